This is an optimization exercise on Yosys and OpenROAD, whose aim is a short achievable clock period and few clock cycles per item, not a production implementation. At most, simulation tests tie the RTL to the original design; equivalence was not proved. Order is by start time. A run may have started before the one above it ended, and the first run may already hold edits. Not every run is shown, and edits may drop behaviour that the tests do not exercise. The RTL of runs 1 to 7, 9 to 12, 14, 16, 17 and 19 to 34 was laid out without a check of its function.

<file path="design/flow/design.v">
`timescale 1ns/100ps
module cpu_top
(
    input  logic        clk,
    input  logic        reset,
    input  logic [15:0] mem_rdata,
    output logic [15:0] mem_addr,
    output logic        mem_we,
    output logic [15:0] mem_wdata,
    output logic        halted
);
    logic [15:0] regs [8];
    logic        z;
    logic [15:0] ma;
    logic        we;
    logic [15:0] wd;
    logic        ir_v;
    logic [2:0]  ir_rx;
    logic [2:0]  ir_ry;
    logic        c_alu;    
    logic        c_cmp;
    logic        c_mov;
    logic        c_ldi;
    logic        c_jmp;
    logic        c_jz;
    logic        c_jnz;
    logic        c_ld;
    logic        c_st;
    logic        f_arith;   
    logic        f_useb;    
    logic        f_invb;    
    logic        f_cin;
    logic        f_not;
    logic        f_and;
    logic        f_or;
    logic        dcyc;
    logic [15:0] ib;        
    logic [15:0] ra;        
    logic        stale;     
    logic        hlt;
    typedef struct packed {
        logic       halt;
        logic [2:0] rx;
        logic [2:0] ry;
        logic       alu, cmp, mov, ldi, jmp, jz, jnz, ld, st;
        logic       arith, useb, invb, cin, fnot, fand, f_or;
    } dec_t;
    function automatic dec_t decode(input logic [15:0] w);
        dec_t d;
        logic [5:0] op;
        op = w[15:10];
        d = '0;
        d.rx   = w[9:7];
        d.ry   = w[6:4];
        d.halt = (op == 6'd0);
        d.alu  = (op == 6'd4) || (op == 6'd5) || (op == 6'd6) ||
                 (op == 6'd7) || (op == 6'd8)  || (op == 6'd9) ||
                 (op == 6'd10) || (op == 6'd12);
        d.cmp  = (op == 6'd16);
        d.mov  = (op == 6'd32);
        d.ldi  = (op == 6'd35);
        d.jmp  = (op == 6'd23);
        d.jz   = (op == 6'd24);
        d.jnz  = (op == 6'd25);
        d.ld   = (op == 6'd33);
        d.st   = (op == 6'd37);
        d.arith = (op == 6'd5) || (op == 6'd6) || (op == 6'd10) ||
                  (op == 6'd12) || (op == 6'd16);
        d.useb  = (op == 6'd10) || (op == 6'd12) || (op == 6'd16);
        d.invb  = (op == 6'd6) || (op == 6'd12) || (op == 6'd16);
        d.cin   = (op == 6'd5) || (op == 6'd12) || (op == 6'd16);
        d.fnot  = (op == 6'd4);
        d.fand  = (op == 6'd7);
        d.f_or  = (op == 6'd8);
        decode = d;
    endfunction
    logic [15:0] a, b, bx, sum, logic_res, alu_res;
    logic        z_arith, z_new;
    assign a  = regs[ir_rx];
    assign b  = regs[ir_ry];
    assign bx = (b & {16{f_useb}}) ^ {16{f_invb}};
    assign sum = a + bx + {15'd0, f_cin};
    always_comb begin
        if (f_not)      logic_res = ~a;
        else if (f_and) logic_res = a & b;
        else if (f_or)  logic_res = a | b;
        else            logic_res = a ^ b;
    end
    assign alu_res = f_arith ? sum : (c_mov ? b : logic_res);
    assign z_arith = ((a ^ bx) == {a[14:0] | bx[14:0], f_cin});
    assign z_new   = f_arith ? z_arith : (logic_res == 16'd0);
    logic x1;           
    logic one_cyc;      
    logic taken;
    logic load_rd;      
    logic load_ib;      
    dec_t nd;
    dec_t d_rd, d_ib;
    assign x1      = ir_v && !dcyc;
    assign one_cyc = !(c_ldi || c_jmp || c_jz || c_jnz || c_ld || c_st);
    assign taken   = (c_jz && z) || (c_jnz && !z) || c_jmp;
    assign load_rd = !dcyc && (!ir_v || one_cyc);
    assign load_ib = dcyc && !(c_st && stale);
    assign d_rd    = decode(mem_rdata);
    assign d_ib    = decode(ib);
    assign nd      = dcyc ? d_ib : d_rd;
    logic        rf_we;
    logic [15:0] rf_wd;
    assign rf_we = (x1 && (c_alu || c_mov || c_ldi)) || (dcyc && c_ld);
    assign rf_wd = (c_ldi || c_ld) ? mem_rdata : alu_res;
    always_ff @(posedge clk or posedge reset) begin
        if (reset) begin
            for (int i = 0; i < 8; i++) regs[i] <= 16'd0;
        end else if (!hlt && rf_we) begin
            regs[ir_rx] <= rf_wd;
        end
    end
    always_ff @(posedge clk or posedge reset) begin
        if (reset) begin
            z     <= 1'b0;
            ma    <= 16'h0000;
            we    <= 1'b0;
            ir_v  <= 1'b0;
            dcyc  <= 1'b0;
            hlt   <= 1'b0;
        end else if (!hlt) begin
            if (x1 && (c_alu || c_cmp))
                z <= z_new;
            we   <= 1'b0;
            dcyc <= 1'b0;
            if (load_rd || load_ib) begin
                ir_v <= !nd.halt;
                hlt  <= nd.halt;
            end else begin
                ir_v <= 1'b0;
            end
            if (dcyc) begin
                ma <= (c_st && stale) ? ra : ra + 16'd1;
            end else if (!ir_v || one_cyc || c_ldi) begin
                ma <= ma + 16'd1;
            end else if (c_jz || c_jnz || c_jmp) begin
                ma <= taken ? mem_rdata : ma + 16'd1;
            end else if (c_ld) begin
                ma   <= b;
                dcyc <= 1'b1;
            end else begin
                ma   <= a;
                we   <= 1'b1;
                dcyc <= 1'b1;
            end
        end
    end
    always_ff @(posedge clk) begin
        if (load_rd || load_ib) begin
            ir_rx   <= nd.rx;
            ir_ry   <= nd.ry;
            c_alu   <= nd.alu;
            c_cmp   <= nd.cmp;
            c_mov   <= nd.mov;
            c_ldi   <= nd.ldi;
            c_jmp   <= nd.jmp;
            c_jz    <= nd.jz;
            c_jnz   <= nd.jnz;
            c_ld    <= nd.ld;
            c_st    <= nd.st;
            f_arith <= nd.arith;
            f_useb  <= nd.useb;
            f_invb  <= nd.invb;
            f_cin   <= nd.cin;
            f_not   <= nd.fnot;
            f_and   <= nd.fand;
            f_or    <= nd.f_or;
        end
        if (x1 && (c_ld || c_st)) begin
            ib    <= mem_rdata;
            ra    <= ma;
            stale <= (a == ma);
        end
        if (x1 && c_st)
            wd <= b;
    end
    assign mem_addr  = ma;
    assign mem_we    = we;
    assign mem_wdata = wd;
    assign halted    = hlt;
endmodule
</file>
<file path="design/flow/run.sh">
#!/bin/bash
# synth_recipe.tcl (not shown) runs the flow's synth.tcl, then flattens the netlist and writes it again
# the make line also repeats each setting of config.mk as NAME=value (left out here)
make -C /OpenROAD-flow-scripts/flow DESIGN_CONFIG=/design/flow/config.mk WORK_HOME=/design/flow/orfs CLKGATE_MAP_FILE= SYNTH_SCRIPT=/design/flow/synth_recipe.tcl finish
</file>
<file path="design/flow/config.mk">
export PLATFORM = sky130hd
export DESIGN_NAME = cpu_top
export DESIGN_NICKNAME = cpu_top
export VERILOG_FILES = /design/flow/design.v
export SDC_FILE = /design/flow/constraint.sdc
export NUM_CORES = 4
export LEC_CHECK = 0
export CAP_MARGIN = 20
export CORE_MARGIN = 2
export CORE_UTILIZATION = 40
export SLEW_MARGIN = 20
</file>
<file path="design/flow/constraint.sdc">
create_clock -name core_clock -period 8.0 [get_ports {clk}]
set_input_delay 1.6000 -clock core_clock [delete_from_list [all_inputs] [get_ports {clk}]]
set_output_delay 1.6000 -clock core_clock [all_outputs]
set_load 0.01 [all_outputs]
</file>
==> results of run 1 <==
## synthesized netlist by cell type, types with 6 or more instances
cell type  count
nand2_1      136
buf_1         12
inv_1         77
o21ai_0       61
mux2i_1       47
buf_2         13
nand4_1       11
o31ai_1       18
a221oi_1      17
a31oi_1        8
xnor2_1       52
nor2_1       115
nand2b_1      24
o22ai_1       23
xor2_1        31
nand4b_1       6
a211o_1        7
edfxtp_1      67
dfrtp_1      149
a221o_1        8
a21oi_1       77
nor3_1        23
mux2_2       106
o211ai_1      16
a22oi_1       10
and2_1         8
o21ai_1       14
a22o_1         7
a21o_1         6
ha_1          63
nor2b_1       28
o21a_1        13
mux4_2        12
nand3_1       29
or3_1         11
nand3b_1      13
nor4_1         6
a211oi_1      24
clkbuf_1      64
or2_2          8
## layout make-up
class	count	area, sq um	share of cell area (%)
Clock buffer	39	759.5	4.581
Clock inverter	9	147.6	0.8906
Inverter	81	309.0	1.864
Multi-Input combinational cell	1129	8269	49.88
Sequential cell	216	5742	34.63
Tap cell	468	585.6	3.532
Timing Repair Buffer	85	765.7	4.619
## layout by cell type, fill, tap and decap left out, types with 13 or more instances in the layout
cell / instances
a211oi_1: 24
a21oi_1: 77
a221oi_1: 17
buf_4: 34
clkbuf_16: 26
clkdlybuf4s50_1: 51
dfrtp_1: 148
edfxtp_1: 67
ha_1: 63
inv_1: 76
mux2_2: 106
mux2i_1: 47
nand2_1: 136
nand2b_1: 24
nand3_1: 29
nand3b_1: 13
nor2_1: 115
nor2b_1: 28
nor3_1: 20
o211ai_1: 16
o21a_1: 13
o21ai_0: 61
o21ai_1: 14
o22ai_1: 23
o31ai_1: 18
xnor2_1: 52
xor2_1: 31
## sequential cells by signal, indices dropped and copies added (netlist names), 3 cells and up
name,count
ra,16
ir_ry,3
ma,16
wd,16
ib,12
ir_rx,3
regs,128
## worst paths after layout
path	to	slack (ns)
worst max-delay path	regs[1][12]	2.24
worst min-delay path	regs[6][6]	0.50
worst max register to register	regs[1][12]	2.24
worst min register to register	regs[6][6]	0.50
max in group asynchronous	dcyc	5.07
min in group asynchronous	regs[5][9]	1.54
## worst register-to-register path: cells and delay by family, from the launching register on
family                     cells  cell delay, ns
buffers and inverters          2            0.59
AOI/OAI and AO/OA              7            2.38
adders and majority gates      2            0.97
and+or+nand+nor                3            0.69
DFF                            1            0.89
xor gates and xnor gates       1            0.09
## routing by layer
layer / GRT usage (%) / vias up
li1: - / 5583
met3: 3.180 / 110
met5: 0 / -
met2: 39.58 / 512
met4: 10.58 / 0
met1: 36.15 / 6168
## cells by family (layout without fill, tap and decap cells)
| group | count (synthesis) | in the layout | synth area share, % |
|---|---|---|---|
| multiplexers | 170 | 170 | 13.56 |
| XOR/XNOR | 84 | 84 | 5.054 |
| adder cells (fa/ha/maj) | 66 | 66 | 5.700 |
| flip-flops | 216 | 216 | 39.03 |
| buffers and inverters | 178 | 214 | 4.960 |
| AND/OR/NAND/NOR | 433 | 433 | 14.03 |
| AO/OA/AOI/OAI | 376 | 376 | 17.66 |
## metrics by stage
| stage | setup WS [ns] | cells | cell area [sq um] | utilization [%] |
|---|---|---|---|---|
| 2_1_floorplan | 2.392 | 1523 | 14710 | - |
| 3_3_place_gp | 2.519 | 1979 | 15670 | 42.99 |
| 3_5_place_dp | 2.343 | 1979 | 15670 | 42.99 |
| 4_1_cts | 2.318 | 2027 | 16570 | 45.48 |
| 5_1_grt | 1.784 | 2027 | 16580 | 45.50 |
| 6_report | 2.236 | 2027 | 16580 | 45.50 |
==> reports/results.tsv, run 1 <==
metric	value	unit
status	no timing/DRC/antenna violations	
drc_errors	0	
fin_skew	0.01671	ns
core	36430	sq um
path_buf_inv	2	
crit_path_start	ir_rx[1]	
syn_area	14710	sq um
crit_required	8.40	ns
hp-start	regs[6][6]	
cts.repair.resized	0	
rsz0062_at_grt	no	
top_layer	met4	
wl_per_cell	24.14	microns
synth_largest_area_cell	dfrtp_1	
synthCells	1523	
ys_async_sr_fraction	68.98	%
portBuffers	51	
clk_latency	0.57	ns
seq_area_frac_synth	39.03	%
routedLengthMet1	21.94	mm
via_count	12373	
postCtsHoldBufs	0	
yosysWarningCount	2	
synth-main-ff-cell	dfrtp_1	
worstPathMaxFanout	21	
ys_seq_elements	216	
grt.total_usage	25.50	%
antenna_left	0	
tns	0	ns
synth_edf_count	67	
cp-end-kind	flip-flop	
layout-drive-gt1-share	14.43	%
path_clk_slew	0.06	ns
crit_type	reg2reg	
r2r_cells	15	
worst-path-stages	15	
fin_crit	5.764	ns
slew_violations	0	
grt_pass1_wl	74.71	mm
rows	70	
tightest_slew	1.076	ns
setup_viol	0	
grt_max_degree	90	
clkSinkCount	216	
start_util	40.36	%
syn_to_final_growth	12.73	%
crit_path_cell_trace	buf_4, nor2b_1, nand2_1, a41oi_1, inv_1, fa_1, fa_1, nor2b_1, o21a_1, o21ai_0, a21oi_1, a41o_1, xor2_1, a211oi_1, o22ai_1	
met2_length	21.70	mm
path_delay_family	compound AO/OA/AOI/OAI gates	
first_global_vias	11984	
synthDistinctLibCells	83	
syn_nets	1606	
fmax	173.5	MHz
period_share	72.05	%
hold_violations	0	
cts_tree	built	
cap_violations	0	
wl_met3	3.297	mm
post_cts_buffers	0	
arrival	6.16	ns
ios	52	
dieArea	38320	sq um
r2r_start	ir_rx[1]	
die-width	195.7	microns
firstDrtPassIters	5	
slew_headroom	28.28	%
cts_buffers	26	
synth_top_area_share	25.35	%
routed_wl	48.93	mm
drt_iter0_markers	1079	
fill_cells	3431	
avgViaCountPerCell	6.104	
critical_path.slowest_cell	edfxtp_1	
synthTopCellsByArea	dfrtp_1 25%, edfxtp_1 14%, mux2_2 8.1%	
syn_avg_cell_area	9.656	sq um
grt-ovfl-total	0	
holdWs	0.4965	ns
cts_root_buffer	clkbuf_16	
antenna_found_initial	0	
die_h	195.7	microns
diodes	0	
dp_hpwl	34.83	mm
h-tree-depth	1	
cts_max_path_buffers	3	
start_kind	flip-flop	
hold_path_depth	2	
gp_congestion	0.9326	
hold_class	reg2reg	
nNetsFinal	1622	
cpPeakStageDelay	0.89	ns
Power of run 1 is left out: the tool's default activity adds up to more than one toggle a clock period on the data nets, which glitch-free logic cannot reach.
==> run 2, diff against run 1 <==
--- a/design/flow/config.mk
+++ b/design/flow/config.mk
@@ -6,6 +6,8 @@
 export NUM_CORES = 4
 export LEC_CHECK = 0
+export ABC_CLOCK_PERIOD_IN_PS = 2500
 export CAP_MARGIN = 20
 export CORE_MARGIN = 2
 export CORE_UTILIZATION = 40
+export SETUP_SLACK_MARGIN = 5
 export SLEW_MARGIN = 20
==> run 2 against run 1 <==
  * Worst hold slack worse by 0.0043 ns
  * Register-to-register slack improved by 1.5 ns
  * Setup slack gained 1.5 ns
  * Synthesized cell count stayed put
  * First-iteration DRC count rose by 25%
  * Sequential share of layout area fell by 4.3 points
  * Count of clock-buffer cells in the layout decreased by 5
  * Clock skew shrank 0.0017 ns
  * Routed wire length grew 7.6%
  * Non-clock buffer count grew 114
  * Largest cell class unchanged
==> reports/results.tsv, run 2 <==
metric	value	unit
worstPathMaxFanout	8	
antenna_left	0	
top_usage_layer	met2	
diodes	0	
synthTopCellsByArea	dfrtp_1 25%, edfxtp_1 14%, mux2_2 8.1%	
fmax	234.8	MHz
tns	0	ns
cp-end-kind	flip-flop	
synth-main-ff-cell	dfrtp_1	
cap_violations	0	
grt-ovfl-total	0	
seq_area_frac_synth	39.03	%
routed_wl	52.66	mm
layout-drive-gt1-share	30.97	%
synth_fa_ha_area_share	5.700	%
final_common_cell	dfrtp_1	
postCtsHoldBufs	0	
synthMostInstantiatedCell	dfrtp_1	
nNetsFinal	1739	
syn_nets	1606	
wl_per_cell	24.56	microns
h-tree-depth	1	
hold_violations	0	
synthMuxAreaShare	13.56	%
gp_congestion	0.9456	
dp_hpwl	34.19	mm
period_share	53.25	%
hold_class	reg2reg	
cts_max_path_buffers	3	
setup_viol	0	
grt_use_met1	37.84	%
rows	70	
path_clk_slew	0.06	ns
synth_top_area_share	25.35	%
via_count	13283	
slew_violations	0	
fin_crit	4.260	ns
crit_required	8.44	ns
arrival	4.70	ns
clkSinkCount	216	
synthCells	1523	
clk_latency	0.56	ns
firstDrtPassIters	6	
start_kind	flip-flop	
start_util	40.36	%
ys_top_cells_by_count	149 x dfrtp_1, 136 x nand2_1, 115 x nor2_1, 106 x mux2_2	
syn_avg_cell_area	9.656	sq um
yosysWarningCount	2	
tightest_slew	1.059	ns
avgViaCountPerCell	6.195	
largest_reg_flops	128	
syn_to_final_growth	29.22	%
drc_errors	0	
grtUsageMet2	40.29	%
synth_largest_area_cell	dfrtp_1	
die_h	195.7	microns
cts_buffers	26	
grt.total_usage	26.51	%
syn_area	14710	sq um
antenna_found_initial	2	
synth_edf_count	67	
portBuffers	51	
core	36430	sq um
final_cell_mix	132 x dfrtp_1, 126 x nand2_1, 109 x buf_4	
crit_type	reg2reg	
first_global_vias	12686	
ys_async_sr_fraction	68.98	%
drt_iter0_markers	1346	
slew_headroom	29.40	%
rsz0062_at_grt	yes	
cts_tree	built	
yosys.area_share.simple	14.03	%
ios	52	
fin_skew	0.01504	ns
die-width	195.7	microns
status	no timing/DRC/antenna violations	
dieArea	38320	sq um
synth_comb_area_leader	compound AO/OA/AOI/OAI gates	
grt_pass1_wl	77.77	mm
grt_max_degree	69	
ys_seq_elements	216	
synthXorXnorAreaFrac	5.054	%
grt_use_met3	4.177	%
cts_root_buffer	clkbuf_16	
synth_compound_area_share	17.66	%
synthDistinctLibCells	83	
==> run 2: cell counts after synthesis <==
No cell type changed its count.
==> run 2: critical path, stage by stage, from the launching register on <==
cell	delay (ns)
edfxtp_1	0.52
buf_12	0.20
buf_6	0.11
mux2i_1	0.12
mux4_2	0.47
a21boi_2	0.17
o22ai_2	0.25
nand2_2	0.11
xnor2_2	0.28
ha_4	0.25
o21a_1	0.10
o31a_1	0.14
o41ai_4	0.29
nand2_1	0.11
xor2_1	0.15
o211ai_1	0.33
nand2_2	0.21
mux2_4	0.31
==> run 2: cell families after synthesis <==
logic type | count (synthesis)
compound gates | 376
xor+xnor | 84
fa+ha+maj | 66
buf+inv | 178
flops | 216
mux | 170
simple gates | 433
==> run 2: cell type report <==
cell class | instances | area (sq um)
Clock buffer | 34 | 754.5
Clock inverter | 14 | 121.4
Fill cell | 3246 | 17430
Inverter | 81 | 331.6
Multi-Input combinational cell | 1130 | 9489
Sequential cell | 216 | 5762
Tap cell | 468 | 585.6
Timing Repair Buffer | 199 | 1948
Timing Repair inverter | 2 | 12.51
==> run 2: timing repair <==
item / 4_1_cts / 5_1_grt
pin swaps: 45 / 44
cloned: 5 / 3
endpoints found under the setup margin: 253 / 150
setup buffers: 70 / 36
resized for setup: 181 / 144
==> run 2: path summary, 6_finish.rpt <==
path	depth (start not counted)	start	slack, ns	end
max	17	ir_ry[0]	3.74	regs[2][7]
max in group asynchronous	3	reset	5.36	ma[8]
min in group asynchronous	2	reset	1.59	regs[1][4]
min reg2reg	2	regs[6][6]	0.49	regs[6][6]
min	2	regs[6][6]	0.49	regs[6][6]
max reg2reg	17	ir_ry[0]	3.74	regs[2][7]
==> run 2: through the flow <==
stage	cell area, sq um	std cells	util, %	worst slack [ns]	hold WS [ns]
6_report	19000	2144	52.16	3.740	0.4922
3_5_place_dp	15900	1982	43.63	2.646	0.4770
4_1_cts	18080	2105	49.63	3.827	0.4946
5_1_grt	19000	2144	52.16	3.658	0.5218
2_1_floorplan	15000	1523	-	4.002	0.4485
3_3_place_gp	15900	1982	43.63	2.696	0.4660
==> run 2: routing by layer <==
metal / share of wire (%) / vias up
met5: 0.025 / -
met3: 8.4 / 167
met2: 44 / 693
li1: - / 5831
met4: 4.5 / 2
met1: 43 / 6590
Power of run 2 is left out for the same reason.
==> run 3, diff against run 2 <==
--- a/design/flow/design.v
+++ b/design/flow/design.v
@@ -22,7 +22,8 @@
     logic        c_mov;
     logic        c_ldi;
-    logic        c_jmp;
-    logic        c_jz;
-    logic        c_jnz;
+    logic        c_jmp;    
+    logic        c_ldic;   
+    logic [15:0] imm;
+    logic [15:0] ir_pc;    
     logic        c_ld;
     logic        c_st;
@@ -80,5 +81,7 @@
     assign b  = regs[ir_ry];
     assign bx = (b & {16{f_useb}}) ^ {16{f_invb}};
-    assign sum = a + bx + {15'd0, f_cin};
+    logic [16:0] sum_c;
+    assign sum_c = {a, 1'b1} + {bx, f_cin};
+    assign sum   = sum_c[16:1];
     always_comb begin
         if (f_not)      logic_res = ~a;
@@ -87,25 +90,48 @@
         else            logic_res = a ^ b;
     end
-    assign alu_res = f_arith ? sum : (c_mov ? b : logic_res);
+    assign alu_res = f_arith ? sum : (c_mov ? b : (c_ldic ? imm : logic_res));
     assign z_arith = ((a ^ bx) == {a[14:0] | bx[14:0], f_cin});
     assign z_new   = f_arith ? z_arith : (logic_res == 16'd0);
+    localparam int XC_N = 8;
+    localparam int XC_B = 3;
+    logic [15:0]        xc_d [XC_N];
+    logic [15-XC_B:0]   xc_t [XC_N];
+    logic [XC_N-1:0]    xc_v;
     logic x1;           
     logic one_cyc;      
-    logic taken;
     logic load_rd;      
     logic load_ib;      
+    logic load;
     dec_t nd;
     dec_t d_rd, d_ib;
+    logic [15:0] la;    
+    logic [15:0] la1, la2;
+    logic        z_next;
+    logic        n_jcc, n_cond, n_skip, n_hit, n_fast_j, n_fast_ldi;
+    logic [15:0] n_xd;
+    logic [XC_B-1:0] n_idx;
     assign x1      = ir_v && !dcyc;
-    assign one_cyc = !(c_ldi || c_jmp || c_jz || c_jnz || c_ld || c_st);
-    assign taken   = (c_jz && z) || (c_jnz && !z) || c_jmp;
+    assign one_cyc = !(c_ldi || c_jmp || c_ld || c_st);
     assign load_rd = !dcyc && (!ir_v || one_cyc);
     assign load_ib = dcyc && !(c_st && stale);
+    assign load    = load_rd || load_ib;
     assign d_rd    = decode(mem_rdata);
     assign d_ib    = decode(ib);
     assign nd      = dcyc ? d_ib : d_rd;
+    assign la      = dcyc ? ra : ma;
+    assign la1     = la + 16'd1;
+    assign la2     = la + 16'd2;
+    assign z_next  = (x1 && (c_alu || c_cmp)) ? z_new : z;
+    assign n_idx   = la[XC_B-1:0];
+    assign n_hit   = xc_v[n_idx] && (xc_t[n_idx] == la[15:XC_B]);
+    assign n_xd    = xc_d[n_idx];
+    assign n_jcc   = nd.jz || nd.jnz;
+    assign n_cond  = (nd.jz && z_next) || (nd.jnz && !z_next);
+    assign n_skip  = n_jcc && !n_cond;
+    assign n_fast_j   = (nd.jmp || n_cond) && n_hit;
+    assign n_fast_ldi = nd.ldi && n_hit;
     logic        rf_we;
     logic [15:0] rf_wd;
-    assign rf_we = (x1 && (c_alu || c_mov || c_ldi)) || (dcyc && c_ld);
+    assign rf_we = (x1 && (c_alu || c_mov || c_ldi || c_ldic)) || (dcyc && c_ld);
     assign rf_wd = (c_ldi || c_ld) ? mem_rdata : alu_res;
     always_ff @(posedge clk or posedge reset) begin
@@ -124,4 +150,5 @@
             dcyc  <= 1'b0;
             hlt   <= 1'b0;
+            xc_v  <= '0;
         end else if (!hlt) begin
             if (x1 && (c_alu || c_cmp))
@@ -129,16 +156,23 @@
             we   <= 1'b0;
             dcyc <= 1'b0;
-            if (load_rd || load_ib) begin
-                ir_v <= !nd.halt;
+            if (load) begin
+                ir_v <= !nd.halt && !n_skip && !n_fast_j;
                 hlt  <= nd.halt;
             end else begin
                 ir_v <= 1'b0;
             end
-            if (dcyc) begin
-                ma <= (c_st && stale) ? ra : ra + 16'd1;
-            end else if (!ir_v || one_cyc || c_ldi) begin
+            if (load) begin
+                if (n_skip || n_fast_ldi)
+                    ma <= la2;
+                else if (n_fast_j)
+                    ma <= n_xd;
+                else
+                    ma <= la1;
+            end else if (dcyc) begin
+                ma <= ra;
+            end else if (c_ldi) begin
                 ma <= ma + 16'd1;
-            end else if (c_jz || c_jnz || c_jmp) begin
-                ma <= taken ? mem_rdata : ma + 16'd1;
+            end else if (c_jmp) begin
+                ma <= mem_rdata;
             end else if (c_ld) begin
                 ma   <= b;
@@ -149,17 +183,21 @@
                 dcyc <= 1'b1;
             end
+            if (x1 && (c_ldi || c_jmp))
+                xc_v[ir_pc[XC_B-1:0]] <= 1'b1;
+            if (x1 && c_st)
+                xc_v[a[XC_B-1:0] - 1'b1] <= 1'b0;
         end
     end
     always_ff @(posedge clk) begin
-        if (load_rd || load_ib) begin
+        if (load) begin
             ir_rx   <= nd.rx;
             ir_ry   <= nd.ry;
+            ir_pc   <= la;
             c_alu   <= nd.alu;
             c_cmp   <= nd.cmp;
             c_mov   <= nd.mov;
-            c_ldi   <= nd.ldi;
-            c_jmp   <= nd.jmp;
-            c_jz    <= nd.jz;
-            c_jnz   <= nd.jnz;
+            c_ldi   <= nd.ldi && !n_hit;
+            c_ldic  <= nd.ldi && n_hit;
+            c_jmp   <= nd.jmp || n_jcc;
             c_ld    <= nd.ld;
             c_st    <= nd.st;
@@ -171,4 +209,5 @@
             f_and   <= nd.fand;
             f_or    <= nd.f_or;
+            imm     <= n_xd;
         end
         if (x1 && (c_ld || c_st)) begin
@@ -179,4 +218,8 @@
         if (x1 && c_st)
             wd <= b;
+        if (!hlt && x1 && (c_ldi || c_jmp)) begin
+            xc_d[ir_pc[XC_B-1:0]] <= mem_rdata;
+            xc_t[ir_pc[XC_B-1:0]] <= ir_pc[15:XC_B];
+        end
     end
     assign mem_addr  = ma;
==> run 3 against run 2 <==
  * Maximum frequency is 10% lower
  * Area after synthesis rose by 84%
  * Count of clock-buffer cells in the layout rose by 37
  * Worst hold slack improved by 0.022 ns
  * Cell count grew 75%
  * Via count up 74%
  * Flip-flop and latch count is 271 higher
  * Critical endpoint is now ma[7]
==> reports/results.tsv, run 3 <==
metric	value	unit
status	no timing/DRC/antenna violations	
path_delay_family	simple AND/OR/NAND/NOR gates	
fmax	210.9	MHz
fin_crit	4.742	ns
wl_per_cell	27.03	microns
synth_compound_area_share	15.42	%
dieArea	69640	sq um
syn_to_final_growth	30.75	%
die-width	263.9	microns
ys_top_cells_by_count	330 x edfxtp_1, 311 x nand2_1, 199 x nor2_1, 157 x dfrtp_1, 140 x a21oi_1	
endpoint	ma[7]	
hold_class	reg2reg	
dp_hpwl	61.31	mm
avgViaCountPerCell	6.170	
hold_violations	0	
drc_errors	0	
drt_iter0_markers	2764	
start_util	40.30	%
arrival	5.29	ns
cp-end-kind	flip-flop	
period_share	59.28	%
path_clk_slew	0.06	ns
h-tree-depth	2	
syn_area	27020	sq um
slew_violations	0	
cts_root_buffer	clkbuf_16	
postCtsHoldBufs	0	
yosys.area_share.simple	13.41	%
synthDistinctLibCells	96	
placed_area	29100	sq um
tns	0	ns
slew_headroom	35.44	%
final_common_cell	edfxtp_1	
via_count	23102	
rows	95	
seq_area_frac_synth	51.22	%
firstDrtPassIters	5	
final_cell_mix	330 x edfxtp_1, 300 x nand2_1, 216 x buf_4	
synth_fa_ha_area_share	3.455	%
crit_path_cell_trace	buf_12, buf_4, nor2_4, buf_4, nand2_1, o21ai_1, a221oi_2, nor2_2, inv_2, nor2_4, xor2_2, inv_1, ha_1, xnor2_1, or3b_4, nor4_4, nand2_1, mux2i_1, a211o_1, o211ai_4, or3_4, and3_4, o21bai_1, o211a_1	
die_h	263.9	microns
yosysWarningCount	2	
worstPathMaxFanout	6	
synthXorXnorAreaFrac	3.534	%
crit_type	reg2reg	
ios	52	
grt-ovfl-total	0	
gp_congestion	0.9649	
crit_path_start	ir_ry[2]	
holdWs	0.5143	ns
worst-path-stages	24	
clk_latency	0.65	ns
first_global_vias	22268	
r2r_cells	24	
start_kind	flip-flop	
crit_required	8.55	ns
grt_max_degree	76	
cpPeakStageDelay	0.47	ns
syn_avg_cell_area	10.47	sq um
cts_max_path_buffers	3	
grt.total_usage	28.22	%
nNetsFinal	2918	
antenna_left	0	
grt_pass1_wl	147.8	mm
setup_viol	0	
regToRegSetupSlack	3.26	ns
r2r-end	ma[7]	
fin_skew	0.04104	ns
synth_edf_count	330	
syn_nets	2673	
synthMuxAreaShare	8.373	%
core	67040	sq um
r2r_start	ir_ry[2]	
antenna_found_initial	4	
synth-main-ff-cell	edfxtp_1	
routed_wl	101.2	mm
synth_largest_area_cell	edfxtp_1	
synthCells	2581	
fin_area	35320	sq um
critical_path.slowest_cell	or3_4	
layout-drive-gt1-share	31.06	%
path_buf_inv	5	
ys_seq_elements	487	
portBuffers	51	
rsz0062_at_grt	yes	
cap_violations	0	
cts_tree	built	
clkSinkCount	487	
tightest_slew	0.9598	ns
synthMostInstantiatedCell	edfxtp_1	
synth_comb_area_leader	compound AO/OA/AOI/OAI gates	
cts_buffers	54	
synth_top_area_share	36.68	%
ys_async_sr_fraction	32.24	%
synthTopCellsByArea	edfxtp_1 37%, dfrtp_1 15%, mux2_2 4.7%	
[run 3: changes by cell type after synthesis, moves of 28 or more]
| cell | before | now |
|---|---|---|
| a21oi_1 | 77 | 140 |
| nand2_1 | 136 | 311 |
| a211oi_1 | 24 | 96 |
| mux2i_1 | 47 | 75 |
| inv_1 | 77 | 132 |
| clkbuf_1 | 64 | 101 |
| edfxtp_1 | 67 | 330 |
| nand3_1 | 29 | 128 |
| nor2_1 | 115 | 199 |
[run 3: worst min path at each step]
stage                           from          to  slack [ns]  depth (start not counted)
after floorplan              xc_v[4]     xc_v[4]        0.47                          2
after global placement    regs[2][2]  regs[2][2]        0.49                          1
after detailed placement  regs[2][2]  regs[2][2]        0.50                          1
after CTS                 regs[2][2]  regs[2][2]        0.51                          1
after global routing          ma[14]      ra[14]        0.53                          0
final                         ma[14]      ra[14]        0.51                          0
[run 3: cells by family after synthesis]
kind of cell             count (synthesis)
adder cells (fa/ha/maj)                 74
flip-flops                             487
AND/OR/NAND/NOR                        808
multiplexers                           200
AO/OA/AOI/OAI                          600
XOR/XNOR                               106
buffers and inverters                  306
[run 3: stage by stage]
stage | setup WS [ns] | instances | utilization (%)
after floorplan | 3.794 | 2581 | -
after global placement | 1.915 | 3400 | 43.41
after detailed placement | 1.855 | 3400 | 43.41
after CTS | 3.510 | 3711 | 51.75
after global routing | 3.123 | 3742 | 52.68
final | 3.258 | 3744 | 52.69
[run 3: repair_timing]
action | CTS | global route
cloned | 15 | 1
pin swaps | 117 | 46
setup buffers | 197 | 30
gates resized for setup | 467 | 82
endpoints found under the setup margin | 388 | 239
[run 3: metal layers]
layer  part of all wire, %  vias to the layer above  global-route usage [%]
met5                 0.036                        -                       0
met1                    42                    11476                   39.70
li1                      -                     9981                       -
met4                   5.0                        6                   12.55
met3                   9.5                      307                   5.621
met2                    43                     1332                   42.14
[run 3: area by class of cell]
cell class	count	area (sq um)
multi-input combinational	1791	14340
timing repair buffer	353	3615
sequential	487	13860
tap	873	1092
timing repair inverter	1	7.507
inverter	138	605.6
clock inverter	28	335.3
clock buffer	71	1456
fill	5800	31720
antenna	2	5.005
Power of run 3 is left out for the same reason.
==> run 4, diff against run 3 <==
--- a/design/flow/config.mk
+++ b/design/flow/config.mk
@@ -6,5 +6,4 @@
 export NUM_CORES = 4
 export LEC_CHECK = 0
-export ABC_CLOCK_PERIOD_IN_PS = 2500
 export CAP_MARGIN = 20
 export CORE_MARGIN = 2
==> run 4 against run 3 <==
  * Critical path type unchanged
  * Critical endpoint unchanged
  * Flip-flop and latch count is the same
  * Maximum frequency did not move
  * Synthesized cell count did not move
  * Area after synthesis stayed put
  * Largest cell class unchanged
  * Cell count stayed put
  * Routed wire length unchanged
  * Core utilization did not move
  * Global-route usage is the same
==> reports/results.tsv, run 4 <==
metric	value	unit
fin_crit	4.742	ns
regArea	13860	sq um
dieArea	69640	sq um
period_share	59.28	%
clkSinkCount	487	
path_buf_inv	5	
nNetsFinal	2918	
status	no timing/DRC/antenna violations	
tightest_slew	0.9598	ns
cts_max_path_buffers	3	
yosysWarningCount	2	
syn_nets	2673	
rsz0062_at_grt	yes	
die-width	263.9	microns
slew_violations	0	
crit_type	reg2reg	
start_kind	flip-flop	
routed_wl	101.2	mm
antenna_found_initial	4	
ys_seq_elements	487	
crit_required	8.55	ns
syn_to_final_growth	30.75	%
final_common_cell	edfxtp_1	
cts_root_buffer	clkbuf_16	
start_util	40.30	%
cts_buffers	54	
fmax	210.9	MHz
gp_congestion	0.9649	
final_cell_mix	330 x edfxtp_1, 300 x nand2_1, 216 x buf_4	
cpPeakStageDelay	0.47	ns
synth-main-ff-cell	edfxtp_1	
arrival	5.29	ns
tns	0	ns
core	67040	sq um
ios	52	
seq_area_frac_synth	51.22	%
ys_async_sr_fraction	32.24	%
syn_area	27020	sq um
synth_top_area_share	36.68	%
path_delay_family	simple AND/OR/NAND/NOR gates	
synth_largest_area_cell	edfxtp_1	
postCtsHoldBufs	0	
die_h	263.9	microns
ys_top_cells_by_count	330 x edfxtp_1, 311 x nand2_1, 199 x nor2_1, 157 x dfrtp_1, 140 x a21oi_1	
via_count	23102	
fill_cells	5800	
drc_errors	0	
synthDistinctLibCells	96	
grt_pass1_wl	147.8	mm
worstPathMaxFanout	6	
setup_viol	0	
holdWs	0.5143	ns
grt.total_usage	28.22	%
slew_headroom	35.44	%
drt_iter0_markers	2764	
crit_path_cell_trace	buf_12, buf_4, nor2_4, buf_4, nand2_1, o21ai_1, a221oi_2, nor2_2, inv_2, nor2_4, xor2_2, inv_1, ha_1, xnor2_1, or3b_4, nor4_4, nand2_1, mux2i_1, a211o_1, o211ai_4, or3_4, and3_4, o21bai_1, o211a_1	
synthCells	2581	
first_global_vias	22268	
clk_latency	0.65	ns
critical_path.slowest_cell	or3_4	
wl_per_cell	27.03	microns
avgViaCountPerCell	6.170	
layout-drive-gt1-share	31.06	%
hold_class	reg2reg	
synthMostInstantiatedCell	edfxtp_1	
grt-ovfl-total	0	
cts_tree	built	
synthTopCellsByArea	edfxtp_1 37%, dfrtp_1 15%, mux2_2 4.7%	
portBuffers	51	
hold_violations	0	
syn_avg_cell_area	10.47	sq um
path_clk_slew	0.06	ns
h-tree-depth	2	
firstDrtPassIters	5	
multiInputGateArea	14340	sq um
fin_skew	0.04104	ns
grt_max_degree	76	
cap_violations	0	
synth_edf_count	330	
rows	95	
antenna_left	0	
cp-end-kind	flip-flop	
dp_hpwl	61.31	mm
## run 4: cell counts in the layout (fill, tap and decap cells not counted)
No cell type changed its count.
## run 4: metrics by stage
| stage | setup slack [ns] | instance area, sq um | utilization (%) | std cells |
|---|---|---|---|---|
| finish | 3.258 | 35320 | 52.69 | 3744 |
| global route | 3.123 | 35320 | 52.68 | 3742 |
| CTS | 3.510 | 34690 | 51.75 | 3711 |
| detailed placement | 1.855 | 29100 | 43.41 | 3400 |
| global placement | 1.915 | 29100 | 43.41 | 3400 |
| floorplan | 3.794 | 27810 | - | 2581 |
## run 4: metal layers
layer | vias up | wire length [microns] | GRT usage, %
li1 | 9981 | - | -
met1 | 11476 | 42550 | 39.70
met2 | 1332 | 43910 | 42.14
met3 | 307 | 9619 | 5.621
met4 | 6 | 5080 | 12.55
met5 | - | 36 | 0
## run 4: cells by family (layout without fill, tap and decap cells)
group	after synthesis	after routing	share of synthesized area [%]
other	0	2	0
adders and majority gates	74	74	3.455
muxes	200	200	8.373
buffers and inverters	306	591	4.585
DFF	487	487	51.22
xor gates and xnor gates	106	106	3.534
AOI/OAI and AO/OA	600	601	15.42
and+or+nand+nor	808	810	13.41
## run 4: worst register-to-register path: stages, from the launching register on
cell      delay [ns]
edfxtp_1        0.43
buf_12          0.17
buf_4           0.17
nor2_4          0.18
buf_4           0.16
nand2_1         0.06
o21ai_1         0.11
a221oi_2        0.10
nor2_2          0.28
inv_2           0.11
nor2_4          0.11
xor2_2          0.16
inv_1           0.06
ha_1            0.20
xnor2_1         0.17
or3b_4          0.43
nor4_4          0.24
nand2_1         0.08
mux2i_1         0.17
a211o_1         0.19
o211ai_4        0.12
or3_4           0.47
and3_4          0.17
o21bai_1        0.15
o211a_1         0.17
## run 4: final timing paths
check	from	to	slack (ns)	cells past startpoint
setup / recovery	ir_ry[2]	ma[7]	3.26	24
hold / removal	ma[14]	ra[14]	0.51	0
setup reg to reg	ir_ry[2]	ma[7]	3.26	24
hold reg to reg	ma[14]	ra[14]	0.51	0
max in group asynchronous	reset	regs[7][11]	5.30	3
min in group asynchronous	reset	ma[3]	1.42	2
## run 4: cell type report
cell class	count	area share (%)
antenna	2	0.01417
clock buffer	71	4.123
clock inverter	28	0.9493
inverter	138	1.714
multi-input combinational	1791	40.61
sequential	487	39.24
tap	873	3.092
timing repair buffer	353	10.23
timing repair inverter	1	0.02125
## run 4: what timing repair did
item / in CTS / in global routing
setup endpoints to repair: 388 / 239
setup buffers: 197 / 30
resized for setup: 467 / 82
hold endpoints to repair: 0 / 0
pin swaps: 117 / 46
cloned: 15 / 1
Power of run 4 is left out for the same reason.
==> run 5, diff against run 4 <==
--- a/design/flow/design.v
+++ b/design/flow/design.v
@@ -17,13 +17,14 @@
     logic        ir_v;
     logic [2:0]  ir_rx;
-    logic [2:0]  ir_ry;
+    logic [15:0] ir_pc;    
+    logic [15:0] opa;      
+    logic [15:0] opb;      
+    logic [15:0] imm;      
     logic        c_alu;    
     logic        c_cmp;
     logic        c_mov;
-    logic        c_ldi;
+    logic        c_ldi;    
+    logic        c_ldic;   
     logic        c_jmp;    
-    logic        c_ldic;   
-    logic [15:0] imm;
-    logic [15:0] ir_pc;    
     logic        c_ld;
     logic        c_st;
@@ -35,7 +36,15 @@
     logic        f_and;
     logic        f_or;
+    logic        zs_eq;     
+    logic        zs_ff;     
+    logic        zs_one;    
+    logic        zs_and;
+    logic        zs_or;
+    logic        zs_add;
     logic        dcyc;
     logic [15:0] ib;        
     logic [15:0] ra;        
+    logic [15:0] ra1;       
+    logic [15:0] ra2;       
     logic        stale;     
     logic        hlt;
@@ -46,4 +55,5 @@
         logic       alu, cmp, mov, ldi, jmp, jz, jnz, ld, st;
         logic       arith, useb, invb, cin, fnot, fand, f_or;
+        logic       zeq, zff, zone, zand, zor, zadd;
     } dec_t;
     function automatic dec_t decode(input logic [15:0] w);
@@ -74,23 +84,51 @@
         d.fand  = (op == 6'd7);
         d.f_or  = (op == 6'd8);
+        d.zeq   = (op == 6'd12) || (op == 6'd16) || (op == 6'd9);
+        d.zff   = (op == 6'd4) || (op == 6'd5);
+        d.zone  = (op == 6'd6);
+        d.zand  = (op == 6'd7);
+        d.zor   = (op == 6'd8);
+        d.zadd  = (op == 6'd10);
         decode = d;
     endfunction
-    logic [15:0] a, b, bx, sum, logic_res, alu_res;
-    logic        z_arith, z_new;
-    assign a  = regs[ir_rx];
-    assign b  = regs[ir_ry];
-    assign bx = (b & {16{f_useb}}) ^ {16{f_invb}};
-    logic [16:0] sum_c;
-    assign sum_c = {a, 1'b1} + {bx, f_cin};
-    assign sum   = sum_c[16:1];
+    logic [15:0] bx, sum, logic_res, other_res, alu_res;
+    logic        z_new;
+    assign bx = (opb & {16{f_useb}}) ^ {16{f_invb}};
     always_comb begin
-        if (f_not)      logic_res = ~a;
-        else if (f_and) logic_res = a & b;
-        else if (f_or)  logic_res = a | b;
-        else            logic_res = a ^ b;
-    end
-    assign alu_res = f_arith ? sum : (c_mov ? b : (c_ldic ? imm : logic_res));
-    assign z_arith = ((a ^ bx) == {a[14:0] | bx[14:0], f_cin});
-    assign z_new   = f_arith ? z_arith : (logic_res == 16'd0);
+        logic [15:0] g, p, gg, pp, ng, np, c;
+        g  = opa & bx;
+        p  = opa ^ bx;
+        gg = g;
+        gg[0] = g[0] | (p[0] & f_cin);
+        pp = p;
+        for (int l = 0; l < 4; l++) begin
+            ng = gg;
+            np = pp;
+            for (int i = 0; i < 16; i++) begin
+                if (i >= (1 << l)) begin
+                    ng[i] = gg[i] | (pp[i] & gg[i - (1 << l)]);
+                    np[i] = pp[i] & pp[i - (1 << l)];
+                end
+            end
+            gg = ng;
+            pp = np;
+        end
+        c   = {gg[14:0], f_cin};
+        sum = p ^ c;
+    end
+    always_comb begin
+        if (f_not)      logic_res = ~opa;
+        else if (f_and) logic_res = opa & opb;
+        else if (f_or)  logic_res = opa | opb;
+        else            logic_res = opa ^ opb;
+    end
+    assign other_res = c_mov ? opb : (c_ldic ? imm : logic_res);
+    assign alu_res   = f_arith ? sum : other_res;
+    assign z_new = (zs_eq  && (opa == opb)) ||
+                   (zs_ff  && (opa == 16'hffff)) ||
+                   (zs_one && (opa == 16'h0001)) ||
+                   (zs_and && ((opa & opb) == 16'h0000)) ||
+                   (zs_or  && ((opa | opb) == 16'h0000)) ||
+                   (zs_add && ((opa ^ opb) == {opa[14:0] | opb[14:0], 1'b0}));
     localparam int XC_N = 8;
     localparam int XC_B = 3;
@@ -106,7 +144,7 @@
     dec_t d_rd, d_ib;
     logic [15:0] la;    
-    logic [15:0] la1, la2;
+    logic [15:0] ma1, ma2, la1, la2;
     logic        z_next;
-    logic        n_jcc, n_cond, n_skip, n_hit, n_fast_j, n_fast_ldi;
+    logic        n_jcc, n_hit;
     logic [15:0] n_xd;
     logic [XC_B-1:0] n_idx;
@@ -119,7 +157,9 @@
     assign d_ib    = decode(ib);
     assign nd      = dcyc ? d_ib : d_rd;
+    assign ma1     = ma + 16'd1;
+    assign ma2     = ma + 16'd2;
     assign la      = dcyc ? ra : ma;
-    assign la1     = la + 16'd1;
-    assign la2     = la + 16'd2;
+    assign la1     = dcyc ? ra1 : ma1;
+    assign la2     = dcyc ? ra2 : ma2;
     assign z_next  = (x1 && (c_alu || c_cmp)) ? z_new : z;
     assign n_idx   = la[XC_B-1:0];
@@ -127,8 +167,4 @@
     assign n_xd    = xc_d[n_idx];
     assign n_jcc   = nd.jz || nd.jnz;
-    assign n_cond  = (nd.jz && z_next) || (nd.jnz && !z_next);
-    assign n_skip  = n_jcc && !n_cond;
-    assign n_fast_j   = (nd.jmp || n_cond) && n_hit;
-    assign n_fast_ldi = nd.ldi && n_hit;
     logic        rf_we;
     logic [15:0] rf_wd;
@@ -140,4 +176,27 @@
         end else if (!hlt && rf_we) begin
             regs[ir_rx] <= rf_wd;
+        end
+    end
+    logic [15:0] ma_j;      
+    logic [15:0] ma_nj;     
+    assign ma_j = (z_next ^ nd.jnz) ? (n_hit ? n_xd : la1) : la2;
+    always_comb begin
+        if (load) begin
+            if (nd.jmp && n_hit)
+                ma_nj = n_xd;
+            else if (nd.ldi && n_hit)
+                ma_nj = la2;
+            else
+                ma_nj = la1;
+        end else if (dcyc) begin
+            ma_nj = ra;
+        end else if (c_ldi) begin
+            ma_nj = ma1;
+        end else if (c_jmp) begin
+            ma_nj = mem_rdata;
+        end else if (c_ld) begin
+            ma_nj = opb;
+        end else begin
+            ma_nj = opa;
         end
     end
@@ -154,37 +213,18 @@
             if (x1 && (c_alu || c_cmp))
                 z <= z_new;
-            we   <= 1'b0;
-            dcyc <= 1'b0;
+            ma   <= (load && n_jcc) ? ma_j : ma_nj;
+            we   <= x1 && c_st;
+            dcyc <= x1 && (c_ld || c_st);
             if (load) begin
-                ir_v <= !nd.halt && !n_skip && !n_fast_j;
+                ir_v <= !nd.halt && !(n_jcc && !(z_next ^ nd.jnz)) &&
+                        !((nd.jmp || n_jcc) && (z_next ^ nd.jnz || nd.jmp) && n_hit);
                 hlt  <= nd.halt;
             end else begin
                 ir_v <= 1'b0;
             end
-            if (load) begin
-                if (n_skip || n_fast_ldi)
-                    ma <= la2;
-                else if (n_fast_j)
-                    ma <= n_xd;
-                else
-                    ma <= la1;
-            end else if (dcyc) begin
-                ma <= ra;
-            end else if (c_ldi) begin
-                ma <= ma + 16'd1;
-            end else if (c_jmp) begin
-                ma <= mem_rdata;
-            end else if (c_ld) begin
-                ma   <= b;
-                dcyc <= 1'b1;
-            end else begin
-                ma   <= a;
-                we   <= 1'b1;
-                dcyc <= 1'b1;
-            end
             if (x1 && (c_ldi || c_jmp))
                 xc_v[ir_pc[XC_B-1:0]] <= 1'b1;
             if (x1 && c_st)
-                xc_v[a[XC_B-1:0] - 1'b1] <= 1'b0;
+                xc_v[opa[XC_B-1:0] - 1'b1] <= 1'b0;
         end
     end
@@ -192,6 +232,8 @@
         if (load) begin
             ir_rx   <= nd.rx;
-            ir_ry   <= nd.ry;
             ir_pc   <= la;
+            opa     <= (rf_we && ir_rx == nd.rx) ? rf_wd : regs[nd.rx];
+            opb     <= (rf_we && ir_rx == nd.ry) ? rf_wd : regs[nd.ry];
+            imm     <= n_xd;
             c_alu   <= nd.alu;
             c_cmp   <= nd.cmp;
@@ -209,13 +251,20 @@
             f_and   <= nd.fand;
             f_or    <= nd.f_or;
-            imm     <= n_xd;
+            zs_eq   <= nd.zeq;
+            zs_ff   <= nd.zff;
+            zs_one  <= nd.zone;
+            zs_and  <= nd.zand;
+            zs_or   <= nd.zor;
+            zs_add  <= nd.zadd;
         end
         if (x1 && (c_ld || c_st)) begin
             ib    <= mem_rdata;
             ra    <= ma;
-            stale <= (a == ma);
+            ra1   <= ma1;
+            ra2   <= ma2;
+            stale <= (opa == ma);
         end
         if (x1 && c_st)
-            wd <= b;
+            wd <= opb;
         if (!hlt && x1 && (c_ldi || c_jmp)) begin
             xc_d[ir_pc[XC_B-1:0]] <= mem_rdata;
--- a/design/flow/config.mk
+++ b/design/flow/config.mk
@@ -8,5 +8,6 @@
 export CAP_MARGIN = 20
 export CORE_MARGIN = 2
-export CORE_UTILIZATION = 40
+export CORE_UTILIZATION = 55
 export SETUP_SLACK_MARGIN = 5
 export SLEW_MARGIN = 20
+export TNS_END_PERCENT = 20
==> run 5 against run 4 <==
  * Worst hold slack got worse by 0.025 ns
  * Count of clock-buffer cells in the layout is 4 higher
  * Via count grew 7.1%
  * Non-clock buffer count grew 8
  * Critical endpoint is now ma[13]
  * Routed wire length rose by 6.5%
  * Core utilization is 18 points higher
  * Critical path type unchanged
  * Flip-flop and latch count increased by 64
  * Global-route usage is 11 points higher
  * Still clean
==> reports/results.tsv, run 5 <==
metric	value	unit
status	no timing/DRC/antenna violations	
period_share	46.84	%
gp_congestion	0.9568	
avgViaCountPerCell	6.790	
path_common_cell	buf_6	
crit_required	8.53	ns
nNetsFinal	2988	
cts_root_buffer	clkbuf_16	
fin_skew	0.06210	ns
dieArea	54830	sq um
ys_seq_elements	551	
arrival	4.27	ns
rsz0062_at_grt	yes	
fin_crit	3.747	ns
antenna_left	0	
ys_async_sr_fraction	28.49	%
cap_violations	0	
grt-ovfl-total	0	
layout-drive-gt1-share	26.02	%
syn_to_final_growth	26.44	%
final_cell_mix	435 x nand2_1, 394 x edfxtp_1, 219 x buf_4	
synth_edf_count	394	
syn_nets	2722	
drt_iter0_markers	3275	
critical_path.slowest_cell	dfrtp_4	
syn_area	29140	sq um
path_buf_inv	4	
h-tree-depth	2	
grt.total_usage	38.77	%
final_common_cell	nand2_1	
crit_path_cell_trace	mux2i_4, clkinvlp_4, buf_4, a221o_1, a221oi_2, or3b_4, nand4_1, a211oi_4, buf_6, nand3_4, buf_6, or4_4, o311ai_2, o31ai_1	
grt_max_degree	60	
tns	0	ns
start_kind	flip-flop	
yosysWarningCount	2	
cpPeakStageDelay	0.53	ns
hold_violations	0	
path_clk_slew	0.07	ns
synthCells	2644	
cts_max_path_buffers	3	
synth_largest_area_cell	edfxtp_1	
core	52450	sq um
dp_hpwl	62.63	mm
wl_per_cell	29.58	microns
fmax	266.9	MHz
hold_class	reg2reg	
endpoint	ma[13]	
worst-path-stages	14	
synthTopCellsByArea	edfxtp_1 41%, dfrtp_1 13%, nand2_1 5.7%	
synthDistinctLibCells	89	
die_h	234.2	microns
ys_top_cells_by_count	446 x nand2_1, 394 x edfxtp_1, 169 x nor2_1, 158 x o21ai_0, 157 x dfrtp_1	
clk_latency	0.67	ns
regToRegSetupSlack	4.25	ns
routed_wl	107.8	mm
first_global_vias	23082	
tightest_slew	1.369	ns
cp-end-kind	flip-flop	
crit_type	reg2reg	
clkSinkCount	551	
synthMostInstantiatedCell	nand2_1	
seq_area_frac_synth	54.09	%
firstDrtPassIters	8	
setup_viol	0	
crit_path_start	dcyc	
drc_errors	0	
cts_buffers	57	
grt_pass1_wl	154.1	mm
syn_avg_cell_area	11.02	sq um
r2r_cells	14	
die-width	234.2	microns
path_delay_family	compound AO/OA/AOI/OAI gates	
antenna_found_initial	3	
rows	84	
slew_violations	0	
worstPathMaxFanout	7	
portBuffers	51	
r2r-end	ma[13]	
synth_top_area_share	40.61	%
cts_tree	built	
slew_headroom	8.370	%
r2r_start	dcyc	
via_count	24750	
ios	52	
start_util	55.55	%
synth-main-ff-cell	edfxtp_1	
[run 5: cell types whose count changed after synthesis, sizes merged, moves of 41 or more]
cell,delta
a211oi,-41
edfxtp,+64
inv,-52
mux2,-83
mux4,+48
nand2,+135
nand3,-89
o21ai,+62
[run 5: worst min-delay path by stage]
stage | from | endpoint | slack, ns | cells after the start
2_1_floorplan | regs[4][14] | regs[4][14] | 0.46 | 2
3_3_place_gp | we | we | 0.47 | 1
3_5_place_dp | we | we | 0.48 | 1
4_1_cts | we | we | 0.49 | 1
5_1_grt | we | we | 0.51 | 1
6_report | we | we | 0.49 | 1
[run 5: stage by stage]
stage / worst slack, ns / hold slack [ns] / area, sq um / instances / utilization [%]
finish: 4.253 / 0.4894 / 36840 / 3645 / 70.25
floorplan: 4.247 / 0.4610 / 29290 / 2644 / -
CTS: 4.323 / 0.4913 / 35770 / 3572 / 68.21
detailed placement: 2.427 / 0.4819 / 30380 / 3257 / 57.93
global placement: 2.532 / 0.4682 / 30380 / 3257 / 57.93
global route: 4.168 / 0.5050 / 36840 / 3643 / 70.24
[run 5: timing repair]
item                                    4_1_cts  5_1_grt
gates cloned                                 26        2
hold buffers                                  0        0
endpoints found under the setup margin      664      477
resized for setup                           381      113
setup buffers                               185       64
pin swaps                                    86       53
[run 5: area by class of cell]
type | count | area (sq um)
Multi-Input combinational cell | 1849 | 14090
Timing Repair inverter | 5 | 56.30
Timing Repair Buffer | 361 | 3780
Antenna cell | 2 | 5.005
Sequential cell | 551 | 15790
Tap cell | 688 | 860.8
Inverter | 85 | 386.6
Fill cell | 3717 | 15610
Clock buffer | 75 | 1575
Clock inverter | 29 | 301.5
[run 5: cell families (layout without fill, tap and decap cells)]
group	Yosys count	after routing	synth area share [%]
other cells	0	2	0
compound gates	614	616	13.88
flops	551	551	54.09
simple gates	862	870	13.29
xor+xnor	100	100	3.006
fa+ha+maj	60	60	2.628
buf+inv	257	555	3.552
mux	200	203	9.555
[run 5: layer usage]
metal	GRT usage, %	wire length [microns]	up-vias
li1	-	-	10418
met1	52.83	41580	12199
met2	55.20	45510	1741
met3	14.77	14910	388
met4	17.17	5791	4
met5	0	21	-
Power of run 5 is not shown: the default activity estimate is doubtful for this run.
==> run 6, diff against run 5 <==
--- a/design/flow/config.mk
+++ b/design/flow/config.mk
@@ -8,6 +8,5 @@
 export CAP_MARGIN = 20
 export CORE_MARGIN = 2
-export CORE_UTILIZATION = 55
+export CORE_UTILIZATION = 40
 export SETUP_SLACK_MARGIN = 5
 export SLEW_MARGIN = 20
-export TNS_END_PERCENT = 20
==> run 6 against run 5 <==
  * Non-clock buffer count grew 39
  * Still clean on timing, DRC and antenna
  * Via count grew 0.61%
  * Critical path depth shrank 2
  * First-iteration DRC count shrank 6.8%
  * Die area grew 37%
  * Register-to-register slack lost 0.11 ns
  * Critical path type unchanged
==> reports/results.tsv, run 6 <==
metric	value	unit
gp_congestion	0.9199	
cts_tree	built	
avgViaCountPerCell	6.290	
synth_edf_count	394	
cp-end-kind	flip-flop	
final_cell_mix	421 x nand2_1, 394 x edfxtp_1, 214 x buf_4	
fmax	259.3	MHz
grt-ovfl-total	0	
syn_area	29140	sq um
die-width	273.9	microns
syn_nets	2722	
grt_pass1_wl	161.9	mm
syn_avg_cell_area	11.02	sq um
start_util	40.55	%
setup_viol	0	
grt_use_met3	5.692	%
hold_violations	0	
period_share	48.20	%
synth_largest_area_cell	edfxtp_1	
die_h	273.9	microns
ys_seq_elements	551	
crit_required	8.55	ns
ios	52	
syn_to_final_growth	31.00	%
via_count	24902	
regArea	15780	sq um
grtUsageMet2	46.27	%
cts_max_path_buffers	3	
worstPathMaxFanout	6	
dp_hpwl	64.31	mm
antenna_found_initial	1	
drt_iter0_markers	3051	
grt.total_usage	29.13	%
slew_headroom	14.90	%
fill_cells	6147	
synthMostInstantiatedCell	nand2_1	
fin_crit	3.856	ns
hold_class	reg2reg	
slew_violations	0	
synth_top_area_share	40.61	%
rows	98	
holdWs	0.4999	ns
arrival	4.41	ns
path_clk_slew	0.06	ns
top_usage_layer	met2	
first_global_vias	24052	
tns	0	ns
portBuffers	51	
ys_top_cells_by_count	446 x nand2_1, 394 x edfxtp_1, 169 x nor2_1, 158 x o21ai_0, 157 x dfrtp_1	
layout-drive-gt1-share	28.81	%
drc_errors	0	
wl_per_cell	28.21	microns
final_common_cell	nand2_1	
tightest_slew	1.272	ns
yosysWarningCount	2	
start_kind	flip-flop	
seq_area_frac_synth	54.09	%
synth-main-ff-cell	edfxtp_1	
nNetsFinal	3036	
grt_max_degree	158	
ys_async_sr_fraction	28.49	%
rsz0062_at_grt	yes	
diodes	0	
dieArea	75010	sq um
fin_skew	0.08172	ns
grt_use_met1	37.77	%
synthTopCellsByArea	edfxtp_1 41%, dfrtp_1 13%, nand2_1 5.7%	
status	no timing/DRC/antenna violations	
clk_latency	0.68	ns
h-tree-depth	2	
cap_violations	0	
routed_wl	111.7	mm
cts_root_buffer	clkbuf_16	
crit_type	reg2reg	
dpl.cell_count	3533	
antenna_left	0	
firstDrtPassIters	8	
synthCells	2644	
cts_buffers	61	
core	71850	sq um
instances_no_fill	3959	
multiInputGateArea	14460	sq um
synthDistinctLibCells	89	
clkSinkCount	551	
[run 6: changes by cell type in the layout (fill, tap and decap cells not counted), moves of 8 or more]
cell | before | now
clkdlybuf4s50_1 | 26 | 8
clkbuf_1 | 11 | 21
o21ai_0 | 117 | 99
dlygate4sd2_1 | 5 | 27
nor2_4 | 16 | 24
dlymetal6s2s_1 | 12 | 0
buf_6 | 35 | 66
nand2_2 | 3 | 14
mux2i_2 | 15 | 7
o21ai_1 | 16 | 27
buf_12 | 39 | 51
nand2_1 | 435 | 421
[run 6: logic make-up after synthesis]
| family | synth area share (%) |
|---|---|
| AND/OR/NAND/NOR | 13.29 |
| multiplexers | 9.555 |
| flip-flops | 54.09 |
| adder cells (fa/ha/maj) | 2.628 |
| buffers and inverters | 3.552 |
| XOR/XNOR | 3.006 |
| AO/OA/AOI/OAI | 13.88 |
[run 6: final timing paths]
check	cells past startpoint	startpoint	endpoint	slack (ns)
min	1	we	we	0.50
max	12	dcyc	ma[6]	4.14
min in group asynchronous	3	reset	regs[6][2]	1.55
max in group asynchronous	3	reset	dcyc	5.59
min reg2reg	1	we	we	0.50
max reg2reg	12	dcyc	ma[6]	4.14
[run 6: timing repair]
item | 4_1_cts | 5_1_grt
endpoints found under the setup margin | 550 | 255
hold buffers | 0 | 0
gates resized for setup | 464 | 134
setup buffers | 208 | 71
gates cloned | 27 | 5
pin swaps | 114 | 76
[run 6: metrics by stage]
stage	instance area (sq um)	setup slack, ns	util [%]
after floorplan	29670	4.271	-
after CTS	36830	4.245	51.26
after detailed placement	31030	2.268	43.18
final	38170	4.144	53.12
after global routing	38170	4.103	53.12
after global placement	31000	2.369	43.15
[run 6: worst max-delay path, stage by stage, from the launching register on]
cell and delay [ns]:
dfrtp_4 0.56, buf_12 0.16, mux2i_4 0.20, bufinv_16 0.23, mux4_2 0.54, o31ai_4 0.18, nand4bb_1 0.25, a211oi_4 0.35
buf_6 0.20, nand2_8 0.07, nor3_4 0.26, mux4_2 0.52, a21bo_1 0.17
[run 6: final cells by class]
class,count,share of cell area (%)
multi-input combinational,1856,37.90
timing repair inverter,3,0.06884
timing repair buffer,400,11.22
tap,950,3.114
inverter,85,1.033
clock buffer,88,4.422
clock inverter,26,0.8982
sequential,551,41.35
[run 6: layer usage]
metal  wire [microns]  up-vias
met5               13        -
met1            42140    12341
li1                 -    10532
met2            51030     1642
met3            11270      385
met4             7221        2
Power of run 6 is not shown: the default activity estimate is doubtful for this run.
==> run 7, diff against run 6 <==
--- a/design/flow/design.v
+++ b/design/flow/design.v
@@ -31,6 +31,7 @@
     logic        f_arith;   
     logic        f_useb;    
-    logic        f_invb;    
-    logic        f_cin;
+    logic        f_inc;     
+    logic        f_dec;     
+    logic        f_sub;     
     logic        f_not;
     logic        f_and;
@@ -54,5 +55,5 @@
         logic [2:0] ry;
         logic       alu, cmp, mov, ldi, jmp, jz, jnz, ld, st;
-        logic       arith, useb, invb, cin, fnot, fand, f_or;
+        logic       arith, useb, inc, dec, sub, fnot, fand, f_or;
         logic       zeq, zff, zone, zand, zor, zadd;
     } dec_t;
@@ -79,6 +80,7 @@
                   (op == 6'd12) || (op == 6'd16);
         d.useb  = (op == 6'd10) || (op == 6'd12) || (op == 6'd16);
-        d.invb  = (op == 6'd6) || (op == 6'd12) || (op == 6'd16);
-        d.cin   = (op == 6'd5) || (op == 6'd12) || (op == 6'd16);
+        d.inc   = (op == 6'd5);
+        d.dec   = (op == 6'd6);
+        d.sub   = (op == 6'd12) || (op == 6'd16);
         d.fnot  = (op == 6'd4);
         d.fand  = (op == 6'd7);
@@ -92,13 +94,13 @@
         decode = d;
     endfunction
-    logic [15:0] bx, sum, logic_res, other_res, alu_res;
+    logic [15:0] ax, by, sum, arith_res, logic_res, other_res, alu_res;
     logic        z_new;
-    assign bx = (opb & {16{f_useb}}) ^ {16{f_invb}};
+    assign ax = opa ^ {16{f_sub}};
+    assign by = (opb & {16{f_useb}}) | {{15{f_dec}}, f_dec | f_inc};
     always_comb begin
-        logic [15:0] g, p, gg, pp, ng, np, c;
-        g  = opa & bx;
-        p  = opa ^ bx;
+        logic [15:0] g, p, gg, pp, ng, np;
+        g  = ax & by;
+        p  = ax ^ by;
         gg = g;
-        gg[0] = g[0] | (p[0] & f_cin);
         pp = p;
         for (int l = 0; l < 4; l++) begin
@@ -114,7 +116,7 @@
             pp = np;
         end
-        c   = {gg[14:0], f_cin};
-        sum = p ^ c;
-    end
+        sum = p ^ {gg[14:0], 1'b0};
+    end
+    assign arith_res = sum ^ {16{f_sub}};
     always_comb begin
         if (f_not)      logic_res = ~opa;
@@ -124,5 +126,5 @@
     end
     assign other_res = c_mov ? opb : (c_ldic ? imm : logic_res);
-    assign alu_res   = f_arith ? sum : other_res;
+    assign alu_res   = f_arith ? arith_res : other_res;
     assign z_new = (zs_eq  && (opa == opb)) ||
                    (zs_ff  && (opa == 16'hffff)) ||
@@ -163,7 +165,13 @@
     assign la2     = dcyc ? ra2 : ma2;
     assign z_next  = (x1 && (c_alu || c_cmp)) ? z_new : z;
-    assign n_idx   = la[XC_B-1:0];
-    assign n_hit   = xc_v[n_idx] && (xc_t[n_idx] == la[15:XC_B]);
-    assign n_xd    = xc_d[n_idx];
+    logic        hit_ma;
+    logic [15:0] xd_ma;
+    logic        ra_hit;
+    logic [15:0] ra_xd;
+    assign n_idx   = ma[XC_B-1:0];
+    assign hit_ma  = xc_v[n_idx] && (xc_t[n_idx] == ma[15:XC_B]);
+    assign xd_ma   = xc_d[n_idx];
+    assign n_hit   = dcyc ? ra_hit : hit_ma;
+    assign n_xd    = dcyc ? ra_xd : xd_ma;
     assign n_jcc   = nd.jz || nd.jnz;
     logic        rf_we;
@@ -246,6 +254,7 @@
             f_arith <= nd.arith;
             f_useb  <= nd.useb;
-            f_invb  <= nd.invb;
-            f_cin   <= nd.cin;
+            f_inc   <= nd.inc;
+            f_dec   <= nd.dec;
+            f_sub   <= nd.sub;
             f_not   <= nd.fnot;
             f_and   <= nd.fand;
@@ -264,4 +273,6 @@
             ra2   <= ma2;
             stale <= (opa == ma);
+            ra_xd <= xd_ma;
+            ra_hit <= hit_ma && !(c_st && (opa[XC_B-1:0] - 1'b1) == n_idx);
         end
         if (x1 && c_st)
==> run 7 against run 6 <==
  * Register-to-register slack better by 0.33 ns
  * Clock skew is 0.011 ns lower
  * Core utilization is 1.7 points lower
  * Critical path depth stayed put
  * Synthesized cell count is 0.98% higher
  * Flip-flop and latch count is 17 higher
  * Setup slack better by 0.33 ns
  * Highest routed layer unchanged
  * Global-route usage is 1.7 points lower
  * Worst hold slack worse by 0.018 ns
  * Die area is 2.5% higher
  * Critical path type unchanged
==> reports/results.tsv, run 7 <==
metric	value	unit
status	no timing/DRC/antenna violations	
start_util	40.28	%
crit_path_cell_trace	a211o_1, ha_4, fa_2, a21o_1, a21o_1, a21o_1, a211oi_4, nor3_2, or4b_4, o2111ai_4, nand2_4, a21o_1	
worstPathMaxFanout	5	
rows	100	
ys_top_cells_by_count	411 x edfxtp_1, 352 x nand2_1, 201 x a21oi_1, 171 x nor2_1, 166 x o21ai_0	
crit_type	reg2reg	
synthMostInstantiatedCell	edfxtp_1	
portBuffers	51	
setup_slack	4.473	ns
layout-drive-gt1-share	27.93	%
seq_area_frac_synth	54.44	%
cpPeakStageDelay	0.54	ns
grt_max_degree	79	
grt_use_met3	4.801	%
ys_async_sr_fraction	27.64	%
crit_required	8.43	ns
dp_hpwl	63.91	mm
period_share	44.08	%
grt-ovfl-total	0	
grt_use_met1	36.27	%
synthTopCellsByArea	edfxtp_1 41%, dfrtp_1 13%, nand2_1 4.4%	
dieArea	76920	sq um
gp_congestion	0.9222	
first_global_vias	23176	
ys_seq_elements	568	
core	74200	sq um
drt_iter0_markers	3122	
synthDistinctLibCells	94	
cap_violations	0	
cp-end-kind	flip-flop	
fin_crit	3.527	ns
wl_per_cell	27.63	microns
cts_max_path_buffers	3	
avgViaCountPerCell	6.168	
holdWs	0.4818	ns
syn_area	29890	sq um
critical_path.slowest_cell	or4b_4	
path_clk_slew	0.06	ns
setup_viol	0	
synth_top_area_share	41.29	%
syn_nets	2748	
clkSinkCount	568	
firstDrtPassIters	6	
fin_skew	0.07075	ns
arrival	3.95	ns
cts_tree	built	
final_common_cell	edfxtp_1	
antenna_found_initial	2	
antenna_left	0	
drc_errors	0	
slew_headroom	21.98	%
die_h	277.3	microns
top_usage_layer	met2	
grtUsageMet2	43.89	%
yosysWarningCount	2	
synth-main-ff-cell	edfxtp_1	
start_kind	flip-flop	
ios	52	
hold_class	reg2reg	
dpl.cell_count	3555	
rsz0062_at_grt	yes	
grt_pass1_wl	157.8	mm
instances_no_fill	3931	
die-width	277.3	microns
synth_largest_area_cell	edfxtp_1	
path_common_cell	a21o_1	
clk_latency	0.67	ns
tightest_slew	1.170	ns
syn_avg_cell_area	11.19	sq um
final_cell_mix	411 x edfxtp_1, 345 x nand2_1, 192 x buf_4	
cts_buffers	61	
fmax	283.5	MHz
grt.total_usage	27.38	%
tns	0	ns
synth_edf_count	411	
cts_root_buffer	clkbuf_16	
syn_to_final_growth	27.54	%
h-tree-depth	2	
hold_violations	0	
post-place-ws	2.717	ns
via_count	24247	
synthCells	2670	
routed_wl	108.6	mm
slew_violations	0	
nNetsFinal	2988	
==> run 7: changes by cell type in the layout (fill, tap and decap cells not counted), moves of 18 or more <==
cell,before,now
nand2_1,421,345
mux2_2,29,63
a21oi_1,93,159
nand3_1,32,59
mux2_4,6,36
buf_4,214,192
o21ai_0,99,117
a21o_1,9,41
==> run 7: stage by stage <==
step                util (%)  area (sq um)
floorplan                  -         30470
global placement       42.72         31700
detailed placement     42.74         31710
CTS                    50.02         37110
global route           51.37         38120
finish                 51.37         38120
==> run 7: routing by layer <==
metal  vias up  part of all wire (%)
met1     12100                    39
met5         -                 0.012
met4         2                   5.6
met2      1457                    46
met3       314                   9.5
li1      10374                     -
==> run 7: final cells by class <==
class                           instances  area, sq um
Fill cell                            6323        36080
Clock buffer                           80         1680
Multi-Input combinational cell       1847        14270
Antenna cell                            1        2.502
Sequential cell                       568        16300
Timing Repair inverter                  3        22.52
Clock inverter                         34        354.1
Timing Repair Buffer                  361         3974
Inverter                               68        304.0
Tap cell                              969         1212
==> run 7: final timing paths <==
check | start | endpoint | slack, ns | cells after the start
worst max-delay path | opb[0] | opb[12] | 4.47 | 12
max in group asynchronous | reset | ma[0] | 5.33 | 3
worst min register to register | we | we | 0.48 | 2
worst max register to register | opb[0] | opb[12] | 4.47 | 12
min in group asynchronous | reset | regs[2][14] | 1.45 | 2
worst min-delay path | we | we | 0.48 | 2
==> run 7: cell families (layout without fill, tap and decap cells) <==
family | after synthesis | count (layout) | synth area share [%]
adders and majority gates | 60 | 60 | 2.537
AOI/OAI and AO/OA | 638 | 641 | 13.47
DFF | 568 | 568 | 54.44
muxes | 237 | 237 | 10.26
and+or+nand+nor | 788 | 790 | 12.08
xor gates and xnor gates | 119 | 119 | 3.487
buffers and inverters | 260 | 546 | 3.722
other | 0 | 1 | 0
==> run 7: what timing repair did <==
action,in CTS,in global routing
pin swaps,55,66
gates cloned,25,4
endpoints found under the setup margin,316,226
setup buffers,195,37
gates resized for setup,363,138
hold buffers,0,0
==> run 7: worst max-delay path: cells and delay by family, from the launching register on <==
family	cells	cell delay [ns]
AND/OR/NAND/NOR	3	0.78
AO/OA/AOI/OAI	7	1.46
adder cells (fa/ha/maj)	2	0.54
flip-flops	1	0.48
Power of run 7 is not shown: the default activity estimate is doubtful for this run.
==> run 8, diff against run 7 <==
--- a/design/flow/design.v
+++ b/design/flow/design.v
@@ -1,3 +1,30 @@
 `timescale 1ns/100ps
+module ks_add16
+(
+    input  logic [15:0] x,
+    input  logic [15:0] y,
+    output logic [15:0] s
+);
+    always_comb begin
+        logic [15:0] g, p, gg, pp, ng, np;
+        g  = x & y;
+        p  = x ^ y;
+        gg = g;
+        pp = p;
+        for (int l = 0; l < 4; l++) begin
+            ng = gg;
+            np = pp;
+            for (int i = 0; i < 16; i++) begin
+                if (i >= (1 << l)) begin
+                    ng[i] = gg[i] | (pp[i] & gg[i - (1 << l)]);
+                    np[i] = pp[i] & pp[i - (1 << l)];
+                end
+            end
+            gg = ng;
+            pp = np;
+        end
+        s = p ^ {gg[14:0], 1'b0};
+    end
+endmodule
 module cpu_top
 (
@@ -98,24 +125,9 @@
     assign ax = opa ^ {16{f_sub}};
     assign by = (opb & {16{f_useb}}) | {{15{f_dec}}, f_dec | f_inc};
-    always_comb begin
-        logic [15:0] g, p, gg, pp, ng, np;
-        g  = ax & by;
-        p  = ax ^ by;
-        gg = g;
-        pp = p;
-        for (int l = 0; l < 4; l++) begin
-            ng = gg;
-            np = pp;
-            for (int i = 0; i < 16; i++) begin
-                if (i >= (1 << l)) begin
-                    ng[i] = gg[i] | (pp[i] & gg[i - (1 << l)]);
-                    np[i] = pp[i] & pp[i - (1 << l)];
-                end
-            end
-            gg = ng;
-            pp = np;
-        end
-        sum = p ^ {gg[14:0], 1'b0};
-    end
+    ks_add16 u_add (
+        .x (ax),
+        .y (by),
+        .s (sum)
+    );
     assign arith_res = sum ^ {16{f_sub}};
     always_comb begin
--- a/design/flow/config.mk
+++ b/design/flow/config.mk
@@ -11,2 +11,3 @@
 export SETUP_SLACK_MARGIN = 5
 export SLEW_MARGIN = 20
+export SYNTH_HIERARCHICAL = 1
==> run 8 against run 7 <==
  * Count of clock-buffer cells in the layout is 7 lower
  * Largest cell class unchanged
  * Cell count is 0.28% lower
  * Flip-flop and latch count stayed put
  * Core utilization hardly changed
  * Setup slack better by 0.15 ns
  * Maximum frequency is 4.4% higher
  * Routed wire length is 1.7% higher
  * Area after synthesis hardly changed
  * First-iteration DRC count hardly changed
  * Critical path depth is 2 higher
  * Still clean
  * Highest routed layer is now met4
==> reports/results.tsv, run 8 <==
metric	value	unit
path_clk_slew	0.06	ns
ys_top_cells_by_count	411 x edfxtp_1, 341 x nand2_1, 186 x a21oi_1, 174 x nor2_1, 157 x dfrtp_1	
layout-drive-gt1-share	27.58	%
diodes	0	
synthTopCellsByArea	edfxtp_1 41%, dfrtp_1 13%, mux2i_1 4.5%	
grt.total_usage	27.81	%
grt-ovfl-total	0	
syn_area	29860	sq um
hold_violations	0	
grt_max_degree	158	
status	no timing/DRC/antenna violations	
crit_required	8.40	ns
fin_area	38140	sq um
synthCells	2661	
r2r_start	opb[0]	
wl_per_cell	28.18	microns
postCtsHoldBufs	0	
cap_violations	0	
die_h	277.2	microns
fin_skew	0.04198	ns
nNetsFinal	2977	
first_global_vias	23061	
synth_edf_count	411	
core	74200	sq um
arrival	3.78	ns
avgViaCountPerCell	6.191	
final_cell_mix	411 x edfxtp_1, 332 x nand2_1, 212 x buf_4	
portBuffers	51	
h-tree-depth	2	
syn_nets	2739	
start_util	40.25	%
tightest_slew	1.105	ns
clkSinkCount	568	
drc_errors	0	
multiInputGateArea	14230	sq um
synth_top_area_share	41.33	%
cts_root_buffer	clkbuf_16	
crit_type	reg2reg	
setup_viol	0	
syn_avg_cell_area	11.22	sq um
seq_area_frac_synth	54.49	%
fill_cells	6368	
cts_buffers	61	
rows	100	
ys_seq_elements	568	
cp-end-kind	flip-flop	
synthMostInstantiatedCell	edfxtp_1	
yosysWarningCount	9	
dp_hpwl	62.28	mm
synth-main-ff-cell	edfxtp_1	
regToRegSetupSlack	4.62	ns
slew_violations	0	
final_util	51.40	%
crit_path_cell_trace	a211o_1, ha_4, buf_6, a211oi_4, o21ai_2, buf_12, a31oi_4, a21oi_2, xor2_1, xor2_1, nand2_1, a31oi_4, buf_12, mux2_2	
crit_path_start	opb[0]	
critical_path.slowest_cell	edfxtp_1	
fin_crit	3.378	ns
cts_max_path_buffers	3	
synth_largest_area_cell	edfxtp_1	
cpPeakStageDelay	0.50	ns
die-width	277.2	microns
antenna_left	0	
via_count	24270	
drt_iter0_markers	3125	
ys_async_sr_fraction	27.64	%
ios	52	
start_kind	flip-flop	
routed_wl	110.5	mm
regArea	16300	sq um
period_share	42.22	%
r2r_cells	14	
hold_class	reg2reg	
final_common_cell	edfxtp_1	
tns	0	ns
worstPathMaxFanout	5	
firstDrtPassIters	6	
dieArea	76860	sq um
placed_area	31790	sq um
antenna_found_initial	0	
grt_pass1_wl	159.1	mm
syn_to_final_growth	27.71	%
cts_tree	built	
endpoint	opa[13]	
gp_congestion	0.9192	
r2r-end	opa[13]	
rsz0062_at_grt	yes	
synthDistinctLibCells	83	
clk_latency	0.66	ns
slew_headroom	25.79	%
fmax	296.0	MHz
[run 8: worst min path at each step]
stage	start	end	depth (start not counted)
2_1_floorplan	z	z	1
3_3_place_gp	we	we	1
3_5_place_dp	z	z	1
4_1_cts	we	we	1
5_1_grt	z	z	1
6_report	we	we	1
[run 8: worst max-delay path: cells and delay by family, from the launching register on]
kind | cells | cell delay (ns)
fa+ha+maj | 1 | 0.18
xor+xnor | 2 | 0.33
mux | 1 | 0.27
simple gates | 1 | 0.13
flops | 1 | 0.50
buf+inv | 3 | 0.48
compound gates | 6 | 1.22
[run 8: layer usage]
metal  global-route usage (%)  vias to the layer above  wire [microns]
met2                    43.41                     1478           49700
met3                    5.172                      319           10700
met5                        0                        -               0
li1                         -                    10347               -
met4                    13.02                        0            5987
met1                    37.55                    12126           44070
[run 8: Yosys stat by module, one instance, submodules excluded]
module	area, sq um	flip-flops and latches
ks_add16	686.9	0
cpu_top	29180	568
[run 8: kinds of logic after synthesis]
kind of cell | Yosys count | synth area share, %
flip-flops | 568 | 54.49
AO/OA/AOI/OAI | 627 | 13.44
adder cells (fa/ha/maj) | 60 | 2.539
multiplexers | 273 | 11.07
buffers and inverters | 264 | 3.599
XOR/XNOR | 118 | 3.461
AND/OR/NAND/NOR | 751 | 11.41
[run 8: what timing repair did]
| action | in CTS | in global routing |
|---|---|---|
| setup buffers | 169 | 62 |
| pin swaps | 47 | 72 |
| endpoints found under the setup margin | 322 | 177 |
| cloned | 25 | 5 |
| resized for setup | 316 | 130 |
[run 8: final cells by class]
| cell class | count | area share, % |
|---|---|---|
| inverters | 70 | 0.8268 |
| flip-flops and latches | 568 | 42.75 |
| clock inverters | 42 | 1.365 |
| repair inverters | 3 | 0.06562 |
| clock buffers | 73 | 4.177 |
| multi-input cells | 1835 | 37.33 |
| repair buffers | 360 | 10.31 |
| well taps | 969 | 3.179 |
[run 8: stage by stage]
step / hold WS [ns] / worst slack (ns) / std cells
global placement: 0.4682 / 3.134 / 3543
CTS: 0.4948 / 4.733 / 3852
detailed placement: 0.4823 / 3.112 / 3543
global route: 0.5202 / 4.579 / 3920
floorplan: 0.4608 / 4.413 / 2661
finish: 0.4891 / 4.622 / 3920
Testbench counts for the RTL of run 8, summed over its fixed seeds: cycles 27,781, instrs 20,286.
Power of run 8 is not shown: the default activity estimate is doubtful for this run.
==> run 9, diff against run 8 <==
--- a/design/flow/design.v
+++ b/design/flow/design.v
@@ -39,5 +39,7 @@
     logic [15:0] regs [8];
     logic        z;
-    logic [15:0] ma;
+    logic [15:0] ma;       
+    logic [15:0] man;      
+    logic [15:0] mai;
     logic        we;
     logic [15:0] wd;
@@ -47,4 +49,6 @@
     logic [15:0] opa;      
     logic [15:0] opb;      
+    logic [15:0] opx;      
+    logic [15:0] opy;      
     logic [15:0] imm;      
     logic        c_alu;    
@@ -56,9 +60,7 @@
     logic        c_ld;
     logic        c_st;
-    logic        f_arith;   
-    logic        f_useb;    
-    logic        f_inc;     
-    logic        f_dec;     
+    logic        f_add;     
     logic        f_sub;     
+    logic        f_oth;     
     logic        f_not;
     logic        f_and;
@@ -76,5 +78,6 @@
     logic [15:0] ra2;       
     logic        stale;     
-    logic        hlt;
+    logic        hlt;       
+    logic        run;       
     typedef struct packed {
         logic       halt;
@@ -121,14 +124,11 @@
         decode = d;
     endfunction
-    logic [15:0] ax, by, sum, arith_res, logic_res, other_res, alu_res;
+    logic [15:0] sum, logic_res, other_res, alu_res;
     logic        z_new;
-    assign ax = opa ^ {16{f_sub}};
-    assign by = (opb & {16{f_useb}}) | {{15{f_dec}}, f_dec | f_inc};
     ks_add16 u_add (
-        .x (ax),
-        .y (by),
+        .x (opx),
+        .y (opy),
         .s (sum)
     );
-    assign arith_res = sum ^ {16{f_sub}};
     always_comb begin
         if (f_not)      logic_res = ~opa;
@@ -138,5 +138,5 @@
     end
     assign other_res = c_mov ? opb : (c_ldic ? imm : logic_res);
-    assign alu_res   = f_arith ? arith_res : other_res;
+    assign alu_res   = ({16{f_add}} & sum) | ({16{f_sub}} & ~sum) | ({16{f_oth}} & other_res);
     assign z_new = (zs_eq  && (opa == opb)) ||
                    (zs_ff  && (opa == 16'hffff)) ||
@@ -171,7 +171,8 @@
     assign d_ib    = decode(ib);
     assign nd      = dcyc ? d_ib : d_rd;
-    assign ma1     = ma + 16'd1;
-    assign ma2     = ma + 16'd2;
-    assign la      = dcyc ? ra : ma;
+    assign mai     = ~man;
+    assign ma1     = mai + 16'd1;
+    assign ma2     = mai + 16'd2;
+    assign la      = dcyc ? ra : mai;
     assign la1     = dcyc ? ra1 : ma1;
     assign la2     = dcyc ? ra2 : ma2;
@@ -181,24 +182,45 @@
     logic        ra_hit;
     logic [15:0] ra_xd;
-    assign n_idx   = ma[XC_B-1:0];
-    assign hit_ma  = xc_v[n_idx] && (xc_t[n_idx] == ma[15:XC_B]);
+    assign n_idx   = mai[XC_B-1:0];
+    assign hit_ma  = xc_v[n_idx] && (xc_t[n_idx] == mai[15:XC_B]);
     assign xd_ma   = xc_d[n_idx];
     assign n_hit   = dcyc ? ra_hit : hit_ma;
     assign n_xd    = dcyc ? ra_xd : xd_ma;
     assign n_jcc   = nd.jz || nd.jnz;
-    logic        rf_we;
-    logic [15:0] rf_wd;
-    assign rf_we = (x1 && (c_alu || c_mov || c_ldi || c_ldic)) || (dcyc && c_ld);
-    assign rf_wd = (c_ldi || c_ld) ? mem_rdata : alu_res;
+    logic        wr_alu;
+    logic        wr_mem;
+    assign wr_alu = x1 && (c_alu || c_mov || c_ldic);
+    assign wr_mem = (x1 && c_ldi) || (dcyc && c_ld);
     always_ff @(posedge clk or posedge reset) begin
         if (reset) begin
             for (int i = 0; i < 8; i++) regs[i] <= 16'd0;
-        end else if (!hlt && rf_we) begin
-            regs[ir_rx] <= rf_wd;
+        end else if (run) begin
+            for (int i = 0; i < 8; i++) begin
+                if (wr_alu && ir_rx == 3'(i))
+                    regs[i] <= alu_res;
+                else if (wr_mem && ir_rx == 3'(i))
+                    regs[i] <= mem_rdata;
+            end
         end
     end
+    logic [15:0] rd_a, rd_b;
+    logic        fa_alu, fa_mem, fb_alu, fb_mem;
+    assign fa_alu = wr_alu && ir_rx == nd.rx;
+    assign fb_alu = wr_alu && ir_rx == nd.ry;
+    assign fa_mem = wr_mem && ir_rx == nd.rx;
+    assign fb_mem = wr_mem && ir_rx == nd.ry;
+    assign rd_a = fa_alu ? alu_res : (fa_mem ? mem_rdata : regs[nd.rx]);
+    assign rd_b = fb_alu ? alu_res : (fb_mem ? mem_rdata : regs[nd.ry]);
     logic [15:0] ma_j;      
     logic [15:0] ma_nj;     
-    assign ma_j = (z_next ^ nd.jnz) ? (n_hit ? n_xd : la1) : la2;
+    logic        sel_j;
+    logic        taken;
+    logic [15:0] ma_jt;
+    logic [15:0] ma_d;
+    assign sel_j = load && n_jcc;
+    assign taken = z_next ^ nd.jnz;
+    assign ma_jt = n_hit ? n_xd : la1;
+    assign ma_d  = ({16{sel_j && taken}} & ma_jt) | ({16{sel_j && !taken}} & la2) |
+                   ({16{!sel_j}} & ma_nj);
     always_comb begin
         if (load) begin
@@ -225,13 +247,16 @@
             z     <= 1'b0;
             ma    <= 16'h0000;
+            man   <= ~16'h0000;
             we    <= 1'b0;
             ir_v  <= 1'b0;
             dcyc  <= 1'b0;
             hlt   <= 1'b0;
+            run   <= 1'b1;
             xc_v  <= '0;
-        end else if (!hlt) begin
+        end else if (run) begin
             if (x1 && (c_alu || c_cmp))
                 z <= z_new;
-            ma   <= (load && n_jcc) ? ma_j : ma_nj;
+            ma   <= ma_d;
+            man  <= ~ma_d;
             we   <= x1 && c_st;
             dcyc <= x1 && (c_ld || c_st);
@@ -240,4 +265,5 @@
                         !((nd.jmp || n_jcc) && (z_next ^ nd.jnz || nd.jmp) && n_hit);
                 hlt  <= nd.halt;
+                run  <= !nd.halt;
             end else begin
                 ir_v <= 1'b0;
@@ -253,6 +279,8 @@
             ir_rx   <= nd.rx;
             ir_pc   <= la;
-            opa     <= (rf_we && ir_rx == nd.rx) ? rf_wd : regs[nd.rx];
-            opb     <= (rf_we && ir_rx == nd.ry) ? rf_wd : regs[nd.ry];
+            opa     <= rd_a;
+            opb     <= rd_b;
+            opx     <= rd_a ^ {16{nd.sub}};
+            opy     <= nd.useb ? rd_b : {{15{nd.dec}}, nd.dec | nd.inc};
             imm     <= n_xd;
             c_alu   <= nd.alu;
@@ -264,9 +292,7 @@
             c_ld    <= nd.ld;
             c_st    <= nd.st;
-            f_arith <= nd.arith;
-            f_useb  <= nd.useb;
-            f_inc   <= nd.inc;
-            f_dec   <= nd.dec;
+            f_add   <= nd.arith && !nd.sub;
             f_sub   <= nd.sub;
+            f_oth   <= !nd.arith;
             f_not   <= nd.fnot;
             f_and   <= nd.fand;
@@ -281,8 +307,8 @@
         if (x1 && (c_ld || c_st)) begin
             ib    <= mem_rdata;
-            ra    <= ma;
+            ra    <= mai;
             ra1   <= ma1;
             ra2   <= ma2;
-            stale <= (opa == ma);
+            stale <= (opa == mai);
             ra_xd <= xd_ma;
             ra_hit <= hit_ma && !(c_st && (opa[XC_B-1:0] - 1'b1) == n_idx);
@@ -290,5 +316,5 @@
         if (x1 && c_st)
             wd <= opb;
-        if (!hlt && x1 && (c_ldi || c_jmp)) begin
+        if (run && x1 && (c_ldi || c_jmp)) begin
             xc_d[ir_pc[XC_B-1:0]] <= mem_rdata;
             xc_t[ir_pc[XC_B-1:0]] <= ir_pc[15:XC_B];
==> run 9 against run 8 <==
  * Die area grew 7.3%
  * Maximum frequency shrank 9.9%
  * Critical path type unchanged
  * Routed wire length grew 8.8%
  * Clock skew shrank 0.00070 ns
  * Largest cell class unchanged
  * Area after synthesis grew 7.4%
  * Critical path depth shrank 3
  * Worst hold slack lost 0.018 ns
  * Sequential share of layout area shrank 0.27 points
  * Cell count grew 6.5%
==> reports/results.tsv, run 9 <==
metric	value	unit
r2r-end	ma[15]	
crit_required	8.52	ns
cpPeakStageDelay	0.71	ns
cap_violations	0	
tightest_slew	1.196	ns
syn_area	32080	sq um
synth_largest_area_cell	edfxtp_1	
routed_wl	120.2	mm
wl_per_cell	28.80	microns
grt_pass1_wl	173.1	mm
start_kind	flip-flop	
hold_violations	0	
core	79130	sq um
setup_slack	4.252	ns
r2r_cells	11	
crit_path_cell_trace	buf_12, mux4_2, mux2i_4, xnor2_2, o2111ai_2, or4_4, o31a_4, and2_4, a21o_1, a221o_1, o21a_1	
fin_crit	3.748	ns
clkSinkCount	616	
ys_seq_elements	616	
diodes	0	
yosysWarningCount	9	
firstDrtPassIters	6	
dieArea	82480	sq um
drt_iter0_markers	3315	
arrival	4.27	ns
syn_avg_cell_area	11.45	sq um
antenna_found_initial	2	
dp_hpwl	70.46	mm
path_delay_family	compound AO/OA/AOI/OAI gates	
hold_class	reg2reg	
syn_to_final_growth	29.62	%
regToRegSetupSlack	4.25	ns
rows	103	
cts_max_path_buffers	3	
seq_area_frac_synth	55.02	%
status	no timing/DRC/antenna violations	
r2r_start	man[0]	
final_common_cell	edfxtp_1	
fmax	266.8	MHz
critical_path.slowest_cell	dfstp_4	
ios	52	
cts_buffers	71	
die-width	287.2	microns
slew_headroom	19.97	%
clk_latency	0.64	ns
final_util	52.55	%
hp-start	ma[4]	
start_util	40.54	%
avgViaCountPerCell	6.293	
fin_skew	0.04127	ns
post-place-ws	2.555	ns
antenna_left	0	
synthCells	2802	
worstPathMaxFanout	7	
h-tree-depth	3	
min_to	ma[4]	
synthDistinctLibCells	82	
nNetsFinal	3143	
die_h	287.2	microns
synth_top_area_share	41.38	%
tns	0	ns
ys_top_cells_by_count	442 x edfxtp_1, 312 x nand2_1, 166 x nor2_1, 157 x dfrtp_1	
syn_nets	2880	
layout-drive-gt1-share	27.51	%
synth_edf_count	442	
grt_max_degree	68	
crit_type	reg2reg	
synthMostInstantiatedCell	edfxtp_1	
grt-ovfl-total	0	
grt.total_usage	28.27	%
hold_path_depth	1	
path_clk_slew	0.06	ns
path_buf_inv	1	
setup_viol	0	
drc_errors	0	
synthTopCellsByArea	edfxtp_1 41%, dfrtp_1 12%, mux2i_1 3.7%	
first_global_vias	25499	
cp-end-kind	flip-flop	
slew_violations	0	
fill_cells	6718	
period_share	46.85	%
rsz0062_at_grt	yes	
final_cell_mix	442 x edfxtp_1, 299 x nand2_1, 183 x buf_4	
cts_tree	built	
ys_async_sr_fraction	28.25	%
cts_root_buffer	clkbuf_16	
synth-main-ff-cell	edfxtp_1	
portBuffers	51	
gp_congestion	0.9499	
via_count	26260	
## run 9: logic make-up (layout without fill, tap and decap cells)
logic type | Yosys count | count (layout) | share of synthesized area [%]
flops | 616 | 616 | 55.02
compound gates | 808 | 811 | 17.34
xor+xnor | 110 | 110 | 3.003
buf+inv | 268 | 579 | 3.370
mux | 211 | 213 | 8.636
fa+ha+maj | 60 | 60 | 2.364
simple gates | 729 | 734 | 10.27
## run 9: repair_timing
item | CTS | global route
cloned | 29 | 6
setup endpoints to repair | 528 | 266
pin swaps | 95 | 84
resized for setup | 395 | 186
setup buffers | 155 | 68
hold buffers | 0 | 0
## run 9: final cells by class
cell class / instances / area, sq um / share of cell area [%]
clock inverter: 44 / 565.5 / 1.360
clock buffer: 87 / 1878 / 4.517
timing repair buffer: 367 / 4267 / 10.26
inverter: 78 / 347.8 / 0.8365
timing repair inverter: 3 / 25.02 / 0.06018
sequential: 616 / 17660 / 42.48
multi-input combinational: 1928 / 15520 / 37.32
tap: 1050 / 1314 / 3.160
## run 9: per-module statistics from Yosys, one instance, submodules excluded
module    cells inside  cell area, sq um
cpu_top           2712             31390
ks_add16            90             686.9
## run 9: worst register-to-register path: stages (launching register included)
cell	delay, ns
dfstp_4	0.71
buf_12	0.15
mux4_2	0.52
mux2i_4	0.19
xnor2_2	0.16
o2111ai_2	0.19
or4_4	0.50
o31a_4	0.38
and2_4	0.25
a21o_1	0.17
a221o_1	0.30
o21a_1	0.12
## run 9: worst max-delay path by stage
stage	startpoint	endpoint	slack [ns]	cells past startpoint
3_3_place_gp	mem_rdata[7]	opx[10]	2.54	11
3_5_place_dp	mem_rdata[7]	opx[8]	2.55	11
4_1_cts	man[0]	ma[15]	4.25	11
5_1_grt	man[0]	ma[1]	4.21	11
6_report	man[0]	ma[15]	4.25	11
2_1_floorplan	dcyc	ma[13]	4.07	10
## run 9: metal layers
metal,vias up,routed length (microns),global-route usage [%]
li1,11147,-,-
met1,13120,46240,36.24
met2,1515,55460,45.45
met3,476,9646,4.738
met4,2,8820,16.12
met5,-,13,0
## run 9: metrics by stage
stage               hold slack, ns  instance area, sq um  std cells
floorplan                   0.4471                 32640       2802
global placement            0.4593                 34110       3781
detailed placement          0.4669                 34140       3783
CTS                         0.4756                 40010       4098
global route                0.4996                 41580       4173
finish                      0.4716                 41580       4173
Power of run 9 is not shown: the default activity estimate is doubtful for this run.
==> run 10, diff against run 9 <==
--- a/design/flow/design.v
+++ b/design/flow/design.v
@@ -195,5 +195,5 @@
         if (reset) begin
             for (int i = 0; i < 8; i++) regs[i] <= 16'd0;
-        end else if (run) begin
+        end else begin
             for (int i = 0; i < 8; i++) begin
                 if (wr_alu && ir_rx == 3'(i))
@@ -254,16 +254,18 @@
             run   <= 1'b1;
             xc_v  <= '0;
-        end else if (run) begin
+        end else begin
             if (x1 && (c_alu || c_cmp))
                 z <= z_new;
             ma   <= ma_d;
             man  <= ~ma_d;
-            we   <= x1 && c_st;
+            we   <= x1 && c_st && run;
             dcyc <= x1 && (c_ld || c_st);
             if (load) begin
                 ir_v <= !nd.halt && !(n_jcc && !(z_next ^ nd.jnz)) &&
                         !((nd.jmp || n_jcc) && (z_next ^ nd.jnz || nd.jmp) && n_hit);
-                hlt  <= nd.halt;
-                run  <= !nd.halt;
+                if (nd.halt) begin
+                    hlt <= 1'b1;
+                    run <= 1'b0;
+                end
             end else begin
                 ir_v <= 1'b0;
@@ -316,5 +318,5 @@
         if (x1 && c_st)
             wd <= opb;
-        if (run && x1 && (c_ldi || c_jmp)) begin
+        if (x1 && (c_ldi || c_jmp)) begin
             xc_d[ir_pc[XC_B-1:0]] <= mem_rdata;
             xc_t[ir_pc[XC_B-1:0]] <= ir_pc[15:XC_B];
==> run 10 against run 9 <==
  * Still clean
  * Count of clock-buffer cells in the layout rose by 8
  * Routed wire length fell by 2.0%
  * Cell area fell by 0.16%
  * Flip-flop and latch count did not move
  * Synthesized cell count fell by 0.86%
  * Highest routed layer unchanged
==> reports/results.tsv, run 10 <==
metric	value	unit
cap_violations	0	
final_common_cell	edfxtp_1	
period_share	44.23	%
synth_fa_ha_area_share	2.423	%
die-width	286.0	microns
antenna_left	0	
synthTopCellsByArea	edfxtp_1 42%, dfrtp_1 12%, a211oi_1 3.9%	
start_util	40.33	%
crit_path_cell_trace	mux4_2, mux2i_2, xnor2_1, or4b_4, nor4_4, buf_4, a31oi_4, buf_12, buf_12, mux2_4, o22ai_4, a21o_1	
clkSinkCount	616	
gp_congestion	0.9602	
synth_compound_area_share	17.07	%
fin_skew	0.05270	ns
slew_violations	0	
synth_largest_area_cell	edfxtp_1	
avgViaCountPerCell	6.307	
tns	0	ns
cpPeakStageDelay	0.72	ns
fmax	282.6	MHz
slew_headroom	16.42	%
postCtsHoldBufs	0	
clk_latency	0.65	ns
wl_per_cell	28.51	microns
cts_root_buffer	clkbuf_16	
cts_buffers	71	
setup_viol	0	
rsz0062_at_grt	yes	
synthMuxAreaShare	7.781	%
synth_comb_area_leader	compound AO/OA/AOI/OAI gates	
path_common_cell	buf_12	
ys_top_cells_by_count	442 x edfxtp_1, 318 x nand2_1, 167 x a211oi_1, 164 x nor2_1, 161 x a21oi_1	
critical_path.slowest_cell	dfstp_4	
core	78870	sq um
ys_seq_elements	616	
seq_area_frac_synth	55.49	%
synth-main-ff-cell	edfxtp_1	
arrival	4.11	ns
status	no timing/DRC/antenna violations	
cp-end-kind	flip-flop	
grt-ovfl-total	0	
first_global_vias	25134	
layout-drive-gt1-share	28.58	%
synth_top_area_share	41.73	%
syn_to_final_growth	30.52	%
syn_avg_cell_area	11.45	sq um
path_clk_slew	0.07	ns
synthDistinctLibCells	79	
crit_required	8.57	ns
hold_violations	0	
dp_hpwl	69.06	mm
fin_crit	3.538	ns
cts_tree	built	
grt_pass1_wl	168.9	mm
yosys.area_share.simple	10.66	%
grt.total_usage	27.79	%
drc_errors	0	
synth_edf_count	442	
drt_iter0_markers	3241	
synthCells	2778	
h-tree-depth	3	
crit_type	reg2reg	
cts_max_path_buffers	3	
final_cell_mix	442 x edfxtp_1, 296 x nand2_1, 168 x buf_4	
ios	52	
nNetsFinal	3100	
grt_max_degree	160	
syn_area	31810	sq um
portBuffers	51	
die_h	286.0	microns
rows	103	
synthMostInstantiatedCell	edfxtp_1	
tightest_slew	1.249	ns
routed_wl	117.8	mm
via_count	26046	
antenna_found_initial	1	
dieArea	81780	sq um
ys_async_sr_fraction	28.25	%
syn_nets	2857	
start_kind	flip-flop	
synthXorXnorAreaFrac	3.194	%
hold_class	reg2reg	
firstDrtPassIters	7	
yosysWarningCount	9	
worstPathMaxFanout	8	
## run 10: changes by cell type after synthesis, sizes merged, moves of 13 or more
cell	previous run	this run
nand2b	24	41
o21a	23	7
xnor2	59	84
a21oi	148	161
mux2i	120	101
o21ai	122	87
o211ai	22	4
xor2	51	32
## run 10: cell type report
cell class,instances,area [sq um]
Clock inverter,36,451.7
Tap cell,1050,1314
Multi-Input combinational cell,1899,15530
Clock buffer,95,1907
Sequential cell,616,17660
Timing Repair inverter,4,77.57
Fill cell,6559,37360
Inverter,86,407.9
Timing Repair Buffer,343,4154
Antenna cell,1,2.502
## run 10: Yosys stat by module, one instance, submodules excluded
module | times used | area (sq um) | flops+latches | cells
cpu_top | 1 | 31120 | 616 | 2688
ks_add16 | 1 | 686.9 | 0 | 90
## run 10: final timing paths
check	end	start	slack, ns	depth (start not counted)
min in group asynchronous	regs[5][2]	reset	1.35	2
worst max-delay path	ma[5]	man[1]	4.46	12
worst min register to register	run	run	0.50	1
worst min-delay path	run	run	0.50	1
worst max register to register	ma[5]	man[1]	4.46	12
max in group asynchronous	regs[0][11]	reset	5.37	3
## run 10: per-stage QoR
| step | util (%) | instances | hold WS [ns] | setup slack [ns] | instance area [sq um] |
|---|---|---|---|---|---|
| 3_3_place_gp | 43.36 | 3761 | 0.4789 | 2.686 | 34200 |
| 5_1_grt | 52.63 | 4129 | 0.5160 | 4.408 | 41510 |
| 6_report | 52.63 | 4130 | 0.5045 | 4.462 | 41510 |
| 2_1_floorplan | - | 2778 | 0.4613 | 4.189 | 32780 |
| 3_5_place_dp | 43.36 | 3761 | 0.4838 | 2.518 | 34200 |
| 4_1_cts | 50.26 | 4049 | 0.5052 | 4.522 | 39640 |
## run 10: critical path, delay by kind of cell (launching register included)
family | cells | cell delay [ns]
AO/OA/AOI/OAI | 3 | 0.37
XOR/XNOR | 1 | 0.12
buffers and inverters | 3 | 0.55
flip-flops | 1 | 0.72
multiplexers | 3 | 1.05
AND/OR/NAND/NOR | 2 | 0.64
## run 10: kinds of logic (layout without fill, tap and decap cells)
group / after synthesis / count (layout)
simple gates: 743 / 748
compound gates: 785 / 785
flops: 616 / 616
mux: 187 / 189
buf+inv: 270 / 564
xor+xnor: 116 / 116
fa+ha+maj: 61 / 61
other cells: 0 / 1
## run 10: per-layer routing
| metal | part of all wire, % | wire length, microns | vias up | GRT usage [%] |
|---|---|---|---|---|
| met5 | 0.011 | 13 | - | 0 |
| met4 | 5.8 | 6796 | 2 | 14.28 |
| met3 | 8.8 | 10410 | 439 | 5.159 |
| met2 | 47 | 55130 | 1567 | 44.90 |
| met1 | 39 | 45420 | 13039 | 35.73 |
| li1 | - | - | 10999 | - |
## run 10: what timing repair did
item | 4_1_cts | 5_1_grt
endpoints found under the setup margin | 652 | 210
pin swaps | 75 | 104
gates resized for setup | 340 | 215
setup buffers | 131 | 75
gates cloned | 26 | 5
Power of run 10 is not shown: the default activity estimate is doubtful for this run.
==> run 11, diff against run 10 <==
--- a/design/flow/design.v
+++ b/design/flow/design.v
@@ -183,5 +183,10 @@
     logic [15:0] ra_xd;
     assign n_idx   = mai[XC_B-1:0];
-    assign hit_ma  = xc_v[n_idx] && (xc_t[n_idx] == mai[15:XC_B]);
+    logic [XC_N-1:0] tag_eq;
+    always_comb begin
+        for (int k = 0; k < XC_N; k++)
+            tag_eq[k] = xc_v[k] && (xc_t[k] == mai[15:XC_B]);
+    end
+    assign hit_ma  = tag_eq[n_idx];
     assign xd_ma   = xc_d[n_idx];
     assign n_hit   = dcyc ? ra_hit : hit_ma;
@@ -217,10 +222,12 @@
     logic        taken;
     logic [15:0] ma_jt;
+    logic [15:0] ma_t, ma_n;
     logic [15:0] ma_d;
     assign sel_j = load && n_jcc;
     assign taken = z_next ^ nd.jnz;
     assign ma_jt = n_hit ? n_xd : la1;
-    assign ma_d  = ({16{sel_j && taken}} & ma_jt) | ({16{sel_j && !taken}} & la2) |
-                   ({16{!sel_j}} & ma_nj);
+    assign ma_t  = sel_j ? ma_jt : ma_nj;
+    assign ma_n  = sel_j ? la2 : ma_nj;
+    assign ma_d  = taken ? ma_t : ma_n;
     always_comb begin
         if (load) begin
@@ -262,6 +269,6 @@
             dcyc <= x1 && (c_ld || c_st);
             if (load) begin
-                ir_v <= !nd.halt && !(n_jcc && !(z_next ^ nd.jnz)) &&
-                        !((nd.jmp || n_jcc) && (z_next ^ nd.jnz || nd.jmp) && n_hit);
+                ir_v <= taken ? !nd.halt && !((nd.jmp || n_jcc) && n_hit)
+                              : !nd.halt && !n_jcc && !(nd.jmp && n_hit);
                 if (nd.halt) begin
                     hlt <= 1'b1;
==> run 11 against run 10 <==
  * Global-route usage is 1.9 points higher
  * Worst hold slack worse by 0.041 ns
  * Maximum frequency is 3.5% lower
  * Critical path depth is 1 higher
  * Core utilization is 0.61 points higher
  * Count of clock-buffer cells in the layout is 3 higher
  * Routed wire length is 8.3% higher
  * First-iteration DRC count is 8.6% higher
  * Via count is 4.9% higher
  * Synthesized cell count is 3.9% higher
  * Non-clock buffer count is 96 higher
==> reports/results.tsv, run 11 <==
metric	value	unit
diodes	0	
grt.total_usage	29.72	%
hold_violations	0	
synthMostInstantiatedCell	edfxtp_1	
ys_seq_elements	616	
rows	104	
wl_per_cell	29.50	microns
die-width	288.5	microns
clk_latency	0.63	ns
firstDrtPassIters	6	
instances_no_fill	4322	
syn_area	32370	sq um
path_clk_slew	0.06	ns
crit_required	8.50	ns
routed_wl	127.5	mm
start_util	40.31	%
ys_top_cells_by_count	442 x edfxtp_1, 298 x nand2_1, 181 x nor2_1, 170 x a211oi_1, 157 x dfrtp_1	
slew_violations	0	
fin_skew	0.02745	ns
cts_max_path_buffers	3	
syn_nets	2963	
first_global_vias	26343	
h-tree-depth	3	
ios	52	
avgViaCountPerCell	6.323	
worstPathMaxFanout	5	
crit_path_cell_trace	buf_6, xnor2_2, nor4_4, nand4_1, and4_1, or4_4, o21ai_4, buf_12, nor2_4, buf_4, buf_6, buf_6, a2111oi_4	
cts_root_buffer	clkbuf_16	
die_h	288.5	microns
antenna_left	0	
layout-drive-gt1-share	31.12	%
drc_errors	0	
gp_congestion	0.9838	
hold_class	reg2reg	
placed_area	34370	sq um
cpPeakStageDelay	0.71	ns
grt-ovfl-total	0	
synth_largest_area_cell	edfxtp_1	
dp_hpwl	76.47	mm
setup_viol	0	
cts_buffers	70	
yosysWarningCount	9	
synth_edf_count	442	
drt_iter0_markers	3521	
seq_area_frac_synth	54.53	%
grt_pass1_wl	181.4	mm
fin_area	42750	sq um
period_share	45.83	%
rsz0062_at_grt	yes	
final_common_cell	edfxtp_1	
final_util	53.24	%
start_kind	flip-flop	
ys_async_sr_fraction	28.25	%
syn_avg_cell_area	11.22	sq um
fmax	272.7	MHz
status	no timing/DRC/antenna violations	
core	80290	sq um
nNetsFinal	3284	
fin_crit	3.666	ns
synth-main-ff-cell	edfxtp_1	
postCtsHoldBufs	0	
antenna_found_initial	5	
cap_violations	0	
via_count	27327	
syn_to_final_growth	32.07	%
synthDistinctLibCells	90	
dieArea	83210	sq um
synth_top_area_share	41.01	%
cts_tree	built	
final_cell_mix	442 x edfxtp_1, 269 x nand2_1, 237 x buf_4	
slew_headroom	19.66	%
arrival	4.16	ns
grt_max_degree	79	
tightest_slew	1.201	ns
clkSinkCount	616	
cp-end-kind	flip-flop	
crit_type	reg2reg	
synthTopCellsByArea	edfxtp_1 41%, dfrtp_1 12%, a211oi_1 3.9%	
dpl.cell_count	3863	
synthCells	2885	
path_common_cell	buf_6	
portBuffers	51	
tns	0	ns
critical_path.slowest_cell	dfstp_4	
-- run 11: modules after synthesis, one instance, submodules excluded --
module | copies in the design | cell area (sq um) | cells
ks_add16 | 1 | 686.9 | 90
cpu_top | 1 | 31680 | 2795
-- run 11: worst max-delay path: cells and delay by family (launching register included) --
family                 cells  cell delay [ns]
AND/OR/NAND/NOR            5             1.50
flip-flops                 1             0.71
buffers and inverters      5             0.69
AO/OA/AOI/OAI              2             0.56
XOR/XNOR                   1             0.07
-- run 11: stage by stage --
stage	hold WS [ns]	worst slack [ns]
2_1_floorplan	0.4565	3.929
3_3_place_gp	0.4671	1.919
3_5_place_dp	0.4582	1.920
4_1_cts	0.4684	4.509
5_1_grt	0.4812	4.279
6_report	0.4634	4.334
-- run 11: path summary, 6_finish.rpt --
check / startpoint / cells after the start / slack [ns] / to
setup reg to reg: man[12] / 13 / 4.33 / ma[5]
hold reg to reg: hlt / 1 / 0.46 / hlt
max in group asynchronous: reset / 3 / 5.36 / regs[0][3]
hold / removal: hlt / 1 / 0.46 / hlt
min in group asynchronous: reset / 2 / 1.33 / hlt
setup / recovery: man[12] / 13 / 4.33 / ma[5]
-- run 11: layout make-up --
type / count / area, sq um
Clock inverter: 30 / 292.8
Multi-Input combinational cell: 1972 / 16250
Fill cell: 6624 / 37540
Inverter: 105 / 450.4
Sequential cell: 616 / 17700
Clock buffer: 98 / 2021
Timing Repair Buffer: 439 / 4690
Tap cell: 1060 / 1326
Timing Repair inverter: 2 / 15.01
-- run 11: cell families after synthesis --
logic type                 share of synthesized area, %
xor gates and xnor gates                          5.547
adders and majority gates                         2.343
and+or+nand+nor                                   10.77
muxes                                             5.400
buffers and inverters                             3.866
AOI/OAI and AO/OA                                 17.54
DFF                                               54.53
-- run 11: repair_timing --
item                       4_1_cts  5_1_grt
setup endpoints to repair      505      258
pin swaps                      149      130
setup buffers                  233       74
gates cloned                    15        5
resized for setup              534      199
-- run 11: layer usage --
metal | global-route usage [%] | up-vias | wire, microns | part of all wire [%]
li1 | - | 11487 | - | -
met4 | 13.38 | 4 | 6454 | 5.1
met3 | 7.717 | 377 | 14440 | 11
met1 | 40.32 | 13695 | 50270 | 39
met2 | 44.83 | 1764 | 56320 | 44
met5 | 0 | - | 26 | 0.020
Power of run 11 is not shown: the default activity estimate is doubtful for this run.
==> run 12, diff against run 11 <==
--- a/design/flow/design.v
+++ b/design/flow/design.v
@@ -178,18 +178,26 @@
     assign la2     = dcyc ? ra2 : ma2;
     assign z_next  = (x1 && (c_alu || c_cmp)) ? z_new : z;
+    logic        hit1_r, hit2_r;      
+    logic [15:0] xd1_r, xd2_r;
+    logic        seq1, seq2;          
     logic        hit_ma;
     logic [15:0] xd_ma;
     logic        ra_hit;
     logic [15:0] ra_xd;
-    assign n_idx   = mai[XC_B-1:0];
-    logic [XC_N-1:0] tag_eq;
-    always_comb begin
-        for (int k = 0; k < XC_N; k++)
-            tag_eq[k] = xc_v[k] && (xc_t[k] == mai[15:XC_B]);
-    end
-    assign hit_ma  = tag_eq[n_idx];
-    assign xd_ma   = xc_d[n_idx];
+    logic        hit1, hit2;
+    logic [XC_B-1:0] idx1, idx2;
+    logic [XC_B-1:0] upd_idx;         
+    logic        upd;
+    assign hit_ma  = (seq1 && hit1_r) || (seq2 && hit2_r);
+    assign xd_ma   = seq1 ? xd1_r : xd2_r;
     assign n_hit   = dcyc ? ra_hit : hit_ma;
     assign n_xd    = dcyc ? ra_xd : xd_ma;
+    assign n_idx   = mai[XC_B-1:0];
+    assign idx1    = la1[XC_B-1:0];
+    assign idx2    = la2[XC_B-1:0];
+    assign hit1    = xc_v[idx1] && (xc_t[idx1] == la1[15:XC_B]);
+    assign hit2    = xc_v[idx2] && (xc_t[idx2] == la2[15:XC_B]);
+    assign upd     = x1 && (c_ldi || c_jmp || c_st);
+    assign upd_idx = c_st ? opa[XC_B-1:0] - 1'b1 : ir_pc[XC_B-1:0];
     assign n_jcc   = nd.jz || nd.jnz;
     logic        wr_alu;
@@ -211,12 +219,16 @@
     logic [15:0] rd_a, rd_b;
     logic        fa_alu, fa_mem, fb_alu, fb_mem;
-    assign fa_alu = wr_alu && ir_rx == nd.rx;
-    assign fb_alu = wr_alu && ir_rx == nd.ry;
-    assign fa_mem = wr_mem && ir_rx == nd.rx;
-    assign fb_mem = wr_mem && ir_rx == nd.ry;
-    assign rd_a = fa_alu ? alu_res : (fa_mem ? mem_rdata : regs[nd.rx]);
-    assign rd_b = fb_alu ? alu_res : (fb_mem ? mem_rdata : regs[nd.ry]);
+    assign fa_alu = wr_alu && ir_rx == d_rd.rx;
+    assign fb_alu = wr_alu && ir_rx == d_rd.ry;
+    assign fa_mem = dcyc && c_ld && ir_rx == d_ib.rx;
+    assign fb_mem = dcyc && c_ld && ir_rx == d_ib.ry;
+    assign rd_a = fa_alu ? alu_res : (fa_mem ? mem_rdata : (dcyc ? regs[d_ib.rx] : regs[d_rd.rx]));
+    assign rd_b = fb_alu ? alu_res : (fb_mem ? mem_rdata : (dcyc ? regs[d_ib.ry] : regs[d_rd.ry]));
     logic [15:0] ma_j;      
     logic [15:0] ma_nj;     
+    logic        s1_nj;     
+    logic        s2_nj;     
+    assign s1_nj = load ? !(nd.jmp && n_hit) && !(nd.ldi && n_hit) : (!dcyc && c_ldi);
+    assign s2_nj = load && !(nd.jmp && n_hit) && (nd.ldi && n_hit);
     logic        sel_j;
     logic        taken;
@@ -255,4 +267,8 @@
             ma    <= 16'h0000;
             man   <= ~16'h0000;
+            seq1  <= 1'b0;
+            seq2  <= 1'b0;
+            hit1_r <= 1'b0;
+            hit2_r <= 1'b0;
             we    <= 1'b0;
             ir_v  <= 1'b0;
@@ -266,4 +282,8 @@
             ma   <= ma_d;
             man  <= ~ma_d;
+            seq1 <= taken ? ((sel_j && !n_hit) || (!sel_j && s1_nj)) : (!sel_j && s1_nj);
+            seq2 <= taken ? (!sel_j && s2_nj) : (sel_j || s2_nj);
+            hit1_r <= hit1 && !(upd && upd_idx == idx1);
+            hit2_r <= hit2 && !(upd && upd_idx == idx2);
             we   <= x1 && c_st && run;
             dcyc <= x1 && (c_ld || c_st);
@@ -314,4 +334,6 @@
             zs_add  <= nd.zadd;
         end
+        xd1_r <= xc_d[idx1];
+        xd2_r <= xc_d[idx2];
         if (x1 && (c_ld || c_st)) begin
             ib    <= mem_rdata;
@@ -321,5 +343,5 @@
             stale <= (opa == mai);
             ra_xd <= xd_ma;
-            ra_hit <= hit_ma && !(c_st && (opa[XC_B-1:0] - 1'b1) == n_idx);
+            ra_hit <= hit_ma && !(c_st && upd_idx == n_idx);
         end
         if (x1 && c_st)
==> run 12 against run 11 <==
  * Core utilization down 3.1 points
  * Area after synthesis up 15%
  * Global-route usage down 1.7 points
  * First-iteration DRC count up 14%
  * Critical path type unchanged
  * Highest routed layer unchanged
==> reports/results.tsv, run 12 <==
metric	value	unit
status	no timing/DRC/antenna violations	
setup_viol	0	
tns	0	ns
cap_violations	0	
synthTopCellsByArea	edfxtp_1 36%, dfrtp_1 11%, mux4_2 9.1%	
fin_crit	3.232	ns
die-width	309.3	microns
grt_max_degree	81	
cts_buffers	74	
rows	111	
synthDistinctLibCells	89	
gp_congestion	0.9458	
wl_per_cell	29.61	microns
first_global_vias	28250	
syn_nets	3244	
grt.total_usage	27.99	%
clk_latency	0.66	ns
crit_required	8.53	ns
h-tree-depth	3	
r2r_cells	13	
antenna_left	0	
r2r-end	regs[0][8]	
hold_violations	0	
portBuffers	51	
hold_path_depth	1	
path_buf_inv	2	
hp-start	hlt	
critical_path.slowest_cell	edfxtp_1	
ys_top_cells_by_count	442 x edfxtp_1, 220 x nand2_1, 170 x clkbuf_1, 164 x a211oi_1, 163 x mux2i_1	
hold_class	reg2reg	
start_kind	flip-flop	
fmax	309.4	MHz
regToRegSetupSlack	4.77	ns
nNetsFinal	3404	
min_to	hlt	
syn_to_final_growth	23.57	%
fin_skew	0.04409	ns
period_share	40.40	%
worstPathMaxFanout	8	
yosysWarningCount	9	
synthCells	3166	
cts_root_buffer	clkbuf_16	
die_h	309.3	microns
path_delay_family	compound AO/OA/AOI/OAI gates	
antenna_found_initial	1	
dieArea	95640	sq um
ys_seq_elements	652	
layout-drive-gt1-share	29.24	%
start_util	40.54	%
path_clk_slew	0.06	ns
syn_area	37270	sq um
synth_edf_count	442	
routedLengthMet1	53.88	mm
cp-end-kind	flip-flop	
seq_area_frac_synth	49.34	%
routed_wl	137.2	mm
core	91940	sq um
firstDrtPassIters	6	
holdWs	0.4588	ns
synth_top_area_share	35.61	%
slew_headroom	13.39	%
final_common_cell	edfxtp_1	
tightest_slew	1.295	ns
met2_length	62.44	mm
synthMostInstantiatedCell	edfxtp_1	
ys_async_sr_fraction	27.30	%
postCtsHoldBufs	0	
final_cell_mix	442 x edfxtp_1, 215 x nand2_1, 194 x buf_4	
drt_iter0_markers	4023	
drc_errors	0	
clkSinkCount	652	
crit_type	reg2reg	
cts_max_path_buffers	3	
ios	52	
cpPeakStageDelay	0.44	ns
r2r_start	opy[0]	
crit_path_cell_trace	ha_4, fa_2, a211oi_4, buf_4, o21bai_1, a21oi_2, o21ai_2, xor2_1, mux2_4, a221oi_4, buf_6, a211oi_2, a21o_1	
dp_hpwl	81.31	mm
grt_pass1_wl	196.3	mm
synth_largest_area_cell	edfxtp_1	
rsz0062_at_grt	yes	
via_count	29787	
cts_tree	built	
top_layer	met5	
grt-ovfl-total	0	
wl_met3	14.34	mm
synth-main-ff-cell	edfxtp_1	
syn_avg_cell_area	11.77	sq um
arrival	3.76	ns
avgViaCountPerCell	6.431	
slew_violations	0	
run 12: cell types whose count changed in the layout (fill, tap and decap cells not counted), sizes merged, moves of 32 or more:
cell,previous run,this run
buf,392,276
dfxtp,0,32
mux2,33,107
mux2i,62,164
mux4,34,150
nand2,299,220
nand3,58,26
o211ai,22,59
xnor2,110,70
run 12: final cells by class:
| class | count | area (sq um) |
|---|---|---|
| clock inverters | 41 | 483.0 |
| flip-flops and latches | 652 | 18400 |
| multi-input cells | 2150 | 19250 |
| well taps | 1243 | 1555 |
| fillers | 8001 | 45880 |
| inverters | 111 | 514.2 |
| repair inverters | 2 | 25.02 |
| clock buffers | 95 | 2023 |
| diodes | 3 | 7.507 |
| repair buffers | 335 | 3799 |
run 12: kinds of logic (layout without fill, tap and decap cells):
group           Yosys count  count (layout)  share of synthesized area [%]
mux                     420             421                          16.69
buf+inv                 366             584                          3.985
xor+xnor                137             137                          3.270
other cells               0               3                              0
flops                   652             652                          49.34
compound gates          933             933                          17.22
fa+ha+maj                60              60                          2.034
simple gates            598             599                          7.456
run 12: how the worst max path moves through the flow:
stage / start / endpoint / cells past startpoint
2_1_floorplan: reset / dcyc / 1
3_3_place_gp: mem_rdata[13] / ma[15] / 8
3_5_place_dp: mem_rdata[13] / ma[15] / 8
4_1_cts: man[0] / hit1_r / 10
5_1_grt: opy[0] / opy[12] / 12
6_report: opy[0] / regs[0][8] / 13
run 12: stage by stage:
step	setup WS (ns)	cell area, sq um	util [%]	instances
2_1_floorplan	4.133	38050	-	3166
3_3_place_gp	3.186	39450	42.90	4288
3_5_place_dp	3.072	39490	42.95	4290
4_1_cts	4.790	44630	48.54	4557
5_1_grt	4.669	46050	50.09	4629
6_report	4.768	46060	50.09	4632
run 12: per-layer routing:
layer	global-route usage [%]	vias to the layer above
met5	0	-
met4	12.44	2
met3	5.902	397
met2	43.83	1901
met1	37.53	14917
li1	-	12570
run 12: modules after synthesis, one instance, submodules excluded:
module / times used / cells
cpu_top: 1 / 3076
ks_add16: 1 / 90
run 12: what timing repair did:
action,CTS,global route
gates resized for setup,333,153
pin swaps,62,55
cloned,19,5
setup endpoints to repair,776,305
endpoints found under the hold margin,0,0
setup buffers,112,66
run 12: worst reg2reg max path: cells and delay by family (launching register included):
| family | cells | cell delay, ns |
|---|---|---|
| buffers and inverters | 2 | 0.38 |
| multiplexers | 1 | 0.33 |
| XOR/XNOR | 1 | 0.18 |
| flip-flops | 1 | 0.44 |
| adder cells (fa/ha/maj) | 2 | 0.59 |
| AO/OA/AOI/OAI | 7 | 1.22 |
Power of run 12 is not shown: the default activity estimate is doubtful for this run.
==> run 13, diff against run 12 <==
--- a/design/flow/design.v
+++ b/design/flow/design.v
@@ -219,10 +219,10 @@
     logic [15:0] rd_a, rd_b;
     logic        fa_alu, fa_mem, fb_alu, fb_mem;
-    assign fa_alu = wr_alu && ir_rx == d_rd.rx;
-    assign fb_alu = wr_alu && ir_rx == d_rd.ry;
-    assign fa_mem = dcyc && c_ld && ir_rx == d_ib.rx;
-    assign fb_mem = dcyc && c_ld && ir_rx == d_ib.ry;
-    assign rd_a = fa_alu ? alu_res : (fa_mem ? mem_rdata : (dcyc ? regs[d_ib.rx] : regs[d_rd.rx]));
-    assign rd_b = fb_alu ? alu_res : (fb_mem ? mem_rdata : (dcyc ? regs[d_ib.ry] : regs[d_rd.ry]));
+    assign fa_alu = wr_alu && ir_rx == nd.rx;
+    assign fb_alu = wr_alu && ir_rx == nd.ry;
+    assign fa_mem = wr_mem && ir_rx == nd.rx;
+    assign fb_mem = wr_mem && ir_rx == nd.ry;
+    assign rd_a = fa_alu ? alu_res : (fa_mem ? mem_rdata : regs[nd.rx]);
+    assign rd_b = fb_alu ? alu_res : (fb_mem ? mem_rdata : regs[nd.ry]);
     logic [15:0] ma_j;      
     logic [15:0] ma_nj;     
==> run 13 against run 12 <==
  * Still clean on timing, DRC and antenna
  * Setup slack improved by 0.031 ns
  * Die area fell by 4.6%
  * Cell count rose by 2.8%
  * Flip-flop and latch count did not move
  * Worst hold slack improved by 0.015 ns
  * Area after synthesis fell by 4.7%
  * Critical path depth fell by 3
  * Global-route usage rose by 0.89 points
  * Via count rose by 0.52%
  * Count of clock-buffer cells in the layout rose by 3
  * Sequential share of layout area fell by 0.28 points
==> reports/results.tsv, run 13 <==
metric	value	unit
status	no timing/DRC/antenna violations	
first_global_vias	28501	
clk_latency	0.64	ns
path_buf_inv	2	
dieArea	91240	sq um
rsz0062_at_grt	yes	
holdWs	0.4738	ns
critical_path.slowest_cell	o221a_2	
seq_area_frac_synth	51.75	%
cts_tree	built	
synthCells	3263	
syn_area	35540	sq um
grt_max_degree	69	
fin_skew	0.04644	ns
cts_buffers	73	
ys_seq_elements	652	
fmax	312.4	MHz
hold_class	reg2reg	
synth_top_area_share	37.35	%
antenna_found_initial	1	
crit_type	in2reg	
core	88240	sq um
crit_path_cell_trace	buf_12, mux2i_4, buf_8, mux2_4, a221oi_2, a31oi_2, o221a_2, a211oi_2, a21oi_4, a21o_1	
cp-end-kind	flip-flop	
cpPeakStageDelay	0.32	ns
drt_iter0_markers	3640	
wl_per_cell	28.63	microns
final_cell_mix	454 x nand2_1, 442 x edfxtp_1, 222 x buf_4	
slew_headroom	17.33	%
period_share	40.02	%
rows	109	
start_util	40.27	%
syn_nets	3342	
syn_to_final_growth	30.48	%
tightest_slew	1.236	ns
nNetsFinal	3618	
ys_top_cells_by_count	467 x nand2_1, 442 x edfxtp_1, 201 x nor2_1, 172 x a211oi_1, 161 x dfrtp_1	
crit_required	8.38	ns
antenna_left	0	
h-tree-depth	3	
setup_viol	0	
portBuffers	51	
layout-drive-gt1-share	29.95	%
ys_async_sr_fraction	27.30	%
diodes	0	
cap_violations	0	
grt_pass1_wl	194.4	mm
dp_hpwl	76.96	mm
synthDistinctLibCells	86	
cts_root_buffer	clkbuf_16	
die-width	302.1	microns
arrival	3.58	ns
path_clk_slew	0.06	ns
grt-ovfl-total	0	
synthTopCellsByArea	edfxtp_1 37%, dfrtp_1 11%, nand2_1 4.9%	
postCtsHoldBufs	0	
synth_edf_count	442	
final_common_cell	nand2_1	
cts_max_path_buffers	3	
yosysWarningCount	9	
synthMostInstantiatedCell	nand2_1	
drc_errors	0	
clkSinkCount	652	
path_delay_family	compound AO/OA/AOI/OAI gates	
slew_violations	0	
via_count	29942	
syn_avg_cell_area	10.89	sq um
firstDrtPassIters	6	
hold_violations	0	
gp_congestion	0.9203	
avgViaCountPerCell	6.285	
start_kind	input pin	
routed_wl	136.4	mm
grt.total_usage	28.88	%
die_h	302.1	microns
synth-main-ff-cell	edfxtp_1	
synth_largest_area_cell	edfxtp_1	
fin_crit	3.201	ns
ios	52	
tns	0	ns
worstPathMaxFanout	5	
## run 13: changes by cell type in the layout (fill, tap and decap cells not counted), moves of 28 or more
cell	change
mux4_2	-94
mux2i_1	-56
buf_4	+28
mux2_2	-37
nand3_1	+65
nand2_1	+239
o211ai_1	-30
## run 13: path summary, 6_finish.rpt
check / startpoint / end / slack, ns / cells after the start
max: mem_rdata[6] / opy[14] / 4.80 / 10
min: hlt / hlt / 0.47 / 1
max reg2reg: opa[7] / ma[10] / 4.81 / 13
min reg2reg: hlt / hlt / 0.47 / 1
max in group asynchronous: reset / dcyc / 5.33 / 3
min in group asynchronous: reset / regs[2][0] / 1.59 / 2
## run 13: what timing repair did
action / 4_1_cts / 5_1_grt
setup buffers: 229 / 30
setup endpoints to repair: 459 / 435
pin swaps: 138 / 85
resized for setup: 516 / 174
hold endpoints to repair: 0 / 0
cloned: 33 / 8
## run 13: cell type report
type                       count  area, sq um
clock buffer                  98         2012
clock inverter                37        429.2
fill                        7358        41870
inverter                     110        511.7
multi-input combinational   2282        18710
sequential                   652        18400
tap                         1165         1458
timing repair buffer         415         4811
timing repair inverter         5        36.28
## run 13: per-layer routing
layer  wire [microns]  global-route usage [%]  vias to the layer above  part of all wire (%)
met5                0                       0                        -                     0
met4             7709                   13.73                        0                   5.7
met3            13780                   6.091                      407                    10
met2            62030                   45.43                     1834                    45
met1            52890                   38.17                    14881                    39
li1                 -                       -                    12820                     -
## run 13: worst reg2reg max path, delay by kind of cell, from the launching register on
kind	cells	cell delay, ns
AO/OA/AOI/OAI	3	0.72
XOR/XNOR	1	0.18
adder cells (fa/ha/maj)	1	0.24
buffers and inverters	4	0.61
flip-flops	1	0.52
multiplexers	1	0.14
AND/OR/NAND/NOR	3	0.69
## run 13: metrics by stage
| step | setup WS, ns | cells | util [%] | area [sq um] |
|---|---|---|---|---|
| floorplan | 4.133 | 3263 | - | 36250 |
| global placement | 2.699 | 4328 | 42.80 | 37770 |
| detailed placement | 2.608 | 4329 | 42.81 | 37780 |
| CTS | 4.754 | 4726 | 51.04 | 45040 |
| global route | 4.723 | 4764 | 52.55 | 46370 |
| finish | 4.799 | 4764 | 52.55 | 46370 |
## run 13: cell families (layout without fill, tap and decap cells)
group           Yosys count  in the layout  share of synthesized area (%)
mux                     240            245                          9.496
compound gates          888            889                          17.49
fa+ha+maj                61             61                          2.169
flops                   652            652                          51.75
buf+inv                 337            665                          3.936
simple gates            959            961                          12.05
xor+xnor                126            126                          3.106
## run 13: modules after synthesis, one instance, submodules excluded
module / cells inside / flip-flops and latches / copies in the design / area (sq um)
ks_add16: 90 / 0 / 1 / 686.9
cpu_top: 3173 / 652 / 1 / 34850
Testbench counts for the RTL of run 13, summed over its fixed seeds: cycles 28,113, instrs 20,286.
Power of run 13 is not shown: the default activity estimate is doubtful for this run.
==> run 14, diff against run 13 <==
--- a/design/flow/design.v
+++ b/design/flow/design.v
@@ -24,5 +24,5 @@
             pp = np;
         end
-        s = p ^ {gg[14:0], 1'b0};
+        s = p ^ {gg[14:1], ~(~x[0] | ~y[0]), 1'b0};
     end
 endmodule
@@ -179,16 +179,18 @@
     assign z_next  = (x1 && (c_alu || c_cmp)) ? z_new : z;
     logic        hit1_r, hit2_r;      
-    logic [15:0] xd1_r, xd2_r;
+    logic        hit3_r, hit4_r;      
+    logic [15:0] xd1_r, xd2_r, xd3_r, xd4_r;
     logic        seq1, seq2;          
+    logic        seq3, seq4;          
     logic        hit_ma;
     logic [15:0] xd_ma;
     logic        ra_hit;
     logic [15:0] ra_xd;
-    logic        hit1, hit2;
-    logic [XC_B-1:0] idx1, idx2;
+    logic        hit1, hit2, hit3, hit4;
+    logic [XC_B-1:0] idx1, idx2, idx3, idx4;
     logic [XC_B-1:0] upd_idx;         
     logic        upd;
-    assign hit_ma  = (seq1 && hit1_r) || (seq2 && hit2_r);
-    assign xd_ma   = seq1 ? xd1_r : xd2_r;
+    assign hit_ma  = (seq1 && hit1_r) || (seq2 && hit2_r) || (seq3 && hit3_r) || (seq4 && hit4_r);
+    assign xd_ma   = seq1 ? xd1_r : (seq2 ? xd2_r : (seq3 ? xd3_r : xd4_r));
     assign n_hit   = dcyc ? ra_hit : hit_ma;
     assign n_xd    = dcyc ? ra_xd : xd_ma;
@@ -198,4 +200,8 @@
     assign hit1    = xc_v[idx1] && (xc_t[idx1] == la1[15:XC_B]);
     assign hit2    = xc_v[idx2] && (xc_t[idx2] == la2[15:XC_B]);
+    assign idx3    = n_xd[XC_B-1:0];
+    assign idx4    = mem_rdata[XC_B-1:0];
+    assign hit3    = xc_v[idx3] && (xc_t[idx3] == n_xd[15:XC_B]);
+    assign hit4    = xc_v[idx4] && (xc_t[idx4] == mem_rdata[15:XC_B]);
     assign upd     = x1 && (c_ldi || c_jmp || c_st);
     assign upd_idx = c_st ? opa[XC_B-1:0] - 1'b1 : ir_pc[XC_B-1:0];
@@ -203,4 +209,7 @@
     logic        wr_alu;
     logic        wr_mem;
+    logic        wb_v;
+    logic [2:0]  wb_rx;
+    logic [15:0] wb_d;
     assign wr_alu = x1 && (c_alu || c_mov || c_ldic);
     assign wr_mem = (x1 && c_ldi) || (dcyc && c_ld);
@@ -208,21 +217,31 @@
         if (reset) begin
             for (int i = 0; i < 8; i++) regs[i] <= 16'd0;
+            wb_v <= 1'b0;
         end else begin
             for (int i = 0; i < 8; i++) begin
-                if (wr_alu && ir_rx == 3'(i))
-                    regs[i] <= alu_res;
-                else if (wr_mem && ir_rx == 3'(i))
+                if (wr_mem && ir_rx == 3'(i))
                     regs[i] <= mem_rdata;
+                else if (wb_v && wb_rx == 3'(i))
+                    regs[i] <= wb_d;
             end
+            wb_v <= wr_alu;
         end
     end
-    logic [15:0] rd_a, rd_b;
+    always_ff @(posedge clk) begin
+        wb_rx <= ir_rx;
+        wb_d  <= alu_res;
+    end
+    logic [15:0] rd_a, rd_b, rf_a, rf_b;
     logic        fa_alu, fa_mem, fb_alu, fb_mem;
-    assign fa_alu = wr_alu && ir_rx == nd.rx;
-    assign fb_alu = wr_alu && ir_rx == nd.ry;
-    assign fa_mem = wr_mem && ir_rx == nd.rx;
-    assign fb_mem = wr_mem && ir_rx == nd.ry;
-    assign rd_a = fa_alu ? alu_res : (fa_mem ? mem_rdata : regs[nd.rx]);
-    assign rd_b = fb_alu ? alu_res : (fb_mem ? mem_rdata : regs[nd.ry]);
+    assign fa_alu = wr_alu && ir_rx == d_rd.rx;
+    assign fb_alu = wr_alu && ir_rx == d_rd.ry;
+    assign fa_mem = dcyc && c_ld && ir_rx == d_ib.rx;
+    assign fb_mem = dcyc && c_ld && ir_rx == d_ib.ry;
+    assign rf_a = dcyc ? ((wb_v && wb_rx == d_ib.rx) ? wb_d : regs[d_ib.rx])
+                       : ((wb_v && wb_rx == d_rd.rx) ? wb_d : regs[d_rd.rx]);
+    assign rf_b = dcyc ? ((wb_v && wb_rx == d_ib.ry) ? wb_d : regs[d_ib.ry])
+                       : ((wb_v && wb_rx == d_rd.ry) ? wb_d : regs[d_rd.ry]);
+    assign rd_a = fa_alu ? alu_res : (fa_mem ? mem_rdata : rf_a);
+    assign rd_b = fb_alu ? alu_res : (fb_mem ? mem_rdata : rf_b);
     logic [15:0] ma_j;      
     logic [15:0] ma_nj;     
@@ -231,4 +250,6 @@
     assign s1_nj = load ? !(nd.jmp && n_hit) && !(nd.ldi && n_hit) : (!dcyc && c_ldi);
     assign s2_nj = load && !(nd.jmp && n_hit) && (nd.ldi && n_hit);
+    logic        s3_nj;     
+    assign s3_nj = load && nd.jmp && n_hit;
     logic        sel_j;
     logic        taken;
@@ -269,6 +290,10 @@
             seq1  <= 1'b0;
             seq2  <= 1'b0;
+            seq3  <= 1'b0;
+            seq4  <= 1'b0;
             hit1_r <= 1'b0;
             hit2_r <= 1'b0;
+            hit3_r <= 1'b0;
+            hit4_r <= 1'b0;
             we    <= 1'b0;
             ir_v  <= 1'b0;
@@ -284,6 +309,10 @@
             seq1 <= taken ? ((sel_j && !n_hit) || (!sel_j && s1_nj)) : (!sel_j && s1_nj);
             seq2 <= taken ? (!sel_j && s2_nj) : (sel_j || s2_nj);
+            seq3 <= taken ? ((sel_j && n_hit) || (!sel_j && s3_nj)) : (!sel_j && s3_nj);
+            seq4 <= !load && !dcyc && !c_ldi && c_jmp;
             hit1_r <= hit1 && !(upd && upd_idx == idx1);
             hit2_r <= hit2 && !(upd && upd_idx == idx2);
+            hit3_r <= hit3 && !(upd && upd_idx == idx3);
+            hit4_r <= hit4 && !(upd && upd_idx == idx4);
             we   <= x1 && c_st && run;
             dcyc <= x1 && (c_ld || c_st);
@@ -307,4 +336,8 @@
         if (load) begin
             ir_rx   <= nd.rx;
+            c_ld    <= nd.ld;
+            c_st    <= nd.st;
+        end
+        begin
             ir_pc   <= la;
             opa     <= rd_a;
@@ -319,6 +352,4 @@
             c_ldic  <= nd.ldi && n_hit;
             c_jmp   <= nd.jmp || n_jcc;
-            c_ld    <= nd.ld;
-            c_st    <= nd.st;
             f_add   <= nd.arith && !nd.sub;
             f_sub   <= nd.sub;
@@ -336,4 +367,6 @@
         xd1_r <= xc_d[idx1];
         xd2_r <= xc_d[idx2];
+        xd3_r <= xc_d[idx3];
+        xd4_r <= xc_d[idx4];
         if (x1 && (c_ld || c_st)) begin
             ib    <= mem_rdata;
==> run 14 against run 13 <==
  * Synthesized cell count rose by 26%
  * Critical endpoint is now hit1_r
  * First-iteration DRC count rose by 69%
  * Clock skew decreased by 0.023 ns
  * Maximum frequency up 2.9%
  * Register-to-register slack improved by 0.08 ns
  * Critical path depth shrank 1
  * Largest cell class unchanged
  * Via count up 25%
  * Highest routed layer is now met5
  * Global-route usage rose by 0.80 points
==> reports/results.tsv, run 14 <==
metric	value	unit
synthCells	4102	
path_clk_slew	0.07	ns
crit_type	reg2reg	
syn_area	43400	sq um
via_count	37326	
drc_errors	0	
synth_top_area_share	22.83	%
cp-end-kind	flip-flop	
dpl.cell_count	5297	
crit_path_cell_trace	inv_1, ha_2, nor2b_1, xnor2_1, mux2i_1, xor2_1, a2111oi_2, nand3_1, nor4b_2	
grt_pass1_wl	244.8	mm
nNetsFinal	4230	
setup_viol	0	
die-width	333.4	microns
syn_avg_cell_area	10.58	sq um
ys_top_cells_by_count	397 x nand2_1, 336 x mux2i_1, 330 x edfxtp_1, 261 x o21ai_0, 239 x nor2_1	
final_cell_mix	390 x nand2_1, 330 x edfxtp_1, 315 x mux2i_1	
start_util	40.43	%
wl_per_cell	30.69	microns
diodes	0	
fin_skew	0.02371	ns
tightest_slew	1.105	ns
gp_congestion	0.9521	
hold_class	reg2reg	
grt-ovfl-total	0	
hold_violations	0	
critical_path.slowest_cell	dfstp_2	
portBuffers	51	
cts_tree	built	
avgViaCountPerCell	6.640	
syn_nets	4180	
fill_cells	9533	
fin_area	52330	sq um
cpPeakStageDelay	0.71	ns
clkSinkCount	708	
crit_required	8.59	ns
yosysWarningCount	9	
routed_wl	172.5	mm
rows	120	
cap_violations	0	
die_h	333.4	microns
synthMostInstantiatedCell	nand2_1	
firstDrtPassIters	6	
synth_largest_area_cell	edfxtp_1	
h-tree-depth	3	
synth_edf_count	330	
start_kind	flip-flop	
path_buf_inv	1	
worstPathMaxFanout	6	
dieArea	111200	sq um
ios	52	
slew_headroom	26.21	%
tns	0	ns
core	107400	sq um
cts_root_buffer	clkbuf_16	
fin_crit	3.111	ns
cts_max_path_buffers	3	
status	no timing/DRC/antenna violations	
rsz0062_at_grt	yes	
antenna_found_initial	5	
synth-main-ff-cell	edfxtp_1	
layout-drive-gt1-share	25.75	%
ys_async_sr_fraction	25.85	%
synthTopCellsByArea	edfxtp_1 23%, mux4_2 11%, dfrtp_1 9.6%	
syn_to_final_growth	20.57	%
first_global_vias	34761	
clk_latency	0.68	ns
fmax	321.4	MHz
cts_buffers	79	
arrival	3.70	ns
grt.total_usage	29.68	%
path_delay_family	flip-flops	
instances_no_fill	5621	
dp_hpwl	103.8	mm
grt_max_degree	93	
period_share	38.89	%
ys_seq_elements	708	
placed_area	45570	sq um
drt_iter0_markers	6153	
seq_area_frac_synth	42.42	%
final_common_cell	nand2_1	
synthDistinctLibCells	100	
antenna_left	0	
slew_violations	0	
## run 14: stage by stage
step	hold slack (ns)	utilization, %	setup WS [ns]
finish	0.4713	48.75	4.889
CTS	0.4707	47.36	4.850
floorplan	0.3462	-	4.063
detailed placement	0.4624	42.45	3.222
global placement	0.4568	42.45	3.241
global route	0.4911	48.75	4.794
## run 14: repair_timing
| action | in CTS | in global routing |
|---|---|---|
| gates resized for setup | 378 | 174 |
| setup buffers | 103 | 41 |
| pin swaps | 26 | 50 |
| setup endpoints to repair | 631 | 386 |
| cloned | 19 | 13 |
| hold buffers | 0 | 0 |
## run 14: per-module statistics from Yosys (local to each module, per instance)
module,copies in the design,flops+latches,cells inside
cpu_top,1,708,4012
ks_add16,1,0,90
## run 14: path summary, 6_finish.rpt
kind                            startpoint           to  slack, ns  depth (start not counted)
worst max-delay path                man[2]       hit1_r       4.89                          9
min in group asynchronous            reset  regs[1][11]       1.38                          2
worst min-delay path                   hlt          hlt       0.47                          1
worst min register to register         hlt          hlt       0.47                          1
worst max register to register      man[2]       hit1_r       4.89                          9
max in group asynchronous            reset   regs[6][8]       5.47                          3
## run 14: final cells by class
type / instances / area [sq um] / area share [%]
multi-input cells: 2915 / 24830 / 47.45
repair buffers: 322 / 3831 / 7.321
well taps: 1403 / 1755 / 3.354
clock buffers: 114 / 2345 / 4.481
repair inverters: 2 / 17.52 / 0.03347
flip-flops and latches: 708 / 18550 / 35.44
clock inverters: 33 / 404.1 / 0.7723
inverters: 124 / 604.3 / 1.155
## run 14: cells by family (layout without fill, tap and decap cells)
group / count (synthesis) / count (layout) / synth area share, %
simple gates: 1051 / 1053 / 11.18
compound gates: 961 / 963 / 14.83
flops: 708 / 708 / 42.42
mux: 660 / 661 / 21.72
buf+inv: 484 / 595 / 4.491
xor+xnor: 178 / 178 / 3.609
fa+ha+maj: 60 / 60 / 1.747
## run 14: worst reg2reg max path, cell delays in order (launching register included)
cell and delay, ns:
dfstp_2 0.71, inv_1 0.15, ha_2 0.26, nor2b_1 0.20
xnor2_1 0.20, mux2i_1 0.71, xor2_1 0.18, a2111oi_2 0.23
nand3_1 0.13, nor4b_2 0.25
## run 14: layer usage
metal	global-route usage [%]	routed length (microns)	share of wire, %
met5	0	28	0.016
met1	40.02	66400	38
met4	13.69	9491	5.5
met3	7.454	21030	12
met2	44.88	75550	44
Power of run 14 is not shown: the default activity estimate is doubtful for this run.
==> run 15, diff against run 14 <==
--- a/design/flow/design.v
+++ b/design/flow/design.v
@@ -179,18 +179,16 @@
     assign z_next  = (x1 && (c_alu || c_cmp)) ? z_new : z;
     logic        hit1_r, hit2_r;      
-    logic        hit3_r, hit4_r;      
-    logic [15:0] xd1_r, xd2_r, xd3_r, xd4_r;
+    logic [15:0] xd1_r, xd2_r;
     logic        seq1, seq2;          
-    logic        seq3, seq4;          
     logic        hit_ma;
     logic [15:0] xd_ma;
     logic        ra_hit;
     logic [15:0] ra_xd;
-    logic        hit1, hit2, hit3, hit4;
-    logic [XC_B-1:0] idx1, idx2, idx3, idx4;
+    logic        hit1, hit2;
+    logic [XC_B-1:0] idx1, idx2;
     logic [XC_B-1:0] upd_idx;         
     logic        upd;
-    assign hit_ma  = (seq1 && hit1_r) || (seq2 && hit2_r) || (seq3 && hit3_r) || (seq4 && hit4_r);
-    assign xd_ma   = seq1 ? xd1_r : (seq2 ? xd2_r : (seq3 ? xd3_r : xd4_r));
+    assign hit_ma  = (seq1 && hit1_r) || (seq2 && hit2_r);
+    assign xd_ma   = seq1 ? xd1_r : xd2_r;
     assign n_hit   = dcyc ? ra_hit : hit_ma;
     assign n_xd    = dcyc ? ra_xd : xd_ma;
@@ -200,8 +198,4 @@
     assign hit1    = xc_v[idx1] && (xc_t[idx1] == la1[15:XC_B]);
     assign hit2    = xc_v[idx2] && (xc_t[idx2] == la2[15:XC_B]);
-    assign idx3    = n_xd[XC_B-1:0];
-    assign idx4    = mem_rdata[XC_B-1:0];
-    assign hit3    = xc_v[idx3] && (xc_t[idx3] == n_xd[15:XC_B]);
-    assign hit4    = xc_v[idx4] && (xc_t[idx4] == mem_rdata[15:XC_B]);
     assign upd     = x1 && (c_ldi || c_jmp || c_st);
     assign upd_idx = c_st ? opa[XC_B-1:0] - 1'b1 : ir_pc[XC_B-1:0];
@@ -250,6 +244,4 @@
     assign s1_nj = load ? !(nd.jmp && n_hit) && !(nd.ldi && n_hit) : (!dcyc && c_ldi);
     assign s2_nj = load && !(nd.jmp && n_hit) && (nd.ldi && n_hit);
-    logic        s3_nj;     
-    assign s3_nj = load && nd.jmp && n_hit;
     logic        sel_j;
     logic        taken;
@@ -290,10 +282,6 @@
             seq1  <= 1'b0;
             seq2  <= 1'b0;
-            seq3  <= 1'b0;
-            seq4  <= 1'b0;
             hit1_r <= 1'b0;
             hit2_r <= 1'b0;
-            hit3_r <= 1'b0;
-            hit4_r <= 1'b0;
             we    <= 1'b0;
             ir_v  <= 1'b0;
@@ -309,10 +297,6 @@
             seq1 <= taken ? ((sel_j && !n_hit) || (!sel_j && s1_nj)) : (!sel_j && s1_nj);
             seq2 <= taken ? (!sel_j && s2_nj) : (sel_j || s2_nj);
-            seq3 <= taken ? ((sel_j && n_hit) || (!sel_j && s3_nj)) : (!sel_j && s3_nj);
-            seq4 <= !load && !dcyc && !c_ldi && c_jmp;
             hit1_r <= hit1 && !(upd && upd_idx == idx1);
             hit2_r <= hit2 && !(upd && upd_idx == idx2);
-            hit3_r <= hit3 && !(upd && upd_idx == idx3);
-            hit4_r <= hit4 && !(upd && upd_idx == idx4);
             we   <= x1 && c_st && run;
             dcyc <= x1 && (c_ld || c_st);
@@ -367,6 +351,4 @@
         xd1_r <= xc_d[idx1];
         xd2_r <= xc_d[idx2];
-        xd3_r <= xc_d[idx3];
-        xd4_r <= xc_d[idx4];
         if (x1 && (c_ld || c_st)) begin
             ib    <= mem_rdata;
==> run 15 against run 14 <==
  * Critical path type is now in2reg
  * Setup slack better by 0.062 ns
  * Critical endpoint is now ma[5]
  * Maximum frequency up 2.0%
  * Cell count down 11%
  * Cell area down 12%
  * Count of clock-buffer cells in the layout down 17
  * Core utilization up 0.069 points
  * Synthesized cell count down 12%
  * First-iteration DRC count down 27%
  * Via count down 15%
  * Flip-flop and latch count down 36
  * Area after synthesis down 12%
==> reports/results.tsv, run 15 <==
metric	value	unit
status	no timing/DRC/antenna violations	
synthMostInstantiatedCell	edfxtp_1	
rsz0062_at_grt	yes	
wl_met3	15.02	mm
worstPathMaxFanout	11	
regArea	17790	sq um
hp-start	hlt	
antenna_found_initial	3	
grt_max_degree	72	
ys_seq_elements	672	
cts_max_path_buffers	3	
grt_pass1_wl	207.3	mm
hold_violations	0	
hold_class	reg2reg	
critical_path.slowest_cell	o32a_1	
fill_cells	8498	
crit_path_cell_trace	buf_8, or3b_4, o32a_1, nor2_4, xnor2_4, buf_6, mux2_4, o211a_1	
synthTopCellsByArea	edfxtp_1 26%, dfrtp_1 11%, dfxtp_1 8.5%	
cts_tree	built	
slew_headroom	41.24	%
routed_wl	144.5	mm
synth-main-ff-cell	edfxtp_1	
path_buf_inv	2	
gp_congestion	0.9173	
fmax	327.9	MHz
rows	113	
ios	52	
cts_root_buffer	clkbuf_16	
clk_latency	0.66	ns
syn_to_final_growth	21.02	%
crit_type	in2reg	
synthDistinctLibCells	95	
yosysWarningCount	9	
path_clk_slew	0.06	ns
routedLengthMet1	57.68	mm
arrival	3.59	ns
cpPeakStageDelay	0.42	ns
nNetsFinal	3772	
portBuffers	51	
fin_crit	3.050	ns
ys_top_cells_by_count	330 x edfxtp_1, 299 x nand2_1, 288 x mux2i_1, 285 x a21oi_1, 243 x o21ai_0	
layout-drive-gt1-share	23.70	%
period_share	38.12	%
ys_async_sr_fraction	26.64	%
met2_length	64.14	mm
start_kind	input pin	
h-tree-depth	3	
seq_area_frac_synth	46.18	%
synth_largest_area_cell	edfxtp_1	
wl_per_cell	28.77	microns
path_delay_family	compound AO/OA/AOI/OAI gates	
via_count	31685	
dieArea	98160	sq um
crit_path_start	mem_rdata[15]	
die_h	313.3	microns
dp_hpwl	86.96	mm
grt-ovfl-total	0	
drc_errors	0	
tightest_slew	0.8568	ns
first_global_vias	29736	
die-width	313.3	microns
synth_edf_count	330	
start_util	40.34	%
syn_area	38270	sq um
crit_required	8.54	ns
top_layer	met5	
cap_violations	0	
syn_avg_cell_area	10.59	sq um
drt_iter0_markers	4473	
slew_violations	0	
final_cell_mix	330 x edfxtp_1, 295 x nand2_1, 275 x a21oi_1	
syn_nets	3691	
core	94870	sq um
multiInputGateArea	20230	sq um
synth_top_area_share	25.90	%
synthCells	3614	
setup_viol	0	
r2r_start	opa[4]	
final_common_cell	edfxtp_1	
antenna_left	0	
clkSinkCount	672	
postCtsHoldBufs	0	
cp-end-kind	flip-flop	
tns	0	ns
avgViaCountPerCell	6.308	
firstDrtPassIters	7	
grt.total_usage	28.37	%
fin_skew	0.04471	ns
cts_buffers	74	
-- run 15: timing repair --
action / CTS / global route
pin swaps: 22 / 36
setup buffers: 83 / 73
gates resized for setup: 286 / 156
endpoints found under the setup margin: 401 / 110
cloned: 16 / 8
-- run 15: path summary, 6_finish.rpt --
check,endpoint,cells past startpoint,slack [ns]
hold / removal,hlt,1,0.47
max in group asynchronous,seq1,3,5.72
min in group asynchronous,regs[7][0],2,1.22
setup reg to reg,ma[5],12,4.97
hold reg to reg,hlt,1,0.47
setup / recovery,ma[5],8,4.95
-- run 15: per-module statistics from Yosys, one instance, submodules excluded --
module | flops+latches | cells inside | area (sq um)
ks_add16 | 0 | 90 | 686.9
cpu_top | 672 | 3524 | 37580
-- run 15: routing by layer --
metal / track usage [%] / vias to the layer above
met1: 38.85 / 15627
met4: 12.22 / 2
met5: 0 / -
met3: 5.740 / 407
li1: - / 13646
met2: 43.78 / 2003
-- run 15: layout make-up --
class	instances	area share, %
Multi-Input combinational cell	2531	43.69
Inverter	100	0.9240
Timing Repair Buffer	316	7.970
Clock inverter	39	1.005
Tap cell	1265	3.418
Clock buffer	97	4.560
Antenna cell	3	0.01621
Sequential cell	672	38.42
-- run 15: kinds of logic after synthesis --
group / Yosys count / share of synthesized area [%]
AND/OR/NAND/NOR: 845 / 10.33
buffers and inverters: 412 / 4.270
XOR/XNOR: 148 / 3.476
multiplexers: 512 / 17.85
AO/OA/AOI/OAI: 966 / 15.95
adder cells (fa/ha/maj): 59 / 1.949
flip-flops: 672 / 46.18
-- run 15: stage by stage --
step | worst slack, ns | hold WS [ns] | utilization [%] | instances | instance area [sq um]
6_report | 4.950 | 0.4654 | 48.82 | 5023 | 46310
4_1_cts | 4.777 | 0.4738 | 47.19 | 4939 | 44770
2_1_floorplan | 4.119 | 0.3462 | - | 3614 | 38860
3_3_place_gp | 3.285 | 0.4508 | 42.38 | 4704 | 40200
5_1_grt | 4.883 | 0.4923 | 48.81 | 5020 | 46300
3_5_place_dp | 3.222 | 0.4615 | 42.38 | 4704 | 40200
Testbench counts for the RTL of run 15, summed over its fixed seeds: cycles 28,113, instrs 20,286.
Power of run 15 is not shown: the default activity estimate is doubtful for this run.
==> run 16, diff against run 15 <==
--- a/design/flow/design.v
+++ b/design/flow/design.v
@@ -179,23 +179,32 @@
     assign z_next  = (x1 && (c_alu || c_cmp)) ? z_new : z;
     logic        hit1_r, hit2_r;      
-    logic [15:0] xd1_r, xd2_r;
+    logic        hit3_r, hit4_r;      
+    logic [15:0] xd1_r, xd2_r, xd3_r, xd4_r;
     logic        seq1, seq2;          
+    logic        seq3, seq4;          
     logic        hit_ma;
     logic [15:0] xd_ma;
     logic        ra_hit;
     logic [15:0] ra_xd;
-    logic        hit1, hit2;
-    logic [XC_B-1:0] idx1, idx2;
+    logic        hit1, hit2, hit3, hit4;
+    logic [XC_B-1:0] idx1, idx2, idx3, idx4;
     logic [XC_B-1:0] upd_idx;         
     logic        upd;
-    assign hit_ma  = (seq1 && hit1_r) || (seq2 && hit2_r);
-    assign xd_ma   = seq1 ? xd1_r : xd2_r;
+    assign hit_ma  = (seq1 && hit1_r) || (seq2 && hit2_r) || (seq3 && hit3_r) || (seq4 && hit4_r);
+    assign xd_ma   = seq1 ? xd1_r : (seq2 ? xd2_r : (seq3 ? xd3_r : xd4_r));
     assign n_hit   = dcyc ? ra_hit : hit_ma;
     assign n_xd    = dcyc ? ra_xd : xd_ma;
     assign n_idx   = mai[XC_B-1:0];
+    function automatic logic xc_hit(input logic [15:0] adr);
+        xc_hit = xc_v[adr[XC_B-1:0]] && (xc_t[adr[XC_B-1:0]] == adr[15:XC_B]);
+    endfunction
     assign idx1    = la1[XC_B-1:0];
     assign idx2    = la2[XC_B-1:0];
-    assign hit1    = xc_v[idx1] && (xc_t[idx1] == la1[15:XC_B]);
-    assign hit2    = xc_v[idx2] && (xc_t[idx2] == la2[15:XC_B]);
+    assign hit1    = dcyc ? xc_hit(ra1) : xc_hit(ma1);
+    assign hit2    = dcyc ? xc_hit(ra2) : xc_hit(ma2);
+    assign idx3    = n_xd[XC_B-1:0];
+    assign idx4    = mem_rdata[XC_B-1:0];
+    assign hit3    = dcyc ? xc_hit(ra_xd) : xc_hit(xd_ma);
+    assign hit4    = xc_hit(mem_rdata);
     assign upd     = x1 && (c_ldi || c_jmp || c_st);
     assign upd_idx = c_st ? opa[XC_B-1:0] - 1'b1 : ir_pc[XC_B-1:0];
@@ -244,4 +253,6 @@
     assign s1_nj = load ? !(nd.jmp && n_hit) && !(nd.ldi && n_hit) : (!dcyc && c_ldi);
     assign s2_nj = load && !(nd.jmp && n_hit) && (nd.ldi && n_hit);
+    logic        s3_nj;     
+    assign s3_nj = load && nd.jmp && n_hit;
     logic        sel_j;
     logic        taken;
@@ -282,6 +293,10 @@
             seq1  <= 1'b0;
             seq2  <= 1'b0;
+            seq3  <= 1'b0;
+            seq4  <= 1'b0;
             hit1_r <= 1'b0;
             hit2_r <= 1'b0;
+            hit3_r <= 1'b0;
+            hit4_r <= 1'b0;
             we    <= 1'b0;
             ir_v  <= 1'b0;
@@ -297,6 +312,10 @@
             seq1 <= taken ? ((sel_j && !n_hit) || (!sel_j && s1_nj)) : (!sel_j && s1_nj);
             seq2 <= taken ? (!sel_j && s2_nj) : (sel_j || s2_nj);
+            seq3 <= taken ? ((sel_j && n_hit) || (!sel_j && s3_nj)) : (!sel_j && s3_nj);
+            seq4 <= !load && !dcyc && !c_ldi && c_jmp;
             hit1_r <= hit1 && !(upd && upd_idx == idx1);
             hit2_r <= hit2 && !(upd && upd_idx == idx2);
+            hit3_r <= hit3 && !(upd && upd_idx == idx3);
+            hit4_r <= hit4 && !(upd && upd_idx == idx4);
             we   <= x1 && c_st && run;
             dcyc <= x1 && (c_ld || c_st);
@@ -351,4 +370,6 @@
         xd1_r <= xc_d[idx1];
         xd2_r <= xc_d[idx2];
+        xd3_r <= xc_d[idx3];
+        xd4_r <= xc_d[idx4];
         if (x1 && (c_ld || c_st)) begin
             ib    <= mem_rdata;
==> run 16 against run 15 <==
  * Highest routed layer unchanged
  * Still clean
  * Flip-flop and latch count rose by 45
  * First-iteration DRC count increased by 35%
  * Register-to-register slack lost 0.20 ns
==> reports/results.tsv, run 16 <==
metric	value	unit
yosysWarningCount	9	
first_global_vias	38051	
status	no timing/DRC/antenna violations	
cts_buffers	83	
synth_top_area_share	20.94	%
portBuffers	51	
crit_type	in2reg	
endpoint	ma[10]	
period_share	40.94	%
die_h	347.9	microns
final_cell_mix	470 x nand2_1, 405 x mux2i_1, 330 x edfxtp_1	
rows	126	
r2r_start	seq3	
grt_pass1_wl	274.8	mm
hold_path_depth	1	
dieArea	121100	sq um
synthMostInstantiatedCell	nand2_1	
hold_violations	0	
crit_path_start	mem_rdata[11]	
ys_async_sr_fraction	25.52	%
fin_skew	0.05026	ns
dp_hpwl	119.4	mm
layout-drive-gt1-share	28.77	%
r2r_cells	13	
syn_avg_cell_area	10.49	sq um
arrival	3.83	ns
avgViaCountPerCell	6.595	
drc_errors	0	
antenna_found_initial	3	
synth_edf_count	330	
crit_required	8.56	ns
clkSinkCount	717	
regToRegSetupSlack	4.77	ns
syn_to_final_growth	21.45	%
cts_max_path_buffers	3	
syn_area	47320	sq um
seq_area_frac_synth	39.30	%
firstDrtPassIters	8	
synth-main-ff-cell	edfxtp_1	
die-width	347.9	microns
ys_top_cells_by_count	487 x nand2_1, 435 x mux2i_1, 330 x edfxtp_1, 290 x mux4_2, 278 x nor2_1	
hp-start	hlt	
hold_class	reg2reg	
fmax	305.3	MHz
syn_nets	4588	
path_clk_slew	0.06	ns
tns	0	ns
synthCells	4510	
slew_violations	0	
setup_viol	0	
gp_congestion	0.9749	
rsz0062_at_grt	yes	
grt_max_degree	128	
postCtsHoldBufs	0	
slew_headroom	14.31	%
routed_wl	195.9	mm
synth_largest_area_cell	edfxtp_1	
antenna_left	0	
drt_iter0_markers	6025	
tightest_slew	1.272	ns
cap_violations	0	
cp-end-kind	flip-flop	
cts_root_buffer	clkbuf_16	
clk_latency	0.69	ns
final_common_cell	nand2_1	
r2r-end	hit3_r	
start_kind	input pin	
core	117800	sq um
grt-ovfl-total	0	
ios	52	
grt.total_usage	30.88	%
ys_seq_elements	717	
fin_crit	3.275	ns
synthDistinctLibCells	89	
wl_per_cell	31.61	microns
nNetsFinal	4667	
start_util	40.18	%
synthTopCellsByArea	edfxtp_1 21%, mux4_2 14%, mux2i_1 9.2%	
cts_tree	built	
via_count	40870	
worstPathMaxFanout	7	
h-tree-depth	3	
run 16: cell count changes in the layout (fill, tap and decap cells not counted), moves of 34 or more:
cell,change
nand2_1,+175
mux4_2,+165
mux2i_1,+135
a21oi_1,-80
nand3_1,+63
mux2_2,+51
xnor2_1,+49
o221ai_1,+37
buf_4,+34
run 16: metrics by stage:
| stage | area [sq um] | setup slack [ns] | std cells | hold WS (ns) | utilization (%) |
|---|---|---|---|---|---|
| 3_5_place_dp | 49660 | 2.869 | 5817 | 0.4622 | 42.17 |
| 6_report | 57470 | 4.725 | 6197 | 0.4715 | 48.80 |
| 3_3_place_gp | 49650 | 2.901 | 5817 | 0.4619 | 42.16 |
| 4_1_cts | 55380 | 4.723 | 6101 | 0.4819 | 47.03 |
| 5_1_grt | 57460 | 4.685 | 6195 | 0.4902 | 48.79 |
| 2_1_floorplan | 48240 | 4.063 | 4510 | 0.3462 | - |
run 16: cell type report:
cell class	count	area (sq um)
fillers	10458	60300
multi-input cells	3285	28850
flip-flops and latches	717	18740
repair buffers	389	4559
clock buffers	112	2401
well taps	1536	1922
clock inverters	42	500.5
inverters	113	486.7
diodes	3	7.507
run 16: per-layer routing:
layer / GRT usage, % / share of wire, %
met1: 40.97 / 37
met2: 46.61 / 44
met3: 6.113 / 11
met4: 18.76 / 7.4
met5: 0 / 0.0066
run 16: cell families (layout without fill, tap and decap cells):
group | after synthesis | in the layout | share of synthesized area (%)
compound gates | 952 | 952 | 13.04
xor+xnor | 225 | 225 | 4.181
fa+ha+maj | 60 | 60 | 1.602
buf+inv | 510 | 656 | 4.239
flops | 717 | 717 | 39.30
mux | 868 | 868 | 26.41
other cells | 0 | 3 | 0
simple gates | 1178 | 1180 | 11.24
run 16: worst max-delay path: stages:
cell and delay, ns:
buf_12 0.08, buf_12 0.12, nand2_4 0.07, nor2_4 0.11, a31oi_2 0.06, or3_4 0.41, or2_1 0.22, buf_6 0.15
mux4_2 0.42, nand2_1 0.08, a31oi_1 0.11, or3_1 0.38
run 16: worst min-delay path by stage:
stage,end
after detailed placement,hlt
after CTS,hlt
after global routing,run
final,hlt
after floorplan,wb_rx[0]
after global placement,hlt
run 16: what timing repair did:
action | 4_1_cts | 5_1_grt
gates resized for setup | 400 | 240
endpoints found under the setup margin | 235 | 175
pin swaps | 60 | 98
cloned | 17 | 16
setup buffers | 113 | 77
run 16: modules after synthesis (local to each module, per instance):
module    copies in the design  cells
cpu_top                      1   4420
ks_add16                     1     90
Power of run 16 is not shown: the default activity estimate is doubtful for this run.
==> run 17, diff against run 16 <==
--- a/design/flow/design.v
+++ b/design/flow/design.v
@@ -145,6 +145,6 @@
                    (zs_or  && ((opa | opb) == 16'h0000)) ||
                    (zs_add && ((opa ^ opb) == {opa[14:0] | opb[14:0], 1'b0}));
-    localparam int XC_N = 8;
-    localparam int XC_B = 3;
+    localparam int XC_N = 16;
+    localparam int XC_B = 4;
     logic [15:0]        xc_d [XC_N];
     logic [15-XC_B:0]   xc_t [XC_N];
==> run 17 against run 16 <==
  * Non-clock buffer count is 160 higher
  * Still clean
  * Cell count is 33% higher
  * Critical path depth is 1 lower
  * Critical path type is now reg2reg
==> reports/results.tsv, run 17 <==
metric	value	unit
status	no timing/DRC/antenna violations	
postCtsHoldBufs	0	
slew_headroom	13.38	%
dieArea	168600	sq um
ios	52	
start_kind	flip-flop	
tightest_slew	1.274	ns
hp-start	hlt	
rsz0062_at_grt	yes	
synthDistinctLibCells	96	
grt.total_usage	32.97	%
fill_cells	14241	
crit_path_start	man[0]	
worstPathMaxFanout	7	
layout-drive-gt1-share	30.98	%
tns	0	ns
arrival	4.03	ns
die-width	410.6	microns
grt_pass1_wl	403.2	mm
synth_edf_count	546	
grtUsageMet2	47.09	%
h-tree-depth	3	
avgViaCountPerCell	7.107	
hold_class	reg2reg	
syn_to_final_growth	21.47	%
grt-ovfl-total	0	
first_global_vias	53595	
largest_reg_flops	256	
drc_errors	0	
die_h	410.6	microns
fin_crit	3.407	ns
grt_use_met1	43.84	%
cp-end-kind	flip-flop	
placed_area	69120	sq um
ys_seq_elements	944	
slew_violations	0	
wl_per_cell	35.66	microns
path_clk_slew	0.06	ns
gp_congestion	0.9796	
grt_use_met3	10.92	%
antenna_found_initial	9	
synthTopCellsByArea	edfxtp_1 25%, mux4_2 21%, mux2i_1 7.6%	
grt_max_degree	99	
synth_top_area_share	24.80	%
cts_tree	built	
cap_violations	0	
clkSinkCount	944	
synthMostInstantiatedCell	mux4_2	
drt_iter0_markers	10364	
dp_hpwl	166.6	mm
post-place-ws	3.238	ns
fmax	293.5	MHz
top_usage_layer	met2	
ys_top_cells_by_count	629 x mux4_2, 620 x nand2_1, 546 x edfxtp_1, 505 x mux2i_1, 329 x clkbuf_1	
portBuffers	51	
crit_required	8.62	ns
antenna_left	0	
ys_async_sr_fraction	20.23	%
crit_type	reg2reg	
final_cell_mix	629 x mux4_2, 606 x nand2_1, 546 x edfxtp_1	
syn_avg_cell_area	11.26	sq um
syn_nets	5950	
clk_latency	0.79	ns
seq_area_frac_synth	38.32	%
nNetsFinal	6051	
cts_root_buffer	clkbuf_16	
cts_max_path_buffers	3	
fin_area	80320	sq um
period_share	42.59	%
core	164600	sq um
firstDrtPassIters	6	
setup_viol	0	
synth-main-ff-cell	edfxtp_1	
yosysWarningCount	9	
syn_area	66120	sq um
via_count	58720	
r2r_start	man[0]	
fin_skew	0.07871	ns
rows	149	
cts_buffers	109	
synth_largest_area_cell	edfxtp_1	
synthCells	5870	
routed_wl	294.7	mm
setup_slack	4.593	ns
final_common_cell	mux4_2	
hold_violations	0	
start_util	40.17	%
==> run 17: worst max-delay path, cell delays in order, from the launching register on <==
cell and delay [ns]:
dfstp_4 0.64, clkinvlp_4 0.13, ha_4 0.32, buf_12 0.14
buf_12 0.10, buf_16 0.15, mux4_2 0.34, mux4_2 0.50
xor2_1 0.48, nor4_4 0.11, a31oi_4 0.28, a21oi_2 0.06
==> run 17: worst paths after layout <==
kind	cells past startpoint	slack, ns	to
max	11	4.59	hit1_r
max reg2reg	11	4.59	hit1_r
min in group asynchronous	2	1.41	ma[4]
min	1	0.47	hlt
min reg2reg	1	0.47	hlt
max in group asynchronous	3	5.51	regs[0][10]
==> run 17: timing repair <==
action,in CTS,in global routing
endpoints found under the setup margin,763,158
cloned,46,31
setup buffers,151,124
pin swaps,79,84
gates resized for setup,551,228
==> run 17: layout make-up <==
| cell class | instances | area, sq um | area share [%] |
|---|---|---|---|
| Multi-Input combinational cell | 4254 | 40380 | 50.27 |
| Sequential cell | 944 | 25510 | 31.76 |
| Timing Repair Buffer | 549 | 7370 | 9.175 |
| Clock buffer | 138 | 3127 | 3.893 |
| Tap cell | 2189 | 2739 | 3.410 |
| Clock inverter | 67 | 591.8 | 0.7368 |
| Inverter | 110 | 556.8 | 0.6932 |
| Timing Repair inverter | 3 | 31.28 | 0.03894 |
| Antenna cell | 8 | 20.02 | 0.02492 |
==> run 17: logic make-up after synthesis <==
group	Yosys count	synth area share [%]
XOR/XNOR	234	3.099
buffers and inverters	675	4.165
adder cells (fa/ha/maj)	62	1.185
AO/OA/AOI/OAI	1237	12.39
AND/OR/NAND/NOR	1508	10.47
flip-flops	944	38.32
multiplexers	1210	30.37
==> run 17: per-layer routing <==
layer	wire (microns)	vias to the layer above
met5	35	-
met4	20610	6
met3	45440	1121
met2	123000	5292
met1	105600	29174
li1	-	23127
==> run 17: modules after synthesis, one instance, submodules excluded <==
module    cells inside  flops+latches
cpu_top           5780            944
ks_add16            90              0
==> run 17: stage by stage <==
| stage | hold WS, ns | cells | utilization [%] |
|---|---|---|---|
| 5_1_grt | 0.4841 | 8255 | 48.78 |
| 2_1_floorplan | 0.3462 | 5870 | - |
| 3_3_place_gp | 0.4646 | 7695 | 41.98 |
| 3_5_place_dp | 0.4661 | 7696 | 41.99 |
| 6_report | 0.4724 | 8262 | 48.79 |
| 4_1_cts | 0.4709 | 8098 | 47.07 |
Power of run 17 is not shown: the default activity estimate is doubtful for this run.
==> run 18, diff against run 17 <==
==> design/flow/design.v: back to that of run 15 <==
--- a/design/flow/config.mk
+++ b/design/flow/config.mk
@@ -8,5 +8,6 @@
 export CAP_MARGIN = 20
 export CORE_MARGIN = 2
-export CORE_UTILIZATION = 40
+export CORE_UTILIZATION = 60
+export PLACE_DENSITY = 0.75
 export SETUP_SLACK_MARGIN = 5
 export SLEW_MARGIN = 20
==> run 18 against run 17 <==
  * Flip-flop and latch count fell by 272
  * Global-route usage rose by 10 points
  * Register-to-register slack improved by 0.30 ns
  * Synthesized cell count fell by 38%
  * Highest routed layer unchanged
  * First-iteration DRC count fell by 44%
  * Area after synthesis fell by 42%
  * Critical path type is now in2reg
==> reports/results.tsv, run 18 <==
metric	value	unit
status	no timing/DRC/antenna violations	
grt_pass1_wl	211.3	mm
slew_violations	0	
period_share	39.14	%
cts_root_buffer	clkbuf_16	
synth-main-ff-cell	edfxtp_1	
cap_violations	0	
cp-end-kind	flip-flop	
via_count	33933	
ys_seq_elements	672	
synth_edf_count	330	
placed_area	39670	sq um
clkSinkCount	672	
syn_area	38270	sq um
crit_type	in2reg	
path_clk_slew	0.06	ns
setup_viol	0	
seq_area_frac_synth	46.18	%
syn_avg_cell_area	10.59	sq um
ys_async_sr_fraction	26.64	%
worstPathMaxFanout	6	
arrival	3.66	ns
cts_max_path_buffers	3	
cts_tree	built	
clk_latency	0.65	ns
routed_wl	149.0	mm
hold_violations	0	
cpPeakStageDelay	0.42	ns
rsz0062_at_grt	yes	
wl_per_cell	32.27	microns
synthDistinctLibCells	95	
die-width	256.5	microns
antenna_left	0	
final_cell_mix	330 x edfxtp_1, 294 x nand2_1, 276 x a21oi_1	
dp_hpwl	88.53	mm
cts_buffers	73	
crit_required	8.53	ns
crit_path_cell_trace	buf_8, buf_12, or3b_4, o32a_1, nor2_4, xnor2_4, buf_12, buf_8, buf_12, mux2i_4, o21a_1	
synth_top_area_share	25.90	%
first_global_vias	31571	
fill_cells	4195	
layout-drive-gt1-share	24.82	%
portBuffers	51	
core	63080	sq um
rows	92	
fmax	319.4	MHz
ys_top_cells_by_count	330 x edfxtp_1, 299 x nand2_1, 288 x mux2i_1, 285 x a21oi_1, 243 x o21ai_0	
postCtsHoldBufs	0	
antenna_found_initial	5	
tns	0	ns
path_common_cell	buf_12	
start_kind	input pin	
slew_headroom	19.61	%
ios	52	
fin_area	46300	sq um
grt.total_usage	43.11	%
nNetsFinal	3779	
die_h	256.5	microns
holdWs	0.4885	ns
synthMostInstantiatedCell	edfxtp_1	
start_util	60.67	%
dieArea	65820	sq um
hold_class	reg2reg	
h-tree-depth	3	
synthTopCellsByArea	edfxtp_1 26%, dfrtp_1 11%, dfxtp_1 8.5%	
synth_largest_area_cell	edfxtp_1	
drt_iter0_markers	5835	
drc_errors	0	
grt-ovfl-total	0	
syn_to_final_growth	20.99	%
grt_max_degree	178	
synthCells	3614	
gp_congestion	1.020	
syn_nets	3691	
firstDrtPassIters	10	
fin_crit	3.131	ns
fin_skew	0.05013	ns
critical_path.slowest_cell	o32a_1	
tightest_slew	1.172	ns
final_common_cell	edfxtp_1	
avgViaCountPerCell	7.350	
yosysWarningCount	9	
-- run 18: cell types whose count changed after synthesis, moves of 77 or more --
| cell | change |
|---|---|
| nand3_1 | -112 |
| clkbuf_1 | -108 |
| edfxtp_1 | -216 |
| xnor2_1 | -77 |
| mux2i_1 | -217 |
| mux4_2 | -504 |
| nand2_1 | -321 |
-- run 18: area by class of cell --
class	count	area, sq um	share of cell area [%]
tap	846	1059	2.286
clock inverter	42	576.8	1.246
sequential	672	17800	38.44
multi-input combinational	2530	20510	44.31
clock buffer	94	2038	4.402
inverter	100	427.9	0.9242
timing repair buffer	325	3867	8.353
antenna	8	20.02	0.04324
-- run 18: logic make-up after synthesis --
logic type	count (synthesis)	share of synthesized area, %
compound gates	966	15.95
mux	512	17.85
fa+ha+maj	59	1.949
buf+inv	412	4.270
flops	672	46.18
simple gates	845	10.33
xor+xnor	148	3.476
-- run 18: metrics by stage --
step / util (%) / instances / setup WS (ns)
floorplan: - / 3614 / 4.119
global placement: 62.87 / 4284 / 3.326
detailed placement: 62.88 / 4284 / 3.259
CTS: 70.80 / 4513 / 4.758
global route: 73.37 / 4609 / 4.818
finish: 73.40 / 4617 / 4.869
-- run 18: critical path, delay by kind of cell --
family / cells / cell delay [ns]
AO/OA/AOI/OAI: 2 / 0.61
multiplexers: 1 / 0.18
AND/OR/NAND/NOR: 2 / 0.53
buffers and inverters: 5 / 0.63
XOR/XNOR: 1 / 0.10
-- run 18: final timing paths --
check / from / end / slack, ns / depth (start not counted)
worst max-delay path: mem_rdata[15] / ma[14] / 4.87 / 11
worst min-delay path: run / run / 0.49 / 1
worst max register to register: opb[13] / ma[14] / 4.89 / 14
worst min register to register: run / run / 0.49 / 1
max in group asynchronous: reset / dcyc / 5.61 / 4
min in group asynchronous: reset / regs[3][12] / 1.18 / 2
-- run 18: modules after synthesis (local to each module, per instance) --
module	flip-flops and latches	cells inside	area [sq um]
ks_add16	0	90	686.9
cpu_top	672	3524	37580
-- run 18: repair_timing --
item | 4_1_cts | 5_1_grt
resized for setup | 328 | 157
setup buffers | 69 | 89
setup endpoints to repair | 194 | 131
gates cloned | 24 | 6
endpoints found under the hold margin | 0 | 0
pin swaps | 30 | 74
-- run 18: layer usage --
metal  track usage, %  part of all wire, %  wire, microns
met2            63.42                   43          64000
met5                0                0.082            122
met4            23.24                  7.0          10360
met3            12.87                   15          22400
met1            57.58                   35          52110
Testbench counts for the RTL of run 18, summed over its fixed seeds: cycles 28,113, instrs 20,286.
Power of run 18 is not shown: the default activity estimate is doubtful for this run.
==> run 19, diff against run 18 <==
--- a/design/flow/design.v
+++ b/design/flow/design.v
@@ -179,23 +179,34 @@
     assign z_next  = (x1 && (c_alu || c_cmp)) ? z_new : z;
     logic        hit1_r, hit2_r;      
-    logic [15:0] xd1_r, xd2_r;
+    logic        hit3_r, hit4_r;      
+    logic [15:0] xd1_r, xd2_r, xd3_r, xd4_r;
     logic        seq1, seq2;          
+    logic        seq3, seq4;          
     logic        hit_ma;
     logic [15:0] xd_ma;
     logic        ra_hit;
     logic [15:0] ra_xd;
-    logic        hit1, hit2;
-    logic [XC_B-1:0] idx1, idx2;
+    logic        hit1, hit2, hit3, hit4;
+    logic [XC_B-1:0] idx1, idx2, idx3, idx4;
     logic [XC_B-1:0] upd_idx;         
     logic        upd;
-    assign hit_ma  = (seq1 && hit1_r) || (seq2 && hit2_r);
-    assign xd_ma   = seq1 ? xd1_r : xd2_r;
+    assign hit_ma  = (seq1 && hit1_r) || (seq2 && hit2_r) || (seq3 && hit3_r) || (seq4 && hit4_r);
+    assign xd_ma   = seq1 ? xd1_r : (seq2 ? xd2_r : (seq3 ? xd3_r : xd4_r));
     assign n_hit   = dcyc ? ra_hit : hit_ma;
     assign n_xd    = dcyc ? ra_xd : xd_ma;
     assign n_idx   = mai[XC_B-1:0];
+    function automatic logic xc_hit(input logic [15:0] adr);
+        xc_hit = xc_v[adr[XC_B-1:0]] && (xc_t[adr[XC_B-1:0]] == adr[15:XC_B]);
+    endfunction
     assign idx1    = la1[XC_B-1:0];
     assign idx2    = la2[XC_B-1:0];
-    assign hit1    = xc_v[idx1] && (xc_t[idx1] == la1[15:XC_B]);
-    assign hit2    = xc_v[idx2] && (xc_t[idx2] == la2[15:XC_B]);
+    assign hit1    = dcyc ? xc_hit(ra1) : xc_hit(ma1);
+    assign hit2    = dcyc ? xc_hit(ra2) : xc_hit(ma2);
+    assign idx3    = n_xd[XC_B-1:0];
+    assign idx4    = mem_rdata[XC_B-1:0];
+    assign hit3    = dcyc ? xc_hit(ra_xd) :
+                     ((seq1 && xc_hit(xd1_r)) || (seq2 && xc_hit(xd2_r)) ||
+                      (seq3 && xc_hit(xd3_r)) || (!seq1 && !seq2 && !seq3 && xc_hit(xd4_r)));
+    assign hit4    = xc_hit(mem_rdata);
     assign upd     = x1 && (c_ldi || c_jmp || c_st);
     assign upd_idx = c_st ? opa[XC_B-1:0] - 1'b1 : ir_pc[XC_B-1:0];
@@ -244,4 +255,6 @@
     assign s1_nj = load ? !(nd.jmp && n_hit) && !(nd.ldi && n_hit) : (!dcyc && c_ldi);
     assign s2_nj = load && !(nd.jmp && n_hit) && (nd.ldi && n_hit);
+    logic        s3_nj;     
+    assign s3_nj = load && nd.jmp && n_hit;
     logic        sel_j;
     logic        taken;
@@ -282,6 +295,10 @@
             seq1  <= 1'b0;
             seq2  <= 1'b0;
+            seq3  <= 1'b0;
+            seq4  <= 1'b0;
             hit1_r <= 1'b0;
             hit2_r <= 1'b0;
+            hit3_r <= 1'b0;
+            hit4_r <= 1'b0;
             we    <= 1'b0;
             ir_v  <= 1'b0;
@@ -297,6 +314,10 @@
             seq1 <= taken ? ((sel_j && !n_hit) || (!sel_j && s1_nj)) : (!sel_j && s1_nj);
             seq2 <= taken ? (!sel_j && s2_nj) : (sel_j || s2_nj);
+            seq3 <= taken ? ((sel_j && n_hit) || (!sel_j && s3_nj)) : (!sel_j && s3_nj);
+            seq4 <= !load && !dcyc && !c_ldi && c_jmp;
             hit1_r <= hit1 && !(upd && upd_idx == idx1);
             hit2_r <= hit2 && !(upd && upd_idx == idx2);
+            hit3_r <= hit3 && !(upd && upd_idx == idx3);
+            hit4_r <= hit4 && !(upd && upd_idx == idx4);
             we   <= x1 && c_st && run;
             dcyc <= x1 && (c_ld || c_st);
@@ -351,4 +372,6 @@
         xd1_r <= xc_d[idx1];
         xd2_r <= xc_d[idx2];
+        xd3_r <= xc_d[idx3];
+        xd4_r <= xc_d[idx4];
         if (x1 && (c_ld || c_st)) begin
             ib    <= mem_rdata;
--- a/design/flow/config.mk
+++ b/design/flow/config.mk
@@ -8,6 +8,5 @@
 export CAP_MARGIN = 20
 export CORE_MARGIN = 2
-export CORE_UTILIZATION = 60
-export PLACE_DENSITY = 0.75
+export CORE_UTILIZATION = 40
 export SETUP_SLACK_MARGIN = 5
 export SLEW_MARGIN = 20
==> run 19 against run 18 <==
  * Critical path depth up 1
  * Setup slack better by 0.025 ns
  * Worst hold slack worse by 0.023 ns
  * Still clean on timing, DRC and antenna
  * Die area up 89%
  * Cell area up 22%
  * Flip-flop and latch count up 45
  * Critical endpoint is now ma[13]
  * Register-to-register slack about the same
  * Maximum frequency up 0.81%
  * First-iteration DRC count down 1.7%
  * Non-clock buffer count down 49
  * Core utilization down 26 points
==> reports/results.tsv, run 19 <==
metric	value	unit
hold_violations	0	
dieArea	124200	sq um
die-width	352.5	microns
grt-ovfl-total	0	
first_global_vias	36478	
status	no timing/DRC/antenna violations	
slew_headroom	21.07	%
rsz0062_at_grt	yes	
setup_viol	0	
hold_class	reg2reg	
synth_top_area_share	20.40	%
cts_buffers	81	
syn_to_final_growth	16.62	%
tns	0	ns
placed_area	50880	sq um
fin_crit	3.106	ns
gp_congestion	0.9773	
worstPathMaxFanout	11	
die_h	352.5	microns
rows	127	
arrival	3.66	ns
holdWs	0.4650	ns
portBuffers	51	
wl_met3	23.57	mm
via_count	38924	
cp-end-kind	flip-flop	
nNetsFinal	4275	
cap_violations	0	
clk_latency	0.68	ns
top_layer	met5	
routed_wl	186.5	mm
path_clk_slew	0.07	ns
ios	52	
drc_errors	0	
cts_max_path_buffers	3	
syn_avg_cell_area	11.48	sq um
core	120100	sq um
period_share	38.83	%
grt_max_degree	125	
antenna_found_initial	6	
synth-main-ff-cell	edfxtp_1	
final_cell_mix	436 x mux4_2, 373 x mux2i_1, 366 x nand2_1	
slew_violations	0	
synth_largest_area_cell	edfxtp_1	
clkSinkCount	717	
dp_hpwl	118.1	mm
final_common_cell	mux4_2	
firstDrtPassIters	6	
h-tree-depth	3	
grt_pass1_wl	264.2	mm
start_util	40.43	%
postCtsHoldBufs	0	
seq_area_frac_synth	38.29	%
syn_nets	4307	
synthTopCellsByArea	edfxtp_1 20%, mux4_2 20%, dfrtp_1 8.6%	
ys_async_sr_fraction	25.52	%
start_kind	flip-flop	
ys_seq_elements	717	
crit_required	8.55	ns
setup_slack	4.894	ns
antenna_left	0	
yosysWarningCount	9	
post-place-ws	3.111	ns
routedLengthMet1	70.43	mm
syn_area	48570	sq um
grt.total_usage	28.78	%
crit_type	reg2reg	
tightest_slew	1.151	ns
met2_length	82.88	mm
ys_top_cells_by_count	436 x mux4_2, 402 x mux2i_1, 373 x nand2_1, 330 x edfxtp_1, 245 x clkbuf_1	
drt_iter0_markers	5735	
layout-drive-gt1-share	29.40	%
synth_edf_count	330	
synthCells	4229	
synthMostInstantiatedCell	mux4_2	
synthDistinctLibCells	96	
fmax	322.0	MHz
cts_root_buffer	clkbuf_16	
cts_tree	built	
fin_skew	0.04411	ns
wl_per_cell	31.70	microns
fin_area	56640	sq um
avgViaCountPerCell	6.617	
-- run 19: changes by cell type after synthesis, moves of 41 or more --
cell and delta:
mux2i_1 +114, buf_2 +54, nand2_1 +74, a21oi_1 -93, mux4_2 +311, xor2_1 +74
xnor2_1 +43, dfxtp_1 +41
-- run 19: worst paths after layout --
path / from / endpoint / slack, ns / cells after the start
worst min register to register: hlt / hlt / 0.46 / 1
worst max-delay path: opa[1] / ma[13] / 4.89 / 12
min in group asynchronous: reset / we / 1.41 / 3
max in group asynchronous: reset / regs[1][2] / 5.41 / 4
worst max register to register: opa[1] / ma[13] / 4.89 / 12
worst min-delay path: hlt / hlt / 0.46 / 1
-- run 19: repair_timing --
item	4_1_cts	5_1_grt
setup buffers	46	52
endpoints found under the setup margin	320	253
cloned	11	9
gates resized for setup	249	179
pin swaps	24	53
-- run 19: logic make-up (layout without fill, tap and decap cells) --
group / after synthesis / in the layout / share of synthesized area (%)
buf+inv: 511 / 545 / 4.315
other cells: 0 / 4 / 0
flops: 717 / 717 / 38.29
compound gates: 819 / 819 / 11.08
simple gates: 902 / 905 / 8.705
mux: 956 / 956 / 31.26
xor+xnor: 264 / 264 / 4.792
fa+ha+maj: 60 / 60 / 1.561
-- run 19: area by class of cell --
class,instances,area (sq um)
Antenna cell,4,10.01
Clock buffer,114,2377
Clock inverter,38,427.9
Fill cell,10694,63490
Inverter,117,483.0
Multi-Input combinational cell,3004,29460
Sequential cell,717,18700
Tap cell,1612,2017
Timing Repair Buffer,276,3164
-- run 19: modules after synthesis, one instance, submodules excluded --
module / cells inside / area, sq um / flip-flops and latches
cpu_top: 4139 / 47880 / 717
ks_add16: 90 / 686.9 / 0
-- run 19: per-layer routing --
metal,up-vias,GRT usage (%)
li1,16179,-
met5,-,0
met4,6,13.05
met3,466,8.021
met2,2724,43.54
met1,19549,38.41
-- run 19: metrics by stage --
stage               cells  utilization, %
floorplan            4229               -
global placement     5608           42.35
detailed placement   5608           42.36
CTS                  5817           45.92
global route         5878           47.14
finish               5882           47.15
-- run 19: worst max-delay path, stage by stage, from the launching register on --
cell and delay, ns:
dfxtp_4 0.46, clkinvlp_4 0.13, ha_1 0.35, xnor2_1 0.22
nor4_2 0.08, nand4_1 0.16, nand4_2 0.14, o32ai_4 0.32
inv_6 0.09, mux2i_4 0.21, buf_12 0.15, and2_1 0.17
or4_1 0.50
Power of run 19 is not shown: the default activity estimate is doubtful for this run.
==> run 20, diff against run 19 <==
--- a/design/flow/config.mk
+++ b/design/flow/config.mk
@@ -8,5 +8,6 @@
 export CAP_MARGIN = 20
 export CORE_MARGIN = 2
-export CORE_UTILIZATION = 40
+export CORE_UTILIZATION = 50
+export GPL_ROUTABILITY_DRIVEN = 0
 export SETUP_SLACK_MARGIN = 5
 export SLEW_MARGIN = 20
==> run 20 against run 19 <==
  * Critical path type unchanged
  * Global-route usage increased by 8.7 points
  * Highest routed layer is now met4
  * Cell count decreased by 5.0%
  * Cell area increased by 0.64%
  * Largest cell class unchanged
  * Critical path depth decreased by 3
  * Register-to-register slack got worse by 0.12 ns
  * Count of clock-buffer cells in the layout decreased by 4
  * Clock skew decreased by 0.0093 ns
==> reports/results.tsv, run 20 <==
metric	value	unit
ios	52	
dp_hpwl	119.9	mm
h-tree-depth	3	
fmax	310.2	MHz
antenna_left	0	
cts_root_buffer	clkbuf_16	
regToRegSetupSlack	4.78	ns
grtUsageMet2	53.60	%
worstPathMaxFanout	18	
r2r_cells	9	
syn_to_final_growth	17.37	%
synth-main-ff-cell	edfxtp_1	
yosysWarningCount	9	
synth_top_area_share	20.40	%
syn_nets	4307	
synthMostInstantiatedCell	mux4_2	
cts_tree	built	
seq_area_frac_synth	38.29	%
min_to	hlt	
start_kind	flip-flop	
cts_max_path_buffers	3	
portBuffers	51	
synthTopCellsByArea	edfxtp_1 20%, mux4_2 20%, dfrtp_1 8.6%	
cts_buffers	84	
regArea	18710	sq um
synth_largest_area_cell	edfxtp_1	
postCtsHoldBufs	0	
clkSinkCount	717	
dieArea	99640	sq um
drt_iter0_markers	6086	
tightest_slew	1.140	ns
rsz0062_at_grt	yes	
status	no timing/DRC/antenna violations	
die_h	315.7	microns
tns	0	ns
nNetsFinal	4317	
first_global_vias	36251	
start_util	50.37	%
period_share	40.29	%
fill_cells	7822	
wl_per_cell	34.26	microns
hold_class	reg2reg	
cap_violations	0	
setup_viol	0	
grt-ovfl-total	0	
top_usage_layer	met2	
clk_latency	0.68	ns
r2r-end	hit1_r	
antenna_found_initial	3	
hold_path_depth	1	
syn_area	48570	sq um
path_clk_slew	0.06	ns
syn_avg_cell_area	11.48	sq um
slew_violations	0	
final_cell_mix	436 x mux4_2, 366 x mux2i_1, 363 x nand2_1	
fin_crit	3.224	ns
rows	114	
grt_use_met1	53.42	%
fin_skew	0.03483	ns
multiInputGateArea	29870	sq um
ys_top_cells_by_count	436 x mux4_2, 402 x mux2i_1, 373 x nand2_1, 330 x edfxtp_1, 245 x clkbuf_1	
drc_errors	0	
arrival	3.81	ns
slew_headroom	21.82	%
routed_wl	191.4	mm
grt_use_met3	11.42	%
die-width	315.7	microns
synthDistinctLibCells	96	
via_count	39720	
grt_pass1_wl	270.1	mm
firstDrtPassIters	8	
synthCells	4229	
synth_edf_count	330	
layout-drive-gt1-share	30.98	%
ys_seq_elements	717	
crit_required	8.59	ns
hold_violations	0	
core	96420	sq um
grt_max_degree	68	
cp-end-kind	flip-flop	
r2r_start	man[0]	
grt.total_usage	37.50	%
avgViaCountPerCell	7.111	
final_common_cell	mux4_2	
ys_async_sr_fraction	25.52	%
hp-start	hlt	
crit_type	reg2reg	
[run 20: cell counts after synthesis]
No cell type changed its count.
[run 20: layout make-up]
type	instances	share of cell area (%)
Timing Repair Buffer	310	6.111
Tap cell	1276	2.801
Inverter	117	0.8363
Sequential cell	717	32.83
Clock inverter	46	0.8517
Multi-Input combinational cell	3009	52.40
Antenna cell	1	0.004390
Clock buffer	110	4.168
[run 20: cells by family after synthesis]
logic type	Yosys count	share of synthesized area (%)
multiplexers	956	31.26
AND/OR/NAND/NOR	902	8.705
AO/OA/AOI/OAI	819	11.08
flip-flops	717	38.29
buffers and inverters	511	4.315
XOR/XNOR	264	4.792
adder cells (fa/ha/maj)	60	1.561
[run 20: stage by stage]
step | std cells | area, sq um | setup WS [ns] | hold slack (ns) | utilization [%]
3_5_place_dp | 5268 | 50420 | 3.178 | 0.4586 | 52.29
2_1_floorplan | 4229 | 49500 | 4.063 | 0.3462 | -
6_report | 5586 | 57000 | 4.776 | 0.4609 | 59.12
5_1_grt | 5585 | 57000 | 4.779 | 0.4768 | 59.11
3_3_place_gp | 5268 | 50410 | 3.225 | 0.4554 | 52.28
4_1_cts | 5513 | 55410 | 4.819 | 0.4670 | 57.47
[run 20: worst max path at each step]
stage	from	to
CTS	man[0]	hit1_r
floorplan	reset	dcyc
detailed placement	mem_rdata[14]	man[8]
finish	man[0]	hit1_r
global placement	mem_rdata[14]	man[8]
global route	mem_rdata[13]	ma[13]
[run 20: repair_timing]
item | CTS | global route
gates resized for setup | 325 | 171
gates cloned | 17 | 9
setup buffers | 72 | 62
pin swaps | 62 | 88
setup endpoints to repair | 539 | 179
[run 20: per-module statistics from Yosys (local to each module, per instance)]
module	flops+latches	cells	area [sq um]
cpu_top	717	4139	47880
ks_add16	0	90	686.9
[run 20: worst max-delay path: stages, from the launching register on]
cell and delay (ns):
dfstp_4 0.68, inv_1 0.17, ha_4 0.24, xor2_2 0.12, buf_4 0.45, mux2i_2 0.46, xnor2_1 0.14, nor4_2 0.46
a31oi_1 0.21, a21oi_1 0.19
[run 20: metal layers]
layer,part of all wire [%],routed length (microns)
met1,38,73410
met5,0,0
met2,42,81100
met3,14,27500
met4,4.9,9381
Power of run 20 is not shown: the default activity estimate is doubtful for this run.
==> run 21, diff against run 20 <==
--- a/design/flow/design.v
+++ b/design/flow/design.v
@@ -60,4 +60,9 @@
     logic        c_ld;
     logic        c_st;
+    logic        c_ovl;    
+    logic [15:0] ovl_w;    
+    logic [15:0] ovl_a;    
+    logic        ld_wr;    
+    logic [2:0]  ld_rx;    
     logic        f_add;     
     logic        f_sub;     
@@ -87,4 +92,5 @@
         logic       arith, useb, inc, dec, sub, fnot, fand, f_or;
         logic       zeq, zff, zone, zand, zor, zadd;
+        logic       simple;    
     } dec_t;
     function automatic dec_t decode(input logic [15:0] w);
@@ -122,4 +128,5 @@
         d.zor   = (op == 6'd8);
         d.zadd  = (op == 6'd10);
+        d.simple = !(d.halt || d.ldi || d.jmp || d.jz || d.jnz || d.ld || d.st);
         decode = d;
     endfunction
@@ -154,7 +161,9 @@
     logic load_rd;      
     logic load_ib;      
-    logic load;
+    logic lseq;         
+    logic ovsel;        
+    logic stale_i2;     
     dec_t nd;
-    dec_t d_rd, d_ib;
+    dec_t d_rd, d_ib, d_ov, d_nx;
     logic [15:0] la;    
     logic [15:0] ma1, ma2, la1, la2;
@@ -163,12 +172,15 @@
     logic [15:0] n_xd;
     logic [XC_B-1:0] n_idx;
-    assign x1      = ir_v && !dcyc;
+    assign x1      = ir_v;
     assign one_cyc = !(c_ldi || c_jmp || c_ld || c_st);
     assign load_rd = !dcyc && (!ir_v || one_cyc);
-    assign load_ib = dcyc && !(c_st && stale);
-    assign load    = load_rd || load_ib;
+    assign load_ib = dcyc && !stale;
+    assign lseq    = load_rd || load_ib;
+    assign ovsel   = x1 && (c_ld || c_st) && c_ovl;
+    assign stale_i2 = c_st && c_ovl && (opa == ovl_a);
     assign d_rd    = decode(mem_rdata);
     assign d_ib    = decode(ib);
-    assign nd      = dcyc ? d_ib : d_rd;
+    assign d_ov    = decode(ovl_w);
+    assign nd      = dcyc ? d_ib : (ovsel ? d_ov : d_rd);
     assign mai     = ~man;
     assign ma1     = mai + 16'd1;
@@ -209,7 +221,18 @@
                       (seq3 && xc_hit(xd3_r)) || (!seq1 && !seq2 && !seq3 && xc_hit(xd4_r)));
     assign hit4    = xc_hit(mem_rdata);
-    assign upd     = x1 && (c_ldi || c_jmp || c_st);
-    assign upd_idx = c_st ? opa[XC_B-1:0] - 1'b1 : ir_pc[XC_B-1:0];
+    logic        fill, inval;
+    logic [XC_B-1:0] fill_idx, inval_idx;
+    assign fill      = x1 && (c_ldi || c_jmp || ((c_ld || c_st) && !c_ovl));
+    assign fill_idx  = ir_pc[XC_B-1:0];
+    assign inval     = x1 && c_st;
+    assign inval_idx = opa[XC_B-1:0] - 1'b1;
+    function automatic logic xc_upd(input logic [XC_B-1:0] idx);
+        xc_upd = (fill && fill_idx == idx) || (inval && inval_idx == idx);
+    endfunction
     assign n_jcc   = nd.jz || nd.jnz;
+    logic        ovl_ok;
+    assign d_nx    = decode(n_xd);
+    assign ovl_ok  = (nd.ld || nd.st) && n_hit && d_nx.simple &&
+                     !(nd.ld && (d_nx.rx == nd.rx || d_nx.ry == nd.rx));
     logic        wr_alu;
     logic        wr_mem;
@@ -218,5 +241,5 @@
     logic [15:0] wb_d;
     assign wr_alu = x1 && (c_alu || c_mov || c_ldic);
-    assign wr_mem = (x1 && c_ldi) || (dcyc && c_ld);
+    assign wr_mem = (x1 && c_ldi) || (dcyc && ld_wr);
     always_ff @(posedge clk or posedge reset) begin
         if (reset) begin
@@ -225,5 +248,5 @@
         end else begin
             for (int i = 0; i < 8; i++) begin
-                if (wr_mem && ir_rx == 3'(i))
+                if ((x1 && c_ldi && ir_rx == 3'(i)) || (dcyc && ld_wr && ld_rx == 3'(i)))
                     regs[i] <= mem_rdata;
                 else if (wb_v && wb_rx == 3'(i))
@@ -239,12 +262,13 @@
     logic [15:0] rd_a, rd_b, rf_a, rf_b;
     logic        fa_alu, fa_mem, fb_alu, fb_mem;
-    assign fa_alu = wr_alu && ir_rx == d_rd.rx;
-    assign fb_alu = wr_alu && ir_rx == d_rd.ry;
-    assign fa_mem = dcyc && c_ld && ir_rx == d_ib.rx;
-    assign fb_mem = dcyc && c_ld && ir_rx == d_ib.ry;
-    assign rf_a = dcyc ? ((wb_v && wb_rx == d_ib.rx) ? wb_d : regs[d_ib.rx])
-                       : ((wb_v && wb_rx == d_rd.rx) ? wb_d : regs[d_rd.rx]);
-    assign rf_b = dcyc ? ((wb_v && wb_rx == d_ib.ry) ? wb_d : regs[d_ib.ry])
-                       : ((wb_v && wb_rx == d_rd.ry) ? wb_d : regs[d_rd.ry]);
+    assign fa_alu = wr_alu && (dcyc ? ir_rx == d_ib.rx : ir_rx == d_rd.rx);
+    assign fb_alu = wr_alu && (dcyc ? ir_rx == d_ib.ry : ir_rx == d_rd.ry);
+    assign fa_mem = dcyc && ld_wr && ld_rx == d_ib.rx;
+    assign fb_mem = dcyc && ld_wr && ld_rx == d_ib.ry;
+    function automatic logic [15:0] rf_rd(input logic [2:0] r);
+        rf_rd = (wb_v && wb_rx == r) ? wb_d : regs[r];
+    endfunction
+    assign rf_a = dcyc ? rf_rd(d_ib.rx) : (ovsel ? rf_rd(d_ov.rx) : rf_rd(d_rd.rx));
+    assign rf_b = dcyc ? rf_rd(d_ib.ry) : (ovsel ? rf_rd(d_ov.ry) : rf_rd(d_rd.ry));
     assign rd_a = fa_alu ? alu_res : (fa_mem ? mem_rdata : rf_a);
     assign rd_b = fb_alu ? alu_res : (fb_mem ? mem_rdata : rf_b);
@@ -253,8 +277,8 @@
     logic        s1_nj;     
     logic        s2_nj;     
-    assign s1_nj = load ? !(nd.jmp && n_hit) && !(nd.ldi && n_hit) : (!dcyc && c_ldi);
-    assign s2_nj = load && !(nd.jmp && n_hit) && (nd.ldi && n_hit);
+    assign s1_nj = lseq ? !(nd.jmp && n_hit) && !(nd.ldi && n_hit) && !ovl_ok : (!dcyc && c_ldi);
+    assign s2_nj = lseq && !(nd.jmp && n_hit) && ((nd.ldi && n_hit) || ovl_ok);
     logic        s3_nj;     
-    assign s3_nj = load && nd.jmp && n_hit;
+    assign s3_nj = lseq && nd.jmp && n_hit;
     logic        sel_j;
     logic        taken;
@@ -262,5 +286,5 @@
     logic [15:0] ma_t, ma_n;
     logic [15:0] ma_d;
-    assign sel_j = load && n_jcc;
+    assign sel_j = lseq && n_jcc;
     assign taken = z_next ^ nd.jnz;
     assign ma_jt = n_hit ? n_xd : la1;
@@ -269,8 +293,8 @@
     assign ma_d  = taken ? ma_t : ma_n;
     always_comb begin
-        if (load) begin
+        if (lseq) begin
             if (nd.jmp && n_hit)
                 ma_nj = n_xd;
-            else if (nd.ldi && n_hit)
+            else if ((nd.ldi && n_hit) || ovl_ok)
                 ma_nj = la2;
             else
@@ -315,12 +339,12 @@
             seq2 <= taken ? (!sel_j && s2_nj) : (sel_j || s2_nj);
             seq3 <= taken ? ((sel_j && n_hit) || (!sel_j && s3_nj)) : (!sel_j && s3_nj);
-            seq4 <= !load && !dcyc && !c_ldi && c_jmp;
-            hit1_r <= hit1 && !(upd && upd_idx == idx1);
-            hit2_r <= hit2 && !(upd && upd_idx == idx2);
-            hit3_r <= hit3 && !(upd && upd_idx == idx3);
-            hit4_r <= hit4 && !(upd && upd_idx == idx4);
+            seq4 <= !lseq && !dcyc && !c_ldi && c_jmp;
+            hit1_r <= hit1 && !xc_upd(idx1);
+            hit2_r <= hit2 && !xc_upd(idx2);
+            hit3_r <= hit3 && !xc_upd(idx3);
+            hit4_r <= hit4 && !xc_upd(idx4);
             we   <= x1 && c_st && run;
             dcyc <= x1 && (c_ld || c_st);
-            if (load) begin
+            if (lseq) begin
                 ir_v <= taken ? !nd.halt && !((nd.jmp || n_jcc) && n_hit)
                               : !nd.halt && !n_jcc && !(nd.jmp && n_hit);
@@ -330,20 +354,23 @@
                 end
             end else begin
-                ir_v <= 1'b0;
+                ir_v <= ovsel && !stale_i2;
             end
-            if (x1 && (c_ldi || c_jmp))
-                xc_v[ir_pc[XC_B-1:0]] <= 1'b1;
-            if (x1 && c_st)
-                xc_v[opa[XC_B-1:0] - 1'b1] <= 1'b0;
+            if (fill)
+                xc_v[fill_idx] <= 1'b1;
+            if (inval)
+                xc_v[inval_idx] <= 1'b0;
         end
     end
     always_ff @(posedge clk) begin
-        if (load) begin
+        begin
             ir_rx   <= nd.rx;
             c_ld    <= nd.ld;
             c_st    <= nd.st;
-        end
-        begin
-            ir_pc   <= la;
+            c_ovl   <= ovl_ok;
+            ovl_w   <= n_xd;
+            ovl_a   <= la1;
+            ld_wr   <= x1 && c_ld;
+            ld_rx   <= ir_rx;
+            ir_pc   <= ovsel ? ovl_a : la;
             opa     <= rd_a;
             opb     <= rd_b;
@@ -376,16 +403,16 @@
         if (x1 && (c_ld || c_st)) begin
             ib    <= mem_rdata;
-            ra    <= mai;
+            ra    <= stale_i2 ? ovl_a : mai;
             ra1   <= ma1;
             ra2   <= ma2;
-            stale <= (opa == mai);
+            stale <= c_st && (stale_i2 || opa == mai);
             ra_xd <= xd_ma;
-            ra_hit <= hit_ma && !(c_st && upd_idx == n_idx);
+            ra_hit <= hit_ma && !xc_upd(n_idx);
         end
         if (x1 && c_st)
             wd <= opb;
-        if (x1 && (c_ldi || c_jmp)) begin
-            xc_d[ir_pc[XC_B-1:0]] <= mem_rdata;
-            xc_t[ir_pc[XC_B-1:0]] <= ir_pc[15:XC_B];
+        if (fill) begin
+            xc_d[fill_idx] <= mem_rdata;
+            xc_t[fill_idx] <= ir_pc[15:XC_B];
         end
     end
--- a/design/flow/config.mk
+++ b/design/flow/config.mk
@@ -8,6 +8,5 @@
 export CAP_MARGIN = 20
 export CORE_MARGIN = 2
-export CORE_UTILIZATION = 50
-export GPL_ROUTABILITY_DRIVEN = 0
+export CORE_UTILIZATION = 40
 export SETUP_SLACK_MARGIN = 5
 export SLEW_MARGIN = 20
==> run 21 against run 20 <==
  * Non-clock buffer count increased by 114
  * Largest cell class unchanged
  * Worst hold slack got worse by 0.033 ns
  * Core utilization fell by 10 points
  * Via count up 20%
  * Highest routed layer is now met5
  * Maximum frequency increased by 1.9%
  * Clock skew increased by 0.0027 ns
  * Cell count up 24%
  * Critical endpoint is now ma[8]
  * Global-route usage is 3.7 points lower
  * Cell area up 13%
==> reports/results.tsv, run 21 <==
metric	value	unit
synth_edf_count	326	
drt_iter0_markers	7531	
synthDistinctLibCells	98	
gp_congestion	1.007	
synth-main-ff-cell	edfxtp_1	
die-width	367.1	microns
grt.total_usage	33.76	%
syn_avg_cell_area	10.50	sq um
status	no timing/DRC/antenna violations	
synth_largest_area_cell	edfxtp_1	
synth_top_area_share	18.56	%
nNetsFinal	5158	
first_global_vias	44435	
path_clk_slew	0.06	ns
drc_errors	0	
syn_nets	5101	
start_util	40.23	%
antenna_left	0	
ys_top_cells_by_count	515 x nand2_1, 430 x mux2i_1, 420 x mux4_2, 373 x o21ai_0, 327 x clkbuf_1	
clkSinkCount	736	
cap_violations	0	
avgViaCountPerCell	6.921	
cts_buffers	86	
layout-drive-gt1-share	30.49	%
cp-end-kind	flip-flop	
crit_type	reg2reg	
fmax	316.0	MHz
dieArea	134800	sq um
h-tree-depth	3	
path_buf_inv	1	
slew_headroom	19.41	%
final_common_cell	nand2_1	
setup_viol	0	
postCtsHoldBufs	0	
hold_class	reg2reg	
synthMostInstantiatedCell	nand2_1	
fill_cells	11759	
final_cell_mix	504 x nand2_1, 420 x mux4_2, 382 x mux2i_1	
routed_wl	237.0	mm
start_kind	flip-flop	
fin_skew	0.03751	ns
critical_path.slowest_cell	or4_4	
die_h	367.1	microns
seq_area_frac_synth	35.90	%
synthTopCellsByArea	edfxtp_1 19%, mux4_2 18%, dfxtp_1 8.6%	
portBuffers	51	
period_share	39.55	%
grt-ovfl-total	0	
clk_latency	0.73	ns
antenna_found_initial	10	
cts_max_path_buffers	3	
firstDrtPassIters	8	
syn_to_final_growth	21.76	%
wl_per_cell	34.27	microns
synthCells	5024	
ys_async_sr_fraction	24.86	%
ys_seq_elements	736	
core	131100	sq um
dp_hpwl	146.6	mm
crit_required	8.58	ns
worstPathMaxFanout	7	
tightest_slew	1.209	ns
cts_tree	built	
rows	133	
cts_root_buffer	clkbuf_16	
yosysWarningCount	9	
arrival	3.74	ns
regToRegSetupSlack	4.84	ns
path_delay_family	compound AO/OA/AOI/OAI gates	
syn_area	52750	sq um
ios	52	
crit_path_cell_trace	ha_4, nor4_4, nand4_1, or4_4, a41oi_4, nor2_4, xor2_4, buf_6, o31a_4, o22a_1, o221a_4	
grt_pass1_wl	331.4	mm
via_count	47860	
tns	0	ns
fin_crit	3.164	ns
cpPeakStageDelay	0.46	ns
grt_max_degree	127	
slew_violations	0	
rsz0062_at_grt	yes	
hold_violations	0	
run 21: per-module statistics from Yosys, one instance, submodules excluded:
module / flip-flops and latches / cell area, sq um / cells
ks_add16: 0 / 686.9 / 90
cpu_top: 736 / 52060 / 4934
run 21: cells by family after synthesis:
group	after synthesis	share of synthesized area, %
adder cells (fa/ha/maj)	59	1.414
XOR/XNOR	296	4.915
flip-flops	736	35.90
buffers and inverters	611	4.587
AO/OA/AOI/OAI	1115	13.60
multiplexers	976	28.79
AND/OR/NAND/NOR	1231	10.81
run 21: cell type report:
cell class	instances	area, sq um	share of cell area [%]
Multi-Input combinational cell	3686	34430	53.61
Sequential cell	736	19080	29.71
Timing Repair inverter	1	7.507	0.01169
Timing Repair Buffer	424	4947	7.703
Inverter	146	625.6	0.9741
Clock inverter	27	280.3	0.4364
Tap cell	1755	2196	3.419
Clock buffer	133	2639	4.109
Antenna cell	7	17.52	0.02727
run 21: path summary, 6_finish.rpt:
check,startpoint,endpoint,cells after the start
hold / removal,ir_rx[2],ld_rx[2],0
setup / recovery,opa[13],ma[8],11
min in group asynchronous,reset,regs[7][1],3
max in group asynchronous,reset,regs[1][9],4
hold reg to reg,ir_rx[2],ld_rx[2],0
setup reg to reg,opa[13],ma[8],11
run 21: repair_timing:
item,4_1_cts,5_1_grt
setup buffers,120,83
gates cloned,29,7
pin swaps,84,105
endpoints found under the setup margin,246,183
gates resized for setup,552,202
run 21: layer usage:
layer / part of all wire (%) / track usage (%) / up-vias
li1: - / - / 19288
met1: 37 / 43.81 / 23614
met2: 43 / 49.76 / 3947
met3: 13 / 10.43 / 1005
met4: 7.4 / 19.41 / 6
met5: 0.015 / 0 / -
run 21: through the flow:
stage | setup slack [ns] | utilization [%] | cells | area (sq um) | hold slack (ns)
detailed placement | 2.701 | 42.30 | 6509 | 55470 | 0.4493
CTS | 4.854 | 47.53 | 6818 | 62330 | 0.4204
global placement | 2.672 | 42.30 | 6509 | 55460 | 0.4454
floorplan | 4.063 | - | 5024 | 53820 | 0.3258
finish | 4.836 | 48.98 | 6915 | 64230 | 0.4278
global route | 4.788 | 48.96 | 6908 | 64210 | 0.4462
Power of run 21 is not shown: the default activity estimate is doubtful for this run.
==> run 22, diff against run 21 <==
--- a/design/flow/config.mk
+++ b/design/flow/config.mk
@@ -8,5 +8,5 @@
 export CAP_MARGIN = 20
 export CORE_MARGIN = 2
-export CORE_UTILIZATION = 40
+export CORE_UTILIZATION = 55
 export SETUP_SLACK_MARGIN = 5
 export SLEW_MARGIN = 20
==> run 22 against run 21 <==
  * Non-clock buffer count is 31 lower
  * Cell area is 2.4% lower
  * Register-to-register slack worse by 0.19 ns
  * Maximum frequency is 5.5% lower
  * Synthesized cell count stayed put
  * Still clean on timing, DRC and antenna
  * Via count is 0.39% lower
  * Flip-flop and latch count stayed put
  * Routed wire length is 1.2% lower
  * Worst hold slack better by 0.034 ns
  * Area after synthesis stayed put
  * First-iteration DRC count is 5.5% higher
==> reports/results.tsv, run 22 <==
metric	value	unit
setup_slack	4.651	ns
rows	113	
post-place-ws	2.802	ns
endpoint	man[4]	
tns	0	ns
crit_required	8.61	ns
hp-start	ir_rx[2]	
core	95010	sq um
fin_skew	0.05261	ns
portBuffers	51	
dp_hpwl	146.6	mm
die-width	313.7	microns
synthMostInstantiatedCell	nand2_1	
start_util	55.52	%
cts_tree	built	
cap_violations	0	
final_common_cell	nand2_1	
cts_buffers	85	
postCtsHoldBufs	0	
ys_seq_elements	736	
worstPathMaxFanout	13	
ys_async_sr_fraction	24.86	%
crit_path_start	opb[12]	
antenna_found_initial	10	
synthTopCellsByArea	edfxtp_1 19%, mux4_2 18%, dfxtp_1 8.6%	
antenna_left	0	
cts_root_buffer	clkbuf_16	
synth-main-ff-cell	edfxtp_1	
ys_top_cells_by_count	515 x nand2_1, 430 x mux2i_1, 420 x mux4_2, 373 x o21ai_0, 327 x clkbuf_1	
clkSinkCount	736	
setup_viol	0	
instances_no_fill	6382	
synth_top_area_share	18.56	%
slew_violations	0	
grt.total_usage	46.48	%
avgViaCountPerCell	7.470	
hold_violations	0	
slew_headroom	26.44	%
r2r_start	opb[12]	
drt_iter0_markers	7946	
syn_to_final_growth	18.86	%
cp-end-kind	flip-flop	
ios	52	
seq_area_frac_synth	35.90	%
firstDrtPassIters	6	
fin_crit	3.349	ns
synth_largest_area_cell	edfxtp_1	
h-tree-depth	3	
cts_max_path_buffers	3	
status	no timing/DRC/antenna violations	
layout-drive-gt1-share	29.38	%
first_global_vias	44229	
path_clk_slew	0.06	ns
via_count	47672	
die_h	313.7	microns
crit_type	reg2reg	
gp_congestion	1.024	
r2r-end	man[4]	
final_cell_mix	505 x nand2_1, 420 x mux4_2, 382 x mux2i_1	
grt_pass1_wl	327.6	mm
synth_edf_count	326	
yosysWarningCount	9	
tightest_slew	1.103	ns
clk_latency	0.72	ns
synthCells	5024	
rsz0062_at_grt	yes	
r2r_cells	12	
syn_avg_cell_area	10.50	sq um
syn_area	52750	sq um
grt-ovfl-total	0	
fmax	298.6	MHz
arrival	3.96	ns
nNetsFinal	5120	
grt_max_degree	131	
hold_class	reg2reg	
routed_wl	234.2	mm
synthDistinctLibCells	98	
period_share	41.87	%
regToRegSetupSlack	4.65	ns
dieArea	98400	sq um
wl_per_cell	36.70	microns
dpl.cell_count	6008	
syn_nets	5101	
drc_errors	0	
start_kind	flip-flop	
-- run 22: cell counts after synthesis --
No cell type changed its count.
-- run 22: worst max-delay path, stage by stage, from the launching register on --
cell,delay [ns]
dfxtp_4,0.38
ha_1,0.20
nor4_1,0.32
nand4_1,0.20
or4_4,0.53
a41oi_4,0.32
nor2_4,0.10
buf_4,0.15
a311oi_2,0.29
o21a_4,0.26
inv_8,0.09
and3_4,0.16
a211o_1,0.23
-- run 22: worst min path at each step --
stage,endpoint,slack (ns),depth (start not counted)
final,ld_rx[2],0.46,0
after global routing,ld_rx[2],0.48,0
after CTS,ld_rx[2],0.47,0
after detailed placement,ld_rx[2],0.44,0
after global placement,ld_rx[2],0.44,0
after floorplan,ld_rx[0],0.33,0
-- run 22: metrics by stage --
stage               cell area [sq um]  utilization [%]  hold WS (ns)
detailed placement              54760            57.64        0.4400
global route                    62690            65.98        0.4830
finish                          62700            65.99        0.4614
global placement                54750            57.63        0.4410
CTS                             60900            64.09        0.4727
floorplan                       53820                -        0.3258
-- run 22: layout make-up --
type	count	area, sq um
fillers	7353	32310
diodes	4	10.01
inverters	146	639.4
clock inverters	38	474.2
well taps	1265	1583
clock buffers	119	2417
repair buffers	393	4608
flip-flops and latches	736	19050
multi-input cells	3681	33920
-- run 22: logic make-up (layout without fill, tap and decap cells) --
logic type      count (synthesis)  count (layout)  synth area share [%]
simple gates                 1231            1233                 10.81
compound gates               1115            1117                 13.60
mux                           976             976                 28.79
flops                         736             736                 35.90
buf+inv                       611             696                 4.587
xor+xnor                      296             296                 4.915
fa+ha+maj                      59              59                 1.414
other cells                     0               4                     0
-- run 22: metal layers --
layer | part of all wire [%] | GRT usage (%) | up-vias
met2 | 43 | 69.11 | 3997
met1 | 35 | 58.95 | 23365
met4 | 9.3 | 33.29 | 8
met3 | 13 | 12.44 | 1141
li1 | - | - | 19161
met5 | 0.022 | 0 | -
-- run 22: repair_timing --
item,in CTS,in global routing
endpoints found under the setup margin,223,162
cloned,23,12
gates resized for setup,473,211
pin swaps,68,102
setup buffers,107,71
hold endpoints to repair,0,0
-- run 22: per-module statistics from Yosys (local to each module, per instance) --
module / flip-flops and latches / area, sq um / times used
ks_add16: 0 / 686.9 / 1
cpu_top: 736 / 52060 / 1
Power of run 22 is not shown: the default activity estimate is doubtful for this run.
==> run 23, diff against run 22 <==
--- a/design/flow/design.v
+++ b/design/flow/design.v
@@ -39,6 +39,5 @@
     logic [15:0] regs [8];
     logic        z;
-    logic [15:0] ma;       
-    logic [15:0] man;      
+    logic [15:0] ma;
     logic [15:0] mai;
     logic        we;
@@ -183,5 +182,5 @@
     assign d_ov    = decode(ovl_w);
     assign nd      = dcyc ? d_ib : (ovsel ? d_ov : d_rd);
-    assign mai     = ~man;
+    assign mai     = ma;
     assign ma1     = mai + 16'd1;
     assign ma2     = mai + 16'd2;
@@ -316,5 +315,4 @@
             z     <= 1'b0;
             ma    <= 16'h0000;
-            man   <= ~16'h0000;
             seq1  <= 1'b0;
             seq2  <= 1'b0;
@@ -335,5 +333,4 @@
                 z <= z_new;
             ma   <= ma_d;
-            man  <= ~ma_d;
             seq1 <= taken ? ((sel_j && !n_hit) || (!sel_j && s1_nj)) : (!sel_j && s1_nj);
             seq2 <= taken ? (!sel_j && s2_nj) : (sel_j || s2_nj);
--- a/design/flow/config.mk
+++ b/design/flow/config.mk
@@ -8,5 +8,5 @@
 export CAP_MARGIN = 20
 export CORE_MARGIN = 2
-export CORE_UTILIZATION = 55
+export CORE_UTILIZATION = 40
 export SETUP_SLACK_MARGIN = 5
 export SLEW_MARGIN = 20
==> run 23 against run 22 <==
  * Still clean
  * Core utilization shrank 18 points
  * First-iteration DRC count grew 10%
  * Area after synthesis grew 1.1%
  * Critical endpoint is now opx[10]
==> reports/results.tsv, run 23 <==
metric	value	unit
via_count	49591	
rows	133	
ys_top_cells_by_count	778 x nand2_1, 447 x mux2i_1, 375 x mux4_2, 361 x o21ai_0, 344 x clkbuf_1	
synth_largest_area_cell	edfxtp_1	
cap_violations	0	
r2r_cells	10	
drt_iter0_markers	8780	
layout-drive-gt1-share	25.50	%
crit_path_cell_trace	buf_16, buf_16, xnor2_2, nand4_1, buf_4, mux2_4, nor2_1, nor2_1, a31o_2, mux2_4, xnor2_2	
synth_top_area_share	18.36	%
synthMostInstantiatedCell	nand2_1	
final_cell_mix	772 x nand2_1, 398 x mux2i_1, 375 x mux4_2	
status	no timing/DRC/antenna violations	
drc_errors	0	
arrival	3.77	ns
ios	52	
synthDistinctLibCells	91	
regToRegSetupSlack	4.83	ns
slew_violations	0	
syn_nets	5487	
worstPathMaxFanout	7	
firstDrtPassIters	7	
crit_required	8.60	ns
clk_latency	0.75	ns
hold_violations	0	
synth_edf_count	326	
cts_buffers	86	
setup_viol	0	
syn_avg_cell_area	9.854	sq um
synthTopCellsByArea	edfxtp_1 18%, mux4_2 16%, dfxtp_1 8.5%	
fmax	315.7	MHz
fill_cells	11963	
seq_area_frac_synth	34.73	%
grt_pass1_wl	341.2	mm
postCtsHoldBufs	0	
grt-ovfl-total	0	
cp-end-kind	flip-flop	
ys_async_sr_fraction	23.19	%
dieArea	136200	sq um
avgViaCountPerCell	6.859	
antenna_left	0	
cts_max_path_buffers	3	
h-tree-depth	3	
fin_skew	0.04679	ns
syn_area	53310	sq um
yosysWarningCount	9	
ys_seq_elements	720	
crit_type	in2reg	
first_global_vias	46301	
path_delay_family	multiplexers	
start_util	40.45	%
dp_hpwl	148.5	mm
path_buf_inv	3	
path_clk_slew	0.06	ns
critical_path.slowest_cell	a31o_2	
core	131800	sq um
tns	0	ns
worst-path-stages	11	
cts_tree	built	
die-width	369.1	microns
synthCells	5410	
clkSinkCount	720	
synth-main-ff-cell	edfxtp_1	
period_share	39.59	%
slew_headroom	16.26	%
tightest_slew	1.243	ns
start_kind	input pin	
grt_max_degree	67	
gp_congestion	1.017	
hold_path_depth	0	
final_common_cell	nand2_1	
fin_crit	3.167	ns
nNetsFinal	5473	
routed_wl	242.2	mm
cpPeakStageDelay	0.35	ns
cts_root_buffer	clkbuf_16	
hold_class	reg2reg	
grt.total_usage	34.39	%
syn_to_final_growth	19.08	%
portBuffers	51	
die_h	369.1	microns
wl_per_cell	33.50	microns
rsz0062_at_grt	yes	
antenna_found_initial	12	
## run 23: changes by cell type in the layout (fill, tap and decap cells not counted), moves of 27 or more
cell	change
nand2_1	+267
mux4_2	-45
a211oi_1	-32
nand3_1	+160
xnor2_1	+30
nand2b_1	+37
mux2_2	-27
xor2_1	-30
## run 23: logic make-up after synthesis
family / Yosys count / synth area share, %
AND/OR/NAND/NOR: 1685 / 14.42
AO/OA/AOI/OAI: 1085 / 13.43
multiplexers: 917 / 26.24
flip-flops: 720 / 34.73
buffers and inverters: 646 / 4.879
XOR/XNOR: 298 / 4.896
adder cells (fa/ha/maj): 59 / 1.399
## run 23: worst paths after layout
check / from / to
worst max-delay path: mem_rdata[7] / opx[10]
worst max register to register: ma[0] / hit1_r
worst min register to register: ir_rx[2] / ld_rx[2]
max in group asynchronous: reset / ma[0]
worst min-delay path: ir_rx[2] / ld_rx[2]
min in group asynchronous: reset / regs[4][3]
## run 23: per-layer routing
layer / wire length, microns / global-route usage, % / share of wire [%] / up-vias
li1: - / - / - / 20234
met1: 89480 / 45.04 / 37 / 24292
met2: 102500 / 50.18 / 42 / 4105
met3: 33440 / 10.92 / 14 / 948
met4: 16680 / 19.19 / 6.9 / 12
met5: 78 / 0 / 0.032 / -
## run 23: area by class of cell
| class | instances | area (sq um) | area share [%] |
|---|---|---|---|
| clock inverter | 57 | 539.3 | 0.8495 |
| inverter | 134 | 588.1 | 0.9263 |
| timing repair inverter | 1 | 5.005 | 0.007884 |
| timing repair buffer | 406 | 4890 | 7.702 |
| tap | 1755 | 2196 | 3.459 |
| multi-input combinational | 4047 | 34200 | 53.87 |
| clock buffer | 105 | 2387 | 3.761 |
| sequential | 720 | 18660 | 29.40 |
| antenna | 5 | 12.51 | 0.01971 |
## run 23: per-module statistics from Yosys (local to each module, per instance)
module    flip-flops and latches  times used  cell area [sq um]
cpu_top                      720           1              52620
ks_add16                       0           1              686.9
## run 23: timing repair
item / in CTS / in global routing
gates resized for setup: 467 / 219
setup buffers: 133 / 66
gates cloned: 26 / 6
setup endpoints to repair: 569 / 184
endpoints found under the hold margin: 0 / 0
pin swaps: 44 / 74
## run 23: stage by stage
step	std cells	hold slack, ns	setup slack, ns	utilization [%]	cell area [sq um]
after floorplan	5410	0.3290	4.274	-	54230
after global placement	6831	0.4343	2.770	42.11	55490
after detailed placement	6832	0.4221	2.696	42.12	55510
after CTS	7153	0.4122	4.877	46.83	61720
after global routing	7226	0.4420	4.746	48.16	63470
final	7230	0.4202	4.833	48.17	63480
Power of run 23 is not shown: the default activity estimate is doubtful for this run.
==> run 24, diff against run 23 <==
--- a/design/flow/design.v
+++ b/design/flow/design.v
@@ -39,5 +39,6 @@
     logic [15:0] regs [8];
     logic        z;
-    logic [15:0] ma;
+    logic [15:0] ma;       
+    logic [15:0] man;      
     logic [15:0] mai;
     logic        we;
@@ -182,5 +183,5 @@
     assign d_ov    = decode(ovl_w);
     assign nd      = dcyc ? d_ib : (ovsel ? d_ov : d_rd);
-    assign mai     = ma;
+    assign mai     = ~man;
     assign ma1     = mai + 16'd1;
     assign ma2     = mai + 16'd2;
@@ -190,34 +191,23 @@
     assign z_next  = (x1 && (c_alu || c_cmp)) ? z_new : z;
     logic        hit1_r, hit2_r;      
-    logic        hit3_r, hit4_r;      
-    logic [15:0] xd1_r, xd2_r, xd3_r, xd4_r;
+    logic [15:0] xd1_r, xd2_r;
     logic        seq1, seq2;          
-    logic        seq3, seq4;          
     logic        hit_ma;
     logic [15:0] xd_ma;
     logic        ra_hit;
     logic [15:0] ra_xd;
-    logic        hit1, hit2, hit3, hit4;
-    logic [XC_B-1:0] idx1, idx2, idx3, idx4;
+    logic        hit1, hit2;
+    logic [XC_B-1:0] idx1, idx2;
     logic [XC_B-1:0] upd_idx;         
     logic        upd;
-    assign hit_ma  = (seq1 && hit1_r) || (seq2 && hit2_r) || (seq3 && hit3_r) || (seq4 && hit4_r);
-    assign xd_ma   = seq1 ? xd1_r : (seq2 ? xd2_r : (seq3 ? xd3_r : xd4_r));
+    assign hit_ma  = (seq1 && hit1_r) || (seq2 && hit2_r);
+    assign xd_ma   = seq1 ? xd1_r : xd2_r;
     assign n_hit   = dcyc ? ra_hit : hit_ma;
     assign n_xd    = dcyc ? ra_xd : xd_ma;
     assign n_idx   = mai[XC_B-1:0];
-    function automatic logic xc_hit(input logic [15:0] adr);
-        xc_hit = xc_v[adr[XC_B-1:0]] && (xc_t[adr[XC_B-1:0]] == adr[15:XC_B]);
-    endfunction
     assign idx1    = la1[XC_B-1:0];
     assign idx2    = la2[XC_B-1:0];
-    assign hit1    = dcyc ? xc_hit(ra1) : xc_hit(ma1);
-    assign hit2    = dcyc ? xc_hit(ra2) : xc_hit(ma2);
-    assign idx3    = n_xd[XC_B-1:0];
-    assign idx4    = mem_rdata[XC_B-1:0];
-    assign hit3    = dcyc ? xc_hit(ra_xd) :
-                     ((seq1 && xc_hit(xd1_r)) || (seq2 && xc_hit(xd2_r)) ||
-                      (seq3 && xc_hit(xd3_r)) || (!seq1 && !seq2 && !seq3 && xc_hit(xd4_r)));
-    assign hit4    = xc_hit(mem_rdata);
+    assign hit1    = xc_v[idx1] && (xc_t[idx1] == la1[15:XC_B]);
+    assign hit2    = xc_v[idx2] && (xc_t[idx2] == la2[15:XC_B]);
     logic        fill, inval;
     logic [XC_B-1:0] fill_idx, inval_idx;
@@ -278,6 +268,4 @@
     assign s1_nj = lseq ? !(nd.jmp && n_hit) && !(nd.ldi && n_hit) && !ovl_ok : (!dcyc && c_ldi);
     assign s2_nj = lseq && !(nd.jmp && n_hit) && ((nd.ldi && n_hit) || ovl_ok);
-    logic        s3_nj;     
-    assign s3_nj = lseq && nd.jmp && n_hit;
     logic        sel_j;
     logic        taken;
@@ -315,12 +303,9 @@
             z     <= 1'b0;
             ma    <= 16'h0000;
+            man   <= ~16'h0000;
             seq1  <= 1'b0;
             seq2  <= 1'b0;
-            seq3  <= 1'b0;
-            seq4  <= 1'b0;
             hit1_r <= 1'b0;
             hit2_r <= 1'b0;
-            hit3_r <= 1'b0;
-            hit4_r <= 1'b0;
             we    <= 1'b0;
             ir_v  <= 1'b0;
@@ -333,12 +318,9 @@
                 z <= z_new;
             ma   <= ma_d;
+            man  <= ~ma_d;
             seq1 <= taken ? ((sel_j && !n_hit) || (!sel_j && s1_nj)) : (!sel_j && s1_nj);
             seq2 <= taken ? (!sel_j && s2_nj) : (sel_j || s2_nj);
-            seq3 <= taken ? ((sel_j && n_hit) || (!sel_j && s3_nj)) : (!sel_j && s3_nj);
-            seq4 <= !lseq && !dcyc && !c_ldi && c_jmp;
             hit1_r <= hit1 && !xc_upd(idx1);
             hit2_r <= hit2 && !xc_upd(idx2);
-            hit3_r <= hit3 && !xc_upd(idx3);
-            hit4_r <= hit4 && !xc_upd(idx4);
             we   <= x1 && c_st && run;
             dcyc <= x1 && (c_ld || c_st);
@@ -396,6 +378,4 @@
         xd1_r <= xc_d[idx1];
         xd2_r <= xc_d[idx2];
-        xd3_r <= xc_d[idx3];
-        xd4_r <= xc_d[idx4];
         if (x1 && (c_ld || c_st)) begin
             ib    <= mem_rdata;
==> run 24 against run 23 <==
  * Core utilization up 0.96 points
  * Synthesized cell count fell by 22%
  * Maximum frequency shrank 11%
  * Highest routed layer unchanged
  * Cell count decreased by 20%
  * Register-to-register slack got worse by 0.38 ns
  * Cell area is 20% lower
  * Still clean on timing, DRC and antenna
==> reports/results.tsv, run 24 <==
metric	value	unit
worstPathMaxFanout	2	
synthDistinctLibCells	94	
cp-end-kind	flip-flop	
ys_top_cells_by_count	615 x nand2_1, 326 x edfxtp_1, 316 x mux2i_1, 306 x o21ai_0, 267 x clkbuf_1	
die_h	327.6	microns
clkSinkCount	691	
crit_required	8.52	ns
tns	0	ns
dieArea	107300	sq um
wl_per_cell	30.60	microns
grt_pass1_wl	249.2	mm
grt-ovfl-total	0	
rows	118	
hold_class	reg2reg	
nNetsFinal	4382	
synthMostInstantiatedCell	nand2_1	
start_util	40.42	%
syn_area	41890	sq um
die-width	327.6	microns
status	no timing/DRC/antenna violations	
grt.total_usage	31.62	%
gp_congestion	1.013	
synthCells	4243	
synthTopCellsByArea	edfxtp_1 23%, dfrtp_1 9.7%, dfxtp_1 8.9%	
synth-main-ff-cell	edfxtp_1	
seq_area_frac_synth	43.00	%
setup_viol	0	
avgViaCountPerCell	6.541	
crit_type	reg2reg	
hold_violations	0	
ios	52	
slew_headroom	21.33	%
arrival	4.06	ns
critical_path.slowest_cell	a222oi_1	
h-tree-depth	3	
cts_buffers	78	
drc_errors	0	
core	103600	sq um
antenna_left	0	
antenna_found_initial	15	
syn_avg_cell_area	9.873	sq um
slew_violations	0	
portBuffers	51	
cts_root_buffer	clkbuf_16	
cap_violations	0	
fill_cells	9305	
yosysWarningCount	9	
path_clk_slew	0.06	ns
crit_path_cell_trace	ha_4, fa_2, a211oi_2, o21bai_1, a21oi_2, o21ai_2, xor2_1, mux2_4, a221o_1, a222oi_1, o31ai_2, xnor2_1	
synth_edf_count	326	
fin_skew	0.04065	ns
final_common_cell	nand2_1	
syn_nets	4322	
rsz0062_at_grt	yes	
fmax	282.0	MHz
cpPeakStageDelay	0.55	ns
tightest_slew	1.177	ns
dp_hpwl	108.8	mm
cts_max_path_buffers	3	
layout-drive-gt1-share	22.83	%
fin_crit	3.546	ns
clk_latency	0.68	ns
start_kind	flip-flop	
first_global_vias	35016	
drt_iter0_markers	5672	
synth_largest_area_cell	edfxtp_1	
postCtsHoldBufs	0	
ys_seq_elements	691	
cts_tree	built	
period_share	44.32	%
via_count	37603	
final_cell_mix	606 x nand2_1, 326 x edfxtp_1, 296 x mux2i_1	
grt_max_degree	109	
synth_top_area_share	23.37	%
syn_to_final_growth	21.53	%
routed_wl	175.9	mm
ys_async_sr_fraction	25.90	%
firstDrtPassIters	8	
## run 24: cell types whose count changed after synthesis, moves of 38 or more
cell      change
clkbuf_1     -77
mux4_2      -240
o21ai_0      -55
xor2_1       -38
nand3_1     -161
nand2_1     -163
buf_2        -44
nand2b_1     -45
mux2i_1     -131
xnor2_1      -78
dfxtp_1      -41
## run 24: kinds of logic after synthesis
kind of cell | count (synthesis) | synth area share (%)
compound gates | 992 | 15.75
flops | 691 | 43.00
mux | 534 | 17.07
buf+inv | 501 | 4.689
fa+ha+maj | 62 | 1.864
xor+xnor | 183 | 3.844
simple gates | 1280 | 13.78
## run 24: what timing repair did
item / CTS / global route
gates cloned: 25 / 8
setup buffers: 110 / 57
resized for setup: 458 / 133
pin swaps: 68 / 86
endpoints found under the setup margin: 324 / 146
## run 24: per-module statistics from Yosys (local to each module, per instance)
module | times used | area (sq um) | cells inside | flops+latches
ks_add16 | 1 | 686.9 | 90 | 0
cpu_top | 1 | 41210 | 4153 | 691
## run 24: through the flow
step                util, %  hold slack, ns  instances  setup slack (ns)  instance area (sq um)
floorplan                 -          0.3290       4243             4.119                  42610
global placement      42.44          0.4616       5403             2.680                  43990
detailed placement    42.44          0.4686       5403             2.618                  43990
CTS                   47.86          0.4743       5683             4.665                  49610
global route          49.12          0.4869       5749             4.590                  50910
finish                49.12          0.4712       5749             4.454                  50910
## run 24: per-layer routing
| metal | part of all wire (%) | vias to the layer above | GRT usage (%) |
|---|---|---|---|
| li1 | - | 15808 | - |
| met1 | 39 | 18391 | 43.07 |
| met2 | 40 | 2697 | 44.39 |
| met3 | 13 | 684 | 9.994 |
| met4 | 6.9 | 23 | 17.33 |
| met5 | 0.20 | - | 0.7098 |
## run 24: cell type report
type                            count  area (sq um)  area share, %
Clock buffer                      110          2216          4.352
Timing Repair inverter              3         33.78        0.06635
Antenna cell                        1         2.502       0.004915
Multi-Input combinational cell   3055         23840          46.83
Clock inverter                     35         377.9         0.7422
Inverter                          136         595.6          1.170
Timing Repair Buffer              338          4016          7.889
Sequential cell                   691         18100          35.56
Tap cell                         1380          1727          3.391
## run 24: worst paths after layout
path	start	to	slack, ns	cells after the start
setup reg to reg	opy[0]	opx[8]	4.45	12
hold / removal	ir_rx[2]	ld_rx[2]	0.47	0
max in group asynchronous	reset	dcyc	5.36	3
setup / recovery	opy[0]	opx[8]	4.45	12
min in group asynchronous	reset	regs[3][5]	1.31	2
hold reg to reg	ir_rx[2]	ld_rx[2]	0.47	0
## run 24: worst max-delay path: cells and delay by family, from the launching register on
kind                       cells  cell delay [ns]
xor gates and xnor gates       2             0.38
adders and majority gates      2             0.51
DFF                            1             0.33
muxes                          1             0.32
AOI/OAI and AO/OA              7             1.86
Power of run 24 is not shown: the default activity estimate is doubtful for this run.
==> run 25, diff against run 24 <==
--- a/design/flow/design.v
+++ b/design/flow/design.v
@@ -164,5 +164,6 @@
     logic ovsel;        
     logic stale_i2;     
-    dec_t nd;
+    dec_t nd;           
+    dec_t ns;           
     dec_t d_rd, d_ib, d_ov, d_nx;
     logic [15:0] la;    
@@ -183,4 +184,5 @@
     assign d_ov    = decode(ovl_w);
     assign nd      = dcyc ? d_ib : (ovsel ? d_ov : d_rd);
+    assign ns      = dcyc ? d_ib : d_rd;
     assign mai     = ~man;
     assign ma1     = mai + 16'd1;
@@ -219,9 +221,9 @@
         xc_upd = (fill && fill_idx == idx) || (inval && inval_idx == idx);
     endfunction
-    assign n_jcc   = nd.jz || nd.jnz;
+    assign n_jcc   = ns.jz || ns.jnz;
     logic        ovl_ok;
     assign d_nx    = decode(n_xd);
-    assign ovl_ok  = (nd.ld || nd.st) && n_hit && d_nx.simple &&
-                     !(nd.ld && (d_nx.rx == nd.rx || d_nx.ry == nd.rx));
+    assign ovl_ok  = (ns.ld || ns.st) && n_hit && d_nx.simple &&
+                     !(ns.ld && (d_nx.rx == ns.rx || d_nx.ry == ns.rx));
     logic        wr_alu;
     logic        wr_mem;
@@ -266,6 +268,6 @@
     logic        s1_nj;     
     logic        s2_nj;     
-    assign s1_nj = lseq ? !(nd.jmp && n_hit) && !(nd.ldi && n_hit) && !ovl_ok : (!dcyc && c_ldi);
-    assign s2_nj = lseq && !(nd.jmp && n_hit) && ((nd.ldi && n_hit) || ovl_ok);
+    assign s1_nj = lseq ? !(ns.jmp && n_hit) && !(ns.ldi && n_hit) && !ovl_ok : (!dcyc && c_ldi);
+    assign s2_nj = lseq && !(ns.jmp && n_hit) && ((ns.ldi && n_hit) || ovl_ok);
     logic        sel_j;
     logic        taken;
@@ -274,5 +276,5 @@
     logic [15:0] ma_d;
     assign sel_j = lseq && n_jcc;
-    assign taken = z_next ^ nd.jnz;
+    assign taken = z_next ^ ns.jnz;
     assign ma_jt = n_hit ? n_xd : la1;
     assign ma_t  = sel_j ? ma_jt : ma_nj;
@@ -281,7 +283,7 @@
     always_comb begin
         if (lseq) begin
-            if (nd.jmp && n_hit)
+            if (ns.jmp && n_hit)
                 ma_nj = n_xd;
-            else if ((nd.ldi && n_hit) || ovl_ok)
+            else if ((ns.ldi && n_hit) || ovl_ok)
                 ma_nj = la2;
             else
@@ -326,7 +328,7 @@
             dcyc <= x1 && (c_ld || c_st);
             if (lseq) begin
-                ir_v <= taken ? !nd.halt && !((nd.jmp || n_jcc) && n_hit)
-                              : !nd.halt && !n_jcc && !(nd.jmp && n_hit);
-                if (nd.halt) begin
+                ir_v <= taken ? !ns.halt && !((ns.jmp || n_jcc) && n_hit)
+                              : !ns.halt && !n_jcc && !(ns.jmp && n_hit);
+                if (ns.halt) begin
                     hlt <= 1'b1;
                     run <= 1'b0;
@@ -362,5 +364,5 @@
             c_ldi   <= nd.ldi && !n_hit;
             c_ldic  <= nd.ldi && n_hit;
-            c_jmp   <= nd.jmp || n_jcc;
+            c_jmp   <= nd.jmp || nd.jz || nd.jnz;
             f_add   <= nd.arith && !nd.sub;
             f_sub   <= nd.sub;
==> run 25 against run 24 <==
  * Cell area increased by 0.90%
  * First-iteration DRC count increased by 7.1%
  * Highest routed layer unchanged
  * Clock skew decreased by 0.0086 ns
  * Worst hold slack got worse by 0.027 ns
  * Maximum frequency increased by 8.4%
  * Synthesized cell count increased by 5.3%
==> reports/results.tsv, run 25 <==
metric	value	unit
r2r_start	opx[0]	
core	105300	sq um
r2r_cells	13	
crit_type	reg2reg	
hold_class	reg2reg	
firstDrtPassIters	10	
rsz0062_at_grt	yes	
via_count	39202	
final_common_cell	nand2_1	
drc_errors	0	
die_h	329.6	microns
routed_wl	180.3	mm
yosys.area_share.simple	14.38	%
fmax	305.9	MHz
crit_required	8.58	ns
syn_area	42400	sq um
path_clk_slew	0.06	ns
r2r-end	opx[14]	
synth_edf_count	326	
grt-ovfl-total	0	
hold_violations	0	
period_share	40.87	%
cts_max_path_buffers	3	
nNetsFinal	4584	
grt_pass1_wl	256.6	mm
cp-end-kind	flip-flop	
final_cell_mix	578 x nand2_1, 326 x edfxtp_1, 305 x o21ai_0	
ys_async_sr_fraction	25.90	%
slew_violations	0	
cts_root_buffer	clkbuf_16	
synthMuxAreaShare	14.41	%
ys_seq_elements	691	
die-width	329.6	microns
synthDistinctLibCells	95	
synth_largest_area_cell	edfxtp_1	
syn_nets	4548	
clk_latency	0.69	ns
synth_comb_area_leader	compound AO/OA/AOI/OAI gates	
fin_crit	3.269	ns
slew_headroom	32.26	%
wl_per_cell	30.25	microns
gp_congestion	1.005	
cts_tree	built	
ys_top_cells_by_count	586 x nand2_1, 345 x o21ai_0, 326 x edfxtp_1, 319 x nor2_1, 275 x clkbuf_1	
first_global_vias	36373	
start_util	40.28	%
fin_skew	0.03202	ns
synth_fa_ha_area_share	1.818	%
syn_to_final_growth	21.15	%
cts_buffers	79	
antenna_left	0	
dieArea	108600	sq um
synthTopCellsByArea	edfxtp_1 23%, dfrtp_1 9.6%, dfxtp_1 8.8%	
syn_avg_cell_area	9.488	sq um
antenna_found_initial	6	
avgViaCountPerCell	6.575	
setup_viol	0	
clkSinkCount	691	
synthMostInstantiatedCell	nand2_1	
synth-main-ff-cell	edfxtp_1	
regToRegSetupSlack	4.73	ns
layout-drive-gt1-share	21.88	%
seq_area_frac_synth	42.48	%
grt_max_degree	97	
ios	52	
worstPathMaxFanout	2	
synth_compound_area_share	18.09	%
dp_hpwl	111.8	mm
h-tree-depth	3	
start_kind	flip-flop	
status	no timing/DRC/antenna violations	
drt_iter0_markers	6075	
rows	119	
yosysWarningCount	9	
arrival	3.84	ns
synthXorXnorAreaFrac	3.821	%
portBuffers	51	
crit_path_start	opx[0]	
tns	0	ns
grt.total_usage	32.07	%
endpoint	opx[14]	
synthCells	4469	
tightest_slew	1.005	ns
synth_top_area_share	23.09	%
fill_cells	9517	
cap_violations	0	
==> run 25: kinds of logic after synthesis <==
group,Yosys count
buffers and inverters,539
AND/OR/NAND/NOR,1362
AO/OA/AOI/OAI,1166
XOR/XNOR,185
flip-flops,691
adder cells (fa/ha/maj),61
multiplexers,465
==> run 25: area by class of cell <==
type | instances | area (sq um) | share of cell area, %
antenna | 1 | 2.502 | 0.004871
timing repair inverter | 3 | 28.78 | 0.05602
clock buffer | 108 | 2258 | 4.396
sequential | 691 | 18090 | 35.21
inverter | 143 | 654.4 | 1.274
clock inverter | 38 | 436.7 | 0.8500
multi-input combinational | 3243 | 24190 | 47.08
tap | 1391 | 1740 | 3.388
timing repair buffer | 344 | 3974 | 7.735
==> run 25: critical path: stages, from the launching register on <==
cell and delay (ns):
dfxtp_2 0.34, ha_4 0.18, fa_2 0.42, a211oi_4 0.28, o21ai_2 0.08, a21oi_2 0.27
o21ai_2 0.11, xor2_2 0.17, nor2b_1 0.06, a221o_1 0.29, a311oi_4 0.38, a21oi_2 0.11
a211o_1 0.33, xnor2_1 0.14
==> run 25: what timing repair did <==
item / in CTS / in global routing
endpoints found under the setup margin: 314 / 120
setup buffers: 109 / 57
pin swaps: 41 / 78
hold buffers: 0 / 0
cloned: 22 / 8
resized for setup: 343 / 181
==> run 25: metrics by stage <==
| step | area, sq um | hold WS [ns] | utilization [%] | std cells | worst slack, ns |
|---|---|---|---|---|---|
| floorplan | 43240 | 0.3258 | - | 4469 | 4.119 |
| global placement | 44550 | 0.4350 | 42.32 | 5619 | 2.881 |
| detailed placement | 44550 | 0.4369 | 42.32 | 5619 | 2.848 |
| CTS | 49880 | 0.4427 | 47.38 | 5896 | 4.571 |
| global route | 51370 | 0.4591 | 48.80 | 5961 | 4.664 |
| finish | 51370 | 0.4442 | 48.80 | 5962 | 4.731 |
==> run 25: per-layer routing <==
metal  GRT usage, %  vias to the layer above  part of all wire (%)
met5              0                        -                 0.030
met4          15.88                        8                   5.9
met3          8.376                      663                    12
met2          46.68                     2785                    42
met1          44.08                    19181                    40
li1               -                    16565                     -
==> run 25: modules after synthesis, one instance, submodules excluded <==
module    area, sq um  cells
ks_add16        686.9     90
cpu_top         41720   4379
==> run 25: worst min path at each step <==
stage,from,endpoint,cells after the start
2_1_floorplan,ir_rx[1],ld_rx[1],0
3_3_place_gp,ir_rx[2],ld_rx[2],0
3_5_place_dp,ir_rx[2],ld_rx[2],0
4_1_cts,ir_rx[2],ld_rx[2],0
5_1_grt,ir_rx[2],ld_rx[2],0
6_report,ir_rx[2],ld_rx[2],0
Power of run 25 is not shown: the default activity estimate is doubtful for this run.
==> run 26, diff against run 25 <==
--- a/design/flow/design.v
+++ b/design/flow/design.v
@@ -183,5 +183,7 @@
     assign d_ib    = decode(ib);
     assign d_ov    = decode(ovl_w);
-    assign nd      = dcyc ? d_ib : (ovsel ? d_ov : d_rd);
+    logic rd_sel;
+    assign rd_sel  = !dcyc && !ovsel;
+    assign nd      = rd_sel ? d_rd : (dcyc ? d_ib : d_ov);
     assign ns      = dcyc ? d_ib : d_rd;
     assign mai     = ~man;
@@ -260,6 +262,6 @@
         rf_rd = (wb_v && wb_rx == r) ? wb_d : regs[r];
     endfunction
-    assign rf_a = dcyc ? rf_rd(d_ib.rx) : (ovsel ? rf_rd(d_ov.rx) : rf_rd(d_rd.rx));
-    assign rf_b = dcyc ? rf_rd(d_ib.ry) : (ovsel ? rf_rd(d_ov.ry) : rf_rd(d_rd.ry));
+    assign rf_a = rd_sel ? rf_rd(d_rd.rx) : (dcyc ? rf_rd(d_ib.rx) : rf_rd(d_ov.rx));
+    assign rf_b = rd_sel ? rf_rd(d_rd.ry) : (dcyc ? rf_rd(d_ib.ry) : rf_rd(d_ov.ry));
     assign rd_a = fa_alu ? alu_res : (fa_mem ? mem_rdata : rf_a);
     assign rd_b = fb_alu ? alu_res : (fb_mem ? mem_rdata : rf_b);
==> run 26 against run 25 <==
  * Area after synthesis grew 1.4%
  * Synthesized cell count grew 0.45%
  * Core utilization grew 0.49 points
  * Cell area grew 2.6%
  * Die area grew 1.4%
  * Critical path depth grew 2
  * Worst hold slack gained 0.0046 ns
  * Flip-flop and latch count is the same
  * Setup slack lost 0.036 ns
  * Count of clock-buffer cells in the layout grew 7
  * Clock skew grew 0.0056 ns
  * Highest routed layer unchanged
==> reports/results.tsv, run 26 <==
metric	value	unit
r2r_cells	15	
worstPathMaxFanout	9	
status	no timing/DRC/antenna violations	
via_count	40388	
core	106900	sq um
synthMostInstantiatedCell	nand2_1	
path_clk_slew	0.06	ns
min_to	ld_rx[2]	
slew_violations	0	
rsz0062_at_grt	yes	
synth_edf_count	326	
synth-main-ff-cell	edfxtp_1	
die-width	331.9	microns
grt-ovfl-total	0	
syn_area	43000	sq um
cpPeakStageDelay	0.34	ns
fin_skew	0.03760	ns
synth_largest_area_cell	edfxtp_1	
slew_headroom	24.14	%
crit_path_cell_trace	buf_4, inv_1, ha_1, xor2_1, nand4_1, nor4_4, buf_4, a221o_1, a211oi_4, buf_6, buf_6, buf_16, or2_4, a32o_2, a31o_2	
synthCells	4489	
period_share	41.31	%
hold_violations	0	
r2r-end	man[11]	
gp_congestion	0.9998	
syn_nets	4568	
grt.total_usage	32.99	%
instances_no_fill	6059	
tns	0	ns
post-place-ws	3.133	ns
ys_async_sr_fraction	25.90	%
antenna_left	0	
start_util	40.23	%
die_h	331.9	microns
firstDrtPassIters	10	
hp-start	ir_rx[2]	
regToRegSetupSlack	4.69	ns
seq_area_frac_synth	41.89	%
first_global_vias	37519	
nNetsFinal	4665	
cts_buffers	79	
path_delay_family	buffers and inverters	
setup_viol	0	
dieArea	110100	sq um
portBuffers	51	
ys_seq_elements	691	
fmax	302.6	MHz
crit_required	8.62	ns
holdWs	0.4488	ns
final_common_cell	nand2_1	
critical_path.slowest_cell	ha_1	
cts_root_buffer	clkbuf_16	
yosysWarningCount	9	
cts_tree	built	
ios	52	
clk_latency	0.69	ns
wl_per_cell	31.24	microns
start_kind	flip-flop	
avgViaCountPerCell	6.666	
cp-end-kind	flip-flop	
h-tree-depth	3	
routed_wl	189.3	mm
clkSinkCount	691	
antenna_found_initial	10	
setup_slack	4.695	ns
synthDistinctLibCells	103	
drt_iter0_markers	6028	
r2r_start	opa[2]	
dp_hpwl	114.1	mm
grt_max_degree	91	
syn_to_final_growth	22.53	%
cts_max_path_buffers	3	
rows	120	
arrival	3.93	ns
drc_errors	0	
layout-drive-gt1-share	22.38	%
fin_crit	3.305	ns
synth_top_area_share	22.76	%
tightest_slew	1.132	ns
hold_class	reg2reg	
crit_type	reg2reg	
ys_top_cells_by_count	607 x nand2_1, 354 x o21ai_0, 326 x edfxtp_1, 322 x mux2i_1, 259 x clkbuf_1	
grt_pass1_wl	268.7	mm
syn_avg_cell_area	9.580	sq um
hold_path_depth	0	
final_cell_mix	601 x nand2_1, 326 x edfxtp_1, 308 x mux2i_1	
path_buf_inv	6	
dpl.cell_count	5668	
cap_violations	0	
synthTopCellsByArea	edfxtp_1 23%, dfrtp_1 9.4%, dfxtp_1 8.7%	
run 26: stage by stage:
stage,util [%],cell area [sq um]
2_1_floorplan,-,43750
3_3_place_gp,42.17,45080
3_5_place_dp,42.17,45090
4_1_cts,47.85,51150
5_1_grt,49.28,52680
6_report,49.29,52690
run 26: per-layer routing:
layer / part of all wire [%] / global-route usage [%] / vias to the layer above
li1: - / - / 16864
met1: 38 / 43.98 / 19552
met2: 42 / 47.69 / 3136
met3: 13 / 9.838 / 828
met4: 6.9 / 18.47 / 8
met5: 0.029 / 0 / -
run 26: layout make-up:
type                    instances  area [sq um]
inverters                     141         598.1
repair inverters                1         8.758
multi-input cells            3268         24690
fillers                      9718         54210
clock buffers                 115          2285
flip-flops and latches        691         18110
well taps                    1403          1755
clock inverters                31         407.9
diodes                          5         12.51
repair buffers                404          4825
run 26: worst reg2reg max path, cell delays in order (launching register included):
cell and delay [ns]:
dfxtp_1 0.30, buf_4 0.27, inv_1 0.09, ha_1 0.34
xor2_1 0.16, nand4_1 0.18, nor4_4 0.35, buf_4 0.21
a221o_1 0.21, a211oi_4 0.06, buf_6 0.15, buf_6 0.13
buf_16 0.14, or2_4 0.22, a32o_2 0.26, a31o_2 0.21
run 26: per-module statistics from Yosys, one instance, submodules excluded:
module    copies in the design  flops+latches  area (sq um)
cpu_top                      1            691         42320
ks_add16                     1              0         686.9
run 26: cells by family (layout without fill, tap and decap cells):
| group | Yosys count | after routing | synth area share [%] |
|---|---|---|---|
| and+or+nand+nor | 1338 | 1341 | 14.32 |
| AOI/OAI and AO/OA | 1178 | 1178 | 17.98 |
| DFF | 691 | 691 | 41.89 |
| buffers and inverters | 534 | 692 | 5.095 |
| muxes | 510 | 511 | 15.31 |
| xor gates and xnor gates | 177 | 177 | 3.605 |
| adders and majority gates | 61 | 61 | 1.792 |
| other | 0 | 5 | 0 |
run 26: worst max path at each step:
stage                        startpoint  endpoint  slack (ns)  cells past startpoint
after global routing             opa[2]   man[11]        4.61                     15
final                            opa[2]   man[11]        4.69                     15
after floorplan                   reset      dcyc        4.12                      1
after CTS                          dcyc    hit2_r        4.65                      9
after global placement    mem_rdata[10]    ma[14]        3.21                     10
after detailed placement  mem_rdata[10]    ma[14]        3.13                     10
run 26: repair_timing:
item / in CTS / in global routing
hold buffers: 0 / 0
resized for setup: 443 / 163
pin swaps: 84 / 86
endpoints found under the setup margin: 274 / 169
setup buffers: 127 / 73
cloned: 33 / 7
Power of run 26 is not shown: the default activity estimate is doubtful for this run.
==> run 27, diff against run 26 <==
==> design/flow/design.v: back to that of run 21 <==
--- a/design/flow/config.mk
+++ b/design/flow/config.mk
@@ -9,4 +9,5 @@
 export CORE_MARGIN = 2
 export CORE_UTILIZATION = 40
+export PLACE_DENSITY = 0.7
 export SETUP_SLACK_MARGIN = 5
 export SLEW_MARGIN = 20
==> run 27 against run 26 <==
  * The layout now fails its checks (capacitance limit, slew limit)
  * Highest routed layer unchanged
  * Routed wire length increased by 23%
  * Register-to-register slack improved by 0.02 ns
  * Largest cell class unchanged
  * First-iteration DRC count increased by 40%
  * Synthesized cell count increased by 12%
  * Critical path type unchanged
==> reports/results.tsv, run 27 <==
metric	value	unit
status	complete, but fails checks	
so.violations	capacitance limit, slew limit	
post-place-ws	2.893	ns
antenna_left	0	
cts_buffers	82	
cp-end-kind	flip-flop	
drt_iter0_markers	8417	
cap_violations	1	
cts_max_path_buffers	3	
setup_viol	0	
die-width	367.1	microns
die_h	367.1	microns
syn_avg_cell_area	10.50	sq um
arrival	3.87	ns
cts_tree	built	
nNetsFinal	5163	
fin_crit	3.282	ns
routedLengthMet1	80.80	mm
rsz0062_at_grt	yes	
fin_skew	0.03284	ns
routed_wl	233.0	mm
synthTopCellsByArea	edfxtp_1 19%, mux4_2 18%, dfxtp_1 8.6%	
syn_area	52750	sq um
crit_path_start	opa[0]	
grt_pass1_wl	326.6	mm
synth_top_area_share	18.56	%
top_layer	met5	
ios	52	
regToRegSetupSlack	4.72	ns
crit_type	reg2reg	
drc_errors	0	
ys_seq_elements	736	
yosysWarningCount	9	
period_share	41.02	%
setup_slack	4.718	ns
min_to	ld_rx[2]	
wl_per_cell	33.72	microns
hold_path_depth	0	
synthDistinctLibCells	98	
worstPathMaxFanout	6	
tightest_slew	1.552	ns
h-tree-depth	3	
path_clk_slew	0.06	ns
hold_violations	0	
fmax	304.7	MHz
hold_class	reg2reg	
rows	133	
cts_root_buffer	clkbuf_16	
clkSinkCount	736	
seq_area_frac_synth	35.90	%
syn_to_final_growth	21.08	%
dieArea	134800	sq um
via_count	48220	
r2r-end	ma[11]	
layout-drive-gt1-share	30.56	%
synth_largest_area_cell	edfxtp_1	
antenna_found_initial	8	
gp_congestion	1.023	
grt-ovfl-total	0	
synth-main-ff-cell	edfxtp_1	
synthMostInstantiatedCell	nand2_1	
start_kind	flip-flop	
slew_violations	19	
slew_headroom	-4.034	%
final_cell_mix	504 x nand2_1, 420 x mux4_2, 387 x mux2i_1	
portBuffers	51	
synthCells	5024	
clk_latency	0.73	ns
crit_required	8.59	ns
firstDrtPassIters	9	
syn_nets	5101	
synth_edf_count	326	
ys_async_sr_fraction	24.86	%
core	131100	sq um
ys_top_cells_by_count	515 x nand2_1, 430 x mux2i_1, 420 x mux4_2, 373 x o21ai_0, 327 x clkbuf_1	
final_common_cell	nand2_1	
avgViaCountPerCell	6.978	
first_global_vias	45041	
wl_met3	34.75	mm
grt.total_usage	32.98	%
dp_hpwl	143.1	mm
hp-start	ir_rx[2]	
start_util	40.23	%
tns	0	ns
r2r_start	opa[0]	
final_util	48.71	%
met2_length	98.32	mm
grt_max_degree	74	
r2r_cells	13	
[run 27: changes by cell type in the layout (fill, tap and decap cells not counted), moves of 46 or more]
| cell | previous run | this run |
|---|---|---|
| nand2_1 | 601 | 504 |
| mux2_2 | 64 | 113 |
| xor2_1 | 87 | 146 |
| mux4_2 | 109 | 420 |
| buf_4 | 225 | 271 |
| mux2i_1 | 308 | 387 |
[run 27: logic make-up after synthesis]
family | after synthesis | share of synthesized area (%)
mux | 976 | 28.79
buf+inv | 611 | 4.587
fa+ha+maj | 59 | 1.414
compound gates | 1115 | 13.60
flops | 736 | 35.90
xor+xnor | 296 | 4.915
simple gates | 1231 | 10.81
[run 27: metrics by stage]
stage / area [sq um] / cells / hold WS (ns)
floorplan: 53820 / 5024 / 0.3258
global placement: 55420 / 6504 / 0.4355
detailed placement: 55430 / 6504 / 0.4285
CTS: 61530 / 6807 / 0.4370
global route: 63870 / 6908 / 0.4425
finish: 63870 / 6910 / 0.4341
[run 27: how the worst max path moves through the flow]
stage,end,slack [ns],cells past startpoint
3_5_place_dp,man[4],2.89,11
2_1_floorplan,dcyc,4.06,1
6_report,ma[11],4.72,13
4_1_cts,man[4],4.86,12
5_1_grt,ma[1],4.68,12
3_3_place_gp,man[4],2.90,11
[run 27: final cells by class]
class	count	area, sq um
sequential	736	19070
inverter	146	663.1
clock buffer	108	2242
timing repair inverter	2	10.01
fill	11605	67260
antenna	2	5.005
multi-input combinational	3681	34280
timing repair buffer	437	4972
tap	1755	2196
clock inverter	43	437.9
[run 27: what timing repair did]
action,4_1_cts,5_1_grt
endpoints found under the setup margin,301,152
cloned,24,11
hold buffers,0,0
setup buffers,128,90
resized for setup,478,272
pin swaps,61,123
[run 27: per-layer routing]
metal	global-route usage, %	vias up
met5	1.033	-
met4	21.16	14
met3	12.14	1139
met2	48.02	4308
met1	41.10	23477
li1	-	19282
[run 27: modules after synthesis (local to each module, per instance)]
module	area (sq um)	flops+latches	cells	copies in the design
ks_add16	686.9	0	90	1
cpu_top	52060	736	4934	1
[run 27: worst max-delay path, cell delays in order (launching register included)]
cell and delay (ns):
dfxtp_1 0.35, buf_12 0.11, buf_4 0.25, ha_1 0.19
nand4_1 0.09, nor4_1 0.53, a31oi_4 0.07, a41oi_4 0.34
nor2_4 0.12, xor2_4 0.22, buf_4 0.16, o31a_4 0.34
o22a_1 0.24, o211a_1 0.13
Power of run 27 is not shown: the default activity estimate is doubtful for this run.
==> run 28, diff against run 27 <==
--- a/design/flow/config.mk
+++ b/design/flow/config.mk
@@ -7,7 +7,7 @@
 export LEC_CHECK = 0
 export CAP_MARGIN = 20
+export CELL_PAD_IN_SITES_DETAIL_PLACEMENT = 1
 export CORE_MARGIN = 2
-export CORE_UTILIZATION = 40
-export PLACE_DENSITY = 0.7
+export CORE_UTILIZATION = 45
 export SETUP_SLACK_MARGIN = 5
 export SLEW_MARGIN = 20
==> run 28 against run 27 <==
  * The run now finishes clean
  * Critical endpoint is now hit3_r
  * Register-to-register slack worse by 0.03 ns
  * First-iteration DRC count is 13% lower
  * Global-route usage grew 8.5 points
  * Area after synthesis is the same
  * Synthesized cell count unchanged
  * Largest cell class unchanged
  * Setup slack lost 0.032 ns
  * Via count increased by 3.2%
==> reports/results.tsv, run 28 <==
metric	value	unit
clkSinkCount	736	
portBuffers	51	
cap_violations	0	
rows	125	
syn_nets	5101	
synth_largest_area_cell	edfxtp_1	
syn_avg_cell_area	10.50	sq um
die-width	346.4	microns
final_cell_mix	503 x nand2_1, 420 x mux4_2, 383 x mux2i_1	
seq_area_frac_synth	35.90	%
tns	0	ns
avgViaCountPerCell	7.427	
fmax	301.7	MHz
final_common_cell	nand2_1	
drt_iter0_markers	7349	
cts_tree	built	
via_count	49752	
synth_edf_count	326	
fin_crit	3.314	ns
setup_viol	0	
period_share	41.43	%
arrival	3.94	ns
synth_top_area_share	18.56	%
synthMostInstantiatedCell	nand2_1	
drc_errors	0	
ios	52	
grt_max_degree	120	
antenna_found_initial	13	
synth-main-ff-cell	edfxtp_1	
worstPathMaxFanout	14	
ys_async_sr_fraction	24.86	%
grt-ovfl-total	0	
cts_buffers	87	
clk_latency	0.74	ns
slew_violations	0	
tightest_slew	1.163	ns
path_clk_slew	0.06	ns
crit_required	8.63	ns
ys_seq_elements	736	
slew_headroom	22.30	%
die_h	346.4	microns
gp_congestion	1.023	
firstDrtPassIters	7	
core	116200	sq um
syn_area	52750	sq um
dieArea	120000	sq um
routed_wl	261.5	mm
hold_class	reg2reg	
nNetsFinal	5174	
dp_hpwl	157.3	mm
synthDistinctLibCells	98	
crit_type	reg2reg	
synthCells	5024	
cts_max_path_buffers	3	
fill_cells	11836	
start_kind	flip-flop	
hold_violations	0	
synthTopCellsByArea	edfxtp_1 19%, mux4_2 18%, dfxtp_1 8.6%	
start_util	45.39	%
status	no timing/DRC/antenna violations	
syn_to_final_growth	21.84	%
antenna_left	0	
grt_pass1_wl	362.1	mm
grt.total_usage	41.51	%
h-tree-depth	3	
yosysWarningCount	9	
ys_top_cells_by_count	515 x nand2_1, 430 x mux2i_1, 420 x mux4_2, 373 x o21ai_0, 327 x clkbuf_1	
first_global_vias	49102	
layout-drive-gt1-share	31.33	%
fin_skew	0.02893	ns
wl_per_cell	39.04	microns
cts_root_buffer	clkbuf_16	
rsz0062_at_grt	yes	
cp-end-kind	flip-flop	
## run 28: timing repair
| item | CTS | global route |
|---|---|---|
| gates cloned | 29 | 6 |
| endpoints found under the setup margin | 354 | 282 |
| setup buffers | 112 | 105 |
| resized for setup | 513 | 289 |
| pin swaps | 68 | 135 |
| hold buffers | 0 | 0 |
## run 28: critical path, cell delays in order (launching register included)
cell and delay [ns]:
dfxtp_4 0.47, buf_16 0.21, mux4_2 0.56, mux2i_2 0.63, xor2_1 0.21, nand4_1 0.11
or4_1 0.47, and4_1 0.16, o32a_1 0.27, nor3_2 0.14
## run 28: layout make-up
cell class,count,area (sq um),share of cell area [%]
antenna,4,10.01,0.01557
clock buffer,126,2571,4.001
clock inverter,37,395.4,0.6152
inverter,146,644.4,1.003
multi-input combinational,3682,34530,53.73
sequential,736,19080,29.69
tap,1524,1907,2.967
timing repair buffer,444,5134,7.988
## run 28: metal layers
metal  global-route usage (%)  vias to the layer above  part of all wire, %
li1                         -                    19305                    -
met1                    50.56                    25069                   34
met2                    61.83                     4058                   43
met3                    13.42                     1310                   13
met4                    29.99                       10                  9.2
met5                   0.5202                        -                0.030
## run 28: Yosys stat by module (local to each module, per instance)
module    cell area, sq um  cells inside  flip-flops and latches  copies in the design
ks_add16             686.9            90                       0                     1
cpu_top              52060          4934                     736                     1
## run 28: stage by stage
stage                     utilization [%]  hold slack [ns]  cell area (sq um)  worst slack [ns]  cells
after floorplan                         -           0.3258              53820             4.063   5024
after global placement              47.50           0.4461              55190             2.594   6276
after detailed placement            47.53           0.4361              55230             2.502   6278
after CTS                           53.21           0.4435              61830             4.849   6582
after global routing                55.30           0.4537              64260             4.652   6695
final                               55.31           0.4586              64270             4.686   6699
## run 28: final timing paths
path,depth (start not counted),slack (ns),from,end
worst min register to register,0,0.46,ir_rx[2],ld_rx[2]
worst max-delay path,9,4.69,xd3_r[0],hit3_r
worst max register to register,9,4.69,xd3_r[0],hit3_r
worst min-delay path,0,0.46,ir_rx[2],ld_rx[2]
min in group asynchronous,3,1.42,reset,regs[7][1]
max in group asynchronous,4,5.19,reset,ir_v
## run 28: cell families after synthesis
logic type	Yosys count	share of synthesized area (%)
AOI/OAI and AO/OA	1115	13.60
xor gates and xnor gates	296	4.915
DFF	736	35.90
and+or+nand+nor	1231	10.81
adders and majority gates	59	1.414
buffers and inverters	611	4.587
muxes	976	28.79
Power of run 28 is not shown: the default activity estimate is doubtful for this run.
==> run 29, diff against run 28 <==
--- a/design/flow/design.v
+++ b/design/flow/design.v
@@ -40,5 +40,6 @@
     logic        z;
     logic [15:0] ma;       
-    logic [15:0] man;      
+    logic [15:0] mar;      
+    logic        first;    
     logic [15:0] mai;
     logic        we;
@@ -183,5 +184,5 @@
     assign d_ov    = decode(ovl_w);
     assign nd      = dcyc ? d_ib : (ovsel ? d_ov : d_rd);
-    assign mai     = ~man;
+    assign mai     = mar & {16{!first}};
     assign ma1     = mai + 16'd1;
     assign ma2     = mai + 16'd2;
@@ -316,5 +317,5 @@
             z     <= 1'b0;
             ma    <= 16'h0000;
-            man   <= ~16'h0000;
+            first <= 1'b1;
             seq1  <= 1'b0;
             seq2  <= 1'b0;
@@ -335,5 +336,5 @@
                 z <= z_new;
             ma   <= ma_d;
-            man  <= ~ma_d;
+            first <= 1'b0;
             seq1 <= taken ? ((sel_j && !n_hit) || (!sel_j && s1_nj)) : (!sel_j && s1_nj);
             seq2 <= taken ? (!sel_j && s2_nj) : (sel_j || s2_nj);
@@ -397,4 +398,5 @@
             zs_add  <= nd.zadd;
         end
+        mar   <= ma_d;
         xd1_r <= xc_d[idx1];
         xd2_r <= xc_d[idx2];
--- a/design/flow/config.mk
+++ b/design/flow/config.mk
@@ -7,7 +7,6 @@
 export LEC_CHECK = 0
 export CAP_MARGIN = 20
-export CELL_PAD_IN_SITES_DETAIL_PLACEMENT = 1
 export CORE_MARGIN = 2
-export CORE_UTILIZATION = 45
+export CORE_UTILIZATION = 40
 export SETUP_SLACK_MARGIN = 5
 export SLEW_MARGIN = 20
==> run 29 against run 28 <==
  * Still clean
  * Flip-flop and latch count grew 1
  * Global-route usage shrank 8.0 points
  * Worst hold slack got worse by 0.016 ns
  * Non-clock buffer count decreased by 73
  * Via count down 0.82%
  * Maximum frequency down 2.2%
  * Critical path depth increased by 3
  * Cell count grew 7.4%
==> reports/results.tsv, run 29 <==
metric	value	unit
gp_congestion	0.9981	
syn_to_final_growth	18.31	%
setup_slack	4.611	ns
avgViaCountPerCell	6.855	
synth_fa_ha_area_share	1.408	%
layout-drive-gt1-share	25.52	%
fmax	295.1	MHz
multiInputGateArea	34530	sq um
postCtsHoldBufs	0	
r2r_start	first	
cpPeakStageDelay	0.56	ns
path_buf_inv	3	
firstDrtPassIters	9	
min_to	ld_rx[2]	
crit_path_cell_trace	nand2b_4, buf_12, clkinvlp_4, ha_4, buf_12, mux4_2, mux2i_4, xnor2_1, nor4_1, and4_1, nand4_1, a22oi_1	
cts_root_buffer	clkbuf_16	
core	133300	sq um
synthCells	5385	
first_global_vias	45586	
cts_max_path_buffers	3	
via_count	49343	
die-width	370.3	microns
synth_comb_area_leader	multiplexers	
crit_required	8.64	ns
fill_cells	12106	
synth-main-ff-cell	edfxtp_1	
hold_violations	0	
ys_seq_elements	737	
cts_tree	built	
synth_edf_count	326	
hp-start	ir_rx[2]	
r2r_cells	12	
portBuffers	51	
slew_headroom	17.85	%
drt_iter0_markers	8334	
nNetsFinal	5431	
grt-ovfl-total	0	
clkSinkCount	737	
hold_path_depth	0	
syn_area	53680	sq um
synthDistinctLibCells	98	
grt_pass1_wl	334.2	mm
rows	134	
synthXorXnorAreaFrac	4.503	%
cts_buffers	88	
critical_path.slowest_cell	dfstp_2	
status	no timing/DRC/antenna violations	
start_kind	flip-flop	
routed_wl	238.9	mm
cap_violations	0	
synthMuxAreaShare	26.32	%
path_clk_slew	0.06	ns
yosys.area_share.simple	14.02	%
synthTopCellsByArea	edfxtp_1 18%, mux4_2 16%, dfxtp_1 9.1%	
worstPathMaxFanout	7	
clk_latency	0.73	ns
start_util	40.27	%
synth_top_area_share	18.24	%
die_h	370.3	microns
fin_crit	3.389	ns
synth_largest_area_cell	edfxtp_1	
antenna_found_initial	11	
ys_async_sr_fraction	22.80	%
path_common_cell	buf_12	
rsz0062_at_grt	yes	
crit_type	reg2reg	
synth_compound_area_share	13.89	%
grt.total_usage	33.48	%
tns	0	ns
grt_max_degree	108	
post-place-ws	2.858	ns
fin_skew	0.03072	ns
cp-end-kind	flip-flop	
path_delay_family	multiplexers	
r2r-end	hit2_r	
dieArea	137100	sq um
syn_avg_cell_area	9.968	sq um
seq_area_frac_synth	35.14	%
final_cell_mix	663 x nand2_1, 393 x mux4_2, 387 x mux2i_1	
ios	52	
arrival	4.03	ns
regArea	18990	sq um
period_share	42.36	%
regToRegSetupSlack	4.61	ns
slew_violations	0	
wl_per_cell	33.18	microns
drc_errors	0	
setup_viol	0	
synthMostInstantiatedCell	nand2_1	
dp_hpwl	149.4	mm
antenna_left	0	
ys_top_cells_by_count	672 x nand2_1, 424 x mux2i_1, 393 x mux4_2, 388 x o21ai_0, 350 x clkbuf_1	
final_common_cell	nand2_1	
tightest_slew	1.219	ns
syn_nets	5462	
hold_class	reg2reg	
h-tree-depth	3	
yosysWarningCount	9	
[run 29: final cells by class]
class	instances	share of cell area [%]
multi-input cells	4003	54.38
clock buffers	132	4.185
repair buffers	371	6.563
diodes	2	0.007881
well taps	1768	3.483
inverters	153	1.048
clock inverters	32	0.4393
flip-flops and latches	737	29.90
[run 29: per-module statistics from Yosys, one instance, submodules excluded]
module | area, sq um | times used | flops+latches | cells inside
ks_add16 | 686.9 | 1 | 0 | 90
cpu_top | 52990 | 1 | 737 | 5295
[run 29: routing by layer]
| metal | wire (microns) | share of wire (%) | vias up | global-route usage, % |
|---|---|---|---|---|
| li1 | - | - | 20212 | - |
| met1 | 87630 | 37 | 24247 | 43.93 |
| met2 | 101200 | 42 | 3975 | 48.98 |
| met3 | 32290 | 14 | 897 | 9.587 |
| met4 | 17680 | 7.4 | 12 | 19.89 |
| met5 | 78 | 0.033 | - | 0 |
[run 29: logic make-up (layout without fill, tap and decap cells)]
family                     count (synthesis)  count (layout)
and+or+nand+nor                         1611            1612
other                                      1               3
DFF                                      737             737
buffers and inverters                    646             688
adders and majority gates                 60              60
muxes                                    908             908
AOI/OAI and AO/OA                       1146            1146
xor gates and xnor gates                 276             276
[run 29: timing repair]
item	CTS	global route
gates resized for setup	435	227
gates cloned	13	11
pin swaps	38	55
setup buffers	105	44
setup endpoints to repair	631	417
[run 29: worst max path at each step]
stage                  start  endpoint  slack [ns]  cells past startpoint
2_1_floorplan          reset      dcyc        4.26                      1
3_3_place_gp   mem_rdata[13]     ma[3]        2.87                      9
3_5_place_dp   mem_rdata[13]     ma[3]        2.86                      9
4_1_cts                first    hit2_r        4.67                     12
5_1_grt                first    hit1_r        4.57                     12
6_report               first    hit2_r        4.61                     12
[run 29: stage by stage]
step	instance area, sq um	instances	hold slack, ns	util, %
6_report	63510	7198	0.4429	47.65
5_1_grt	63500	7197	0.4613	47.64
4_1_cts	61830	7141	0.4378	46.39
3_5_place_dp	56230	6859	0.4382	42.18
3_3_place_gp	56230	6859	0.4426	42.18
2_1_floorplan	54690	5385	0.3290	-
[run 29: worst register-to-register path: stages, from the launching register on]
cell and delay (ns):
dfstp_2 0.56, nand2b_4 0.15, buf_12 0.12, clkinvlp_4 0.15, ha_4 0.36, buf_12 0.16
mux4_2 0.54, mux2i_4 0.30, xnor2_1 0.12, nor4_1 0.27, and4_1 0.23, nand4_1 0.16
a22oi_1 0.21
Power of run 29 is not shown: the default activity estimate is doubtful for this run.
==> run 30, diff against run 29 <==
--- a/design/flow/design.v
+++ b/design/flow/design.v
@@ -40,6 +40,5 @@
     logic        z;
     logic [15:0] ma;       
-    logic [15:0] mar;      
-    logic        first;    
+    logic [15:0] man;      
     logic [15:0] mai;
     logic        we;
@@ -184,5 +183,5 @@
     assign d_ov    = decode(ovl_w);
     assign nd      = dcyc ? d_ib : (ovsel ? d_ov : d_rd);
-    assign mai     = mar & {16{!first}};
+    assign mai     = ~man;
     assign ma1     = mai + 16'd1;
     assign ma2     = mai + 16'd2;
@@ -210,5 +209,9 @@
     assign n_idx   = mai[XC_B-1:0];
     function automatic logic xc_hit(input logic [15:0] adr);
-        xc_hit = xc_v[adr[XC_B-1:0]] && (xc_t[adr[XC_B-1:0]] == adr[15:XC_B]);
+        logic h;
+        h = 1'b0;
+        for (int k = 0; k < XC_N; k++)
+            h = h | (xc_v[k] && adr[XC_B-1:0] == XC_B'(k) && xc_t[k] == adr[15:XC_B]);
+        xc_hit = h;
     endfunction
     assign idx1    = la1[XC_B-1:0];
@@ -317,5 +320,5 @@
             z     <= 1'b0;
             ma    <= 16'h0000;
-            first <= 1'b1;
+            man   <= ~16'h0000;
             seq1  <= 1'b0;
             seq2  <= 1'b0;
@@ -336,5 +339,5 @@
                 z <= z_new;
             ma   <= ma_d;
-            first <= 1'b0;
+            man  <= ~ma_d;
             seq1 <= taken ? ((sel_j && !n_hit) || (!sel_j && s1_nj)) : (!sel_j && s1_nj);
             seq2 <= taken ? (!sel_j && s2_nj) : (sel_j || s2_nj);
@@ -398,5 +401,4 @@
             zs_add  <= nd.zadd;
         end
-        mar   <= ma_d;
         xd1_r <= xc_d[idx1];
         xd2_r <= xc_d[idx2];
==> run 30 against run 29 <==
  * Maximum frequency shrank 1.6%
  * Still clean on timing, DRC and antenna
  * Flip-flop and latch count shrank 10
  * Cell area grew 7.5%
  * Via count grew 12%
  * Core utilization grew 0.74 points
  * Setup slack lost 0.055 ns
  * Critical path type unchanged
  * Non-clock buffer count grew 218
  * Cell count grew 14%
  * Routed wire length grew 20%
  * Sequential share of layout area shrank 2.2 points
  * First-iteration DRC count grew 8.7%
  * Area after synthesis grew 5.6%
==> reports/results.tsv, run 30 <==
metric	value	unit
status	no timing/DRC/antenna violations	
r2r_cells	7	
cts_max_path_buffers	3	
syn_to_final_growth	20.43	%
avgViaCountPerCell	6.750	
syn_nets	6211	
antenna_left	0	
seq_area_frac_synth	33.09	%
grt_pass1_wl	397.5	mm
drc_errors	0	
synth_fa_ha_area_share	1.466	%
yosysWarningCount	9	
path_delay_family	simple AND/OR/NAND/NOR gates	
arrival	4.01	ns
rows	138	
final_cell_mix	734 x xnor2_1, 606 x nand2_1, 440 x xor2_1	
synth_compound_area_share	12.73	%
fin_skew	0.04649	ns
die-width	380.4	microns
postCtsHoldBufs	0	
cpPeakStageDelay	1.23	ns
synthTopCellsByArea	edfxtp_1 17%, xnor2_1 12%, dfxtp_1 7.7%	
wl_per_cell	35.20	microns
synthMostInstantiatedCell	xnor2_1	
nNetsFinal	6286	
r2r-end	hit2_r	
crit_path_cell_trace	xor2_1, nor4_1, a31oi_1, o311ai_0, nor4_1, or3_1, a31oi_4	
ys_top_cells_by_count	748 x xnor2_1, 617 x nand2_1, 448 x clkbuf_1, 443 x xor2_1, 359 x o21ai_0	
ys_async_sr_fraction	25.17	%
crit_required	8.57	ns
grt-ovfl-total	0	
cap_violations	0	
path_common_cell	nor4_1	
start_kind	flip-flop	
worst-path-stages	7	
first_global_vias	51099	
h-tree-depth	3	
synthDistinctLibCells	110	
cts_root_buffer	clkbuf_16	
synth-main-ff-cell	edfxtp_1	
endpoint	hit2_r	
crit_type	reg2reg	
path_clk_slew	0.06	ns
start_util	40.18	%
synthCells	6128	
slew_headroom	11.66	%
tns	0	ns
cp-end-kind	flip-flop	
hold_class	reg2reg	
firstDrtPassIters	8	
gp_congestion	1.086	
drt_iter0_markers	9062	
portBuffers	51	
syn_area	56680	sq um
r2r_start	xc_t[7][8]	
cts_buffers	86	
fin_crit	3.444	ns
grt_max_degree	97	
crit_path_start	xc_t[7][8]	
regToRegSetupSlack	4.56	ns
tightest_slew	1.325	ns
critical_path.slowest_cell	edfxtp_1	
hold_violations	0	
yosys.area_share.simple	15.38	%
routed_wl	287.6	mm
antenna_found_initial	10	
clk_latency	0.73	ns
slew_violations	0	
core	141100	sq um
synth_top_area_share	17.27	%
fmax	290.3	MHz
die_h	380.4	microns
synthMuxAreaShare	13.34	%
worstPathMaxFanout	10	
final_common_cell	xnor2_1	
ys_seq_elements	727	
syn_avg_cell_area	9.249	sq um
synthXorXnorAreaFrac	18.88	%
grt.total_usage	38.19	%
clkSinkCount	727	
ios	52	
layout-drive-gt1-share	22.10	%
synth_largest_area_cell	edfxtp_1	
synth_comb_area_leader	XOR/XNOR gates	
synth_edf_count	326	
rsz0062_at_grt	yes	
dieArea	144700	sq um
path_buf_inv	0	
setup_viol	0	
dp_hpwl	181.9	mm
cts_tree	built	
period_share	43.05	%
via_count	55144	
-- run 30: changes by cell type in the layout (fill, tap and decap cells not counted), moves of 25 or more --
cell	delta
a211oi_1	+43
nand4_1	+152
nor2b_1	-46
mux4_2	-234
buf_4	+194
xnor2_1	+613
nor4_1	+118
nor2_1	-40
nand4b_1	+25
xor2_1	+296
nand2_1	-57
nand3_1	-56
dfxtp_1	-30
mux2i_1	-104
-- run 30: worst min path at each step --
stage             start        to  slack [ns]  cells after the start
6_report       ir_rx[2]  ld_rx[2]        0.43                      0
2_1_floorplan  ir_rx[0]  ld_rx[0]        0.33                      0
5_1_grt        ir_rx[2]  ld_rx[2]        0.45                      0
3_5_place_dp   ir_rx[2]  ld_rx[2]        0.42                      0
4_1_cts        ir_rx[2]  ld_rx[2]        0.43                      0
3_3_place_gp   ir_rx[2]  ld_rx[2]        0.42                      0
-- run 30: timing repair --
item,in CTS,in global routing
pin swaps,52,82
resized for setup,387,250
setup buffers,157,170
gates cloned,21,4
setup endpoints to repair,268,125
-- run 30: per-module statistics from Yosys, one instance, submodules excluded --
module,area [sq um],flops+latches,cells inside
cpu_top,55990,727,6038
ks_add16,686.9,0,90
-- run 30: routing by layer --
metal	global-route usage [%]	vias to the layer above	part of all wire, %
li1	-	22250	-
met2	54.48	4811	40
met3	14.34	1304	15
met5	0.2315	-	0.055
met4	24.15	20	8.5
met1	48.36	26759	36
-- run 30: area by class of cell --
type,count,area [sq um]
Antenna cell,4,10.01
Clock buffer,112,2350
Clock inverter,49,631.9
Fill cell,13004,72810
Inverter,130,578.1
Multi-Input combinational cell,4669,37250
Sequential cell,727,18900
Tap cell,1890,2365
Timing Repair Buffer,589,6176
-- run 30: per-stage QoR --
stage	hold slack (ns)	cells	utilization (%)	setup slack, ns	cell area [sq um]
3_3_place_gp	0.4161	7647	41.96	3.088	59190
6_report	0.4297	8170	48.38	4.556	68260
2_1_floorplan	0.3258	6128	-	4.063	57620
4_1_cts	0.4313	7986	46.43	4.775	65500
5_1_grt	0.4462	8167	48.38	4.627	68250
3_5_place_dp	0.4246	7647	41.96	3.026	59190
-- run 30: cell families after synthesis --
logic type	after synthesis
AND/OR/NAND/NOR	1740
flip-flops	727
AO/OA/AOI/OAI	1106
XOR/XNOR	1206
buffers and inverters	738
adder cells (fa/ha/maj)	66
multiplexers	545
Power of run 30 is not shown: the default activity estimate is doubtful for this run.
==> run 31, diff against run 30 <==
--- a/design/flow/design.v
+++ b/design/flow/design.v
@@ -27,4 +27,23 @@
     end
 endmodule
+module inc16
+(
+    input  logic [15:0] a,
+    output logic [15:0] s
+);
+    always_comb begin
+        logic [15:0] pp, np;
+        pp = a;
+        for (int l = 0; l < 4; l++) begin
+            np = pp;
+            for (int i = 0; i < 16; i++) begin
+                if (i >= (1 << l))
+                    np[i] = pp[i] & pp[i - (1 << l)];
+            end
+            pp = np;
+        end
+        s = a ^ {pp[14:0], 1'b1};
+    end
+endmodule
 module cpu_top
 (
@@ -184,6 +203,14 @@
     assign nd      = dcyc ? d_ib : (ovsel ? d_ov : d_rd);
     assign mai     = ~man;
-    assign ma1     = mai + 16'd1;
-    assign ma2     = mai + 16'd2;
+    logic [15:0] ma2h;
+    inc16 u_inc1 (
+        .a (mai),
+        .s (ma1)
+    );
+    inc16 u_inc2 (
+        .a ({1'b0, mai[15:1]}),
+        .s (ma2h)
+    );
+    assign ma2     = {ma2h[14:0], mai[0]};
     assign la      = dcyc ? ra : mai;
     assign la1     = dcyc ? ra1 : ma1;
==> run 31 against run 30 <==
  * Cell area decreased by 1.6%
  * Sequential share of layout area increased by 0.46 points
  * First-iteration DRC count rose by 16%
  * Worst hold slack gained 0.049 ns
  * Register-to-register slack better by 0.18 ns
  * Setup slack better by 0.18 ns
  * Critical path type unchanged
  * Largest cell class unchanged
==> reports/results.tsv, run 31 <==
metric	value	unit
path_delay_family	buffers and inverters	
final_common_cell	xnor2_1	
layout-drive-gt1-share	21.12	%
placed_area	59180	sq um
dp_hpwl	179.5	mm
clk_latency	0.70	ns
drt_iter0_markers	10518	
grt.total_usage	37.99	%
dieArea	144700	sq um
arrival	3.93	ns
grt_max_degree	121	
synthCells	6170	
critical_path.slowest_cell	a211oi_4	
ios	52	
portBuffers	51	
hp-start	hlt	
rsz0062_at_grt	yes	
clkSinkCount	727	
fin_skew	0.05174	ns
cts_tree	built	
antenna_found_initial	15	
cts_root_buffer	clkbuf_16	
path_buf_inv	5	
syn_area	56660	sq um
path_clk_slew	0.06	ns
cap_violations	0	
crit_type	reg2reg	
slew_headroom	9.134	%
grt_pass1_wl	397.8	mm
crit_required	8.66	ns
avgViaCountPerCell	6.867	
start_util	40.17	%
cpPeakStageDelay	0.56	ns
worstPathMaxFanout	38	
hold_class	reg2reg	
cts_buffers	84	
hold_violations	0	
die-width	380.4	microns
gp_congestion	1.112	
yosysWarningCount	10	
final_cell_mix	699 x xnor2_1, 538 x nand2_1, 498 x xor2_1	
setup_viol	0	
start_kind	flip-flop	
firstDrtPassIters	10	
regToRegSetupSlack	4.73	ns
tns	0	ns
path_common_cell	buf_6	
die_h	380.4	microns
cp-end-kind	flip-flop	
r2r_start	seq1	
antenna_left	0	
r2r-end	man[9]	
wl_per_cell	35.18	microns
first_global_vias	51728	
h-tree-depth	3	
period_share	40.83	%
slew_violations	0	
min_to	hlt	
rows	138	
drc_errors	0	
grt-ovfl-total	0	
fin_crit	3.266	ns
routed_wl	288.4	mm
r2r_cells	13	
tightest_slew	1.351	ns
syn_avg_cell_area	9.183	sq um
fin_area	67190	sq um
syn_to_final_growth	18.58	%
status	no timing/DRC/antenna violations	
crit_path_cell_trace	buf_4, inv_2, mux2i_1, a211oi_4, xnor2_1, nand4_1, nand4_2, and3b_4, buf_6, nor2_4, buf_12, buf_6, a21o_1	
hold_path_depth	1	
core	141100	sq um
syn_nets	6248	
cts_max_path_buffers	3	
nNetsFinal	6303	
via_count	56299	
fmax	306.2	MHz
-- run 31: area by class of cell --
type | count | area [sq um]
fillers | 12992 | 73880
well taps | 1890 | 2365
clock buffers | 114 | 2389
inverters | 157 | 690.7
multi-input cells | 4666 | 36370
flip-flops and latches | 727 | 18910
repair buffers | 589 | 5982
diodes | 11 | 27.53
clock inverters | 44 | 451.7
-- run 31: routing by layer --
metal / track usage, % / up-vias / routed length (microns)
met5: 0 / - / 143
met4: 26.71 / 20 / 27500
met3: 14.91 / 1504 / 44060
met2: 54.06 / 5278 / 115500
met1: 46.77 / 27194 / 101200
li1: - / 22303 / -
-- run 31: metrics by stage --
| step | setup slack [ns] | hold WS, ns | std cells | util (%) |
|---|---|---|---|---|
| global placement | 3.105 | 0.4747 | 7693 | 41.94 |
| detailed placement | 3.025 | 0.4727 | 7694 | 41.95 |
| floorplan | 4.063 | 0.3258 | 6170 | - |
| finish | 4.734 | 0.4784 | 8198 | 47.63 |
| global route | 4.763 | 0.5073 | 8189 | 47.61 |
| CTS | 4.864 | 0.4866 | 8014 | 46.10 |
-- run 31: timing repair --
item | in CTS | in global routing
hold buffers | 0 | 0
endpoints found under the setup margin | 280 | 282
pin swaps | 38 | 56
gates cloned | 20 | 8
gates resized for setup | 403 | 146
setup buffers | 142 | 161
-- run 31: worst register-to-register path, stage by stage (launching register included) --
cell and delay, ns:
dfrtp_1 0.35, buf_4 0.37, inv_2 0.30, mux2i_1 0.23
a211oi_4 0.56, xnor2_1 0.14, nand4_1 0.13, nand4_2 0.17
and3b_4 0.26, buf_6 0.12, nor2_4 0.23, buf_12 0.17
buf_6 0.09, a21o_1 0.10
-- run 31: worst max-delay path by stage --
stage,startpoint,to,depth (start not counted)
after floorplan,reset,dcyc,1
after global placement,dcyc,man[0],11
after detailed placement,dcyc,man[3],11
after CTS,opb[12],man[3],13
after global routing,mem_rdata[11],ma[11],12
final,seq1,man[9],13
Power of run 31 is not shown: the default activity estimate is doubtful for this run.
==> run 32, diff against run 31 <==
--- a/design/flow/design.v
+++ b/design/flow/design.v
@@ -236,9 +236,5 @@
     assign n_idx   = mai[XC_B-1:0];
     function automatic logic xc_hit(input logic [15:0] adr);
-        logic h;
-        h = 1'b0;
-        for (int k = 0; k < XC_N; k++)
-            h = h | (xc_v[k] && adr[XC_B-1:0] == XC_B'(k) && xc_t[k] == adr[15:XC_B]);
-        xc_hit = h;
+        xc_hit = xc_v[adr[XC_B-1:0]] && (xc_t[adr[XC_B-1:0]] == adr[15:XC_B]);
     endfunction
     assign idx1    = la1[XC_B-1:0];
==> run 32 against run 31 <==
  * Die area is 6.3% lower
  * Via count is 15% lower
  * Sequential share of layout area is 1.7 points higher
  * Routed wire length is 18% lower
  * Setup slack better by 0.025 ns
  * Synthesized cell count is 18% lower
  * Worst hold slack worse by 0.021 ns
  * Cell area is 4.9% lower
==> reports/results.tsv, run 32 <==
metric	value	unit
hold_violations	0	
dp_hpwl	148.9	mm
gp_congestion	0.9845	
cap_violations	0	
clkSinkCount	736	
worstPathMaxFanout	5	
syn_to_final_growth	20.40	%
drc_errors	0	
yosysWarningCount	10	
syn_avg_cell_area	10.44	sq um
nNetsFinal	5201	
path_delay_family	compound AO/OA/AOI/OAI gates	
antenna_left	0	
path_common_cell	o21ai_2	
synthCells	5083	
postCtsHoldBufs	0	
h-tree-depth	3	
grt_use_met1	43.56	%
hold_path_depth	0	
crit_required	8.67	ns
first_global_vias	45244	
tns	0	ns
grt-ovfl-total	0	
regToRegSetupSlack	4.78	ns
top_usage_layer	met2	
slew_headroom	22.68	%
grt.total_usage	33.82	%
tightest_slew	1.157	ns
diodes	0	
routed_wl	237.5	mm
fmax	308.5	MHz
regArea	19060	sq um
slew_violations	0	
multiInputGateArea	34330	sq um
via_count	47714	
cts_tree	built	
cp-end-kind	flip-flop	
arrival	3.91	ns
path_clk_slew	0.06	ns
cts_max_path_buffers	3	
holdWs	0.4579	ns
drt_iter0_markers	7714	
start_util	40.30	%
dieArea	135500	sq um
grt_max_degree	99	
rsz0062_at_grt	yes	
core	131600	sq um
r2r-end	man[1]	
syn_nets	5161	
path_buf_inv	2	
fin_skew	0.03449	ns
fin_crit	3.242	ns
r2r_cells	14	
crit_type	in2reg	
ios	52	
rows	133	
setup_viol	0	
cts_buffers	84	
die-width	368.2	microns
period_share	40.52	%
wl_per_cell	34.18	microns
crit_path_start	mem_rdata[6]	
start_kind	input pin	
status	no timing/DRC/antenna violations	
cpPeakStageDelay	0.57	ns
clk_latency	0.73	ns
grtUsageMet2	50.36	%
final_cell_mix	596 x nand2_1, 423 x mux4_2, 365 x mux2i_1	
die_h	368.2	microns
final_common_cell	nand2_1	
critical_path.slowest_cell	or4b_4	
r2r_start	dcyc	
min_to	ld_rx[2]	
crit_path_cell_trace	buf_16, xor2_2, or4b_4, and2_4, buf_6, o21ai_2, o21ai_2, a211o_1, a31oi_4, a221o_1	
fill_cells	11711	
syn_area	53040	sq um
avgViaCountPerCell	6.867	
firstDrtPassIters	7	
antenna_found_initial	8	
grt_use_met3	10.88	%
layout-drive-gt1-share	29.44	%
hold_class	reg2reg	
grt_pass1_wl	334.2	mm
portBuffers	51	
cts_root_buffer	clkbuf_16	
hp-start	ir_rx[2]	
## run 32: timing repair
action                                  CTS  global route
gates cloned                             25            12
pin swaps                                53           113
resized for setup                       441           272
setup buffers                            99            90
endpoints found under the setup margin  673           397
## run 32: how the worst max path moves through the flow
stage,endpoint,cells past startpoint
6_report,opy[6],10
4_1_cts,man[1],14
5_1_grt,man[1],14
3_3_place_gp,ma[15],10
2_1_floorplan,dcyc,1
3_5_place_dp,ma[2],9
## run 32: metal layers
layer | share of wire, % | wire length (microns)
met3 | 14 | 32090
met2 | 43 | 102000
met5 | 0.016 | 37
met4 | 6.9 | 16480
met1 | 37 | 86870
## run 32: metrics by stage
stage          utilization (%)  setup WS [ns]  cell area [sq um]  cells
6_report                 48.52          4.758              63860   6948
5_1_grt                  48.52          4.688              63860   6948
4_1_cts                  46.82          4.785              61630   6846
3_5_place_dp             42.17          3.072              55510   6566
3_3_place_gp             42.17          3.065              55510   6566
2_1_floorplan                -          4.063              54000   5083
## run 32: worst reg2reg max path: cells and delay by family (launching register included)
kind,cells,cell delay [ns]
AND/OR/NAND/NOR,2,0.63
AO/OA/AOI/OAI,6,0.93
XOR/XNOR,1,0.21
flip-flops,1,0.59
buffers and inverters,5,0.77
## run 32: cell type report
type                       count  area share, %
clock buffer                 108          3.742
clock inverter                48         0.8229
inverter                     121         0.8679
multi-input combinational   3774          53.76
sequential                   736          29.84
tap                         1755          3.438
timing repair buffer         406          7.531
Power of run 32 is not shown: the default activity estimate is doubtful for this run.
==> run 33, diff against run 32 <==
--- a/design/flow/design.v
+++ b/design/flow/design.v
@@ -58,6 +58,5 @@
     logic [15:0] regs [8];
     logic        z;
-    logic [15:0] ma;       
-    logic [15:0] man;      
+    logic [15:0] ma;
     logic [15:0] mai;
     logic        we;
@@ -202,5 +201,5 @@
     assign d_ov    = decode(ovl_w);
     assign nd      = dcyc ? d_ib : (ovsel ? d_ov : d_rd);
-    assign mai     = ~man;
+    assign mai     = ma;
     logic [15:0] ma2h;
     inc16 u_inc1 (
@@ -343,5 +342,4 @@
             z     <= 1'b0;
             ma    <= 16'h0000;
-            man   <= ~16'h0000;
             seq1  <= 1'b0;
             seq2  <= 1'b0;
@@ -362,5 +360,4 @@
                 z <= z_new;
             ma   <= ma_d;
-            man  <= ~ma_d;
             seq1 <= taken ? ((sel_j && !n_hit) || (!sel_j && s1_nj)) : (!sel_j && s1_nj);
             seq2 <= taken ? (!sel_j && s2_nj) : (sel_j || s2_nj);
==> run 33 against run 32 <==
  * Register-to-register slack gained 0.07 ns
  * Area after synthesis fell by 1.6%
  * Worst hold slack got worse by 0.029 ns
  * Sequential share of layout area grew 0.17 points
  * Global-route usage decreased by 0.91 points
  * Non-clock buffer count down 11
  * Die area down 1.6%
  * First-iteration DRC count decreased by 1.3%
  * Clock skew fell by 0.0031 ns
  * Critical endpoint is now ma[12]
==> reports/results.tsv, run 33 <==
metric	value	unit
status	no timing/DRC/antenna violations	
rows	132	
drc_errors	0	
ios	52	
crit_path_cell_trace	buf_12, clkinvlp_4, ha_1, nor3b_1, nand4_1, o311ai_1, o32a_2, xor2_4, a32oi_4, inv_4, a22o_1, a221o_1	
hold_path_depth	0	
start_kind	flip-flop	
grt_max_degree	67	
gp_congestion	0.9983	
hold_class	reg2reg	
syn_to_final_growth	19.10	%
routed_wl	229.6	mm
r2r_start	opa[0]	
regToRegSetupSlack	4.85	ns
final_common_cell	nand2_1	
syn_avg_cell_area	10.30	sq um
critical_path.slowest_cell	dfxtp_1	
die_h	365.2	microns
firstDrtPassIters	9	
r2r_cells	12	
antenna_found_initial	0	
dieArea	133400	sq um
portBuffers	51	
top_layer	met5	
rsz0062_at_grt	yes	
fin_skew	0.03135	ns
hold_violations	0	
setup_viol	0	
cts_tree	built	
crit_type	reg2reg	
cts_max_path_buffers	3	
antenna_left	0	
drt_iter0_markers	7612	
met2_length	97.02	mm
grt.total_usage	32.91	%
slew_violations	0	
syn_area	52180	sq um
clk_latency	0.72	ns
cap_violations	0	
cts_root_buffer	clkbuf_16	
via_count	47379	
cts_buffers	85	
first_global_vias	43660	
cp-end-kind	flip-flop	
yosysWarningCount	10	
hp-start	ir_rx[2]	
path_clk_slew	0.06	ns
tightest_slew	1.180	ns
die-width	365.2	microns
wl_met3	31.65	mm
core	129500	sq um
nNetsFinal	5170	
arrival	3.73	ns
slew_headroom	20.96	%
clkSinkCount	720	
dp_hpwl	141.9	mm
wl_per_cell	33.23	microns
routedLengthMet1	84.98	mm
r2r-end	ma[12]	
worstPathMaxFanout	6	
fill_cells	11692	
cpPeakStageDelay	0.38	ns
final_cell_mix	639 x nand2_1, 404 x mux4_2, 376 x mux2i_1	
min_to	ld_rx[2]	
layout-drive-gt1-share	28.19	%
tns	0	ns
synthCells	5065	
start_util	40.30	%
h-tree-depth	3	
period_share	39.39	%
crit_required	8.57	ns
syn_nets	5143	
avgViaCountPerCell	6.859	
grt_pass1_wl	319.2	mm
fin_crit	3.151	ns
grt-ovfl-total	0	
fmax	317.3	MHz
==> run 33: changes by cell type in the layout (fill, tap and decap cells not counted), moves of 16 or more <==
cell / before / now
a211oi_1: 28 / 50
a21oi_1: 208 / 162
dfstp_2: 17 / 1
mux2_2: 99 / 123
mux4_2: 423 / 404
nand2_1: 596 / 639
nand3_1: 132 / 224
nor2_1: 237 / 190
o211ai_1: 55 / 26
o21ai_0: 297 / 351
o22ai_1: 37 / 55
xnor2_1: 124 / 148
xor2_1: 153 / 130
==> run 33: final cells by class <==
class                      count  area [sq um]  share of cell area, %
timing repair inverter         1         5.005               0.008053
tap                         1742          2180                  3.507
multi-input combinational   3778         33360                  53.68
inverter                     111         525.5                 0.8456
sequential                   720         18650                  30.01
timing repair buffer         395          4526                  7.282
clock buffer                 115          2406                  3.872
antenna                        1         2.502               0.004027
clock inverter                45         489.2                 0.7872
==> run 33: worst max path at each step <==
stage          endpoint  slack [ns]         start
2_1_floorplan      dcyc        4.27         reset
6_report         ma[12]        4.85        opa[0]
3_5_place_dp    opy[12]        3.29  mem_rdata[4]
4_1_cts          hit1_r        4.83         ma[0]
3_3_place_gp    opy[12]        3.34  mem_rdata[4]
5_1_grt          ma[15]        4.71        opa[1]
==> run 33: worst max-delay path, delay by kind of cell (launching register included) <==
kind            cells  cell delay [ns]
fa+ha+maj           1             0.36
simple gates        2             0.39
xor+xnor            1             0.13
compound gates      5             1.40
buf+inv             3             0.35
flops               1             0.38
==> run 33: metrics by stage <==
| step | setup slack, ns | std cells | util [%] | hold slack (ns) | area [sq um] |
|---|---|---|---|---|---|
| 2_1_floorplan | 4.274 | 5065 | - | 0.3290 | 53280 |
| 3_3_place_gp | 3.343 | 6529 | 42.21 | 0.4421 | 54650 |
| 3_5_place_dp | 3.286 | 6529 | 42.21 | 0.4345 | 54650 |
| 4_1_cts | 4.826 | 6802 | 46.30 | 0.4345 | 59950 |
| 5_1_grt | 4.707 | 6907 | 47.99 | 0.4435 | 62140 |
| 6_report | 4.849 | 6908 | 48.00 | 0.4289 | 62150 |
==> run 33: routing by layer <==
layer	GRT usage, %	vias to the layer above
met5	0	-
met4	17.98	2
met3	10.36	892
met2	48.08	3814
met1	43.32	23403
li1	-	19268
==> run 33: repair_timing <==
action                                  4_1_cts  5_1_grt
pin swaps                                    21       71
hold buffers                                  0        0
setup buffers                               100       87
endpoints found under the setup margin      511      340
cloned                                       13       17
resized for setup                           399      254
Power of run 33 is not shown: the default activity estimate is doubtful for this run.
==> run 34, diff against run 33 <==
--- a/design/flow/design.v
+++ b/design/flow/design.v
@@ -46,4 +46,23 @@
     end
 endmodule
+module zflag
+(
+    input  logic [15:0] a,
+    input  logic [15:0] b,
+    input  logic        zs_eq,     
+    input  logic        zs_ff,     
+    input  logic        zs_one,    
+    input  logic        zs_and,
+    input  logic        zs_or,
+    input  logic        zs_add,
+    output logic        z
+);
+    assign z = (zs_eq  && (a == b)) ||
+               (zs_ff  && (a == 16'hffff)) ||
+               (zs_one && (a == 16'h0001)) ||
+               (zs_and && ((a & b) == 16'h0000)) ||
+               (zs_or  && ((a | b) == 16'h0000)) ||
+               (zs_add && ((a ^ b) == {a[14:0] | b[14:0], 1'b0}));
+endmodule
 module cpu_top
 (
@@ -58,5 +77,6 @@
     logic [15:0] regs [8];
     logic        z;
-    logic [15:0] ma;
+    logic [15:0] ma;       
+    logic [15:0] man;      
     logic [15:0] mai;
     logic        we;
@@ -164,10 +184,15 @@
     assign other_res = c_mov ? opb : (c_ldic ? imm : logic_res);
     assign alu_res   = ({16{f_add}} & sum) | ({16{f_sub}} & ~sum) | ({16{f_oth}} & other_res);
-    assign z_new = (zs_eq  && (opa == opb)) ||
-                   (zs_ff  && (opa == 16'hffff)) ||
-                   (zs_one && (opa == 16'h0001)) ||
-                   (zs_and && ((opa & opb) == 16'h0000)) ||
-                   (zs_or  && ((opa | opb) == 16'h0000)) ||
-                   (zs_add && ((opa ^ opb) == {opa[14:0] | opb[14:0], 1'b0}));
+    zflag u_z (
+        .a      (opa),
+        .b      (opb),
+        .zs_eq  (zs_eq),
+        .zs_ff  (zs_ff),
+        .zs_one (zs_one),
+        .zs_and (zs_and),
+        .zs_or  (zs_or),
+        .zs_add (zs_add),
+        .z      (z_new)
+    );
     localparam int XC_N = 8;
     localparam int XC_B = 3;
@@ -201,5 +226,5 @@
     assign d_ov    = decode(ovl_w);
     assign nd      = dcyc ? d_ib : (ovsel ? d_ov : d_rd);
-    assign mai     = ma;
+    assign mai     = ~man;
     logic [15:0] ma2h;
     inc16 u_inc1 (
@@ -342,4 +367,5 @@
             z     <= 1'b0;
             ma    <= 16'h0000;
+            man   <= ~16'h0000;
             seq1  <= 1'b0;
             seq2  <= 1'b0;
@@ -360,4 +386,5 @@
                 z <= z_new;
             ma   <= ma_d;
+            man  <= ~ma_d;
             seq1 <= taken ? ((sel_j && !n_hit) || (!sel_j && s1_nj)) : (!sel_j && s1_nj);
             seq2 <= taken ? (!sel_j && s2_nj) : (sel_j || s2_nj);
==> run 34 against run 33 <==
  * Still clean on timing, DRC and antenna
  * Flip-flop and latch count increased by 16
  * Cell count increased by 3.8%
  * Setup slack got worse by 0.21 ns
  * Count of clock-buffer cells in the layout increased by 2
  * Sequential share of layout area decreased by 0.47 points
  * Maximum frequency decreased by 6.4%
  * Core utilization increased by 0.35 points
  * Via count increased by 4.2%
  * Routed wire length increased by 6.2%
  * Die area increased by 3.2%
  * Critical endpoint is now man[8]
==> reports/results.tsv, run 34 <==
metric	value	unit
status	no timing/DRC/antenna violations	
drc_errors	0	
start_util	40.35	%
gp_congestion	1.021	
fill_cells	12127	
path_clk_slew	0.06	ns
postCtsHoldBufs	0	
dpl.cell_count	6774	
antenna_found_initial	10	
syn_area	53850	sq um
cts_buffers	85	
hold_violations	0	
portBuffers	51	
path_buf_inv	3	
critical_path.slowest_cell	or4b_4	
fin_skew	0.06739	ns
avgViaCountPerCell	6.882	
ios	52	
worstPathMaxFanout	8	
dp_hpwl	153.8	mm
dieArea	137600	sq um
syn_nets	5385	
yosysWarningCount	10	
grtUsageMet2	50.80	%
fin_crit	3.366	ns
synthCells	5277	
final_common_cell	nand2_1	
path_delay_family	compound AO/OA/AOI/OAI gates	
tightest_slew	1.196	ns
grt_use_met3	10.96	%
routed_wl	243.7	mm
grt_pass1_wl	340.8	mm
cts_tree	built	
via_count	49358	
grt_max_degree	70	
hold_class	reg2reg	
grt.total_usage	34.21	%
period_share	42.08	%
die_h	370.9	microns
final_util	48.35	%
arrival	4.00	ns
slew_headroom	20.07	%
layout-drive-gt1-share	27.60	%
drt_iter0_markers	7697	
core	133500	sq um
cts_max_path_buffers	3	
holdWs	0.4218	ns
die-width	370.9	microns
first_global_vias	45905	
cpPeakStageDelay	0.56	ns
nNetsFinal	5437	
cts_root_buffer	clkbuf_16	
setup_viol	0	
syn_avg_cell_area	10.20	sq um
start_kind	input pin	
regArea	19060	sq um
crit_required	8.63	ns
instances_no_fill	7172	
syn_to_final_growth	19.83	%
clkSinkCount	736	
rows	134	
final_cell_mix	633 x nand2_1, 399 x mux2i_1, 383 x mux4_2	
rsz0062_at_grt	yes	
tns	0	ns
crit_path_cell_trace	buf_12, buf_12, or4b_4, nor4_4, a221oi_2, clkinv_2, o221a_4, o211ai_4, o22ai_4, o32ai_4, a221o_1	
clk_latency	0.77	ns
path_common_cell	buf_12	
grt_use_met1	43.62	%
cap_violations	0	
top_usage_layer	met2	
wl_per_cell	33.98	microns
slew_violations	0	
firstDrtPassIters	9	
multiInputGateArea	34620	sq um
fmax	297.1	MHz
crit_type	in2reg	
grt-ovfl-total	0	
h-tree-depth	3	
antenna_left	0	
cp-end-kind	flip-flop	
## run 34: what timing repair did
action,4_1_cts,5_1_grt
gates resized for setup,475,269
cloned,24,9
setup endpoints to repair,537,345
pin swaps,49,86
setup buffers,107,96
## run 34: cell type report
class / instances / share of cell area, %
Timing Repair Buffer: 414 / 7.566
Multi-Input combinational cell: 3915 / 53.65
Inverter: 177 / 1.210
Clock buffer: 117 / 3.851
Tap cell: 1768 / 3.428
Clock inverter: 43 / 0.7446
Antenna cell: 2 / 0.007756
Sequential cell: 736 / 29.54
## run 34: metal layers
layer	part of all wire, %	wire length, microns
met1	36	88600
met2	42	103400
met3	13	32290
met4	7.8	19110
met5	0.10	243
## run 34: path summary, 6_finish.rpt
check / from / to / slack, ns / cells after the start
max: mem_rdata[12] / man[8] / 4.63 / 11
min: ir_rx[2] / ld_rx[2] / 0.42 / 0
max reg2reg: dcyc / man[8] / 4.64 / 9
min reg2reg: ir_rx[2] / ld_rx[2] / 0.42 / 0
max in group asynchronous: reset / dcyc / 5.30 / 4
min in group asynchronous: reset / regs[1][1] / 1.34 / 3
## run 34: stage by stage
stage,setup WS [ns],area [sq um]
after floorplan,4.063,54550
after global placement,2.821,56120
after detailed placement,2.789,56140
after CTS,4.592,62450
after global routing,4.589,64520
final,4.634,64520
Power of run 34 is not shown: the default activity estimate is doubtful for this run.
==> run 35, diff against run 34 <==
--- a/design/flow/design.v
+++ b/design/flow/design.v
@@ -77,6 +77,5 @@
     logic [15:0] regs [8];
     logic        z;
-    logic [15:0] ma;       
-    logic [15:0] man;      
+    logic [15:0] ma;
     logic [15:0] mai;
     logic        we;
@@ -226,5 +225,5 @@
     assign d_ov    = decode(ovl_w);
     assign nd      = dcyc ? d_ib : (ovsel ? d_ov : d_rd);
-    assign mai     = ~man;
+    assign mai     = ma;
     logic [15:0] ma2h;
     inc16 u_inc1 (
@@ -367,5 +366,4 @@
             z     <= 1'b0;
             ma    <= 16'h0000;
-            man   <= ~16'h0000;
             seq1  <= 1'b0;
             seq2  <= 1'b0;
@@ -386,5 +384,4 @@
                 z <= z_new;
             ma   <= ma_d;
-            man  <= ~ma_d;
             seq1 <= taken ? ((sel_j && !n_hit) || (!sel_j && s1_nj)) : (!sel_j && s1_nj);
             seq2 <= taken ? (!sel_j && s2_nj) : (sel_j || s2_nj);
==> run 35 against run 34 <==
  * Die area decreased by 1.4%
  * Cell count down 0.39%
  * Register-to-register slack better by 0.25 ns
  * Count of clock-buffer cells in the layout fell by 5
  * Cell area decreased by 1.9%
  * Core utilization decreased by 0.27 points
  * Via count fell by 1.7%
  * Area after synthesis decreased by 1.4%
  * First-iteration DRC count up 8.3%
  * Clock skew is 0.037 ns lower
  * Largest cell class unchanged
==> reports/results.tsv, run 35 <==
metric	value	unit
status	no timing/DRC/antenna violations	
cts_tree	built	
r2r_cells	10	
die_h	368.4	microns
syn_area	53110	sq um
tns	0	ns
cap_violations	0	
tightest_slew	1.105	ns
crit_path_cell_trace	buf_16, buf_6	
h-tree-depth	3	
slew_headroom	25.99	%
fin_crit	3.166	ns
wl_per_cell	33.47	microns
rows	133	
portBuffers	51	
cpPeakStageDelay	0.58	ns
grt_max_degree	72	
syn_avg_cell_area	10.12	sq um
gp_congestion	1.011	
crit_required	6.40	ns
cts_max_path_buffers	3	
placed_area	55730	sq um
postCtsHoldBufs	0	
firstDrtPassIters	8	
arrival	1.57	ns
regToRegSetupSlack	4.89	ns
yosysWarningCount	10	
start_kind	flip-flop	
final_common_cell	nand2_1	
dieArea	135700	sq um
die-width	368.4	microns
fin_area	63290	sq um
grt-ovfl-total	0	
fmax	315.9	MHz
via_count	48514	
nNetsFinal	5421	
syn_nets	5357	
antenna_left	0	
start_util	40.35	%
hold_path_depth	0	
worstPathMaxFanout	4	
core	131600	sq um
grt.total_usage	33.68	%
path_clk_slew	0.06	ns
layout-drive-gt1-share	27.23	%
critical_path.slowest_cell	dfrtp_4	
clkSinkCount	720	
first_global_vias	45292	
setup_viol	0	
avgViaCountPerCell	6.791	
ios	52	
hold_class	reg2reg	
syn_to_final_growth	19.17	%
grt_pass1_wl	333.8	mm
antenna_found_initial	12	
clk_latency	0.73	ns
drt_iter0_markers	8333	
cts_root_buffer	clkbuf_16	
routed_wl	239.1	mm
synthCells	5249	
fill_cells	11913	
drc_errors	0	
fin_skew	0.03023	ns
slew_violations	0	
final_cell_mix	646 x nand2_1, 423 x mux2i_1, 392 x mux4_2	
cts_buffers	87	
rsz0062_at_grt	yes	
crit_type	reg2out	
cp-end-kind	output pin	
hold_violations	0	
dp_hpwl	149.3	mm
period_share	39.57	%
## run 35: changes by cell type in the layout (fill, tap and decap cells not counted), sizes merged, moves of 10 or more
cell / change
a211oi: +10
nor3: -11
a21o: -26
o21ai: +41
o22ai: -11
dfstp: -16
clkinv: +14
xnor2: +11
a221oi: -46
inv: -25
xor2: -12
nand2: +10
mux2: +15
nand3: +15
## run 35: area by class of cell
cell class	count	area, sq um	area share, %
multi-input cells	3931	34040	53.78
flip-flops and latches	720	18700	29.54
repair buffers	423	4818	7.613
clock buffers	112	2426	3.833
well taps	1755	2196	3.470
inverters	147	630.6	0.9964
clock inverters	52	456.7	0.7216
repair inverters	3	23.77	0.03756
diodes	1	2.502	0.003954
## run 35: metal layers
layer | part of all wire (%) | global-route usage, % | vias to the layer above
met4 | 6.4 | 17.21 | 14
met3 | 14 | 10.42 | 860
met5 | 0.035 | 0 | -
li1 | - | - | 19949
met2 | 43 | 49.36 | 3856
met1 | 37 | 44.75 | 23835
## run 35: critical path, delay by kind of cell (launching register included)
kind     cells  cell delay (ns)
flops        1             0.58
buf+inv      2             0.27
## run 35: through the flow
stage          cells  hold WS (ns)  worst slack, ns  util [%]
3_3_place_gp    6747        0.4225            3.117     42.34
4_1_cts         7029        0.4294            4.795     46.70
3_5_place_dp    6747        0.4145            3.072     42.34
6_report        7144        0.4385            4.834     48.08
2_1_floorplan   5249        0.3258            4.274         -
5_1_grt         7143        0.4433            4.805     48.08
## run 35: timing repair
item | CTS | global route
endpoints found under the setup margin | 571 | 240
setup buffers | 97 | 101
pin swaps | 23 | 34
gates cloned | 21 | 13
resized for setup | 462 | 177
## run 35: final timing paths
kind | startpoint | endpoint
setup / recovery | ma[0] | mem_addr[0]
hold / removal | ir_rx[2] | ld_rx[2]
setup reg to reg | xd1_r[0] | hit3_r
hold reg to reg | ir_rx[2] | ld_rx[2]
max in group asynchronous | reset | ma[7]
min in group asynchronous | reset | regs[2][0]
Testbench counts for the RTL of run 35, summed over its fixed seeds: cycles 27,294, instrs 20,286.
Power of run 35 is not shown: the default activity estimate is doubtful for this run.

==> re-timing with driven ports <==
No port has a modelled driver above. Below, the same layouts with a new extraction and two added sets of constraints. Step 1: set_driving_cell puts a clkbuf_16 on clk and a buf_2 on each other input, an assumption about the parent block. Step 2 moves the port delays by t, midway between the first and last clock arrival at a register: inputs arrive t later, outputs are due t later. That takes back most of the time a late clock gives input paths. Slacks: ideal ports / drivers / drivers and shift; pairs: ideal ports / drivers.
| run | t (ns) | setup slack, ns | worst setup path after step 2 | latest minus earliest clock arrival (ns) | worst slew at a driven data input, ns |
|---|---|---|---|---|---|
| run 1 | 0.615 | 2.236 / 2.236 / 2.236 | register to register | 0.017 / 0.017 | 0.04 |
| run 2 | 0.601 | 3.740 / 3.740 / 3.740 | register to register | 0.015 / 0.015 | 0.04 |
| run 3 | 0.685 | 3.258 / 3.258 / 3.239 | input to register | 0.042 / 0.042 | 0.07 |
| run 4 | 0.685 | 3.258 / 3.258 / 3.239 | input to register | 0.042 / 0.042 | 0.07 |
| run 5 | 0.699 | 4.253 / 4.253 / 3.661 | input to register | 0.063 / 0.064 | 0.03 |
| run 6 | 0.706 | 4.144 / 4.144 / 3.593 | input to register | 0.085 / 0.085 | 0.08 |
| run 7 | 0.702 | 4.473 / 4.473 / 3.946 | input to register | 0.072 / 0.072 | 0.11 |
| run 8 | 0.711 | 4.622 / 4.622 / 4.177 | input to register | 0.042 / 0.042 | 0.05 |
| run 9 | 0.695 | 4.252 / 4.252 / 3.623 | input to register | 0.044 / 0.044 | 0.14 |
| run 10 | 0.694 | 4.462 / 4.462 / 3.929 | input to register | 0.054 / 0.053 | 0.10 |
| run 11 | 0.680 | 4.334 / 4.334 / 3.916 | input to register | 0.028 / 0.028 | 0.09 |
| run 12 | 0.724 | 4.768 / 4.768 / 4.105 | input to register | 0.044 / 0.045 | 0.07 |
| run 13 | 0.693 | 4.799 / 4.782 / 4.089 | input to register | 0.049 / 0.049 | 0.16 |
| run 14 | 0.742 | 4.889 / 4.889 / 4.194 | input to register | 0.027 / 0.027 | 0.21 |
| run 15 | 0.712 | 4.950 / 4.866 / 4.155 | input to register | 0.045 / 0.045 | 0.31 |
| run 16 | 0.739 | 4.725 / 4.734 / 3.995 | input to register | 0.058 / 0.058 | 0.34 |
| run 17 | 0.839 | 4.593 / 4.289 / 3.450 | input to register | 0.079 / 0.079 | 0.81 |
| run 18 | 0.704 | 4.869 / 4.817 / 4.113 | input to register | 0.062 / 0.062 | 0.26 |
| run 19 | 0.728 | 4.894 / 4.867 / 4.139 | input to register | 0.045 / 0.045 | 0.28 |
| run 20 | 0.732 | 4.776 / 4.776 / 4.084 | input to register | 0.039 / 0.039 | 0.26 |
| run 21 | 0.780 | 4.836 / 4.685 / 3.905 | input to register | 0.041 / 0.041 | 0.35 |
| run 22 | 0.772 | 4.651 / 4.552 / 3.781 | input to register | 0.057 / 0.057 | 0.41 |
| run 23 | 0.796 | 4.833 / 4.763 / 3.967 | input to register | 0.059 / 0.059 | 0.29 |
| run 24 | 0.724 | 4.454 / 4.454 / 3.838 | input to register | 0.046 / 0.047 | 0.40 |
| run 25 | 0.746 | 4.731 / 4.731 / 4.048 | input to register | 0.032 / 0.033 | 0.25 |
| run 26 | 0.756 | 4.695 / 4.695 / 3.968 | input to register | 0.038 / 0.039 | 0.33 |
| run 27 | 0.782 | 4.718 / 4.647 / 3.865 | input to register | 0.043 / 0.043 | 0.43 |
| run 28 | 0.802 | 4.686 / 4.686 / 3.884 | input to register | 0.037 / 0.037 | 0.38 |
| run 29 | 0.794 | 4.611 / 4.611 / 3.869 | input to register | 0.035 / 0.035 | 0.47 |
| run 30 | 0.782 | 4.556 / 4.556 / 3.928 | input to register | 0.055 / 0.055 | 0.37 |
| run 31 | 0.764 | 4.734 / 4.719 / 3.955 | input to register | 0.065 / 0.066 | 0.35 |
| run 32 | 0.792 | 4.758 / 4.627 / 3.835 | input to register | 0.035 / 0.035 | 0.34 |
| run 33 | 0.778 | 4.849 / 4.723 / 3.945 | input to register | 0.032 / 0.031 | 0.36 |
| run 34 | 0.810 | 4.634 / 4.642 / 3.857 | input to register | 0.072 / 0.072 | 0.43 |
| run 35 | 0.786 | 4.834 / 4.760 / 4.014 | input to register | 0.032 / 0.032 | 0.28 |
The setup slack of run 17, which loses most, moves by -0.304 ns with the drivers and by -1.143 ns with both steps.
